This is an optimization exercise on Yosys and OpenROAD, whose aim is small area, a short achievable clock period and few clock cycles, not a production implementation.
Where RTL was checked, it was by simulation tests only, not by an equivalence proof against the original.
The runs stand in the order in which they began. Some may have run side by side, so a run need not build on the results above it, and the first need not be the original design.
Not every run is shown, and edits may drop behaviour that the tests do not exercise.
The RTL of runs 16, 17, 20 and 21 was laid out without a check of its function.
Power and IR drop assume default switching activity.

--- design/flow/run.sh ---
#!/bin/bash
# synth_recipe.tcl (not shown) runs the flow's synth.tcl, then flattens the netlist and writes it again
# the make line also repeats each setting of config.mk as NAME=value (left out here)
make -C /OpenROAD-flow-scripts/flow DESIGN_CONFIG=/design/flow/config.mk WORK_HOME=/design/flow/orfs CLKGATE_MAP_FILE= SYNTH_SCRIPT=/design/flow/synth_recipe.tcl finish
--- design/flow/config.mk ---
export PLATFORM = sky130hd
export DESIGN_NAME = bmem_top
export DESIGN_NICKNAME = bmem_top
export VERILOG_FILES = /design/flow/design.v
export SDC_FILE = /design/flow/constraint.sdc
export NUM_CORES = 4
export LEC_CHECK = 0
export CAP_MARGIN = 20
export CORE_AREA = 10 10 370 370
export DIE_AREA = 0 0 380 380
export PLACE_DENSITY = 0.4
export SLEW_MARGIN = 20
--- design/flow/constraint.sdc ---
create_clock -name core_clock -period 5.0 [get_ports {clk}]
set_input_delay 1.0000 -clock core_clock [delete_from_list [all_inputs] [get_ports {clk}]]
set_output_delay 1.0000 -clock core_clock [all_outputs]
set_load 0.01 [all_outputs]
--- design/flow/design.v ---
`timescale 1ns/1ps
package mem_burst_pkg;
    localparam int ADDR_W         = 32;
    localparam int BEAT_W         = 64;     
    localparam int BEATS_PER_LINE = 4;
    localparam int LINE_W         = BEAT_W * BEATS_PER_LINE;   
    localparam int BEAT_IDX_W     = 2;      
    localparam int LINE_OFFSET_W  = 5;      
    typedef logic [ADDR_W-1:0] addr_t;
    typedef logic [BEAT_W-1:0] beat_t;
    typedef logic [LINE_W-1:0] line_t;
    typedef struct packed {
        addr_t addr;      
        logic  read;      
        logic  write;     
        line_t wdata;     
    } line_req_t;
    typedef struct packed {
        logic  resp;      
        line_t rdata;     
    } line_resp_t;
    typedef enum logic [2:0] {
        IDLE,             
        ISSUE,            
        READ_WAIT,        
        WRITE_BEATS,      
        RESPOND           
    } burst_state_t;
endpackage
`timescale 1ns/1ps
module beat_counter (
    input  logic                                 clk,
    input  logic                                 rst_n,
    input  logic                                 clear,          
    input  logic                                 beat_advance,   
    output logic [mem_burst_pkg::BEAT_IDX_W-1:0] beat_idx,
    output logic                                 last_beat
);
    logic wrapped;     
    always_ff @(posedge clk) begin
        if (!rst_n) begin
            beat_idx <= '0;
        end else if (clear) begin
            beat_idx <= '0;
        end else if (beat_advance) begin
            beat_idx <= beat_idx + 1'b1;      
        end
    end
    always_ff @(posedge clk) begin
        if (!rst_n) begin
            wrapped <= 1'b0;
        end else if (clear) begin
            wrapped <= 1'b0;
        end else if (last_beat) begin
            wrapped <= 1'b1;
        end
    end
    assign last_beat = beat_advance
                    && (beat_idx == mem_burst_pkg::BEAT_IDX_W'(mem_burst_pkg::BEATS_PER_LINE - 1));
endmodule
`timescale 1ns/1ps
module line_assembler (
    input  logic                                 clk,
    input  logic                                 rst_n,
    input  logic                                 beat_we,      
    input  logic [mem_burst_pkg::BEAT_IDX_W-1:0] beat_idx,     
    input  mem_burst_pkg::beat_t                 bmem_rdata,
    output mem_burst_pkg::line_t                 rd_line
);
    always_ff @(posedge clk) begin
        if (!rst_n) begin
            rd_line <= '0;
        end else if (beat_we) begin
            rd_line[beat_idx*mem_burst_pkg::BEAT_W +: mem_burst_pkg::BEAT_W] <= bmem_rdata;
        end
    end
endmodule
`timescale 1ns/1ps
module write_beat_mux (
    input  mem_burst_pkg::line_t                 wr_line,     
    input  logic [mem_burst_pkg::BEAT_IDX_W-1:0] beat_idx,    
    output mem_burst_pkg::beat_t                 bmem_wdata
);
    always_comb begin
        unique case (beat_idx)
            2'd0:    bmem_wdata = wr_line[0*mem_burst_pkg::BEAT_W +: mem_burst_pkg::BEAT_W];
            2'd1:    bmem_wdata = wr_line[1*mem_burst_pkg::BEAT_W +: mem_burst_pkg::BEAT_W];
            2'd2:    bmem_wdata = wr_line[2*mem_burst_pkg::BEAT_W +: mem_burst_pkg::BEAT_W];
            default: bmem_wdata = wr_line[3*mem_burst_pkg::BEAT_W +: mem_burst_pkg::BEAT_W];
        endcase
    end
endmodule
`timescale 1ns/1ps
module burst_req_fsm (
    input  logic                     clk,
    input  logic                     rst_n,
    input  mem_burst_pkg::line_req_t icache_req,
    input  mem_burst_pkg::line_req_t dcache_req,
    input  logic                     bmem_ready,
    input  logic                     bmem_rvalid,
    input  logic                     last_beat,       
    output mem_burst_pkg::addr_t     bmem_addr,
    output logic                     bmem_read,
    output logic                     bmem_write,
    output logic                     read_cmd,        
    output logic                     beat_advance,    
    output mem_burst_pkg::line_t     wr_line,
    output logic                     icache_resp_pulse,
    output logic                     dcache_resp_pulse
);
    mem_burst_pkg::burst_state_t state, state_next;
    logic                 sel_dcache;     
    logic                 is_write;       
    mem_burst_pkg::addr_t req_addr;       
    logic                 write_active;
    logic                 respond;
    logic dcache_want;
    logic icache_want;
    logic launch;
    assign dcache_want = dcache_req.read || dcache_req.write;
    assign icache_want = icache_req.read;                       
    assign launch = (state == mem_burst_pkg::ISSUE) && (is_write || bmem_ready);
    always_ff @(posedge clk) begin
        if (!rst_n) begin
            state      <= mem_burst_pkg::IDLE;
            sel_dcache <= 1'b0;
            is_write   <= 1'b0;
        end else begin
            state <= state_next;
            if (state == mem_burst_pkg::IDLE) begin
                if (dcache_want) begin
                    sel_dcache <= 1'b1;
                    is_write   <= dcache_req.write;     
                end else if (icache_want) begin
                    sel_dcache <= 1'b0;
                    is_write   <= 1'b0;
                end
            end
        end
    end
    always_ff @(posedge clk) begin
        if (state == mem_burst_pkg::IDLE) begin
            if (dcache_want) begin
                req_addr <= dcache_req.addr;
                wr_line  <= dcache_req.wdata;
            end else if (icache_want) begin
                req_addr <= icache_req.addr;
                wr_line  <= icache_req.wdata;      
            end
        end
    end
    always_comb begin
        state_next = state;
        unique case (state)
            mem_burst_pkg::IDLE: begin
                if (dcache_want || icache_want) state_next = mem_burst_pkg::ISSUE;
            end
            mem_burst_pkg::ISSUE: begin
                if (launch) begin
                    state_next = is_write ? mem_burst_pkg::WRITE_BEATS
                                          : mem_burst_pkg::READ_WAIT;
                end
            end
            mem_burst_pkg::READ_WAIT: begin
                if (last_beat) state_next = mem_burst_pkg::RESPOND;      
            end
            mem_burst_pkg::WRITE_BEATS: begin
                if (last_beat) state_next = mem_burst_pkg::RESPOND;      
            end
            mem_burst_pkg::RESPOND: state_next = mem_burst_pkg::IDLE;
            default:                state_next = mem_burst_pkg::IDLE;
        endcase
    end
    assign write_active = (state == mem_burst_pkg::WRITE_BEATS);
    assign respond      = (state == mem_burst_pkg::RESPOND);
    assign bmem_addr  = req_addr;                  
    assign bmem_read  = launch && !is_write;       
    assign bmem_write = write_active;
    assign read_cmd   = launch;
    assign beat_advance = ((state == mem_burst_pkg::READ_WAIT) && bmem_rvalid)
                       || (write_active && bmem_ready);
    assign icache_resp_pulse = respond && !sel_dcache;
    assign dcache_resp_pulse = respond && sel_dcache;
endmodule
`timescale 1ns/1ps
module bmem_controller (
    input  logic                     clk,
    input  logic                     rst_n,
    input  mem_burst_pkg::line_req_t  icache_req,     
    output mem_burst_pkg::line_resp_t icache_resp,
    input  mem_burst_pkg::line_req_t  dcache_req,     
    output mem_burst_pkg::line_resp_t dcache_resp,
    output mem_burst_pkg::addr_t     bmem_addr,
    output logic                     bmem_read,
    output logic                     bmem_write,
    output mem_burst_pkg::beat_t     bmem_wdata,
    input  logic                     bmem_ready,
    input  mem_burst_pkg::beat_t     bmem_rdata,
    input  logic                     bmem_rvalid
);
    logic                                 read_cmd;       
    logic                                 beat_advance;   
    mem_burst_pkg::line_t                 wr_line;        
    logic                                 icache_resp_pulse;
    logic                                 dcache_resp_pulse;
    logic [mem_burst_pkg::BEAT_IDX_W-1:0] beat_idx;
    logic                                 last_beat;
    mem_burst_pkg::line_t                 rd_line;        
    burst_req_fsm fsm_i (
        .clk               (clk),
        .rst_n             (rst_n),
        .icache_req        (icache_req),
        .dcache_req        (dcache_req),
        .bmem_ready        (bmem_ready),
        .bmem_rvalid       (bmem_rvalid),
        .last_beat         (last_beat),
        .bmem_addr         (bmem_addr),
        .bmem_read         (bmem_read),
        .bmem_write        (bmem_write),
        .read_cmd          (read_cmd),
        .beat_advance      (beat_advance),
        .wr_line           (wr_line),
        .icache_resp_pulse (icache_resp_pulse),
        .dcache_resp_pulse (dcache_resp_pulse)
    );
    beat_counter beat_cnt_i (
        .clk          (clk),
        .rst_n        (rst_n),
        .clear        (read_cmd),        
        .beat_advance (beat_advance),
        .beat_idx     (beat_idx),
        .last_beat    (last_beat)
    );
    line_assembler line_asm_i (
        .clk        (clk),
        .rst_n      (rst_n),
        .beat_we    (bmem_rvalid),       
        .beat_idx   (beat_idx),
        .bmem_rdata (bmem_rdata),
        .rd_line    (rd_line)
    );
    write_beat_mux wr_mux_i (
        .wr_line    (wr_line),
        .beat_idx   (beat_idx),
        .bmem_wdata (bmem_wdata)
    );
    assign icache_resp.resp  = icache_resp_pulse;
    assign icache_resp.rdata = rd_line;
    assign dcache_resp.resp  = dcache_resp_pulse;
    assign dcache_resp.rdata = rd_line;
endmodule
`timescale 1ns/1ps
module bmem_top (
    input  logic         clk,
    input  logic         rst_n,
    input  logic [31:0]  icache_addr,
    input  logic         icache_read,
    output logic         icache_resp,
    output logic [255:0] icache_rdata,
    input  logic [31:0]  dcache_addr,
    input  logic         dcache_read,
    input  logic         dcache_write,
    input  logic [255:0] dcache_wdata,
    output logic         dcache_resp,
    output logic [255:0] dcache_rdata,
    output logic [31:0]  bmem_addr,
    output logic         bmem_read,
    output logic         bmem_write,
    output logic [63:0]  bmem_wdata,
    input  logic         bmem_ready,
    input  logic [63:0]  bmem_rdata,
    input  logic         bmem_rvalid
);
    mem_burst_pkg::line_req_t  icache_req_s;
    mem_burst_pkg::line_req_t  dcache_req_s;
    mem_burst_pkg::line_resp_t icache_resp_s;
    mem_burst_pkg::line_resp_t dcache_resp_s;
    assign icache_req_s.addr  = icache_addr;
    assign icache_req_s.read  = icache_read;
    assign icache_req_s.write = 1'b0;
    assign icache_req_s.wdata = '0;
    assign dcache_req_s.addr  = dcache_addr;
    assign dcache_req_s.read  = dcache_read;
    assign dcache_req_s.write = dcache_write;
    assign dcache_req_s.wdata = dcache_wdata;
    bmem_controller ctrl_i (
        .clk         (clk),
        .rst_n       (rst_n),
        .icache_req  (icache_req_s),
        .icache_resp (icache_resp_s),
        .dcache_req  (dcache_req_s),
        .dcache_resp (dcache_resp_s),
        .bmem_addr   (bmem_addr),
        .bmem_read   (bmem_read),
        .bmem_write  (bmem_write),
        .bmem_wdata  (bmem_wdata),
        .bmem_ready  (bmem_ready),
        .bmem_rdata  (bmem_rdata),
        .bmem_rvalid (bmem_rvalid)
    );
    assign icache_resp  = icache_resp_s.resp;
    assign icache_rdata = icache_resp_s.rdata;
    assign dcache_resp  = dcache_resp_s.resp;
    assign dcache_rdata = dcache_resp_s.rdata;
endmodule
==> summary.md, run 1 <==
| Metric | Value |
|---|---|
| Worst IR drop on VDD | `327 uV` |
| Net switching share of the total power | `30.8%` |
| Post-CTS Resized | `0` |
| Yosys warnings | `4` |
| RSZ-0062 raised after global routing | `false` |
| Fin nets | `3111` |
| Final hold vios | `0` |
| Setup CP Type | `register to primary output` |
| Final worst slack | `453 ps` |
| CP Cell Sequence | `inv_2, ha_4, a222oi_1, mux2i_1, clkdlybuf4s50_1` |
| Place WS | `~1100 ps` |
| Die W | `roughly 380 um` |
| Fin crit share | `90.9%` |
| Fraction of layout cells with a size suffix above 1 | `slightly below 7%` |
| Seq/Total Area, Yosys | `between 50% and 60%` |
| Minimum clock period | `between 4000 and 5000 ps` |
| Buffer and inverter count on the worst path | `2` |
| Cell variety after synth | `35` |
| Max-Cap Viols | `0` |
| WL/cell | `27.5 um` |
| Crit start category | `register` |
| CTS max path bufs | `3` |
| Vias/cell | `around 4` |
| DRT Pass-1 Iters | `6` |
| Relative slew slack | `between 20% and 30%` |
| P_leak | `0.0123 uW` |
| TritonCTS clock tree | `done` |
| Post-synthesis net count | `2396` |
| GPL Wtd Cong | `0.825` |
| Crit Path Max Fanout | `55` |
| Clock transition at path regs | `60 ps` |
| Post-CTS setup buffers | `0` |
| DRT antenna net count | `0` |
| DP HPWL | `between 90000 and 100000 um` |
| Peak Freq | `220 MHz` |
| Grt total ovfl | `0` |
| Final cell utilization of the core | `approximately 28%` |
| Commonest non-fill, non-tap cell in the layout | `clkdlybuf4s50_1` |
| Die ar. | `144000 sq um` |
| Avg Inst Size Synth | `11.7 sq um` |
| Initial Utilization | `a little under a fifth` |
| CTS root buf | `clkbuf_16` |
| CP endpoint kind | `primary output` |
| Syn Std Cell Area | `~23000 sq um` |
| CTS hold repair buffers | `0` |
| Cell Int Power | `10900 uW` |
| PwrDens | `441 nW/um^2` |
| Crit path max-delay family | `buffers and inverters` |
| CP max stage cell | `clkdlybuf4s50_1` |
| Slowest Stage Delay on Critical Path | `800 ps` |
| Combinational share of power | `between 20% and 30%` |
| Arr. time, crit path | `3550 ps` |
| DRT Wirelength | `124000 um` |
| Worst-Skew Late Latency | `650 ps` |
| Row count | `132` |
| First-pass GRT wire length | `168000 um` |
| Clk network pwr share | `33.2%` |
| Io pins | `1003` |
| Run status | `timing/DRC/antenna clean` |
| Port Buffers | `1002` |
| Vias in the first global route | `around 19000` |
| Initial antenna violation count | `47` |
| Total GRT Usage | `roughly 16%` |
| Non-filler cells, final | `4512` |
| Dpl cells | `around 4400` |
| Sequential power share | `42.1%` |
| Initial DRC count | `1694` |
| Most frequent cells in the layout | `clkdlybuf4s50_1 (1002), edfxtp_1 (288), nor2_1 (264)` |
| Count of clock tree sinks | `551` |
| H-tree depth | `3` |
| Die Ht | `380 um` |
| CORE AREA | `129000 sq um` |
| Vias | `between 15000 and 20000` |
| Worst-Margin Slew | `1160 ps` |
| Total Power | `15800 uW` |
| Layout area overhead | `53.9%` |
| #FFs+latches synth | `551` |
| Pin count of the biggest net entering global routing | `~140` |
| CTS Buf Count | `74` |
| Slew Limit Fails | `0` |
| Post-synthesis instance total | `1997` |
| DRC viols | `0` |
| Clock skew | `between 20 and 25 ps` |
| Hold crit path type | `register to register` |
| Setup violators final | `0` |
| NetSw | `4870 uW` |
| Crit path required time | `4000 ps` |
[logic make-up after synthesis]
| family | Yosys count | synth area share [%] |
|---|---|---|
| flip-flops | 551 | 59.8 |
| AND/OR/NAND/NOR | 545 | 11.8 |
| buffers and inverters | 465 | 12.2 |
| AO/OA/AOI/OAI | 328 | 11.2 |
| multiplexers | 99 | 4.44 |
| adder cells (fa/ha/maj) | 8 | 0.430 |
| XOR/XNOR | 1 | 0.0376 |
[registers in the layout, indices dropped and copies added (netlist names)]
| register | count |
|---|---|
| ctrl_i.fsm_i.state | 3 |
| ctrl_i.fsm_i.is_write | 1 |
| ctrl_i.beat_cnt_i.beat_idx | 2 |
| ctrl_i.line_asm_i.rd_line | 256 |
| ctrl_i.fsm_i.wr_line | 256 |
| ctrl_i.fsm_i.sel_dcache | 1 |
| ctrl_i.fsm_i.req_addr | 32 |
[per-layer routing]
| metal | wire [um] | track usage, % | part of all wire (%) | up-vias |
|---|---|---|---|---|
| met2 | 60400 | 28.0 | 49 | 822 |
| met5 | 408 | 0 | 0.33 | - |
| met3 | 13400 | 7.67 | 11 | 200 |
| met1 | 45500 | 17.7 | 37 | 9077 |
| met4 | 4190 | 5.71 | 3.4 | 66 |
| li1 | - | - | - | 8287 |
[tightest hold or removal path: cells and delay by family, from the launching register on]
family / cells / cell delay, ps
simple gates: 1 / 70
compound gates: 1 / 70
flops: 1 / 340
[through the flow]
step                instance area (sq um)  TNS, ps  hold slack [ps]
finish                              35800        0              525
global route                        35800        0              549
CTS                                 35800        0              532
detailed placement                  33400        0              515
global placement                    33400        0              507
floorplan                           23300  -268370              479
[synthesized netlist by cell type (all sizes together)]
library cell	instances	area, sq um
dfxtp	263	5270
mux2	33	372
nor2b	2	12.5
nor4bb	1	10.0
nor3	3	26.3
nand3b	1	7.51
a211oi	1	7.51
edfxtp	288	8650
mux2i	66	661
clkbuf	97	364
buf	300	2230
or2	1	6.26
nor4	1	6.26
a222oi	64	641
nor2	266	1000
a21oi	2	10.0
nand3	1	5.00
nand2b	2	12.5
nor3b	1	7.51
inv	68	255
and2	256	1600
nor4b	3	32.5
xnor2	1	8.76
o21ai	2	10.0
ha	8	100
nand2	7	26.3
a211o	1	8.76
a22oi	258	1940
[power by group through the flow]
stage | Clock, uW | Combinational, uW | Sequential, uW
2_1_floorplan | 0 | 1660 | 6760
3_3_place_gp | 0 | 3990 | 6780
3_5_place_dp | 0 | 3980 | 6760
4_1_cts | 5460 | 4000 | 6680
5_1_grt | 5630 | 4220 | 6760
6_report | 5250 | 3890 | 6660
[cell type report]
| class | count | area (sq um) |
|---|---|---|
| flip-flops and latches | 551 | 13900 |
| multi-input cells | 981 | 6630 |
| clock inverters | 31 | 375 |
| well taps | 1742 | 2180 |
| fillers | 13600 | 93300 |
| diodes | 5 | 12.5 |
| inverters | 68 | 263 |
| clock buffers | 98 | 2020 |
| repair buffers | 1036 | 10400 |
[path summary, 6_finish.rpt]
path,startpoint,to,slack [ps],cells past startpoint
max,ctrl_i.beat_cnt_i.beat_idx[0]$_SDFFE_PP0P_,bmem_wdata[17],450,5
min,ctrl_i.line_asm_i.rd_line[186]$_SDFFE_PN0P_,ctrl_i.line_asm_i.rd_line[186]$_SDFFE_PN0P_,520,2
max reg2reg,ctrl_i.beat_cnt_i.beat_idx[0]$_SDFFE_PP0P_,ctrl_i.line_asm_i.rd_line[141]$_SDFFE_PN0P_,1600,8
min reg2reg,ctrl_i.line_asm_i.rd_line[186]$_SDFFE_PN0P_,ctrl_i.line_asm_i.rd_line[186]$_SDFFE_PN0P_,520,2
Testbench counts, summed over its fixed seeds: cycles 17,244.
==> inputs of run 2 (changes only) <==
--- a/design/flow/design.v
+++ b/design/flow/design.v
@@ -21,9 +21,2 @@
     } line_resp_t;
-    typedef enum logic [2:0] {
-        IDLE,             
-        ISSUE,            
-        READ_WAIT,        
-        WRITE_BEATS,      
-        RESPOND           
-    } burst_state_t;
 endpackage
@@ -33,8 +26,6 @@
     input  logic                                 rst_n,
-    input  logic                                 clear,          
     input  logic                                 beat_advance,   
     output logic [mem_burst_pkg::BEAT_IDX_W-1:0] beat_idx,
-    output logic                                 last_beat
-);
-    logic wrapped;     
+    output logic                                 at_last         
+);
     always_ff @(posedge clk) begin
@@ -42,19 +33,7 @@
             beat_idx <= '0;
-        end else if (clear) begin
-            beat_idx <= '0;
         end else if (beat_advance) begin
-            beat_idx <= beat_idx + 1'b1;      
+            beat_idx <= beat_idx + 1'b1;
         end
     end
-    always_ff @(posedge clk) begin
-        if (!rst_n) begin
-            wrapped <= 1'b0;
-        end else if (clear) begin
-            wrapped <= 1'b0;
-        end else if (last_beat) begin
-            wrapped <= 1'b1;
-        end
-    end
-    assign last_beat = beat_advance
-                    && (beat_idx == mem_burst_pkg::BEAT_IDX_W'(mem_burst_pkg::BEATS_PER_LINE - 1));
+    assign at_last = (beat_idx == mem_burst_pkg::BEAT_IDX_W'(mem_burst_pkg::BEATS_PER_LINE - 1));
 endmodule
@@ -63,3 +42,2 @@
     input  logic                                 clk,
-    input  logic                                 rst_n,
     input  logic                                 beat_we,      
@@ -69,9 +47,10 @@
 );
-    always_ff @(posedge clk) begin
-        if (!rst_n) begin
-            rd_line <= '0;
-        end else if (beat_we) begin
-            rd_line[beat_idx*mem_burst_pkg::BEAT_W +: mem_burst_pkg::BEAT_W] <= bmem_rdata;
-        end
-    end
+    localparam int W = mem_burst_pkg::BEAT_W;
+    mem_burst_pkg::beat_t beat0, beat1, beat2;
+    always_ff @(posedge clk) begin
+        if (beat_we && beat_idx == 2'd0) beat0 <= bmem_rdata;
+        if (beat_we && beat_idx == 2'd1) beat1 <= bmem_rdata;
+        if (beat_we && beat_idx == 2'd2) beat2 <= bmem_rdata;
+    end
+    assign rd_line = {bmem_rdata, beat2, beat1, beat0};
 endmodule
@@ -100,3 +79,3 @@
     input  logic                     bmem_rvalid,
-    input  logic                     last_beat,       
+    input  logic                     at_last,         
     output mem_burst_pkg::addr_t     bmem_addr,
@@ -104,5 +83,4 @@
     output logic                     bmem_write,
-    output logic                     read_cmd,        
     output logic                     beat_advance,    
-    output mem_burst_pkg::line_t     wr_line,
+    output logic                     sel_dcache,      
     output logic                     icache_resp_pulse,
@@ -110,30 +88,33 @@
 );
-    mem_burst_pkg::burst_state_t state, state_next;
-    logic                 sel_dcache;     
-    logic                 is_write;       
-    mem_burst_pkg::addr_t req_addr;       
-    logic                 write_active;
-    logic                 respond;
-    logic dcache_want;
-    logic icache_want;
-    logic launch;
+    logic rd_arm;      
+    logic rd_busy;     
+    logic wr_busy;     
+    logic idle;
+    logic rd_done, wr_done, done;
+    logic dcache_want, icache_want;
+    logic pick_d, pick_i;
     assign dcache_want = dcache_req.read || dcache_req.write;
     assign icache_want = icache_req.read;                       
-    assign launch = (state == mem_burst_pkg::ISSUE) && (is_write || bmem_ready);
+    assign idle    = !(rd_arm || rd_busy || wr_busy);
+    assign rd_done = rd_busy && bmem_rvalid && at_last;         
+    assign wr_done = wr_busy && bmem_ready && at_last;          
+    assign done    = rd_done || wr_done;
+    assign pick_d = dcache_want && (idle || (done && !sel_dcache));
+    assign pick_i = icache_want && ((idle && !dcache_want) || (done && sel_dcache));
     always_ff @(posedge clk) begin
         if (!rst_n) begin
-            state      <= mem_burst_pkg::IDLE;
-            sel_dcache <= 1'b0;
-            is_write   <= 1'b0;
+            rd_arm  <= 1'b0;
+            rd_busy <= 1'b0;
+            wr_busy <= 1'b0;
+        end else if (pick_d || pick_i) begin
+            rd_arm  <= pick_i || !dcache_req.write;
+            rd_busy <= 1'b0;
+            wr_busy <= pick_d && dcache_req.write;              
         end else begin
-            state <= state_next;
-            if (state == mem_burst_pkg::IDLE) begin
-                if (dcache_want) begin
-                    sel_dcache <= 1'b1;
-                    is_write   <= dcache_req.write;     
-                end else if (icache_want) begin
-                    sel_dcache <= 1'b0;
-                    is_write   <= 1'b0;
-                end
+            if (rd_arm && bmem_ready) begin
+                rd_arm  <= 1'b0;
+                rd_busy <= 1'b1;
             end
+            if (rd_done) rd_busy <= 1'b0;
+            if (wr_done) wr_busy <= 1'b0;
         end
@@ -141,44 +122,10 @@
     always_ff @(posedge clk) begin
-        if (state == mem_burst_pkg::IDLE) begin
-            if (dcache_want) begin
-                req_addr <= dcache_req.addr;
-                wr_line  <= dcache_req.wdata;
-            end else if (icache_want) begin
-                req_addr <= icache_req.addr;
-                wr_line  <= icache_req.wdata;      
-            end
-        end
-    end
-    always_comb begin
-        state_next = state;
-        unique case (state)
-            mem_burst_pkg::IDLE: begin
-                if (dcache_want || icache_want) state_next = mem_burst_pkg::ISSUE;
-            end
-            mem_burst_pkg::ISSUE: begin
-                if (launch) begin
-                    state_next = is_write ? mem_burst_pkg::WRITE_BEATS
-                                          : mem_burst_pkg::READ_WAIT;
-                end
-            end
-            mem_burst_pkg::READ_WAIT: begin
-                if (last_beat) state_next = mem_burst_pkg::RESPOND;      
-            end
-            mem_burst_pkg::WRITE_BEATS: begin
-                if (last_beat) state_next = mem_burst_pkg::RESPOND;      
-            end
-            mem_burst_pkg::RESPOND: state_next = mem_burst_pkg::IDLE;
-            default:                state_next = mem_burst_pkg::IDLE;
-        endcase
-    end
-    assign write_active = (state == mem_burst_pkg::WRITE_BEATS);
-    assign respond      = (state == mem_burst_pkg::RESPOND);
-    assign bmem_addr  = req_addr;                  
-    assign bmem_read  = launch && !is_write;       
-    assign bmem_write = write_active;
-    assign read_cmd   = launch;
-    assign beat_advance = ((state == mem_burst_pkg::READ_WAIT) && bmem_rvalid)
-                       || (write_active && bmem_ready);
-    assign icache_resp_pulse = respond && !sel_dcache;
-    assign dcache_resp_pulse = respond && sel_dcache;
+        if (pick_d || pick_i) sel_dcache <= pick_d;
+    end
+    assign bmem_addr    = sel_dcache ? dcache_req.addr : icache_req.addr;
+    assign bmem_read    = rd_arm && bmem_ready;                 
+    assign bmem_write   = wr_busy;
+    assign beat_advance = (rd_busy && bmem_rvalid) || (wr_busy && bmem_ready);
+    assign icache_resp_pulse = rd_done && !sel_dcache;
+    assign dcache_resp_pulse = done && sel_dcache;
 endmodule
@@ -190,3 +137,3 @@
     output mem_burst_pkg::line_resp_t icache_resp,
-    input  mem_burst_pkg::line_req_t  dcache_req,     
+    input  mem_burst_pkg::line_req_t  dcache_req,
     output mem_burst_pkg::line_resp_t dcache_resp,
@@ -200,5 +147,4 @@
 );
-    logic                                 read_cmd;       
-    logic                                 beat_advance;   
-    mem_burst_pkg::line_t                 wr_line;        
+    logic                                 beat_advance;
+    logic                                 sel_dcache;
     logic                                 icache_resp_pulse;
@@ -206,4 +152,4 @@
     logic [mem_burst_pkg::BEAT_IDX_W-1:0] beat_idx;
-    logic                                 last_beat;
-    mem_burst_pkg::line_t                 rd_line;        
+    logic                                 at_last;
+    mem_burst_pkg::line_t                 rd_line;
     burst_req_fsm fsm_i (
@@ -215,3 +161,3 @@
         .bmem_rvalid       (bmem_rvalid),
-        .last_beat         (last_beat),
+        .at_last           (at_last),
         .bmem_addr         (bmem_addr),
@@ -219,5 +165,4 @@
         .bmem_write        (bmem_write),
-        .read_cmd          (read_cmd),
         .beat_advance      (beat_advance),
-        .wr_line           (wr_line),
+        .sel_dcache        (sel_dcache),
         .icache_resp_pulse (icache_resp_pulse),
@@ -228,6 +173,5 @@
         .rst_n        (rst_n),
-        .clear        (read_cmd),        
         .beat_advance (beat_advance),
         .beat_idx     (beat_idx),
-        .last_beat    (last_beat)
+        .at_last      (at_last)
     );
@@ -235,3 +179,2 @@
         .clk        (clk),
-        .rst_n      (rst_n),
         .beat_we    (bmem_rvalid),       
@@ -242,3 +185,3 @@
     write_beat_mux wr_mux_i (
-        .wr_line    (wr_line),
+        .wr_line    (dcache_req.wdata),
         .beat_idx   (beat_idx),
==> summary.md, run 2 <==
| Metric | Value |
|---|---|
| Run status | `timing/DRC/antenna clean` |
| Row count | `132 (unchanged)` |
| Initial Utilization | `8.23% (-9.8 points)` |
| HP Start | `ctrl_i.fsm_i.wr_busy$_SDFFE_PN0P_` |
| Clock skew | `10.7 ps (-12.4 ps)` |
| Worst r2r src | `ctrl_i.beat_cnt_i.beat_idx[0]$_SDFFE_PN0P_` |
| Initial DRC count | `915 (-46%)` |
| Post-synthesis instance total | `817 (-59%)` |
| Fin nets | `1896 (-39%)` |
| Non-filler cells, final | `3265 (-28%)` |
| Count of clock tree sinks | `198 (-64%)` |
| CTS root buf | `clkbuf_16` |
| Arr. time, crit path | `3260 ps (-290 ps)` |
| Pin count of the biggest net entering global routing | `49 (-65%)` |
| CP endpoint kind | `primary output` |
| Yosys top cell by area | `edfxtp_1` |
| H-tree depth | `4 (+1)` |
| Worst-Margin Slew | `958 ps (-199 ps)` |
| CTS Buf Count | `17 (-77%)` |
| Vias in the first global route | `10300 (-46%)` |
| Io pins | `1003 (unchanged)` |
| Post-synth ARST share | `0% (unchanged)` |
| Crit path to | `bmem_wdata[35]` |
| Port Buffers | `1002 (unchanged)` |
| CP max stage cell | `clkdlybuf4s50_1` |
| Crit path max-delay family | `buffers and inverters` |
| Avg Inst Size Synth | `13.0 sq um (+12%)` |
| Slowest Stage Delay on Critical Path | `690 ps (-110 ps)` |
| Syn Std Cell Area | `10600 sq um (-54%)` |
| Slew Limit Fails | `0 (unchanged)` |
| Synth cell count leaders | `buf_4 (320), edfxtp_1 (193), inv_1 (68), a222oi_1 (64), mux2i_1 (64)` |
| Vias | `9721 (-47%)` |
| R2R Path End | `ctrl_i.line_asm_i.beat0[52]$_DFFE_PP_` |
| Post-CTS setup buffers | `0 (unchanged)` |
| EDFF count, synth | `193 (-33%)` |
| Grt total ovfl | `0 (unchanged)` |
| #FFs+latches synth | `198 (-64%)` |
| First-pass GRT wire length | `136000 um (-19%)` |
| DRC viols | `0 (unchanged)` |
| Dpl cells | `3224 (-26%)` |
| Top cell type's share of synthesized area | `54.5% (+17 points)` |
| Setup TNS Final | `0 ps (unchanged)` |
| Seq/Total Area, Yosys | `55.4% (-4.3 points)` |
| Crit path required time | `4000 ps (about the same)` |
| P_leak | `0.00698 uW (-43%)` |
| Worst R2R Path Depth | `5 (-3)` |
| CTS max path bufs | `2 (-1)` |
| Die Ht | `380 um (unchanged)` |
| Die ar. | `144000 sq um (unchanged)` |
| Worst-Skew Late Latency | `520 ps (-130 ps)` |
| DRT antenna net count | `0 (unchanged)` |
| Commonest non-fill, non-tap cell in the layout | `clkdlybuf4s50_1` |
| Regs by FF count | `ctrl_i.line_asm_i.beat0 x64, ctrl_i.line_asm_i.beat1 x64, ctrl_i.line_asm_i.beat2 x64` |
| Post-synthesis net count | `1212 (-49%)` |
| Total GRT Usage | `14.7% (-1.7 points)` |
| Crit Path Max Fanout | `36 (-35%)` |
| Layout area overhead | `99.2%` |
| Buffer and inverter count on the worst path | `2 (unchanged)` |
| Peak Freq | `235 MHz (+6.8%)` |
| DRT Pass-1 Iters | `8 (+2)` |
| WL/cell | `34.0 um (+24%)` |
| Vias/cell | `2.98 (-27%)` |
| Worst IR drop on VDD | `293 uV (-10%)` |
| GPL Wtd Cong | `0.873 (+5.8%)` |
| Yosys warnings | `4 (unchanged)` |
| Most common cell in the netlist | `buf_4` |
| Max-Cap Viols | `0 (unchanged)` |
| Post-CTS Resized | `0 (unchanged)` |
| CP Depth | `5 (unchanged)` |
| CORE AREA | `129000 sq um (unchanged)` |
| Ranking of synthesized cells by area | `edfxtp_1 (55%), buf_4 (23%), a222oi_1 (6.0%)` |
| Dpl cell area | `20500 sq um (-39%)` |
| Critical Path Start | `ctrl_i.beat_cnt_i.beat_idx[1]$_SDFFE_PN0P_` |
| Reg2Reg Setup Slack | `2230 ps (+630 ps)` |
| Die W | `380 um (unchanged)` |
| Setup violators final | `0 (unchanged)` |
| TritonCTS clock tree | `done` |
| Fin crit share | `85.1% (-5.8 points)` |
| DP HPWL | `97500 um (+3.1%)` |
| Cell area after layout | `21200 sq um (-41%)` |
| Hold crit path type | `register to register` |
| PwrDens | `243 nW/um^2 (-45%)` |
| Clock transition at path regs | `90 ps (+30 ps)` |
| Relative slew slack | `35.9% (+13 points)` |
| Most frequent cells in the layout | `clkdlybuf4s50_1 (1002), edfxtp_1 (193), inv_1 (68)` |
| Setup CP Type | `register to primary output` |
| CP Cell Sequence | `inv_1, ha_4, a222oi_1, mux2i_1, clkdlybuf4s50_1` |
| Final hold vios | `0 (unchanged)` |
| Crit start category | `register` |
| Top FF cell, synth | `edfxtp_1` |
| RSZ-0062 raised after global routing | `false` |
| Minimum clock period | `4260 ps (-291 ps)` |
| CTS hold repair buffers | `0 (unchanged)` |
| Initial antenna violation count | `57 (+21%)` |
| Fraction of layout cells with a size suffix above 1 | `6.14% (-0.73 points)` |
| DRT Wirelength | `111000 um (-10%)` |
| Cell variety after synth | `35 (unchanged)` |
[run 2: how the worst min path moves through the flow]
stage	cells past startpoint	endpoint	slack, ps
2_1_floorplan	2	ctrl_i.fsm_i.wr_busy$_SDFFE_PN0P_	570
3_3_place_gp	2	ctrl_i.fsm_i.wr_busy$_SDFFE_PN0P_	580
3_5_place_dp	2	ctrl_i.fsm_i.wr_busy$_SDFFE_PN0P_	570
4_1_cts	2	ctrl_i.fsm_i.wr_busy$_SDFFE_PN0P_	590
5_1_grt	2	ctrl_i.fsm_i.wr_busy$_SDFFE_PN0P_	630
6_report	2	ctrl_i.fsm_i.wr_busy$_SDFFE_PN0P_	580
[run 2: metal layers]
metal	track usage [%]	vias to the layer above	routed length (um)
met5	0	-	100
met4	1.94	16	1400
met2	25.5	655	54200
li1	-	4027	-
met3	6.89	114	11400
met1	16.9	4909	43800
[run 2: cells by family (layout without fill, tap and decap cells)]
| logic type | count (synthesis) | in the layout | share of synthesized area (%) |
|---|---|---|---|
| other cells | 0 | 9 | 0 |
| mux | 96 | 96 | 9.41 |
| buf+inv | 421 | 1118 | 26.4 |
| xor+xnor | 1 | 1 | 0.0824 |
| flops | 198 | 198 | 55.4 |
| simple gates | 20 | 20 | 0.988 |
| compound gates | 77 | 77 | 7.18 |
| fa+ha+maj | 4 | 4 | 0.471 |
[run 2: stage by stage]
step           total power [uW]  setup WS [ps]  util [%]  hold WS [ps]
2_1_floorplan              2560           1900         -           566
3_3_place_gp               3710            509      15.9           585
3_5_place_dp               3690            580      15.9           569
4_1_cts                    5310            504      16.4           587
5_1_grt                    5400            528      16.4           627
6_report                   5150            744      16.4           582
[run 2: report_power, final]
part / switching [uW] / internal (uW)
clock: 810 / 720
combinational: 790 / 877
sequential: 50.0 / 1910
[run 2: cell type report]
cell class / count / area (sq um)
Fill cell: 14400 / 108000
Timing Repair Buffer: 1018 / 10200
Sequential cell: 198 / 5900
Tap cell: 1742 / 2180
Multi-Input combinational cell: 198 / 1990
Clock buffer: 17 / 425
Inverter: 68 / 255
Clock inverter: 15 / 186
Antenna cell: 9 / 22.5
[run 2: tightest hold or removal path, stage by stage, from the launching register on]
cell and delay [ps]:
dfxtp_1 360, o211ai_1 90, a21boi_0 80
Testbench counts for the RTL of run 2, summed over its fixed seeds: cycles 13,461.
==> inputs of run 3 (changes only) <==
==> design/flow/flow/run.sh (new file) <==
#!/bin/bash
# Standard layout, but the port buffers are the smallest buffer (buf_1)
# instead of the resizer's default pick; timing repair may still upsize them.
set -euo pipefail
export BUFFER_PORTS_ARGS="-buffer_cell sky130_fd_sc_hd__buf_1"
bash standard.sh > flow_standard.log 2>&1
==> design/flow/standard.sh (new file) <==
#!/bin/bash
# synth_recipe.tcl (not shown) runs the flow's synth.tcl, then flattens the netlist and writes it again
# the make line also repeats each setting of config.mk as NAME=value (left out here)
make -C /OpenROAD-flow-scripts/flow DESIGN_CONFIG=/design/flow/config.mk WORK_HOME=/design/flow/orfs CLKGATE_MAP_FILE= SYNTH_SCRIPT=/design/flow/synth_recipe.tcl "${@:-finish}"
--- a/design/flow/config.mk
+++ b/design/flow/config.mk
@@ -11,2 +11,3 @@
 export PLACE_DENSITY = 0.4
+export SETUP_SLACK_MARGIN = 2.5
 export SLEW_MARGIN = 20
removed: design/flow/run.sh
==> summary.md, run 3 <==
| Metric | Value |
|---|---|
| Fraction of layout cells with a size suffix above 1 | `19.5% (+13 points)` |
| Most common cell in the netlist | `buf_4` |
| Ranking of synthesized cells by area | `edfxtp_1 (55%), buf_4 (23%), a222oi_1 (6.0%)` |
| Row count | `132 (unchanged)` |
| Clock transition at path regs | `90 ps (about the same)` |
| DRT Pass-1 Iters | `11 (+3)` |
| Slew Limit Fails | `0 (unchanged)` |
| Fin crit share | `63.5% (-22 points)` |
| Initial antenna violation count | `72 (+26%)` |
| Initial Utilization | `8.23% (unchanged)` |
| Final hold vios | `0 (unchanged)` |
| Max-Cap Viols | `0 (unchanged)` |
| Commonest non-fill, non-tap cell in the layout | `buf_1` |
| Worst R2R Path Depth | `6 (+1)` |
| Worst-Margin Slew | `626 ps (-332 ps)` |
| Cell variety after synth | `35 (unchanged)` |
| Crit start category | `register` |
| Die W | `380 um (unchanged)` |
| Relative slew slack | `58.4% (+23 points)` |
| Vias in the first global route | `10200 (-0.41%)` |
| DRC viols | `0 (unchanged)` |
| Worst IR drop on VDD | `255 uV (-13%)` |
| Die ar. | `144000 sq um (unchanged)` |
| Top FF cell, synth | `edfxtp_1` |
| Io pins | `1003 (unchanged)` |
| Net switching share of the total power | `34.6% (+2.6 points)` |
| DRT Wirelength | `112000 um (+1.2%)` |
| Fill cells | `14900 (+3.6%)` |
| Synth cell count leaders | `buf_4 (320), edfxtp_1 (193), inv_1 (68), a222oi_1 (64), mux2i_1 (64)` |
| Fin nets | `1935 (+2.1%)` |
| Layout area overhead | `50.9%` |
| Seq/Total Area, Yosys | `55.4% (unchanged)` |
| Avg Inst Size Synth | `13.0 sq um (unchanged)` |
| Crit Path Max Fanout | `29 (-19%)` |
| Dpl cells | `3220 (-0.12%)` |
| CTS Buf Count | `17 (unchanged)` |
| Port Buffers | `1002 (unchanged)` |
| Reg2Reg Setup Slack | `2740 ps (+510 ps)` |
| Crit path required time | `4000 ps (about the same)` |
| PwrDens | `304 nW/um^2 (+25%)` |
| Setup violators final | `0 (unchanged)` |
| Setup CP Type | `register to primary output` |
| Final worst slack | `1820 ps (+1080 ps)` |
| Arr. time, crit path | `2180 ps (-1080 ps)` |
| Syn Std Cell Area | `10600 sq um (unchanged)` |
| Top cell type's share of synthesized area | `54.5% (unchanged)` |
| Grt total ovfl | `0 (unchanged)` |
| Post-synthesis instance total | `817 (unchanged)` |
| Hold_ws | `613 ps (+31.3 ps)` |
| R2R Path End | `ctrl_i.line_asm_i.beat0[13]$_DFFE_PP_` |
| Setup TNS Final | `0 ps (unchanged)` |
| Yosys top cell by area | `edfxtp_1` |
| H-tree depth | `4 (unchanged)` |
| Seq. cell area | `5900 sq um (+0.13%)` |
| HP Start | `ctrl_i.fsm_i.wr_busy$_SDFFE_PN0P_` |
| Total GRT Usage | `14.8% (about the same)` |
| First-pass GRT wire length | `135000 um (-0.97%)` |
| Regs by FF count | `ctrl_i.line_asm_i.beat0 x64, ctrl_i.line_asm_i.beat1 x64, ctrl_i.line_asm_i.beat2 x64` |
| Worst r2r src | `ctrl_i.beat_cnt_i.beat_idx[1]$_SDFFE_PN0P_` |
| Non-filler cells, final | `3313 (+1.5%)` |
| Cell Int Power | `3190 uW (-8.9%)` |
| Post-synthesis net count | `1212 (unchanged)` |
| Count of clock tree sinks | `198 (unchanged)` |
| Run status | `timing/DRC/antenna clean` |
| CP endpoint kind | `primary output` |
| Hold Path Depth | `2 (unchanged)` |
| Hold crit path type | `register to register` |
| EDFF count, synth | `193 (unchanged)` |
| Clock skew | `20.6 ps (+9.93 ps)` |
| P_leak | `0.00514 uW (-26%)` |
| Pin count of the biggest net entering global routing | `65 (+33%)` |
| NetSw | `1690 uW (+2.4%)` |
| Clk network pwr share | `32.1% (+2.4 points)` |
| Dpl cell area | `14200 sq um (-31%)` |
| Post-synth ARST share | `0% (unchanged)` |
| RSZ-0062 raised after global routing | `true` |
| Yosys warnings | `4 (unchanged)` |
| #FFs+latches synth | `198 (unchanged)` |
| DP HPWL | `95800 um (-1.7%)` |
| Combinational share of power | `27.9% (-4.5 points)` |
| CTS max path bufs | `2 (unchanged)` |
| Worst-Skew Late Latency | `520 ps (about the same)` |
| DRT antenna net count | `0 (unchanged)` |
| Place WS | `1900 ps (+1320 ps)` |
| TritonCTS clock tree | `done` |
| Multi-input logic area | `2030 sq um (+2.3%)` |
| GPL Wtd Cong | `0.866 (-0.78%)` |
| Minimum clock period | `3180 ps (-1080 ps)` |
| Vias/cell | `3.05 (+2.4%)` |
| Worst Hold Path EP | `ctrl_i.fsm_i.wr_busy$_SDFFE_PN0P_` |
| Peak Freq | `315 MHz (+34%)` |
| CORE AREA | `129000 sq um (unchanged)` |
| Sequential power share | `40.0% (+2.0 points)` |
| CTS root buf | `clkbuf_16` |
| Vias | `10100 (+3.9%)` |
| WL/cell | `33.9 um (-0.24%)` |
| Initial DRC count | `749 (-18%)` |
| Die Ht | `380 um (unchanged)` |
| Cell area after layout | `16000 sq um (-24%)` |
| Most frequent cells in the layout | `buf_1 (839), edfxtp_1 (193), buf_2 (85)` |
[run 3: cell types whose count changed in the layout (fill, tap and decap cells not counted), sizes merged]
cell,before,now
clkinvlp,1,0
buf,16,1019
bufinv,1,2
diode,9,18
clkbuf,17,55
clkdlybuf4s50,1002,0
[run 3: layout make-up]
| class | instances | area share [%] |
|---|---|---|
| sequential | 198 | 36.8 |
| timing repair buffer | 1057 | 31.1 |
| tap | 1742 | 13.6 |
| multi-input combinational | 198 | 12.7 |
| clock buffer | 17 | 2.65 |
| inverter | 68 | 1.62 |
| clock inverter | 15 | 1.29 |
| antenna | 18 | 0.281 |
[run 3: kinds of logic (layout without fill, tap and decap cells)]
logic type / count (synthesis) / count (layout) / share of synthesized area, %
buffers and inverters: 421 / 1157 / 26.4
flip-flops: 198 / 198 / 55.4
multiplexers: 96 / 96 / 9.41
AO/OA/AOI/OAI: 77 / 77 / 7.18
AND/OR/NAND/NOR: 20 / 20 / 0.988
adder cells (fa/ha/maj): 4 / 4 / 0.471
XOR/XNOR: 1 / 1 / 0.0824
other: 0 / 18 / 0
[run 3: metal layers]
layer | vias to the layer above | share of wire [%] | global-route usage (%)
li1 | 4121 | - | -
met1 | 5003 | 40 | 17.0
met2 | 801 | 47 | 24.5
met3 | 157 | 11 | 7.18
met4 | 20 | 2.0 | 3.17
met5 | - | 0.11 | 0
[run 3: worst max path at each step]
stage,startpoint,to,depth (start not counted)
6_report,ctrl_i.beat_cnt_i.beat_idx[1]$_SDFFE_PN0P_,bmem_wdata[6],7
5_1_grt,ctrl_i.beat_cnt_i.beat_idx[1]$_SDFFE_PN0P_,bmem_wdata[1],7
4_1_cts,ctrl_i.beat_cnt_i.beat_idx[1]$_SDFFE_PN0P_,bmem_wdata[6],7
3_5_place_dp,ctrl_i.beat_cnt_i.beat_idx[0]$_SDFFE_PN0P_,bmem_wdata[28],5
3_3_place_gp,ctrl_i.beat_cnt_i.beat_idx[0]$_SDFFE_PN0P_,bmem_wdata[27],5
2_1_floorplan,ctrl_i.beat_cnt_i.beat_idx[0]$_SDFFE_PN0P_,bmem_wdata[49],6
[run 3: power groups by stage]
stage	Combinational (uW)	Clock (uW)	Sequential, uW
after floorplan	546	0	2010
after global placement	1120	0	1990
after detailed placement	1120	0	1990
after CTS	1320	1670	1950
after global routing	1450	1710	1960
final	1360	1570	1950
[run 3: what timing repair did]
item	CTS	global route
setup buffers	36	3
hold buffers	0	0
pin swaps	31	33
endpoints found under the hold margin	0	0
resized for setup	171	106
cloned	3	1
setup endpoints to repair	281	119
[run 3: per-stage QoR]
stage	total power, uW	utilization, %
6_report	4880	12.4
5_1_grt	5120	12.4
4_1_cts	4940	12.2
3_5_place_dp	3110	11.0
3_3_place_gp	3110	11.0
2_1_floorplan	2550	-
[run 3: worst max-delay path: stages, from the launching register on]
cell	delay, ps
dfxtp_4	390
inv_4	50
ha_4	190
buf_12	130
buf_12	160
a222oi_1	430
mux2i_1	130
buf_2	170
==> inputs of run 4 (changes only) <==
--- a/design/flow/config.mk
+++ b/design/flow/config.mk
@@ -11,3 +11,2 @@
 export PLACE_DENSITY = 0.4
-export SETUP_SLACK_MARGIN = 2.5
 export SLEW_MARGIN = 20
==> summary.md, run 4 <==
| Metric | Value |
|---|---|
| Minimum clock period | `3900 ps (+725 ps)` |
| Synth cell count leaders | `buf_4 (320), edfxtp_1 (193), inv_1 (68), a222oi_1 (64), mux2i_1 (64)` |
| Initial DRC count | `933 (+25%)` |
| CTS Buf Count | `17 (unchanged)` |
| P_leak | `0.00421 uW (-18%)` |
| Final hold vios | `0 (unchanged)` |
| Run status | `timing/DRC/antenna clean` |
| Setup CP Type | `register to primary output` |
| H-tree depth | `4 (unchanged)` |
| Cell Int Power | `2940 uW (-8.0%)` |
| Most frequent cells in the layout | `buf_1 (1002), edfxtp_1 (193), inv_1 (68)` |
| Seq. cell area | `5900 sq um (-0.13%)` |
| Post-synth ARST share | `0% (unchanged)` |
| Post-synthesis net count | `1212 (unchanged)` |
| GPL Wtd Cong | `0.870 (+0.44%)` |
| Crit start category | `register` |
| Fin nets | `1896 (-2.0%)` |
| PwrDens | `305 nW/um^2 (+0.29%)` |
| Hold Path Depth | `2 (unchanged)` |
| #FFs+latches synth | `198 (unchanged)` |
| Clock transition at path regs | `90 ps (about the same)` |
| DP HPWL | `95600 um (-0.18%)` |
| Seq/Total Area, Yosys | `55.4% (unchanged)` |
| Die W | `380 um (unchanged)` |
| Avg Inst Size Synth | `13.0 sq um (unchanged)` |
| Net switching share of the total power | `35.0% (+0.37 points)` |
| CORE AREA | `129000 sq um (unchanged)` |
| Initial antenna violation count | `71 (-1.4%)` |
| Initial Utilization | `8.23% (unchanged)` |
| Combinational share of power | `23.7% (-4.2 points)` |
| Die ar. | `144000 sq um (unchanged)` |
| Crit Path Max Fanout | `52 (+79%)` |
| CTS hold repair buffers | `0 (unchanged)` |
| Syn Std Cell Area | `10600 sq um (unchanged)` |
| Fraction of layout cells with a size suffix above 1 | `6.15% (-13 points)` |
| Fin crit share | `78.0% (+15 points)` |
| DRC viols | `0 (unchanged)` |
| Top FF cell, synth | `edfxtp_1` |
| Post-CTS Resized | `0 (-100%)` |
| Yosys warnings | `4 (unchanged)` |
| Commonest non-fill, non-tap cell in the layout | `buf_1` |
| Vias | `9840 (-2.6%)` |
| Crit path required time | `4000 ps (about the same)` |
| RSZ-0062 raised after global routing | `false` |
| Total GRT Usage | `14.1% (-0.65 points)` |
| Worst-Margin Slew | `953 ps (+327 ps)` |
| Pin count of the biggest net entering global routing | `59 (-9.2%)` |
| Slew Limit Fails | `0 (unchanged)` |
| CTS root buf | `clkbuf_16` |
| DRT antenna net count | `0 (unchanged)` |
| DRT Pass-1 Iters | `8 (-3)` |
| Max-Cap Viols | `0 (unchanged)` |
| Post-synthesis instance total | `817 (unchanged)` |
| NetSw | `1580 uW (-6.4%)` |
| Relative slew slack | `36.5% (-22 points)` |
| Vias in the first global route | `10100 (-0.78%)` |
| CP endpoint kind | `primary output` |
| Die Ht | `380 um (unchanged)` |
| Multi-input logic area | `1990 sq um (-2.2%)` |
| Count of clock tree sinks | `198 (unchanged)` |
| Final cell utilization of the core | `11.5% (-0.96 points)` |
| Cell area after layout | `14800 sq um (-7.7%)` |
| Top cell type's share of synthesized area | `54.5% (unchanged)` |
| Sequential power share | `43.3% (+3.3 points)` |
| TritonCTS clock tree | `done` |
| Post-CTS setup buffers | `0 (-100%)` |
| Most common cell in the netlist | `buf_4` |
| Io pins | `1003 (unchanged)` |
| Clk network pwr share | `33.0% (+0.9 points)` |
| Peak Freq | `256 MHz (-19%)` |
| CTS max path bufs | `2 (unchanged)` |
| Setup TNS Final | `0 ps (unchanged)` |
| Arr. time, crit path | `2900 ps (+720 ps)` |
| Fill cells | `15100 (+1.4%)` |
| Hold_ws | `597 ps (-16.0 ps)` |
| Hold crit path type | `register to register` |
| Row count | `132 (unchanged)` |
| Yosys top cell by area | `edfxtp_1` |
| DRT Wirelength | `107000 um (-4.7%)` |
| Cell variety after synth | `35 (unchanged)` |
| Worst IR drop on VDD | `298 uV (+17%)` |
| Grt total ovfl | `0 (unchanged)` |
| Worst R2R Path Depth | `4 (-2)` |
| WL/cell | `32.8 um (-3.2%)` |
| Setup violators final | `0 (unchanged)` |
| Regs by FF count | `ctrl_i.line_asm_i.beat0 x64, ctrl_i.line_asm_i.beat1 x64, ctrl_i.line_asm_i.beat2 x64` |
| Ranking of synthesized cells by area | `edfxtp_1 (55%), buf_4 (23%), a222oi_1 (6.0%)` |
| Dpl cell area | `14200 sq um (about the same)` |
| Port Buffers | `1002 (unchanged)` |
| Vias/cell | `3.02 (-1.1%)` |
| Worst-Skew Late Latency | `520 ps (about the same)` |
| Layout area overhead | `39.2%` |
| EDFF count, synth | `193 (unchanged)` |
| First-pass GRT wire length | `130000 um (-3.3%)` |
| Clock skew | `21.6 ps (+0.967 ps)` |
[run 4: through the flow]
step	setup slack, ps	total power, uW	instances
2_1_floorplan	1900	2560	817
3_3_place_gp	1650	3100	3224
3_5_place_dp	1630	3090	3224
4_1_cts	1010	4650	3255
5_1_grt	941	4750	3256
6_report	1100	4520	3262
[run 4: area by class of cell]
type | instances | area share (%)
Clock inverter | 14 | 1.11
Antenna cell | 7 | 0.118
Multi-Input combinational cell | 198 | 13.4
Tap cell | 1742 | 14.7
Timing Repair Buffer | 1018 | 26.2
Inverter | 68 | 1.72
Clock buffer | 17 | 2.87
Sequential cell | 198 | 39.8
[run 4: power by group through the flow]
| stage | logic (uW) | clock network [uW] | registers [uW] |
|---|---|---|---|
| 4_1_cts | 1100 | 1590 | 1960 |
| 3_5_place_dp | 1100 | 0 | 2000 |
| 5_1_grt | 1150 | 1630 | 1970 |
| 6_report | 1070 | 1490 | 1960 |
| 2_1_floorplan | 546 | 0 | 2010 |
| 3_3_place_gp | 1100 | 0 | 1990 |
[run 4: routing by layer]
layer	wire (um)	vias to the layer above	share of wire (%)	global-route usage (%)
met4	1500	12	1.4	1.97
met1	41800	4944	39	16.1
li1	-	4010	-	-
met3	12100	143	11	6.93
met5	78	-	0.073	0
met2	51500	731	48	24.2
[run 4: logic make-up (layout without fill, tap and decap cells)]
group | after synthesis | count (layout) | synth area share, %
AOI/OAI and AO/OA | 77 | 77 | 7.18
muxes | 96 | 96 | 9.41
adders and majority gates | 4 | 4 | 0.471
xor gates and xnor gates | 1 | 1 | 0.0824
buffers and inverters | 421 | 1117 | 26.4
other | 0 | 7 | 0
DFF | 198 | 198 | 55.4
and+or+nand+nor | 20 | 20 | 0.988
[run 4: final timing paths]
| check | startpoint | to | slack (ps) |
|---|---|---|---|
| min reg2reg | ctrl_i.fsm_i.wr_busy$_SDFFE_PN0P_ | ctrl_i.fsm_i.wr_busy$_SDFFE_PN0P_ | 600 |
| max reg2reg | ctrl_i.beat_cnt_i.beat_idx[0]$_SDFFE_PN0P_ | ctrl_i.line_asm_i.beat0[24]$_DFFE_PP_ | 2120 |
| min | ctrl_i.fsm_i.wr_busy$_SDFFE_PN0P_ | ctrl_i.fsm_i.wr_busy$_SDFFE_PN0P_ | 600 |
| max | ctrl_i.beat_cnt_i.beat_idx[0]$_SDFFE_PN0P_ | bmem_wdata[29] | 1100 |
[run 4: critical path, cell delays in order (launching register included)]
cell	delay (ps)
dfxtp_1	380
inv_1	220
ha_4	650
a222oi_1	200
mux2i_1	580
buf_1	240
==> inputs of run 5 (changes only) <==
--- a/design/flow/config.mk
+++ b/design/flow/config.mk
@@ -8,4 +8,4 @@
 export CAP_MARGIN = 20
-export CORE_AREA = 10 10 370 370
-export DIE_AREA = 0 0 380 380
+export CORE_AREA = 5 5 195 195
+export DIE_AREA = 0 0 200 200
 export PLACE_DENSITY = 0.4
==> summary.md, run 5 <==
| Metric | Value |
|---|---|
| Adder-cell share of the synthesized area | `0.471% (unchanged)` |
| Die Ht | `200 um (-47%)` |
| Multiplexer area fraction after synthesis | `9.41% (unchanged)` |
| Die W | `200 um (-47%)` |
| Top cell type's share of synthesized area | `54.5% (unchanged)` |
| Failed at | `3_2_place_iop` |
| Post-synthesis net count | `1212 (unchanged)` |
| Most common cell in the netlist | `buf_4` |
| Cell variety after synth | `35 (unchanged)` |
| Row count | `69 (-48%)` |
| Post-synthesis instance total | `817 (unchanged)` |
| Largest family of logic cells by synthesized area | `buffers and inverters` |
| Yosys top cell by area | `edfxtp_1` |
| Post-synth ARST share | `0% (unchanged)` |
| Run status | `did not finish` |
| Synth cell count leaders | `buf_4 (320), edfxtp_1 (193), inv_1 (68), a222oi_1 (64), mux2i_1 (64)` |
| Post-synthesis compound-gate area fraction | `7.18% (unchanged)` |
| Yosys warnings | `4 (unchanged)` |
| XOR/XNOR Fraction of Synth Area | `0.0824% (unchanged)` |
| First Err | `[ERROR PPL-0024] Number of IO pins (1003) exceeds maximum number of available positions (718). Increase the die perimeter from 800.00um to 1364.08um.` |
| Simple-gate share of the synthesized area | `0.988% (unchanged)` |
| Top FF cell, synth | `edfxtp_1` |
| #FFs+latches synth | `198 (unchanged)` |
| Syn Std Cell Area | `10600 sq um (unchanged)` |
| Initial Utilization | `29.9% (+22 points)` |
| Ranking of synthesized cells by area | `edfxtp_1 (55%), buf_4 (23%), a222oi_1 (6.0%)` |
| EDFF count, synth | `193 (unchanged)` |
| Avg Inst Size Synth | `13.0 sq um (unchanged)` |
| Seq/Total Area, Yosys | `55.4% (unchanged)` |
-- run 5: cell counts after synthesis --
Identical to the previous run, type by type.
-- run 5: kinds of logic after synthesis --
group                    Yosys count
multiplexers                      96
XOR/XNOR                           1
AO/OA/AOI/OAI                     77
flip-flops                       198
buffers and inverters            421
AND/OR/NAND/NOR                   20
adder cells (fa/ha/maj)            4
==> inputs of run 6 (changes only) <==
--- a/design/flow/design.v
+++ b/design/flow/design.v
@@ -24,7 +24,6 @@
 module beat_counter (
-    input  logic                                 clk,
-    input  logic                                 rst_n,
-    input  logic                                 beat_advance,   
-    output logic [mem_burst_pkg::BEAT_IDX_W-1:0] beat_idx,
-    output logic                                 at_last         
+    input  logic                                      clk,
+    input  logic                                      rst_n,
+    input  logic                                      beat_advance,   
+    output logic [mem_burst_pkg::BEATS_PER_LINE-1:0]  beat_oh
 );
@@ -32,8 +31,7 @@
         if (!rst_n) begin
-            beat_idx <= '0;
+            beat_oh <= 4'b0001;
         end else if (beat_advance) begin
-            beat_idx <= beat_idx + 1'b1;
+            beat_oh <= {beat_oh[2:0], beat_oh[3]};
         end
     end
-    assign at_last = (beat_idx == mem_burst_pkg::BEAT_IDX_W'(mem_burst_pkg::BEATS_PER_LINE - 1));
 endmodule
@@ -41,31 +39,27 @@
 module line_assembler (
-    input  logic                                 clk,
-    input  logic                                 beat_we,      
-    input  logic [mem_burst_pkg::BEAT_IDX_W-1:0] beat_idx,     
-    input  mem_burst_pkg::beat_t                 bmem_rdata,
-    output mem_burst_pkg::line_t                 rd_line
+    input  logic                  clk,
+    input  logic                  beat_we,      
+    input  logic [2:0]            slot_oh,      
+    input  mem_burst_pkg::beat_t  bmem_rdata,
+    output mem_burst_pkg::line_t  rd_line
+);
+    mem_burst_pkg::beat_t beat0, beat1, beat2;
+    always_ff @(posedge clk) begin
+        if (beat_we && slot_oh[0]) beat0 <= bmem_rdata;
+        if (beat_we && slot_oh[1]) beat1 <= bmem_rdata;
+        if (beat_we && slot_oh[2]) beat2 <= bmem_rdata;
+    end
+    assign rd_line = {bmem_rdata, beat2, beat1, beat0};
+endmodule
+`timescale 1ns/1ps
+module write_beat_mux (
+    input  mem_burst_pkg::line_t                     wr_line,     
+    input  logic [mem_burst_pkg::BEATS_PER_LINE-1:0] beat_oh,     
+    output mem_burst_pkg::beat_t                     bmem_wdata
 );
     localparam int W = mem_burst_pkg::BEAT_W;
-    mem_burst_pkg::beat_t beat0, beat1, beat2;
-    always_ff @(posedge clk) begin
-        if (beat_we && beat_idx == 2'd0) beat0 <= bmem_rdata;
-        if (beat_we && beat_idx == 2'd1) beat1 <= bmem_rdata;
-        if (beat_we && beat_idx == 2'd2) beat2 <= bmem_rdata;
-    end
-    assign rd_line = {bmem_rdata, beat2, beat1, beat0};
-endmodule
-`timescale 1ns/1ps
-module write_beat_mux (
-    input  mem_burst_pkg::line_t                 wr_line,     
-    input  logic [mem_burst_pkg::BEAT_IDX_W-1:0] beat_idx,    
-    output mem_burst_pkg::beat_t                 bmem_wdata
-);
-    always_comb begin
-        unique case (beat_idx)
-            2'd0:    bmem_wdata = wr_line[0*mem_burst_pkg::BEAT_W +: mem_burst_pkg::BEAT_W];
-            2'd1:    bmem_wdata = wr_line[1*mem_burst_pkg::BEAT_W +: mem_burst_pkg::BEAT_W];
-            2'd2:    bmem_wdata = wr_line[2*mem_burst_pkg::BEAT_W +: mem_burst_pkg::BEAT_W];
-            default: bmem_wdata = wr_line[3*mem_burst_pkg::BEAT_W +: mem_burst_pkg::BEAT_W];
-        endcase
-    end
+    assign bmem_wdata = ({W{beat_oh[0]}} & wr_line[0*W +: W])
+                      | ({W{beat_oh[1]}} & wr_line[1*W +: W])
+                      | ({W{beat_oh[2]}} & wr_line[2*W +: W])
+                      | ({W{beat_oh[3]}} & wr_line[3*W +: W]);
 endmodule
@@ -79,3 +73,3 @@
     input  logic                     bmem_rvalid,
-    input  logic                     at_last,         
+    input  logic                     wr_last,         
     output mem_burst_pkg::addr_t     bmem_addr,
@@ -83,4 +77,4 @@
     output logic                     bmem_write,
-    output logic                     beat_advance,    
-    output logic                     sel_dcache,      
+    output logic                     wr_advance,      
+    output logic [2:0]               rd_slot_oh,      
     output logic                     icache_resp_pulse,
@@ -91,2 +85,5 @@
     logic wr_busy;     
+    logic sel_dcache;  
+    logic rd_last_i, rd_last_d;
+    logic rd_advance;
     logic idle;
@@ -97,6 +94,8 @@
     assign icache_want = icache_req.read;                       
-    assign idle    = !(rd_arm || rd_busy || wr_busy);
-    assign rd_done = rd_busy && bmem_rvalid && at_last;         
-    assign wr_done = wr_busy && bmem_ready && at_last;          
-    assign done    = rd_done || wr_done;
+    assign idle       = !(rd_arm || rd_busy || wr_busy);
+    assign rd_advance = rd_busy && bmem_rvalid;
+    assign wr_advance = wr_busy && bmem_ready;
+    assign rd_done    = (rd_last_i || rd_last_d) && bmem_rvalid;    
+    assign wr_done    = wr_last && bmem_ready;                      
+    assign done       = rd_done || wr_done;
     assign pick_d = dcache_want && (idle || (done && !sel_dcache));
@@ -124,8 +123,18 @@
     end
-    assign bmem_addr    = sel_dcache ? dcache_req.addr : icache_req.addr;
-    assign bmem_read    = rd_arm && bmem_ready;                 
-    assign bmem_write   = wr_busy;
-    assign beat_advance = (rd_busy && bmem_rvalid) || (wr_busy && bmem_ready);
-    assign icache_resp_pulse = rd_done && !sel_dcache;
-    assign dcache_resp_pulse = done && sel_dcache;
+    always_ff @(posedge clk) begin
+        if (!rst_n) begin
+            rd_slot_oh <= 3'b001;
+            rd_last_i  <= 1'b0;
+            rd_last_d  <= 1'b0;
+        end else if (rd_advance) begin
+            rd_slot_oh <= {rd_slot_oh[1:0], rd_last_i || rd_last_d};
+            rd_last_i  <= rd_slot_oh[2] && !sel_dcache;
+            rd_last_d  <= rd_slot_oh[2] && sel_dcache;
+        end
+    end
+    assign bmem_addr  = sel_dcache ? dcache_req.addr : icache_req.addr;
+    assign bmem_read  = rd_arm && bmem_ready;                   
+    assign bmem_write = wr_busy;
+    assign icache_resp_pulse = rd_last_i && bmem_rvalid;
+    assign dcache_resp_pulse = (rd_last_d && bmem_rvalid) || wr_done;
 endmodule
@@ -147,9 +156,8 @@
 );
-    logic                                 beat_advance;
-    logic                                 sel_dcache;
-    logic                                 icache_resp_pulse;
-    logic                                 dcache_resp_pulse;
-    logic [mem_burst_pkg::BEAT_IDX_W-1:0] beat_idx;
-    logic                                 at_last;
-    mem_burst_pkg::line_t                 rd_line;
+    logic                                     wr_advance;
+    logic [mem_burst_pkg::BEATS_PER_LINE-1:0] wr_beat_oh;
+    logic [2:0]                               rd_slot_oh;
+    logic                                     icache_resp_pulse;
+    logic                                     dcache_resp_pulse;
+    mem_burst_pkg::line_t                     rd_line;
     burst_req_fsm fsm_i (
@@ -161,3 +169,3 @@
         .bmem_rvalid       (bmem_rvalid),
-        .at_last           (at_last),
+        .wr_last           (wr_beat_oh[3]),
         .bmem_addr         (bmem_addr),
@@ -165,4 +173,4 @@
         .bmem_write        (bmem_write),
-        .beat_advance      (beat_advance),
-        .sel_dcache        (sel_dcache),
+        .wr_advance        (wr_advance),
+        .rd_slot_oh        (rd_slot_oh),
         .icache_resp_pulse (icache_resp_pulse),
@@ -170,8 +178,7 @@
     );
-    beat_counter beat_cnt_i (
+    beat_counter wr_cnt_i (
         .clk          (clk),
         .rst_n        (rst_n),
-        .beat_advance (beat_advance),
-        .beat_idx     (beat_idx),
-        .at_last      (at_last)
+        .beat_advance (wr_advance),
+        .beat_oh      (wr_beat_oh)
     );
@@ -180,3 +187,3 @@
         .beat_we    (bmem_rvalid),       
-        .beat_idx   (beat_idx),
+        .slot_oh    (rd_slot_oh),
         .bmem_rdata (bmem_rdata),
@@ -186,3 +193,3 @@
         .wr_line    (dcache_req.wdata),
-        .beat_idx   (beat_idx),
+        .beat_oh    (wr_beat_oh),
         .bmem_wdata (bmem_wdata)
--- a/design/flow/config.mk
+++ b/design/flow/config.mk
@@ -8,5 +8,6 @@
 export CAP_MARGIN = 20
-export CORE_AREA = 5 5 195 195
-export DIE_AREA = 0 0 200 200
+export CORE_AREA = 10 10 370 370
+export DIE_AREA = 0 0 380 380
 export PLACE_DENSITY = 0.4
+export SETUP_SLACK_MARGIN = 2.5
 export SLEW_MARGIN = 20
==> summary.md, run 6 <==
| Metric | Value |
|---|---|
| Run status | `timing/DRC/antenna clean` |
| CTS Buf Count | `30` |
| Total Power | `5470 uW` |
| Slew Limit Fails | `0` |
| Vias | `approximately 10000` |
| RSZ-0062 raised after global routing | `true` |
| Hold crit path type | `register to register` |
| Setup CP Type | `register to primary output` |
| Commonest non-fill, non-tap cell in the layout | `buf_1` |
| Post-synthesis compound-gate area fraction | `10.5% (+3.3 points)` |
| Slowest Stage Delay on Critical Path | `about 460 ps` |
| Seq/Total Area, Yosys | `57.2% (+1.8 points)` |
| DRT Pass-1 Iters | `5` |
| Initial Utilization | `8.16% (-22 points)` |
| Die ar. | `144000 sq um` |
| Combinational share of power | `23.7%` |
| Total GRT Usage | `between 10% and 20%` |
| Count of clock tree sinks | `205` |
| Crit Path Max Fanout | `12` |
| Crit start category | `register` |
| Reg2Reg Setup Slack | `slightly above 3000 ps` |
| CTS root buf | `clkbuf_16` |
| #FFs+latches synth | `205 (+3.5%)` |
| Net switching share of the total power | `31.8%` |
| PwrDens | `319 nW/um^2` |
| H-tree depth | `1` |
| Post-synthesis instance total | `845 (+3.4%)` |
| Fin nets | `about 2000` |
| Adder-cell share of the synthesized area | `0% (-0.47 points)` |
| CP max stage cell | `a22oi_2` |
| DRT antenna net count | `0` |
| Sequential power share | `between 30% and 40%` |
| Synth cell count leaders | `buf_4 (320), edfxtp_1 (193), a22oi_1 (128), nand2_1 (77), mux2_2 (32)` |
| Cell variety after synth | `36 (+2.9%)` |
| Clock transition at path regs | `60 ps` |
| WL/cell | `33.9 um` |
| Fin crit share | `about three fifths` |
| Initial antenna violation count | `62` |
| Simple-gate share of the synthesized area | `4.36% (+3.4 points)` |
| P_leak | `0.00553 uW` |
| Crit path required time | `4000 ps` |
| CP endpoint kind | `primary output` |
| GPL Wtd Cong | `about 0.94` |
| CORE AREA | `129000 sq um` |
| Pin count of the biggest net entering global routing | `49` |
| Vias in the first global route | `~11000` |
| CTS max path bufs | `3` |
| Worst-Skew Late Latency | `about 610 ps` |
| NetSw | `1740 uW` |
| Regs by FF count | `ctrl_i.line_asm_i.beat0 x64, ctrl_i.line_asm_i.beat1 x64, ctrl_i.line_asm_i.beat2 x64` |
| Yosys warnings | `3 (-1)` |
| Top FF cell, synth | `edfxtp_1` |
| Io pins | `1003` |
| Worst-Margin Slew | `1040 ps` |
| Initial DRC count | `807` |
| Relative slew slack | `between 30% and 40%` |
| Multiplexer area fraction after synthesis | `3.42% (-6.0 points)` |
| Max-Cap Viols | `0` |
| Die W | `380 um (+90%)` |
| Final hold vios | `0` |
| Largest family of logic cells by synthesized area | `buffers and inverters` |
| CP Cell Sequence | `buf_12, buf_12, a22oi_2, nand2_2, clkbuf_2` |
| Most common cell in the netlist | `buf_4` |
| Avg Inst Size Synth | `12.5 sq um (-4.1%)` |
| Cell Int Power | `roughly 3700 uW` |
| Worst IR drop on VDD | `slightly above 200 uV` |
| Yosys top cell by area | `edfxtp_1` |
| Ranking of synthesized cells by area | `edfxtp_1 (55%), buf_4 (23%), a22oi_1 (9.1%)` |
| Fraction of layout cells with a size suffix above 1 | `26.6%` |
| Setup violators final | `0` |
| Port Buffers | `1002` |
| XOR/XNOR Fraction of Synth Area | `0% (-0.082 points)` |
| CP dominant cell by count | `buf_12` |
| DP HPWL | `95600 um` |
| Crit path max-delay family | `compound AO/OA/AOI/OAI gates` |
| Vias/cell | `3.07` |
| Grt total ovfl | `0` |
| TritonCTS clock tree | `done` |
| DRC viols | `0` |
| Hold Path Depth | `2` |
| CP Depth | `5` |
| Peak Freq | `between 300 and 400 MHz` |
| First-pass GRT wire length | `138000 um` |
| Final cell utilization of the core | `13.3%` |
| Row count | `132 (+91%)` |
| Clk network pwr share | `40.3%` |
| Die Ht | `380 um (+90%)` |
| Fill cells | `~15000` |
| Syn Std Cell Area | `10500 sq um (-0.84%)` |
| Buffer and inverter count on the worst path | `3` |
| Minimum clock period | `3020 ps` |
| Setup TNS Final | `0 ps` |
| Top cell type's share of synthesized area | `55.0% (+0.46 points)` |
| EDFF count, synth | `193 (unchanged)` |
| Worst R2R Path Depth | `8` |
| DRT Wirelength | `114000 um` |
| Most frequent cells in the layout | `buf_1 (824), edfxtp_1 (193), a22oi_2 (83)` |
| Post-synth ARST share | `0% (unchanged)` |
| Clock skew | `approximately 45 ps` |
| Post-synthesis net count | `1236 (+2.0%)` |
| Layout area overhead | `62.5%` |
| Arr. time, crit path | `around 2000 ps` |
-- run 6: path summary, 6_finish.rpt --
kind / start / endpoint
setup reg to reg: ctrl_i.wr_cnt_i.beat_oh[3]$_SDFFE_PN0P_ / ctrl_i.fsm_i.sel_dcache$_DFFE_PP_
hold reg to reg: ctrl_i.fsm_i.rd_slot_oh[1]$_SDFFE_PN0P_ / ctrl_i.fsm_i.rd_slot_oh[1]$_SDFFE_PN0P_
setup / recovery: ctrl_i.wr_cnt_i.beat_oh[1]$_SDFFE_PN0P_ / bmem_wdata[5]
hold / removal: ctrl_i.fsm_i.rd_slot_oh[1]$_SDFFE_PN0P_ / ctrl_i.fsm_i.rd_slot_oh[1]$_SDFFE_PN0P_
-- run 6: cells by family after synthesis --
logic type / count (synthesis)
multiplexers: 32
buffers and inverters: 358
AND/OR/NAND/NOR: 104
flip-flops: 205
AO/OA/AOI/OAI: 146
-- run 6: timing repair --
| action | 4_1_cts | 5_1_grt |
|---|---|---|
| setup endpoints to repair | 197 | 106 |
| setup buffers | 37 | 4 |
| cloned | 6 | 3 |
| pin swaps | 35 | 26 |
| hold buffers | 0 | 0 |
| resized for setup | 224 | 247 |
-- run 6: routing by layer --
layer / share of wire, % / GRT usage [%] / routed length [um]
met1: 36 / 15.9 / 40700
met2: 50 / 26.5 / 56500
met3: 12 / 7.27 / 13700
met4: 2.6 / 2.20 / 2990
met5: 0.080 / 0 / 91
-- run 6: final cells by class --
type / count / area, sq um / share of cell area [%]
multi-input combinational: 282 / 2480 / 14.5
sequential: 205 / 6050 / 35.3
tap: 1742 / 2180 / 12.7
clock inverter: 23 / 226 / 1.32
antenna: 13 / 32.5 / 0.190
clock buffer: 33 / 783 / 4.57
inverter: 2 / 7.51 / 0.0438
timing repair buffer: 1066 / 5360 / 31.3
-- run 6: power groups by stage --
stage	clock, uW	sequential, uW	combinational, uW
finish	2200	1970	1300
global route	2400	1970	1370
CTS	2330	1970	1120
detailed placement	0	2030	927
global placement	0	2030	928
floorplan	0	2000	466
-- run 6: through the flow --
stage,std cells,instance area (sq um),hold slack (ps),setup slack (ps)
floorplan,845,10500,452,2580
global placement,3247,14000,475,1830
detailed placement,3247,14000,488,1850
CTS,3346,16300,497,1850
global route,3356,17100,541,1870
finish,3366,17100,494,1980
-- run 6: tightest hold or removal path, cell delays in order (launching register included) --
cell	delay [ps]
dfxtp_1	320
nand2_1	50
a21boi_0	70
Testbench counts for the RTL of run 6, summed over its fixed seeds: cycles 13,461.
==> inputs of run 7 (changes only) <==
--- a/design/flow/config.mk
+++ b/design/flow/config.mk
@@ -11,3 +11,3 @@
 export PLACE_DENSITY = 0.4
-export SETUP_SLACK_MARGIN = 2.5
+export SETUP_SLACK_MARGIN = 3.0
 export SLEW_MARGIN = 20
==> summary.md, run 7 <==
| Metric | Value |
|---|---|
| Run status | `timing/DRC/antenna clean` |
| Seq. cell area | `6060 sq um (+0.10%)` |
| Buffer and inverter count on the worst path | `5 (+2)` |
| DRT antenna net count | `0 (unchanged)` |
| Commonest non-fill, non-tap cell in the layout | `buf_6` |
| NetSw | `1760 uW (+0.78%)` |
| Net switching share of the total power | `30.4% (-1.5 points)` |
| Yosys warnings | `3 (unchanged)` |
| Clk network pwr share | `35.6% (-4.7 points)` |
| Post-synthesis net count | `1236 (unchanged)` |
| Multi-input logic area | `2780 sq um (+12%)` |
| Worst IR drop on VDD | `219 uV (+7.7%)` |
| Adder-cell share of the synthesized area | `0% (unchanged)` |
| Worst-Skew Late Latency | `600 ps (about the same)` |
| Ranking of synthesized cells by area | `edfxtp_1 (55%), buf_4 (23%), a22oi_1 (9.1%)` |
| Avg Inst Size Synth | `12.5 sq um (unchanged)` |
| Cell area after layout | `22200 sq um (+30%)` |
| DRT Wirelength | `120000 um (+5.4%)` |
| Hold crit path type | `register to register` |
| Total GRT Usage | `15.7% (+0.89 points)` |
| CP dominant cell by count | `buf_12` |
| CTS max path bufs | `3 (unchanged)` |
| Cell Int Power | `4020 uW (+7.9%)` |
| Relative slew slack | `50.6% (+20 points)` |
| Row count | `132 (unchanged)` |
| Most frequent cells in the layout | `buf_6 (439), buf_1 (339), edfxtp_1 (193)` |
| Syn Std Cell Area | `10500 sq um (unchanged)` |
| P_leak | `0.00864 uW (+56%)` |
| Die Ht | `380 um (unchanged)` |
| Die ar. | `144000 sq um (unchanged)` |
| Post-synthesis instance total | `845 (unchanged)` |
| Pin count of the biggest net entering global routing | `27 (-45%)` |
| Slowest Stage Delay on Critical Path | `360 ps (-100 ps)` |
| Crit path required time | `4000 ps (about the same)` |
| Clock transition at path regs | `70 ps (about the same)` |
| Slew Limit Fails | `0 (unchanged)` |
| Setup violators final | `0 (unchanged)` |
| Io pins | `1003 (unchanged)` |
| Sequential power share | `34.2% (-1.7 points)` |
| Crit Path Max Fanout | `5 (-7)` |
| Minimum clock period | `2900 ps (-121 ps)` |
| Post-synth ARST share | `0% (unchanged)` |
| PwrDens | `260 nW/um^2 (-19%)` |
| CP max stage cell | `dfxtp_4` |
| Cell variety after synth | `36 (unchanged)` |
| #FFs+latches synth | `205 (unchanged)` |
| GPL Wtd Cong | `0.841 (-10%)` |
| DRT Pass-1 Iters | `5 (unchanged)` |
| Port Buffers | `1002 (unchanged)` |
| Die W | `380 um (unchanged)` |
| Largest family of logic cells by synthesized area | `buffers and inverters` |
| Initial DRC count | `746 (-7.6%)` |
| Fin nets | `2095 (+5.9%)` |
| Count of clock tree sinks | `205 (unchanged)` |
| CP Cell Sequence | `buf_12, buf_12, buf_12, buf_16, a22oi_2, nand2_1, buf_2` |
| Clock skew | `48.7 ps (+3.57 ps)` |
| Most common cell in the netlist | `buf_4` |
| CTS root buf | `clkbuf_16` |
| Worst-Margin Slew | `741 ps (-300 ps)` |
| First-pass GRT wire length | `147000 um (+6.1%)` |
| CTS Buf Count | `29 (-3.3%)` |
| CTS hold repair buffers | `0 (unchanged)` |
| Setup CP Type | `register to primary output` |
| CP endpoint kind | `primary output` |
| TritonCTS clock tree | `done` |
| Top cell type's share of synthesized area | `55.0% (unchanged)` |
| CORE AREA | `129000 sq um (unchanged)` |
| Crit start category | `register` |
| Layout area overhead | `111%` |
| XOR/XNOR Fraction of Synth Area | `0% (unchanged)` |
| Final hold vios | `0 (unchanged)` |
| Initial Utilization | `8.16% (unchanged)` |
| Arr. time, crit path | `1900 ps (-120 ps)` |
| Initial antenna violation count | `66 (+6.5%)` |
| Vias/cell | `3.15 (+2.6%)` |
| Fraction of layout cells with a size suffix above 1 | `62.2% (+36 points)` |
| Seq/Total Area, Yosys | `57.2% (unchanged)` |
| Simple-gate share of the synthesized area | `4.36% (unchanged)` |
| Vias in the first global route | `11400 (+5.5%)` |
| Combinational share of power | `30.2% (+6.5 points)` |
| EDFF count, synth | `193 (unchanged)` |
| DRC viols | `0 (unchanged)` |
| Setup TNS Final | `0 ps (unchanged)` |
| Grt total ovfl | `0 (unchanged)` |
| Post-synthesis compound-gate area fraction | `10.5% (unchanged)` |
| DP HPWL | `95900 um (+0.36%)` |
| Regs by FF count | `ctrl_i.line_asm_i.beat0 x64, ctrl_i.line_asm_i.beat1 x64, ctrl_i.line_asm_i.beat2 x64` |
| Fill cells | `14400 (-3.3%)` |
| Multiplexer area fraction after synthesis | `3.42% (unchanged)` |
| Top FF cell, synth | `edfxtp_1` |
| WL/cell | `34.6 um (+2.2%)` |
| H-tree depth | `1 (unchanged)` |
| Crit path max-delay family | `buffers and inverters` |
| RSZ-0062 raised after global routing | `true` |
| Yosys top cell by area | `edfxtp_1` |
| Dpl cell area | `14800 sq um (+5.7%)` |
| Max-Cap Viols | `0 (unchanged)` |
| Synth cell count leaders | `buf_4 (320), edfxtp_1 (193), a22oi_1 (128), nand2_1 (77), mux2_2 (32)` |
| Fin crit share | `58.0% (-2.4 points)` |
| Peak Freq | `345 MHz (+4.2%)` |
| Vias | `10900 (+5.8%)` |
## run 7: cell counts after synthesis
No cell type changed its count.
## run 7: tightest hold or removal path: cells and delay by family, from the launching register on
| kind | cells | cell delay [ps] |
|---|---|---|
| flip-flops | 1 | 380 |
| AND/OR/NAND/NOR | 1 | 80 |
| AO/OA/AOI/OAI | 1 | 70 |
## run 7: kinds of logic after synthesis
group / Yosys count
simple gates: 104
flops: 205
compound gates: 146
buf+inv: 358
mux: 32
## run 7: area by class of cell
class,count,area share [%]
diodes,4,0.0451
clock buffers,32,3.32
clock inverters,21,0.845
inverters,2,0.0338
multi-input cells,288,12.5
flip-flops and latches,205,27.3
well taps,1742,9.82
repair buffers,1178,46.1
## run 7: final timing paths
check	endpoint	slack, ps	cells past startpoint	start
worst min register to register	ctrl_i.fsm_i.rd_last_d$_SDFFE_PN0P_	590	2	ctrl_i.fsm_i.rd_last_d$_SDFFE_PN0P_
worst max register to register	ctrl_i.fsm_i.sel_dcache$_DFFE_PP_	3120	7	ctrl_i.fsm_i.sel_dcache$_DFFE_PP_
worst max-delay path	bmem_wdata[17]	2100	7	ctrl_i.wr_cnt_i.beat_oh[0]$_SDFFE_PN1P_
worst min-delay path	ctrl_i.fsm_i.rd_last_d$_SDFFE_PN0P_	590	2	ctrl_i.fsm_i.rd_last_d$_SDFFE_PN0P_
## run 7: what timing repair did
action                     4_1_cts  5_1_grt
gates cloned                    17        1
setup buffers                  139        8
resized for setup             1477      227
pin swaps                       87       44
setup endpoints to repair      809      613
## run 7: power groups by stage
stage	clock (uW)	combinational, uW	sequential [uW]
after floorplan	0	591	2000
after global placement	0	1020	2040
after detailed placement	0	1010	2040
after CTS	2160	1720	1970
after global routing	2210	1830	1980
final	2060	1740	1980
## run 7: stage by stage
stage | total power, uW | utilization, % | hold WS (ps) | std cells | worst slack [ps]
4_1_cts | 5850 | 16.8 | 528 | 3459 | 1950
3_5_place_dp | 3060 | 11.5 | 495 | 3250 | 1680
3_3_place_gp | 3060 | 11.5 | 492 | 3250 | 1700
2_1_floorplan | 2590 | - | 457 | 845 | 2730
5_1_grt | 6020 | 17.2 | 544 | 3468 | 1990
6_report | 5780 | 17.2 | 585 | 3472 | 2100
## run 7: routing by layer
metal / global-route usage (%) / vias to the layer above / wire length (um)
li1: - / 4494 / -
met1: 19.2 / 5520 / 48800
met2: 27.4 / 784 / 59000
met3: 5.66 / 125 / 11000
met4: 1.08 / 8 / 1260
met5: 0 / - / 60
==> inputs of run 8 (changes only) <==
==> design/flow/flow/run.sh (replaced) <==
#!/bin/bash
# Standard layout with two changes: a fixed pin plan (written by flow/pins.py and sourced
# at the end of floorplan through ORFS's IO_CONSTRAINTS hook) that keeps each bit slice's
# ports together, and buf_1 as the port buffer instead of the resizer's default pick.
set -euo pipefail
python3 flow/pins.py 380 > pins.tcl 2> pins.log
export IO_CONSTRAINTS="$PWD/pins.tcl"
export BUFFER_PORTS_ARGS="-buffer_cell sky130_fd_sc_hd__buf_1"
bash standard.sh > flow_standard.log 2>&1
==> design/flow/flow/pins.py (new file) <==
#!/usr/bin/env python3
"""Writes pins.tcl, a fixed pin plan for bmem_top on a square die (side given, um).

The control pins sit at the middle of the bottom edge; next to them, going outward,
the address slices (icache_addr[a], bmem_addr[a], dcache_addr[a]) and then the write
slices (the four dcache_wdata bits that bmem_wdata[k] selects from, and bmem_wdata[k]),
wrapping round the bottom corners. The read slices (bmem_rdata[k] with the eight rdata
outputs it feeds) are spread over the rest of the edge. Every path from an input to an
output then stays inside one slice."""
import sys

side = float(sys.argv[1]) if len(sys.argv) > 1 else 380.0
margin = 12.0
M2_OFF, M2_PITCH = 0.23, 0.46     # vertical layer, bottom and top edges
M3_OFF, M3_PITCH = 0.34, 0.68     # horizontal layer, left and right edges
STEP = 2                          # every second track, as place_pins does by default

def tracks(off, pitch):
    out = []
    i = 0
    while True:
        v = off + pitch * i
        if v > side - margin:
            break
        if v >= margin:
            out.append(round(v, 3))
        i += STEP
    return out

xs = tracks(M2_OFF, M2_PITCH)
ys = tracks(M3_OFF, M3_PITCH)
# slots as (edge, coordinate)
bottom = [("B", x) for x in xs]
top = [("T", x) for x in xs]
left = [("L", y) for y in ys]
right = [("R", y) for y in ys]

ctl = ["icache_read", "dcache_read", "dcache_write", "bmem_write", "bmem_ready", "bmem_read",
       "bmem_rvalid", "icache_resp", "dcache_resp", "rst_n", "clk"]
addr = [[f"icache_addr[{a}]", f"bmem_addr[{a}]", f"dcache_addr[{a}]"] for a in range(32)]
wr = [[f"dcache_wdata[{k}]", f"dcache_wdata[{k+64}]", f"bmem_wdata[{k}]",
       f"dcache_wdata[{k+128}]", f"dcache_wdata[{k+192}]"] for k in range(64)]
rd = [[f"icache_rdata[{k}]", f"dcache_rdata[{k}]", f"icache_rdata[{k+64}]", f"dcache_rdata[{k+64}]",
       f"bmem_rdata[{k}]", f"icache_rdata[{k+192}]", f"dcache_rdata[{k+192}]",
       f"icache_rdata[{k+128}]", f"dcache_rdata[{k+128}]"] for k in range(64)]

# Walk outward from the bottom centre: the left path runs to the bottom-left corner then up
# the left edge; the right path to the bottom-right corner then up the right edge.
mid = len(bottom) // 2
c0 = mid - len(ctl) // 2
assign = {}
for i, n in enumerate(ctl):
    assign[n] = bottom[c0 + i]
lpath = bottom[:c0][::-1] + left
rpath = bottom[c0 + len(ctl):] + right
li = ri = 0
half_a = len(addr) // 2
half_w = len(wr) // 2
lseq = addr[:half_a] + wr[:half_w]
rseq = addr[half_a:] + wr[half_w:]
for g in lseq:
    for n in g[::-1]:
        assign[n] = lpath[li]; li += 1
for g in rseq:
    for n in g:
        assign[n] = rpath[ri]; ri += 1
# Remaining slots: up the rest of the left edge, across the top, down the right edge.
rest = left[li - len(bottom[:c0]):] if li > c0 else left
rest_r = right[ri - len(bottom[c0 + len(ctl):]):] if ri > len(bottom) - c0 - len(ctl) else right
free = rest + top + rest_r[::-1]
n_rd = sum(len(g) for g in rd)
assert n_rd <= len(free), (n_rd, len(free))
# spread the read groups evenly over the free slots
gap = (len(free) - n_rd) / len(rd)
pos = 0.0
for g in rd:
    p = int(round(pos))
    for j, n in enumerate(g):
        assign[n] = free[p + j]
    pos += len(g) + gap

assert len(set(assign.values())) == len(assign) == 1003, len(assign)
lines = []
for n, (e, v) in sorted(assign.items()):
    if e == "B":
        lines.append(f"place_pin -pin_name {{{n}}} -layer met2 -location {{{v} 0.24}} -pin_size {{0.14 0.48}}")
    elif e == "T":
        lines.append(f"place_pin -pin_name {{{n}}} -layer met2 -location {{{v} {side-0.24:.3f}}} -pin_size {{0.14 0.48}}")
    elif e == "L":
        lines.append(f"place_pin -pin_name {{{n}}} -layer met3 -location {{0.4 {v}}} -pin_size {{0.8 0.3}}")
    else:
        lines.append(f"place_pin -pin_name {{{n}}} -layer met3 -location {{{side-0.4:.3f} {v}}} -pin_size {{0.8 0.3}}")
print("\n".join(lines))
--- a/design/flow/config.mk
+++ b/design/flow/config.mk
@@ -11,3 +11,2 @@
 export PLACE_DENSITY = 0.4
-export SETUP_SLACK_MARGIN = 3.0
 export SLEW_MARGIN = 20
==> summary.md, run 8 <==
| Metric | Value |
|---|---|
| Buffer and inverter count on the worst path | `2 (-3)` |
| Yosys warnings | `3 (unchanged)` |
| Layout area overhead | `39.9%` |
| Die Ht | `380 um (unchanged)` |
| GPL Wtd Cong | `0.679 (-19%)` |
| Port Buffers | `1002 (unchanged)` |
| Initial DRC count | `351 (-53%)` |
| Hold_ws | `489 ps (-96.7 ps)` |
| Worst-Margin Slew | `939 ps (+198 ps)` |
| Most common cell in the netlist | `buf_4` |
| Cell variety after synth | `36 (unchanged)` |
| Grt total ovfl | `0 (unchanged)` |
| Clock skew | `26.5 ps (-22.2 ps)` |
| Final hold vios | `0 (unchanged)` |
| Regs by FF count | `ctrl_i.line_asm_i.beat0 x64, ctrl_i.line_asm_i.beat1 x64, ctrl_i.line_asm_i.beat2 x64` |
| Combinational share of power | `15.5% (-15 points)` |
| Clock transition at path regs | `50 ps (-20 ps)` |
| Worst IR drop on VDD | `218 uV (-0.57%)` |
| CTS hold repair buffers | `0 (unchanged)` |
| Crit path required time | `4000 ps (about the same)` |
| Post-synthesis compound-gate area fraction | `10.5% (unchanged)` |
| CTS Buf Count | `25 (-14%)` |
| Vias | `8463 (-23%)` |
| CP Cell Sequence | `buf_4, a22oi_1, nand2_1, buf_1` |
| Count of clock tree sinks | `205 (unchanged)` |
| Worst-Skew Late Latency | `580 ps (-20 ps)` |
| Largest family of logic cells by synthesized area | `buffers and inverters` |
| Fraction of layout cells with a size suffix above 1 | `5.57% (-57 points)` |
| DRC viols | `0 (unchanged)` |
| TritonCTS clock tree | `done` |
| First-pass GRT wire length | `53700 um (-63%)` |
| CTS root buf | `clkbuf_16` |
| Multiplexer area fraction after synthesis | `3.42% (unchanged)` |
| Sequential power share | `44.8% (+11 points)` |
| Dpl cells | `3241 (-0.28%)` |
| Simple-gate share of the synthesized area | `4.36% (unchanged)` |
| Ant diodes | `0 (-4)` |
| Clk network pwr share | `39.7% (+4.1 points)` |
| CORE AREA | `129000 sq um (unchanged)` |
| Top FF cell, synth | `edfxtp_1` |
| Seq/Total Area, Yosys | `57.2% (unchanged)` |
| Ranking of synthesized cells by area | `edfxtp_1 (55%), buf_4 (23%), a22oi_1 (9.1%)` |
| XOR/XNOR Fraction of Synth Area | `0% (unchanged)` |
| Crit Path Max Fanout | `35 (+30)` |
| CTS max path bufs | `3 (unchanged)` |
| DRT Pass-1 Iters | `4 (-1)` |
| Top cell type's share of synthesized area | `55.0% (unchanged)` |
| Non-filler cells, final | `3286 (-5.4%)` |
| Run status | `timing/DRC/antenna clean` |
| Initial antenna violation count | `0 (-100%)` |
| Relative slew slack | `37.4% (-13 points)` |
| Vias/cell | `2.58 (-18%)` |
| Arr. time, crit path | `2330 ps (+430 ps)` |
| Peak Freq | `300 MHz (-13%)` |
| DP HPWL | `28600 um (-70%)` |
| Post-CTS Resized | `0 (-100%)` |
| CP endpoint kind | `primary output` |
| Vias in the first global route | `9407 (-17%)` |
| Initial Utilization | `8.16% (unchanged)` |
| Avg Inst Size Synth | `12.5 sq um (unchanged)` |
| H-tree depth | `1 (unchanged)` |
| Slew Limit Fails | `0 (unchanged)` |
| WL/cell | `11.3 um (-67%)` |
| Crit path max-delay family | `flip-flops` |
| #FFs+latches synth | `205 (unchanged)` |
| Adder-cell share of the synthesized area | `0% (unchanged)` |
| Die ar. | `144000 sq um (unchanged)` |
| Cell Int Power | `3220 uW (-20%)` |
| Slowest Stage Delay on Critical Path | `830 ps (+470 ps)` |
| Fin nets | `1917 (-8.5%)` |
| Final worst slack | `1670 ps (-431 ps)` |
| Syn Std Cell Area | `10500 sq um (unchanged)` |
| Die W | `380 um (unchanged)` |
| Crit start category | `register` |
| Row count | `132 (unchanged)` |
| Post-synthesis net count | `1236 (unchanged)` |
| NetSw | `1170 uW (-33%)` |
| Post-synthesis instance total | `845 (unchanged)` |
| P_leak | `0.00418 uW (-52%)` |
| Fin crit share | `66.7% (+8.6 points)` |
| Post-CTS setup buffers | `0 (-100%)` |
| Total GRT Usage | `4.55% (-11 points)` |
| Post-synth ARST share | `0% (unchanged)` |
| Pin count of the biggest net entering global routing | `48 (+78%)` |
| Hold crit path type | `register to register` |
| RSZ-0062 raised after global routing | `false` |
| Final cell utilization of the core | `11.4% (-5.8 points)` |
| Synth cell count leaders | `buf_4 (320), edfxtp_1 (193), a22oi_1 (128), nand2_1 (77), mux2_2 (32)` |
| Setup TNS Final | `0 ps (unchanged)` |
| EDFF count, synth | `193 (unchanged)` |
| Io pins | `1003 (unchanged)` |
| Setup CP Type | `register to primary output` |
| Minimum clock period | `3330 ps (+430 ps)` |
| DRT antenna net count | `0 (unchanged)` |
| PwrDens | `297 nW/um^2 (+14%)` |
| Max-Cap Viols | `0 (unchanged)` |
| CP max stage cell | `dfxtp_2` |
| Yosys top cell by area | `edfxtp_1` |
| Setup violators final | `0 (unchanged)` |
| Most frequent cells in the layout | `buf_1 (1002), edfxtp_1 (193), a22oi_1 (128)` |
| Place WS | `1940 ps (+261 ps)` |
| DRT Wirelength | `37100 um (-69%)` |
| Net switching share of the total power | `26.7% (-3.7 points)` |
| Commonest non-fill, non-tap cell in the layout | `buf_1` |
==> run 8: cell types whose count changed in the layout (fill, tap and decap cells not counted), moves of 88 or more <==
cell,before,now
buf_4,96,8
clkbuf_2,150,0
a22oi_1,0,128
a22oi_2,128,0
buf_6,439,0
buf_1,339,1002
==> run 8: cells by family (layout without fill, tap and decap cells) <==
kind of cell    after synthesis  in the layout
buf+inv                     358           1057
simple gates                104            104
compound gates              146            146
mux                          32             32
flops                       205            205
==> run 8: path summary, 6_finish.rpt <==
kind | cells after the start | slack, ps | endpoint | startpoint
min | 2 | 490 | ctrl_i.fsm_i.rd_slot_oh[1]$_SDFFE_PN0P_ | ctrl_i.fsm_i.rd_slot_oh[1]$_SDFFE_PN0P_
max reg2reg | 5 | 2680 | ctrl_i.fsm_i.sel_dcache$_DFFE_PP_ | ctrl_i.wr_cnt_i.beat_oh[3]$_SDFFE_PN0P_
min reg2reg | 2 | 490 | ctrl_i.fsm_i.rd_slot_oh[1]$_SDFFE_PN0P_ | ctrl_i.fsm_i.rd_slot_oh[1]$_SDFFE_PN0P_
max | 4 | 1670 | bmem_wdata[62] | ctrl_i.wr_cnt_i.beat_oh[2]$_SDFFE_PN0P_
==> run 8: per-stage QoR <==
stage / instance area, sq um / total power [uW]
after floorplan: 10500 / 2470
after global placement: 14000 / 2700
after detailed placement: 14000 / 2700
after CTS: 14800 / 4520
after global routing: 14800 / 4630
final: 14800 / 4390
==> run 8: final cells by class <==
type	instances	area (sq um)
sequential	205	6040
tap	1742	2180
fill	15000	114000
clock inverter	14	116
multi-input combinational	282	1940
timing repair buffer	1010	3820
inverter	2	7.51
clock buffer	31	648
==> run 8: tightest hold or removal path: cells and delay by family (launching register included) <==
| family | cells | cell delay (ps) |
|---|---|---|
| AO/OA/AOI/OAI | 1 | 70 |
| AND/OR/NAND/NOR | 1 | 50 |
| flip-flops | 1 | 320 |
==> run 8: power by group through the flow <==
stage / combinational (uW) / clock [uW] / sequential (uW)
after floorplan: 466 / 0 / 2000
after global placement: 695 / 0 / 2000
after detailed placement: 698 / 0 / 2000
after CTS: 699 / 1860 / 1970
after global routing: 751 / 1900 / 1970
final: 679 / 1740 / 1970
==> run 8: per-layer routing <==
| layer | GRT usage [%] | wire length, um |
|---|---|---|
| met1 | 4.31 | 12500 |
| met2 | 8.81 | 20000 |
| met3 | 1.45 | 3050 |
| met4 | 2.01 | 1450 |
| met5 | 0 | 0 |
==> inputs of run 9 (changes only) <==
--- a/design/flow/config.mk
+++ b/design/flow/config.mk
@@ -11,2 +11,3 @@
 export PLACE_DENSITY = 0.4
+export SETUP_SLACK_MARGIN = 2.5
 export SLEW_MARGIN = 20
==> summary.md, run 9 <==
| Metric | Value |
|---|---|
| Crit path required time | `4000 ps (about the same)` |
| Pin count of the biggest net entering global routing | `48 (unchanged)` |
| Post-synthesis instance total | `845 (unchanged)` |
| Yosys top cell by area | `edfxtp_1` |
| CTS max path bufs | `3 (unchanged)` |
| Count of clock tree sinks | `205 (unchanged)` |
| CORE AREA | `129000 sq um (unchanged)` |
| Grt total ovfl | `0 (unchanged)` |
| Seq/Total Area, Yosys | `57.2% (unchanged)` |
| GPL Wtd Cong | `0.685 (+0.87%)` |
| DRC viols | `0 (unchanged)` |
| Run status | `timing/DRC/antenna clean` |
| Hold crit path type | `register to register` |
| CTS Buf Count | `25 (unchanged)` |
| Initial antenna violation count | `0 (unchanged)` |
| Die W | `380 um (unchanged)` |
| Crit path max-delay family | `buffers and inverters` |
| Worst-Skew Late Latency | `580 ps (about the same)` |
| HP Start | `ctrl_i.fsm_i.rd_slot_oh[1]$_SDFFE_PN0P_` |
| Port Buffers | `1002 (unchanged)` |
| CP Cell Sequence | `buf_4, clkbuf_16, mux2_2, buf_1` |
| Most frequent cells in the layout | `buf_1 (938), edfxtp_1 (193), a22oi_2 (89)` |
| Post-synth ARST share | `0% (unchanged)` |
| Peak Freq | `372 MHz (+24%)` |
| DP HPWL | `28300 um (-1.1%)` |
| Vias in the first global route | `9778 (+3.9%)` |
| Worst Hold Path EP | `ctrl_i.fsm_i.rd_slot_oh[1]$_SDFFE_PN0P_` |
| R2R Path End | `ctrl_i.line_asm_i.beat2[35]$_DFFE_PP_` |
| Hold Path Depth | `2 (unchanged)` |
| Worst IR drop on VDD | `214 uV (-1.7%)` |
| Non-filler cells, final | `3328 (+1.3%)` |
| Ranking of synthesized cells by area | `edfxtp_1 (55%), buf_4 (23%), a22oi_1 (9.1%)` |
| Minimum clock period | `2690 ps (-641 ps)` |
| Setup CP Type | `register to primary output` |
| Initial DRC count | `229 (-35%)` |
| Gr busiest metal | `met2` |
| Reg2Reg Setup Slack | `3080 ps (+400 ps)` |
| Initial Utilization | `8.16% (unchanged)` |
| First-pass GRT wire length | `56300 um (+4.9%)` |
| Vias/cell | `2.64 (+2.6%)` |
| Worst-Margin Slew | `972 ps (+33.0 ps)` |
| #FFs+latches synth | `205 (unchanged)` |
| Met2 GRT Util | `9.08% (+0.26 points)` |
| Total GRT Usage | `4.83% (+0.28 points)` |
| Clock skew | `33.3 ps (+6.85 ps)` |
| Setup violators final | `0 (unchanged)` |
| Post-synthesis net count | `1236 (unchanged)` |
| Crit Path Max Fanout | `7 (-80%)` |
| Fin nets | `1959 (+2.2%)` |
| CTS root buf | `clkbuf_16` |
| Commonest non-fill, non-tap cell in the layout | `buf_1` |
| Cell area after layout | `16200 sq um (+9.8%)` |
| Setup TNS Final | `0 ps (unchanged)` |
| Layout area overhead | `53.7%` |
| Cell variety after synth | `36 (unchanged)` |
| H-tree depth | `1 (unchanged)` |
| Met1 usage | `4.88% (+0.56 points)` |
| PwrDens | `278 nW/um^2 (-6.6%)` |
| Clock transition at path regs | `60 ps (about the same)` |
| Yosys warnings | `3 (unchanged)` |
| Worst r2r src | `ctrl_i.fsm_i.rd_slot_oh[2]$_SDFFE_PN0P_` |
| Crit start category | `register` |
| Max-Cap Viols | `0 (unchanged)` |
| TritonCTS clock tree | `done` |
| Dpl cells | `3241 (unchanged)` |
| P_leak | `0.00480 uW (+15%)` |
| DRT Pass-1 Iters | `4 (unchanged)` |
| Worst R2R Path Depth | `2 (-3)` |
| Hold_ws | `490 ps (+1.17 ps)` |
| Ant diodes | `0 (unchanged)` |
| Fraction of layout cells with a size suffix above 1 | `17.9% (+12 points)` |
| Met3 Use GR | `1.48% (+0.031 points)` |
| WL/cell | `12.3 um (+9.0%)` |
| Io pins | `1003 (unchanged)` |
| Most common cell in the netlist | `buf_4` |
| EDFF count, synth | `193 (unchanged)` |
| Top cell type's share of synthesized area | `55.0% (unchanged)` |
| Avg Inst Size Synth | `12.5 sq um (unchanged)` |
| Fin crit share | `53.8% (-13 points)` |
| Die Ht | `380 um (unchanged)` |
| Syn Std Cell Area | `10500 sq um (unchanged)` |
| Regs by FF count | `ctrl_i.line_asm_i.beat0 x64, ctrl_i.line_asm_i.beat1 x64, ctrl_i.line_asm_i.beat2 x64` |
| Synth cell count leaders | `buf_4 (320), edfxtp_1 (193), a22oi_1 (128), nand2_1 (77), mux2_2 (32)` |
| Slew Limit Fails | `0 (unchanged)` |
| DRT Wirelength | `40900 um (+10%)` |
| Final hold vios | `0 (unchanged)` |
| Dpl cell area | `14000 sq um (unchanged)` |
| Relative slew slack | `35.2% (-2.2 points)` |
| CP Depth | `4 (unchanged)` |
| Row count | `132 (unchanged)` |
| CP max stage cell | `edfxtp_1` |
| RSZ-0062 raised after global routing | `true` |
| Vias | `8795 (+3.9%)` |
| Buffer and inverter count on the worst path | `3 (+1)` |
| Arr. time, crit path | `1690 ps (-640 ps)` |
| Die ar. | `144000 sq um (unchanged)` |
| Top FF cell, synth | `edfxtp_1` |
| DRT antenna net count | `0 (unchanged)` |
| Slowest Stage Delay on Critical Path | `340 ps (-490 ps)` |
| CP endpoint kind | `primary output` |
==> run 9: cell counts after synthesis <==
Identical to the previous run, type by type.
==> run 9: worst max-delay path by stage <==
| stage | startpoint | to |
|---|---|---|
| after floorplan | bmem_rvalid | ctrl_i.line_asm_i.beat2[0]$_DFFE_PP_ |
| after global placement | bmem_rvalid | ctrl_i.line_asm_i.beat2[34]$_DFFE_PP_ |
| after detailed placement | bmem_rvalid | ctrl_i.line_asm_i.beat1[15]$_DFFE_PP_ |
| after CTS | ctrl_i.fsm_i.sel_dcache$_DFFE_PP_ | bmem_addr[13] |
| after global routing | ctrl_i.fsm_i.sel_dcache$_DFFE_PP_ | bmem_addr[11] |
| final | ctrl_i.fsm_i.sel_dcache$_DFFE_PP_ | bmem_addr[16] |
==> run 9: logic make-up (layout without fill, tap and decap cells) <==
family                 count (synthesis)  count (layout)  share of synthesized area [%]
AND/OR/NAND/NOR                      104             104                           4.36
buffers and inverters                358            1099                           24.5
AO/OA/AOI/OAI                        146             146                           10.5
multiplexers                          32              32                           3.42
flip-flops                           205             205                           57.2
==> run 9: through the flow <==
| step | setup slack [ps] | total power [uW] | util, % |
|---|---|---|---|
| 2_1_floorplan | 2580 | 2470 | - |
| 3_3_place_gp | 1960 | 2700 | 10.8 |
| 3_5_place_dp | 1960 | 2700 | 10.8 |
| 4_1_cts | 2240 | 4590 | 12.0 |
| 5_1_grt | 2210 | 4740 | 12.5 |
| 6_report | 2310 | 4500 | 12.5 |
==> run 9: worst reg2reg max path: cells and delay by family, from the launching register on <==
family	cells	cell delay [ps]
flip-flops	1	370
AND/OR/NAND/NOR	1	750
buffers and inverters	1	480
==> run 9: timing repair <==
| item | CTS | global route |
|---|---|---|
| setup buffers | 17 | 8 |
| setup endpoints to repair | 99 | 98 |
| pin swaps | 21 | 17 |
| hold buffers | 0 | 0 |
| gates cloned | 8 | 9 |
| gates resized for setup | 120 | 98 |
==> run 9: area by class of cell <==
cell class	count	area [sq um]
clock inverter	17	111
fill	14800	113000
tap	1742	2180
sequential	205	6050
clock buffer	28	637
timing repair buffer	1052	4820
multi-input combinational	282	2400
inverter	2	7.51
==> run 9: routing by layer <==
layer  vias to the layer above  routed length (um)  share of wire (%)
met4                         0                1460                3.6
met2                       435               21100                 52
li1                       4186                   -                  -
met3                        43                3380                8.3
met5                         -                   0                  0
met1                      4131               15000                 37
==> run 9: power breakdown <==
| part | switching, uW | internal (uW) |
|---|---|---|
| clock network | 740 | 959 |
| registers | 28.4 | 1930 |
| logic | 464 | 381 |
==> inputs of run 10 (changes only) <==
--- a/design/flow/config.mk
+++ b/design/flow/config.mk
@@ -11,3 +11,3 @@
 export PLACE_DENSITY = 0.4
-export SETUP_SLACK_MARGIN = 2.5
+export SETUP_SLACK_MARGIN = 2.8
 export SLEW_MARGIN = 20
==> summary.md, run 10 <==
| Metric | Value |
|---|---|
| Grt total ovfl | `0 (unchanged)` |
| EDFF count, synth | `193 (unchanged)` |
| Clock skew | `12.3 ps (-21.0 ps)` |
| Io pins | `1003 (unchanged)` |
| GPL Wtd Cong | `0.691 (+0.95%)` |
| Run status | `timing/DRC/antenna clean` |
| Ant diodes | `0 (unchanged)` |
| H-tree depth | `1 (unchanged)` |
| Count of clock tree sinks | `205 (unchanged)` |
| Total GRT Usage | `5.84% (+1.0 points)` |
| #FFs+latches synth | `205 (unchanged)` |
| First-pass GRT wire length | `65900 um (+17%)` |
| Layout area overhead | `83.8%` |
| Post-synth ARST share | `0% (unchanged)` |
| DRT antenna net count | `0 (unchanged)` |
| P_leak | `0.00699 uW (+46%)` |
| Met2 wire length | `25000 um (+19%)` |
| Hold crit path type | `register to register` |
| PwrDens | `259 nW/um^2 (-6.7%)` |
| Yosys top cell by area | `edfxtp_1` |
| Seq/Total Area, Yosys | `57.2% (unchanged)` |
| Reg2Reg Setup Slack | `3060 ps (-20 ps)` |
| Relative slew slack | `36.6% (+1.3 points)` |
| Fin nets | `2047 (+4.5%)` |
| Vias/cell | `2.73 (+3.3%)` |
| Most frequent cells in the layout | `buf_1 (584), edfxtp_1 (193), buf_6 (182)` |
| Worst IR drop on VDD | `229 uV (+6.7%)` |
| Slowest Stage Delay on Critical Path | `410 ps (+70 ps)` |
| Total Power | `5020 uW (+12%)` |
| Met1 WL | `17200 um (+15%)` |
| Max-Cap Viols | `0 (unchanged)` |
| Worst r2r src | `ctrl_i.fsm_i.sel_dcache$_DFFE_PP_` |
| Pin count of the biggest net entering global routing | `26 (-46%)` |
| Worst R2R Path Depth | `7 (+5)` |
| Hold Path Depth | `2 (unchanged)` |
| Final cell utilization of the core | `15.0% (+2.5 points)` |
| Seq. cell area | `6050 sq um (about the same)` |
| Initial Utilization | `8.16% (unchanged)` |
| Slew Limit Fails | `0 (unchanged)` |
| Final hold vios | `0 (unchanged)` |
| Crit path required time | `4000 ps (about the same)` |
| Setup TNS Final | `0 ps (unchanged)` |
| Multi-input logic area | `2730 sq um (+14%)` |
| R2R Path End | `ctrl_i.fsm_i.sel_dcache$_DFFE_PP_` |
| Synth cell count leaders | `buf_4 (320), edfxtp_1 (193), a22oi_1 (128), nand2_1 (77), mux2_2 (32)` |
| Fin crit share | `54.8% (+0.99 points)` |
| WL/cell | `13.8 um (+12%)` |
| Cell variety after synth | `36 (unchanged)` |
| CTS hold repair buffers | `0 (unchanged)` |
| Regs by FF count | `ctrl_i.line_asm_i.beat0 x64, ctrl_i.line_asm_i.beat1 x64, ctrl_i.line_asm_i.beat2 x64` |
| DRC viols | `0 (unchanged)` |
| Crit path max-delay family | `buffers and inverters` |
| Yosys warnings | `3 (unchanged)` |
| CP dominant cell by count | `buf_6` |
| Port Buffers | `1002 (unchanged)` |
| Top FF cell, synth | `edfxtp_1` |
| Vias | `9320 (+6.0%)` |
| CORE AREA | `129000 sq um (unchanged)` |
| Post-synthesis instance total | `845 (unchanged)` |
| Post-synthesis net count | `1236 (unchanged)` |
| Non-filler cells, final | `3414 (+2.6%)` |
| Commonest non-fill, non-tap cell in the layout | `buf_1` |
| DRT Wirelength | `47200 um (+15%)` |
| Worst-Skew Late Latency | `580 ps (about the same)` |
| Syn Std Cell Area | `10500 sq um (unchanged)` |
| HP Start | `ctrl_i.fsm_i.rd_last_d$_SDFFE_PN0P_` |
| Die W | `380 um (unchanged)` |
| Peak Freq | `365 MHz (-1.8%)` |
| Initial antenna violation count | `0 (unchanged)` |
| Most common cell in the netlist | `buf_4` |
| Top cell type's share of synthesized area | `55.0% (unchanged)` |
| Avg Inst Size Synth | `12.5 sq um (unchanged)` |
| Fill cells | `14400 (-2.3%)` |
| Arr. time, crit path | `1740 ps (+50 ps)` |
| Met3 WL post-DR | `3310 um (-1.9%)` |
| Die ar. | `144000 sq um (unchanged)` |
| Setup violators final | `0 (unchanged)` |
| Crit start category | `register` |
| RSZ-0062 raised after global routing | `true` |
| Initial DRC count | `279 (+22%)` |
| Worst-Margin Slew | `952 ps (-20.2 ps)` |
| CTS Buf Count | `25 (unchanged)` |
| Minimum clock period | `2740 ps (+49.4 ps)` |
| Row count | `132 (unchanged)` |
| Dpl cells | `3241 (unchanged)` |
| Worst Hold Path EP | `ctrl_i.fsm_i.rd_last_d$_SDFFE_PN0P_` |
| Setup CP Type | `register to primary output` |
| TritonCTS clock tree | `done` |
| Vias in the first global route | `10500 (+6.9%)` |
| CTS root buf | `clkbuf_16` |
| Ranking of synthesized cells by area | `edfxtp_1 (55%), buf_4 (23%), a22oi_1 (9.1%)` |
| CP max stage cell | `edfxtp_1` |
| DRT Pass-1 Iters | `4 (unchanged)` |
| Clock transition at path regs | `60 ps (about the same)` |
| Die Ht | `380 um (unchanged)` |
| CTS max path bufs | `3 (unchanged)` |
| DP HPWL | `30400 um (+7.5%)` |
| Crit Path Max Fanout | `7 (unchanged)` |
| CP endpoint kind | `primary output` |
| Highest Signal Layer | `met4` |
| Buffer and inverter count on the worst path | `3 (unchanged)` |
| Fraction of layout cells with a size suffix above 1 | `45.9% (+28 points)` |
| CP Cell Sequence | `buf_6, clkbuf_16, mux2_4, buf_6` |
run 10: cell count changes in the layout (fill, tap and decap cells not counted), moves of 39 or more:
cell | before | now
a22oi_1 | 39 | 0
a22oi_2 | 89 | 128
buf_1 | 938 | 584
buf_4 | 12 | 88
buf_6 | 14 | 182
buf_8 | 1 | 67
clkbuf_2 | 10 | 161
run 10: worst max-delay path by stage:
stage / cells after the start / startpoint / slack (ps) / endpoint
after detailed placement: 3 / bmem_rvalid / 1920 / ctrl_i.line_asm_i.beat1[34]$_DFFE_PP_
after global placement: 3 / bmem_rvalid / 1960 / ctrl_i.line_asm_i.beat0[52]$_DFFE_PP_
after CTS: 4 / ctrl_i.fsm_i.sel_dcache$_DFFE_PP_ / 2200 / bmem_addr[14]
final: 4 / ctrl_i.fsm_i.sel_dcache$_DFFE_PP_ / 2260 / bmem_addr[18]
after floorplan: 2 / bmem_rvalid / 2650 / ctrl_i.line_asm_i.beat0[0]$_DFFE_PP_
after global routing: 4 / ctrl_i.fsm_i.sel_dcache$_DFFE_PP_ / 2190 / bmem_addr[18]
run 10: cell type report:
cell class	instances	area share, %
Timing Repair Buffer	1137	39.3
Sequential cell	205	31.2
Clock buffer	25	3.23
Inverter	2	0.0387
Multi-Input combinational cell	285	14.1
Clock inverter	18	0.852
Tap cell	1742	11.2
run 10: repair_timing:
item | 4_1_cts | 5_1_grt
pin swaps | 55 | 15
setup buffers | 104 | 9
gates resized for setup | 607 | 255
cloned | 12 | 5
endpoints found under the setup margin | 525 | 384
run 10: worst min-delay path, cell delays in order, from the launching register on:
cell,delay (ps)
dfxtp_1,330
nand2_1,60
a21boi_0,60
run 10: per-stage QoR:
step / hold WS [ps] / instance area, sq um / setup WS (ps)
2_1_floorplan: 452 / 11300 / 2650
3_3_place_gp: 480 / 14800 / 1960
3_5_place_dp: 474 / 14800 / 1920
4_1_cts: 509 / 18800 / 2200
5_1_grt: 556 / 19400 / 2190
6_report: 509 / 19400 / 2260
run 10: kinds of logic (layout without fill, tap and decap cells):
kind of cell / after synthesis / in the layout / synth area share (%)
buffers and inverters: 358 / 1182 / 24.5
muxes: 32 / 32 / 3.42
and+or+nand+nor: 104 / 107 / 4.36
AOI/OAI and AO/OA: 146 / 146 / 10.5
DFF: 205 / 205 / 57.2
run 10: per-layer routing:
metal | global-route usage [%] | vias to the layer above
li1 | - | 4362
met1 | 6.00 | 4465
met2 | 11.0 | 443
met3 | 1.67 | 50
met4 | 2.22 | 0
met5 | 0 | -
run 10: report_power, final:
group / leakage (uW) / internal, uW / switching [uW]
Combinational: 0.00472 / 708 / 556
Sequential: 0.00189 / 1930 / 30.5
Clock: 0.000387 / 1050 / 748
Total: 0.00699 / 3690 / 1340
==> inputs of run 11 (changes only) <==
--- a/design/flow/config.mk
+++ b/design/flow/config.mk
@@ -11,3 +11,3 @@
 export PLACE_DENSITY = 0.4
-export SETUP_SLACK_MARGIN = 2.8
+export SETUP_SLACK_MARGIN = 2.0
 export SLEW_MARGIN = 20
==> summary.md, run 11 <==
| Metric | Value |
|---|---|
| Run status | `timing/DRC/antenna clean` |
| TritonCTS clock tree | `done` |
| Initial Utilization | `8.16% (unchanged)` |
| Setup TNS Final | `0 ps (unchanged)` |
| Synth cell count leaders | `buf_4 (320), edfxtp_1 (193), a22oi_1 (128), nand2_1 (77), mux2_2 (32)` |
| Cell variety after synth | `36 (unchanged)` |
| Commonest non-fill, non-tap cell in the layout | `buf_1` |
| EDFF count, synth | `193 (unchanged)` |
| Yosys warnings | `3 (unchanged)` |
| GPL Wtd Cong | `0.685 (-0.94%)` |
| Worst-Skew Late Latency | `580 ps (about the same)` |
| Met1 usage | `4.33% (-1.7 points)` |
| Hold crit path type | `register to register` |
| Fraction of layout cells with a size suffix above 1 | `5.94% (-40 points)` |
| Top cell type's share of synthesized area | `55.0% (unchanged)` |
| Arr. time, crit path | `1840 ps (+100 ps)` |
| Final hold vios | `0 (unchanged)` |
| Seq/Total Area, Yosys | `57.2% (unchanged)` |
| Dpl cell area | `14000 sq um (-5.3%)` |
| PwrDens | `294 nW/um^2 (+13%)` |
| Crit start category | `register` |
| Vias | `8552 (-8.2%)` |
| Syn Std Cell Area | `10500 sq um (unchanged)` |
| Die ar. | `144000 sq um (unchanged)` |
| Clock skew | `32.9 ps (+20.5 ps)` |
| CP Cell Sequence | `buf_6, a22oi_1, nand2_1, buf_1` |
| Crit path required time | `4000 ps (about the same)` |
| DP HPWL | `28300 um (-7.0%)` |
| Met2 GRT Util | `8.82% (-2.2 points)` |
| Ranking of synthesized cells by area | `edfxtp_1 (55%), buf_4 (23%), a22oi_1 (9.1%)` |
| DRC viols | `0 (unchanged)` |
| Most frequent cells in the layout | `buf_1 (1002), edfxtp_1 (193), a22oi_1 (128)` |
| Hold_ws | `490 ps (-19.2 ps)` |
| Slowest Stage Delay on Critical Path | `500 ps (+90 ps)` |
| Vias/cell | `2.60 (-4.8%)` |
| H-tree depth | `1 (unchanged)` |
| Pin count of the biggest net entering global routing | `48 (+85%)` |
| #FFs+latches synth | `205 (unchanged)` |
| CTS Buf Count | `25 (unchanged)` |
| Crit Path Max Fanout | `34 (+27)` |
| Critical Path Start | `ctrl_i.wr_cnt_i.beat_oh[0]$_SDFFE_PN1P_` |
| Minimum clock period | `2840 ps (+99.8 ps)` |
| Post-synthesis instance total | `845 (unchanged)` |
| Gr busiest metal | `met2` |
| CORE AREA | `129000 sq um (unchanged)` |
| Cell area after layout | `14800 sq um (-24%)` |
| Relative slew slack | `33.7% (-2.8 points)` |
| Peak Freq | `352 MHz (-3.5%)` |
| HP Start | `ctrl_i.fsm_i.rd_slot_oh[1]$_SDFFE_PN0P_` |
| Reg2Reg Setup Slack | `3080 ps (+20 ps)` |
| Fin crit share | `56.8% (+2.0 points)` |
| Port Buffers | `1002 (unchanged)` |
| Avg Inst Size Synth | `12.5 sq um (unchanged)` |
| Ant diodes | `0 (unchanged)` |
| CTS max path bufs | `3 (unchanged)` |
| Post-synthesis net count | `1236 (unchanged)` |
| Die W | `380 um (unchanged)` |
| Io pins | `1003 (unchanged)` |
| Clock transition at path regs | `60 ps (about the same)` |
| Post-synth ARST share | `0% (unchanged)` |
| Most common cell in the netlist | `buf_4` |
| Initial DRC count | `193 (-31%)` |
| Regs by FF count | `ctrl_i.line_asm_i.beat0 x64, ctrl_i.line_asm_i.beat1 x64, ctrl_i.line_asm_i.beat2 x64` |
| Max-Cap Viols | `0 (unchanged)` |
| Vias in the first global route | `9545 (-8.7%)` |
| Top FF cell, synth | `edfxtp_1` |
| Layout area overhead | `40.4%` |
| RSZ-0062 raised after global routing | `false` |
| Worst-Margin Slew | `994 ps (+42.7 ps)` |
| First-pass GRT wire length | `53800 um (-18%)` |
| DRT Wirelength | `37200 um (-21%)` |
| Worst r2r src | `ctrl_i.fsm_i.rd_slot_oh[0]$_SDFFE_PN1P_` |
| DRT Pass-1 Iters | `4 (unchanged)` |
| Initial antenna violation count | `0 (unchanged)` |
| Die Ht | `380 um (unchanged)` |
| CP max stage cell | `dfxtp_4` |
| Count of clock tree sinks | `205 (unchanged)` |
| Row count | `132 (unchanged)` |
| P_leak | `0.00420 uW (-40%)` |
| WL/cell | `11.3 um (-18%)` |
| CTS hold repair buffers | `0 (unchanged)` |
| DRT antenna net count | `0 (unchanged)` |
| Setup CP Type | `register to primary output` |
| Fin nets | `1921 (-6.2%)` |
| Fill cells | `14900 (+3.3%)` |
| Slew Limit Fails | `0 (unchanged)` |
| CP endpoint kind | `primary output` |
| Grt total ovfl | `0 (unchanged)` |
| Yosys top cell by area | `edfxtp_1` |
| Setup violators final | `0 (unchanged)` |
| CTS root buf | `clkbuf_16` |
| Total GRT Usage | `4.56% (-1.3 points)` |
| Met3 Use GR | `1.47% (-0.19 points)` |
| Worst IR drop on VDD | `214 uV (-6.3%)` |
==> run 11: where the power goes <==
group | leakage (uW) | internal [uW] | switching, uW
logic | 0.00195 | 280 | 411
clock network | 0.000369 | 959 | 740
registers | 0.00189 | 1930 | 32.2
total | 0.00420 | 3170 | 1180
==> run 11: logic make-up (layout without fill, tap and decap cells) <==
kind of cell	after synthesis	in the layout	share of synthesized area [%]
DFF	205	205	57.2
buffers and inverters	358	1061	24.5
and+or+nand+nor	104	104	4.36
muxes	32	32	3.42
AOI/OAI and AO/OA	146	146	10.5
==> run 11: timing repair <==
item,in CTS,in global routing
endpoints found under the hold margin,0,0
endpoints found under the setup margin,65,0
gates resized for setup,8,0
setup buffers,4,0
==> run 11: per-layer routing <==
metal  vias up  share of wire, %
li1       4108                 -
met4         0               3.9
met5         -                 0
met1      3970                34
met3        43               8.5
met2       431                54
==> run 11: worst max-delay path: cells and delay by family, from the launching register on <==
family,cells,cell delay (ps)
buf+inv,2,490
compound gates,1,150
flops,1,500
simple gates,1,80
==> run 11: path summary, 6_finish.rpt <==
kind / to / depth (start not counted)
min: ctrl_i.fsm_i.rd_slot_oh[1]$_SDFFE_PN0P_ / 2
max: bmem_wdata[19] / 4
max reg2reg: ctrl_i.line_asm_i.beat0[35]$_DFFE_PP_ / 2
min reg2reg: ctrl_i.fsm_i.rd_slot_oh[1]$_SDFFE_PN0P_ / 2
==> run 11: metrics by stage <==
| step | utilization, % | worst slack [ps] | total power [uW] | std cells |
|---|---|---|---|---|
| after global routing | 11.5 | 2010 | 4590 | 3290 |
| after detailed placement | 10.8 | 1960 | 2700 | 3241 |
| after floorplan | - | 2580 | 2470 | 845 |
| after CTS | 11.5 | 2060 | 4500 | 3290 |
| final | 11.5 | 2160 | 4350 | 3290 |
| after global placement | 10.8 | 1960 | 2700 | 3241 |
==> run 11: area by class of cell <==
class	instances	area (sq um)	area share [%]
well taps	1742	2180	14.7
clock buffers	28	637	4.30
multi-input cells	282	1940	13.1
clock inverters	17	111	0.752
flip-flops and latches	205	6050	40.9
repair buffers	1014	3880	26.2
inverters	2	7.51	0.0507
==> inputs of run 12 (changes only) <==
--- a/design/flow/config.mk
+++ b/design/flow/config.mk
@@ -11,3 +11,3 @@
 export PLACE_DENSITY = 0.4
-export SETUP_SLACK_MARGIN = 2.0
+export SETUP_SLACK_MARGIN = 2.35
 export SLEW_MARGIN = 20
==> summary.md, run 12 <==
| Metric | Value |
|---|---|
| Worst R2R Path Depth | `2 (unchanged)` |
| Cell Int Power | `3280 uW (+3.6%)` |
| Fin nets | `1941 (+1.0%)` |
| CTS hold repair buffers | `0 (unchanged)` |
| H-tree depth | `1 (unchanged)` |
| Worst-Margin Slew | `974 ps (-20.0 ps)` |
| Top cell type's share of synthesized area | `55.0% (unchanged)` |
| Clock transition at path regs | `60 ps (about the same)` |
| TritonCTS clock tree | `done` |
| Setup violators final | `0 (unchanged)` |
| Setup CP Type | `register to primary output` |
| CTS max path bufs | `3 (unchanged)` |
| Layout area overhead | `48.4%` |
| RSZ-0062 raised after global routing | `true` |
| PwrDens | `289 nW/um^2 (-1.8%)` |
| Setup TNS Final | `0 ps (unchanged)` |
| CP endpoint kind | `primary output` |
| Yosys warnings | `3 (unchanged)` |
| Worst r2r src | `ctrl_i.fsm_i.rd_slot_oh[2]$_SDFFE_PN0P_` |
| #FFs+latches synth | `205 (unchanged)` |
| Minimum clock period | `2690 ps (-150 ps)` |
| Pin count of the biggest net entering global routing | `48 (unchanged)` |
| Seq/Total Area, Yosys | `57.2% (unchanged)` |
| Ant diodes | `0 (unchanged)` |
| Initial Utilization | `8.16% (unchanged)` |
| Slew Limit Fails | `0 (unchanged)` |
| Final worst slack | `2310 ps (+150 ps)` |
| Arr. time, crit path | `1690 ps (-150 ps)` |
| NetSw | `1230 uW (+4.3%)` |
| Cell variety after synth | `36 (unchanged)` |
| Vias/cell | `2.61 (+0.35%)` |
| Count of clock tree sinks | `205 (unchanged)` |
| Die W | `380 um (unchanged)` |
| DRT antenna net count | `0 (unchanged)` |
| Post-synthesis instance total | `845 (unchanged)` |
| Fill cells | `14900 (-0.39%)` |
| Hold_ws | `490 ps (+0.0840 ps)` |
| Fraction of layout cells with a size suffix above 1 | `15.4% (+9.5 points)` |
| Final hold vios | `0 (unchanged)` |
| Initial antenna violation count | `0 (unchanged)` |
| GPL Wtd Cong | `0.685 (unchanged)` |
| WL/cell | `11.7 um (+3.9%)` |
| Die Ht | `380 um (unchanged)` |
| Worst-Skew Late Latency | `580 ps (about the same)` |
| Total GRT Usage | `4.70% (+0.13 points)` |
| DP HPWL | `28300 um (unchanged)` |
| Buffer and inverter count on the worst path | `3 (+1)` |
| CP Depth | `4 (unchanged)` |
| Syn Std Cell Area | `10500 sq um (unchanged)` |
| Place WS | `1960 ps (unchanged)` |
| Avg Inst Size Synth | `12.5 sq um (unchanged)` |
| Slowest Stage Delay on Critical Path | `340 ps (-160 ps)` |
| CP max stage cell | `edfxtp_1` |
| Most frequent cells in the layout | `buf_1 (936), edfxtp_1 (193), nand2_1 (77)` |
| First-pass GRT wire length | `55100 um (+2.5%)` |
| Vias in the first global route | `9657 (+1.2%)` |
| Grt total ovfl | `0 (unchanged)` |
| EDFF count, synth | `193 (unchanged)` |
| Crit path to | `bmem_addr[16]` |
| Ranking of synthesized cells by area | `edfxtp_1 (55%), buf_4 (23%), a22oi_1 (9.1%)` |
| Port Buffers | `1002 (unchanged)` |
| Vias | `8634 (+0.96%)` |
| Total Power | `4520 uW (+3.8%)` |
| Post-synthesis net count | `1236 (unchanged)` |
| Crit path max-delay family | `buffers and inverters` |
| Post-synth ARST share | `0% (unchanged)` |
| Critical Path Start | `ctrl_i.fsm_i.sel_dcache$_DFFE_PP_` |
| Crit Path Max Fanout | `7 (-79%)` |
| DRC viols | `0 (unchanged)` |
| Die ar. | `144000 sq um (unchanged)` |
| Hold crit path type | `register to register` |
| Peak Freq | `372 MHz (+5.6%)` |
| CORE AREA | `129000 sq um (unchanged)` |
| Run status | `timing/DRC/antenna clean` |
| CTS root buf | `clkbuf_16` |
| CP Cell Sequence | `buf_4, clkbuf_16, mux2_2, buf_1` |
| DRT Pass-1 Iters | `4 (unchanged)` |
| Regs by FF count | `ctrl_i.line_asm_i.beat0 x64, ctrl_i.line_asm_i.beat1 x64, ctrl_i.line_asm_i.beat2 x64` |
| Multi-input logic area | `2260 sq um (+17%)` |
| Seq. cell area | `6050 sq um (unchanged)` |
| Clk network pwr share | `37.6% (-1.5 points)` |
| Reg2Reg Setup Slack | `3090 ps (about the same)` |
| Net switching share of the total power | `27.3% (+0.14 points)` |
| Io pins | `1003 (unchanged)` |
| Combinational share of power | `19.1% (+3.2 points)` |
| Most common cell in the netlist | `buf_4` |
| Worst IR drop on VDD | `214 uV (unchanged)` |
| P_leak | `0.00463 uW (+10%)` |
| Synth cell count leaders | `buf_4 (320), edfxtp_1 (193), a22oi_1 (128), nand2_1 (77), mux2_2 (32)` |
| Crit start category | `register` |
| DRT Wirelength | `38800 um (+4.5%)` |
| Initial DRC count | `208 (+7.8%)` |
| Cell area after layout | `15600 sq um (+5.7%)` |
| Crit path required time | `4000 ps (about the same)` |
| Relative slew slack | `35.0% (+1.3 points)` |
| R2R Path End | `ctrl_i.line_asm_i.beat2[35]$_DFFE_PP_` |
| Commonest non-fill, non-tap cell in the layout | `buf_1` |
| Clock skew | `32.3 ps (-0.531 ps)` |
| Top FF cell, synth | `edfxtp_1` |
| Dpl cell area | `14000 sq um (unchanged)` |
| Yosys top cell by area | `edfxtp_1` |
| Fin crit share | `53.8% (-3.0 points)` |
| Row count | `132 (unchanged)` |
| Max-Cap Viols | `0 (unchanged)` |
| Sequential power share | `43.3% (-1.8 points)` |
| CTS Buf Count | `25 (unchanged)` |
-- run 12: cell families (layout without fill, tap and decap cells) --
logic type             count (synthesis)  count (layout)  share of synthesized area (%)
buffers and inverters                358            1081                           24.5
flip-flops                           205             205                           57.2
AO/OA/AOI/OAI                        146             146                           10.5
AND/OR/NAND/NOR                      104             104                           4.36
multiplexers                          32              32                           3.42
-- run 12: layout make-up --
class | count | share of cell area [%]
multi-input combinational | 282 | 14.4
sequential | 205 | 38.7
clock buffer | 28 | 4.07
timing repair buffer | 1034 | 28.2
inverter | 2 | 0.0480
tap | 1742 | 13.9
clock inverter | 17 | 0.712
-- run 12: worst reg2reg max path, cell delays in order, from the launching register on --
cell     delay [ps]
dfxtp_1         370
and2_4          750
buf_4           470
-- run 12: worst min path at each step --
stage / cells past startpoint / end / startpoint
after global routing: 2 / ctrl_i.fsm_i.rd_slot_oh[1]$_SDFFE_PN0P_ / ctrl_i.fsm_i.rd_slot_oh[1]$_SDFFE_PN0P_
after global placement: 2 / ctrl_i.fsm_i.rd_slot_oh[1]$_SDFFE_PN0P_ / ctrl_i.fsm_i.rd_slot_oh[1]$_SDFFE_PN0P_
final: 2 / ctrl_i.fsm_i.rd_slot_oh[1]$_SDFFE_PN0P_ / ctrl_i.fsm_i.rd_slot_oh[1]$_SDFFE_PN0P_
after floorplan: 2 / ctrl_i.fsm_i.rd_slot_oh[1]$_SDFFE_PN0P_ / ctrl_i.fsm_i.rd_slot_oh[1]$_SDFFE_PN0P_
after detailed placement: 2 / ctrl_i.fsm_i.rd_slot_oh[1]$_SDFFE_PN0P_ / ctrl_i.fsm_i.rd_slot_oh[1]$_SDFFE_PN0P_
after CTS: 2 / ctrl_i.fsm_i.rd_slot_oh[1]$_SDFFE_PN0P_ / ctrl_i.fsm_i.rd_slot_oh[1]$_SDFFE_PN0P_
-- run 12: power groups by stage --
stage / clock [uW] / combinational, uW / sequential [uW]
2_1_floorplan: 0 / 466 / 2000
3_5_place_dp: 0 / 696 / 2000
3_3_place_gp: 0 / 695 / 2000
4_1_cts: 1830 / 823 / 1960
6_report: 1700 / 862 / 1950
5_1_grt: 1860 / 938 / 1960
-- run 12: what timing repair did --
item / 4_1_cts / 5_1_grt
cloned: 4 / 3
endpoints found under the setup margin: 99 / 96
pin swaps: 0 / 0
setup buffers: 17 / 0
hold endpoints to repair: 0 / 0
resized for setup: 102 / 68
-- run 12: per-stage QoR --
stage               utilization (%)  std cells
CTS                            11.9       3307
floorplan                         -        845
global placement               10.8       3241
global route                   12.1       3310
detailed placement             10.8       3241
finish                         12.1       3310
-- run 12: routing by layer --
| layer | global-route usage (%) | vias to the layer above | wire length (um) |
|---|---|---|---|
| met5 | 0 | - | 0 |
| met4 | 2.00 | 0 | 1430 |
| met3 | 1.48 | 39 | 3140 |
| met2 | 8.99 | 425 | 20700 |
| met1 | 4.59 | 4022 | 13600 |
| li1 | - | 4148 | - |
==> inputs of run 13 (changes only) <==
--- a/design/flow/config.mk
+++ b/design/flow/config.mk
@@ -11,3 +11,3 @@
 export PLACE_DENSITY = 0.4
-export SETUP_SLACK_MARGIN = 2.35
+export SETUP_SLACK_MARGIN = 2.2
 export SLEW_MARGIN = 20
==> summary.md, run 13 <==
| Metric | Value |
|---|---|
| CORE AREA | `129000 sq um (unchanged)` |
| Hold Path Depth | `2 (unchanged)` |
| Die W | `380 um (unchanged)` |
| Pin count of the biggest net entering global routing | `48 (unchanged)` |
| Cell variety after synth | `36 (unchanged)` |
| Peak Freq | `369 MHz (-0.83%)` |
| Die ar. | `144000 sq um (unchanged)` |
| Count of clock tree sinks | `205 (unchanged)` |
| WL/cell | `11.3 um (-3.7%)` |
| DRT antenna net count | `0 (unchanged)` |
| Synth cell count leaders | `buf_4 (320), edfxtp_1 (193), a22oi_1 (128), nand2_1 (77), mux2_2 (32)` |
| CP dominant cell by count | `buf_1` |
| CP Cell Sequence | `buf_1, and2_1, buf_1` |
| TritonCTS clock tree | `done` |
| GPL Wtd Cong | `0.685 (unchanged)` |
| Total Power | `4370 uW (-3.3%)` |
| PwrDens | `293 nW/um^2 (+1.4%)` |
| Clock skew | `32.9 ps (+0.518 ps)` |
| Initial Utilization | `8.16% (unchanged)` |
| Initial DRC count | `187 (-10%)` |
| Slowest Stage Delay on Critical Path | `320 ps (-20 ps)` |
| DRT Pass-1 Iters | `4 (unchanged)` |
| Minimum clock period | `2710 ps (+22.4 ps)` |
| Ranking of synthesized cells by area | `edfxtp_1 (55%), buf_4 (23%), a22oi_1 (9.1%)` |
| Worst-Margin Slew | `994 ps (+19.8 ps)` |
| Top cell type's share of synthesized area | `55.0% (unchanged)` |
| Largest family of logic cells by synthesized area | `buffers and inverters` |
| Post-synthesis compound-gate area fraction | `10.5% (unchanged)` |
| Worst r2r src | `ctrl_i.fsm_i.rd_slot_oh[0]$_SDFFE_PN1P_` |
| XOR/XNOR Fraction of Synth Area | `0% (unchanged)` |
| First-pass GRT wire length | `53900 um (-2.2%)` |
| Clock transition at path regs | `50 ps (about the same)` |
| Fin crit share | `54.3% (+0.45 points)` |
| Setup TNS Final | `0 ps (unchanged)` |
| Crit start category | `primary input` |
| Fraction of layout cells with a size suffix above 1 | `6.25% (-9.2 points)` |
| Run status | `timing/DRC/antenna clean` |
| Avg Inst Size Synth | `12.5 sq um (unchanged)` |
| Slew Limit Fails | `0 (unchanged)` |
| Simple-gate share of the synthesized area | `4.36% (unchanged)` |
| Regs by FF count | `ctrl_i.line_asm_i.beat0 x64, ctrl_i.line_asm_i.beat1 x64, ctrl_i.line_asm_i.beat2 x64` |
| Yosys top cell by area | `edfxtp_1` |
| Die Ht | `380 um (unchanged)` |
| Multiplexer area fraction after synthesis | `3.42% (unchanged)` |
| Dpl cells | `3241 (unchanged)` |
| DRC viols | `0 (unchanged)` |
| Setup CP Type | `primary input to primary output` |
| Most common cell in the netlist | `buf_4` |
| Final worst slack | `2290 ps (-22.4 ps)` |
| R2R Path End | `ctrl_i.line_asm_i.beat0[35]$_DFFE_PP_` |
| DP HPWL | `28300 um (unchanged)` |
| Adder-cell share of the synthesized area | `0% (unchanged)` |
| Post-synth ARST share | `0% (unchanged)` |
| Fill cells | `14900 (+0.30%)` |
| Most frequent cells in the layout | `buf_1 (1002), edfxtp_1 (193), a22oi_1 (128)` |
| Top FF cell, synth | `edfxtp_1` |
| Multi-input logic area | `1940 sq um (-14%)` |
| CP endpoint kind | `primary output` |
| Vias in the first global route | `9578 (-0.82%)` |
| CTS Buf Count | `25 (unchanged)` |
| Arr. time, crit path | `1710 ps (+20 ps)` |
| Grt total ovfl | `0 (unchanged)` |
| H-tree depth | `1 (unchanged)` |
| Post-synthesis net count | `1236 (unchanged)` |
| Vias/cell | `2.60 (-0.46%)` |
| Fin nets | `1926 (-0.77%)` |
| Seq. cell area | `6050 sq um (unchanged)` |
| Relative slew slack | `33.7% (-1.3 points)` |
| Post-synthesis instance total | `845 (unchanged)` |
| Layout area overhead | `41.6%` |
| Syn Std Cell Area | `10500 sq um (unchanged)` |
| Io pins | `1003 (unchanged)` |
| Hold crit path type | `register to register` |
| Yosys warnings | `3 (unchanged)` |
| Place WS | `1960 ps (unchanged)` |
| P_leak | `0.00425 uW (-8.0%)` |
| Row count | `132 (unchanged)` |
| Worst-Skew Late Latency | `580 ps (about the same)` |
| EDFF count, synth | `193 (unchanged)` |
| Final cell utilization of the core | `11.6% (-0.56 points)` |
| Worst IR drop on VDD | `214 uV (about the same)` |
| Vias | `8555 (-0.91%)` |
| RSZ-0062 raised after global routing | `false` |
| Port Buffers | `1002 (unchanged)` |
| Crit path required time | `4000 ps (about the same)` |
| Worst Hold Path EP | `ctrl_i.fsm_i.rd_slot_oh[1]$_SDFFE_PN0P_` |
| Non-filler cells, final | `3295 (-0.45%)` |
| #FFs+latches synth | `205 (unchanged)` |
| Total GRT Usage | `4.57% (-0.13 points)` |
| Max-Cap Viols | `0 (unchanged)` |
| CTS root buf | `clkbuf_16` |
| Seq/Total Area, Yosys | `57.2% (unchanged)` |
| CTS max path bufs | `3 (unchanged)` |
| Setup violators final | `0 (unchanged)` |
| Crit Path Max Fanout | `8 (+1)` |
| CP max stage cell | `buf_1` |
| Ant diodes | `0 (unchanged)` |
| Reg2Reg Setup Slack | `3080 ps (about the same)` |
| Worst R2R Path Depth | `2 (unchanged)` |
| Commonest non-fill, non-tap cell in the layout | `buf_1` |
| Final hold vios | `0 (unchanged)` |
| Initial antenna violation count | `0 (unchanged)` |
| DRT Wirelength | `37200 um (-4.1%)` |
| HP Start | `ctrl_i.fsm_i.rd_slot_oh[1]$_SDFFE_PN0P_` |
## run 13: critical path, delay by kind of cell
kind,cells,cell delay [ps]
buffers and inverters,2,500
and+or+nand+nor,1,210
## run 13: worst max path at each step
stage	slack [ps]	end	depth (start not counted)	start
2_1_floorplan	2580	ctrl_i.line_asm_i.beat2[0]$_DFFE_PP_	2	bmem_rvalid
3_3_place_gp	1960	ctrl_i.line_asm_i.beat2[34]$_DFFE_PP_	3	bmem_rvalid
3_5_place_dp	1960	ctrl_i.line_asm_i.beat1[15]$_DFFE_PP_	3	bmem_rvalid
4_1_cts	2220	bmem_addr[13]	3	ctrl_i.fsm_i.sel_dcache$_DFFE_PP_
5_1_grt	2210	bmem_addr[11]	3	ctrl_i.fsm_i.sel_dcache$_DFFE_PP_
6_report	2290	bmem_read	3	bmem_ready
## run 13: cell families after synthesis
kind of cell	after synthesis
AO/OA/AOI/OAI	146
multiplexers	32
AND/OR/NAND/NOR	104
buffers and inverters	358
flip-flops	205
## run 13: per-stage QoR
stage / area, sq um / hold slack, ps
3_5_place_dp: 14000 / 489
3_3_place_gp: 14000 / 474
2_1_floorplan: 10500 / 452
4_1_cts: 14900 / 497
5_1_grt: 14900 / 514
6_report: 14900 / 492
## run 13: timing repair
action / 4_1_cts / 5_1_grt
endpoints found under the setup margin: 97 / 0
setup buffers: 9 / 0
endpoints found under the hold margin: 0 / 0
gates resized for setup: 18 / 0
hold buffers: 0 / 0
## run 13: area by class of cell
type                            count  share of cell area [%]
Sequential cell                   205                    40.5
Timing Repair Buffer             1019                    26.8
Tap cell                         1742                    14.6
Multi-Input combinational cell    282                    13.0
Clock buffer                       28                    4.27
Clock inverter                     17                   0.746
Inverter                            2                  0.0503
## run 13: routing by layer
| metal | share of wire (%) | up-vias | track usage, % | routed length, um |
|---|---|---|---|---|
| met5 | 0 | - | 0 | 0 |
| met4 | 3.9 | 0 | 2.04 | 1460 |
| met3 | 8.3 | 43 | 1.47 | 3100 |
| met2 | 54 | 429 | 8.86 | 20000 |
| met1 | 34 | 3967 | 4.32 | 12600 |
| li1 | - | 4116 | - | - |
## run 13: where the power goes
part | internal [uW] | switching [uW] | total, uW
clock | 959 | 740 | 1700
sequential | 1930 | 26.5 | 1950
combinational | 294 | 420 | 714
==> inputs of run 14 (changes only) <==
--- a/design/flow/flow/run.sh
+++ b/design/flow/flow/run.sh
@@ -5,3 +5,3 @@
 set -euo pipefail
-python3 flow/pins.py 380 > pins.tcl 2> pins.log
+python3 flow/pins.py 340 6 > pins.tcl 2> pins.log
 export IO_CONSTRAINTS="$PWD/pins.tcl"
--- a/design/flow/flow/pins.py
+++ b/design/flow/flow/pins.py
@@ -12,3 +12,3 @@
 side = float(sys.argv[1]) if len(sys.argv) > 1 else 380.0
-margin = 12.0
+margin = float(sys.argv[2]) if len(sys.argv) > 2 else 12.0
 M2_OFF, M2_PITCH = 0.23, 0.46     # vertical layer, bottom and top edges
--- a/design/flow/config.mk
+++ b/design/flow/config.mk
@@ -8,4 +8,4 @@
 export CAP_MARGIN = 20
-export CORE_AREA = 10 10 370 370
-export DIE_AREA = 0 0 380 380
+export CORE_AREA = 10 10 330 330
+export DIE_AREA = 0 0 340 340
 export PLACE_DENSITY = 0.4
==> summary.md, run 14 <==
| Metric | Value |
|---|---|
| Crit Path Max Fanout | `8 (unchanged)` |
| CP dominant cell by count | `buf_1` |
| Die W | `340 um (-11%)` |
| P_leak | `0.00425 uW (-0.18%)` |
| Fin crit share | `54.3% (about the same)` |
| Cell area after layout | `14500 sq um (-3.1%)` |
| Regs by FF count | `ctrl_i.line_asm_i.beat0 x64, ctrl_i.line_asm_i.beat1 x64, ctrl_i.line_asm_i.beat2 x64` |
| Seq/Total Area, Yosys | `57.2% (unchanged)` |
| Dpl cells | `2867 (-12%)` |
| Hold Path Depth | `2 (unchanged)` |
| Vias/cell | `2.93 (+13%)` |
| Post-synth ARST share | `0% (unchanged)` |
| CTS max path bufs | `3 (unchanged)` |
| DRC viols | `0 (unchanged)` |
| Vias | `8559 (+0.047%)` |
| Clock transition at path regs | `60 ps (about the same)` |
| Die ar. | `116000 sq um (-20%)` |
| CTS hold repair buffers | `0 (unchanged)` |
| First-pass GRT wire length | `56600 um (+4.9%)` |
| TritonCTS clock tree | `done` |
| Avg Inst Size Synth | `12.5 sq um (unchanged)` |
| Top FF cell, synth | `edfxtp_1` |
| Yosys warnings | `3 (unchanged)` |
| Worst R2R Path Depth | `2 (unchanged)` |
| Adder-cell share of the synthesized area | `0% (unchanged)` |
| Setup CP Type | `primary input to primary output` |
| Non-filler cells, final | `2919 (-11%)` |
| Vias in the first global route | `9532 (-0.48%)` |
| XOR/XNOR Fraction of Synth Area | `0% (unchanged)` |
| CORE AREA | `102000 sq um (-21%)` |
| DRT antenna net count | `0 (unchanged)` |
| Largest family of logic cells by synthesized area | `buffers and inverters` |
| Most frequent cells in the layout | `buf_1 (1002), edfxtp_1 (193), a22oi_1 (128)` |
| Setup violators final | `0 (unchanged)` |
| EDFF count, synth | `193 (unchanged)` |
| Syn Std Cell Area | `10500 sq um (unchanged)` |
| Total Power | `4320 uW (-1.1%)` |
| Fraction of layout cells with a size suffix above 1 | `6.32% (+0.077 points)` |
| Slew Limit Fails | `0 (unchanged)` |
| CP Cell Sequence | `buf_1, and2_1, buf_1` |
| Grt total ovfl | `0 (unchanged)` |
| Multiplexer area fraction after synthesis | `3.42% (unchanged)` |
| Initial Utilization | `10.4% (+2.2 points)` |
| Minimum clock period | `2710 ps (-0.410 ps)` |
| Initial antenna violation count | `0 (unchanged)` |
| Yosys top cell by area | `edfxtp_1` |
| #FFs+latches synth | `205 (unchanged)` |
| Cell variety after synth | `36 (unchanged)` |
| Worst-Skew Late Latency | `550 ps (-30 ps)` |
| Die Ht | `340 um (-11%)` |
| H-tree depth | `1 (unchanged)` |
| Layout area overhead | `37.2%` |
| Total GRT Usage | `6.07% (+1.5 points)` |
| CP Depth | `3 (unchanged)` |
| Run status | `timing/DRC/antenna clean` |
| Most common cell in the netlist | `buf_4` |
| DP HPWL | `29800 um (+5.5%)` |
| Setup TNS Final | `0 ps (unchanged)` |
| PwrDens | `299 nW/um^2 (+2.1%)` |
| WL/cell | `13.3 um (+18%)` |
| Hold crit path type | `register to register` |
| Count of clock tree sinks | `205 (unchanged)` |
| Crit start category | `primary input` |
| Final hold vios | `0 (unchanged)` |
| Pin count of the biggest net entering global routing | `40 (-17%)` |
| DRT Wirelength | `38800 um (+4.2%)` |
| Initial DRC count | `268 (+43%)` |
| Post-synthesis net count | `1236 (unchanged)` |
| CTS Buf Count | `23 (-8.0%)` |
| Ranking of synthesized cells by area | `edfxtp_1 (55%), buf_4 (23%), a22oi_1 (9.1%)` |
| Synth cell count leaders | `buf_4 (320), edfxtp_1 (193), a22oi_1 (128), nand2_1 (77), mux2_2 (32)` |
| Max-Cap Viols | `0 (unchanged)` |
| CTS root buf | `clkbuf_16` |
| Arr. time, crit path | `1710 ps (about the same)` |
| Dpl cell area | `13500 sq um (-3.3%)` |
| DRT Pass-1 Iters | `5 (+1)` |
| Worst-Margin Slew | `823 ps (-171 ps)` |
| Port Buffers | `1002 (unchanged)` |
| Simple-gate share of the synthesized area | `4.36% (unchanged)` |
| RSZ-0062 raised after global routing | `false` |
| Crit path required time | `4000 ps (about the same)` |
| GPL Wtd Cong | `0.703 (+2.6%)` |
| Relative slew slack | `45.1% (+11 points)` |
| Post-synthesis instance total | `845 (unchanged)` |
| Buffer and inverter count on the worst path | `2 (unchanged)` |
| Final cell utilization of the core | `14.2% (+2.7 points)` |
| Peak Freq | `369 MHz (about the same)` |
| Worst IR drop on VDD | `277 uV (+29%)` |
| Fin nets | `1925 (-0.052%)` |
| Io pins | `1003 (unchanged)` |
| Slowest Stage Delay on Critical Path | `330 ps (about the same)` |
| Post-synthesis compound-gate area fraction | `10.5% (unchanged)` |
| CP max stage cell | `buf_1` |
| Commonest non-fill, non-tap cell in the layout | `buf_1` |
| CP endpoint kind | `primary output` |
| Clock skew | `18.5 ps (-14.3 ps)` |
| Row count | `117 (-11%)` |
| Crit path max-delay family | `buffers and inverters` |
| Top cell type's share of synthesized area | `55.0% (unchanged)` |
==> run 14: cell counts after synthesis <==
Identical to the previous run, type by type.
==> run 14: through the flow <==
stage	worst slack, ps	hold slack [ps]
2_1_floorplan	2580	452
3_3_place_gp	1960	491
3_5_place_dp	1970	478
4_1_cts	2210	494
5_1_grt	2200	512
6_report	2290	494
==> run 14: logic make-up (layout without fill, tap and decap cells) <==
kind of cell	after synthesis	after routing
flops	205	205
buf+inv	358	1063
simple gates	104	104
other cells	0	1
mux	32	32
compound gates	146	146
==> run 14: final timing paths <==
kind	to	startpoint	slack, ps
setup / recovery	bmem_read	bmem_ready	2290
hold / removal	ctrl_i.fsm_i.rd_slot_oh[1]$_SDFFE_PN0P_	ctrl_i.fsm_i.rd_slot_oh[1]$_SDFFE_PN0P_	490
setup reg to reg	ctrl_i.line_asm_i.beat0[8]$_DFFE_PP_	ctrl_i.fsm_i.rd_slot_oh[0]$_SDFFE_PN1P_	3100
hold reg to reg	ctrl_i.fsm_i.rd_slot_oh[1]$_SDFFE_PN0P_	ctrl_i.fsm_i.rd_slot_oh[1]$_SDFFE_PN0P_	490
==> run 14: area by class of cell <==
type | instances | area [sq um]
repair buffers | 1020 | 4040
inverters | 2 | 7.51
flip-flops and latches | 205 | 6050
diodes | 1 | 2.50
fillers | 11500 | 87300
multi-input cells | 282 | 1940
well taps | 1368 | 1710
clock inverters | 14 | 129
clock buffers | 27 | 591
==> run 14: layer usage <==
metal	up-vias	global-route usage [%]	wire [um]
met5	-	0	0
met4	0	2.35	1300
met3	42	1.86	3180
met2	456	11.8	21000
met1	3937	5.91	13400
li1	4124	-	-
==> run 14: worst register-to-register path: cells and delay by family (launching register included) <==
kind          cells  cell delay, ps
flops             1             360
buf+inv           1             510
simple gates      1             660
==> run 14: repair_timing <==
| action | in CTS | in global routing |
|---|---|---|
| endpoints found under the setup margin | 97 | 41 |
| pin swaps | 0 | 0 |
| resized for setup | 13 | 3 |
| setup buffers | 9 | 1 |
==> run 14: power breakdown <==
group | leakage (uW) | internal (uW) | switching [uW] | total, uW
registers | 0.00189 | 1930 | 29.3 | 1960
logic | 0.00201 | 298 | 423 | 722
clock network | 0.000348 | 944 | 697 | 1640
total | 0.00425 | 3170 | 1150 | 4320
==> inputs of run 15 (changes only) <==
--- a/design/flow/config.mk
+++ b/design/flow/config.mk
@@ -10,3 +10,3 @@
 export DIE_AREA = 0 0 340 340
-export PLACE_DENSITY = 0.4
+export PLACE_DENSITY = 0.7
 export SETUP_SLACK_MARGIN = 2.2
==> summary.md, run 15 <==
| Metric | Value |
|---|---|
| Top FF cell, synth | `edfxtp_1` |
| P_leak | `0.00426 uW (+0.41%)` |
| Total Power | `4520 uW (+4.7%)` |
| Arr. time, crit path | `1710 ps (about the same)` |
| Clock transition at path regs | `60 ps (about the same)` |
| Pin count of the biggest net entering global routing | `68 (+70%)` |
| DRT Pass-1 Iters | `5 (unchanged)` |
| Avg Inst Size Synth | `12.5 sq um (unchanged)` |
| Crit start category | `register` |
| Hold crit path type | `register to register` |
| Port Buffers | `1002 (unchanged)` |
| Die Ht | `340 um (unchanged)` |
| Initial antenna violation count | `0 (unchanged)` |
| Top cell type's share of synthesized area | `55.0% (unchanged)` |
| Simple-gate share of the synthesized area | `4.36% (unchanged)` |
| XOR/XNOR Fraction of Synth Area | `0% (unchanged)` |
| Largest family of logic cells by synthesized area | `buffers and inverters` |
| EDFF count, synth | `193 (unchanged)` |
| Minimum clock period | `2710 ps (-3.90 ps)` |
| #FFs+latches synth | `205 (unchanged)` |
| Synth cell count leaders | `buf_4 (320), edfxtp_1 (193), a22oi_1 (128), nand2_1 (77), mux2_2 (32)` |
| First-pass GRT wire length | `52500 um (-7.1%)` |
| Peak Freq | `369 MHz (+0.14%)` |
| Initial Utilization | `10.4% (unchanged)` |
| Clock skew | `17.8 ps (-0.684 ps)` |
| Gr busiest metal | `met2` |
| Non-filler cells, final | `2918 (-0.034%)` |
| Net switching share of the total power | `27.0% (+0.38 points)` |
| Initial DRC count | `348 (+30%)` |
| Total GRT Usage | `5.53% (-0.54 points)` |
| Yosys warnings | `3 (unchanged)` |
| Worst IR drop on VDD | `263 uV (-4.9%)` |
| Run status | `timing/DRC/antenna clean` |
| Fraction of layout cells with a size suffix above 1 | `6.52% (+0.20 points)` |
| Sequential power share | `43.2% (-2.1 points)` |
| Final hold vios | `0 (unchanged)` |
| Met3 Use GR | `1.96% (+0.094 points)` |
| Syn Std Cell Area | `10500 sq um (unchanged)` |
| Yosys top cell by area | `edfxtp_1` |
| Combinational share of power | `15.8% (-0.9 points)` |
| DRC viols | `0 (unchanged)` |
| Regs by FF count | `ctrl_i.line_asm_i.beat0 x64, ctrl_i.line_asm_i.beat1 x64, ctrl_i.line_asm_i.beat2 x64` |
| Most frequent cells in the layout | `buf_1 (1002), edfxtp_1 (193), a22oi_1 (128)` |
| Setup CP Type | `register to primary output` |
| Post-synth ARST share | `0% (unchanged)` |
| Post-synthesis instance total | `845 (unchanged)` |
| Worst-Margin Slew | `790 ps (-33.0 ps)` |
| Setup TNS Final | `0 ps (unchanged)` |
| GPL Wtd Cong | `0.700 (-0.38%)` |
| TritonCTS clock tree | `done` |
| Met2 GRT Util | `10.1% (-1.6 points)` |
| Commonest non-fill, non-tap cell in the layout | `buf_1` |
| Fill cells | `11400 (-0.99%)` |
| Adder-cell share of the synthesized area | `0% (unchanged)` |
| CORE AREA | `102000 sq um (unchanged)` |
| Fin nets | `1921 (-0.21%)` |
| NetSw | `1220 uW (+6.2%)` |
| CTS root buf | `clkbuf_16` |
| Post-synthesis net count | `1236 (unchanged)` |
| Vias in the first global route | `9469 (-0.66%)` |
| Cell Int Power | `3300 uW (+4.2%)` |
| Ranking of synthesized cells by area | `edfxtp_1 (55%), buf_4 (23%), a22oi_1 (9.1%)` |
| Layout area overhead | `37.8%` |
| Count of clock tree sinks | `205 (unchanged)` |
| DRT Wirelength | `35800 um (-7.7%)` |
| Relative slew slack | `47.3% (+2.2 points)` |
| Max-Cap Viols | `0 (unchanged)` |
| Clk network pwr share | `41.0% (+3.0 points)` |
| Multiplexer area fraction after synthesis | `3.42% (unchanged)` |
| DP HPWL | `26700 um (-10%)` |
| Setup violators final | `0 (unchanged)` |
| Seq/Total Area, Yosys | `57.2% (unchanged)` |
| Worst-Skew Late Latency | `570 ps (+20 ps)` |
| PwrDens | `311 nW/um^2 (+4.3%)` |
| Crit Path Max Fanout | `32 (+24)` |
| Die ar. | `116000 sq um (unchanged)` |
| Slew Limit Fails | `0 (unchanged)` |
| H-tree depth | `1 (unchanged)` |
| Row count | `117 (unchanged)` |
| CP endpoint kind | `primary output` |
| Vias/cell | `2.96 (+0.84%)` |
| Grt total ovfl | `0 (unchanged)` |
| Vias | `8628 (+0.81%)` |
| Fin crit share | `54.2% (-0.078 points)` |
| RSZ-0062 raised after global routing | `false` |
| Cell variety after synth | `36 (unchanged)` |
| Post-synthesis compound-gate area fraction | `10.5% (unchanged)` |
| Io pins | `1003 (unchanged)` |
| CTS max path bufs | `3 (unchanged)` |
| Most common cell in the netlist | `buf_4` |
| Crit path required time | `4000 ps (about the same)` |
| Dpl cells | `2865 (-0.070%)` |
| WL/cell | `12.3 um (-7.7%)` |
| Met1 usage | `5.54% (-0.37 points)` |
| Die W | `340 um (unchanged)` |
| CTS Buf Count | `24 (+4.3%)` |
| DRT antenna net count | `0 (unchanged)` |
==> run 15: cell counts after synthesis <==
No cell type changed its count.
==> run 15: layout make-up <==
cell class | count | area (sq um) | share of cell area (%)
sequential | 205 | 6050 | 41.6
timing repair buffer | 1015 | 3980 | 27.4
multi-input combinational | 282 | 1940 | 13.3
tap | 1368 | 1710 | 11.8
clock buffer | 26 | 629 | 4.33
clock inverter | 18 | 210 | 1.45
inverter | 2 | 7.51 | 0.0517
antenna | 2 | 5.00 | 0.0345
==> run 15: logic make-up after synthesis <==
logic type | Yosys count
buffers and inverters | 358
flip-flops | 205
AO/OA/AOI/OAI | 146
AND/OR/NAND/NOR | 104
multiplexers | 32
==> run 15: metal layers <==
layer,routed length (um),vias up
li1,-,4109
met1,12100,3931
met2,18700,528
met3,3600,60
met4,1400,0
met5,0,-
==> run 15: timing repair <==
action,4_1_cts,5_1_grt
hold buffers,0,0
setup buffers,7,0
cloned,0,0
setup endpoints to repair,97,29
resized for setup,6,2
endpoints found under the hold margin,0,0
==> run 15: power groups by stage <==
stage	clock network [uW]	registers, uW	logic [uW]
floorplan	0	2000	466
global placement	0	2010	667
detailed placement	0	2000	680
CTS	1960	1950	725
global route	2000	1960	784
finish	1860	1950	714
==> run 15: final timing paths <==
path | from | endpoint | slack (ps) | cells after the start
min reg2reg | ctrl_i.fsm_i.rd_slot_oh[2]$_SDFFE_PN0P_ | ctrl_i.fsm_i.rd_slot_oh[2]$_SDFFE_PN0P_ | 510 | 2
max reg2reg | ctrl_i.fsm_i.rd_slot_oh[0]$_SDFFE_PN1P_ | ctrl_i.line_asm_i.beat0[55]$_DFFE_PP_ | 3110 | 2
max | ctrl_i.fsm_i.sel_dcache$_DFFE_PP_ | bmem_addr[6] | 2290 | 3
min | ctrl_i.fsm_i.rd_slot_oh[2]$_SDFFE_PN0P_ | ctrl_i.fsm_i.rd_slot_oh[2]$_SDFFE_PN0P_ | 510 | 2
==> run 15: worst max-delay path, stage by stage, from the launching register on <==
cell      delay [ps]
edfxtp_1         380
buf_8            250
mux2_2           370
buf_1            130
==> run 15: stage by stage <==
step / setup slack (ps) / utilization (%) / instance area (sq um) / hold WS, ps
2_1_floorplan: 2580 / - / 10500 / 452
3_5_place_dp: 1940 / 13.3 / 13500 / 489
5_1_grt: 2210 / 14.3 / 14500 / 549
3_3_place_gp: 2010 / 13.3 / 13500 / 483
6_report: 2290 / 14.3 / 14500 / 506
4_1_cts: 2210 / 14.3 / 14500 / 503
==> inputs of run 16 (changes only) <==
--- a/design/flow/design.v
+++ b/design/flow/design.v
@@ -86,2 +86,3 @@
     logic sel_dcache;  
+    logic sel_icache;  
     logic rd_last_i, rd_last_d;
@@ -121,3 +122,6 @@
     always_ff @(posedge clk) begin
-        if (pick_d || pick_i) sel_dcache <= pick_d;
+        if (pick_d || pick_i) begin
+            sel_dcache <= pick_d;
+            sel_icache <= pick_i;
+        end
     end
@@ -134,3 +138,4 @@
     end
-    assign bmem_addr  = sel_dcache ? dcache_req.addr : icache_req.addr;
+    assign bmem_addr  = ({mem_burst_pkg::ADDR_W{sel_dcache}} & dcache_req.addr)
+                      | ({mem_burst_pkg::ADDR_W{sel_icache}} & icache_req.addr);
     assign bmem_read  = rd_arm && bmem_ready;                   
--- a/design/flow/flow/run.sh
+++ b/design/flow/flow/run.sh
@@ -5,3 +5,3 @@
 set -euo pipefail
-python3 flow/pins.py 340 6 > pins.tcl 2> pins.log
+python3 flow/pins.py 380 > pins.tcl 2> pins.log
 export IO_CONSTRAINTS="$PWD/pins.tcl"
--- a/design/flow/flow/pins.py
+++ b/design/flow/flow/pins.py
@@ -12,3 +12,3 @@
 side = float(sys.argv[1]) if len(sys.argv) > 1 else 380.0
-margin = float(sys.argv[2]) if len(sys.argv) > 2 else 12.0
+margin = 12.0
 M2_OFF, M2_PITCH = 0.23, 0.46     # vertical layer, bottom and top edges
--- a/design/flow/config.mk
+++ b/design/flow/config.mk
@@ -8,5 +8,6 @@
 export CAP_MARGIN = 20
-export CORE_AREA = 10 10 330 330
-export DIE_AREA = 0 0 340 340
-export PLACE_DENSITY = 0.7
+export CORE_AREA = 10 10 370 370
+export CTS_CLUSTER_SIZE = 30
+export DIE_AREA = 0 0 380 380
+export PLACE_DENSITY = 0.4
 export SETUP_SLACK_MARGIN = 2.2
==> summary.md, run 16 <==
| Metric | Value |
|---|---|
| Top cell type's share of synthesized area | `55.6% (+0.61 points)` |
| CTS hold repair buffers | `0 (unchanged)` |
| Pin count of the biggest net entering global routing | `46 (-32%)` |
| Clock transition at path regs | `50 ps (about the same)` |
| Most common cell in the netlist | `buf_4` |
| CTS max path bufs | `3 (unchanged)` |
| Crit Path Max Fanout | `9 (-72%)` |
| Commonest non-fill, non-tap cell in the layout | `buf_1` |
| Ant diodes | `0 (-2)` |
| Cell Int Power | `3200 uW (-3.1%)` |
| Syn Std Cell Area | `10500 sq um (-0.59%)` |
| Net switching share of the total power | `26.6% (-0.41 points)` |
| Die ar. | `144000 sq um (+25%)` |
| Die Ht | `380 um (+12%)` |
| Total GRT Usage | `4.62% (-0.91 points)` |
| CTS root buf | `clkbuf_16` |
| #FFs+latches synth | `206 (+0.49%)` |
| Setup TNS Final | `0 ps (unchanged)` |
| PwrDens | `293 nW/um^2 (-6.0%)` |
| Final hold vios | `0 (unchanged)` |
| Crit path required time | `4000 ps (about the same)` |
| DRC viols | `0 (unchanged)` |
| Minimum clock period | `2740 ps (+32.5 ps)` |
| Vias/cell | `2.63 (-11%)` |
| First-pass GRT wire length | `54400 um (+3.6%)` |
| Fin nets | `1931 (+0.52%)` |
| Post-synthesis net count | `1243 (+0.57%)` |
| Post-synth ARST share | `0% (unchanged)` |
| Row count | `132 (+13%)` |
| WL/cell | `11.3 um (-7.7%)` |
| Vias | `8659 (+0.36%)` |
| Worst IR drop on VDD | `219 uV (-17%)` |
| Setup CP Type | `primary input to primary output` |
| DRT Wirelength | `37400 um (+4.3%)` |
| Crit start category | `primary input` |
| Regs by FF count | `ctrl_i.line_asm_i.beat0 x64, ctrl_i.line_asm_i.beat1 x64, ctrl_i.line_asm_i.beat2 x64` |
| DRT Pass-1 Iters | `4 (-1)` |
| CP endpoint kind | `primary output` |
| Vias in the first global route | `9641 (+1.8%)` |
| Top FF cell, synth | `edfxtp_1` |
| Seq/Total Area, Yosys | `57.9% (+0.63 points)` |
| Clk network pwr share | `39.7% (-1.3 points)` |
| EDFF count, synth | `194 (+0.52%)` |
| Setup violators final | `0 (unchanged)` |
| RSZ-0062 raised after global routing | `false` |
| CTS Buf Count | `25 (+4.2%)` |
| Fraction of layout cells with a size suffix above 1 | `4.31% (-2.2 points)` |
| Initial antenna violation count | `0 (unchanged)` |
| Max-Cap Viols | `0 (unchanged)` |
| Run status | `timing/DRC/antenna clean` |
| P_leak | `0.00427 uW (+0.16%)` |
| Post-synthesis instance total | `852 (+0.83%)` |
| H-tree depth | `1 (unchanged)` |
| Ranking of synthesized cells by area | `edfxtp_1 (56%), buf_4 (23%), a22oi_1 (9.2%)` |
| TritonCTS clock tree | `done` |
| Hold crit path type | `register to register` |
| Final cell utilization of the core | `11.5% (-2.7 points)` |
| Worst-Margin Slew | `936 ps (+146 ps)` |
| Slew Limit Fails | `0 (unchanged)` |
| Arr. time, crit path | `1740 ps (+30 ps)` |
| Peak Freq | `365 MHz (-1.2%)` |
| Io pins | `1003 (unchanged)` |
| Layout area overhead | `42.1%` |
| Yosys top cell by area | `edfxtp_1` |
| Avg Inst Size Synth | `12.3 sq um (-1.4%)` |
| Port Buffers | `1002 (unchanged)` |
| Relative slew slack | `37.6% (-9.7 points)` |
| Most frequent cells in the layout | `buf_1 (1001), edfxtp_1 (194), a22oi_1 (128)` |
| CORE AREA | `129000 sq um (+27%)` |
| Worst-Skew Late Latency | `570 ps (about the same)` |
| Fin crit share | `54.8% (+0.65 points)` |
| Yosys warnings | `3 (unchanged)` |
| Initial Utilization | `8.12% (-2.2 points)` |
| Fill cells | `14900 (+31%)` |
| Reg2Reg Setup Slack | `3100 ps (about the same)` |
| Grt total ovfl | `0 (unchanged)` |
| DRT antenna net count | `0 (unchanged)` |
| GPL Wtd Cong | `0.691 (-1.3%)` |
| NetSw | `1160 uW (-5.1%)` |
| Cell variety after synth | `32 (-11%)` |
| Combinational share of power | `15.4% (-0.4 points)` |
| Clock skew | `15.4 ps (-2.39 ps)` |
| Sequential power share | `44.9% (+1.7 points)` |
| DP HPWL | `28400 um (+6.1%)` |
| Synth cell count leaders | `buf_4 (320), edfxtp_1 (194), a22oi_1 (128), nand2_1 (79), a22o_1 (34)` |
| Count of clock tree sinks | `206 (+0.49%)` |
| Initial DRC count | `274 (-21%)` |
| Die W | `380 um (+12%)` |
## run 16: cell types whose count changed after synthesis, sizes merged, moves of 2 or more
cell    previous run  this run
nor3               3         1
clkbuf            14        25
a22o               0        34
a21oi              1         3
buf              342       334
mux2              32         0
## run 16: worst max-delay path, stage by stage
cell	delay [ps]
buf_1	300
nand2_1	180
nand2_1	90
buf_1	170
## run 16: cell families (layout without fill, tap and decap cells)
| logic type | count (synthesis) | in the layout | synth area share, % |
|---|---|---|---|
| AO/OA/AOI/OAI | 180 | 180 | 13.3 |
| buffers and inverters | 361 | 1064 | 24.4 |
| flip-flops | 206 | 206 | 57.9 |
| AND/OR/NAND/NOR | 105 | 105 | 4.36 |
## run 16: per-layer routing
metal / up-vias / global-route usage, % / part of all wire, % / routed length (um)
met5: - / 0 / 0 / 0
met4: 0 / 1.89 / 3.5 / 1300
met3: 43 / 1.43 / 8.1 / 3050
met2: 443 / 9.00 / 54 / 20300
met1: 4010 / 4.42 / 34 / 12700
li1: 4163 / - / - / -
## run 16: path summary, 6_finish.rpt
kind / depth (start not counted) / startpoint / to
worst max register to register: 2 / ctrl_i.fsm_i.rd_slot_oh[2]$_SDFFE_PN0P_ / ctrl_i.line_asm_i.beat2[14]$_DFFE_PP_
worst min-delay path: 2 / ctrl_i.fsm_i.rd_slot_oh[1]$_SDFFE_PN0P_ / ctrl_i.fsm_i.rd_slot_oh[1]$_SDFFE_PN0P_
worst min register to register: 2 / ctrl_i.fsm_i.rd_slot_oh[1]$_SDFFE_PN0P_ / ctrl_i.fsm_i.rd_slot_oh[1]$_SDFFE_PN0P_
worst max-delay path: 4 / bmem_ready / dcache_resp
## run 16: cell type report
class	instances	area [sq um]	share of cell area [%]
timing repair buffer	1020	4000	26.9
clock inverter	13	118	0.790
multi-input combinational	285	1860	12.5
inverter	2	7.51	0.0504
clock buffer	29	641	4.30
tap	1742	2180	14.6
sequential	206	6080	40.8
## run 16: what timing repair did
action / 4_1_cts / 5_1_grt
setup buffers: 9 / 1
setup endpoints to repair: 97 / 11
pin swaps: 0 / 0
gates resized for setup: 16 / 1
endpoints found under the hold margin: 0 / 0
cloned: 0 / 0
## run 16: metrics by stage
step	hold WS, ps	total power (uW)	cells	setup slack (ps)	instance area, sq um
after floorplan	452	2430	852	2580	10500
after global placement	483	2660	3245	1940	13900
after detailed placement	476	2660	3245	1860	13900
after CTS	484	4500	3296	2210	14900
after global routing	526	4590	3297	2200	14900
final	478	4360	3297	2260	14900
## run 16: power groups by stage
stage | clock, uW | combinational [uW] | sequential [uW]
3_3_place_gp | 0 | 646 | 2020
5_1_grt | 1890 | 745 | 1960
3_5_place_dp | 0 | 646 | 2020
4_1_cts | 1860 | 685 | 1960
6_report | 1730 | 673 | 1960
2_1_floorplan | 0 | 421 | 2010
==> inputs of run 17 (changes only) <==
--- a/design/flow/config.mk
+++ b/design/flow/config.mk
@@ -9,3 +9,2 @@
 export CORE_AREA = 10 10 370 370
-export CTS_CLUSTER_SIZE = 30
 export DIE_AREA = 0 0 380 380
==> summary.md, run 17 <==
| Metric | Value |
|---|---|
| Relative slew slack | `37.6% (unchanged)` |
| Die Ht | `380 um (unchanged)` |
| Post-synthesis net count | `1243 (unchanged)` |
| TritonCTS clock tree | `done` |
| DRT antenna net count | `0 (unchanged)` |
| DRT Wirelength | `37400 um (unchanged)` |
| Worst IR drop on VDD | `219 uV (unchanged)` |
| Yosys warnings | `3 (unchanged)` |
| Vias | `8659 (unchanged)` |
| Arr. time, crit path | `1740 ps (about the same)` |
| WL/cell | `11.3 um (unchanged)` |
| EDFF count, synth | `194 (unchanged)` |
| Count of clock tree sinks | `206 (unchanged)` |
| Die W | `380 um (unchanged)` |
| Crit path max-delay family | `buffers and inverters` |
| Reg2Reg Setup Slack | `3100 ps (about the same)` |
| CP Cell Sequence | `buf_1, nand2_1, nand2_1, buf_1` |
| Peak Freq | `365 MHz (unchanged)` |
| Slowest Stage Delay on Critical Path | `300 ps (about the same)` |
| Final hold vios | `0 (unchanged)` |
| Yosys top cell by area | `edfxtp_1` |
| CTS hold repair buffers | `0 (unchanged)` |
| Cell area after layout | `14900 sq um (unchanged)` |
| H-tree depth | `1 (unchanged)` |
| Final cell utilization of the core | `11.5% (unchanged)` |
| Post-synth ARST share | `0% (unchanged)` |
| Syn Std Cell Area | `10500 sq um (unchanged)` |
| Avg Inst Size Synth | `12.3 sq um (unchanged)` |
| Vias in the first global route | `9641 (unchanged)` |
| Fill cells | `14900 (unchanged)` |
| Synth cell count leaders | `buf_4 (320), edfxtp_1 (194), a22oi_1 (128), nand2_1 (79), a22o_1 (34)` |
| Seq/Total Area, Yosys | `57.9% (unchanged)` |
| Setup violators final | `0 (unchanged)` |
| Initial DRC count | `274 (unchanged)` |
| Commonest non-fill, non-tap cell in the layout | `buf_1` |
| Fin crit share | `54.8% (unchanged)` |
| Vias/cell | `2.63 (unchanged)` |
| Most common cell in the netlist | `buf_4` |
| Crit start category | `primary input` |
| Row count | `132 (unchanged)` |
| First-pass GRT wire length | `54400 um (unchanged)` |
| Total GRT Usage | `4.62% (unchanged)` |
| Fraction of layout cells with a size suffix above 1 | `4.31% (unchanged)` |
| Clock skew | `15.4 ps (unchanged)` |
| CTS Buf Count | `25 (unchanged)` |
| Post-synthesis instance total | `852 (unchanged)` |
| CORE AREA | `129000 sq um (unchanged)` |
| Buffer and inverter count on the worst path | `2 (unchanged)` |
| Dpl cell area | `13900 sq um (unchanged)` |
| Pin count of the biggest net entering global routing | `46 (unchanged)` |
| Hold crit path type | `register to register` |
| GPL Wtd Cong | `0.691 (unchanged)` |
| Layout area overhead | `42.1% (unchanged)` |
| CP max stage cell | `buf_1` |
| CTS max path bufs | `3 (unchanged)` |
| Worst-Margin Slew | `936 ps (unchanged)` |
| Die ar. | `144000 sq um (unchanged)` |
| Port Buffers | `1002 (unchanged)` |
| Grt total ovfl | `0 (unchanged)` |
| Fin nets | `1931 (unchanged)` |
| Slew Limit Fails | `0 (unchanged)` |
| Top FF cell, synth | `edfxtp_1` |
| P_leak | `0.00427 uW (unchanged)` |
| CP endpoint kind | `primary output` |
| Io pins | `1003 (unchanged)` |
| Ant diodes | `0 (unchanged)` |
| Ranking of synthesized cells by area | `edfxtp_1 (56%), buf_4 (23%), a22oi_1 (9.2%)` |
| Clock transition at path regs | `50 ps (about the same)` |
| PwrDens | `293 nW/um^2 (unchanged)` |
| Run status | `timing/DRC/antenna clean` |
| Minimum clock period | `2740 ps (unchanged)` |
| Top cell type's share of synthesized area | `55.6% (unchanged)` |
| DRC viols | `0 (unchanged)` |
| DP HPWL | `28400 um (unchanged)` |
| RSZ-0062 raised after global routing | `false` |
| Most frequent cells in the layout | `buf_1 (1001), edfxtp_1 (194), a22oi_1 (128)` |
| Worst-Skew Late Latency | `570 ps (about the same)` |
| Regs by FF count | `ctrl_i.line_asm_i.beat0 x64, ctrl_i.line_asm_i.beat1 x64, ctrl_i.line_asm_i.beat2 x64` |
| Max-Cap Viols | `0 (unchanged)` |
| Crit path required time | `4000 ps (about the same)` |
| Setup CP Type | `primary input to primary output` |
| CTS root buf | `clkbuf_16` |
| Crit Path Max Fanout | `9 (unchanged)` |
| DRT Pass-1 Iters | `4 (unchanged)` |
| Initial Utilization | `8.12% (unchanged)` |
| Cell variety after synth | `32 (unchanged)` |
| Setup TNS Final | `0 ps (unchanged)` |
| Initial antenna violation count | `0 (unchanged)` |
| #FFs+latches synth | `206 (unchanged)` |
[run 17: cell counts after synthesis]
No cell type changed its count.
[run 17: cell families after synthesis]
logic type      synth area share (%)
flops                           57.9
compound gates                  13.3
simple gates                    4.36
buf+inv                         24.4
[run 17: layout make-up]
cell class | instances | area (sq um) | area share (%)
Tap cell | 1742 | 2180 | 14.6
Clock inverter | 13 | 118 | 0.790
Timing Repair Buffer | 1020 | 4000 | 26.9
Inverter | 2 | 7.51 | 0.0504
Multi-Input combinational cell | 285 | 1860 | 12.5
Sequential cell | 206 | 6080 | 40.8
Clock buffer | 29 | 641 | 4.30
[run 17: final timing paths]
check,from,end,depth (start not counted)
worst max-delay path,bmem_ready,dcache_resp,4
worst min-delay path,ctrl_i.fsm_i.rd_slot_oh[1]$_SDFFE_PN0P_,ctrl_i.fsm_i.rd_slot_oh[1]$_SDFFE_PN0P_,2
worst max register to register,ctrl_i.fsm_i.rd_slot_oh[2]$_SDFFE_PN0P_,ctrl_i.line_asm_i.beat2[14]$_DFFE_PP_,2
worst min register to register,ctrl_i.fsm_i.rd_slot_oh[1]$_SDFFE_PN0P_,ctrl_i.fsm_i.rd_slot_oh[1]$_SDFFE_PN0P_,2
[run 17: metal layers]
metal	routed length [um]	GRT usage (%)	vias up
li1	-	-	4163
met1	12700	4.42	4010
met2	20300	9.00	443
met3	3050	1.43	43
met4	1300	1.89	0
met5	0	0	-
[run 17: report_power, final]
group / leakage, uW / total (uW) / switching (uW) / internal [uW]
Sequential: 0.00190 / 1960 / 22.9 / 1930
Clock: 0.000373 / 1730 / 725 / 1010
Combinational: 0.00200 / 673 / 412 / 261
[run 17: timing repair]
action                                  4_1_cts  5_1_grt
endpoints found under the setup margin       97       11
resized for setup                            16        1
setup buffers                                 9        1
[run 17: worst reg2reg max path: stages (launching register included)]
cell     delay (ps)
dfxtp_1         370
and2_4          730
buf_4           470
[run 17: stage by stage]
stage          instances  hold slack (ps)  power (uW)  setup WS (ps)
3_5_place_dp        3245              476        2660           1860
6_report            3297              478        4360           2260
3_3_place_gp        3245              483        2660           1940
5_1_grt             3297              526        4590           2200
2_1_floorplan        852              452        2430           2580
4_1_cts             3296              484        4500           2210
==> inputs of run 18 (changes only) <==
--- a/design/flow/design.v
+++ b/design/flow/design.v
@@ -86,3 +86,2 @@
     logic sel_dcache;  
-    logic sel_icache;  
     logic rd_last_i, rd_last_d;
@@ -122,6 +121,3 @@
     always_ff @(posedge clk) begin
-        if (pick_d || pick_i) begin
-            sel_dcache <= pick_d;
-            sel_icache <= pick_i;
-        end
+        if (pick_d || pick_i) sel_dcache <= pick_d;
     end
@@ -138,4 +134,3 @@
     end
-    assign bmem_addr  = ({mem_burst_pkg::ADDR_W{sel_dcache}} & dcache_req.addr)
-                      | ({mem_burst_pkg::ADDR_W{sel_icache}} & icache_req.addr);
+    assign bmem_addr  = sel_dcache ? dcache_req.addr : icache_req.addr;
     assign bmem_read  = rd_arm && bmem_ready;                   
--- a/design/flow/config.mk
+++ b/design/flow/config.mk
@@ -9,2 +9,3 @@
 export CORE_AREA = 10 10 370 370
+export CTS_BUF_LIST = sky130_fd_sc_hd__clkbuf_8
 export DIE_AREA = 0 0 380 380
==> summary.md, run 18 <==
| Metric | Value |
|---|---|
| PwrDens | `276 nW/um^2 (-5.6%)` |
| HP Start | `ctrl_i.fsm_i.rd_slot_oh[1]$_SDFFE_PN0P_` |
| Avg Inst Size Synth | `12.5 sq um (+1.4%)` |
| Dpl cells | `3241 (-0.12%)` |
| Sequential power share | `47.5% (+2.6 points)` |
| Met2 GRT Util | `8.82% (-0.17 points)` |
| Relative slew slack | `36.3% (-1.2 points)` |
| Top FF cell, synth | `edfxtp_1` |
| Layout area overhead | `41.1%` |
| Post-synthesis instance total | `845 (-0.82%)` |
| #FFs+latches synth | `205 (-0.49%)` |
| Post-synthesis net count | `1236 (-0.56%)` |
| CTS root buf | `clkbuf_8` |
| Die Ht | `380 um (unchanged)` |
| P_leak | `0.00428 uW (+0.13%)` |
| Reg2Reg Setup Slack | `3040 ps (-60 ps)` |
| Initial DRC count | `204 (-26%)` |
| CP endpoint kind | `primary output` |
| Crit path max-delay family | `buffers and inverters` |
| Gr busiest metal | `met2` |
| DRT Wirelength | `37600 um (+0.66%)` |
| Arr. time, crit path | `1710 ps (-30 ps)` |
| Worst R2R Path Depth | `2 (unchanged)` |
| Seq/Total Area, Yosys | `57.2% (-0.63 points)` |
| Max-Cap Viols | `0 (unchanged)` |
| Worst Hold Path EP | `ctrl_i.fsm_i.rd_slot_oh[1]$_SDFFE_PN0P_` |
| Setup CP Type | `register to primary output` |
| DRT antenna net count | `0 (unchanged)` |
| Fraction of layout cells with a size suffix above 1 | `6.99% (+2.7 points)` |
| Total GRT Usage | `4.67% (+0.056 points)` |
| DRC viols | `0 (unchanged)` |
| Slew Limit Fails | `0 (unchanged)` |
| R2R Path End | `ctrl_i.line_asm_i.beat2[37]$_DFFE_PP_` |
| Hold crit path type | `register to register` |
| Pin count of the biggest net entering global routing | `48 (+4.3%)` |
| Met1 usage | `4.39% (-0.036 points)` |
| Yosys top cell by area | `edfxtp_1` |
| Net switching share of the total power | `28.6% (+2.0 points)` |
| Hold Path Depth | `2 (unchanged)` |
| Die W | `380 um (unchanged)` |
| Met3 Use GR | `1.73% (+0.31 points)` |
| Io pins | `1003 (unchanged)` |
| GPL Wtd Cong | `0.685 (-0.84%)` |
| Combinational share of power | `18.4% (+3.0 points)` |
| Count of clock tree sinks | `205 (-0.49%)` |
| Row count | `132 (unchanged)` |
| Setup violators final | `0 (unchanged)` |
| Total Power | `4110 uW (-5.7%)` |
| Ranking of synthesized cells by area | `edfxtp_1 (55%), buf_4 (23%), a22oi_1 (9.1%)` |
| CORE AREA | `129000 sq um (unchanged)` |
| Commonest non-fill, non-tap cell in the layout | `buf_1` |
| Cell variety after synth | `36 (+13%)` |
| RSZ-0062 raised after global routing | `true` |
| Clk network pwr share | `34.1% (-5.6 points)` |
| TritonCTS clock tree | `done` |
| Grt total ovfl | `0 (unchanged)` |
| Most common cell in the netlist | `buf_4` |
| Syn Std Cell Area | `10500 sq um (+0.60%)` |
| Vias in the first global route | `9705 (+0.66%)` |
| Most frequent cells in the layout | `buf_1 (1001), edfxtp_1 (193), a22oi_1 (128)` |
| Worst-Skew Late Latency | `600 ps (+30 ps)` |
| Crit Path Max Fanout | `7 (-2)` |
| Worst r2r src | `ctrl_i.fsm_i.rd_slot_oh[2]$_SDFFE_PN0P_` |
| CTS max path bufs | `3 (unchanged)` |
| Peak Freq | `369 MHz (+1.2%)` |
| Crit path required time | `4000 ps (about the same)` |
| Cell Int Power | `2930 uW (-8.3%)` |
| Crit start category | `register` |
| Run status | `timing/DRC/antenna clean` |
| Worst IR drop on VDD | `165 uV (-25%)` |
| Final hold vios | `0 (unchanged)` |
| Buffer and inverter count on the worst path | `3 (+1)` |
| Vias/cell | `2.60 (-1.1%)` |
| Fin nets | `1943 (+0.62%)` |
| Regs by FF count | `ctrl_i.line_asm_i.beat0 x64, ctrl_i.line_asm_i.beat1 x64, ctrl_i.line_asm_i.beat2 x64` |
| Slowest Stage Delay on Critical Path | `340 ps (+40 ps)` |
| DRT Pass-1 Iters | `4 (unchanged)` |
| Initial antenna violation count | `2 (+2)` |
| EDFF count, synth | `193 (-0.52%)` |
| Setup TNS Final | `0 ps (unchanged)` |
| WL/cell | `11.3 um (about the same)` |
| DP HPWL | `28300 um (-0.33%)` |
| Die ar. | `144000 sq um (unchanged)` |
| NetSw | `1180 uW (+1.6%)` |
| Clock transition at path regs | `60 ps (about the same)` |
| Top cell type's share of synthesized area | `55.0% (-0.61 points)` |
| Clock skew | `28.4 ps (+12.9 ps)` |
| Non-filler cells, final | `3319 (+0.67%)` |
| Port Buffers | `1002 (unchanged)` |
| Minimum clock period | `2710 ps (-32.3 ps)` |
| Vias | `8623 (-0.42%)` |
| Post-synth ARST share | `0% (unchanged)` |
| CP Cell Sequence | `buf_4, clkbuf_16, mux2_2, buf_1` |
| H-tree depth | `2 (+1)` |
| CP max stage cell | `edfxtp_1` |
| Yosys warnings | `3 (unchanged)` |
| First-pass GRT wire length | `54400 um (-0.11%)` |
| Initial Utilization | `8.16% (+0.048 points)` |
| Synth cell count leaders | `buf_4 (320), edfxtp_1 (193), a22oi_1 (128), nand2_1 (77), mux2_2 (32)` |
| CTS hold repair buffers | `0 (unchanged)` |
| Fin crit share | `54.2% (-0.65 points)` |
| Worst-Margin Slew | `955 ps (+18.7 ps)` |
| CTS Buf Count | `37 (+48%)` |
run 18: changes by cell type in the layout (fill, tap and decap cells not counted), sizes merged, moves of 3 or more:
cell    before   now
diode        0     3
mux2         0    32
buf       1019  1022
inv          2    14
a22o        34     0
clkbuf      30    39
run 18: cell type report:
class,instances,area (sq um)
fillers,14900,114000
flip-flops and latches,205,6050
repair buffers,1024,4080
well taps,1742,2180
multi-input cells,282,1940
clock buffers,37,509
clock inverters,24,104
inverters,2,7.51
diodes,3,7.51
run 18: stage by stage:
stage               utilization (%)  worst slack, ps  cell area (sq um)  hold slack [ps]
finish                         11.5             2290              14900              490
global route                   11.5             2140              14900              516
CTS                            11.5             2170              14800              498
detailed placement             10.8             1960              14000              489
global placement               10.8             1960              14000              474
floorplan                         -             2580              10500              452
run 18: how the worst max path moves through the flow:
stage	slack, ps	cells past startpoint	to	start
finish	2290	4	bmem_addr[16]	ctrl_i.fsm_i.sel_dcache$_DFFE_PP_
global route	2140	4	bmem_addr[11]	ctrl_i.fsm_i.sel_dcache$_DFFE_PP_
CTS	2170	4	bmem_addr[13]	ctrl_i.fsm_i.sel_dcache$_DFFE_PP_
detailed placement	1960	3	ctrl_i.line_asm_i.beat1[15]$_DFFE_PP_	bmem_rvalid
global placement	1960	3	ctrl_i.line_asm_i.beat2[34]$_DFFE_PP_	bmem_rvalid
floorplan	2580	2	ctrl_i.line_asm_i.beat2[0]$_DFFE_PP_	bmem_rvalid
run 18: worst min-delay path: cells and delay by family (launching register included):
family	cells	cell delay (ps)
AOI/OAI and AO/OA	1	70
DFF	1	320
and+or+nand+nor	1	50
run 18: kinds of logic (layout without fill, tap and decap cells):
family	count (synthesis)	after routing	share of synthesized area, %
DFF	205	205	57.2
other	0	3	0
buffers and inverters	358	1087	24.5
muxes	32	32	3.42
AOI/OAI and AO/OA	146	146	10.5
and+or+nand+nor	104	104	4.36
run 18: per-layer routing:
layer	routed length, um	vias to the layer above
li1	-	4158
met1	12800	3972
met2	20000	440
met3	3510	53
met4	1320	0
met5	0	-
run 18: power groups by stage:
stage               Combinational, uW  Clock [uW]  Sequential, uW
global placement                  695           0            2000
global route                      832        1580            1960
finish                            756        1400            1950
CTS                               761        1520            1960
detailed placement                696           0            2000
floorplan                         466           0            2000
run 18: repair_timing:
action | 4_1_cts | 5_1_grt
setup buffers | 12 | 0
resized for setup | 19 | 1
endpoints found under the setup margin | 97 | 32
cloned | 1 | 1
Testbench counts for the RTL of run 18, summed over its fixed seeds: cycles 13,461.
==> inputs of run 19 (changes only) <==
--- a/design/flow/config.mk
+++ b/design/flow/config.mk
@@ -9,3 +9,3 @@
 export CORE_AREA = 10 10 370 370
-export CTS_BUF_LIST = sky130_fd_sc_hd__clkbuf_8
+export CTS_BUF_LIST = sky130_fd_sc_hd__clkbuf_4 sky130_fd_sc_hd__clkbuf_8
 export DIE_AREA = 0 0 380 380
==> summary.md, run 19 <==
| Metric | Value |
|---|---|
| Worst r2r src | `ctrl_i.fsm_i.rd_slot_oh[2]$_SDFFE_PN0P_` |
| DRC viols | `0 (unchanged)` |
| Clock skew | `28.2 ps (-0.163 ps)` |
| Initial Utilization | `8.16% (unchanged)` |
| Final hold vios | `0 (unchanged)` |
| Layout area overhead | `41.5%` |
| Ranking of synthesized cells by area | `edfxtp_1 (55%), buf_4 (23%), a22oi_1 (9.1%)` |
| DRT Wirelength | `37700 um (about the same)` |
| Yosys warnings | `3 (unchanged)` |
| Initial DRC count | `214 (+4.9%)` |
| Most frequent cells in the layout | `buf_1 (1001), edfxtp_1 (193), a22oi_1 (128)` |
| CTS max path bufs | `3 (unchanged)` |
| Count of clock tree sinks | `205 (unchanged)` |
| CP dominant cell by count | `buf_1` |
| Crit path max-delay family | `buffers and inverters` |
| Avg Inst Size Synth | `12.5 sq um (unchanged)` |
| Post-synthesis net count | `1236 (unchanged)` |
| R2R Path End | `ctrl_i.line_asm_i.beat2[37]$_DFFE_PP_` |
| Syn Std Cell Area | `10500 sq um (unchanged)` |
| DP HPWL | `28300 um (unchanged)` |
| DRT Pass-1 Iters | `4 (unchanged)` |
| Hold crit path type | `register to register` |
| Yosys top cell by area | `edfxtp_1` |
| Synth cell count leaders | `buf_4 (320), edfxtp_1 (193), a22oi_1 (128), nand2_1 (77), mux2_2 (32)` |
| Buffer and inverter count on the worst path | `2 (-1)` |
| Most common cell in the netlist | `buf_4` |
| Worst Hold Path EP | `ctrl_i.fsm_i.rd_slot_oh[1]$_SDFFE_PN0P_` |
| CTS Buf Count | `37 (unchanged)` |
| Fin nets | `1943 (unchanged)` |
| Top FF cell, synth | `edfxtp_1` |
| Crit path required time | `4000 ps (about the same)` |
| Total GRT Usage | `4.68% (about the same)` |
| Setup TNS Final | `0 ps (unchanged)` |
| Pin count of the biggest net entering global routing | `48 (unchanged)` |
| Fill cells | `14900 (-0.033%)` |
| Io pins | `1003 (unchanged)` |
| Run status | `timing/DRC/antenna clean` |
| First-pass GRT wire length | `54400 um (about the same)` |
| Reg2Reg Setup Slack | `3040 ps (about the same)` |
| WL/cell | `11.3 um (about the same)` |
| Slew Limit Fails | `0 (unchanged)` |
| Seq/Total Area, Yosys | `57.2% (unchanged)` |
| Vias/cell | `2.60 (+0.24%)` |
| CP Cell Sequence | `buf_1, and2_1, buf_1` |
| Hold Path Depth | `2 (unchanged)` |
| Post-synthesis instance total | `845 (unchanged)` |
| Relative slew slack | `36.4% (+0.037 points)` |
| EDFF count, synth | `193 (unchanged)` |
| Arr. time, crit path | `1710 ps (about the same)` |
| CP endpoint kind | `primary output` |
| CTS root buf | `clkbuf_8` |
| Minimum clock period | `2710 ps (-0.0300 ps)` |
| Crit Path Max Fanout | `8 (+1)` |
| Post-synth ARST share | `0% (unchanged)` |
| Slowest Stage Delay on Critical Path | `320 ps (-20 ps)` |
| Die ar. | `144000 sq um (unchanged)` |
| TritonCTS clock tree | `done` |
| PwrDens | `281 nW/um^2 (+1.8%)` |
| Row count | `132 (unchanged)` |
| Vias | `8644 (+0.24%)` |
| Die W | `380 um (unchanged)` |
| Setup violators final | `0 (unchanged)` |
| Top cell type's share of synthesized area | `55.0% (unchanged)` |
| Dpl cell area | `14000 sq um (unchanged)` |
| HP Start | `ctrl_i.fsm_i.rd_slot_oh[1]$_SDFFE_PN0P_` |
| Vias in the first global route | `9706 (+0.010%)` |
| P_leak | `0.00427 uW (-0.20%)` |
| Port Buffers | `1002 (unchanged)` |
| CORE AREA | `129000 sq um (unchanged)` |
| Setup CP Type | `primary input to primary output` |
| Fin crit share | `54.2% (about the same)` |
| #FFs+latches synth | `205 (unchanged)` |
| RSZ-0062 raised after global routing | `true` |
| H-tree depth | `2 (unchanged)` |
| Worst-Skew Late Latency | `600 ps (about the same)` |
| Initial antenna violation count | `2 (unchanged)` |
| Regs by FF count | `ctrl_i.line_asm_i.beat0 x64, ctrl_i.line_asm_i.beat1 x64, ctrl_i.line_asm_i.beat2 x64` |
| Crit start category | `primary input` |
| GPL Wtd Cong | `0.685 (unchanged)` |
| Clock transition at path regs | `60 ps (about the same)` |
| Die Ht | `380 um (unchanged)` |
| Grt total ovfl | `0 (unchanged)` |
| Worst-Margin Slew | `954 ps (-0.550 ps)` |
| Fraction of layout cells with a size suffix above 1 | `7.75% (+0.76 points)` |
| DRT antenna net count | `0 (unchanged)` |
| CP max stage cell | `buf_1` |
| Worst IR drop on VDD | `164 uV (-0.29%)` |
| Worst R2R Path Depth | `2 (unchanged)` |
| Cell area after layout | `14900 sq um (+0.30%)` |
| Peak Freq | `369 MHz (about the same)` |
| Max-Cap Viols | `0 (unchanged)` |
| Commonest non-fill, non-tap cell in the layout | `buf_1` |
| Cell variety after synth | `36 (unchanged)` |
| CTS hold repair buffers | `0 (unchanged)` |
run 19: per-layer routing:
layer / wire length [um] / GRT usage, %
met2: 20100 / 8.84
met1: 12800 / 4.38
met5: 0 / 0
met3: 3470 / 1.73
met4: 1320 / 2.29
run 19: worst max-delay path by stage:
stage | from | to | slack, ps | cells past startpoint
6_report | bmem_ready | bmem_read | 2290 | 3
5_1_grt | ctrl_i.fsm_i.sel_dcache$_DFFE_PP_ | bmem_addr[11] | 2140 | 4
4_1_cts | ctrl_i.fsm_i.sel_dcache$_DFFE_PP_ | bmem_addr[13] | 2170 | 4
3_5_place_dp | bmem_rvalid | ctrl_i.line_asm_i.beat1[15]$_DFFE_PP_ | 1960 | 3
3_3_place_gp | bmem_rvalid | ctrl_i.line_asm_i.beat2[34]$_DFFE_PP_ | 1960 | 3
2_1_floorplan | bmem_rvalid | ctrl_i.line_asm_i.beat2[0]$_DFFE_PP_ | 2580 | 2
run 19: cell type report:
class	instances	area, sq um	area share (%)
antenna	3	7.51	0.0503
clock buffer	49	599	4.02
clock inverter	12	58.8	0.394
inverter	2	7.51	0.0503
multi-input combinational	282	1940	13.0
sequential	205	6050	40.6
tap	1742	2180	14.6
timing repair buffer	1024	4080	27.3
run 19: worst register-to-register path, stage by stage, from the launching register on:
cell     delay [ps]
dfxtp_1         370
and2_4          750
buf_4           470
run 19: timing repair:
action,4_1_cts,5_1_grt
cloned,1,1
pin swaps,0,0
setup buffers,12,0
gates resized for setup,19,1
endpoints found under the setup margin,97,32
run 19: report_power, final:
group	internal, uW	switching [uW]	leakage [uW]
clock network	771	718	0.000340
logic	324	432	0.00204
registers	1930	25.8	0.00189
run 19: cell families (layout without fill, tap and decap cells):
kind of cell	count (synthesis)	after routing	synth area share (%)
other	0	3	0
multiplexers	32	32	3.42
AND/OR/NAND/NOR	104	104	4.36
flip-flops	205	205	57.2
AO/OA/AOI/OAI	146	146	10.5
buffers and inverters	358	1087	24.5
run 19: metrics by stage:
stage,utilization [%],total power (uW),setup slack [ps],cells,hold WS [ps]
finish,11.6,4200,2290,3319,490
floorplan,-,2470,2580,845,452
detailed placement,10.8,2700,1960,3241,489
global placement,10.8,2700,1960,3241,474
CTS,11.5,4330,2170,3315,498
global route,11.5,4460,2140,3317,516
==> inputs of run 20 (changes only) <==
--- a/design/flow/design.v
+++ b/design/flow/design.v
@@ -37,2 +37,19 @@
 endmodule
+module beat_counter_gated (
+    input  logic                                      clk,
+    input  logic                                      rst_n,
+    input  logic                                      start,          
+    input  logic                                      beat_advance,   
+    output logic [mem_burst_pkg::BEATS_PER_LINE-1:0]  beat_oh
+);
+    always_ff @(posedge clk) begin
+        if (!rst_n) begin
+            beat_oh <= 4'b0000;
+        end else if (start) begin
+            beat_oh <= 4'b0001;
+        end else if (beat_advance) begin
+            beat_oh <= {beat_oh[2:0], 1'b0};
+        end
+    end
+endmodule
 `timescale 1ns/1ps
@@ -57,2 +74,3 @@
     input  logic [mem_burst_pkg::BEATS_PER_LINE-1:0] beat_oh,     
+    input  logic [mem_burst_pkg::BEATS_PER_LINE-1:0] beat_oh_hi,  
     output mem_burst_pkg::beat_t                     bmem_wdata
@@ -60,6 +78,11 @@
     localparam int W = mem_burst_pkg::BEAT_W;
-    assign bmem_wdata = ({W{beat_oh[0]}} & wr_line[0*W +: W])
-                      | ({W{beat_oh[1]}} & wr_line[1*W +: W])
-                      | ({W{beat_oh[2]}} & wr_line[2*W +: W])
-                      | ({W{beat_oh[3]}} & wr_line[3*W +: W]);
+    localparam int H = W / 2;
+    assign bmem_wdata[H-1:0] = ({H{beat_oh[0]}} & wr_line[0*W +: H])
+                             | ({H{beat_oh[1]}} & wr_line[1*W +: H])
+                             | ({H{beat_oh[2]}} & wr_line[2*W +: H])
+                             | ({H{beat_oh[3]}} & wr_line[3*W +: H]);
+    assign bmem_wdata[W-1:H] = ({H{beat_oh_hi[0]}} & wr_line[0*W+H +: H])
+                             | ({H{beat_oh_hi[1]}} & wr_line[1*W+H +: H])
+                             | ({H{beat_oh_hi[2]}} & wr_line[2*W+H +: H])
+                             | ({H{beat_oh_hi[3]}} & wr_line[3*W+H +: H]);
 endmodule
@@ -78,2 +101,3 @@
     output logic                     wr_advance,      
+    output logic                     wr_start,        
     output logic [2:0]               rd_slot_oh,      
@@ -86,2 +110,4 @@
     logic sel_dcache;  
+    logic sel_icache;  
+    logic sel_dcache_hi, sel_icache_hi;
     logic rd_last_i, rd_last_d;
@@ -121,3 +147,18 @@
     always_ff @(posedge clk) begin
-        if (pick_d || pick_i) sel_dcache <= pick_d;
+        if (pick_d || pick_i) begin
+            sel_dcache <= pick_d;
+            sel_icache <= pick_i;
+        end
+    end
+    always_ff @(posedge clk) begin
+        if (!rst_n) begin
+            sel_dcache_hi <= 1'b0;
+            sel_icache_hi <= 1'b0;
+        end else if (pick_d || pick_i) begin
+            sel_dcache_hi <= pick_d;
+            sel_icache_hi <= pick_i;
+        end else if (done) begin
+            sel_dcache_hi <= 1'b0;
+            sel_icache_hi <= 1'b0;
+        end
     end
@@ -134,5 +175,11 @@
     end
-    assign bmem_addr  = sel_dcache ? dcache_req.addr : icache_req.addr;
+    localparam int AH = mem_burst_pkg::ADDR_W / 2;
+    assign bmem_addr[AH-1:0] = ({AH{sel_dcache}} & dcache_req.addr[AH-1:0])
+                             | ({AH{sel_icache}} & icache_req.addr[AH-1:0]);
+    assign bmem_addr[mem_burst_pkg::ADDR_W-1:AH] =
+                               ({AH{sel_dcache_hi}} & dcache_req.addr[mem_burst_pkg::ADDR_W-1:AH])
+                             | ({AH{sel_icache_hi}} & icache_req.addr[mem_burst_pkg::ADDR_W-1:AH]);
     assign bmem_read  = rd_arm && bmem_ready;                   
     assign bmem_write = wr_busy;
+    assign wr_start   = pick_d && dcache_req.write;
     assign icache_resp_pulse = rd_last_i && bmem_rvalid;
@@ -158,2 +205,4 @@
     logic [mem_burst_pkg::BEATS_PER_LINE-1:0] wr_beat_oh;
+    logic [mem_burst_pkg::BEATS_PER_LINE-1:0] wr_beat_oh_hi;
+    logic                                     wr_start;
     logic [2:0]                               rd_slot_oh;
@@ -174,2 +223,3 @@
         .wr_advance        (wr_advance),
+        .wr_start          (wr_start),
         .rd_slot_oh        (rd_slot_oh),
@@ -183,2 +233,9 @@
         .beat_oh      (wr_beat_oh)
+    );
+    beat_counter_gated wr_cnt_hi_i (
+        .clk          (clk),
+        .rst_n        (rst_n),
+        .start        (wr_start),
+        .beat_advance (wr_advance),
+        .beat_oh      (wr_beat_oh_hi)
     );
@@ -194,2 +251,3 @@
         .beat_oh    (wr_beat_oh),
+        .beat_oh_hi (wr_beat_oh_hi),
         .bmem_wdata (bmem_wdata)
--- a/design/flow/config.mk
+++ b/design/flow/config.mk
@@ -9,6 +9,6 @@
 export CORE_AREA = 10 10 370 370
-export CTS_BUF_LIST = sky130_fd_sc_hd__clkbuf_4 sky130_fd_sc_hd__clkbuf_8
+export CTS_BUF_LIST = sky130_fd_sc_hd__clkbuf_8
 export DIE_AREA = 0 0 380 380
 export PLACE_DENSITY = 0.4
-export SETUP_SLACK_MARGIN = 2.2
+export SETUP_SLACK_MARGIN = 2.45
 export SLEW_MARGIN = 20
==> summary.md, run 20 <==
| Metric | Value |
|---|---|
| Run status | `timing/DRC/antenna clean` |
| CTS root buf | `clkbuf_8` |
| Vias/cell | `2.71 (+4.2%)` |
| Minimum clock period | `2570 ps (-144 ps)` |
| Worst-Margin Slew | `917 ps (-36.9 ps)` |
| Syn Std Cell Area | `10700 sq um (+1.9%)` |
| Ranking of synthesized cells by area | `edfxtp_1 (54%), buf_4 (22%), a22oi_1 (8.9%)` |
| Non-filler cells, final | `3369 (+1.5%)` |
| Initial Utilization | `8.32% (+0.16 points)` |
| Top cell type's share of synthesized area | `54.2% (-0.77 points)` |
| Post-synthesis instance total | `886 (+4.9%)` |
| Clock skew | `32.6 ps (+4.40 ps)` |
| Vias in the first global route | `9978 (+2.8%)` |
| CP max stage cell | `edfxtp_1` |
| Crit Path Max Fanout | `12 (+4)` |
| Layout area overhead | `47.9%` |
| #FFs+latches synth | `212 (+3.4%)` |
| Clock transition at path regs | `60 ps (about the same)` |
| Dpl cells | `3276 (+1.1%)` |
| Place WS | `1890 ps (-64.9 ps)` |
| Fin crit share | `51.3% (-2.9 points)` |
| Die ar. | `144000 sq um (unchanged)` |
| Arr. time, crit path | `1570 ps (-140 ps)` |
| Io pins | `1003 (unchanged)` |
| Row count | `132 (unchanged)` |
| Fill cells | `14800 (-1.0%)` |
| WL/cell | `12.1 um (+6.4%)` |
| Yosys warnings | `4 (+1)` |
| Most frequent cells in the layout | `buf_1 (937), edfxtp_1 (194), nand2_1 (83)` |
| CTS max path bufs | `3 (unchanged)` |
| Seq/Total Area, Yosys | `57.5% (+0.30 points)` |
| Crit start category | `register` |
| Peak Freq | `390 MHz (+5.6%)` |
| First-pass GRT wire length | `56800 um (+4.4%)` |
| H-tree depth | `2 (unchanged)` |
| Yosys top cell by area | `edfxtp_1` |
| CORE AREA | `129000 sq um (unchanged)` |
| Initial antenna violation count | `1 (-1)` |
| Relative slew slack | `38.8% (+2.5 points)` |
| Die Ht | `380 um (unchanged)` |
| PwrDens | `282 nW/um^2 (+0.12%)` |
| Count of clock tree sinks | `212 (+3.4%)` |
| RSZ-0062 raised after global routing | `true` |
| Total Power | `4480 uW (+6.7%)` |
| CTS Buf Count | `38 (+2.7%)` |
| Fin nets | `1986 (+2.2%)` |
| Die W | `380 um (unchanged)` |
| DRT Wirelength | `40700 um (+8.0%)` |
| Worst IR drop on VDD | `175 uV (+6.4%)` |
| Initial DRC count | `279 (+30%)` |
| Final worst slack | `2430 ps (+144 ps)` |
| EDFF count, synth | `194 (+0.52%)` |
| Post-synthesis net count | `1277 (+3.3%)` |
| Fraction of layout cells with a size suffix above 1 | `14.8% (+7.1 points)` |
| Max-Cap Viols | `0 (unchanged)` |
| Top FF cell, synth | `edfxtp_1` |
| DRC viols | `0 (unchanged)` |
| DRT antenna net count | `0 (unchanged)` |
| Regs by FF count | `ctrl_i.line_asm_i.beat0 x64, ctrl_i.line_asm_i.beat1 x64, ctrl_i.line_asm_i.beat2 x64` |
| Commonest non-fill, non-tap cell in the layout | `buf_1` |
| Setup violators final | `0 (unchanged)` |
| CP Cell Sequence | `buf_4, a22o_1, buf_1` |
| Worst-Skew Late Latency | `620 ps (+20 ps)` |
| DP HPWL | `29000 um (+2.5%)` |
| Slowest Stage Delay on Critical Path | `400 ps (+80 ps)` |
| TritonCTS clock tree | `done` |
| CP endpoint kind | `primary output` |
| Hold crit path type | `register to register` |
| DRT Pass-1 Iters | `4 (unchanged)` |
| Slew Limit Fails | `0 (unchanged)` |
| Setup TNS Final | `0 ps (unchanged)` |
| Grt total ovfl | `0 (unchanged)` |
| Cell variety after synth | `36 (unchanged)` |
| Synth cell count leaders | `buf_4 (321), edfxtp_1 (194), a22oi_1 (128), nand2_1 (84), clkbuf_1 (38)` |
| Hold_ws | `479 ps (-11.1 ps)` |
| Pin count of the biggest net entering global routing | `46 (-4.2%)` |
| CTS hold repair buffers | `0 (unchanged)` |
| Setup CP Type | `register to primary output` |
| Avg Inst Size Synth | `12.1 sq um (-2.8%)` |
| Total GRT Usage | `4.86% (+0.19 points)` |
| Port Buffers | `1002 (unchanged)` |
| Crit path required time | `4000 ps (about the same)` |
| GPL Wtd Cong | `0.670 (-2.2%)` |
| Most common cell in the netlist | `buf_4` |
| Vias | `9143 (+5.8%)` |
| Final hold vios | `0 (unchanged)` |
| P_leak | `0.00484 uW (+13%)` |
| Post-synth ARST share | `0% (unchanged)` |
## run 20: cell count changes after synthesis, moves of 4 or more
cell | previous run | this run
nand2_1 | 77 | 84
a21boi_0 | 7 | 0
buf_1 | 9 | 2
nand3_1 | 8 | 12
dfxtp_1 | 12 | 18
a22o_1 | 0 | 32
buf_2 | 12 | 3
a21oi_1 | 1 | 10
mux2_2 | 32 | 0
clkbuf_1 | 12 | 38
## run 20: layer usage
layer / GRT usage, % / up-vias / share of wire (%) / wire length [um]
li1: - / 4337 / - / -
met1: 4.75 / 4315 / 36 / 14600
met2: 9.08 / 440 / 53 / 21400
met3: 1.67 / 51 / 8.2 / 3340
met4: 2.36 / 0 / 3.4 / 1370
met5: 0 / - / 0 / 0
## run 20: layout make-up
type	count	area [sq um]	share of cell area, %
Antenna cell	2	5.00	0.0315
Clock buffer	40	551	3.46
Clock inverter	30	153	0.960
Inverter	3	11.3	0.0708
Multi-Input combinational cell	306	2360	14.9
Sequential cell	212	6220	39.1
Tap cell	1742	2180	13.7
Timing Repair Buffer	1034	4420	27.8
## run 20: metrics by stage
step | utilization [%] | area [sq um]
final | 12.3 | 15900
after global routing | 12.3 | 15900
after CTS | 11.9 | 15400
after detailed placement | 11.0 | 14200
after global placement | 11.0 | 14200
after floorplan | - | 10800
## run 20: cells by family (layout without fill, tap and decap cells)
logic type,after synthesis,in the layout,share of synthesized area [%]
AOI/OAI and AO/OA,186,186,13.4
buffers and inverters,368,1107,24.2
DFF,212,212,57.5
other,0,2,0
and+or+nand+nor,120,120,4.94
## run 20: path summary, 6_finish.rpt
kind / start / depth (start not counted) / end / slack (ps)
max: ctrl_i.fsm_i.sel_dcache$_DFFE_PP_ / 3 / bmem_addr[1] / 2430
min: ctrl_i.fsm_i.rd_slot_oh[1]$_SDFFE_PN0P_ / 2 / ctrl_i.fsm_i.rd_slot_oh[1]$_SDFFE_PN0P_ / 480
max reg2reg: ctrl_i.fsm_i.rd_slot_oh[1]$_SDFFE_PN0P_ / 2 / ctrl_i.line_asm_i.beat1[53]$_DFFE_PP_ / 3090
min reg2reg: ctrl_i.fsm_i.rd_slot_oh[1]$_SDFFE_PN0P_ / 2 / ctrl_i.fsm_i.rd_slot_oh[1]$_SDFFE_PN0P_ / 480
## run 20: worst max-delay path, delay by kind of cell, from the launching register on
| family | cells | cell delay, ps |
|---|---|---|
| AO/OA/AOI/OAI | 1 | 210 |
| buffers and inverters | 2 | 340 |
| flip-flops | 1 | 400 |
## run 20: power by group
group	leakage (uW)	internal [uW]	switching, uW
registers	0.00195	2000	50.0
clock network	0.000428	793	768
logic	0.00246	358	508
## run 20: repair_timing
item | 4_1_cts | 5_1_grt
setup endpoints to repair | 100 | 81
pin swaps | 3 | 13
gates cloned | 4 | 7
gates resized for setup | 115 | 84
setup buffers | 6 | 4
==> inputs of run 21 (changes only) <==
--- a/design/flow/config.mk
+++ b/design/flow/config.mk
@@ -12,3 +12,3 @@
 export PLACE_DENSITY = 0.4
-export SETUP_SLACK_MARGIN = 2.45
+export SETUP_SLACK_MARGIN = 2.2
 export SLEW_MARGIN = 20
==> summary.md, run 21 <==
| Metric | Value |
|---|---|
| Seq/Total Area, Yosys | `57.5% (unchanged)` |
| DRT Wirelength | `38400 um (-5.5%)` |
| Final worst slack | `2250 ps (-186 ps)` |
| Initial DRC count | `299 (+7.2%)` |
| Worst R2R Path Depth | `2 (unchanged)` |
| RSZ-0062 raised after global routing | `false` |
| Worst-Margin Slew | `933 ps (+15.2 ps)` |
| Crit Path Max Fanout | `11 (-1)` |
| Cell variety after synth | `36 (unchanged)` |
| PwrDens | `293 nW/um^2 (+3.8%)` |
| Yosys top cell by area | `edfxtp_1` |
| Post-synthesis net count | `1277 (unchanged)` |
| Most common cell in the netlist | `buf_4` |
| Met2 wire length | `20500 um (-3.9%)` |
| Fraction of layout cells with a size suffix above 1 | `4.67% (-10 points)` |
| Regs by FF count | `ctrl_i.line_asm_i.beat0 x64, ctrl_i.line_asm_i.beat1 x64, ctrl_i.line_asm_i.beat2 x64` |
| Dpl cells | `3276 (unchanged)` |
| Yosys warnings | `4 (unchanged)` |
| CORE AREA | `129000 sq um (unchanged)` |
| Hold crit path type | `register to register` |
| Peak Freq | `364 MHz (-6.7%)` |
| Grt total ovfl | `0 (unchanged)` |
| CTS hold repair buffers | `0 (unchanged)` |
| R2R Path End | `ctrl_i.line_asm_i.beat2[14]$_DFFE_PP_` |
| Reg2Reg Setup Slack | `3060 ps (-30 ps)` |
| Synth cell count leaders | `buf_4 (321), edfxtp_1 (194), a22oi_1 (128), nand2_1 (84), clkbuf_1 (38)` |
| Initial antenna violation count | `1 (unchanged)` |
| Max-Cap Viols | `0 (unchanged)` |
| DRT antenna net count | `0 (unchanged)` |
| HP Start | `ctrl_i.fsm_i.rd_slot_oh[1]$_SDFFE_PN0P_` |
| Pin count of the biggest net entering global routing | `46 (unchanged)` |
| Fin crit share | `55.0% (+3.7 points)` |
| Die W | `380 um (unchanged)` |
| Vias/cell | `2.66 (-2.0%)` |
| Clock skew | `35.7 ps (+3.12 ps)` |
| Clock transition at path regs | `50 ps (about the same)` |
| Top FF cell, synth | `edfxtp_1` |
| Worst r2r src | `ctrl_i.fsm_i.rd_slot_oh[2]$_SDFFE_PN0P_` |
| Arr. time, crit path | `1750 ps (+180 ps)` |
| Setup violators final | `0 (unchanged)` |
| Die ar. | `144000 sq um (unchanged)` |
| DRC viols | `0 (unchanged)` |
| Die Ht | `380 um (unchanged)` |
| P_leak | `0.00440 uW (-9.1%)` |
| Commonest non-fill, non-tap cell in the layout | `buf_1` |
| Slew Limit Fails | `0 (unchanged)` |
| Crit start category | `primary input` |
| Seq. cell area | `6190 sq um (-0.50%)` |
| Ranking of synthesized cells by area | `edfxtp_1 (54%), buf_4 (22%), a22oi_1 (8.9%)` |
| Minimum clock period | `2750 ps (+186 ps)` |
| Met1 WL | `13100 um (-10%)` |
| CP endpoint kind | `primary output` |
| Non-filler cells, final | `3350 (-0.56%)` |
| Vias in the first global route | `9854 (-1.2%)` |
| #FFs+latches synth | `212 (unchanged)` |
| Post-synthesis instance total | `886 (unchanged)` |
| Setup CP Type | `primary input to primary output` |
| Place WS | `1890 ps (unchanged)` |
| Worst Hold Path EP | `ctrl_i.fsm_i.rd_slot_oh[1]$_SDFFE_PN0P_` |
| Highest Signal Layer | `met4` |
| Vias | `8910 (-2.5%)` |
| Run status | `timing/DRC/antenna clean` |
| GPL Wtd Cong | `0.670 (unchanged)` |
| Count of clock tree sinks | `212 (unchanged)` |
| CTS max path bufs | `3 (unchanged)` |
| Dpl cell area | `14200 sq um (unchanged)` |
| TritonCTS clock tree | `done` |
| Initial Utilization | `8.32% (unchanged)` |
| Final hold vios | `0 (unchanged)` |
| Io pins | `1003 (unchanged)` |
| CTS root buf | `clkbuf_8` |
| Worst IR drop on VDD | `174 uV (-0.16%)` |
| Hold Path Depth | `2 (unchanged)` |
| Syn Std Cell Area | `10700 sq um (unchanged)` |
| Avg Inst Size Synth | `12.1 sq um (unchanged)` |
| Fill cells | `14900 (+0.56%)` |
| Port Buffers | `1002 (unchanged)` |
| DRT Pass-1 Iters | `4 (unchanged)` |
| Top cell type's share of synthesized area | `54.2% (unchanged)` |
| Most frequent cells in the layout | `buf_1 (1001), edfxtp_1 (194), a22oi_1 (128)` |
| H-tree depth | `2 (unchanged)` |
| Crit path required time | `4000 ps (about the same)` |
| First-pass GRT wire length | `55900 um (-1.5%)` |
| Worst-Skew Late Latency | `620 ps (about the same)` |
| Met3 WL post-DR | `3460 um (+3.6%)` |
| Fin nets | `1968 (-0.91%)` |
| Relative slew slack | `37.8% (-1.0 points)` |
| Setup TNS Final | `0 ps (unchanged)` |
| Total GRT Usage | `4.77% (-0.090 points)` |
| Layout area overhead | `39.5%` |
| EDFF count, synth | `194 (unchanged)` |
| Row count | `132 (unchanged)` |
| WL/cell | `11.5 um (-4.9%)` |
| CTS Buf Count | `38 (unchanged)` |
| Cell area after layout | `15000 sq um (-5.7%)` |
| DP HPWL | `29000 um (unchanged)` |
| Post-synth ARST share | `0% (unchanged)` |
| Multi-input logic area | `1970 sq um (-16%)` |
| Final cell utilization of the core | `11.6% (-0.70 points)` |
[run 21: area by class of cell]
cell class / instances / share of cell area, %
clock inverters: 30 / 1.02
diodes: 1 / 0.0167
inverters: 3 / 0.0751
repair buffers: 1016 / 26.3
clock buffers: 40 / 3.67
well taps: 1742 / 14.5
multi-input cells: 306 / 13.2
flip-flops and latches: 212 / 41.3
[run 21: worst max path at each step]
stage	start	to	slack [ps]	cells after the start
3_3_place_gp	bmem_rvalid	ctrl_i.line_asm_i.beat0[53]$_DFFE_PP_	1930	3
5_1_grt	ctrl_i.wr_cnt_i.beat_oh[2]$_SDFFE_PN0P_	bmem_wdata[24]	2210	4
4_1_cts	ctrl_i.wr_cnt_hi_i.beat_oh[2]$_SDFFE_PP0P_	bmem_wdata[54]	2200	4
2_1_floorplan	bmem_ready	bmem_read	2530	2
3_5_place_dp	bmem_rvalid	ctrl_i.line_asm_i.beat1[52]$_DFFE_PP_	1890	3
6_report	bmem_rvalid	dcache_resp	2250	4
[run 21: what timing repair did]
action | in CTS | in global routing
gates resized for setup | 13 | 6
setup buffers | 3 | 0
endpoints found under the setup margin | 98 | 35
[run 21: metal layers]
metal / global-route usage [%] / vias to the layer above
met5: 0 / -
met4: 2.30 / 0
met3: 1.67 / 48
met2: 8.99 / 445
met1: 4.59 / 4122
li1: - / 4295
[run 21: kinds of logic (layout without fill, tap and decap cells)]
kind of cell,count (synthesis),in the layout,synth area share (%)
buf+inv,368,1089,24.2
flops,212,212,57.5
compound gates,186,186,13.4
simple gates,120,120,4.94
other cells,0,1,0
[run 21: critical path, stage by stage]
cell	delay (ps)
buf_1	390
nand2_1	110
nand2_1	90
buf_1	160
[run 21: stage by stage]
step | hold slack [ps] | power, uW
2_1_floorplan | 445 | 2590
3_3_place_gp | 470 | 2850
3_5_place_dp | 468 | 2850
4_1_cts | 476 | 4540
5_1_grt | 525 | 4670
6_report | 474 | 4390
[run 21: power breakdown]
part	switching [uW]	internal, uW	leakage [uW]
logic	480	300	0.00203
clock network	768	793	0.000428
registers	44.6	2000	0.00194
total	1290	3100	0.00440
==> inputs of run 22 (changes only) <==
==> design/flow/design.v: back to that of run 6 <==
--- a/design/flow/config.mk
+++ b/design/flow/config.mk
@@ -11,3 +11,3 @@
 export DIE_AREA = 0 0 380 380
-export PLACE_DENSITY = 0.4
+export PLACE_DENSITY = 0.65
 export SETUP_SLACK_MARGIN = 2.2
==> summary.md, run 22 <==
| Metric | Value |
|---|---|
| Vias in the first global route | `9644 (-2.1%)` |
| Dpl cells | `3238 (-1.2%)` |
| Run status | `timing/DRC/antenna clean` |
| WL/cell | `11.4 um (-0.67%)` |
| Setup violators final | `0 (unchanged)` |
| Post-synthesis net count | `1236 (-3.2%)` |
| Cell area after layout | `14900 sq um (-0.63%)` |
| CP endpoint kind | `primary output` |
| Top cell type's share of synthesized area | `55.0% (+0.77 points)` |
| Fraction of layout cells with a size suffix above 1 | `6.79% (+2.1 points)` |
| CP Cell Sequence | `buf_12, mux2_2, buf_1` |
| Initial Utilization | `8.16% (-0.16 points)` |
| Port Buffers | `1002 (unchanged)` |
| Grt total ovfl | `0 (unchanged)` |
| Die Ht | `380 um (unchanged)` |
| Cell variety after synth | `36 (unchanged)` |
| DRT Wirelength | `37800 um (-1.6%)` |
| CTS Buf Count | `37 (-2.6%)` |
| Post-synth ARST share | `0% (unchanged)` |
| Avg Inst Size Synth | `12.5 sq um (+2.9%)` |
| Setup CP Type | `register to primary output` |
| Crit start category | `register` |
| Arr. time, crit path | `1750 ps (about the same)` |
| Fill cells | `14800 (-0.36%)` |
| Io pins | `1003 (unchanged)` |
| Clock skew | `39.2 ps (+3.45 ps)` |
| Syn Std Cell Area | `10500 sq um (-1.9%)` |
| Ranking of synthesized cells by area | `edfxtp_1 (55%), buf_4 (23%), a22oi_1 (9.1%)` |
| Worst-Skew Late Latency | `620 ps (about the same)` |
| Most frequent cells in the layout | `buf_1 (1002), edfxtp_1 (193), a22oi_1 (128)` |
| Count of clock tree sinks | `205 (-3.3%)` |
| GPL Wtd Cong | `0.667 (-0.42%)` |
| #FFs+latches synth | `205 (-3.3%)` |
| P_leak | `0.00430 uW (-2.3%)` |
| Initial DRC count | `396 (+32%)` |
| H-tree depth | `2 (unchanged)` |
| Die ar. | `144000 sq um (unchanged)` |
| First-pass GRT wire length | `53500 um (-4.2%)` |
| Top FF cell, synth | `edfxtp_1` |
| Vias | `8812 (-1.1%)` |
| Slowest Stage Delay on Critical Path | `410 ps (+20 ps)` |
| CTS max path bufs | `3 (unchanged)` |
| PwrDens | `277 nW/um^2 (-5.4%)` |
| Yosys warnings | `3 (-1)` |
| TritonCTS clock tree | `done` |
| Total GRT Usage | `4.62% (-0.15 points)` |
| Crit path required time | `4000 ps (about the same)` |
| Clock transition at path regs | `60 ps (about the same)` |
| RSZ-0062 raised after global routing | `true` |
| DRT Pass-1 Iters | `4 (unchanged)` |
| Commonest non-fill, non-tap cell in the layout | `buf_1` |
| Most common cell in the netlist | `buf_4` |
| Max-Cap Viols | `0 (unchanged)` |
| Slew Limit Fails | `0 (unchanged)` |
| Crit Path Max Fanout | `32 (+21)` |
| DRC viols | `0 (unchanged)` |
| Seq/Total Area, Yosys | `57.2% (-0.30 points)` |
| DP HPWL | `26900 um (-7.1%)` |
| Pin count of the biggest net entering global routing | `68 (+48%)` |
| Fin crit share | `55.0% (-0.065 points)` |
| Fin nets | `1940 (-1.4%)` |
| Initial antenna violation count | `2 (+1)` |
| Final cell utilization of the core | `11.5% (-0.074 points)` |
| Final hold vios | `0 (unchanged)` |
| DRT antenna net count | `0 (unchanged)` |
| Worst-Margin Slew | `864 ps (-68.6 ps)` |
| Regs by FF count | `ctrl_i.line_asm_i.beat0 x64, ctrl_i.line_asm_i.beat1 x64, ctrl_i.line_asm_i.beat2 x64` |
| Vias/cell | `2.66 (-0.15%)` |
| Yosys top cell by area | `edfxtp_1` |
| Row count | `132 (unchanged)` |
| Post-synthesis instance total | `845 (-4.6%)` |
| Hold crit path type | `register to register` |
| CORE AREA | `129000 sq um (unchanged)` |
| CTS root buf | `clkbuf_8` |
| Minimum clock period | `2750 ps (-3.24 ps)` |
| Relative slew slack | `42.4% (+4.6 points)` |
| Synth cell count leaders | `buf_4 (320), edfxtp_1 (193), a22oi_1 (128), nand2_1 (77), mux2_2 (32)` |
| EDFF count, synth | `193 (-0.52%)` |
| Setup TNS Final | `0 ps (unchanged)` |
| Layout area overhead | `41.4%` |
| Peak Freq | `364 MHz (+0.12%)` |
| Hold_ws | `501 ps (+27.0 ps)` |
| Die W | `380 um (unchanged)` |
| Worst IR drop on VDD | `166 uV (-4.9%)` |
| Non-filler cells, final | `3318 (-0.96%)` |
| CP max stage cell | `edfxtp_1` |
| Dpl cell area | `14000 sq um (-1.6%)` |
-- run 22: cell types whose count changed after synthesis, moves of 4 or more --
cell | before | now
a22o_1 | 32 | 0
mux2_2 | 0 | 32
clkbuf_1 | 38 | 12
a21oi_1 | 10 | 1
buf_2 | 3 | 12
a21boi_0 | 0 | 7
buf_1 | 2 | 9
nand2_1 | 84 | 77
dfxtp_1 | 18 | 12
nand3_1 | 12 | 8
-- run 22: cell type report --
| class | instances | area [sq um] | share of cell area (%) |
|---|---|---|---|
| clock buffers | 37 | 509 | 3.42 |
| flip-flops and latches | 205 | 6050 | 40.6 |
| multi-input cells | 282 | 1940 | 13.0 |
| repair buffers | 1021 | 4100 | 27.5 |
| clock inverters | 28 | 121 | 0.814 |
| diodes | 1 | 2.50 | 0.0168 |
| well taps | 1742 | 2180 | 14.6 |
| inverters | 2 | 7.51 | 0.0504 |
-- run 22: critical path, delay by kind of cell, from the launching register on --
kind | cells | cell delay (ps)
flops | 1 | 410
buf+inv | 2 | 350
mux | 1 | 350
-- run 22: timing repair --
action                                  in CTS  in global routing
gates resized for setup                      6                  0
hold buffers                                 0                  0
setup buffers                               12                  0
hold endpoints to repair                     0                  0
endpoints found under the setup margin      97                 44
gates cloned                                 0                  2
-- run 22: stage by stage --
step,setup slack (ps),power (uW)
2_1_floorplan,2580,2470
3_3_place_gp,1970,2670
3_5_place_dp,1940,2680
4_1_cts,2120,4260
5_1_grt,2110,4380
6_report,2250,4130
-- run 22: power breakdown --
part | switching [uW] | internal (uW) | total [uW]
clock network | 745 | 688 | 1430
registers | 29.9 | 1930 | 1960
logic | 429 | 305 | 734
total | 1200 | 2920 | 4130
-- run 22: kinds of logic (layout without fill, tap and decap cells) --
kind of cell | after synthesis | in the layout | synth area share, %
buffers and inverters | 358 | 1088 | 24.5
flip-flops | 205 | 205 | 57.2
AO/OA/AOI/OAI | 146 | 146 | 10.5
AND/OR/NAND/NOR | 104 | 104 | 4.36
multiplexers | 32 | 32 | 3.42
other | 0 | 1 | 0
-- run 22: final timing paths --
check / start / endpoint / cells past startpoint / slack (ps)
hold / removal: ctrl_i.fsm_i.rd_slot_oh[1]$_SDFFE_PN0P_ / ctrl_i.fsm_i.rd_slot_oh[1]$_SDFFE_PN0P_ / 2 / 500
hold reg to reg: ctrl_i.fsm_i.rd_slot_oh[1]$_SDFFE_PN0P_ / ctrl_i.fsm_i.rd_slot_oh[1]$_SDFFE_PN0P_ / 2 / 500
setup reg to reg: ctrl_i.fsm_i.rd_slot_oh[2]$_SDFFE_PN0P_ / ctrl_i.line_asm_i.beat2[31]$_DFFE_PP_ / 2 / 3030
setup / recovery: ctrl_i.fsm_i.sel_dcache$_DFFE_PP_ / bmem_addr[8] / 3 / 2250
-- run 22: metal layers --
metal  vias to the layer above  track usage [%]  share of wire, %
li1                       4148                -                 -
met1                      4078             4.63                35
met2                       531             8.19                50
met3                        55             1.95                12
met4                         0             2.27               3.3
met5                         -                0                 0
Testbench counts for the RTL of run 22, summed over its fixed seeds: cycles 13,461.
==> inputs of run 23 (changes only) <==
--- a/design/flow/config.mk
+++ b/design/flow/config.mk
@@ -7,2 +7,3 @@
 export LEC_CHECK = 0
+export ABC_AREA = 1
 export CAP_MARGIN = 20
@@ -11,3 +12,3 @@
 export DIE_AREA = 0 0 380 380
-export PLACE_DENSITY = 0.65
+export PLACE_DENSITY = 0.4
 export SETUP_SLACK_MARGIN = 2.2
==> summary.md, run 23 <==
| Metric | Value |
|---|---|
| Pin count of the biggest net entering global routing | `36 (-47%)` |
| Fill cells | `15000 (+1.0%)` |
| #FFs+latches synth | `205 (unchanged)` |
| Run status | `timing/DRC/antenna clean` |
| Crit path max-delay family | `buffers and inverters` |
| Die W | `380 um (unchanged)` |
| Clock skew | `19.1 ps (-20.1 ps)` |
| RSZ-0062 raised after global routing | `true` |
| Commonest non-fill, non-tap cell in the layout | `buf_1` |
| Layout area overhead | `41.5% (about the same)` |
| Die Ht | `380 um (unchanged)` |
| Initial Utilization | `8.25% (+0.091 points)` |
| EDFF count, synth | `193 (unchanged)` |
| Post-synthesis instance total | `1048 (+24%)` |
| DRT antenna net count | `0 (unchanged)` |
| H-tree depth | `2 (unchanged)` |
| Buffer and inverter count on the worst path | `3 (+1)` |
| Seq/Total Area, Yosys | `56.6% (-0.63 points)` |
| Slowest Stage Delay on Critical Path | `410 ps (about the same)` |
| CP dominant cell by count | `nand2_1` |
| Crit start category | `register` |
| Syn Std Cell Area | `10700 sq um (+1.1%)` |
| Yosys top cell by area | `edfxtp_1` |
| GPL Wtd Cong | `0.713 (+6.8%)` |
| Post-synth ARST share | `0% (unchanged)` |
| Fin crit share | `53.0% (-1.9 points)` |
| Max-Cap Viols | `0 (unchanged)` |
| Vias | `9359 (+6.2%)` |
| Worst IR drop on VDD | `146 uV (-12%)` |
| Grt total ovfl | `0 (unchanged)` |
| Top FF cell, synth | `edfxtp_1` |
| Multi-input logic area | `2010 sq um (+3.8%)` |
| Yosys warnings | `3 (unchanged)` |
| Worst-Skew Late Latency | `620 ps (about the same)` |
| First-pass GRT wire length | `57700 um (+7.7%)` |
| Setup CP Type | `register to primary output` |
| DP HPWL | `30700 um (+14%)` |
| Peak Freq | `377 MHz (+3.6%)` |
| Regs by FF count | `ctrl_i.line_asm_i.beat0 x64, ctrl_i.line_asm_i.beat1 x64, ctrl_i.line_asm_i.beat2 x64` |
| Top cell type's share of synthesized area | `54.4% (-0.61 points)` |
| Final cell utilization of the core | `11.7% (+0.14 points)` |
| Crit path required time | `4000 ps (about the same)` |
| Post-synthesis net count | `1439 (+16%)` |
| TritonCTS clock tree | `done` |
| Relative slew slack | `52.1% (+9.7 points)` |
| CTS Buf Count | `39 (+5.4%)` |
| Most frequent cells in the layout | `buf_1 (987), nand2_1 (370), edfxtp_1 (193)` |
| DRT Wirelength | `40600 um (+7.4%)` |
| Row count | `132 (unchanged)` |
| Io pins | `1003 (unchanged)` |
| Total GRT Usage | `5.02% (+0.40 points)` |
| CP max stage cell | `edfxtp_1` |
| Initial antenna violation count | `2 (unchanged)` |
| DRC viols | `0 (unchanged)` |
| Slew Limit Fails | `0 (unchanged)` |
| Synth cell count leaders | `nand2_1 (370), buf_4 (320), edfxtp_1 (193), nand4_1 (65), buf_2 (23)` |
| Vias/cell | `2.65 (about the same)` |
| Cell variety after synth | `21 (-42%)` |
| CP Cell Sequence | `buf_12, inv_16, nand2_1, nand2_1, buf_1` |
| PwrDens | `290 nW/um^2 (+4.8%)` |
| Most common cell in the netlist | `nand2_1` |
| Setup violators final | `0 (unchanged)` |
| Minimum clock period | `2650 ps (-96.0 ps)` |
| CORE AREA | `129000 sq um (unchanged)` |
| CTS max path bufs | `3 (unchanged)` |
| CTS root buf | `clkbuf_8` |
| Vias in the first global route | `9920 (+2.9%)` |
| Ranking of synthesized cells by area | `edfxtp_1 (54%), buf_4 (23%), nand2_1 (13%)` |
| Worst-Margin Slew | `719 ps (-145 ps)` |
| CP endpoint kind | `primary output` |
| Crit Path Max Fanout | `35 (+9.4%)` |
| Arr. time, crit path | `1650 ps (-100 ps)` |
| Fraction of layout cells with a size suffix above 1 | `5.39% (-1.4 points)` |
| Count of clock tree sinks | `205 (unchanged)` |
| Die ar. | `144000 sq um (unchanged)` |
| Port Buffers | `1002 (unchanged)` |
| WL/cell | `11.5 um (+1.1%)` |
| Initial DRC count | `339 (-14%)` |
| Clock transition at path regs | `60 ps (about the same)` |
| P_leak | `0.00468 uW (+8.8%)` |
| Hold crit path type | `register to register` |
| Dpl cell area | `14100 sq um (+1.0%)` |
| Setup TNS Final | `0 ps (unchanged)` |
| Avg Inst Size Synth | `10.2 sq um (-18%)` |
| Cell area after layout | `15100 sq um (+1.2%)` |
| Seq. cell area | `6050 sq um (unchanged)` |
| Final hold vios | `0 (unchanged)` |
| Fin nets | `2142 (+10%)` |
| DRT Pass-1 Iters | `5 (+1)` |
-- run 23: cell types whose count changed after synthesis, moves of 4 or more --
cell | before | now
nand2_2 | 0 | 4
buf_1 | 9 | 1
nor2_1 | 2 | 12
nand4_1 | 1 | 65
and2_1 | 5 | 0
inv_1 | 2 | 12
mux2_2 | 32 | 0
buf_2 | 12 | 23
a22oi_1 | 128 | 0
nand2_1 | 77 | 370
a21oi_1 | 1 | 5
a21boi_0 | 7 | 0
o21ai_0 | 0 | 6
-- run 23: kinds of logic after synthesis --
kind of cell	Yosys count	share of synthesized area, %
AND/OR/NAND/NOR	461	18.2
AO/OA/AOI/OAI	13	0.669
flip-flops	205	56.6
buffers and inverters	369	24.5
-- run 23: power breakdown --
group / switching [uW] / internal (uW)
Sequential: 30.5 / 1940
Combinational: 550 / 297
Clock: 764 / 794
Total: 1340 / 3030
-- run 23: layer usage --
layer  GRT usage (%)  vias up  routed length [um]
li1                -     4576                   -
met1            4.84     4230               13900
met2            9.35      479               21200
met3            1.70       72                3830
met4            2.68        2                1670
met5               0        -                   7
-- run 23: worst paths after layout --
kind | start | endpoint | slack, ps | cells after the start
worst min-delay path | ctrl_i.fsm_i.rd_last_d$_SDFFE_PN0P_ | ctrl_i.fsm_i.rd_last_d$_SDFFE_PN0P_ | 490 | 2
worst max-delay path | ctrl_i.fsm_i.sel_dcache$_DFFE_PP_ | bmem_addr[13] | 2350 | 5
worst min register to register | ctrl_i.fsm_i.rd_last_d$_SDFFE_PN0P_ | ctrl_i.fsm_i.rd_last_d$_SDFFE_PN0P_ | 490 | 2
worst max register to register | ctrl_i.fsm_i.rd_slot_oh[0]$_SDFFE_PN1P_ | ctrl_i.line_asm_i.beat0[12]$_DFFE_PP_ | 3000 | 3
-- run 23: per-stage QoR --
step	setup slack [ps]	hold slack [ps]	total power, uW	std cells
floorplan	2290	451	2530	1048
global placement	2070	486	2820	3445
detailed placement	2070	487	2820	3445
CTS	2200	496	4540	3522
global route	2190	528	4670	3524
finish	2350	491	4370	3526
-- run 23: what timing repair did --
item,CTS,global route
resized for setup,37,3
cloned,2,1
setup endpoints to repair,97,7
hold buffers,0,0
setup buffers,4,0
hold endpoints to repair,0,0
-- run 23: area by class of cell --
| cell class | instances | area share, % |
|---|---|---|
| Clock buffer | 40 | 3.65 |
| Timing Repair Buffer | 1017 | 26.8 |
| Sequential cell | 205 | 40.1 |
| Inverter | 14 | 0.506 |
| Clock inverter | 31 | 1.05 |
| Antenna cell | 3 | 0.0498 |
| Tap cell | 1742 | 14.5 |
| Multi-Input combinational cell | 474 | 13.3 |
-- run 23: tightest hold or removal path, delay by kind of cell (launching register included) --
family,cells,cell delay [ps]
compound gates,1,60
flops,1,320
simple gates,1,60
==> inputs of run 24 (changes only) <==
--- a/design/flow/config.mk
+++ b/design/flow/config.mk
@@ -13,3 +13,3 @@
 export PLACE_DENSITY = 0.4
-export SETUP_SLACK_MARGIN = 2.2
+export SETUP_SLACK_MARGIN = 2.45
 export SLEW_MARGIN = 20
==> summary.md, run 24 <==
| Metric | Value |
|---|---|
| Clock skew | `43.0 ps (+23.8 ps)` |
| R2R Path End | `ctrl_i.line_asm_i.beat0[52]$_DFFE_PP_` |
| TritonCTS clock tree | `done` |
| Fin crit share | `52.7% (-0.31 points)` |
| DRT Wirelength | `40100 um (-1.3%)` |
| Worst R2R Path Depth | `3 (unchanged)` |
| Top cell type's share of synthesized area | `54.4% (unchanged)` |
| Ranking of synthesized cells by area | `edfxtp_1 (54%), buf_4 (23%), nand2_1 (13%)` |
| Cell variety after synth | `21 (unchanged)` |
| Max-Cap Viols | `0 (unchanged)` |
| Vias | `9418 (+0.63%)` |
| Initial DRC count | `252 (-26%)` |
| Most common cell in the netlist | `nand2_1` |
| Hold_ws | `489 ps (-1.72 ps)` |
| Setup CP Type | `register to primary output` |
| Dpl cells | `3448 (+0.087%)` |
| Die ar. | `144000 sq um (unchanged)` |
| Top FF cell, synth | `edfxtp_1` |
| Final cell utilization of the core | `12.1% (+0.38 points)` |
| Worst r2r src | `ctrl_i.fsm_i.rd_slot_oh[0]$_SDFFE_PN1P_` |
| Post-synthesis instance total | `1048 (unchanged)` |
| PwrDens | `283 nW/um^2 (-2.4%)` |
| CTS Buf Count | `37 (-5.1%)` |
| Synth cell count leaders | `nand2_1 (370), buf_4 (320), edfxtp_1 (193), nand4_1 (65), buf_2 (23)` |
| Port Buffers | `1002 (unchanged)` |
| Grt total ovfl | `0 (unchanged)` |
| DP HPWL | `30300 um (-1.4%)` |
| Critical Path Start | `ctrl_i.fsm_i.sel_dcache$_DFFE_PP_` |
| Post-synth ARST share | `0% (unchanged)` |
| CP endpoint kind | `primary output` |
| Worst IR drop on VDD | `155 uV (+5.8%)` |
| Cell Int Power | `3040 uW (+0.39%)` |
| Clock transition at path regs | `60 ps (about the same)` |
| CORE AREA | `129000 sq um (unchanged)` |
| Initial antenna violation count | `2 (unchanged)` |
| First-pass GRT wire length | `57000 um (-1.1%)` |
| Row count | `132 (unchanged)` |
| Setup TNS Final | `0 ps (unchanged)` |
| Crit path required time | `4000 ps (about the same)` |
| Cell area after layout | `15600 sq um (+3.3%)` |
| Regs by FF count | `ctrl_i.line_asm_i.beat0 x64, ctrl_i.line_asm_i.beat1 x64, ctrl_i.line_asm_i.beat2 x64` |
| Crit Path Max Fanout | `6 (-83%)` |
| Pin count of the biggest net entering global routing | `35 (-2.8%)` |
| Vias/cell | `2.66 (+0.26%)` |
| Slew Limit Fails | `0 (unchanged)` |
| Fraction of layout cells with a size suffix above 1 | `12.2% (+6.8 points)` |
| Yosys top cell by area | `edfxtp_1` |
| Arr. time, crit path | `1640 ps (about the same)` |
| Net switching share of the total power | `31.0% (+0.30 points)` |
| Slowest Stage Delay on Critical Path | `440 ps (+30 ps)` |
| DRC viols | `0 (unchanged)` |
| Sequential power share | `44.7% (-0.3 points)` |
| Yosys warnings | `3 (unchanged)` |
| RSZ-0062 raised after global routing | `true` |
| Total GRT Usage | `4.92% (-0.11 points)` |
| Peak Freq | `379 MHz (+0.59%)` |
| Die W | `380 um (unchanged)` |
| DRT Pass-1 Iters | `5 (unchanged)` |
| Initial Utilization | `8.25% (unchanged)` |
| Minimum clock period | `2640 ps (-15.6 ps)` |
| DRT antenna net count | `0 (unchanged)` |
| Run status | `timing/DRC/antenna clean` |
| Io pins | `1003 (unchanged)` |
| CTS max path bufs | `3 (unchanged)` |
| Syn Std Cell Area | `10700 sq um (unchanged)` |
| Crit start category | `register` |
| #FFs+latches synth | `205 (unchanged)` |
| GPL Wtd Cong | `0.714 (+0.11%)` |
| Setup violators final | `0 (unchanged)` |
| Crit path to | `bmem_addr[10]` |
| Non-filler cells, final | `3539 (+0.37%)` |
| Relative slew slack | `37.1% (-15 points)` |
| CTS hold repair buffers | `0 (unchanged)` |
| Commonest non-fill, non-tap cell in the layout | `buf_1` |
| Reg2Reg Setup Slack | `2800 ps (-200 ps)` |
| WL/cell | `11.3 um (-1.7%)` |
| CTS root buf | `clkbuf_8` |
| H-tree depth | `2 (unchanged)` |
| Hold crit path type | `register to register` |
| Seq/Total Area, Yosys | `56.6% (unchanged)` |
| Combinational share of power | `23.0% (+3.6 points)` |
| Avg Inst Size Synth | `10.2 sq um (unchanged)` |
| Clk network pwr share | `32.3% (-3.3 points)` |
| Fin nets | `2159 (+0.79%)` |
| P_leak | `0.00501 uW (+7.2%)` |
| Vias in the first global route | `10200 (+3.1%)` |
| CP max stage cell | `edfxtp_1` |
| CP Cell Sequence | `buf_12, clkbuf_16, nand2_2, nand2_1, buf_2` |
| Post-synthesis net count | `1439 (unchanged)` |
| EDFF count, synth | `193 (unchanged)` |
| NetSw | `1370 uW (+1.8%)` |
| Worst-Skew Late Latency | `620 ps (about the same)` |
| Die Ht | `380 um (unchanged)` |
| Count of clock tree sinks | `205 (unchanged)` |
| Layout area overhead | `46.1%` |
| Final hold vios | `0 (unchanged)` |
| Dpl cell area | `14200 sq um (+0.27%)` |
| Worst-Margin Slew | `944 ps (+225 ps)` |
| Most frequent cells in the layout | `buf_1 (921), nand2_1 (329), edfxtp_1 (193)` |
run 24: cell types whose count changed in the layout (fill, tap and decap cells not counted), sizes merged, moves of 2 or more:
| cell | change |
|---|---|
| buf | -2 |
| clkbuf | +17 |
| clkinvlp | +4 |
| inv | -5 |
run 24: how the worst min path moves through the flow:
stage                                                   end  depth (start not counted)                               startpoint  slack, ps
global placement        ctrl_i.fsm_i.rd_last_i$_SDFFE_PN0P_                          2      ctrl_i.fsm_i.rd_last_i$_SDFFE_PN0P_        490
global route        ctrl_i.fsm_i.rd_slot_oh[0]$_SDFFE_PN1P_                          2  ctrl_i.fsm_i.rd_slot_oh[0]$_SDFFE_PN1P_        520
finish              ctrl_i.fsm_i.rd_slot_oh[0]$_SDFFE_PN1P_                          2  ctrl_i.fsm_i.rd_slot_oh[0]$_SDFFE_PN1P_        490
floorplan           ctrl_i.fsm_i.rd_slot_oh[0]$_SDFFE_PN1P_                          2  ctrl_i.fsm_i.rd_slot_oh[0]$_SDFFE_PN1P_        450
CTS                 ctrl_i.fsm_i.rd_slot_oh[0]$_SDFFE_PN1P_                          2  ctrl_i.fsm_i.rd_slot_oh[0]$_SDFFE_PN1P_        490
detailed placement  ctrl_i.fsm_i.rd_slot_oh[0]$_SDFFE_PN1P_                          2  ctrl_i.fsm_i.rd_slot_oh[0]$_SDFFE_PN1P_        470
run 24: kinds of logic (layout without fill, tap and decap cells):
logic type	Yosys count	in the layout	share of synthesized area [%]
simple gates	461	461	18.2
buf+inv	369	1116	24.5
flops	205	205	56.6
compound gates	13	13	0.669
other cells	0	2	0
run 24: power by group through the flow:
stage	clock network [uW]	logic [uW]	registers, uW
3_5_place_dp	0	791	2020
5_1_grt	1610	1110	1980
2_1_floorplan	0	511	2020
3_3_place_gp	0	785	2030
6_report	1420	1020	1970
4_1_cts	1560	964	1970
run 24: worst max-delay path: cells and delay by family, from the launching register on:
kind	cells	cell delay, ps
buffers and inverters	3	490
flip-flops	1	440
AND/OR/NAND/NOR	2	90
run 24: metrics by stage:
stage,total power (uW),setup slack (ps)
after floorplan,2530,2600
after global placement,2810,1670
after detailed placement,2810,1870
after CTS,4500,2260
after global routing,4700,2260
final,4410,2360
run 24: area by class of cell:
class	count	area [sq um]
antenna	2	5.00
multi-input combinational	474	2160
inverter	14	80.1
timing repair inverter	1	16.3
timing repair buffer	1035	4450
clock buffer	37	509
clock inverter	29	125
tap	1742	2180
fill	14900	114000
sequential	205	6050
run 24: metal layers:
| metal | share of wire (%) | vias to the layer above | global-route usage [%] |
|---|---|---|---|
| li1 | - | 4599 | - |
| met1 | 33 | 4252 | 4.40 |
| met2 | 54 | 491 | 9.54 |
| met3 | 8.6 | 76 | 1.68 |
| met4 | 4.3 | 0 | 2.69 |
| met5 | 0 | - | 0 |
run 24: timing repair:
item	4_1_cts	5_1_grt
endpoints found under the setup margin	98	98
pin swaps	9	13
cloned	3	3
resized for setup	117	62
setup buffers	15	2
==> inputs of run 25 (changes only) <==
--- a/design/flow/config.mk
+++ b/design/flow/config.mk
@@ -13,3 +13,3 @@
 export PLACE_DENSITY = 0.4
-export SETUP_SLACK_MARGIN = 2.45
+export SETUP_SLACK_MARGIN = 2.3
 export SLEW_MARGIN = 20
==> summary.md, run 25 <==
| Metric | Value |
|---|---|
| Avg Inst Size Synth | `10.2 sq um (unchanged)` |
| CORE AREA | `129000 sq um (unchanged)` |
| P_leak | `0.00484 uW (-3.5%)` |
| Fin nets | `2154 (-0.23%)` |
| Final worst slack | `2370 ps (+3.45 ps)` |
| Most frequent cells in the layout | `buf_1 (962), nand2_1 (333), edfxtp_1 (193)` |
| Post-synthesis instance total | `1048 (unchanged)` |
| CP endpoint kind | `primary output` |
| Ranking of synthesized cells by area | `edfxtp_1 (54%), buf_4 (23%), nand2_1 (13%)` |
| Crit Path Max Fanout | `6 (unchanged)` |
| Peak Freq | `380 MHz (+0.13%)` |
| Run status | `timing/DRC/antenna clean` |
| Worst IR drop on VDD | `155 uV (unchanged)` |
| Seq/Total Area, Yosys | `56.6% (unchanged)` |
| Syn Std Cell Area | `10700 sq um (unchanged)` |
| Worst r2r src | `ctrl_i.fsm_i.rd_slot_oh[0]$_SDFFE_PN1P_` |
| EDFF count, synth | `193 (unchanged)` |
| Fill cells | `14900 (+0.047%)` |
| Arr. time, crit path | `1630 ps (about the same)` |
| Crit start category | `register` |
| CP Cell Sequence | `buf_12, clkbuf_16, nand2_2, nand2_1, buf_2` |
| Setup violators final | `0 (unchanged)` |
| Seq. cell area | `6050 sq um (unchanged)` |
| DRT antenna net count | `0 (unchanged)` |
| Die ar. | `144000 sq um (unchanged)` |
| Initial DRC count | `243 (-3.6%)` |
| H-tree depth | `2 (unchanged)` |
| Vias | `9335 (-0.88%)` |
| Initial antenna violation count | `1 (-1)` |
| Row count | `132 (unchanged)` |
| Worst Hold Path EP | `ctrl_i.fsm_i.rd_slot_oh[0]$_SDFFE_PN1P_` |
| CTS Buf Count | `37 (unchanged)` |
| Count of clock tree sinks | `205 (unchanged)` |
| Final hold vios | `0 (unchanged)` |
| Pin count of the biggest net entering global routing | `35 (unchanged)` |
| Reg2Reg Setup Slack | `2800 ps (about the same)` |
| Hold crit path type | `register to register` |
| Vias in the first global route | `10200 (+0.16%)` |
| DRC viols | `0 (unchanged)` |
| Initial Utilization | `8.25% (unchanged)` |
| First-pass GRT wire length | `56800 um (-0.46%)` |
| Clock skew | `45.6 ps (+2.60 ps)` |
| Post-synthesis net count | `1439 (unchanged)` |
| DRT Wirelength | `39400 um (-1.6%)` |
| Post-synth ARST share | `0% (unchanged)` |
| Setup CP Type | `register to primary output` |
| Hold_ws | `482 ps (-6.44 ps)` |
| Top cell type's share of synthesized area | `54.4% (unchanged)` |
| RSZ-0062 raised after global routing | `true` |
| Fin crit share | `52.6% (-0.069 points)` |
| Setup TNS Final | `0 ps (unchanged)` |
| GPL Wtd Cong | `0.714 (unchanged)` |
| Multi-input logic area | `2140 sq um (-0.93%)` |
| HP Start | `ctrl_i.fsm_i.rd_slot_oh[0]$_SDFFE_PN1P_` |
| Worst-Skew Late Latency | `620 ps (about the same)` |
| Die W | `380 um (unchanged)` |
| Slowest Stage Delay on Critical Path | `440 ps (about the same)` |
| PwrDens | `284 nW/um^2 (+0.41%)` |
| DP HPWL | `30300 um (unchanged)` |
| Hold Path Depth | `2 (unchanged)` |
| Most common cell in the netlist | `nand2_1` |
| Port Buffers | `1002 (unchanged)` |
| #FFs+latches synth | `205 (unchanged)` |
| Layout area overhead | `44.4%` |
| Synth cell count leaders | `nand2_1 (370), buf_4 (320), edfxtp_1 (193), nand4_1 (65), buf_2 (23)` |
| R2R Path End | `ctrl_i.line_asm_i.beat0[52]$_DFFE_PP_` |
| Die Ht | `380 um (unchanged)` |
| Regs by FF count | `ctrl_i.line_asm_i.beat0 x64, ctrl_i.line_asm_i.beat1 x64, ctrl_i.line_asm_i.beat2 x64` |
| Io pins | `1003 (unchanged)` |
| Worst-Margin Slew | `946 ps (+1.80 ps)` |
| Yosys warnings | `3 (unchanged)` |
| Grt total ovfl | `0 (unchanged)` |
| Worst R2R Path Depth | `3 (unchanged)` |
| Relative slew slack | `36.9% (-0.12 points)` |
| Fraction of layout cells with a size suffix above 1 | `9.44% (-2.8 points)` |
| TritonCTS clock tree | `done` |
| Slew Limit Fails | `0 (unchanged)` |
| Crit path required time | `4000 ps (about the same)` |
| CTS max path bufs | `3 (unchanged)` |
| Cell variety after synth | `21 (unchanged)` |
| CP max stage cell | `edfxtp_1` |
| Max-Cap Viols | `0 (unchanged)` |
| Commonest non-fill, non-tap cell in the layout | `buf_1` |
| Vias/cell | `2.64 (-0.71%)` |
| Place WS | `1870 ps (unchanged)` |
| WL/cell | `11.2 um (-1.5%)` |
| DRT Pass-1 Iters | `5 (unchanged)` |
| Clock transition at path regs | `60 ps (about the same)` |
| Minimum clock period | `2630 ps (-3.45 ps)` |
| CTS root buf | `clkbuf_8` |
| Yosys top cell by area | `edfxtp_1` |
| Total GRT Usage | `4.89% (-0.028 points)` |
| Top FF cell, synth | `edfxtp_1` |
-- run 25: cell counts after synthesis --
No cell type changed its count.
-- run 25: metal layers --
metal | GRT usage (%) | share of wire [%]
met1 | 4.32 | 33
met2 | 9.52 | 54
met3 | 1.69 | 8.4
met4 | 2.71 | 4.5
met5 | 0 | 0
-- run 25: worst max path at each step --
| stage | slack (ps) | from | end | cells past startpoint |
|---|---|---|---|---|
| floorplan | 2600 | bmem_rvalid | ctrl_i.line_asm_i.beat0[0]$_DFFE_PP_ | 2 |
| global placement | 1670 | bmem_rvalid | ctrl_i.line_asm_i.beat1[62]$_DFFE_PP_ | 4 |
| detailed placement | 1870 | bmem_rvalid | ctrl_i.line_asm_i.beat0[61]$_DFFE_PP_ | 4 |
| CTS | 2260 | ctrl_i.wr_cnt_i.beat_oh[3]$_SDFFE_PN0P_ | bmem_wdata[52] | 4 |
| global route | 2250 | ctrl_i.fsm_i.sel_dcache$_DFFE_PP_ | bmem_addr[10] | 5 |
| finish | 2370 | ctrl_i.fsm_i.sel_dcache$_DFFE_PP_ | bmem_addr[10] | 5 |
-- run 25: per-stage QoR --
step           util [%]  cells  total power [uW]  cell area [sq um]
6_report           11.9   3533              4380              15400
5_1_grt            11.9   3533              4660              15400
4_1_cts            11.8   3529              4470              15200
3_5_place_dp       11.0   3448              2810              14200
3_3_place_gp       10.9   3447              2810              14100
2_1_floorplan         -   1048              2530              10700
-- run 25: where the power goes --
| group | total [uW] | switching, uW | internal (uW) |
|---|---|---|---|
| clock network | 1430 | 737 | 688 |
| logic | 985 | 595 | 390 |
| registers | 1970 | 28.3 | 1940 |
| total | 4380 | 1360 | 3020 |
-- run 25: cell type report --
type	instances	area share (%)
repair buffers	1030	27.9
flip-flops and latches	205	39.3
diodes	1	0.0163
multi-input cells	474	13.9
repair inverters	1	0.106
inverters	14	0.520
well taps	1742	14.2
clock buffers	37	3.31
clock inverters	29	0.813
-- run 25: repair_timing --
action / in CTS / in global routing
gates cloned: 2 / 2
setup buffers: 13 / 1
endpoints found under the setup margin: 97 / 68
hold buffers: 0 / 0
pin swaps: 6 / 11
resized for setup: 80 / 44
-- run 25: cells by family (layout without fill, tap and decap cells) --
logic type      after synthesis  in the layout  share of synthesized area, %
simple gates                461            461                          18.2
compound gates               13             13                         0.669
other cells                   0              1                             0
flops                       205            205                          56.6
buf+inv                     369           1111                          24.5
-- run 25: critical path, delay by kind of cell (launching register included) --
family	cells	cell delay (ps)
buf+inv	3	490
flops	1	440
simple gates	2	90
==> inputs of run 26 (changes only) <==
--- a/design/flow/design.v
+++ b/design/flow/design.v
@@ -37,2 +37,19 @@
 endmodule
+module beat_counter_gated (
+    input  logic                                      clk,
+    input  logic                                      rst_n,
+    input  logic                                      start,          
+    input  logic                                      beat_advance,   
+    output logic [mem_burst_pkg::BEATS_PER_LINE-1:0]  beat_oh
+);
+    always_ff @(posedge clk) begin
+        if (!rst_n) begin
+            beat_oh <= 4'b0000;
+        end else if (start) begin
+            beat_oh <= 4'b0001;
+        end else if (beat_advance) begin
+            beat_oh <= {beat_oh[2:0], 1'b0};
+        end
+    end
+endmodule
 `timescale 1ns/1ps
@@ -57,2 +74,3 @@
     input  logic [mem_burst_pkg::BEATS_PER_LINE-1:0] beat_oh,     
+    input  logic [mem_burst_pkg::BEATS_PER_LINE-1:0] beat_oh_hi,  
     output mem_burst_pkg::beat_t                     bmem_wdata
@@ -60,6 +78,11 @@
     localparam int W = mem_burst_pkg::BEAT_W;
-    assign bmem_wdata = ({W{beat_oh[0]}} & wr_line[0*W +: W])
-                      | ({W{beat_oh[1]}} & wr_line[1*W +: W])
-                      | ({W{beat_oh[2]}} & wr_line[2*W +: W])
-                      | ({W{beat_oh[3]}} & wr_line[3*W +: W]);
+    localparam int H = W / 2;
+    assign bmem_wdata[H-1:0] = ({H{beat_oh[0]}} & wr_line[0*W +: H])
+                             | ({H{beat_oh[1]}} & wr_line[1*W +: H])
+                             | ({H{beat_oh[2]}} & wr_line[2*W +: H])
+                             | ({H{beat_oh[3]}} & wr_line[3*W +: H]);
+    assign bmem_wdata[W-1:H] = ({H{beat_oh_hi[0]}} & wr_line[0*W+H +: H])
+                             | ({H{beat_oh_hi[1]}} & wr_line[1*W+H +: H])
+                             | ({H{beat_oh_hi[2]}} & wr_line[2*W+H +: H])
+                             | ({H{beat_oh_hi[3]}} & wr_line[3*W+H +: H]);
 endmodule
@@ -78,2 +101,3 @@
     output logic                     wr_advance,      
+    output logic                     wr_start,        
     output logic [2:0]               rd_slot_oh,      
@@ -86,2 +110,4 @@
     logic sel_dcache;  
+    logic sel_icache;  
+    logic sel_dcache_hi, sel_icache_hi;
     logic rd_last_i, rd_last_d;
@@ -121,3 +147,21 @@
     always_ff @(posedge clk) begin
-        if (pick_d || pick_i) sel_dcache <= pick_d;
+        if (!rst_n) begin
+            sel_dcache <= 1'b0;
+            sel_icache <= 1'b0;
+        end else if (pick_d || pick_i) begin
+            sel_dcache <= pick_d;
+            sel_icache <= pick_i;
+        end
+    end
+    always_ff @(posedge clk) begin
+        if (!rst_n) begin
+            sel_dcache_hi <= 1'b0;
+            sel_icache_hi <= 1'b0;
+        end else if (pick_d || pick_i) begin
+            sel_dcache_hi <= pick_d;
+            sel_icache_hi <= pick_i;
+        end else if (done) begin
+            sel_dcache_hi <= 1'b0;
+            sel_icache_hi <= 1'b0;
+        end
     end
@@ -134,5 +178,11 @@
     end
-    assign bmem_addr  = sel_dcache ? dcache_req.addr : icache_req.addr;
+    localparam int AH = mem_burst_pkg::ADDR_W / 2;
+    assign bmem_addr[AH-1:0] = ({AH{sel_dcache}} & dcache_req.addr[AH-1:0])
+                             | ({AH{sel_icache}} & icache_req.addr[AH-1:0]);
+    assign bmem_addr[mem_burst_pkg::ADDR_W-1:AH] =
+                               ({AH{sel_dcache_hi}} & dcache_req.addr[mem_burst_pkg::ADDR_W-1:AH])
+                             | ({AH{sel_icache_hi}} & icache_req.addr[mem_burst_pkg::ADDR_W-1:AH]);
     assign bmem_read  = rd_arm && bmem_ready;                   
     assign bmem_write = wr_busy;
+    assign wr_start   = pick_d && dcache_req.write;
     assign icache_resp_pulse = rd_last_i && bmem_rvalid;
@@ -158,2 +208,4 @@
     logic [mem_burst_pkg::BEATS_PER_LINE-1:0] wr_beat_oh;
+    logic [mem_burst_pkg::BEATS_PER_LINE-1:0] wr_beat_oh_hi;
+    logic                                     wr_start;
     logic [2:0]                               rd_slot_oh;
@@ -174,2 +226,3 @@
         .wr_advance        (wr_advance),
+        .wr_start          (wr_start),
         .rd_slot_oh        (rd_slot_oh),
@@ -183,2 +236,9 @@
         .beat_oh      (wr_beat_oh)
+    );
+    beat_counter_gated wr_cnt_hi_i (
+        .clk          (clk),
+        .rst_n        (rst_n),
+        .start        (wr_start),
+        .beat_advance (wr_advance),
+        .beat_oh      (wr_beat_oh_hi)
     );
@@ -194,2 +254,3 @@
         .beat_oh    (wr_beat_oh),
+        .beat_oh_hi (wr_beat_oh_hi),
         .bmem_wdata (bmem_wdata)
--- a/design/flow/config.mk
+++ b/design/flow/config.mk
@@ -13,3 +13,3 @@
 export PLACE_DENSITY = 0.4
-export SETUP_SLACK_MARGIN = 2.3
+export SETUP_SLACK_MARGIN = 2.4
 export SLEW_MARGIN = 20
==> summary.md, run 26 <==
| Metric | Value |
|---|---|
| Slew Limit Fails | `0 (unchanged)` |
| Buffer and inverter count on the worst path | `3 (unchanged)` |
| Post-synthesis net count | `1410 (-2.0%)` |
| Ranking of synthesized cells by area | `edfxtp_1 (53%), buf_4 (22%), nand2_1 (9.5%)` |
| Non-filler cells, final | `3492 (-1.2%)` |
| Top cell type's share of synthesized area | `52.8% (-1.6 points)` |
| Vias in the first global route | `10300 (+0.50%)` |
| CP endpoint kind | `primary output` |
| Top FF cell, synth | `edfxtp_1` |
| Worst-Margin Slew | `1020 ps (+78.7 ps)` |
| Hold_ws | `490 ps (+7.69 ps)` |
| Most frequent cells in the layout | `buf_1 (940), nand2_1 (277), edfxtp_1 (192)` |
| Clock transition at path regs | `60 ps (about the same)` |
| DRC viols | `0 (unchanged)` |
| Fin crit share | `50.0% (-2.7 points)` |
| Slowest Stage Delay on Critical Path | `170 ps (-270 ps)` |
| CTS Buf Count | `37 (unchanged)` |
| Hold Path Depth | `2 (unchanged)` |
| Clock skew | `15.5 ps (-30.1 ps)` |
| Post-synthesis instance total | `1019 (-2.8%)` |
| Avg Inst Size Synth | `10.7 sq um (+5.4%)` |
| CTS hold repair buffers | `0 (unchanged)` |
| TritonCTS clock tree | `done` |
| DRT Pass-1 Iters | `5 (unchanged)` |
| CP Cell Sequence | `buf_2, nand2_2, inv_1, buf_1` |
| Setup CP Type | `primary input to primary output` |
| Setup TNS Final | `0 ps (unchanged)` |
| Final worst slack | `2500 ps (+133 ps)` |
| Critical Path Start | `bmem_rvalid` |
| R2R Path End | `ctrl_i.line_asm_i.beat0[53]$_DFFE_PP_` |
| Setup violators final | `0 (unchanged)` |
| Count of clock tree sinks | `212 (+3.4%)` |
| EDFF count, synth | `192 (-0.52%)` |
| Crit Path Max Fanout | `6 (unchanged)` |
| Yosys top cell by area | `edfxtp_1` |
| Place WS | `1640 ps (-235 ps)` |
| Hold crit path type | `register to register` |
| Crit start category | `primary input` |
| Row count | `132 (unchanged)` |
| CP Depth | `4 (-1)` |
| Crit path required time | `4000 ps (about the same)` |
| Crit path max-delay family | `buffers and inverters` |
| Most common cell in the netlist | `buf_4` |
| Peak Freq | `400 MHz (+5.3%)` |
| Worst R2R Path Depth | `3 (unchanged)` |
| DRT antenna net count | `0 (unchanged)` |
| Reg2Reg Setup Slack | `2770 ps (-30 ps)` |
| DRT Wirelength | `39700 um (+0.81%)` |
| GPL Wtd Cong | `0.689 (-3.4%)` |
| Seq/Total Area, Yosys | `56.5% (-0.16 points)` |
| Commonest non-fill, non-tap cell in the layout | `buf_1` |
| Port Buffers | `1002 (unchanged)` |
| Initial antenna violation count | `1 (unchanged)` |
| RSZ-0062 raised after global routing | `true` |
| Worst r2r src | `ctrl_i.fsm_i.rd_slot_oh[0]$_SDFFE_PN1P_` |
| Vias/cell | `2.68 (+1.5%)` |
| CTS max path bufs | `3 (unchanged)` |
| P_leak | `0.00477 uW (-1.5%)` |
| Syn Std Cell Area | `10900 sq um (+2.4%)` |
| First-pass GRT wire length | `57600 um (+1.4%)` |
| Fin nets | `2116 (-1.8%)` |
| Initial DRC count | `327 (+35%)` |
| Final hold vios | `0 (unchanged)` |
| Dpl cells | `3410 (-1.1%)` |
| Die ar. | `144000 sq um (unchanged)` |
| Pin count of the biggest net entering global routing | `36 (+2.9%)` |
| DP HPWL | `29900 um (-1.3%)` |
| CORE AREA | `129000 sq um (unchanged)` |
| Max-Cap Viols | `0 (unchanged)` |
| Vias | `9364 (+0.31%)` |
| Post-synth ARST share | `0% (unchanged)` |
| Run status | `timing/DRC/antenna clean` |
| #FFs+latches synth | `212 (+3.4%)` |
| WL/cell | `11.4 um (+2.0%)` |
| Layout area overhead | `41.1%` |
| Initial Utilization | `8.46% (+0.20 points)` |
| Fill cells | `14900 (+0.10%)` |
| H-tree depth | `2 (unchanged)` |
| Relative slew slack | `31.7% (-5.2 points)` |
| Total Power | `4200 uW (-4.0%)` |
| Total GRT Usage | `4.94% (+0.056 points)` |
| Worst-Skew Late Latency | `610 ps (about the same)` |
| Worst IR drop on VDD | `171 uV (+10%)` |
| Grt total ovfl | `0 (unchanged)` |
| Io pins | `1003 (unchanged)` |
| Die Ht | `380 um (unchanged)` |
| Yosys warnings | `4 (+1)` |
| Synth cell count leaders | `buf_4 (320), nand2_1 (277), edfxtp_1 (192), nand4_1 (64), a22o_1 (32)` |
| PwrDens | `273 nW/um^2 (-4.2%)` |
| Crit path to | `icache_resp` |
| CP max stage cell | `buf_1` |
| Regs by FF count | `ctrl_i.line_asm_i.beat0 x64, ctrl_i.line_asm_i.beat1 x64, ctrl_i.line_asm_i.beat2 x64` |
| Minimum clock period | `2500 ps (-133 ps)` |
| CTS root buf | `clkbuf_8` |
| Fraction of layout cells with a size suffix above 1 | `9.32% (-0.12 points)` |
| Die W | `380 um (unchanged)` |
| Arr. time, crit path | `1500 ps (-130 ps)` |
| Cell variety after synth | `26 (+24%)` |
| HP Start | `ctrl_i.fsm_i.rd_slot_oh[0]$_SDFFE_PN1P_` |
-- run 26: final cells by class --
| class | instances | area [sq um] | area share [%] |
|---|---|---|---|
| flip-flops and latches | 212 | 6210 | 40.3 |
| repair buffers | 1028 | 4260 | 27.6 |
| well taps | 1742 | 2180 | 14.1 |
| multi-input cells | 432 | 2080 | 13.5 |
| clock buffers | 37 | 509 | 3.30 |
| clock inverters | 26 | 108 | 0.698 |
| inverters | 14 | 63.8 | 0.414 |
| diodes | 1 | 2.50 | 0.0162 |
-- run 26: per-layer routing --
metal	part of all wire [%]	up-vias	global-route usage, %
li1	-	4554	-
met1	34	4306	4.53
met3	8.5	57	1.70
met4	3.5	0	2.43
met2	54	447	9.57
met5	0	-	0
-- run 26: stage by stage --
stage | util (%) | instance area, sq um
2_1_floorplan | - | 10900
3_3_place_gp | 11.1 | 14300
3_5_place_dp | 11.1 | 14300
4_1_cts | 11.9 | 15300
5_1_grt | 11.9 | 15400
6_report | 11.9 | 15400
-- run 26: worst min-delay path by stage --
| stage | to | slack, ps |
|---|---|---|
| floorplan | ctrl_i.fsm_i.rd_slot_oh[0]$_SDFFE_PN1P_ | 450 |
| global placement | ctrl_i.fsm_i.rd_slot_oh[0]$_SDFFE_PN1P_ | 490 |
| detailed placement | ctrl_i.fsm_i.rd_slot_oh[0]$_SDFFE_PN1P_ | 480 |
| CTS | ctrl_i.fsm_i.rd_slot_oh[0]$_SDFFE_PN1P_ | 490 |
| global route | ctrl_i.fsm_i.rd_slot_oh[0]$_SDFFE_PN1P_ | 510 |
| finish | ctrl_i.fsm_i.rd_slot_oh[0]$_SDFFE_PN1P_ | 490 |
-- run 26: worst min-delay path, cell delays in order, from the launching register on --
cell	delay [ps]
dfxtp_1	340
a21oi_1	70
nand2_1	50
-- run 26: power breakdown --
part	switching, uW	leakage [uW]	internal (uW)
logic	442	0.00246	288
registers	52.9	0.00195	2000
clock network	738	0.000358	683
-- run 26: cells by family (layout without fill, tap and decap cells) --
logic type | count (synthesis) | in the layout | synth area share [%]
simple gates | 377 | 377 | 15.3
buf+inv | 375 | 1105 | 24.5
flops | 212 | 212 | 56.5
compound gates | 55 | 55 | 3.81
other cells | 0 | 1 | 0
-- run 26: repair_timing --
action | in CTS | in global routing
gates resized for setup | 77 | 19
endpoints found under the setup margin | 130 | 29
cloned | 3 | 1
setup buffers | 13 | 0
Testbench counts for the RTL of run 26, summed over its fixed seeds: cycles 13,461.
==> inputs of run 27 (changes only) <==
--- a/design/flow/config.mk
+++ b/design/flow/config.mk
@@ -13,3 +13,3 @@
 export PLACE_DENSITY = 0.4
-export SETUP_SLACK_MARGIN = 2.4
+export SETUP_SLACK_MARGIN = 2.2
 export SLEW_MARGIN = 20
==> summary.md, run 27 <==
| Metric | Value |
|---|---|
| Run status | `timing/DRC/antenna clean` |
| Initial antenna violation count | `1 (unchanged)` |
| Layout area overhead | `37.7%` |
| Setup TNS Final | `0 ps (unchanged)` |
| CORE AREA | `129000 sq um (unchanged)` |
| Seq/Total Area, Yosys | `56.5% (unchanged)` |
| Vias | `9235 (-1.4%)` |
| Most common cell in the netlist | `buf_4` |
| Buffer and inverter count on the worst path | `2 (-1)` |
| PwrDens | `283 nW/um^2 (+3.8%)` |
| Slew Limit Fails | `0 (unchanged)` |
| Syn Std Cell Area | `10900 sq um (unchanged)` |
| Vias/cell | `2.66 (-0.84%)` |
| DRT Wirelength | `39000 um (-1.8%)` |
| Peak Freq | `377 MHz (-5.8%)` |
| Crit Path Max Fanout | `6 (unchanged)` |
| DP HPWL | `30200 um (+0.98%)` |
| Die ar. | `144000 sq um (unchanged)` |
| #FFs+latches synth | `212 (unchanged)` |
| Post-CTS setup buffers | `0 (-13)` |
| Regs by FF count | `ctrl_i.line_asm_i.beat0 x64, ctrl_i.line_asm_i.beat1 x64, ctrl_i.line_asm_i.beat2 x64` |
| Initial Utilization | `8.46% (unchanged)` |
| Fin crit share | `53.0% (+3.1 points)` |
| Count of clock tree sinks | `212 (unchanged)` |
| Final hold vios | `0 (unchanged)` |
| CP endpoint kind | `primary output` |
| Top cell type's share of synthesized area | `52.8% (unchanged)` |
| Post-synthesis instance total | `1019 (unchanged)` |
| Yosys warnings | `4 (unchanged)` |
| Fin nets | `2100 (-0.76%)` |
| Commonest non-fill, non-tap cell in the layout | `buf_1` |
| Critical Path Start | `bmem_rvalid` |
| Fraction of layout cells with a size suffix above 1 | `4.86% (-4.5 points)` |
| Die Ht | `380 um (unchanged)` |
| Yosys top cell by area | `edfxtp_1` |
| DRT Pass-1 Iters | `5 (unchanged)` |
| WL/cell | `11.2 um (-1.3%)` |
| Pin count of the biggest net entering global routing | `38 (+5.6%)` |
| Cell variety after synth | `26 (unchanged)` |
| HP Start | `ctrl_i.fsm_i.rd_slot_oh[0]$_SDFFE_PN1P_` |
| Most frequent cells in the layout | `buf_1 (1002), nand2_1 (277), edfxtp_1 (192)` |
| Worst r2r src | `ctrl_i.fsm_i.rd_slot_oh[2]$_SDFFE_PN0P_` |
| CTS max path bufs | `3 (unchanged)` |
| CTS root buf | `clkbuf_8` |
| Worst-Margin Slew | `769 ps (-256 ps)` |
| Clock transition at path regs | `60 ps (about the same)` |
| Relative slew slack | `48.8% (+17 points)` |
| Crit path max-delay family | `buffers and inverters` |
| Max-Cap Viols | `0 (unchanged)` |
| Post-synthesis net count | `1410 (unchanged)` |
| Setup CP Type | `primary input to primary output` |
| Hold_ws | `486 ps (-3.82 ps)` |
| Worst IR drop on VDD | `151 uV (-12%)` |
| Initial DRC count | `274 (-16%)` |
| Top FF cell, synth | `edfxtp_1` |
| EDFF count, synth | `192 (unchanged)` |
| Clock skew | `21.9 ps (+6.41 ps)` |
| Avg Inst Size Synth | `10.7 sq um (unchanged)` |
| Ranking of synthesized cells by area | `edfxtp_1 (53%), buf_4 (22%), nand2_1 (9.5%)` |
| CP dominant cell by count | `buf_1` |
| Die W | `380 um (unchanged)` |
| Minimum clock period | `2650 ps (+153 ps)` |
| Crit start category | `primary input` |
| Setup violators final | `0 (unchanged)` |
| CTS Buf Count | `39 (+5.4%)` |
| Arr. time, crit path | `1650 ps (+150 ps)` |
| GPL Wtd Cong | `0.713 (+3.4%)` |
| TritonCTS clock tree | `done` |
| Total GRT Usage | `4.89% (-0.053 points)` |
| Crit path required time | `4000 ps (about the same)` |
| DRT antenna net count | `0 (unchanged)` |
| DRC viols | `0 (unchanged)` |
| Hold crit path type | `register to register` |
| CP Cell Sequence | `buf_1, nand2_2, nand2_1, buf_1` |
| Row count | `132 (unchanged)` |
| Vias in the first global route | `10200 (-0.95%)` |
| First-pass GRT wire length | `57000 um (-1.1%)` |
| H-tree depth | `2 (unchanged)` |
| Grt total ovfl | `0 (unchanged)` |
| Io pins | `1003 (unchanged)` |
| P_leak | `0.00445 uW (-6.7%)` |
| Post-synth ARST share | `0% (unchanged)` |
| CP max stage cell | `buf_1` |
| Slowest Stage Delay on Critical Path | `260 ps (+90 ps)` |
| Worst-Skew Late Latency | `620 ps (about the same)` |
| RSZ-0062 raised after global routing | `false` |
| Synth cell count leaders | `buf_4 (320), nand2_1 (277), edfxtp_1 (192), nand4_1 (64), a22o_1 (32)` |
| Port Buffers | `1002 (unchanged)` |
## run 27: cell counts after synthesis
Identical to the previous run, type by type.
## run 27: final timing paths
kind	slack [ps]	cells past startpoint	endpoint
setup / recovery	2350	4	dcache_resp
hold / removal	490	2	ctrl_i.fsm_i.rd_slot_oh[0]$_SDFFE_PN1P_
setup reg to reg	3070	3	ctrl_i.line_asm_i.beat2[37]$_DFFE_PP_
hold reg to reg	490	2	ctrl_i.fsm_i.rd_slot_oh[0]$_SDFFE_PN1P_
## run 27: cell type report
cell class | count | area (sq um)
clock buffers | 40 | 551
repair buffers | 1010 | 3860
inverters | 14 | 60.1
flip-flops and latches | 212 | 6180
multi-input cells | 432 | 2080
diodes | 2 | 5.00
well taps | 1742 | 2180
fillers | 14900 | 114000
clock inverters | 21 | 120
## run 27: repair_timing
action | 4_1_cts | 5_1_grt
cloned | 0 | 0
gates resized for setup | 14 | 3
setup endpoints to repair | 96 | 38
hold buffers | 0 | 0
## run 27: stage by stage
stage                     util, %  instance area (sq um)  power [uW]  worst slack (ps)  cells
after global routing         11.6                  15000        4540              2220   3472
after global placement       11.1                  14300        2770              2030   3410
after detailed placement     11.1                  14300        2770              2020   3410
after CTS                    11.6                  15000        4410              2210   3471
final                        11.6                  15000        4250              2350   3473
after floorplan                 -                  10900        2530              2290   1019
## run 27: kinds of logic after synthesis
kind of cell | count (synthesis) | share of synthesized area (%)
buf+inv | 375 | 24.5
simple gates | 377 | 15.3
flops | 212 | 56.5
compound gates | 55 | 3.81
## run 27: routing by layer
layer / wire (um) / track usage (%)
met5: 0 / 0
met3: 3330 / 1.70
met1: 13300 / 4.55
met2: 20900 / 9.33
met4: 1490 / 2.48
## run 27: worst min-delay path, cell delays in order (launching register included)
cell and delay, ps:
dfxtp_1 340, a21oi_1 70, nand2_1 50
## run 27: where the power goes
part	internal (uW)	switching, uW	total (uW)
clock network	783	749	1530
registers	2000	48.0	2050
logic	241	434	675
total	3020	1230	4250
==> inputs of run 28 (changes only) <==
--- a/design/flow/config.mk
+++ b/design/flow/config.mk
@@ -13,3 +13,3 @@
 export PLACE_DENSITY = 0.4
-export SETUP_SLACK_MARGIN = 2.2
+export SETUP_SLACK_MARGIN = 2.6
 export SLEW_MARGIN = 20
==> summary.md, run 28 <==
| Metric | Value |
|---|---|
| Most common cell in the netlist | `buf_4` |
| Commonest non-fill, non-tap cell in the layout | `buf_1` |
| DRC viols | `0 (unchanged)` |
| First-pass GRT wire length | `58100 um (+2.0%)` |
| #FFs+latches synth | `212 (unchanged)` |
| Worst-Margin Slew | `971 ps (+203 ps)` |
| Peak Freq | `395 MHz (+4.8%)` |
| Clock transition at path regs | `60 ps (about the same)` |
| Io pins | `1003 (unchanged)` |
| DRT Pass-1 Iters | `4 (-1)` |
| Arr. time, crit path | `1530 ps (-120 ps)` |
| Seq. cell area | `6210 sq um (+0.47%)` |
| Top cell type's share of synthesized area | `52.8% (unchanged)` |
| P_leak | `0.00518 uW (+16%)` |
| Initial DRC count | `325 (+19%)` |
| DRT antenna net count | `0 (unchanged)` |
| Seq/Total Area, Yosys | `56.5% (unchanged)` |
| Most frequent cells in the layout | `buf_1 (901), nand2_1 (231), edfxtp_1 (192)` |
| Total Power | `4400 uW (+3.5%)` |
| Post-synth ARST share | `0% (unchanged)` |
| Worst IR drop on VDD | `140 uV (-7.0%)` |
| Post-synthesis instance total | `1019 (unchanged)` |
| Yosys warnings | `4 (unchanged)` |
| Die Ht | `380 um (unchanged)` |
| Max-Cap Viols | `0 (unchanged)` |
| Minimum clock period | `2530 ps (-122 ps)` |
| Initial antenna violation count | `1 (unchanged)` |
| Ranking of synthesized cells by area | `edfxtp_1 (53%), buf_4 (22%), nand2_1 (9.5%)` |
| CTS max path bufs | `3 (unchanged)` |
| Die W | `380 um (unchanged)` |
| Count of clock tree sinks | `212 (unchanged)` |
| Vias/cell | `2.69 (+1.2%)` |
| DP HPWL | `29900 um (-0.99%)` |
| Synth cell count leaders | `buf_4 (320), nand2_1 (277), edfxtp_1 (192), nand4_1 (64), a22o_1 (32)` |
| Multi-input logic area | `2270 sq um (+8.9%)` |
| RSZ-0062 raised after global routing | `true` |
| Fraction of layout cells with a size suffix above 1 | `15.4% (+11 points)` |
| Slew Limit Fails | `0 (unchanged)` |
| Avg Inst Size Synth | `10.7 sq um (unchanged)` |
| WL/cell | `11.7 um (+4.3%)` |
| EDFF count, synth | `192 (unchanged)` |
| Setup violators final | `0 (unchanged)` |
| GPL Wtd Cong | `0.692 (-3.0%)` |
| Crit start category | `register` |
| Worst r2r src | `ctrl_i.fsm_i.rd_slot_oh[0]$_SDFFE_PN1P_` |
| Top FF cell, synth | `edfxtp_1` |
| CP endpoint kind | `primary output` |
| Clock skew | `19.1 ps (-2.86 ps)` |
| Reg2Reg Setup Slack | `3060 ps (about the same)` |
| CTS Buf Count | `38 (-2.6%)` |
| Setup TNS Final | `0 ps (unchanged)` |
| Setup CP Type | `register to primary output` |
| Vias | `9446 (+2.3%)` |
| Final hold vios | `0 (unchanged)` |
| Regs by FF count | `ctrl_i.line_asm_i.beat0 x64, ctrl_i.line_asm_i.beat1 x64, ctrl_i.line_asm_i.beat2 x64` |
| Grt total ovfl | `0 (unchanged)` |
| Crit Path Max Fanout | `8 (+2)` |
| DRT Wirelength | `41100 um (+5.5%)` |
| Row count | `132 (unchanged)` |
| Syn Std Cell Area | `10900 sq um (unchanged)` |
| Total GRT Usage | `5.00% (+0.12 points)` |
| TritonCTS clock tree | `done` |
| Relative slew slack | `34.9% (-14 points)` |
| Worst-Skew Late Latency | `610 ps (about the same)` |
| Vias in the first global route | `10200 (-0.098%)` |
| Cell variety after synth | `26 (unchanged)` |
| Hold Path Depth | `2 (unchanged)` |
| Crit path required time | `4000 ps (about the same)` |
| Post-synthesis net count | `1410 (unchanged)` |
| Layout area overhead | `46.6%` |
| Yosys top cell by area | `edfxtp_1` |
| Fin nets | `2136 (+1.7%)` |
| R2R Path End | `ctrl_i.line_asm_i.beat0[14]$_DFFE_PP_` |
| Hold crit path type | `register to register` |
| CTS root buf | `clkbuf_8` |
| Worst Hold Path EP | `ctrl_i.fsm_i.rd_last_d$_SDFFE_PN0P_` |
| Worst R2R Path Depth | `2 (-1)` |
| Run status | `timing/DRC/antenna clean` |
| Pin count of the biggest net entering global routing | `34 (-11%)` |
| Fill cells | `14800 (-0.35%)` |
| HP Start | `ctrl_i.fsm_i.rd_last_d$_SDFFE_PN0P_` |
| Die ar. | `144000 sq um (unchanged)` |
| Fin crit share | `50.6% (-2.4 points)` |
| H-tree depth | `2 (unchanged)` |
| Initial Utilization | `8.46% (unchanged)` |
| Port Buffers | `1002 (unchanged)` |
| CORE AREA | `129000 sq um (unchanged)` |
| PwrDens | `275 nW/um^2 (-2.8%)` |
-- run 28: cell type report --
class | instances | area share (%)
Sequential cell | 212 | 38.8
Tap cell | 1742 | 13.6
Timing Repair inverter | 2 | 0.0625
Timing Repair Buffer | 1045 | 28.7
Clock inverter | 24 | 0.836
Multi-Input combinational cell | 432 | 14.2
Antenna cell | 1 | 0.0156
Inverter | 14 | 0.399
Clock buffer | 39 | 3.35
-- run 28: routing by layer --
layer	share of wire [%]	track usage (%)	up-vias
met5	0	0	-
met1	34	4.69	4325
met3	8.7	1.76	58
met4	3.3	2.35	0
met2	54	9.60	469
li1	-	-	4594
-- run 28: worst max-delay path: stages, from the launching register on --
cell and delay, ps:
dfxtp_4 440, clkbuf_16 200, nand2_1 50, nand4_1 80, buf_2 140
-- run 28: logic make-up (layout without fill, tap and decap cells) --
group	after synthesis	count (layout)	synth area share [%]
other	0	1	0
flip-flops	212	212	56.5
buffers and inverters	375	1124	24.5
AO/OA/AOI/OAI	55	55	3.81
AND/OR/NAND/NOR	377	377	15.3
-- run 28: how the worst max path moves through the flow --
stage	start	end	slack, ps	cells after the start
final	ctrl_i.wr_cnt_i.beat_oh[0]$_SDFFE_PN1P_	bmem_wdata[5]	2470	4
after global routing	ctrl_i.wr_cnt_hi_i.beat_oh[0]$_SDFFE_PN0P_	bmem_wdata[45]	2360	4
after CTS	ctrl_i.wr_cnt_i.beat_oh[3]$_SDFFE_PN0P_	bmem_wdata[31]	2370	4
after detailed placement	bmem_rvalid	ctrl_i.line_asm_i.beat0[61]$_DFFE_PP_	1760	4
after global placement	bmem_rvalid	ctrl_i.line_asm_i.beat0[61]$_DFFE_PP_	1780	4
after floorplan	bmem_rvalid	ctrl_i.line_asm_i.beat0[0]$_DFFE_PP_	2630	2
-- run 28: metrics by stage --
| stage | cell area [sq um] | setup slack (ps) | hold WS [ps] | utilization [%] | instances |
|---|---|---|---|---|---|
| floorplan | 10900 | 2630 | 467 | - | 1019 |
| detailed placement | 14300 | 1760 | 499 | 11.1 | 3411 |
| CTS | 15500 | 2370 | 506 | 12.0 | 3495 |
| finish | 16000 | 2470 | 506 | 12.4 | 3511 |
| global placement | 14300 | 1780 | 499 | 11.1 | 3411 |
| global route | 16000 | 2360 | 535 | 12.4 | 3511 |
-- run 28: repair_timing --
item,CTS,global route
pin swaps,1,22
gates resized for setup,115,101
hold buffers,0,0
setup endpoints to repair,162,146
cloned,5,7
setup buffers,16,8
-- run 28: power by group --
part / switching [uW] / internal (uW) / leakage [uW] / total, uW
clock: 749 / 771 / 0.000384 / 1520
combinational: 487 / 350 / 0.00284 / 837
sequential: 44.7 / 2000 / 0.00195 / 2040
==> inputs of run 29 (changes only) <==
--- a/design/flow/config.mk
+++ b/design/flow/config.mk
@@ -13,3 +13,3 @@
 export PLACE_DENSITY = 0.4
-export SETUP_SLACK_MARGIN = 2.6
+export SETUP_SLACK_MARGIN = 2.5
 export SLEW_MARGIN = 20
==> summary.md, run 29 <==
| Metric | Value |
|---|---|
| Run status | `timing/DRC/antenna clean` |
| Top cell type's share of synthesized area | `52.8% (unchanged)` |
| Final hold vios | `0 (unchanged)` |
| Fin crit share | `49.5% (-1.1 points)` |
| Setup violators final | `0 (unchanged)` |
| Total Power | `4240 uW (-3.6%)` |
| Pin count of the biggest net entering global routing | `36 (+5.9%)` |
| Worst IR drop on VDD | `173 uV (+23%)` |
| Clk network pwr share | `33.5% (-1.0 points)` |
| Initial DRC count | `271 (-17%)` |
| PwrDens | `271 nW/um^2 (-1.2%)` |
| Crit path required time | `4000 ps (about the same)` |
| Clock transition at path regs | `60 ps (about the same)` |
| Sequential power share | `48.2% (+1.8 points)` |
| Crit path max-delay family | `flip-flops` |
| Most frequent cells in the layout | `buf_1 (932), nand2_1 (256), edfxtp_1 (192)` |
| Net switching share of the total power | `29.4% (+0.30 points)` |
| CTS hold repair buffers | `0 (unchanged)` |
| Slowest Stage Delay on Critical Path | `430 ps (about the same)` |
| CP Cell Sequence | `clkbuf_16, nand2_2, nand4_1, buf_2` |
| Fill cells | `14900 (+0.37%)` |
| Buffer and inverter count on the worst path | `2 (unchanged)` |
| Avg Inst Size Synth | `10.7 sq um (unchanged)` |
| DRT Wirelength | `40600 um (-1.3%)` |
| Worst-Margin Slew | `953 ps (-18.0 ps)` |
| Grt total ovfl | `0 (unchanged)` |
| Slew Limit Fails | `0 (unchanged)` |
| #FFs+latches synth | `212 (unchanged)` |
| CTS Buf Count | `37 (-2.6%)` |
| Setup TNS Final | `0 ps (unchanged)` |
| Fraction of layout cells with a size suffix above 1 | `11.6% (-3.8 points)` |
| EDFF count, synth | `192 (unchanged)` |
| Crit Path Max Fanout | `8 (unchanged)` |
| Vias in the first global route | `10300 (+0.81%)` |
| Hold crit path type | `register to register` |
| Die ar. | `144000 sq um (unchanged)` |
| Post-synthesis instance total | `1019 (unchanged)` |
| Vias/cell | `2.69 (about the same)` |
| DRC viols | `0 (unchanged)` |
| Worst-Skew Late Latency | `600 ps (about the same)` |
| DRT antenna net count | `0 (unchanged)` |
| Post-synthesis net count | `1410 (unchanged)` |
| Total GRT Usage | `4.97% (-0.038 points)` |
| Cell Int Power | `2990 uW (-4.0%)` |
| Combinational share of power | `18.3% (-0.7 points)` |
| CP endpoint kind | `primary output` |
| TritonCTS clock tree | `done` |
| Setup CP Type | `register to primary output` |
| Initial antenna violation count | `1 (unchanged)` |
| Yosys warnings | `4 (unchanged)` |
| Synth cell count leaders | `buf_4 (320), nand2_1 (277), edfxtp_1 (192), nand4_1 (64), a22o_1 (32)` |
| Top FF cell, synth | `edfxtp_1` |
| Row count | `132 (unchanged)` |
| Cell variety after synth | `26 (unchanged)` |
| CTS root buf | `clkbuf_8` |
| Post-synth ARST share | `0% (unchanged)` |
| Relative slew slack | `36.1% (+1.2 points)` |
| Ranking of synthesized cells by area | `edfxtp_1 (53%), buf_4 (22%), nand2_1 (9.5%)` |
| Hold_ws | `494 ps (-12.1 ps)` |
| Fin nets | `2128 (-0.37%)` |
| CTS max path bufs | `3 (unchanged)` |
| DP HPWL | `29900 um (about the same)` |
| Commonest non-fill, non-tap cell in the layout | `buf_1` |
| Max-Cap Viols | `0 (unchanged)` |
| Regs by FF count | `ctrl_i.line_asm_i.beat0 x64, ctrl_i.line_asm_i.beat1 x64, ctrl_i.line_asm_i.beat2 x64` |
| Cell area after layout | `15600 sq um (-2.4%)` |
| RSZ-0062 raised after global routing | `true` |
| GPL Wtd Cong | `0.689 (-0.33%)` |
| CP max stage cell | `dfxtp_4` |
| Peak Freq | `404 MHz (+2.2%)` |
| Yosys top cell by area | `edfxtp_1` |
| WL/cell | `11.6 um (-1.1%)` |
| Die W | `380 um (unchanged)` |
| P_leak | `0.00488 uW (-5.7%)` |
| Io pins | `1003 (unchanged)` |
| Most common cell in the netlist | `buf_4` |
| Initial Utilization | `8.46% (unchanged)` |
| Syn Std Cell Area | `10900 sq um (unchanged)` |
| Clock skew | `14.3 ps (-4.72 ps)` |
| Seq/Total Area, Yosys | `56.5% (unchanged)` |
| NetSw | `1250 uW (-2.6%)` |
| H-tree depth | `2 (unchanged)` |
| First-pass GRT wire length | `57800 um (-0.56%)` |
| Count of clock tree sinks | `212 (unchanged)` |
| Crit start category | `register` |
| Die Ht | `380 um (unchanged)` |
| Minimum clock period | `2470 ps (-55.4 ps)` |
| CORE AREA | `129000 sq um (unchanged)` |
| Dpl cell area | `14300 sq um (about the same)` |
| Layout area overhead | `43.1%` |
| DRT Pass-1 Iters | `5 (+1)` |
| Vias | `9420 (-0.28%)` |
| Arr. time, crit path | `1470 ps (-60 ps)` |
| Port Buffers | `1002 (unchanged)` |
## run 29: changes by cell type in the layout (fill, tap and decap cells not counted), sizes merged
cell    change
buf        +25
clkinv      +2
clkbuf     -33
bufinv      -1
## run 29: timing repair
item                       4_1_cts  5_1_grt
resized for setup              111       22
cloned                           3        3
pin swaps                        2       10
setup buffers                   19        4
setup endpoints to repair      161      119
## run 29: logic make-up (layout without fill, tap and decap cells)
family / after synthesis / count (layout) / synth area share, %
AOI/OAI and AO/OA: 55 / 55 / 3.81
buffers and inverters: 375 / 1117 / 24.5
DFF: 212 / 212 / 56.5
other: 0 / 1 / 0
and+or+nand+nor: 377 / 377 / 15.3
## run 29: routing by layer
metal  routed length, um  GRT usage [%]
met1               13800           4.57
met2               22100           9.62
met3                3320           1.70
met4                1380           2.40
met5                   0              0
## run 29: final cells by class
type / count / area, sq um / share of cell area (%)
Timing Repair inverter: 1 / 5.00 / 0.0320
Clock buffer: 37 / 509 / 3.26
Timing Repair Buffer: 1039 / 4420 / 28.3
Antenna cell: 1 / 2.50 / 0.0160
Tap cell: 1742 / 2180 / 13.9
Inverter: 14 / 63.8 / 0.408
Multi-Input combinational cell: 432 / 2140 / 13.7
Clock inverter: 26 / 108 / 0.688
Sequential cell: 212 / 6210 / 39.7
## run 29: through the flow
step	cells	utilization (%)	setup WS [ps]
5_1_grt	3504	12.1	2380
2_1_floorplan	1019	-	2600
6_report	3504	12.1	2530
3_5_place_dp	3410	11.1	1640
3_3_place_gp	3410	11.1	1730
4_1_cts	3495	12.0	2390
## run 29: worst reg2reg max path: stages (launching register included)
cell and delay [ps]:
dfxtp_1 320, nand2_1 300, clkinvlp_2 900
## run 29: worst paths after layout
kind,from,to,slack (ps),depth (start not counted)
worst max-delay path,ctrl_i.wr_cnt_hi_i.beat_oh[0]$_SDFFE_PN0P_,bmem_wdata[32],2530,4
worst min-delay path,ctrl_i.fsm_i.rd_slot_oh[0]$_SDFFE_PN1P_,ctrl_i.fsm_i.rd_slot_oh[0]$_SDFFE_PN1P_,490,2
worst max register to register,ctrl_i.fsm_i.rd_slot_oh[0]$_SDFFE_PN1P_,ctrl_i.line_asm_i.beat0[14]$_DFFE_PP_,2910,2
worst min register to register,ctrl_i.fsm_i.rd_slot_oh[0]$_SDFFE_PN1P_,ctrl_i.fsm_i.rd_slot_oh[0]$_SDFFE_PN1P_,490,2
## run 29: power groups by stage
stage | combinational (uW) | clock (uW) | sequential (uW)
floorplan | 452 | 0 | 2080
global placement | 666 | 0 | 2100
detailed placement | 664 | 0 | 2100
CTS | 769 | 1560 | 2050
global route | 852 | 1610 | 2050
finish | 777 | 1420 | 2050
==> inputs of run 30 (changes only) <==
--- a/design/flow/flow/run.sh
+++ b/design/flow/flow/run.sh
@@ -5,3 +5,3 @@
 set -euo pipefail
-python3 flow/pins.py 380 > pins.tcl 2> pins.log
+python3 flow/pins.py 300 6 > pins.tcl 2> pins.log
 export IO_CONSTRAINTS="$PWD/pins.tcl"
--- a/design/flow/config.mk
+++ b/design/flow/config.mk
@@ -9,7 +9,7 @@
 export CAP_MARGIN = 20
-export CORE_AREA = 10 10 370 370
+export CORE_AREA = 10 10 290 290
 export CTS_BUF_LIST = sky130_fd_sc_hd__clkbuf_8
-export DIE_AREA = 0 0 380 380
+export DIE_AREA = 0 0 300 300
 export PLACE_DENSITY = 0.4
-export SETUP_SLACK_MARGIN = 2.5
+export SETUP_SLACK_MARGIN = 2.6
 export SLEW_MARGIN = 20
==> summary.md, run 30 <==
| Metric | Value |
|---|---|
| Avg Inst Size Synth | `10.7 sq um (unchanged)` |
| CTS max path bufs | `3 (unchanged)` |
| Crit path required time | `4000 ps (about the same)` |
| Minimum clock period | `2480 ps (+2.98 ps)` |
| Yosys top cell by area | `edfxtp_1` |
| Total GRT Usage | `8.15% (+3.2 points)` |
| Yosys warnings | `4 (unchanged)` |
| CTS hold repair buffers | `0 (unchanged)` |
| DRT antenna net count | `0 (unchanged)` |
| Cell variety after synth | `26 (unchanged)` |
| Vias in the first global route | `10200 (-0.39%)` |
| Grt total ovfl | `0 (unchanged)` |
| Setup CP Type | `register to primary output` |
| Seq/Total Area, Yosys | `56.5% (unchanged)` |
| Top cell type's share of synthesized area | `52.8% (unchanged)` |
| Regs by FF count | `ctrl_i.line_asm_i.beat0 x64, ctrl_i.line_asm_i.beat1 x64, ctrl_i.line_asm_i.beat2 x64` |
| Slew Limit Fails | `0 (unchanged)` |
| Worst-Margin Slew | `845 ps (-108 ps)` |
| Commonest non-fill, non-tap cell in the layout | `buf_1` |
| Top FF cell, synth | `edfxtp_1` |
| Pin count of the biggest net entering global routing | `53 (+47%)` |
| DRT Wirelength | `41900 um (+3.3%)` |
| PwrDens | `296 nW/um^2 (+8.9%)` |
| Port Buffers | `1002 (unchanged)` |
| Setup violators final | `0 (unchanged)` |
| Clock transition at path regs | `60 ps (about the same)` |
| Final hold vios | `0 (unchanged)` |
| DP HPWL | `30900 um (+3.5%)` |
| Post-synthesis net count | `1410 (unchanged)` |
| Worst-Skew Late Latency | `580 ps (-20 ps)` |
| Run status | `timing/DRC/antenna clean` |
| Post-synth ARST share | `0% (unchanged)` |
| Non-filler cells, final | `2801 (-20%)` |
| EDFF count, synth | `192 (unchanged)` |
| Die W | `300 um (-21%)` |
| Place WS | `2060 ps (+420 ps)` |
| Syn Std Cell Area | `10900 sq um (unchanged)` |
| Fin nets | `2124 (-0.19%)` |
| Most common cell in the netlist | `buf_4` |
| CORE AREA | `77600 sq um (-40%)` |
| Arr. time, crit path | `1480 ps (about the same)` |
| Post-synthesis instance total | `1019 (unchanged)` |
| Clock skew | `28.3 ps (+14.0 ps)` |
| Total Power | `4460 uW (+5.1%)` |
| Crit start category | `register` |
| Final cell utilization of the core | `19.4% (+7.3 points)` |
| CP endpoint kind | `primary output` |
| Vias | `9444 (+0.25%)` |
| DRT Pass-1 Iters | `5 (unchanged)` |
| WL/cell | `15.0 um (+29%)` |
| Dpl cells | `2711 (-20%)` |
| Crit Path Max Fanout | `8 (unchanged)` |
| Hold crit path type | `register to register` |
| Setup TNS Final | `0 ps (unchanged)` |
| Max-Cap Viols | `0 (unchanged)` |
| Die ar. | `90000 sq um (-38%)` |
| Vias/cell | `3.37 (+25%)` |
| Most frequent cells in the layout | `buf_1 (879), nand2_1 (256), edfxtp_1 (192)` |
| Die Ht | `300 um (-21%)` |
| CTS Buf Count | `37 (unchanged)` |
| Synth cell count leaders | `buf_4 (320), nand2_1 (277), edfxtp_1 (192), nand4_1 (64), a22o_1 (32)` |
| GPL Wtd Cong | `0.753 (+9.2%)` |
| #FFs+latches synth | `212 (unchanged)` |
| Count of clock tree sinks | `212 (unchanged)` |
| Row count | `102 (-23%)` |
| Layout area overhead | `38.1%` |
| Peak Freq | `404 MHz (-0.12%)` |
| DRC viols | `0 (unchanged)` |
| P_leak | `0.00514 uW (+5.3%)` |
| Worst IR drop on VDD | `161 uV (-7.1%)` |
| Ranking of synthesized cells by area | `edfxtp_1 (53%), buf_4 (22%), nand2_1 (9.5%)` |
| Initial DRC count | `349 (+29%)` |
| RSZ-0062 raised after global routing | `true` |
| Relative slew slack | `43.6% (+7.5 points)` |
| Fin crit share | `49.6% (+0.060 points)` |
| First-pass GRT wire length | `59300 um (+2.7%)` |
| CTS root buf | `clkbuf_8` |
| TritonCTS clock tree | `done` |
| Fraction of layout cells with a size suffix above 1 | `15.1% (+3.5 points)` |
| H-tree depth | `2 (unchanged)` |
| Initial Utilization | `14.1% (+5.6 points)` |
| Io pins | `1003 (unchanged)` |
| Final worst slack | `2520 ps (-2.98 ps)` |
| Initial antenna violation count | `1 (unchanged)` |
[run 30: cell counts after synthesis]
Identical to the previous run, type by type.
[run 30: timing repair]
| action | in CTS | in global routing |
|---|---|---|
| endpoints found under the setup margin | 101 | 152 |
| hold endpoints to repair | 0 | 0 |
| resized for setup | 128 | 81 |
| pin swaps | 1 | 13 |
| setup buffers | 8 | 2 |
| gates cloned | 7 | 6 |
[run 30: where the power goes]
group | internal, uW | total, uW | leakage [uW] | switching, uW
logic | 327 | 790 | 0.00278 | 464
clock network | 876 | 1620 | 0.000410 | 744
registers | 2000 | 2050 | 0.00195 | 50.7
[run 30: logic make-up (layout without fill, tap and decap cells)]
logic type	count (synthesis)	in the layout	synth area share [%]
buffers and inverters	375	1116	24.5
other	0	1	0
DFF	212	212	56.5
and+or+nand+nor	377	377	15.3
AOI/OAI and AO/OA	55	55	3.81
[run 30: through the flow]
step	cell area (sq um)	hold slack, ps
global route	15100	544
CTS	14800	516
detailed placement	13500	477
floorplan	10900	467
global placement	13500	485
finish	15100	510
[run 30: critical path: stages, from the launching register on]
cell and delay (ps):
dfxtp_4 440, clkbuf_16 190, nand2_1 50, nand4_1 70, buf_2 140
[run 30: final cells by class]
cell class              instances  area [sq um]
diodes                          1          2.50
clock buffers                  38           523
clock inverters                28           219
fillers                      8643         62500
inverters                      14          63.8
multi-input cells             432          2140
flip-flops and latches        212          6210
well taps                    1040          1300
repair buffers               1036          4620
[run 30: per-layer routing]
metal | vias to the layer above | wire length [um] | track usage, %
li1 | 4589 | - | -
met1 | 4308 | 14900 | 8.19
met3 | 54 | 3420 | 2.57
met2 | 493 | 22400 | 15.4
met4 | 0 | 1200 | 3.20
met5 | - | 0 | 0
[run 30: worst paths after layout]
check	cells after the start	to	start	slack (ps)
setup / recovery	4	bmem_wdata[34]	ctrl_i.wr_cnt_hi_i.beat_oh[1]$_SDFFE_PP0P_	2520
hold / removal	2	ctrl_i.fsm_i.rd_last_d$_SDFFE_PN0P_	ctrl_i.fsm_i.rd_last_d$_SDFFE_PN0P_	510
setup reg to reg	3	ctrl_i.line_asm_i.beat2[40]$_DFFE_PP_	ctrl_i.fsm_i.rd_slot_oh[2]$_SDFFE_PN0P_	3090
hold reg to reg	2	ctrl_i.fsm_i.rd_last_d$_SDFFE_PN0P_	ctrl_i.fsm_i.rd_last_d$_SDFFE_PN0P_	510
==> inputs of run 31 (changes only) <==
--- a/design/flow/config.mk
+++ b/design/flow/config.mk
@@ -13,3 +13,3 @@
 export PLACE_DENSITY = 0.4
-export SETUP_SLACK_MARGIN = 2.6
+export SETUP_SLACK_MARGIN = 2.5
 export SLEW_MARGIN = 20
==> summary.md, run 31 <==
| Metric | Value |
|---|---|
| Run status | `timing/DRC/antenna clean` |
| Fin nets | `2124 (unchanged)` |
| #FFs+latches synth | `212 (unchanged)` |
| Grt total ovfl | `0 (unchanged)` |
| TritonCTS clock tree | `done` |
| HP Start | `ctrl_i.fsm_i.rd_last_d$_SDFFE_PN0P_` |
| Simple-gate share of the synthesized area | `15.3% (unchanged)` |
| Commonest non-fill, non-tap cell in the layout | `buf_1` |
| DRT antenna net count | `0 (unchanged)` |
| Minimum clock period | `2480 ps (+6.36 ps)` |
| Setup CP Type | `register to primary output` |
| Initial antenna violation count | `1 (unchanged)` |
| Pin count of the biggest net entering global routing | `49 (-7.5%)` |
| Regs by FF count | `ctrl_i.line_asm_i.beat0 x64, ctrl_i.line_asm_i.beat1 x64, ctrl_i.line_asm_i.beat2 x64` |
| Seq/Total Area, Yosys | `56.5% (unchanged)` |
| Clock skew | `30.4 ps (+2.09 ps)` |
| EDFF count, synth | `192 (unchanged)` |
| Peak Freq | `403 MHz (-0.26%)` |
| R2R Path End | `ctrl_i.line_asm_i.beat1[13]$_DFFE_PP_` |
| Post-synthesis instance total | `1019 (unchanged)` |
| CTS hold repair buffers | `0 (unchanged)` |
| Row count | `102 (unchanged)` |
| Worst-Skew Late Latency | `560 ps (-20 ps)` |
| PwrDens | `284 nW/um^2 (-3.9%)` |
| DRT Wirelength | `41900 um (about the same)` |
| First-pass GRT wire length | `58200 um (-1.9%)` |
| Post-synthesis compound-gate area fraction | `3.81% (unchanged)` |
| Setup TNS Final | `0 ps (unchanged)` |
| Die W | `300 um (unchanged)` |
| Setup violators final | `0 (unchanged)` |
| CTS Buf Count | `36 (-2.7%)` |
| CP endpoint kind | `primary output` |
| Worst Hold Path EP | `ctrl_i.fsm_i.rd_last_d$_SDFFE_PN0P_` |
| Port Buffers | `1002 (unchanged)` |
| Vias in the first global route | `10100 (-1.4%)` |
| Worst-Margin Slew | `804 ps (-40.4 ps)` |
| Vias | `9504 (+0.64%)` |
| H-tree depth | `2 (unchanged)` |
| Hold Path Depth | `2 (unchanged)` |
| Clock transition at path regs | `60 ps (about the same)` |
| Post-synthesis net count | `1410 (unchanged)` |
| Dpl cell area | `13500 sq um (-0.15%)` |
| Top cell type's share of synthesized area | `52.8% (unchanged)` |
| Non-filler cells, final | `2797 (-0.14%)` |
| Crit start category | `register` |
| Yosys top cell by area | `edfxtp_1` |
| Top FF cell, synth | `edfxtp_1` |
| CORE AREA | `77600 sq um (unchanged)` |
| DRT Pass-1 Iters | `4 (-1)` |
| Fill cells | `8761 (+1.4%)` |
| WL/cell | `15.0 um (+0.17%)` |
| Adder-cell share of the synthesized area | `0% (unchanged)` |
| Fin crit share | `49.7% (+0.13 points)` |
| Die ar. | `90000 sq um (unchanged)` |
| Slew Limit Fails | `0 (unchanged)` |
| DRC viols | `0 (unchanged)` |
| Vias/cell | `3.40 (+0.78%)` |
| Count of clock tree sinks | `212 (unchanged)` |
| Worst R2R Path Depth | `3 (unchanged)` |
| Io pins | `1003 (unchanged)` |
| P_leak | `0.00497 uW (-3.2%)` |
| XOR/XNOR Fraction of Synth Area | `0% (unchanged)` |
| Yosys warnings | `4 (unchanged)` |
| Dpl cells | `2711 (unchanged)` |
| Die Ht | `300 um (unchanged)` |
| Reg2Reg Setup Slack | `2980 ps (-110 ps)` |
| Most frequent cells in the layout | `buf_1 (934), nand2_1 (241), edfxtp_1 (192)` |
| CTS root buf | `clkbuf_8` |
| Largest family of logic cells by synthesized area | `buffers and inverters` |
| Total GRT Usage | `8.01% (-0.14 points)` |
| Cell variety after synth | `26 (unchanged)` |
| Final hold vios | `0 (unchanged)` |
| Initial DRC count | `379 (+8.6%)` |
| Crit path required time | `4000 ps (about the same)` |
| Synth cell count leaders | `buf_4 (320), nand2_1 (277), edfxtp_1 (192), nand4_1 (64), a22o_1 (32)` |
| Initial Utilization | `14.1% (unchanged)` |
| Arr. time, crit path | `1480 ps (about the same)` |
| Crit Path Max Fanout | `8 (unchanged)` |
| DP HPWL | `30800 um (-0.36%)` |
| Most common cell in the netlist | `buf_4` |
| Ranking of synthesized cells by area | `edfxtp_1 (53%), buf_4 (22%), nand2_1 (9.5%)` |
| CTS max path bufs | `3 (unchanged)` |
| Hold crit path type | `register to register` |
| Multiplexer area fraction after synthesis | `0% (unchanged)` |
| Post-synth ARST share | `0% (unchanged)` |
| Worst IR drop on VDD | `165 uV (+2.5%)` |
| Worst r2r src | `ctrl_i.fsm_i.rd_slot_oh[1]$_SDFFE_PN0P_` |
| Avg Inst Size Synth | `10.7 sq um (unchanged)` |
| Layout area overhead | `37.0%` |
| Relative slew slack | `46.4% (+2.8 points)` |
| Max-Cap Viols | `0 (unchanged)` |
| GPL Wtd Cong | `0.746 (-0.88%)` |
| Syn Std Cell Area | `10900 sq um (unchanged)` |
| RSZ-0062 raised after global routing | `true` |
| Cell area after layout | `15000 sq um (-0.80%)` |
| Fraction of layout cells with a size suffix above 1 | `12.2% (-2.8 points)` |
## run 31: cell counts after synthesis
Identical to the previous run, type by type.
## run 31: report_power, final
part | total [uW] | leakage (uW) | switching [uW] | internal, uW
Combinational | 758 | 0.00268 | 454 | 304
Clock | 1440 | 0.000345 | 714 | 722
Sequential | 2060 | 0.00195 | 59.3 | 2000
Total | 4250 | 0.00497 | 1230 | 3020
## run 31: layout make-up
| type | count | area [sq um] | share of cell area, % |
|---|---|---|---|
| diodes | 1 | 2.50 | 0.0167 |
| repair buffers | 1037 | 4540 | 30.3 |
| flip-flops and latches | 212 | 6210 | 41.5 |
| multi-input cells | 432 | 2210 | 14.8 |
| clock buffers | 36 | 495 | 3.31 |
| inverters | 14 | 63.8 | 0.427 |
| clock inverters | 25 | 135 | 0.903 |
| well taps | 1040 | 1300 | 8.70 |
## run 31: logic make-up (layout without fill, tap and decap cells)
kind of cell	count (synthesis)	in the layout
flops	212	212
buf+inv	375	1112
compound gates	55	55
other cells	0	1
simple gates	377	377
## run 31: routing by layer
metal | GRT usage, % | vias up | part of all wire [%]
met5 | 0 | - | 0
met1 | 7.90 | 4399 | 35
met4 | 3.10 | 0 | 2.9
li1 | - | 4567 | -
met2 | 15.2 | 486 | 54
met3 | 2.65 | 52 | 8.3
## run 31: timing repair
| action | 4_1_cts | 5_1_grt |
|---|---|---|
| endpoints found under the hold margin | 0 | 0 |
| pin swaps | 0 | 20 |
| endpoints found under the setup margin | 121 | 70 |
| setup buffers | 3 | 5 |
| gates resized for setup | 119 | 50 |
| cloned | 7 | 9 |
## run 31: critical path, stage by stage (launching register included)
cell       delay, ps
dfxtp_4          440
clkbuf_16        210
nand2_2           50
nand4_1           80
buf_2            130
## run 31: per-stage QoR
step / total power, uW / hold WS (ps) / util, % / setup WS (ps)
after floorplan: 2530 / 451 / - / 2600
after global placement: 2780 / 464 / 17.4 / 1890
after detailed placement: 2770 / 471 / 17.4 / 1870
after CTS: 4350 / 520 / 18.8 / 2410
after global routing: 4530 / 543 / 19.3 / 2390
final: 4250 / 511 / 19.3 / 2520
## run 31: how the worst max path moves through the flow
stage / start / endpoint / slack [ps]
2_1_floorplan: bmem_rvalid / ctrl_i.line_asm_i.beat0[0]$_DFFE_PP_ / 2600
3_3_place_gp: bmem_rvalid / ctrl_i.line_asm_i.beat1[2]$_DFFE_PP_ / 1890
3_5_place_dp: bmem_rvalid / ctrl_i.line_asm_i.beat1[0]$_DFFE_PP_ / 1870
4_1_cts: ctrl_i.wr_cnt_i.beat_oh[2]$_SDFFE_PN0P_ / bmem_wdata[30] / 2410
5_1_grt: ctrl_i.wr_cnt_hi_i.beat_oh[3]$_SDFFE_PP0P_ / bmem_wdata[61] / 2390
6_report: ctrl_i.wr_cnt_hi_i.beat_oh[1]$_SDFFE_PP0P_ / bmem_wdata[45] / 2520
==> inputs of run 32 (changes only) <==
--- a/design/flow/flow/run.sh
+++ b/design/flow/flow/run.sh
@@ -5,3 +5,3 @@
 set -euo pipefail
-python3 flow/pins.py 300 6 > pins.tcl 2> pins.log
+python3 flow/pins.py 380 > pins.tcl 2> pins.log
 export IO_CONSTRAINTS="$PWD/pins.tcl"
--- a/design/flow/config.mk
+++ b/design/flow/config.mk
@@ -9,5 +9,7 @@
 export CAP_MARGIN = 20
-export CORE_AREA = 10 10 290 290
+export CORE_AREA = 10 10 370 370
 export CTS_BUF_LIST = sky130_fd_sc_hd__clkbuf_8
-export DIE_AREA = 0 0 300 300
+export CTS_CLUSTER_DIAMETER = 60
+export CTS_CLUSTER_SIZE = 12
+export DIE_AREA = 0 0 380 380
 export PLACE_DENSITY = 0.4
==> summary.md, run 32 <==
| Metric | Value |
|---|---|
| Run status | `timing/DRC/antenna clean` |
| CORE AREA | `129000 sq um (+66%)` |
| Worst-Skew Late Latency | `660 ps (+100 ps)` |
| Synth cell count leaders | `buf_4 (320), nand2_1 (277), edfxtp_1 (192), nand4_1 (64), a22o_1 (32)` |
| Worst-Margin Slew | `963 ps (+159 ps)` |
| Ranking of synthesized cells by area | `edfxtp_1 (53%), buf_4 (22%), nand2_1 (9.5%)` |
| Setup CP Type | `register to primary output` |
| Seq. cell area | `6210 sq um (unchanged)` |
| Avg Inst Size Synth | `10.7 sq um (unchanged)` |
| Initial Utilization | `8.46% (-5.6 points)` |
| Net switching share of the total power | `29.4% (+0.48 points)` |
| P_leak | `0.00482 uW (-3.1%)` |
| Die Ht | `380 um (+27%)` |
| Relative slew slack | `35.4% (-11 points)` |
| Most common cell in the netlist | `buf_4` |
| Port Buffers | `1002 (unchanged)` |
| Initial antenna violation count | `1 (unchanged)` |
| Yosys top cell by area | `edfxtp_1` |
| Multi-input logic area | `2180 sq um (-1.5%)` |
| Final hold vios | `0 (unchanged)` |
| Most frequent cells in the layout | `buf_1 (930), nand2_1 (250), edfxtp_1 (192)` |
| WL/cell | `11.7 um (-22%)` |
| Fill cells | `14900 (+70%)` |
| EDFF count, synth | `192 (unchanged)` |
| Peak Freq | `392 MHz (-2.6%)` |
| Post-synth ARST share | `0% (unchanged)` |
| RSZ-0062 raised after global routing | `true` |
| DRT Pass-1 Iters | `5 (+1)` |
| Max-Cap Viols | `0 (unchanged)` |
| CTS root buf | `clkbuf_8` |
| Minimum clock period | `2550 ps (+65.3 ps)` |
| Post-synthesis instance total | `1019 (unchanged)` |
| Crit path required time | `4000 ps (about the same)` |
| Layout area overhead | `42.0%` |
| Die ar. | `144000 sq um (+60%)` |
| Hold crit path type | `register to register` |
| Grt total ovfl | `0 (unchanged)` |
| Clock transition at path regs | `80 ps (+20 ps)` |
| CTS hold repair buffers | `0 (unchanged)` |
| Cell variety after synth | `26 (unchanged)` |
| Top cell type's share of synthesized area | `52.8% (unchanged)` |
| Syn Std Cell Area | `10900 sq um (unchanged)` |
| DRC viols | `0 (unchanged)` |
| TritonCTS clock tree | `done` |
| Slew Limit Fails | `0 (unchanged)` |
| GPL Wtd Cong | `0.689 (-7.6%)` |
| Vias | `9362 (-1.5%)` |
| CTS Buf Count | `24 (-33%)` |
| Vias in the first global route | `10100 (+0.37%)` |
| CP endpoint kind | `primary output` |
| Arr. time, crit path | `1550 ps (+70 ps)` |
| Met3 WL post-DR | `3130 um (-10%)` |
| Crit start category | `register` |
| Fraction of layout cells with a size suffix above 1 | `11.7% (-0.51 points)` |
| Post-synthesis net count | `1410 (unchanged)` |
| DP HPWL | `29900 um (-3.0%)` |
| Yosys warnings | `4 (unchanged)` |
| Clk network pwr share | `29.4% (-4.4 points)` |
| H-tree depth | `1 (-1)` |
| Fin nets | `2118 (-0.28%)` |
| DRT Wirelength | `40700 um (-2.9%)` |
| Setup violators final | `0 (unchanged)` |
| Final cell utilization of the core | `12.0% (-7.3 points)` |
| Met2 wire length | `22300 um (-0.70%)` |
| Met1 WL | `14000 um (-5.5%)` |
| Cell Int Power | `2820 uW (-6.7%)` |
| Hold_ws | `492 ps (-18.4 ps)` |
| Commonest non-fill, non-tap cell in the layout | `buf_1` |
| Row count | `132 (+29%)` |
| Seq/Total Area, Yosys | `56.5% (unchanged)` |
| #FFs+latches synth | `212 (unchanged)` |
| DRT antenna net count | `0 (unchanged)` |
| Top FF cell, synth | `edfxtp_1` |
| Die W | `380 um (+27%)` |
| Initial DRC count | `291 (-23%)` |
| PwrDens | `257 nW/um^2 (-9.4%)` |
| Combinational share of power | `19.5% (+1.7 points)` |
| Setup TNS Final | `0 ps (unchanged)` |
| Count of clock tree sinks | `212 (unchanged)` |
| NetSw | `1170 uW (-4.5%)` |
| Worst IR drop on VDD | `169 uV (+2.4%)` |
| Highest Signal Layer | `met4` |
| CTS max path bufs | `3 (unchanged)` |
| First-pass GRT wire length | `57200 um (-1.6%)` |
| Clock skew | `40.3 ps (+9.88 ps)` |
| Regs by FF count | `ctrl_i.line_asm_i.beat0 x64, ctrl_i.line_asm_i.beat1 x64, ctrl_i.line_asm_i.beat2 x64` |
| Sequential power share | `51.1% (+2.7 points)` |
| Crit Path Max Fanout | `16 (+8)` |
| Total GRT Usage | `4.86% (-3.1 points)` |
| Vias/cell | `2.69 (-21%)` |
| Io pins | `1003 (unchanged)` |
| Pin count of the biggest net entering global routing | `36 (-27%)` |
| Fin crit share | `51.0% (+1.3 points)` |
-- run 32: cell counts after synthesis --
Identical to the previous run, type by type.
-- run 32: critical path, stage by stage, from the launching register on --
cell and delay [ps]:
dfxtp_4 440, buf_12 170, nand2_1 60, nand4_1 90, buf_2 140
-- run 32: cells by family after synthesis --
| kind of cell | after synthesis | synth area share, % |
|---|---|---|
| AOI/OAI and AO/OA | 55 | 3.81 |
| buffers and inverters | 375 | 24.5 |
| DFF | 212 | 56.5 |
| and+or+nand+nor | 377 | 15.3 |
-- run 32: what timing repair did --
action,in CTS,in global routing
cloned,3,5
endpoints found under the setup margin,132,152
setup buffers,19,6
pin swaps,2,12
resized for setup,108,37
-- run 32: final cells by class --
type | count | share of cell area, %
clock inverter | 12 | 0.557
antenna | 1 | 0.0161
multi-input combinational | 432 | 14.1
timing repair inverter | 2 | 0.0807
inverter | 14 | 0.411
tap | 1742 | 14.1
clock buffer | 25 | 2.22
timing repair buffer | 1041 | 28.6
sequential | 212 | 40.0
-- run 32: path summary, 6_finish.rpt --
check / startpoint / to / slack (ps) / cells past startpoint
worst max-delay path: ctrl_i.wr_cnt_hi_i.beat_oh[1]$_SDFFE_PP0P_ / bmem_wdata[47] / 2450 / 4
worst min-delay path: ctrl_i.fsm_i.rd_slot_oh[0]$_SDFFE_PN1P_ / ctrl_i.fsm_i.rd_slot_oh[0]$_SDFFE_PN1P_ / 490 / 2
worst max register to register: ctrl_i.fsm_i.rd_slot_oh[0]$_SDFFE_PN1P_ / ctrl_i.line_asm_i.beat0[15]$_DFFE_PP_ / 2910 / 2
worst min register to register: ctrl_i.fsm_i.rd_slot_oh[0]$_SDFFE_PN1P_ / ctrl_i.fsm_i.rd_slot_oh[0]$_SDFFE_PN1P_ / 490 / 2
-- run 32: through the flow --
step                instances  setup slack [ps]  cell area (sq um)  power (uW)
floorplan                1019              2600              10900        2530
global placement         3410              1730              14300        2770
detailed placement       3410              1640              14300        2770
CTS                      3469              2350              15300        4100
global route             3481              2330              15500        4240
finish                   3481              2450              15500        3990
-- run 32: layer usage --
| layer | GRT usage [%] | vias up |
|---|---|---|
| met5 | 0 | - |
| met3 | 1.48 | 40 |
| li1 | - | 4540 |
| met1 | 4.58 | 4346 |
| met2 | 9.64 | 436 |
| met4 | 1.90 | 0 |
-- run 32: power groups by stage --
stage	Sequential [uW]	Clock, uW	Combinational [uW]
6_report	2040	1170	778
5_1_grt	2050	1330	855
3_3_place_gp	2100	0	666
3_5_place_dp	2100	0	664
2_1_floorplan	2080	0	452
4_1_cts	2040	1290	766
==> inputs of run 33 (changes only) <==
--- a/design/flow/config.mk
+++ b/design/flow/config.mk
@@ -10,5 +10,5 @@
 export CORE_AREA = 10 10 370 370
-export CTS_BUF_LIST = sky130_fd_sc_hd__clkbuf_8
-export CTS_CLUSTER_DIAMETER = 60
-export CTS_CLUSTER_SIZE = 12
+export CTS_BUF_LIST = sky130_fd_sc_hd__clkbuf_16
+export CTS_CLUSTER_DIAMETER = 80
+export CTS_CLUSTER_SIZE = 25
 export DIE_AREA = 0 0 380 380
==> summary.md, run 33 <==
| Metric | Value |
|---|---|
| Worst R2R Path Depth | `4 (+2)` |
| DRT Wirelength | `40800 um (+0.34%)` |
| Arr. time, crit path | `1500 ps (-50 ps)` |
| Worst IR drop on VDD | `238 uV (+41%)` |
| Met1 WL | `14200 um (+1.7%)` |
| RSZ-0062 raised after global routing | `true` |
| Port Buffers | `1002 (unchanged)` |
| Yosys warnings | `4 (unchanged)` |
| Synth cell count leaders | `buf_4 (320), nand2_1 (277), edfxtp_1 (192), nand4_1 (64), a22o_1 (32)` |
| Seq/Total Area, Yosys | `56.5% (unchanged)` |
| Crit Path Max Fanout | `8 (-8)` |
| DRT antenna net count | `0 (unchanged)` |
| Die W | `380 um (unchanged)` |
| TritonCTS clock tree | `done` |
| Crit path required time | `4000 ps (about the same)` |
| Fin crit share | `50.1% (-0.93 points)` |
| Fill cells | `14800 (-0.28%)` |
| Crit path to | `bmem_wdata[1]` |
| CTS root buf | `clkbuf_16` |
| Initial Utilization | `8.46% (unchanged)` |
| Met3 WL post-DR | `3170 um (+1.4%)` |
| Die ar. | `144000 sq um (unchanged)` |
| Clock transition at path regs | `70 ps (about the same)` |
| Met2 wire length | `22100 um (-1.2%)` |
| Final worst slack | `2500 ps (+46.3 ps)` |
| Io pins | `1003 (unchanged)` |
| Relative slew slack | `61.1% (+26 points)` |
| #FFs+latches synth | `212 (unchanged)` |
| Minimum clock period | `2500 ps (-46.3 ps)` |
| Slew Limit Fails | `0 (unchanged)` |
| Vias/cell | `2.69 (about the same)` |
| First-pass GRT wire length | `58500 um (+2.2%)` |
| GPL Wtd Cong | `0.689 (unchanged)` |
| Most common cell in the netlist | `buf_4` |
| Initial DRC count | `308 (+5.8%)` |
| Post-synthesis instance total | `1019 (unchanged)` |
| CTS Buf Count | `17 (-29%)` |
| Crit start category | `register` |
| EDFF count, synth | `192 (unchanged)` |
| Top cell type's share of synthesized area | `52.8% (unchanged)` |
| R2R Path End | `ctrl_i.line_asm_i.beat0[61]$_DFFE_PP_` |
| PwrDens | `268 nW/um^2 (+4.1%)` |
| Post-synthesis net count | `1410 (unchanged)` |
| Most frequent cells in the layout | `buf_1 (938), nand2_1 (214), edfxtp_1 (192)` |
| Commonest non-fill, non-tap cell in the layout | `buf_1` |
| H-tree depth | `1 (unchanged)` |
| Layout area overhead | `46.1%` |
| Ranking of synthesized cells by area | `edfxtp_1 (53%), buf_4 (22%), nand2_1 (9.5%)` |
| Total GRT Usage | `5.01% (+0.14 points)` |
| Peak Freq | `400 MHz (+1.9%)` |
| Place WS | `1640 ps (unchanged)` |
| Die Ht | `380 um (unchanged)` |
| Worst-Margin Slew | `584 ps (-379 ps)` |
| Max-Cap Viols | `0 (unchanged)` |
| Critical Path Start | `ctrl_i.wr_cnt_i.beat_oh[0]$_SDFFE_PN1P_` |
| Fin nets | `2116 (-0.094%)` |
| WL/cell | `11.7 um (+0.46%)` |
| Fraction of layout cells with a size suffix above 1 | `13.4% (+1.7 points)` |
| CP endpoint kind | `primary output` |
| DP HPWL | `29900 um (unchanged)` |
| Worst r2r src | `ctrl_i.fsm_i.rd_slot_oh[0]$_SDFFE_PN1P_` |
| Ant diodes | `0 (-1)` |
| Setup CP Type | `register to primary output` |
| Setup violators final | `0 (unchanged)` |
| Initial antenna violation count | `0 (-1)` |
| Setup TNS Final | `0 ps (unchanged)` |
| Top FF cell, synth | `edfxtp_1` |
| P_leak | `0.00498 uW (+3.4%)` |
| Post-synth ARST share | `0% (unchanged)` |
| Highest Signal Layer | `met4` |
| CORE AREA | `129000 sq um (unchanged)` |
| Count of clock tree sinks | `212 (unchanged)` |
| Yosys top cell by area | `edfxtp_1` |
| Row count | `132 (unchanged)` |
| DRC viols | `0 (unchanged)` |
| Pin count of the biggest net entering global routing | `34 (-5.6%)` |
| Vias | `9347 (-0.16%)` |
| Regs by FF count | `ctrl_i.line_asm_i.beat0 x64, ctrl_i.line_asm_i.beat1 x64, ctrl_i.line_asm_i.beat2 x64` |
| Syn Std Cell Area | `10900 sq um (unchanged)` |
| Hold crit path type | `register to register` |
| Final hold vios | `0 (unchanged)` |
| Clock skew | `8.80 ps (-31.5 ps)` |
| Run status | `timing/DRC/antenna clean` |
| DRT Pass-1 Iters | `4 (-1)` |
| Vias in the first global route | `10100 (+0.23%)` |
| Grt total ovfl | `0 (unchanged)` |
| CTS max path bufs | `3 (unchanged)` |
| Reg2Reg Setup Slack | `3240 ps (+330 ps)` |
| Cell variety after synth | `26 (unchanged)` |
| Worst-Skew Late Latency | `550 ps (-110 ps)` |
| Avg Inst Size Synth | `10.7 sq um (unchanged)` |
run 33: cell counts after synthesis:
Identical to the previous run, type by type.
run 33: how the worst min path moves through the flow:
stage / cells after the start / endpoint / from
floorplan: 2 / ctrl_i.fsm_i.rd_slot_oh[0]$_SDFFE_PN1P_ / ctrl_i.fsm_i.rd_slot_oh[0]$_SDFFE_PN1P_
global placement: 2 / ctrl_i.fsm_i.rd_slot_oh[0]$_SDFFE_PN1P_ / ctrl_i.fsm_i.rd_slot_oh[0]$_SDFFE_PN1P_
detailed placement: 2 / ctrl_i.fsm_i.rd_slot_oh[0]$_SDFFE_PN1P_ / ctrl_i.fsm_i.rd_slot_oh[0]$_SDFFE_PN1P_
CTS: 2 / ctrl_i.fsm_i.rd_slot_oh[0]$_SDFFE_PN1P_ / ctrl_i.fsm_i.rd_slot_oh[0]$_SDFFE_PN1P_
global route: 2 / ctrl_i.fsm_i.rd_slot_oh[0]$_SDFFE_PN1P_ / ctrl_i.fsm_i.rd_slot_oh[0]$_SDFFE_PN1P_
finish: 2 / ctrl_i.fsm_i.rd_slot_oh[0]$_SDFFE_PN1P_ / ctrl_i.fsm_i.rd_slot_oh[0]$_SDFFE_PN1P_
run 33: critical path, cell delays in order, from the launching register on:
cell and delay (ps):
dfxtp_4 380, buf_12 130, buf_16 140, nand2_2 50, nand4_1 90, buf_2 150
run 33: where the power goes:
part / total (uW) / internal [uW] / leakage, uW / switching, uW
registers: 2050 / 1990 / 0.00195 / 55.0
clock network: 1400 / 692 / 0.000265 / 708
logic: 830 / 347 / 0.00277 / 483
run 33: final cells by class:
| cell class | count | area, sq um | area share [%] |
|---|---|---|---|
| sequential | 212 | 6210 | 38.9 |
| inverter | 14 | 63.8 | 0.400 |
| clock inverter | 12 | 113 | 0.705 |
| clock buffer | 17 | 425 | 2.67 |
| timing repair inverter | 1 | 7.51 | 0.0470 |
| tap | 1742 | 2180 | 13.7 |
| timing repair buffer | 1047 | 4620 | 28.9 |
| multi-input combinational | 432 | 2340 | 14.7 |
run 33: through the flow:
stage	power, uW	instances	utilization [%]	hold WS [ps]	instance area, sq um
6_report	4280	3477	12.4	496	16000
5_1_grt	4520	3477	12.4	512	16000
4_1_cts	4390	3474	12.2	496	15700
3_5_place_dp	2770	3410	11.1	477	14300
3_3_place_gp	2770	3410	11.1	490	14300
2_1_floorplan	2530	1019	-	451	10900
run 33: routing by layer:
layer / GRT usage (%) / vias up
met2: 9.76 / 440
met3: 1.42 / 40
met4: 1.99 / 0
met1: 4.90 / 4328
met5: 0 / -
li1: - / 4539
run 33: logic make-up after synthesis:
group                  synth area share, %
buffers and inverters                 24.5
DFF                                   56.5
AOI/OAI and AO/OA                     3.81
and+or+nand+nor                       15.3
run 33: repair_timing:
item                       in CTS  in global routing
pin swaps                      19                 22
gates resized for setup       139                 60
gates cloned                   10                  2
setup endpoints to repair     161                 66
setup buffers                  25                  0
hold buffers                    0                  0
==> inputs of run 34 (changes only) <==
--- a/design/flow/config.mk
+++ b/design/flow/config.mk
@@ -10,5 +10,3 @@
 export CORE_AREA = 10 10 370 370
-export CTS_BUF_LIST = sky130_fd_sc_hd__clkbuf_16
-export CTS_CLUSTER_DIAMETER = 80
-export CTS_CLUSTER_SIZE = 25
+export CTS_BUF_LIST = sky130_fd_sc_hd__clkbuf_8
 export DIE_AREA = 0 0 380 380
@@ -17 +15,2 @@
 export SLEW_MARGIN = 20
+export TNS_END_PERCENT = 0
==> summary.md, run 34 <==
| Metric | Value |
|---|---|
| Most frequent cells in the layout | `buf_1 (940), nand2_1 (277), edfxtp_1 (192)` |
| Yosys warnings | `4 (unchanged)` |
| Hold crit path type | `register to register` |
| Seq. cell area | `6210 sq um (about the same)` |
| Multi-input logic area | `2080 sq um (-11%)` |
| Synth cell count leaders | `buf_4 (320), nand2_1 (277), edfxtp_1 (192), nand4_1 (64), a22o_1 (32)` |
| Setup violators final | `0 (unchanged)` |
| Final hold vios | `0 (unchanged)` |
| Fraction of layout cells with a size suffix above 1 | `9.15% (-4.3 points)` |
| P_leak | `0.00476 uW (-4.5%)` |
| CTS max path bufs | `3 (unchanged)` |
| Layout area overhead | `41.0%` |
| Arr. time, crit path | `1520 ps (+20 ps)` |
| Top FF cell, synth | `edfxtp_1` |
| Vias in the first global route | `10100 (-0.059%)` |
| EDFF count, synth | `192 (unchanged)` |
| Max-Cap Viols | `0 (unchanged)` |
| Final cell utilization of the core | `11.9% (-0.44 points)` |
| Die ar. | `144000 sq um (unchanged)` |
| Setup TNS Final | `0 ps (unchanged)` |
| Worst r2r src | `ctrl_i.fsm_i.rd_slot_oh[1]$_SDFFE_PN0P_` |
| Minimum clock period | `2520 ps (+19.7 ps)` |
| GPL Wtd Cong | `0.699 (+1.3%)` |
| Fin nets | `2114 (-0.095%)` |
| Peak Freq | `396 MHz (-0.78%)` |
| Worst IR drop on VDD | `167 uV (-30%)` |
| Worst-Margin Slew | `769 ps (+185 ps)` |
| Top cell type's share of synthesized area | `52.8% (unchanged)` |
| First-pass GRT wire length | `57700 um (-1.3%)` |
| Avg Inst Size Synth | `10.7 sq um (unchanged)` |
| Critical Path Start | `ctrl_i.wr_cnt_i.beat_oh[3]$_SDFFE_PN0P_` |
| Crit path required time | `4000 ps (about the same)` |
| Ranking of synthesized cells by area | `edfxtp_1 (53%), buf_4 (22%), nand2_1 (9.5%)` |
| Yosys top cell by area | `edfxtp_1` |
| PwrDens | `277 nW/um^2 (+3.3%)` |
| Initial DRC count | `334 (+8.4%)` |
| Regs by FF count | `ctrl_i.line_asm_i.beat0 x64, ctrl_i.line_asm_i.beat1 x64, ctrl_i.line_asm_i.beat2 x64` |
| Port Buffers | `1002 (unchanged)` |
| Grt total ovfl | `0 (unchanged)` |
| Io pins | `1003 (unchanged)` |
| Fill cells | `14900 (+0.19%)` |
| Syn Std Cell Area | `10900 sq um (unchanged)` |
| WL/cell | `11.6 um (-1.3%)` |
| Clock transition at path regs | `50 ps (-20 ps)` |
| H-tree depth | `2 (+1)` |
| Fin crit share | `50.5% (+0.39 points)` |
| Vias | `9355 (+0.086%)` |
| Row count | `132 (unchanged)` |
| Worst-Skew Late Latency | `610 ps (+60 ps)` |
| Pin count of the biggest net entering global routing | `38 (+12%)` |
| Slew Limit Fails | `0 (unchanged)` |
| Initial antenna violation count | `1 (+1)` |
| Run status | `timing/DRC/antenna clean` |
| Initial Utilization | `8.46% (unchanged)` |
| Post-synthesis instance total | `1019 (unchanged)` |
| DRT Wirelength | `40500 um (-0.88%)` |
| HP Start | `ctrl_i.fsm_i.rd_slot_oh[0]$_SDFFE_PN1P_` |
| Vias/cell | `2.68 (-0.34%)` |
| RSZ-0062 raised after global routing | `true` |
| Total GRT Usage | `5.00% (about the same)` |
| Commonest non-fill, non-tap cell in the layout | `buf_1` |
| Clock skew | `8.97 ps (+0.171 ps)` |
| Relative slew slack | `48.7% (-12 points)` |
| Seq/Total Area, Yosys | `56.5% (unchanged)` |
| TritonCTS clock tree | `done` |
| Post-synth ARST share | `0% (unchanged)` |
| Die W | `380 um (unchanged)` |
| Place WS | `2020 ps (+380 ps)` |
| Crit start category | `register` |
| DRC viols | `0 (unchanged)` |
| CTS Buf Count | `39 (+22)` |
| Die Ht | `380 um (unchanged)` |
| Crit Path Max Fanout | `9 (+1)` |
| CTS hold repair buffers | `0 (unchanged)` |
| #FFs+latches synth | `212 (unchanged)` |
| Most common cell in the netlist | `buf_4` |
| Post-synthesis net count | `1410 (unchanged)` |
| CP endpoint kind | `primary output` |
| DRT antenna net count | `0 (unchanged)` |
| Cell variety after synth | `26 (unchanged)` |
| Setup CP Type | `register to primary output` |
| DP HPWL | `30400 um (+1.9%)` |
| CTS root buf | `clkbuf_8` |
| CORE AREA | `129000 sq um (unchanged)` |
| Count of clock tree sinks | `212 (unchanged)` |
| DRT Pass-1 Iters | `4 (unchanged)` |
| Final worst slack | `2480 ps (-19.7 ps)` |
run 34: through the flow:
step / total power [uW] / hold WS, ps / cell area, sq um / std cells
global placement: 2770 / 480 / 14300 / 3411
CTS: 4410 / 488 / 15400 / 3489
floorplan: 2530 / 451 / 10900 / 1019
detailed placement: 2770 / 474 / 14300 / 3411
finish: 4260 / 485 / 15400 / 3492
global route: 4540 / 514 / 15400 / 3492
run 34: critical path: stages, from the launching register on:
cell,delay (ps)
dfxtp_4,420
clkbuf_16,200
nand2_1,60
nand4_1,90
buf_2,140
run 34: repair_timing:
item                                    4_1_cts  5_1_grt
gates resized for setup                      93        2
setup buffers                                 8        1
gates cloned                                  3        1
endpoints found under the setup margin       99       99
hold endpoints to repair                      0        0
run 34: report_power, final:
group	total, uW	internal (uW)	switching, uW
Combinational	726	283	443
Sequential	2050	2000	53.9
Clock	1480	723	760
run 34: worst paths after layout:
| check | endpoint | slack (ps) | cells past startpoint |
|---|---|---|---|
| worst max register to register | ctrl_i.line_asm_i.beat1[6]$_DFFE_PP_ | 3140 | 3 |
| worst min register to register | ctrl_i.fsm_i.rd_slot_oh[0]$_SDFFE_PN1P_ | 490 | 2 |
| worst min-delay path | ctrl_i.fsm_i.rd_slot_oh[0]$_SDFFE_PN1P_ | 490 | 2 |
| worst max-delay path | bmem_wdata[31] | 2480 | 4 |
run 34: kinds of logic after synthesis:
family / synth area share (%)
buf+inv: 24.5
compound gates: 3.81
flops: 56.5
simple gates: 15.3
run 34: layer usage:
metal	GRT usage, %	share of wire, %	wire length, um
met4	2.55	3.8	1530
met2	9.37	53	21600
met1	4.81	34	14000
met5	0	0	0
met3	1.72	8.5	3430
run 34: cell type report:
class,count,share of cell area [%]
Tap cell,1742,14.2
Clock inverter,28,0.780
Clock buffer,39,3.49
Sequential cell,212,40.3
Inverter,14,0.398
Timing Repair Buffer,1024,27.3
Multi-Input combinational cell,432,13.5
Antenna cell,1,0.0163
==> inputs of run 35 (changes only) <==
--- a/design/flow/config.mk
+++ b/design/flow/config.mk
@@ -13,3 +13,3 @@
 export PLACE_DENSITY = 0.4
-export SETUP_SLACK_MARGIN = 2.5
+export SETUP_SLACK_MARGIN = 2.6
 export SLEW_MARGIN = 20
==> summary.md, run 35 <==
| Metric | Value |
|---|---|
| Run status | `timing/DRC/antenna clean` |
| Slew Limit Fails | `0 (unchanged)` |
| Initial Utilization | `8.46% (unchanged)` |
| Final cell utilization of the core | `12.0% (+0.049 points)` |
| Count of clock tree sinks | `212 (unchanged)` |
| Fill cells | `14900 (+0.20%)` |
| Relative slew slack | `33.5% (-15 points)` |
| Minimum clock period | `2590 ps (+65.0 ps)` |
| Vias/cell | `2.67 (-0.40%)` |
| Worst IR drop on VDD | `161 uV (-3.9%)` |
| RSZ-0062 raised after global routing | `true` |
| CP Cell Sequence | `buf_1, nand2_1, inv_1, buf_1` |
| Port Buffers | `1002 (unchanged)` |
| CTS root buf | `clkbuf_8` |
| HP Start | `ctrl_i.fsm_i.rd_last_d$_SDFFE_PN0P_` |
| DRT antenna net count | `0 (unchanged)` |
| Pin count of the biggest net entering global routing | `36 (-5.3%)` |
| Row count | `132 (unchanged)` |
| Vias | `9328 (-0.29%)` |
| Total Power | `4330 uW (+1.5%)` |
| First-pass GRT wire length | `58400 um (+1.1%)` |
| TritonCTS clock tree | `done` |
| DRT Wirelength | `39900 um (-1.3%)` |
| Die ar. | `144000 sq um (unchanged)` |
| Regs by FF count | `ctrl_i.line_asm_i.beat0 x64, ctrl_i.line_asm_i.beat1 x64, ctrl_i.line_asm_i.beat2 x64` |
| Slowest Stage Delay on Critical Path | `240 ps (-180 ps)` |
| Avg Inst Size Synth | `10.7 sq um (unchanged)` |
| Post-synthesis net count | `1410 (unchanged)` |
| Commonest non-fill, non-tap cell in the layout | `buf_1` |
| Worst r2r src | `ctrl_i.fsm_i.rd_slot_oh[1]$_SDFFE_PN0P_` |
| Top FF cell, synth | `edfxtp_1` |
| Peak Freq | `386 MHz (-2.5%)` |
| Die W | `380 um (unchanged)` |
| DRT Pass-1 Iters | `4 (unchanged)` |
| Grt total ovfl | `0 (unchanged)` |
| Io pins | `1003 (unchanged)` |
| Reg2Reg Setup Slack | `2810 ps (-330 ps)` |
| Synth cell count leaders | `buf_4 (320), nand2_1 (277), edfxtp_1 (192), nand4_1 (64), a22o_1 (32)` |
| DP HPWL | `30300 um (-0.54%)` |
| Worst-Margin Slew | `998 ps (+229 ps)` |
| CTS Buf Count | `38 (-2.6%)` |
| Layout area overhead | `41.5%` |
| Initial DRC count | `366 (+9.6%)` |
| CTS max path bufs | `3 (unchanged)` |
| Fraction of layout cells with a size suffix above 1 | `9.70% (+0.55 points)` |
| Ranking of synthesized cells by area | `edfxtp_1 (53%), buf_4 (22%), nand2_1 (9.5%)` |
| Most common cell in the netlist | `buf_4` |
| Hold Path Depth | `2 (unchanged)` |
| Top cell type's share of synthesized area | `52.8% (unchanged)` |
| Crit Path Max Fanout | `5 (-4)` |
| Crit start category | `primary input` |
| Cell variety after synth | `26 (unchanged)` |
| Total GRT Usage | `5.04% (+0.038 points)` |
| Post-synth ARST share | `0% (unchanged)` |
| Worst Hold Path EP | `ctrl_i.fsm_i.rd_last_d$_SDFFE_PN0P_` |
| Buffer and inverter count on the worst path | `3 (+1)` |
| Initial antenna violation count | `1 (unchanged)` |
| Yosys warnings | `4 (unchanged)` |
| Fin nets | `2114 (unchanged)` |
| Die Ht | `380 um (unchanged)` |
| Yosys top cell by area | `edfxtp_1` |
| Final hold vios | `0 (unchanged)` |
| Clock transition at path regs | `60 ps (about the same)` |
| CP endpoint kind | `primary output` |
| Setup TNS Final | `0 ps (unchanged)` |
| Worst-Skew Late Latency | `610 ps (about the same)` |
| CORE AREA | `129000 sq um (unchanged)` |
| Max-Cap Viols | `0 (unchanged)` |
| Clock skew | `11.2 ps (+2.18 ps)` |
| #FFs+latches synth | `212 (unchanged)` |
| Syn Std Cell Area | `10900 sq um (unchanged)` |
| Setup CP Type | `primary input to primary output` |
| Crit path required time | `4000 ps (about the same)` |
| Crit path max-delay family | `buffers and inverters` |
| Post-synthesis instance total | `1019 (unchanged)` |
| Worst R2R Path Depth | `3 (unchanged)` |
| P_leak | `0.00480 uW (+0.84%)` |
| EDFF count, synth | `192 (unchanged)` |
| Hold crit path type | `register to register` |
| R2R Path End | `ctrl_i.line_asm_i.beat1[57]$_DFFE_PP_` |
| CP max stage cell | `buf_1` |
| Setup violators final | `0 (unchanged)` |
| Vias in the first global route | `10200 (+0.81%)` |
| Most frequent cells in the layout | `buf_1 (936), nand2_1 (276), edfxtp_1 (192)` |
| H-tree depth | `2 (unchanged)` |
| CTS hold repair buffers | `0 (unchanged)` |
| Arr. time, crit path | `1590 ps (+70 ps)` |
| DRC viols | `0 (unchanged)` |
| CP dominant cell by count | `buf_1` |
| Fin crit share | `51.8% (+1.3 points)` |
| Seq/Total Area, Yosys | `56.5% (unchanged)` |
| WL/cell | `11.4 um (-1.4%)` |
| PwrDens | `280 nW/um^2 (+1.1%)` |
| GPL Wtd Cong | `0.697 (-0.29%)` |
## run 35: changes by cell type in the layout (fill, tap and decap cells not counted), moves of 2 or more
| cell | previous run | this run |
|---|---|---|
| inv_4 | 2 | 0 |
| buf_2 | 62 | 66 |
| buf_1 | 940 | 936 |
| buf_6 | 2 | 4 |
| buf_8 | 2 | 0 |
| clkinv_2 | 1 | 4 |
## run 35: cell families (layout without fill, tap and decap cells)
group,after synthesis,count (layout),synth area share [%]
AO/OA/AOI/OAI,55,55,3.81
buffers and inverters,375,1109,24.5
flip-flops,212,212,56.5
other,0,1,0
AND/OR/NAND/NOR,377,377,15.3
## run 35: per-layer routing
layer | vias to the layer above | track usage [%] | part of all wire [%]
met4 | 0 | 2.39 | 3.5
met2 | 454 | 9.66 | 54
met1 | 4266 | 4.72 | 34
li1 | 4552 | - | -
met3 | 56 | 1.78 | 8.5
met5 | - | 0 | 0
## run 35: metrics by stage
step                      instance area [sq um]  setup slack (ps)  hold slack (ps)  instances
after global routing                      15500              2350              533       3496
after detailed placement                  14300              1780              494       3412
after CTS                                 15400              2370              510       3494
after floorplan                           10900              2600              467       1019
final                                     15500              2410              506       3496
after global placement                    14300              1740              495       3411
## run 35: what timing repair did
action | CTS | global route
gates cloned | 4 | 0
endpoints found under the setup margin | 129 | 145
setup buffers | 8 | 1
resized for setup | 100 | 1
## run 35: how the worst max path moves through the flow
stage,from,slack (ps),cells past startpoint,endpoint
2_1_floorplan,bmem_rvalid,2600,2,ctrl_i.line_asm_i.beat1[0]$_DFFE_PP_
3_3_place_gp,bmem_rvalid,1740,4,ctrl_i.line_asm_i.beat0[61]$_DFFE_PP_
3_5_place_dp,bmem_rvalid,1780,4,ctrl_i.line_asm_i.beat1[61]$_DFFE_PP_
4_1_cts,ctrl_i.wr_cnt_i.beat_oh[3]$_SDFFE_PN0P_,2370,4,bmem_wdata[14]
5_1_grt,ctrl_i.wr_cnt_i.beat_oh[0]$_SDFFE_PN1P_,2350,4,bmem_wdata[20]
6_report,bmem_ready,2410,4,bmem_read
## run 35: layout make-up
| class | instances | area, sq um | share of cell area, % |
|---|---|---|---|
| Antenna cell | 1 | 2.50 | 0.0162 |
| Clock buffer | 39 | 537 | 3.47 |
| Clock inverter | 31 | 158 | 1.02 |
| Inverter | 14 | 63.8 | 0.413 |
| Multi-Input combinational cell | 432 | 2090 | 13.5 |
| Sequential cell | 212 | 6210 | 40.2 |
| Tap cell | 1742 | 2180 | 14.1 |
| Timing Repair Buffer | 1025 | 4220 | 27.3 |
## run 35: worst register-to-register path, stage by stage (launching register included)
cell,delay (ps)
dfxtp_1,320
nand2_1,100
clkinvlp_4,710
buf_4,690
## run 35: where the power goes
group / internal, uW / switching (uW) / total (uW)
Clock: 779 / 768 / 1550
Sequential: 2000 / 52.3 / 2050
Combinational: 286 / 443 / 729
==> inputs of run 36 (changes only) <==
--- a/design/flow/config.mk
+++ b/design/flow/config.mk
@@ -10,6 +10,6 @@
 export CORE_AREA = 10 10 370 370
-export CTS_BUF_LIST = sky130_fd_sc_hd__clkbuf_8
+export CTS_BUF_LIST = sky130_fd_sc_hd__clkbuf_4
 export DIE_AREA = 0 0 380 380
 export PLACE_DENSITY = 0.4
-export SETUP_SLACK_MARGIN = 2.6
+export SETUP_SLACK_MARGIN = 2.5
 export SLEW_MARGIN = 20
==> summary.md, run 36 <==
| Metric | Value |
|---|---|
| Commonest non-fill, non-tap cell in the layout | `buf_1` |
| Clock skew | `37.6 ps (+26.5 ps)` |
| Non-filler cells, final | `3521 (+0.72%)` |
| Seq/Total Area, Yosys | `56.5% (unchanged)` |
| Adder-cell share of the synthesized area | `0% (unchanged)` |
| Crit Path Max Fanout | `17 (+12)` |
| Vias in the first global route | `10200 (+0.13%)` |
| CTS hold repair buffers | `0 (unchanged)` |
| Relative slew slack | `48.8% (+15 points)` |
| Yosys warnings | `4 (unchanged)` |
| Clk network pwr share | `34.5% (-1.3 points)` |
| CTS max path bufs | `3 (unchanged)` |
| Highest Signal Layer | `met4` |
| Clock transition at path regs | `70 ps (about the same)` |
| Grt total ovfl | `0 (unchanged)` |
| Fin nets | `2129 (+0.71%)` |
| Multiplexer area fraction after synthesis | `0% (unchanged)` |
| Met1 WL | `13800 um (+2.1%)` |
| Io pins | `1003 (unchanged)` |
| Die W | `380 um (unchanged)` |
| Hold crit path type | `register to register` |
| Setup violators final | `0 (unchanged)` |
| WL/cell | `11.4 um (about the same)` |
| Synth cell count leaders | `buf_4 (320), nand2_1 (277), edfxtp_1 (192), nand4_1 (64), a22o_1 (32)` |
| DRC viols | `0 (unchanged)` |
| Total Power | `4230 uW (-2.2%)` |
| Max-Cap Viols | `0 (unchanged)` |
| Vias/cell | `2.69 (+0.94%)` |
| H-tree depth | `2 (unchanged)` |
| First-pass GRT wire length | `57600 um (-1.2%)` |
| Critical Path Start | `ctrl_i.wr_cnt_hi_i.beat_oh[0]$_SDFFE_PN0P_` |
| CTS Buf Count | `55 (+45%)` |
| Slew Limit Fails | `0 (unchanged)` |
| #FFs+latches synth | `212 (unchanged)` |
| Simple-gate share of the synthesized area | `15.3% (unchanged)` |
| TritonCTS clock tree | `done` |
| Final hold vios | `0 (unchanged)` |
| P_leak | `0.00477 uW (-0.53%)` |
| Worst r2r src | `ctrl_i.fsm_i.rd_slot_oh[1]$_SDFFE_PN0P_` |
| CORE AREA | `129000 sq um (unchanged)` |
| Layout area overhead | `40.8%` |
| Cell area after layout | `15400 sq um (-0.52%)` |
| Fraction of layout cells with a size suffix above 1 | `11.1% (+1.5 points)` |
| Crit path required time | `4000 ps (about the same)` |
| DRT Pass-1 Iters | `6 (+2)` |
| Top FF cell, synth | `edfxtp_1` |
| NetSw | `1240 uW (-1.8%)` |
| Yosys top cell by area | `edfxtp_1` |
| Fin crit share | `53.7% (+2.0 points)` |
| Minimum clock period | `2690 ps (+99.8 ps)` |
| Post-synthesis net count | `1410 (unchanged)` |
| Net switching share of the total power | `29.3% (+0.13 points)` |
| Die ar. | `144000 sq um (unchanged)` |
| Run status | `timing/DRC/antenna clean` |
| Count of clock tree sinks | `212 (unchanged)` |
| RSZ-0062 raised after global routing | `true` |
| Regs by FF count | `ctrl_i.line_asm_i.beat0 x64, ctrl_i.line_asm_i.beat1 x64, ctrl_i.line_asm_i.beat2 x64` |
| Initial DRC count | `327 (-11%)` |
| CTS root buf | `clkbuf_4` |
| Most frequent cells in the layout | `buf_1 (939), nand2_1 (277), edfxtp_1 (192)` |
| Worst-Margin Slew | `768 ps (-230 ps)` |
| Met2 wire length | `21500 um (-0.90%)` |
| Peak Freq | `372 MHz (-3.7%)` |
| Met3 WL post-DR | `3580 um (+5.6%)` |
| Initial Utilization | `8.46% (unchanged)` |
| Arr. time, crit path | `1690 ps (+100 ps)` |
| Most common cell in the netlist | `buf_4` |
| HP Start | `ctrl_i.fsm_i.rd_slot_oh[0]$_SDFFE_PN1P_` |
| Ranking of synthesized cells by area | `edfxtp_1 (53%), buf_4 (22%), nand2_1 (9.5%)` |
| Post-synth ARST share | `0% (unchanged)` |
| DP HPWL | `30400 um (+0.55%)` |
| Worst-Skew Late Latency | `800 ps (+190 ps)` |
| Row count | `132 (unchanged)` |
| Dpl cell area | `14300 sq um (-0.17%)` |
| DRT antenna net count | `0 (unchanged)` |
| EDFF count, synth | `192 (unchanged)` |
| Top cell type's share of synthesized area | `52.8% (unchanged)` |
| Die Ht | `380 um (unchanged)` |
| CP endpoint kind | `primary output` |
| Crit start category | `register` |
| Cell Int Power | `2990 uW (-2.4%)` |
| Initial antenna violation count | `2 (+1)` |
| PwrDens | `275 nW/um^2 (-1.7%)` |
| GPL Wtd Cong | `0.699 (+0.29%)` |
| Dpl cells | `3411 (-0.029%)` |
| XOR/XNOR Fraction of Synth Area | `0% (unchanged)` |
| Vias | `9483 (+1.7%)` |
| Fill cells | `14900 (-0.020%)` |
| Port Buffers | `1002 (unchanged)` |
| Cell variety after synth | `26 (unchanged)` |
| Syn Std Cell Area | `10900 sq um (unchanged)` |
| Setup TNS Final | `0 ps (unchanged)` |
| Worst IR drop on VDD | `150 uV (-6.8%)` |
| Avg Inst Size Synth | `10.7 sq um (unchanged)` |
| DRT Wirelength | `40200 um (+0.66%)` |
| Total GRT Usage | `4.99% (-0.056 points)` |
| Sequential power share | `48.4% (+1.0 points)` |
| Largest family of logic cells by synthesized area | `buffers and inverters` |
| Final cell utilization of the core | `11.9% (-0.062 points)` |
| Combinational share of power | `17.1% (+0.2 points)` |
| Pin count of the biggest net entering global routing | `38 (+5.6%)` |
| Setup CP Type | `register to primary output` |
| Post-synthesis instance total | `1019 (unchanged)` |
| Post-synthesis compound-gate area fraction | `3.81% (unchanged)` |
[run 36: worst paths after layout]
| check | to | slack [ps] | cells past startpoint |
|---|---|---|---|
| setup / recovery | bmem_wdata[45] | 2310 | 4 |
| hold reg to reg | ctrl_i.fsm_i.rd_slot_oh[0]$_SDFFE_PN1P_ | 490 | 2 |
| setup reg to reg | ctrl_i.line_asm_i.beat1[28]$_DFFE_PP_ | 3100 | 3 |
| hold / removal | ctrl_i.fsm_i.rd_slot_oh[0]$_SDFFE_PN1P_ | 490 | 2 |
[run 36: final cells by class]
cell class / instances / area (sq um) / area share [%]
repair buffers: 1023 / 4180 / 27.2
well taps: 1742 / 2180 / 14.2
multi-input cells: 432 / 2080 / 13.5
clock buffers: 78 / 586 / 3.81
diodes: 3 / 7.51 / 0.0488
inverters: 14 / 61.3 / 0.399
clock inverters: 17 / 73.8 / 0.480
flip-flops and latches: 212 / 6210 / 40.4
[run 36: metrics by stage]
step | hold WS (ps) | worst slack (ps)
after floorplan | 451 | 2290
after global placement | 480 | 1980
after detailed placement | 474 | 2020
after CTS | 273 | 2090
after global routing | 354 | 2120
final | 490 | 2310
[run 36: critical path: stages, from the launching register on]
cell     delay, ps
dfxtp_4        400
buf_12         170
nand2_1         60
nand4_1         80
buf_1          160
[run 36: kinds of logic after synthesis]
kind of cell	after synthesis
flops	212
simple gates	377
buf+inv	375
compound gates	55
[run 36: timing repair]
action,CTS,global route
cloned,3,0
setup buffers,8,1
resized for setup,91,5
setup endpoints to repair,482,272
endpoints found under the hold margin,0,0
[run 36: routing by layer]
layer / global-route usage (%) / up-vias
met1: 4.77 / 4335
li1: - / 4601
met4: 2.51 / 0
met3: 1.73 / 66
met5: 0 / -
met2: 9.37 / 481
[run 36: power groups by stage]
stage          Sequential, uW  Clock, uW  Combinational, uW
2_1_floorplan            2080          0                452
4_1_cts                  2050       1610                741
6_report                 2050       1460                723
3_3_place_gp             2090          0                684
5_1_grt                  2060       1660                796
3_5_place_dp             2090          0                683
==> inputs of run 37 (changes only) <==
--- a/design/flow/config.mk
+++ b/design/flow/config.mk
@@ -7,6 +7,5 @@
 export LEC_CHECK = 0
-export ABC_AREA = 1
 export CAP_MARGIN = 20
 export CORE_AREA = 10 10 370 370
-export CTS_BUF_LIST = sky130_fd_sc_hd__clkbuf_4
+export CTS_BUF_LIST = sky130_fd_sc_hd__clkbuf_8
 export DIE_AREA = 0 0 380 380
==> summary.md, run 37 <==
| Metric | Value |
|---|---|
| PwrDens | `288 nW/um^2 (+4.6%)` |
| HP Start | `ctrl_i.fsm_i.rd_slot_oh[1]$_SDFFE_PN0P_` |
| Hold crit path type | `register to register` |
| Io pins | `1003 (unchanged)` |
| Synth cell count leaders | `buf_4 (320), edfxtp_1 (192), a22oi_1 (129), nand2_1 (87), clkbuf_1 (38)` |
| Die Ht | `380 um (unchanged)` |
| Clock skew | `34.9 ps (-2.70 ps)` |
| RSZ-0062 raised after global routing | `true` |
| Die ar. | `144000 sq um (unchanged)` |
| P_leak | `0.00447 uW (-6.4%)` |
| Regs by FF count | `ctrl_i.line_asm_i.beat0 x64, ctrl_i.line_asm_i.beat1 x64, ctrl_i.line_asm_i.beat2 x64` |
| Non-filler cells, final | `3354 (-4.7%)` |
| Grt total ovfl | `0 (unchanged)` |
| CTS hold repair buffers | `0 (unchanged)` |
| EDFF count, synth | `192 (unchanged)` |
| Yosys warnings | `4 (unchanged)` |
| Initial Utilization | `8.32% (-0.14 points)` |
| Setup TNS Final | `0 ps (unchanged)` |
| Total GRT Usage | `4.81% (-0.18 points)` |
| CP endpoint kind | `primary output` |
| Seq/Total Area, Yosys | `57.4% (+0.95 points)` |
| DRT antenna net count | `0 (unchanged)` |
| DRT Pass-1 Iters | `4 (-2)` |
| Die W | `380 um (unchanged)` |
| Post-synthesis instance total | `890 (-13%)` |
| DP HPWL | `28900 um (-5.1%)` |
| Top cell type's share of synthesized area | `53.7% (+0.89 points)` |
| Row count | `132 (unchanged)` |
| Critical Path Start | `bmem_ready` |
| Avg Inst Size Synth | `12.1 sq um (+13%)` |
| Port Buffers | `1002 (unchanged)` |
| Run status | `timing/DRC/antenna clean` |
| Fill cells | `14900 (+0.054%)` |
| Minimum clock period | `2600 ps (-89.6 ps)` |
| Setup violators final | `0 (unchanged)` |
| Worst-Margin Slew | `890 ps (+121 ps)` |
| Setup CP Type | `primary input to primary output` |
| Pin count of the biggest net entering global routing | `46 (+21%)` |
| Max-Cap Viols | `0 (unchanged)` |
| Commonest non-fill, non-tap cell in the layout | `buf_1` |
| Relative slew slack | `40.7% (-8.1 points)` |
| WL/cell | `11.5 um (+1.1%)` |
| Worst-Skew Late Latency | `630 ps (-170 ps)` |
| Seq. cell area | `6190 sq um (-0.28%)` |
| DRT Wirelength | `38700 um (-3.7%)` |
| Count of clock tree sinks | `212 (unchanged)` |
| Fin nets | `1974 (-7.3%)` |
| Crit path required time | `4000 ps (about the same)` |
| Slew Limit Fails | `0 (unchanged)` |
| Vias in the first global route | `10100 (-1.7%)` |
| Clock transition at path regs | `50 ps (-20 ps)` |
| Initial DRC count | `274 (-16%)` |
| Final hold vios | `0 (unchanged)` |
| Crit Path Max Fanout | `13 (-4)` |
| Post-synthesis net count | `1281 (-9.1%)` |
| Dpl cells | `3279 (-3.9%)` |
| Post-synth ARST share | `0% (unchanged)` |
| Ranking of synthesized cells by area | `edfxtp_1 (54%), buf_4 (22%), a22oi_1 (9.0%)` |
| #FFs+latches synth | `212 (unchanged)` |
| CTS Buf Count | `38 (-31%)` |
| Worst r2r src | `ctrl_i.fsm_i.rd_slot_oh[2]$_SDFFE_PN0P_` |
| Layout area overhead | `41.5%` |
| Yosys top cell by area | `edfxtp_1` |
| Hold Path Depth | `2 (unchanged)` |
| Most common cell in the netlist | `buf_4` |
| Crit start category | `primary input` |
| Fin crit share | `52.0% (-1.8 points)` |
| Worst IR drop on VDD | `151 uV (+0.71%)` |
| Reg2Reg Setup Slack | `3100 ps (about the same)` |
| CORE AREA | `129000 sq um (unchanged)` |
| Total Power | `4370 uW (+3.4%)` |
| Multi-input logic area | `2050 sq um (-1.6%)` |
| Top FF cell, synth | `edfxtp_1` |
| Initial antenna violation count | `2 (unchanged)` |
| Peak Freq | `385 MHz (+3.4%)` |
| TritonCTS clock tree | `done` |
| Syn Std Cell Area | `10700 sq um (-1.6%)` |
| Vias/cell | `2.67 (-0.77%)` |
| Fraction of layout cells with a size suffix above 1 | `6.70% (-4.4 points)` |
| First-pass GRT wire length | `56200 um (-2.5%)` |
| Worst R2R Path Depth | `2 (-1)` |
| Most frequent cells in the layout | `buf_1 (988), edfxtp_1 (192), a22oi_1 (117)` |
| Vias | `8964 (-5.5%)` |
| DRC viols | `0 (unchanged)` |
| H-tree depth | `2 (unchanged)` |
| Arr. time, crit path | `1600 ps (-90 ps)` |
| GPL Wtd Cong | `0.701 (+0.34%)` |
| Hold_ws | `470 ps (-19.7 ps)` |
| CTS root buf | `clkbuf_8` |
| Cell variety after synth | `38 (+46%)` |
| CTS max path bufs | `3 (unchanged)` |
run 37: cell count changes after synthesis, moves of 4 or more:
cell      delta
nand2_1    -190
a22oi_1    +129
nand4_1     -63
nor2_1      -13
inv_1       -11
clkbuf_1     +7
nand3_1      +7
a21oi_1      +6
nand2_4      -6
and2_1       +5
nand2_2      -5
a21oi_2      -4
buf_1        +4
buf_2        -4
run 37: logic make-up after synthesis:
| family | count (synthesis) | share of synthesized area [%] |
|---|---|---|
| buffers and inverters | 368 | 24.1 |
| flip-flops | 212 | 57.4 |
| AO/OA/AOI/OAI | 192 | 13.7 |
| AND/OR/NAND/NOR | 118 | 4.79 |
run 37: cell type report:
cell class / instances / share of cell area [%]
diodes: 1 / 0.0165
clock buffers: 39 / 3.53
clock inverters: 29 / 0.840
inverters: 2 / 0.0494
multi-input cells: 310 / 13.5
flip-flops and latches: 212 / 40.7
well taps: 1742 / 14.3
repair buffers: 1019 / 27.0
run 37: per-layer routing:
layer  up-vias  global-route usage [%]  wire (um)
li1       4316                       -          -
met4         2                    2.53       1490
met2       457                    9.08      20700
met1      4127                    4.58      13100
met5         -                       0         13
met3        62                    1.59       3380
run 37: worst paths after layout:
kind                                        endpoint
max                                      dcache_resp
min reg2reg  ctrl_i.fsm_i.rd_slot_oh[1]$_SDFFE_PN0P_
min          ctrl_i.fsm_i.rd_slot_oh[1]$_SDFFE_PN0P_
max reg2reg    ctrl_i.line_asm_i.beat2[12]$_DFFE_PP_
run 37: per-stage QoR:
| step | utilization [%] | cell area (sq um) | setup WS [ps] |
|---|---|---|---|
| after global placement | 11.0 | 14200 | 1940 |
| after global routing | 11.8 | 15200 | 2290 |
| final | 11.8 | 15200 | 2400 |
| after floorplan | - | 10700 | 2470 |
| after CTS | 11.7 | 15100 | 2300 |
| after detailed placement | 11.0 | 14200 | 1910 |
run 37: timing repair:
action / in CTS / in global routing
setup buffers: 1 / 0
gates cloned: 4 / 1
setup endpoints to repair: 100 / 100
resized for setup: 60 / 9
run 37: where the power goes:
part	leakage (uW)	switching, uW	internal (uW)
sequential	0.00194	77.9	2010
combinational	0.00214	486	323
clock	0.000389	755	726
total	0.00447	1320	3050
run 37: critical path, cell delays in order:
cell and delay (ps):
clkbuf_4 180, nand2_1 180, nand2_1 80, buf_2 150

what the ideal ports hide:
How much do the figures lean on ideal ports? The routed layouts below were timed once more, with nothing changed but the port constraints. Step 1 sets driving cells, clkbuf_16 on the clock port and buf_2 on the other inputs (assumed; they add their load-dependent delay and slew). Step 2 adds t to the input delays and takes it off the output delays; t is the mean of the earliest and latest rising clock arrival at the registers after step 1. Input paths then give back, and output paths get back, about the clock's delay inside the block. Slacks: no drivers / after step 1 / after step 2; pairs: no drivers / after step 1.
run | t (ns) | setup slack, ns | worst setup path at the end | latest minus earliest clock arrival (ns) | pins driven straight from the clock port
run 1 | 0.707 | 0.453 / 0.379 / 1.086 | register to output | 0.038 / 0.038 | 1
run 2 | 0.571 | 0.744 / 0.688 / 0.731 | input to output | 0.016 / 0.015 | 1
run 3 | 0.570 | 1.823 / 1.766 / 2.045 | input to output | 0.024 / 0.023 | 1
run 4 | 0.562 | 1.098 / 1.042 / 1.604 | register to output | 0.022 / 0.023 | 1
run 6 | 0.655 | 1.977 / 1.915 / 2.084 | input to output | 0.050 / 0.050 | 1
run 7 | 0.635 | 2.098 / 2.037 / 2.151 | input to output | 0.049 / 0.049 | 1
run 8 | 0.617 | 1.667 / 1.616 / 2.008 | input to register | 0.026 / 0.027 | 1
run 9 | 0.619 | 2.309 / 2.257 / 2.231 | input to register | 0.033 / 0.033 | 1
run 10 | 0.625 | 2.259 / 2.207 / 2.407 | input to register | 0.013 / 0.014 | 1
run 11 | 0.619 | 2.159 / 2.107 / 2.004 | input to register | 0.033 / 0.033 | 1
run 12 | 0.619 | 2.309 / 2.257 / 2.205 | input to register | 0.032 / 0.032 | 1
run 13 | 0.619 | 2.286 / 2.248 / 2.011 | input to register | 0.033 / 0.033 | 1
run 14 | 0.599 | 2.287 / 2.252 / 2.034 | input to register | 0.024 / 0.023 | 1
run 15 | 0.617 | 2.291 / 2.238 / 2.039 | input to register | 0.019 / 0.019 | 1
run 16 | 0.619 | 2.258 / 2.216 / 2.158 | input to register | 0.015 / 0.015 | 1
run 17 | 0.619 | 2.258 / 2.216 / 2.158 | input to register | 0.015 / 0.015 | 1
run 18 | 0.639 | 2.291 / 2.241 / 2.009 | input to register | 0.035 / 0.034 | 1
run 19 | 0.639 | 2.291 / 2.241 / 2.005 | input to register | 0.033 / 0.033 | 1
run 20 | 0.654 | 2.435 / 2.384 / 2.149 | input to register | 0.033 / 0.032 | 1
run 21 | 0.653 | 2.249 / 2.220 / 1.916 | input to register | 0.036 / 0.036 | 1
run 22 | 0.651 | 2.252 / 2.200 / 1.983 | input to register | 0.039 / 0.039 | 1
run 23 | 0.659 | 2.348 / 2.298 / 2.067 | input to register | 0.026 / 0.027 | 1
run 24 | 0.647 | 2.364 / 2.313 / 1.942 | input to register | 0.043 / 0.043 | 1
run 25 | 0.647 | 2.368 / 2.317 / 1.915 | input to register | 0.046 / 0.046 | 1
run 26 | 0.650 | 2.501 / 2.459 / 1.882 | input to register | 0.026 / 0.026 | 1
run 27 | 0.656 | 2.348 / 2.305 / 2.079 | input to register | 0.022 / 0.022 | 1
run 28 | 0.656 | 2.470 / 2.419 / 2.226 | input to register | 0.020 / 0.020 | 1
run 29 | 0.649 | 2.525 / 2.475 / 2.037 | input to register | 0.023 / 0.023 | 1
run 30 | 0.600 | 2.522 / 2.477 / 2.281 | input to register | 0.040 / 0.040 | 1
run 31 | 0.599 | 2.516 / 2.469 / 2.262 | input to register | 0.048 / 0.048 | 1
run 32 | 0.686 | 2.451 / 2.400 / 2.032 | input to register | 0.040 / 0.040 | 1
run 33 | 0.599 | 2.497 / 2.443 / 2.381 | input to register | 0.011 / 0.011 | 1
run 34 | 0.656 | 2.477 / 2.426 / 2.280 | input to register | 0.014 / 0.014 | 1
run 35 | 0.655 | 2.412 / 2.369 / 1.918 | input to register | 0.016 / 0.016 | 1
run 36 | 0.833 | 2.313 / 2.263 / 2.120 | input to register | 0.044 / 0.044 | 1
run 37 | 0.655 | 2.402 / 2.354 / 2.177 | input to register | 0.048 / 0.049 | 1
After both steps every run listed still meets setup and hold. The setup slack of run 26, which loses most, moves by -0.042 ns with the drivers and by -0.619 ns with both steps.
